From an optimization exercise on the open Yosys and OpenROAD flow, aimed at small area, a short achievable clock period and few clock cycles; shortcuts taken in it are not production practice. RTL that was checked went through simulation tests only; none was proved equivalent to the original. The runs stand in the order in which they began. Some may have run side by side, so a run need not build on the results above it, and the first need not be the original design. Some runs may be left out. An edit can pass the tests and still lose a function that they never use. The RTL of runs 13, 15 to 17 and 26 was laid out without a check of its function.

==> flow/design.v <==
`default_nettype none
package lfts_pkg;
	localparam int YAW_W    = 16;
	localparam int TIME_W   = 32;
	localparam int ANGLE_W  = 9;
	localparam int PERIOD_W = 20;
	localparam int PROD_W   = 36;   
	localparam int THR_W    = 33;   
	localparam int HEAD_W   = 40;   
	localparam int PWR_W    = 8;
	localparam int CFG_IDX_W  = 2;
	localparam int CFG_DATA_W = 20;
	localparam logic [THR_W-1:0] HEADING_PER_DEG = THR_W'(16000000);
	localparam logic [ANGLE_W-1:0]  TURN_ANGLE_RST       = ANGLE_W'(72);
	localparam logic [ANGLE_W-1:0]  TURNAROUND_ANGLE_RST = ANGLE_W'(140);
	localparam logic [PERIOD_W-1:0] PERIOD_RST           = PERIOD_W'(10000);
	localparam logic signed [PWR_W-1:0] PWR_ZERO = PWR_W'(0);
	localparam logic signed [PWR_W-1:0] PWR_FWD  = PWR_W'(60);
	localparam logic signed [PWR_W-1:0] PWR_TURN = PWR_W'(70);
	localparam logic signed [PWR_W-1:0] PWR_BACK = 8'shBA;   
	localparam logic signed [PWR_W-1:0] PWR_CHK  = PWR_W'(50);
	typedef logic [2:0] mode_t;
	localparam logic [2:0] MODE_FWD        = 3'd0;
	localparam logic [2:0] MODE_LEFT       = 3'd1;
	localparam logic [2:0] MODE_CHECK      = 3'd2;
	localparam logic [2:0] MODE_RIGHT      = 3'd3;
	localparam logic [2:0] MODE_TURN90     = 3'd4;
	localparam logic [2:0] MODE_TURNAROUND = 3'd5;
	typedef logic [CFG_IDX_W-1:0] cfg_reg_t;
	localparam logic [CFG_IDX_W-1:0] REG_TURN_ANGLE       = 2'd0;
	localparam logic [CFG_IDX_W-1:0] REG_TURNAROUND_ANGLE = 2'd1;
	localparam logic [CFG_IDX_W-1:0] REG_PERIOD           = 2'd2;
	typedef struct packed {
		logic outer_left;
		logic inner_left;
		logic middle;
		logic inner_right;
		logic outer_right;
		logic park;
	} ir_t;
	typedef struct packed {
		ir_t  ir;
		logic turn_done;
		logic turnaround_done;
	} fsm_in_t;
	typedef struct packed {
		mode_t                   next_mode;
		logic                    clear_heading;
		logic signed [PWR_W-1:0] left_power;
		logic signed [PWR_W-1:0] right_power;
	} fsm_out_t;
	function automatic logic [THR_W-1:0] angle_thr(input logic [ANGLE_W-1:0] deg);
		angle_thr = THR_W'(deg) * HEADING_PER_DEG;
	endfunction
endpackage
`default_nettype wire
`default_nettype none
module lfts_mode_fsm
(
	input  wire [2:0] mode_i,
	input  wire [5:0] ir_i,          
	input  wire       turn_done_i,
	input  wire       back_done_i,
	output reg  [2:0] next_o,
	output reg        clr_o
);
	wire ol  = ir_i[5];
	wire il  = ir_i[4];
	wire mid = ir_i[3];
	wire irr = ir_i[2];
	wire orr = ir_i[1];
	wire pk  = ir_i[0];
	always @(*) begin
		next_o = mode_i;
		clr_o  = 1'b0;
		case (mode_i)
			lfts_pkg::MODE_LEFT: begin
				if (!ol && !il && mid && !irr && !orr) begin
					next_o = lfts_pkg::MODE_FWD;
					clr_o  = 1'b1;
				end
			end
			lfts_pkg::MODE_RIGHT: begin
				if (mid) begin
					next_o = lfts_pkg::MODE_FWD;
					clr_o  = 1'b1;
				end
			end
			lfts_pkg::MODE_TURN90: begin
				if (turn_done_i) begin
					next_o = lfts_pkg::MODE_CHECK;
					clr_o  = 1'b1;
				end
			end
			lfts_pkg::MODE_TURNAROUND: begin
				if (back_done_i) begin
					next_o = lfts_pkg::MODE_CHECK;
					clr_o  = 1'b1;
				end
			end
			lfts_pkg::MODE_CHECK: begin
				if (mid) next_o = lfts_pkg::MODE_FWD;
				if (il)  next_o = lfts_pkg::MODE_RIGHT;
				if (irr) next_o = lfts_pkg::MODE_LEFT;
			end
			default: begin
				next_o = lfts_pkg::MODE_FWD;
				if (!il && !mid && irr && !pk) next_o = lfts_pkg::MODE_LEFT;
				if (il && !mid && !irr && !pk) next_o = lfts_pkg::MODE_RIGHT;
				if (ol && il && mid && irr && orr && !pk) next_o = lfts_pkg::MODE_TURN90;
				if (!ol && !il && !mid && !irr && !orr && !pk) next_o = lfts_pkg::MODE_TURNAROUND;
			end
		endcase
	end
endmodule
module lfts_add #(
	parameter int W = 8
) (
	input  wire [W-1:0] a,
	input  wire [W-1:0] b,
	input  wire         ci,
	output wire [W-1:0] s,
	output wire         co
);
	function automatic int levels(input int n);
		levels = 0;
		while ((1 << levels) <= n) levels++;
	endfunction
	localparam int L = levels(W);
	logic [W:0] g [L+1];
	logic [W:0] p [L+1];
	always_comb begin
		g[0] = {a & b, ci};
		p[0] = {a ^ b, 1'b0};
		for (int l = 0; l < L; l++) begin
			for (int i = 0; i <= W; i++) begin
				if ((i >> l) & 1) begin
					g[l+1][i] = g[l][i] | (p[l][i] & g[l][((i >> l) << l) - 1]);
					p[l+1][i] = p[l][i] & p[l][((i >> l) << l) - 1];
				end else begin
					g[l+1][i] = g[l][i];
					p[l+1][i] = p[l][i];
				end
			end
		end
	end
	assign s  = p[0][W:1] ^ g[L][W-1:0];
	assign co = g[L][W];
endmodule
module lfts_booth_array
(
	input  wire [15:0] y,
	input  wire [5:0]  one,
	input  wire [5:0]  two,
	input  wire [4:0]  neg,
	output wire [25:0] ra,
	output wire [25:0] rb
);
	wire [16:0] y1 = {y[15], y};
	wire [16:0] y2 = {y, 1'b0};
	wire [16:0] x0 = (({17{one[0]}} & y1) | ({17{two[0]}} & y2)) ^ {17{neg[0]}};
	wire [16:0] x1 = (({17{one[1]}} & y1) | ({17{two[1]}} & y2)) ^ {17{neg[1]}};
	wire [16:0] x2 = (({17{one[2]}} & y1) | ({17{two[2]}} & y2)) ^ {17{neg[2]}};
	wire [16:0] x3 = (({17{one[3]}} & y1) | ({17{two[3]}} & y2)) ^ {17{neg[3]}};
	wire [16:0] x4 = (({17{one[4]}} & y1) | ({17{two[4]}} & y2)) ^ {17{neg[4]}};
	wire [15:0] x5 = {16{one[5]}} & y;
	wire t1 = x0[6] ^ x1[4];
	wire t2 = x0[6] & x1[4];
	wire t3 = x0[7] ^ x1[5];
	wire t4 = x0[7] & x1[5];
	wire t5 = x0[8] ^ x1[6] ^ x2[4];
	wire t6 = (x0[8] & x1[6]) | (x2[4] & (x0[8] ^ x1[6]));
	wire t7 = x3[2] ^ x4[0];
	wire t8 = x3[2] & x4[0];
	wire t9 = x0[9] ^ x1[7] ^ x2[5];
	wire t10 = (x0[9] & x1[7]) | (x2[5] & (x0[9] ^ x1[7]));
	wire t11 = x3[3] ^ x4[1];
	wire t12 = x3[3] & x4[1];
	wire t13 = x0[10] ^ x1[8] ^ x2[6];
	wire t14 = (x0[10] & x1[8]) | (x2[6] & (x0[10] ^ x1[8]));
	wire t15 = x3[4] ^ x4[2] ^ x5[0];
	wire t16 = (x3[4] & x4[2]) | (x5[0] & (x3[4] ^ x4[2]));
	wire t17 = x0[11] ^ x1[9] ^ x2[7];
	wire t18 = (x0[11] & x1[9]) | (x2[7] & (x0[11] ^ x1[9]));
	wire t19 = x3[5] ^ x4[3] ^ x5[1];
	wire t20 = (x3[5] & x4[3]) | (x5[1] & (x3[5] ^ x4[3]));
	wire t21 = x0[12] ^ x1[10] ^ x2[8];
	wire t22 = (x0[12] & x1[10]) | (x2[8] & (x0[12] ^ x1[10]));
	wire t23 = x3[6] ^ x4[4] ^ x5[2];
	wire t24 = (x3[6] & x4[4]) | (x5[2] & (x3[6] ^ x4[4]));
	wire t25 = x0[13] ^ x1[11] ^ x2[9];
	wire t26 = (x0[13] & x1[11]) | (x2[9] & (x0[13] ^ x1[11]));
	wire t27 = x3[7] ^ x4[5] ^ x5[3];
	wire t28 = (x3[7] & x4[5]) | (x5[3] & (x3[7] ^ x4[5]));
	wire t29 = x0[14] ^ x1[12] ^ x2[10];
	wire t30 = (x0[14] & x1[12]) | (x2[10] & (x0[14] ^ x1[12]));
	wire t31 = x3[8] ^ x4[6] ^ x5[4];
	wire t32 = (x3[8] & x4[6]) | (x5[4] & (x3[8] ^ x4[6]));
	wire t33 = x0[15] ^ x1[13] ^ x2[11];
	wire t34 = (x0[15] & x1[13]) | (x2[11] & (x0[15] ^ x1[13]));
	wire t35 = x3[9] ^ x4[7] ^ x5[5];
	wire t36 = (x3[9] & x4[7]) | (x5[5] & (x3[9] ^ x4[7]));
	wire t37 = x1[14] ^ x2[12] ^ x3[10];
	wire t38 = (x1[14] & x2[12]) | (x3[10] & (x1[14] ^ x2[12]));
	wire t39 = x4[8] ^ x5[6] ^ x0[16];
	wire t40 = (x4[8] & x5[6]) | (x0[16] & (x4[8] ^ x5[6]));
	wire t41 = x1[15] ^ x2[13] ^ x3[11];
	wire t42 = (x1[15] & x2[13]) | (x3[11] & (x1[15] ^ x2[13]));
	wire t43 = x4[9] ^ x5[7] ^ x0[16];
	wire t44 = (x4[9] & x5[7]) | (x0[16] & (x4[9] ^ x5[7]));
	wire t45 = ~x1[16] ^ x2[14] ^ x3[12];
	wire t46 = (~x1[16] & x2[14]) | (x3[12] & (~x1[16] ^ x2[14]));
	wire t47 = x4[10] ^ x5[8] ^ ~x0[16];
	wire t48 = (x4[10] & x5[8]) | (~x0[16] & (x4[10] ^ x5[8]));
	wire t49 = x2[15] ^ x3[13] ^ x4[11];
	wire t50 = (x2[15] & x3[13]) | (x4[11] & (x2[15] ^ x3[13]));
	wire t51 = x5[9] ^ 1'b1;
	wire t52 = x5[9] & 1'b1;
	wire t53 = ~x2[16] ^ x3[14] ^ x4[12];
	wire t54 = (~x2[16] & x3[14]) | (x4[12] & (~x2[16] ^ x3[14]));
	wire t55 = x3[15] ^ x4[13];
	wire t56 = x3[15] & x4[13];
	wire t57 = x0[4] ^ x1[2];
	wire t58 = x0[4] & x1[2];
	wire t59 = x0[5] ^ x1[3];
	wire t60 = x0[5] & x1[3];
	wire t61 = x2[2] ^ x3[0] ^ neg[3];
	wire t62 = (x2[2] & x3[0]) | (neg[3] & (x2[2] ^ x3[0]));
	wire t63 = x2[3] ^ x3[1] ^ t2;
	wire t64 = (x2[3] & x3[1]) | (t2 & (x2[3] ^ x3[1]));
	wire t65 = neg[4] ^ t4 ^ t5;
	wire t66 = (neg[4] & t4) | (t5 & (neg[4] ^ t4));
	wire t67 = t6 ^ t8 ^ t9;
	wire t68 = (t6 & t8) | (t9 & (t6 ^ t8));
	wire t69 = t10 ^ t12 ^ t13;
	wire t70 = (t10 & t12) | (t13 & (t10 ^ t12));
	wire t71 = t14 ^ t16 ^ t17;
	wire t72 = (t14 & t16) | (t17 & (t14 ^ t16));
	wire t73 = t18 ^ t20 ^ t21;
	wire t74 = (t18 & t20) | (t21 & (t18 ^ t20));
	wire t75 = t22 ^ t24 ^ t25;
	wire t76 = (t22 & t24) | (t25 & (t22 ^ t24));
	wire t77 = t26 ^ t28 ^ t29;
	wire t78 = (t26 & t28) | (t29 & (t26 ^ t28));
	wire t79 = t30 ^ t32 ^ t33;
	wire t80 = (t30 & t32) | (t33 & (t30 ^ t32));
	wire t81 = t34 ^ t36 ^ t37;
	wire t82 = (t34 & t36) | (t37 & (t34 ^ t36));
	wire t83 = t38 ^ t40 ^ t41;
	wire t84 = (t38 & t40) | (t41 & (t38 ^ t40));
	wire t85 = t42 ^ t44 ^ t45;
	wire t86 = (t42 & t44) | (t45 & (t42 ^ t44));
	wire t87 = t46 ^ t48 ^ t49;
	wire t88 = (t46 & t48) | (t49 & (t46 ^ t48));
	wire t89 = x5[10] ^ t50 ^ t52;
	wire t90 = (x5[10] & t50) | (t52 & (x5[10] ^ t50));
	wire t91 = x5[11] ^ 1'b1 ^ t54;
	wire t92 = (x5[11] & 1'b1) | (t54 & (x5[11] ^ 1'b1));
	wire t93 = ~x3[16] ^ x4[14] ^ x5[12];
	wire t94 = (~x3[16] & x4[14]) | (x5[12] & (~x3[16] ^ x4[14]));
	wire t95 = x4[15] ^ x5[13];
	wire t96 = x4[15] & x5[13];
	wire t97 = x0[2] ^ x1[0];
	wire t98 = x0[2] & x1[0];
	wire t99 = x0[3] ^ x1[1];
	wire t100 = x0[3] & x1[1];
	wire t101 = x2[0] ^ neg[2] ^ t57;
	wire t102 = (x2[0] & neg[2]) | (t57 & (x2[0] ^ neg[2]));
	wire t103 = x2[1] ^ t58 ^ t59;
	wire t104 = (x2[1] & t58) | (t59 & (x2[1] ^ t58));
	wire t105 = t1 ^ t60 ^ t61;
	wire t106 = (t1 & t60) | (t61 & (t1 ^ t60));
	wire t107 = t3 ^ t62 ^ t63;
	wire t108 = (t3 & t62) | (t63 & (t3 ^ t62));
	wire t109 = t7 ^ t64 ^ t65;
	wire t110 = (t7 & t64) | (t65 & (t7 ^ t64));
	wire t111 = t11 ^ t66 ^ t67;
	wire t112 = (t11 & t66) | (t67 & (t11 ^ t66));
	wire t113 = t15 ^ t68 ^ t69;
	wire t114 = (t15 & t68) | (t69 & (t15 ^ t68));
	wire t115 = t19 ^ t70 ^ t71;
	wire t116 = (t19 & t70) | (t71 & (t19 ^ t70));
	wire t117 = t23 ^ t72 ^ t73;
	wire t118 = (t23 & t72) | (t73 & (t23 ^ t72));
	wire t119 = t27 ^ t74 ^ t75;
	wire t120 = (t27 & t74) | (t75 & (t27 ^ t74));
	wire t121 = t31 ^ t76 ^ t77;
	wire t122 = (t31 & t76) | (t77 & (t31 ^ t76));
	wire t123 = t35 ^ t78 ^ t79;
	wire t124 = (t35 & t78) | (t79 & (t35 ^ t78));
	wire t125 = t39 ^ t80 ^ t81;
	wire t126 = (t39 & t80) | (t81 & (t39 ^ t80));
	wire t127 = t43 ^ t82 ^ t83;
	wire t128 = (t43 & t82) | (t83 & (t43 ^ t82));
	wire t129 = t47 ^ t84 ^ t85;
	wire t130 = (t47 & t84) | (t85 & (t47 ^ t84));
	wire t131 = t51 ^ t86 ^ t87;
	wire t132 = (t51 & t86) | (t87 & (t51 ^ t86));
	wire t133 = t53 ^ t88 ^ t89;
	wire t134 = (t53 & t88) | (t89 & (t53 ^ t88));
	wire t135 = t55 ^ t90 ^ t91;
	wire t136 = (t55 & t90) | (t91 & (t55 ^ t90));
	wire t137 = t56 ^ t92 ^ t93;
	wire t138 = (t56 & t92) | (t93 & (t56 ^ t92));
	wire t139 = 1'b1 ^ t94 ^ t95;
	wire t140 = (1'b1 & t94) | (t95 & (1'b1 ^ t94));
	wire t141 = ~x4[16] ^ x5[14] ^ t96;
	wire t142 = (~x4[16] & x5[14]) | (t96 & (~x4[16] ^ x5[14]));
	assign ra = {~x5[15], t140, t138, t136, t134, t132, t130, t128, t126, t124, t122, t120, t118, t116, t114, t112, t110, t108, t106, t104, t102, t100, t98, neg[1], x0[1], x0[0]};
	assign rb = {t142, t141, t139, t137, t135, t133, t131, t129, t127, t125, t123, t121, t119, t117, t115, t113, t111, t109, t107, t105, t103, t101, t99, t97, 1'b0, neg[0]};
endmodule
`default_nettype wire
`default_nettype none
module line_follower_turn_sequencer
(
	input  wire                clk,
	input  wire                arst_n,
	input  wire                in_valid,
	output wire                in_ready,
	input  wire                in_ir_outer_left,
	input  wire                in_ir_inner_left,
	input  wire                in_ir_middle,
	input  wire                in_ir_inner_right,
	input  wire                in_ir_outer_right,
	input  wire                in_ir_park,
	input  wire signed [15:0]  in_yaw_rate,
	input  wire [31:0]         in_time_us,
	output wire                out_valid,
	input  wire                out_ready,
	output wire signed [7:0]   out_left_power,
	output wire signed [7:0]   out_right_power,
	output wire [2:0]          out_next_mode,
	input  wire                cfg_valid,
	output wire                cfg_ready,
	input  wire [1:0]          cfg_reg_index,
	input  wire [19:0]         cfg_wdata
);
	localparam int CAP = 7;     
	localparam int QD  = 6;     
	localparam int QA  = 3;     
	localparam logic [22:0] DEG_UNIT = 23'd15625;   
	logic [19:0] period_q;
	logic [22:0] thr_t_q;
	logic [22:0] thr_b_q;
	logic        cfg_ready_q;
	logic        wr_angle;
	assign wr_angle  = cfg_valid && cfg_ready_q && !cfg_reg_index[1];
	assign cfg_ready = cfg_ready_q;
	always_ff @(posedge clk or negedge arst_n) begin
		if (!arst_n) begin
			period_q    <= lfts_pkg::PERIOD_RST;
			cfg_ready_q <= 1'b1;
		end else begin
			cfg_ready_q <= !wr_angle;
			if (cfg_valid && cfg_ready_q && cfg_reg_index == lfts_pkg::REG_PERIOD) period_q <= cfg_wdata;
		end
	end
	logic [3:0] occ_q;
	logic       in_ready_q;
	logic       out_valid_q;
	logic       accept, pop;
	logic [3:0] occ_nx;
	assign accept   = in_valid && in_ready_q;
	assign pop      = out_valid_q && out_ready;
	assign occ_nx   = (accept == pop) ? occ_q : accept ? occ_q + 4'd1 : occ_q - 4'd1;
	assign in_ready = in_ready_q;
	always_ff @(posedge clk or negedge arst_n) begin
		if (!arst_n) begin
			occ_q      <= '0;
			in_ready_q <= 1'b1;
		end else begin
			occ_q      <= occ_nx;
			in_ready_q <= occ_nx < 4'(CAP) && !wr_angle;
		end
	end
	logic        v1, v2, v3, v4, v5;
	logic        cm1, cm2, cm3, cm4;    
	logic        ci1, ci2, ci3, ci4;    
	logic [5:0]  ir1, ir2, ir3, ir4;
	logic [31:0] t1;
	logic        int2, int3, int4;
	always_ff @(posedge clk or negedge arst_n) begin
		if (!arst_n) begin
			v1 <= 1'b0; v2 <= 1'b0; v3 <= 1'b0; v4 <= 1'b0; v5 <= 1'b0;
			cm1 <= 1'b0; cm2 <= 1'b0; cm3 <= 1'b0; cm4 <= 1'b0;
		end else begin
			v1 <= accept; v2 <= v1; v3 <= v2; v4 <= v3; v5 <= v4;
			cm1 <= wr_angle; cm2 <= cm1; cm3 <= cm2; cm4 <= cm3;
		end
	end
	always_ff @(posedge clk) begin
		ir1 <= {in_ir_outer_left, in_ir_inner_left, in_ir_middle,
			in_ir_inner_right, in_ir_outer_right, in_ir_park};
		t1  <= in_time_us;
		ci1 <= cfg_reg_index[0]; ci2 <= ci1; ci3 <= ci2; ci4 <= ci3;
	end
	logic        pend_q;
	logic [31:0] last_q;
	logic        lo_ge, lo_due, hi_ne0, hi_ne1, due;
	logic [21:0] xu, xv, xs;
	logic        x_co, lo_co;
	logic [19:0] lo_s;
	logic [11:0] dh;
	logic        dh_co;
	always_comb begin
		xu = {2'b00, t1[19:0]} ^ {2'b11, ~last_q[19:0]} ^ {2'b11, ~period_q};
		xv = ({2'b00, t1[19:0]} & {2'b11, ~last_q[19:0]})
			| ({2'b00, t1[19:0]} & {2'b11, ~period_q})
			| ({2'b11, ~last_q[19:0]} & {2'b11, ~period_q});
	end
	lfts_add #(.W(22)) u_x  (.a(xu), .b({xv[20:0], 1'b1}), .ci(1'b1), .s(xs), .co(x_co));
	lfts_add #(.W(20)) u_lo (.a(t1[19:0]), .b(~last_q[19:0]), .ci(1'b1), .s(lo_s), .co(lo_co));
	lfts_add #(.W(12)) u_hi (.a(t1[31:20]), .b(~last_q[31:20]), .ci(1'b1), .s(dh), .co(dh_co));
	assign lo_ge  = lo_co;                        
	assign lo_due = lo_ge ? !xs[21] : (xs[21:20] != 2'b10);
	assign hi_ne0 = t1[31:20] != last_q[31:20];
	assign hi_ne1 = dh != 12'd1;
	assign due    = (lo_ge ? hi_ne0 : hi_ne1) || lo_due;
	always_ff @(posedge clk or negedge arst_n) begin
		if (!arst_n) begin
			pend_q <= 1'b0;
			last_q <= '0;
		end else if (v1) begin
			if (pend_q) begin
				last_q <= t1;
				pend_q <= 1'b0;
			end else if (due) begin
				pend_q <= 1'b1;
			end
		end
	end
	always_ff @(posedge clk) begin
		int2 <= pend_q; ir2 <= ir1;
		int3 <= int2;   ir3 <= ir2;
		int4 <= int3;   ir4 <= ir3;
	end
	function automatic logic [17:0] digits(input logic [9:0] half);
		logic [12:0] x;
		logic [5:0]  one, two, neg;
		x = {2'b00, half, 1'b0};
		for (int i = 0; i < 6; i++) begin
			one[i] = x[2*i+1] ^ x[2*i];
			two[i] = (x[2*i+2] & ~x[2*i+1] & ~x[2*i]) | (~x[2*i+2] & x[2*i+1] & x[2*i]);
			neg[i] = x[2*i+2];
		end
		digits = {one, two, neg};
	endfunction
	logic        hi_next;
	logic [15:0] ya_q;
	logic [17:0] da_q;
	logic        hi_a_q, hi_b_q;    
	logic [25:0] ra, rb, ra_q, rb_q;
	logic [25:0] r_q, bsum, addend, bu, bv;
	logic [9:0]  lo10_q;
	logic        b_co;
	assign hi_next = (v1 && pend_q) || cm1;
	always_ff @(posedge clk) begin
		if (!hi_next) ya_q <= wr_angle ? {7'd0, cfg_wdata[8:0]} : in_yaw_rate;
		if (hi_next)  da_q <= digits(cm1 ? 10'(DEG_UNIT >> 10) : period_q[19:10]);
		else          da_q <= digits(wr_angle ? 10'(DEG_UNIT) : period_q[9:0]);
	end
	lfts_booth_array u_arr (
		.y   (ya_q),
		.one (da_q[17:12]),
		.two (da_q[11:6]),
		.neg (da_q[4:0]),
		.ra  (ra),
		.rb  (rb)
	);
	assign addend = hi_b_q ? {{10{r_q[25]}}, r_q[25:10]} : 26'd0;
	assign bu     = ra_q ^ rb_q ^ addend;
	assign bv     = (ra_q & rb_q) | (ra_q & addend) | (rb_q & addend);
	lfts_add #(.W(26)) u_b (.a(bu), .b({bv[24:0], 1'b0}), .ci(1'b0), .s(bsum), .co(b_co));
	always_ff @(posedge clk or negedge arst_n) begin
		if (!arst_n) begin
			hi_a_q <= 1'b0;
			hi_b_q <= 1'b0;
		end else begin
			hi_a_q <= hi_next;
			hi_b_q <= hi_a_q;
		end
	end
	always_ff @(posedge clk) begin
		ra_q   <= ra;
		rb_q   <= rb;
		r_q    <= bsum;
		lo10_q <= r_q[9:0];
	end
	logic [2:0]         mode_q;
	logic signed [39:0] head_q;
	logic               ft_q, fb_q;
	logic               ct, cb;
	logic [2:0]         next_d, next_f;
	logic               clr_d, clr_f;
	logic [35:0]        step;
	logic [40:0]        hsum;
	logic [39:0]        hsat;
	logic               h_co;
	assign ct = !head_q[39] && (head_q[38:10] >= {6'd0, thr_t_q});
	assign cb = !head_q[39] && (head_q[38:10] >= {6'd0, thr_b_q});
	lfts_mode_fsm u_fsm_d (
		.mode_i (mode_q), .ir_i (ir4), .turn_done_i (ct), .back_done_i (cb),
		.next_o (next_d), .clr_o (clr_d)
	);
	lfts_mode_fsm u_fsm_f (
		.mode_i (mode_q), .ir_i (ir4), .turn_done_i (ft_q), .back_done_i (fb_q),
		.next_o (next_f), .clr_o (clr_f)
	);
	assign step = {r_q, lo10_q};
	lfts_add #(.W(41)) u_h (
		.a ({head_q[39], head_q}), .b ({{5{step[35]}}, step}), .ci (1'b0),
		.s (hsum), .co (h_co)
	);
	always_comb begin
		if (hsum[40] != hsum[39]) hsat = hsum[40] ? {1'b1, 39'd0} : {1'b0, {39{1'b1}}};
		else                      hsat = hsum[39:0];
	end
	always_ff @(posedge clk or negedge arst_n) begin
		if (!arst_n) begin
			mode_q  <= lfts_pkg::MODE_FWD;
			head_q  <= '0;
			ft_q    <= 1'b0;
			fb_q    <= 1'b0;
			thr_t_q <= 23'(lfts_pkg::TURN_ANGLE_RST) * DEG_UNIT;
			thr_b_q <= 23'(lfts_pkg::TURNAROUND_ANGLE_RST) * DEG_UNIT;
		end else begin
			ft_q <= ct;
			fb_q <= cb;
			if (cm4 && !ci4) thr_t_q <= step[22:0];
			if (cm4 &&  ci4) thr_b_q <= step[22:0];
			if (v4) begin
				if (int4) begin
					mode_q <= next_f;
					head_q <= clr_f ? {{4{step[35]}}, step} : hsat;
				end else begin
					mode_q <= next_d;
					if (clr_d) begin
						head_q <= '0;
						ft_q   <= thr_t_q == 23'd0;
						fb_q   <= thr_b_q == 23'd0;
					end
				end
			end
		end
	end
	logic [2:0]    q_mem [QD];
	logic [QA-1:0] q_wp, q_rp;
	logic [QA:0]   q_cnt;
	logic [2:0]    out_next_q;
	logic [7:0]    out_l_q, out_r_q;
	logic          load, from_q, q_wr;
	logic [2:0]    load_next;
	logic [7:0]    dec_l, dec_r;
	assign load      = !out_valid_q || out_ready;
	assign from_q    = q_cnt != 0;
	assign q_wr      = v5 && (!load || from_q);
	assign load_next = from_q ? q_mem[q_rp] : mode_q;
	always_comb begin
		case (out_next_q)
			lfts_pkg::MODE_LEFT:       begin dec_l = lfts_pkg::PWR_FWD;  dec_r = lfts_pkg::PWR_ZERO; end
			lfts_pkg::MODE_RIGHT:      begin dec_l = lfts_pkg::PWR_ZERO; dec_r = lfts_pkg::PWR_FWD;  end
			lfts_pkg::MODE_TURN90:     begin dec_l = lfts_pkg::PWR_ZERO; dec_r = lfts_pkg::PWR_TURN; end
			lfts_pkg::MODE_TURNAROUND: begin dec_l = lfts_pkg::PWR_BACK; dec_r = lfts_pkg::PWR_TURN; end
			lfts_pkg::MODE_CHECK:      begin dec_l = lfts_pkg::PWR_CHK;  dec_r = lfts_pkg::PWR_CHK;  end
			default:                   begin dec_l = lfts_pkg::PWR_FWD;  dec_r = lfts_pkg::PWR_FWD;  end
		endcase
	end
	always_ff @(posedge clk or negedge arst_n) begin
		if (!arst_n) begin
			out_valid_q <= 1'b0;
			out_next_q  <= lfts_pkg::MODE_FWD;
			q_wp        <= '0;
			q_rp        <= '0;
			q_cnt       <= '0;
		end else begin
			if (load) begin
				if (from_q || v5) begin
					out_valid_q <= 1'b1;
					out_next_q  <= load_next;
				end else begin
					out_valid_q <= 1'b0;
				end
			end
			if (q_wr) q_wp <= (q_wp == QA'(QD - 1)) ? '0 : q_wp + 1'b1;
			if (load && from_q) q_rp <= (q_rp == QA'(QD - 1)) ? '0 : q_rp + 1'b1;
			if (q_wr && !(load && from_q)) q_cnt <= q_cnt + 1'b1;
			else if (!q_wr && load && from_q) q_cnt <= q_cnt - 1'b1;
		end
	end
	always_ff @(posedge clk) begin
		if (q_wr) q_mem[q_wp] <= mode_q;
		if (load && (from_q || v5)) begin
			out_l_q <= dec_l;
			out_r_q <= dec_r;
		end
	end
	assign out_valid       = out_valid_q;
	assign out_left_power  = out_l_q;
	assign out_right_power = out_r_q;
	assign out_next_mode   = out_next_q;
endmodule
`default_nettype wire
==> flow/run.sh <==
#!/bin/bash
# synth_recipe.tcl (not shown) runs the flow's synth.tcl, then flattens the netlist and writes it again
# the make line also repeats each setting of config.mk as NAME=value (left out here)
make -C /OpenROAD-flow-scripts/flow DESIGN_CONFIG=/design/flow/config.mk WORK_HOME=/design/flow/orfs CLKGATE_MAP_FILE= SYNTH_SCRIPT=/design/flow/synth_recipe.tcl finish
==> flow/config.mk <==
export PLATFORM = sky130hd
export DESIGN_NAME = line_follower_turn_sequencer
export DESIGN_NICKNAME = line_follower_turn_sequencer
export VERILOG_FILES = /design/flow/design.v
export SDC_FILE = /design/flow/constraint.sdc
export NUM_CORES = 4
export LEC_CHECK = 0
export CAP_MARGIN = 20
export CORE_MARGIN = 2
export CORE_UTILIZATION = 40
export SLEW_MARGIN = 20
==> flow/constraint.sdc <==
create_clock -name core_clock -period 8.0 [get_ports {clk}]
set_input_delay 1.6000 -clock core_clock [delete_from_list [all_inputs] [get_ports {clk}]]
set_output_delay 1.6000 -clock core_clock [all_outputs]
set_load 0.01 [all_outputs]
==> metrics.json, run 1 <==
{
  "timing": {
    "finalSetupViolations": 0,
    "finalCriticalPeriod_ns": 4.18,
    "report.final.hold_viol_count": 0,
    "timing_worst_slew_pin_value_ns": 1.10,
    "final_sum_of_negative_setup_slack_ns": 0,
    "worst_slew_margin_rel_pct": 26.0,
    "fmax_achieved_mhz": 239,
    "rsz0062_at_grt": "no",
    "final_max_slew_viol_count": 0,
    "min_period_over_period_pct": 52.3,
    "fin_worst_skew_ns": 0.0213
  },
  "floorplan": {
    "die-width_um": 241,
    "die_area_sq_um": 58200,
    "core.rowCount": 86,
    "floorplan.initialDensity_pct": 40.6,
    "core_region_area_sq_um": 55400,
    "ioPinCount": 103,
    "die_h_um": 241
  },
  "route": {
    "drt_drc_violations_left": 0,
    "routed_wire_length_per_instance_um": 17.2,
    "via_count": 16000,
    "routed_wirelength_mm": 52.9,
    "detailedRoute.firstIterationViolations": 946,
    "postRouteAntennaNets": 0,
    "firstDrtPassIters": 6,
    "viasPerCell": 5.22
  },
  "synth": {
    "synthesis.instances": 2237,
    "synth-warning-count": 17,
    "synth_cell_type_count": 75,
    "area_fraction_of_the_dominant_cell_type_after_synthesis_pct": 16.9,
    "synth-main-ff-cell": "sky130_fd_sc_hd__dfxtp_1",
    "async_reset_ff_share_pct": 45.6,
    "yosys-top-cells-area": "sky130_fd_sc_hd__dfrtp_1 17%, sky130_fd_sc_hd__dfxtp_1 15%, sky130_fd_sc_hd__fa_1 10%",
    "synth_sequential_area_ratio_pct": 40.1,
    "edff_count_synth": 44,
    "netlist.top_cell.by_area": "sky130_fd_sc_hd__dfrtp_1",
    "syn-mean-instance-area_sq_um": 10.1,
    "post_synthesis_cell_area_sq_um": 22500,
    "ys_seq_elements": 384
  },
  "setup_path": {
    "crit-reg2reg-launch": "head_q[11]",
    "slowest_cell_delay_on_critical_path_ns": 0.93,
    "worst_ep_arrival_time_ns": 4.58,
    "cp-end-kind": "flop",
    "required_ns": 8.40,
    "critical_path_class": "flop to flop",
    "setup.worst_path.start_class": "flop",
    "critPathSlowestCell": "sky130_fd_sc_hd__nor2_2",
    "r2r_slack_ns": 3.82,
    "cp_cell_sequence": "ha_1, and3_4, a221o_1, a311o_2, o2111ai_1, and3b_1, or2b_4, nand3_2, nor2_2, a221oi_1",
    "critical_path.max_fanout": 19,
    "rr_worst_depth": 10,
    "crit-reg2reg-capture": "head_q[4]"
  },
  "placement": {
    "routabilityCongestion": 0.914,
    "dp_hpwl_mm": 39.6,
    "io_buffer_count": 98,
    "placed_area_sq_um": 24100
  },
  "run": {
    "max_cap_viol_count": 0
  },
  "clocking": {
    "postCtsSetupRepairBufs": 0,
    "cts_tree": "done",
    "numCtsBuffers": 42,
    "root_buffer": "sky130_fd_sc_hd__clkbuf_16",
    "postCtsHoldBufs": 0,
    "cts_repair_resize_count": 0,
    "cts-root-to-sink-buffers": 3,
    "clock_pin_transition_on_the_worst_setup_and_hold_timing_paths_ns": 0.06,
    "cts_max_level": 2,
    "insertion_delay_ns": 0.58,
    "cts.sink_count": 384
  },
  "min_path": {
    "hold-path-cell-count": 0,
    "min-delay-path-class": "flop to flop",
    "min-delay-start": "ir2[0]",
    "hold-path-endpoint": "ir3[0]"
  },
  "grt": {
    "first_pass_grt_wire_length_mm": 87.7,
    "grt.total_usage_pct": 18.9,
    "grt-ovfl-total": 0,
    "grt_antenna_before_repair": 0,
    "largest_net_degree_at_the_start_of_global_routing": 71,
    "grt_pass1_vias": 16600
  },
  "finish": {
    "fill_cells": 5207,
    "syn_to_final_growth_pct": 13.5,
    "ff_latch_area_sq_um": 9030,
    "nets": 2659,
    "stdcell_area_sq_um": 25600,
    "finalCoreUtilization_pct": 46.1,
    "multi_input_comb_area_sq_um": 12100,
    "proportion_of_layout_cells_with_a_drive_suffix_above_1_pct": 8.88
  },
  "run_status": {
    "run_status": "no timing/DRC/antenna violations"
  }
}
[cell usage after synthesis (all sizes together), types with 16 or more instances]
| master | count |
|---|---|
| nor4 | 16 |
| ha | 176 |
| and2 | 24 |
| o21ai | 140 |
| nand3 | 23 |
| a21o | 35 |
| mux2 | 66 |
| dfxtp | 165 |
| dfrtp | 152 |
| nand2 | 192 |
| o211ai | 16 |
| nand2b | 18 |
| a21oi | 109 |
| inv | 263 |
| xor2 | 66 |
| a22oi | 77 |
| buf | 16 |
| dfstp | 23 |
| xnor2 | 83 |
| edfxtp | 44 |
| nor2 | 104 |
| clkbuf | 88 |
| nor3 | 27 |
| nand4 | 25 |
| fa | 113 |
[cell usage in the layout (no fill, tap or decap), types with 22 or more instances in the layout]
cell                              instances
sky130_fd_sc_hd__a21o_1                  35
sky130_fd_sc_hd__a21oi_1                109
sky130_fd_sc_hd__a22oi_1                 77
sky130_fd_sc_hd__and2_1                  23
sky130_fd_sc_hd__clkbuf_16               45
sky130_fd_sc_hd__clkdlybuf4s50_1         97
sky130_fd_sc_hd__dfrtp_1                152
sky130_fd_sc_hd__dfstp_2                 23
sky130_fd_sc_hd__dfxtp_1                165
sky130_fd_sc_hd__edfxtp_1                44
sky130_fd_sc_hd__fa_1                   113
sky130_fd_sc_hd__ha_1                   176
sky130_fd_sc_hd__inv_1                  263
sky130_fd_sc_hd__mux2_2                  66
sky130_fd_sc_hd__nand2_1                190
sky130_fd_sc_hd__nand3_1                 22
sky130_fd_sc_hd__nand4_1                 25
sky130_fd_sc_hd__nor2_1                 103
sky130_fd_sc_hd__nor3_1                  27
sky130_fd_sc_hd__o21ai_0                138
sky130_fd_sc_hd__xnor2_1                 83
sky130_fd_sc_hd__xor2_1                  66
[final cells by class]
type                       count  area share (%)
sequential                   384            35.3
clock buffer                  56            4.84
timing repair buffer         109            4.16
multi-input combinational   1489            47.3
antenna                        1         0.00979
clock inverter                20           0.832
tap                          748            3.66
inverter                     263            3.86
[layer usage]
| layer | GRT usage, % | share of wire, % |
|---|---|---|
| met3 | 2.83 | 4.7 |
| met5 | 0 | 0 |
| met4 | 6.64 | 3.1 |
| met2 | 31.7 | 47 |
| met1 | 24.9 | 45 |
[state kept, by name (all words and copies together) (netlist names), 4 cells and up]
signal and flops:
occ_q 4, out_r_q 5, rb_q 25, ir4 6
lo10_q 10, da_q 15, last_q 32, ir2 6
thr_b_q 23, period_q 20, r_q 26, t1 32
q_mem 18, ir3 6, thr_t_q 23, head_q 40
ra_q 26, ir1 6, ya_q 16, q_cnt 4
out_l_q 5
[critical path, delay by kind of cell, from the launching register on]
| family | cells | cell delay (ns) |
|---|---|---|
| AND/OR/NAND/NOR | 5 | 2.03 |
| AO/OA/AOI/OAI | 4 | 1.18 |
| flip-flops | 1 | 0.44 |
| adder cells (fa/ha/maj) | 1 | 0.36 |
[worst max path at each step]
stage / from / endpoint / slack [ns] / depth (start not counted)
global placement: head_q[11] / head_q[2] / 3.90 / 10
finish: head_q[11] / head_q[4] / 3.82 / 10
floorplan: hi_b_q / r_q[25] / 4.35 / 13
CTS: head_q[11] / head_q[4] / 3.80 / 10
detailed placement: head_q[11] / head_q[4] / 3.81 / 10
global route: hi_b_q / r_q[25] / 3.55 / 12
[per-stage QoR]
stage	hold slack (ns)	setup slack, ns	instances
6_report	0.323	3.82	3070
3_5_place_dp	0.312	3.81	2993
3_3_place_gp	0.311	3.90	2993
4_1_cts	0.324	3.80	3069
2_1_floorplan	0.310	4.35	2240
5_1_grt	0.326	3.55	3069
[cell families (layout without fill, tap and decap cells)]
logic type | after synthesis | after routing | synth area share, %
flip-flops | 384 | 384 | 40.1
other | 1 | 5 | 0.0166
multiplexers | 76 | 76 | 3.91
buffers and inverters | 367 | 448 | 6.29
adder cells (fa/ha/maj) | 289 | 289 | 19.8
AND/OR/NAND/NOR | 479 | 479 | 9.97
AO/OA/AOI/OAI | 492 | 492 | 14.1
XOR/XNOR | 149 | 149 | 5.79
Testbench counts, summed over its fixed seeds: cycles 35,495.
Power of run 1 is not shown: the default activity estimate is doubtful for this run.
==> inputs of run 2 (changes only) <==
--- a/flow/config.mk
+++ b/flow/config.mk
@@ -9,3 +9,4 @@
 export CORE_MARGIN = 2
 export CORE_UTILIZATION = 40
+export SETUP_SLACK_MARGIN = 5
 export SLEW_MARGIN = 20
==> run 2 against run 1 <==
Against the previous run: still clean; register-to-register slack gained 0.84 ns; global-route usage grew 0.84 points; utilization grew 3.7 points; cell count grew 2.7%; critical path type unchanged.
==> metrics.json, run 2 <==
{
  "finish": {
    "syn_to_final_growth_pct": 22.6,
    "largest_register_ff_count": {"value": 40, "change": "unchanged"},
    "layout.cells.most_common": "sky130_fd_sc_hd__inv_1",
    "proportion_of_layout_cells_with_a_drive_suffix_above_1": {"value": 18.7, "unit": "%", "change": "+9.8 points"},
    "largest-register": "head_q",
    "layout.cells.most_common_list": "256 x sky130_fd_sc_hd__inv_1, 168 x sky130_fd_sc_hd__nand2_1, 156 x sky130_fd_sc_hd__ha_1, 153 x sky130_fd_sc_hd__dfxtp_1, 145 x sky130_fd_sc_hd__dfrtp_1",
    "layout_top_registers": "head_q (40), last_q (32), t1 (32)",
    "n_antenna_cell": {"value": 0, "change": "-1"},
    "finalCoreUtilization": {"value": 49.8, "unit": "%", "change": "+3.7 points"},
    "nets": {"value": 2738, "change": "+3.0%"}
  },
  "timing": {
    "fin_worst_skew": {"value": 0.0123, "unit": "ns", "change": "-0.00896 ns"},
    "finalSetupViolations": {"value": 0, "change": "unchanged"},
    "worst_slew_margin_rel": {"value": 35.8, "unit": "%", "change": "+9.8 points"},
    "fmax_achieved": {"value": 300, "unit": "MHz", "change": "+25%"},
    "final_sum_of_negative_setup_slack": {"value": 0, "unit": "ns", "change": "unchanged"},
    "report.final.hold_viol_count": {"value": 0, "change": "unchanged"},
    "final_max_slew_viol_count": {"value": 0, "change": "unchanged"},
    "timing_worst_slew_pin_value": {"value": 0.959, "unit": "ns", "change": "-0.141 ns"},
    "postLayoutSetupSlackWorst": {"value": 4.66, "unit": "ns", "change": "+0.844 ns"},
    "rsz0062_at_grt": "yes",
    "finalCriticalPeriod": {"value": 3.34, "unit": "ns", "change": "-0.844 ns"},
    "min_period_over_period": {"value": 41.7, "unit": "%", "change": "-11 points"}
  },
  "grt": {
    "grt_pass1_vias": {"value": 17100, "change": "+2.7%"},
    "grt_antenna_before_repair": {"value": 0, "change": "unchanged"},
    "grt.total_usage": {"value": 19.7, "unit": "%", "change": "+0.84 points"},
    "first_pass_grt_wire_length": {"value": 91.0, "unit": "mm", "change": "+3.8%"},
    "grt-ovfl-total": {"value": 0, "change": "unchanged"},
    "largest_net_degree_at_the_start_of_global_routing": {"value": 100, "change": "+41%"}
  },
  "synth": {
    "edff_count_synth": {"value": 44, "change": "unchanged"},
    "ys_seq_elements": {"value": 384, "change": "unchanged"},
    "synth-warning-count": {"value": 17, "change": "unchanged"},
    "synth_sequential_area_ratio": {"value": 40.1, "unit": "%", "change": "unchanged"},
    "yosysMostFrequentCell": "sky130_fd_sc_hd__inv_1",
    "post_synthesis_cell_area": {"value": 22500, "unit": "sq um", "change": "unchanged"},
    "area_fraction_of_the_dominant_cell_type_after_synthesis": {"value": 16.9, "unit": "%", "change": "unchanged"},
    "synthesis.instances": {"value": 2237, "change": "unchanged"},
    "netlist.top_cell.by_area": "sky130_fd_sc_hd__dfrtp_1",
    "synth-main-ff-cell": "sky130_fd_sc_hd__dfxtp_1",
    "yosys-top-cells-area": "sky130_fd_sc_hd__dfrtp_1 17%, sky130_fd_sc_hd__dfxtp_1 15%, sky130_fd_sc_hd__fa_1 10%",
    "most_common_library_cells_after_synthesis": "263 x sky130_fd_sc_hd__inv_1, 191 x sky130_fd_sc_hd__nand2_1, 176 x sky130_fd_sc_hd__ha_1",
    "async_reset_ff_share": {"value": 45.6, "unit": "%", "change": "unchanged"},
    "syn-mean-instance-area": {"value": 10.1, "unit": "sq um", "change": "unchanged"},
    "synth_cell_type_count": {"value": 75, "change": "unchanged"}
  },
  "setup_path": {
    "r2r_slack": {"value": 4.66, "unit": "ns", "change": "+0.84 ns"},
    "critical_path.max_fanout": {"value": 4, "change": "-15"},
    "required": {"value": 8.50, "unit": "ns", "change": "+0.10 ns"},
    "cp-end-kind": "flop",
    "setup.worst_path.start_class": "flop",
    "critical_path_class": "flop to flop",
    "worst_ep_arrival_time": {"value": 3.84, "unit": "ns", "change": "-0.74 ns"}
  },
  "route": {
    "detailedRoute.firstIterationViolations": {"value": 1115, "change": "+18%"},
    "postRouteAntennaNets": {"value": 0, "change": "unchanged"},
    "routed_wire_length_per_instance": {"value": 18.1, "unit": "um", "change": "+5.0%"},
    "routed_wirelength": {"value": 57.1, "unit": "mm", "change": "+7.8%"},
    "viasPerCell": {"value": 5.26, "change": "+0.78%"},
    "firstDrtPassIters": {"value": 6, "change": "unchanged"},
    "via_count": {"value": 16600, "change": "+3.5%"},
    "drt_drc_violations_left": {"value": 0, "change": "unchanged"}
  },
  "clocking": {
    "cts.sink_count": {"value": 384, "change": "unchanged"},
    "cts_max_level": {"value": 2, "change": "unchanged"},
    "numCtsBuffers": {"value": 44, "change": "+4.8%"},
    "cts-root-to-sink-buffers": {"value": 3, "change": "unchanged"},
    "insertion_delay": {"value": 0.58, "unit": "ns", "change": "about the same"},
    "clock_pin_transition_on_the_worst_setup_and_hold_timing_paths": {"value": 0.06, "unit": "ns", "change": "about the same"},
    "cts_tree": "done",
    "root_buffer": "sky130_fd_sc_hd__clkbuf_16"
  },
  "floorplan": {
    "die_area": {"value": 58200, "unit": "sq um", "change": "unchanged"},
    "ioPinCount": {"value": 103, "change": "unchanged"},
    "floorplan.initialDensity": {"value": 40.6, "unit": "%", "change": "unchanged"},
    "die-width": {"value": 241, "unit": "um", "change": "unchanged"},
    "die_h": {"value": 241, "unit": "um", "change": "unchanged"},
    "core_region_area": {"value": 55400, "unit": "sq um", "change": "unchanged"},
    "core.rowCount": {"value": 86, "change": "unchanged"}
  },
  "run_status": {
    "run_status": "no timing/DRC/antenna violations"
  },
  "placement": {
    "io_buffer_count": {"value": 98, "change": "unchanged"},
    "detailedPlace.worstSlack": {"value": 3.83, "unit": "ns", "change": "+0.0197 ns"},
    "dp_hpwl": {"value": 39.8, "unit": "mm", "change": "+0.49%"},
    "routabilityCongestion": {"value": 0.893, "change": "-2.3%"}
  },
  "min_path": {
    "min-delay-path-class": "flop to flop"
  },
  "run": {
    "max_cap_viol_count": {"value": 0, "change": "unchanged"}
  }
}
-- run 2: kinds of logic (layout without fill, tap and decap cells) --
| group | count (synthesis) | after routing | share of synthesized area [%] |
|---|---|---|---|
| AOI/OAI and AO/OA | 492 | 492 | 14.1 |
| and+or+nand+nor | 479 | 480 | 9.97 |
| DFF | 384 | 384 | 40.1 |
| buffers and inverters | 367 | 530 | 6.29 |
| adders and majority gates | 289 | 289 | 19.8 |
| xor gates and xnor gates | 149 | 149 | 5.79 |
| muxes | 76 | 76 | 3.91 |
| other | 1 | 4 | 0.0166 |
-- run 2: what timing repair did --
item	CTS	global route
resized for setup	144	139
hold buffers	0	0
hold endpoints to repair	0	0
pin swaps	61	74
setup buffers	40	28
cloned	4	6
endpoints found under the setup margin	102	87
-- run 2: critical path, cell delays in order (launching register included) --
cell	delay, ns
sky130_fd_sc_hd__dfrtp_2	0.43
sky130_fd_sc_hd__buf_6	0.14
sky130_fd_sc_hd__and2_4	0.16
sky130_fd_sc_hd__ha_4	0.21
sky130_fd_sc_hd__ha_2	0.17
sky130_fd_sc_hd__fa_2	0.37
sky130_fd_sc_hd__a211oi_2	0.21
sky130_fd_sc_hd__o211ai_1	0.17
sky130_fd_sc_hd__a41oi_2	0.23
sky130_fd_sc_hd__o21ai_2	0.12
sky130_fd_sc_hd__a2111oi_4	0.39
sky130_fd_sc_hd__nor4b_2	0.09
sky130_fd_sc_hd__buf_4	0.15
sky130_fd_sc_hd__o21a_1	0.18
sky130_fd_sc_hd__nor2_1	0.11
sky130_fd_sc_hd__xnor2_1	0.12
-- run 2: layout make-up --
class | instances | area [sq um]
fill | 4956 | 27800
multi-input combinational | 1490 | 13200
sequential | 384 | 9060
timing repair buffer | 185 | 1920
clock buffer | 69 | 1370
inverter | 263 | 995
tap | 748 | 936
clock inverter | 13 | 165
-- run 2: layer usage --
| metal | share of wire [%] | wire [um] | GRT usage (%) | up-vias |
|---|---|---|---|---|
| met5 | 0 | 0 | 0 | - |
| met4 | 3.5 | 2000 | 7.52 | 0 |
| met3 | 4.9 | 2820 | 2.72 | 105 |
| met2 | 47 | 27100 | 33.1 | 443 |
| met1 | 44 | 25200 | 25.9 | 8136 |
| li1 | - | - | - | 7910 |
-- run 2: final timing paths --
| kind | end | startpoint | cells past startpoint |
|---|---|---|---|
| setup / recovery | r_q[24] | hi_b_q | 15 |
| hold / removal | int4 | int3 | 0 |
| setup reg to reg | r_q[24] | hi_b_q | 15 |
| hold reg to reg | int4 | int3 | 0 |
| max in group asynchronous | hi_b_q | arst_n | 2 |
| min in group asynchronous | out_next_q[0] | arst_n | 1 |
-- run 2: through the flow --
| step | hold slack [ns] | cells | area (sq um) |
|---|---|---|---|
| 2_1_floorplan | 0.310 | 2240 | 22600 |
| 3_5_place_dp | 0.312 | 2992 | 24100 |
| 6_report | 0.320 | 3152 | 27600 |
| 3_3_place_gp | 0.310 | 2992 | 24100 |
| 5_1_grt | 0.332 | 3152 | 27600 |
| 4_1_cts | 0.327 | 3118 | 26600 |
Power of run 2 is not shown: the default activity estimate is doubtful for this run.
==> inputs of run 3 (changes only) <==
--- a/flow/config.mk
+++ b/flow/config.mk
@@ -9,4 +9,5 @@
 export CORE_MARGIN = 2
 export CORE_UTILIZATION = 40
-export SETUP_SLACK_MARGIN = 5
+export CTS_BUF_LIST = sky130_fd_sc_hd__clkbuf_4 sky130_fd_sc_hd__clkbuf_8
+export SETUP_SLACK_MARGIN = 4.5
 export SLEW_MARGIN = 20
==> run 3 against run 2 <==
Against the previous run: area after synthesis did not move; hold slack improved by 0.0045 ns; final area decreased by 5.9%.
==> metrics.json, run 3 <==
{
  "placement": {
    "dp_hpwl": {"value": 40.0, "unit": "mm", "change": "+0.61%"},
    "io_buffer_count": {"value": 98, "change": "unchanged"},
    "routabilityCongestion": {"value": 0.890, "change": "-0.34%"},
    "dpl.cell_count": {"value": 2993, "change": "+0.033%"},
    "detailedPlace.worstSlack": {"value": 3.84, "unit": "ns", "change": "+0.0124 ns"}
  },
  "finish": {
    "multi_input_comb_area": {"value": 12300, "unit": "sq um", "change": "-6.8%"},
    "nets": {"value": 2701, "change": "-1.4%"},
    "layout.cells.most_common": "sky130_fd_sc_hd__inv_1",
    "syn_to_final_growth_pct": 15.4,
    "layout_top_registers": "head_q (40), last_q (32), t1 (32)",
    "largest-register": "head_q",
    "fill_cells": {"value": 5130, "change": "+3.5%"},
    "largest_register_ff_count": {"value": 40, "change": "unchanged"},
    "ff_latch_area": {"value": 9030, "unit": "sq um", "change": "-0.26%"},
    "proportion_of_layout_cells_with_a_drive_suffix_above_1": {"value": 12.2, "unit": "%", "change": "-6.4 points"},
    "layout.cells.most_common_list": "263 x sky130_fd_sc_hd__inv_1, 189 x sky130_fd_sc_hd__nand2_1, 174 x sky130_fd_sc_hd__ha_1, 164 x sky130_fd_sc_hd__dfxtp_1, 151 x sky130_fd_sc_hd__dfrtp_1",
    "finish.cell_count_without_fillers": {"value": 3134, "change": "-0.57%"}
  },
  "synth": {
    "yosysMostFrequentCell": "sky130_fd_sc_hd__inv_1",
    "edff_count_synth": {"value": 44, "change": "unchanged"},
    "area_fraction_of_the_dominant_cell_type_after_synthesis": {"value": 16.9, "unit": "%", "change": "unchanged"},
    "netlist.top_cell.by_area": "sky130_fd_sc_hd__dfrtp_1",
    "most_common_library_cells_after_synthesis": "263 x sky130_fd_sc_hd__inv_1, 191 x sky130_fd_sc_hd__nand2_1, 176 x sky130_fd_sc_hd__ha_1",
    "synth_cell_type_count": {"value": 75, "change": "unchanged"},
    "post_synthesis_cell_area": {"value": 22500, "unit": "sq um", "change": "unchanged"},
    "synth-main-ff-cell": "sky130_fd_sc_hd__dfxtp_1",
    "ys_seq_elements": {"value": 384, "change": "unchanged"},
    "yosys-top-cells-area": "sky130_fd_sc_hd__dfrtp_1 17%, sky130_fd_sc_hd__dfxtp_1 15%, sky130_fd_sc_hd__fa_1 10%",
    "syn-mean-instance-area": {"value": 10.1, "unit": "sq um", "change": "unchanged"},
    "synthesis.instances": {"value": 2237, "change": "unchanged"},
    "synth_sequential_area_ratio": {"value": 40.1, "unit": "%", "change": "unchanged"},
    "synth-warning-count": {"value": 17, "change": "unchanged"},
    "async_reset_ff_share": {"value": 45.6, "unit": "%", "change": "unchanged"}
  },
  "clocking": {
    "postCtsHoldBufs": {"value": 0, "change": "unchanged"},
    "cts_tree": "done",
    "clock_pin_transition_on_the_worst_setup_and_hold_timing_paths": {"value": 0.06, "unit": "ns", "change": "about the same"},
    "cts.sink_count": {"value": 384, "change": "unchanged"},
    "numCtsBuffers": {"value": 68, "change": "+55%"},
    "insertion_delay": {"value": 0.63, "unit": "ns", "change": "+0.05 ns"},
    "root_buffer": "sky130_fd_sc_hd__clkbuf_8",
    "cts-root-to-sink-buffers": {"value": 3, "change": "unchanged"},
    "cts_max_level": {"value": 3, "change": "+1"}
  },
  "grt": {
    "largest_net_degree_at_the_start_of_global_routing": {"value": 71, "change": "-29%"},
    "grt_pass1_vias": {"value": 16900, "change": "-1.2%"},
    "first_pass_grt_wire_length": {"value": 88.5, "unit": "mm", "change": "-2.8%"},
    "grt-ovfl-total": {"value": 0, "change": "unchanged"},
    "grt.total_usage": {"value": 19.1, "unit": "%", "change": "-0.59 points"},
    "grt_antenna_before_repair": {"value": 1, "change": "+1"}
  },
  "route": {
    "drt_drc_violations_left": {"value": 0, "change": "unchanged"},
    "via_count": {"value": 16300, "change": "-1.9%"},
    "detailedRoute.firstIterationViolations": {"value": 1057, "change": "-5.2%"},
    "viasPerCell": {"value": 5.19, "change": "-1.4%"},
    "postRouteAntennaNets": {"value": 0, "change": "unchanged"},
    "routed_wire_length_per_instance": {"value": 17.1, "unit": "um", "change": "-5.4%"},
    "firstDrtPassIters": {"value": 6, "change": "unchanged"},
    "routed_wirelength": {"value": 53.7, "unit": "mm", "change": "-6.0%"}
  },
  "timing": {
    "min_period_over_period": {"value": 41.9, "unit": "%", "change": "+0.20 points"},
    "whs": {"value": 0.324, "unit": "ns", "change": "+0.00445 ns"},
    "report.final.hold_viol_count": {"value": 0, "change": "unchanged"},
    "worst_slew_margin_rel": {"value": 29.2, "unit": "%", "change": "-6.6 points"},
    "rsz0062_at_grt": "yes",
    "finalSetupViolations": {"value": 0, "change": "unchanged"},
    "postLayoutSetupSlackWorst": {"value": 4.65, "unit": "ns", "change": "-0.0157 ns"},
    "fmax_achieved": {"value": 298, "unit": "MHz", "change": "-0.47%"},
    "final_sum_of_negative_setup_slack": {"value": 0, "unit": "ns", "change": "unchanged"},
    "finalCriticalPeriod": {"value": 3.35, "unit": "ns", "change": "+0.0157 ns"},
    "fin_worst_skew": {"value": 0.0352, "unit": "ns", "change": "+0.0229 ns"},
    "final_max_slew_viol_count": {"value": 0, "change": "unchanged"},
    "timing_worst_slew_pin_value": {"value": 1.06, "unit": "ns", "change": "+0.102 ns"}
  },
  "setup_path": {
    "worst_ep_arrival_time": {"value": 3.87, "unit": "ns", "change": "+0.03 ns"},
    "critical_path_class": "flop to flop",
    "r2r_slack": {"value": 4.65, "unit": "ns", "change": "-0.02 ns"},
    "rr_worst_depth": {"value": 13, "change": "-2"},
    "critical_path.max_fanout": {"value": 29, "change": "+25"},
    "setup.worst_path.start_class": "flop",
    "crit-reg2reg-capture": "head_q[2]",
    "cp-end-kind": "flop",
    "crit-reg2reg-launch": "thr_t_q[3]",
    "required": {"value": 8.51, "unit": "ns", "change": "about the same"}
  },
  "min_path": {
    "hold-path-endpoint": "ir4[5]",
    "hold-path-cell-count": {"value": 0, "change": "unchanged"},
    "min-delay-path-class": "flop to flop",
    "min-delay-start": "ir3[5]"
  },
  "floorplan": {
    "die-width": {"value": 241, "unit": "um", "change": "unchanged"},
    "die_area": {"value": 58200, "unit": "sq um", "change": "unchanged"},
    "core.rowCount": {"value": 86, "change": "unchanged"},
    "floorplan.initialDensity": {"value": 40.6, "unit": "%", "change": "unchanged"},
    "core_region_area": {"value": 55400, "unit": "sq um", "change": "unchanged"},
    "ioPinCount": {"value": 103, "change": "unchanged"},
    "die_h": {"value": 241, "unit": "um", "change": "unchanged"}
  },
  "run": {
    "max_cap_viol_count": {"value": 0, "change": "unchanged"}
  },
  "run_status": {
    "run_status": "no timing/DRC/antenna violations"
  }
}
-- run 3: cells by family (layout without fill, tap and decap cells) --
kind of cell,Yosys count,after routing,share of synthesized area [%]
flip-flops,384,384,40.1
other,1,5,0.0166
AND/OR/NAND/NOR,479,479,9.97
AO/OA/AOI/OAI,492,492,14.1
XOR/XNOR,149,149,5.79
adder cells (fa/ha/maj),289,289,19.8
multiplexers,76,76,3.91
buffers and inverters,367,512,6.29
-- run 3: how the worst max path moves through the flow --
stage	startpoint	endpoint	slack (ns)
after floorplan	hi_b_q	r_q[25]	4.51
after global placement	head_q[11]	head_q[4]	3.92
after detailed placement	head_q[11]	head_q[2]	3.84
after CTS	thr_b_q[12]	head_q[2]	4.49
after global routing	hi_b_q	r_q[24]	4.46
final	thr_t_q[3]	head_q[2]	4.65
-- run 3: cell type report --
cell class,instances,share of cell area [%]
Clock buffer,102,4.95
Inverter,263,3.80
Multi-Input combinational cell,1489,47.2
Timing Repair Buffer,125,4.71
Antenna cell,1,0.00963
Sequential cell,384,34.8
Tap cell,748,3.60
Clock inverter,22,0.953
-- run 3: critical path: stages, from the launching register on --
cell and delay (ns):
sky130_fd_sc_hd__dfstp_2 0.55, sky130_fd_sc_hd__inv_1 0.04, sky130_fd_sc_hd__ha_1 0.31, sky130_fd_sc_hd__a21oi_1 0.13
sky130_fd_sc_hd__a21boi_0 0.15, sky130_fd_sc_hd__o311ai_1 0.34, sky130_fd_sc_hd__a41oi_2 0.24, sky130_fd_sc_hd__o41ai_4 0.43
sky130_fd_sc_hd__o31ai_2 0.17, sky130_fd_sc_hd__o21ai_2 0.20, sky130_fd_sc_hd__buf_12 0.22, sky130_fd_sc_hd__nor2_4 0.06
sky130_fd_sc_hd__buf_4 0.15, sky130_fd_sc_hd__a221oi_1 0.25
-- run 3: stage by stage --
| stage | area, sq um | util [%] |
|---|---|---|
| after floorplan | 22500 | - |
| after global placement | 24100 | 43.5 |
| after detailed placement | 24100 | 43.5 |
| after CTS | 25800 | 46.5 |
| after global routing | 26000 | 46.9 |
| final | 26000 | 46.9 |
-- run 3: what timing repair did --
item / CTS / global route
resized for setup: 19 / 22
setup buffers: 5 / 11
pin swaps: 4 / 18
endpoints found under the setup margin: 40 / 41
-- run 3: metal layers --
layer  part of all wire, %  wire (um)  GRT usage (%)  vias to the layer above
li1                      -          -              -                     7848
met1                    45      24200           24.7                     7949
met2                    48      25700           32.3                      379
met3                   4.3       2330           3.45                       99
met4                   2.8       1510           6.43                        0
met5                     0          0              0                        -
Power of run 3 is not shown: the default activity estimate is doubtful for this run.
==> inputs of run 4 (changes only) <==
--- a/flow/config.mk
+++ b/flow/config.mk
@@ -9,5 +9,4 @@
 export CORE_MARGIN = 2
 export CORE_UTILIZATION = 40
-export CTS_BUF_LIST = sky130_fd_sc_hd__clkbuf_4 sky130_fd_sc_hd__clkbuf_8
 export SETUP_SLACK_MARGIN = 4.5
 export SLEW_MARGIN = 20
==> run 4 against run 3 <==
Against the previous run: fmax about the same; clock skew down 0.019 ns; synthesized cell count unchanged; sequential cell count unchanged; still clean; non-clock buffer count down 2; cell count down 1.6%; die area unchanged; critical endpoint is now r_q[24]; count of clock-buffer cells in the layout down 46.
==> metrics.json, run 4 <==
{
  "synth": {
    "synthesis.instances": {"value": 2237, "change": "unchanged"},
    "syn-mean-instance-area": {"value": 10.1, "unit": "sq um", "change": "unchanged"},
    "area_fraction_of_the_dominant_cell_type_after_synthesis": {"value": 16.9, "unit": "%", "change": "unchanged"},
    "synth_cell_type_count": {"value": 75, "change": "unchanged"},
    "async_reset_ff_share": {"value": 45.6, "unit": "%", "change": "unchanged"},
    "synth_sequential_area_ratio": {"value": 40.1, "unit": "%", "change": "unchanged"},
    "yosysMostFrequentCell": "sky130_fd_sc_hd__inv_1",
    "most_common_library_cells_after_synthesis": "263 x sky130_fd_sc_hd__inv_1, 191 x sky130_fd_sc_hd__nand2_1, 176 x sky130_fd_sc_hd__ha_1",
    "netlist.top_cell.by_area": "sky130_fd_sc_hd__dfrtp_1",
    "synth-warning-count": {"value": 17, "change": "unchanged"},
    "synth-main-ff-cell": "sky130_fd_sc_hd__dfxtp_1",
    "post_synthesis_cell_area": {"value": 22500, "unit": "sq um", "change": "unchanged"},
    "edff_count_synth": {"value": 44, "change": "unchanged"},
    "yosys-top-cells-area": "sky130_fd_sc_hd__dfrtp_1 17%, sky130_fd_sc_hd__dfxtp_1 15%, sky130_fd_sc_hd__fa_1 10%",
    "ys_seq_elements": {"value": 384, "change": "unchanged"}
  },
  "floorplan": {
    "die_h": {"value": 241, "unit": "um", "change": "unchanged"},
    "die_area": {"value": 58200, "unit": "sq um", "change": "unchanged"},
    "core.rowCount": {"value": 86, "change": "unchanged"},
    "floorplan.initialDensity": {"value": 40.6, "unit": "%", "change": "unchanged"},
    "die-width": {"value": 241, "unit": "um", "change": "unchanged"},
    "ioPinCount": {"value": 103, "change": "unchanged"},
    "core_region_area": {"value": 55400, "unit": "sq um", "change": "unchanged"}
  },
  "min_path": {
    "min-delay-path-class": "flop to flop",
    "hold-path-endpoint": "ir4[4]",
    "min-delay-start": "ir3[4]",
    "hold-path-cell-count": {"value": 0, "change": "unchanged"}
  },
  "timing": {
    "final_max_slew_viol_count": {"value": 0, "change": "unchanged"},
    "min_period_over_period": {"value": 41.9, "unit": "%", "change": "about the same"},
    "fmax_achieved": {"value": 298, "unit": "MHz", "change": "about the same"},
    "finalCriticalPeriod": {"value": 3.35, "unit": "ns", "change": "-0.00302 ns"},
    "fin_worst_skew": {"value": 0.0166, "unit": "ns", "change": "-0.0185 ns"},
    "report.final.hold_viol_count": {"value": 0, "change": "unchanged"},
    "rsz0062_at_grt": "yes",
    "final_sum_of_negative_setup_slack": {"value": 0, "unit": "ns", "change": "unchanged"},
    "finalSetupViolations": {"value": 0, "change": "unchanged"},
    "worst_slew_margin_rel": {"value": 29.8, "unit": "%", "change": "+0.60 points"},
    "timing_worst_slew_pin_value": {"value": 1.05, "unit": "ns", "change": "-0.00900 ns"}
  },
  "placement": {
    "dp_hpwl": {"value": 40.0, "unit": "mm", "change": "unchanged"},
    "placed_area": {"value": 24100, "unit": "sq um", "change": "unchanged"},
    "routabilityCongestion": {"value": 0.890, "change": "unchanged"},
    "io_buffer_count": {"value": 98, "change": "unchanged"},
    "dpl.cell_count": {"value": 2993, "change": "unchanged"}
  },
  "setup_path": {
    "crit-reg2reg-launch": "hi_b_q",
    "cp-end-kind": "flop",
    "setup.worst_path.start_class": "flop",
    "crit-reg2reg-capture": "r_q[24]",
    "critPathSlowestCell": "sky130_fd_sc_hd__dfrtp_2",
    "r2r_slack": {"value": 4.65, "unit": "ns", "change": "about the same"},
    "required": {"value": 8.44, "unit": "ns", "change": "-0.07 ns"},
    "cp_cell_sequence": "and2_1, fa_1, ha_1, o21ai_0, o211ai_1, a41oi_2, o21ai_4, a2111oi_4, nor4b_2, o21a_1, nor2_1, xnor2_1",
    "critical_path.max_fanout": {"value": 7, "change": "-76%"},
    "rr_worst_depth": {"value": 12, "change": "-1"},
    "slowest_cell_delay_on_critical_path": {"value": 0.46, "unit": "ns", "change": "-0.09 ns"},
    "critical_path_class": "flop to flop",
    "worst_ep_arrival_time": {"value": 3.79, "unit": "ns", "change": "-0.08 ns"}
  },
  "route": {
    "detailedRoute.firstIterationViolations": {"value": 1132, "change": "+7.1%"},
    "routed_wirelength": {"value": 53.6, "unit": "mm", "change": "-0.11%"},
    "firstDrtPassIters": {"value": 8, "change": "+2"},
    "via_count": {"value": 16200, "change": "-0.74%"},
    "postRouteAntennaNets": {"value": 0, "change": "unchanged"},
    "routed_wire_length_per_instance": {"value": 17.4, "unit": "um", "change": "+1.5%"},
    "drt_drc_violations_left": {"value": 0, "change": "unchanged"},
    "viasPerCell": {"value": 5.24, "change": "+0.87%"}
  },
  "clocking": {
    "cts_max_level": {"value": 2, "change": "-1"},
    "numCtsBuffers": {"value": 42, "change": "-38%"},
    "root_buffer": "sky130_fd_sc_hd__clkbuf_16",
    "cts.sink_count": {"value": 384, "change": "unchanged"},
    "clock_pin_transition_on_the_worst_setup_and_hold_timing_paths": {"value": 0.06, "unit": "ns", "change": "about the same"},
    "cts-root-to-sink-buffers": {"value": 3, "change": "unchanged"},
    "postCtsHoldBufs": {"value": 0, "change": "unchanged"},
    "insertion_delay": {"value": 0.56, "unit": "ns", "change": "-0.07 ns"},
    "cts_tree": "done"
  },
  "finish": {
    "n_antenna_cell": {"value": 0, "change": "-1"},
    "finish.cell_count_without_fillers": {"value": 3084, "change": "-1.6%"},
    "layout.cells.most_common": "sky130_fd_sc_hd__inv_1",
    "proportion_of_layout_cells_with_a_drive_suffix_above_1": {"value": 9.76, "unit": "%", "change": "-2.5 points"},
    "layout_top_registers": "head_q (40), last_q (32), t1 (32)",
    "syn_to_final_growth_pct": 14.7,
    "stdcell_area": {"value": 25800, "unit": "sq um", "change": "-0.57%"},
    "layout.cells.most_common_list": "263 x sky130_fd_sc_hd__inv_1, 189 x sky130_fd_sc_hd__nand2_1, 176 x sky130_fd_sc_hd__ha_1, 164 x sky130_fd_sc_hd__dfxtp_1, 151 x sky130_fd_sc_hd__dfrtp_1",
    "finalCoreUtilization": {"value": 46.6, "unit": "%", "change": "-0.27 points"},
    "largest_register_ff_count": {"value": 40, "change": "unchanged"},
    "nets": {"value": 2673, "change": "-1.0%"},
    "fill_cells": {"value": 5147, "change": "+0.33%"},
    "largest-register": "head_q"
  },
  "grt": {
    "grt_antenna_before_repair": {"value": 0, "change": "-1"},
    "grt.total_usage": {"value": 19.0, "unit": "%", "change": "-0.11 points"},
    "grt-ovfl-total": {"value": 0, "change": "unchanged"},
    "largest_net_degree_at_the_start_of_global_routing": {"value": 71, "change": "unchanged"},
    "grt_pass1_vias": {"value": 16700, "change": "-1.1%"},
    "first_pass_grt_wire_length": {"value": 88.3, "unit": "mm", "change": "-0.15%"}
  },
  "run_status": {
    "run_status": "no timing/DRC/antenna violations"
  },
  "run": {
    "max_cap_viol_count": {"value": 0, "change": "unchanged"}
  }
}
-- run 4: through the flow --
stage	setup slack [ns]	hold WS, ns
2_1_floorplan	4.51	0.310
3_3_place_gp	3.92	0.312
3_5_place_dp	3.84	0.312
4_1_cts	4.50	0.325
5_1_grt	4.45	0.331
6_report	4.65	0.320
-- run 4: area by class of cell --
type                       instances  area [sq um]  share of cell area [%]
timing repair buffer             123          1210                    4.70
multi-input combinational       1489         12200                    47.4
inverter                         263           987                    3.82
sequential                       384          9030                    35.0
clock buffer                      56          1160                    4.51
clock inverter                    21           255                   0.988
tap                              748           936                    3.62
-- run 4: how the worst max path moves through the flow --
stage,startpoint,to,slack [ns]
after floorplan,hi_b_q,r_q[25],4.51
final,hi_b_q,r_q[24],4.65
after detailed placement,head_q[11],head_q[2],3.84
after global routing,hi_b_q,r_q[24],4.45
after CTS,thr_b_q[12],head_q[2],4.50
after global placement,head_q[11],head_q[4],3.92
-- run 4: worst max-delay path, delay by kind of cell (launching register included) --
| kind | cells | cell delay [ns] |
|---|---|---|
| AO/OA/AOI/OAI | 6 | 1.21 |
| XOR/XNOR | 1 | 0.12 |
| adder cells (fa/ha/maj) | 2 | 0.77 |
| flip-flops | 1 | 0.46 |
| AND/OR/NAND/NOR | 3 | 0.65 |
-- run 4: kinds of logic (layout without fill, tap and decap cells) --
family / count (synthesis) / count (layout) / synth area share [%]
adder cells (fa/ha/maj): 289 / 289 / 19.8
AO/OA/AOI/OAI: 492 / 492 / 14.1
other: 1 / 4 / 0.0166
AND/OR/NAND/NOR: 479 / 479 / 9.97
XOR/XNOR: 149 / 149 / 5.79
flip-flops: 384 / 384 / 40.1
buffers and inverters: 367 / 463 / 6.29
multiplexers: 76 / 76 / 3.91
-- run 4: timing repair --
action,CTS,global route
pin swaps,4,10
setup endpoints to repair,40,42
gates cloned,0,0
setup buffers,5,9
resized for setup,18,20
-- run 4: layer usage --
metal	vias up	global-route usage, %	wire, um
li1	7782	-	-
met1	7900	25.1	24100
met2	363	32.1	25500
met3	110	2.43	2250
met4	0	6.86	1730
met5	-	0	0
Power of run 4 is not shown: the default activity estimate is doubtful for this run.
==> inputs of run 5 (changes only) <==
--- a/flow/design.v
+++ b/flow/design.v
@@ -376,5 +376,4 @@
 	logic        v1, v2, v3, v4, v5;
 	logic        cm1, cm2, cm3, cm4;    
-	logic        ci1, ci2, ci3, ci4;    
 	logic [5:0]  ir1, ir2, ir3, ir4;
 	logic [31:0] t1;
@@ -390,8 +389,8 @@
 	end
 	always_ff @(posedge clk) begin
-		ir1 <= {in_ir_outer_left, in_ir_inner_left, in_ir_middle,
-			in_ir_inner_right, in_ir_outer_right, in_ir_park};
+		ir1 <= wr_angle ? {5'd0, cfg_reg_index[0]}
+			: {in_ir_outer_left, in_ir_inner_left, in_ir_middle,
+			   in_ir_inner_right, in_ir_outer_right, in_ir_park};
 		t1  <= in_time_us;
-		ci1 <= cfg_reg_index[0]; ci2 <= ci1; ci3 <= ci2; ci4 <= ci3;
 	end
 	logic        pend_q;
@@ -449,8 +448,9 @@
 	logic [15:0] ya_q;
 	logic [17:0] da_q;
-	logic        hi_a_q, hi_b_q;    
+	logic        hi_a_q;    
 	logic [25:0] ra, rb, ra_q, rb_q;
 	logic [25:0] r_q, bsum, addend, bu, bv;
 	logic [9:0]  lo10_q;
+	logic [15:0] ad_q;
 	logic        b_co;
 	assign hi_next = (v1 && pend_q) || cm1;
@@ -468,5 +468,5 @@
 		.rb  (rb)
 	);
-	assign addend = hi_b_q ? {{10{r_q[25]}}, r_q[25:10]} : 26'd0;
+	assign addend = {{10{ad_q[15]}}, ad_q};
 	assign bu     = ra_q ^ rb_q ^ addend;
 	assign bv     = (ra_q & rb_q) | (ra_q & addend) | (rb_q & addend);
@@ -475,8 +475,6 @@
 		if (!arst_n) begin
 			hi_a_q <= 1'b0;
-			hi_b_q <= 1'b0;
 		end else begin
 			hi_a_q <= hi_next;
-			hi_b_q <= hi_a_q;
 		end
 	end
@@ -485,4 +483,5 @@
 		rb_q   <= rb;
 		r_q    <= bsum;
+		ad_q   <= hi_a_q ? bsum[25:10] : 16'd0;
 		lo10_q <= r_q[9:0];
 	end
@@ -491,6 +490,6 @@
 	logic               ft_q, fb_q;
 	logic               ct, cb;
-	logic [2:0]         next_d, next_f;
-	logic               clr_d, clr_f;
+	logic [2:0]         next_m;
+	logic               clr_m;
 	logic [35:0]        step;
 	logic [40:0]        hsum;
@@ -499,11 +498,8 @@
 	assign ct = !head_q[39] && (head_q[38:10] >= {6'd0, thr_t_q});
 	assign cb = !head_q[39] && (head_q[38:10] >= {6'd0, thr_b_q});
-	lfts_mode_fsm u_fsm_d (
-		.mode_i (mode_q), .ir_i (ir4), .turn_done_i (ct), .back_done_i (cb),
-		.next_o (next_d), .clr_o (clr_d)
-	);
-	lfts_mode_fsm u_fsm_f (
-		.mode_i (mode_q), .ir_i (ir4), .turn_done_i (ft_q), .back_done_i (fb_q),
-		.next_o (next_f), .clr_o (clr_f)
+	lfts_mode_fsm u_fsm (
+		.mode_i (mode_q), .ir_i (ir4),
+		.turn_done_i (int4 ? ft_q : ct), .back_done_i (int4 ? fb_q : cb),
+		.next_o (next_m), .clr_o (clr_m)
 	);
 	assign step = {r_q, lo10_q};
@@ -527,13 +523,12 @@
 			ft_q <= ct;
 			fb_q <= cb;
-			if (cm4 && !ci4) thr_t_q <= step[22:0];
-			if (cm4 &&  ci4) thr_b_q <= step[22:0];
+			if (cm4 && !ir4[0]) thr_t_q <= step[22:0];
+			if (cm4 &&  ir4[0]) thr_b_q <= step[22:0];
 			if (v4) begin
+				mode_q <= next_m;
 				if (int4) begin
-					mode_q <= next_f;
-					head_q <= clr_f ? {{4{step[35]}}, step} : hsat;
+					head_q <= clr_m ? {{4{step[35]}}, step} : hsat;
 				end else begin
-					mode_q <= next_d;
-					if (clr_d) begin
+					if (clr_m) begin
 						head_q <= '0;
 						ft_q   <= thr_t_q == 23'd0;
@@ -589,5 +584,5 @@
 	end
 	always_ff @(posedge clk) begin
-		if (q_wr) q_mem[q_wp] <= mode_q;
+		if (v5) q_mem[q_wp] <= mode_q;    
 		if (load && (from_q || v5)) begin
 			out_l_q <= dec_l;
--- a/flow/config.mk
+++ b/flow/config.mk
@@ -9,4 +9,4 @@
 export CORE_MARGIN = 2
 export CORE_UTILIZATION = 40
-export SETUP_SLACK_MARGIN = 4.5
+export SETUP_SLACK_MARGIN = 4.8
 export SLEW_MARGIN = 20
==> run 5 against run 4 <==
Against the previous run: fmax is 2.9% higher; sequential share of layout area is 0.51 points lower; largest cell class unchanged; sequential cell count is 11 higher; still clean on timing, DRC and antenna; die area is 1.1% higher; critical endpoint is now head_q[23].
==> metrics.json, run 5 <==
{
  "placement": {
    "placed_area": {"value": 24300, "unit": "sq um", "change": "+0.80%"},
    "dp_hpwl": {"value": 39.4, "unit": "mm", "change": "-1.5%"},
    "io_buffer_count": {"value": 98, "change": "unchanged"},
    "routabilityCongestion": {"value": 0.886, "change": "-0.40%"}
  },
  "synth": {
    "edff_count_synth": {"value": 44, "change": "unchanged"},
    "yosys-top-cells-area": "sky130_fd_sc_hd__dfrtp_1 17%, sky130_fd_sc_hd__dfxtp_1 16%, sky130_fd_sc_hd__fa_1 9.9%",
    "synth-main-ff-cell": "sky130_fd_sc_hd__dfxtp_1",
    "yosysMostFrequentCell": "sky130_fd_sc_hd__nand2_1",
    "async_reset_ff_share": {"value": 44.1, "unit": "%", "change": "-1.5 points"},
    "synth_sequential_area_ratio": {"value": 40.6, "unit": "%", "change": "+0.48 points"},
    "syn-mean-instance-area": {"value": 10.4, "unit": "sq um", "change": "+3.8%"},
    "synthesis.instances": {"value": 2181, "change": "-2.5%"},
    "synth_cell_type_count": {"value": 83, "change": "+11%"},
    "most_common_library_cells_after_synthesis": "208 x sky130_fd_sc_hd__nand2_1, 193 x sky130_fd_sc_hd__inv_1, 177 x sky130_fd_sc_hd__dfxtp_1",
    "ys_seq_elements": {"value": 395, "change": "+2.9%"},
    "synth-warning-count": {"value": 17, "change": "unchanged"},
    "netlist.top_cell.by_area": "sky130_fd_sc_hd__dfrtp_1",
    "post_synthesis_cell_area": {"value": 22800, "unit": "sq um", "change": "+1.2%"},
    "area_fraction_of_the_dominant_cell_type_after_synthesis": {"value": 16.6, "unit": "%", "change": "-0.30 points"}
  },
  "floorplan": {
    "core.rowCount": {"value": 87, "change": "+1.2%"},
    "floorplan.initialDensity": {"value": 40.4, "unit": "%", "change": "-0.23 points"},
    "core_region_area": {"value": 56400, "unit": "sq um", "change": "+1.8%"},
    "die_area": {"value": 58900, "unit": "sq um", "change": "+1.1%"},
    "ioPinCount": {"value": 103, "change": "unchanged"},
    "die-width": {"value": 243, "unit": "um", "change": "+0.57%"},
    "die_h": {"value": 243, "unit": "um", "change": "+0.57%"}
  },
  "route": {
    "drt_drc_violations_left": {"value": 0, "change": "unchanged"},
    "routed_wire_length_per_instance": {"value": 18.3, "unit": "um", "change": "+5.1%"},
    "routed_wirelength": {"value": 56.3, "unit": "mm", "change": "+5.0%"},
    "via_count": {"value": 16300, "change": "+0.79%"},
    "detailedRoute.firstIterationViolations": {"value": 970, "change": "-14%"},
    "viasPerCell": {"value": 5.28, "change": "+0.86%"},
    "postRouteAntennaNets": {"value": 0, "change": "unchanged"},
    "firstDrtPassIters": {"value": 5, "change": "-3"}
  },
  "timing": {
    "final_max_slew_viol_count": {"value": 0, "change": "unchanged"},
    "worst_slew_margin_rel": {"value": 28.0, "unit": "%", "change": "-1.8 points"},
    "finalSetupViolations": {"value": 0, "change": "unchanged"},
    "min_period_over_period": {"value": 40.7, "unit": "%", "change": "-1.2 points"},
    "fmax_achieved": {"value": 307, "unit": "MHz", "change": "+2.9%"},
    "timing_worst_slew_pin_value": {"value": 1.08, "unit": "ns", "change": "+0.0276 ns"},
    "final_sum_of_negative_setup_slack": {"value": 0, "unit": "ns", "change": "unchanged"},
    "rsz0062_at_grt": "yes",
    "report.final.hold_viol_count": {"value": 0, "change": "unchanged"},
    "fin_worst_skew": {"value": 0.0305, "unit": "ns", "change": "+0.0138 ns"},
    "finalCriticalPeriod": {"value": 3.26, "unit": "ns", "change": "-0.0944 ns"}
  },
  "run_status": {
    "run_status": "no timing/DRC/antenna violations"
  },
  "clocking": {
    "insertion_delay": {"value": 0.60, "unit": "ns", "change": "+0.04 ns"},
    "numCtsBuffers": {"value": 46, "change": "+9.5%"},
    "cts.sink_count": {"value": 395, "change": "+2.9%"},
    "root_buffer": "sky130_fd_sc_hd__clkbuf_16",
    "cts-root-to-sink-buffers": {"value": 3, "change": "unchanged"},
    "cts_tree": "done",
    "clock_pin_transition_on_the_worst_setup_and_hold_timing_paths": {"value": 0.06, "unit": "ns", "change": "about the same"},
    "cts_max_level": {"value": 2, "change": "unchanged"}
  },
  "grt": {
    "largest_net_degree_at_the_start_of_global_routing": {"value": 108, "change": "+52%"},
    "first_pass_grt_wire_length": {"value": 89.2, "unit": "mm", "change": "+0.95%"},
    "grt-ovfl-total": {"value": 0, "change": "unchanged"},
    "grt_antenna_before_repair": {"value": 2, "change": "+2"},
    "grt.total_usage": {"value": 18.8, "unit": "%", "change": "-0.25 points"},
    "grt_pass1_vias": {"value": 16600, "change": "-0.66%"}
  },
  "setup_path": {
    "critical_path_class": "flop to flop",
    "required": {"value": 8.50, "unit": "ns", "change": "+0.06 ns"},
    "setup.worst_path.start_class": "flop",
    "critical_path.max_fanout": {"value": 9, "change": "+2"},
    "worst_ep_arrival_time": {"value": 3.76, "unit": "ns", "change": "-0.03 ns"},
    "cp-end-kind": "flop"
  },
  "finish": {
    "largest_register_ff_count": {"value": 40, "change": "unchanged"},
    "layout_top_registers": "head_q (40), last_q (32), t1 (32)",
    "syn_to_final_growth_pct": 18.4,
    "largest-register": "head_q",
    "stdcell_area": {"value": 27000, "unit": "sq um", "change": "+4.4%"},
    "layout.cells.most_common": "sky130_fd_sc_hd__nand2_1",
    "nets": {"value": 2658, "change": "-0.56%"},
    "layout.cells.most_common_list": "203 x sky130_fd_sc_hd__nand2_1, 188 x sky130_fd_sc_hd__inv_1, 160 x sky130_fd_sc_hd__ha_1, 159 x sky130_fd_sc_hd__dfxtp_1, 140 x sky130_fd_sc_hd__dfrtp_1",
    "proportion_of_layout_cells_with_a_drive_suffix_above_1": {"value": 16.0, "unit": "%", "change": "+6.2 points"}
  },
  "min_path": {
    "min-delay-path-class": "flop to flop"
  },
  "run": {
    "max_cap_viol_count": {"value": 0, "change": "unchanged"}
  }
}
[run 5: what timing repair did]
item / in CTS / in global routing
setup endpoints to repair: 89 / 54
hold buffers: 0 / 0
gates cloned: 3 / 3
setup buffers: 20 / 29
pin swaps: 11 / 27
resized for setup: 66 / 51
[run 5: kinds of logic (layout without fill, tap and decap cells)]
kind of cell / after synthesis / after routing / share of synthesized area, %
mux: 73 / 73 / 3.73
other cells: 1 / 5 / 0.0165
fa+ha+maj: 289 / 289 / 19.6
compound gates: 478 / 478 / 14.5
buf+inv: 298 / 433 / 5.34
flops: 395 / 395 / 40.6
xor+xnor: 157 / 157 / 6.03
simple gates: 490 / 496 / 10.2
[run 5: layer usage]
layer | track usage (%) | up-vias | wire length, um
met5 | 0 | - | 0
met4 | 6.73 | 0 | 1820
met3 | 2.82 | 121 | 3000
met2 | 31.5 | 468 | 26700
met1 | 24.6 | 7952 | 24800
li1 | - | 7742 | -
[run 5: critical path, cell delays in order, from the launching register on]
cell                       delay [ns]
sky130_fd_sc_hd__dfrtp_2         0.43
sky130_fd_sc_hd__ha_4            0.29
sky130_fd_sc_hd__and4_4          0.22
sky130_fd_sc_hd__and3_1          0.15
sky130_fd_sc_hd__or4b_4          0.54
sky130_fd_sc_hd__a21oi_4         0.20
sky130_fd_sc_hd__o211ai_1        0.19
sky130_fd_sc_hd__a211o_2         0.46
sky130_fd_sc_hd__o211a_4         0.21
sky130_fd_sc_hd__and2_4          0.19
sky130_fd_sc_hd__buf_12          0.16
sky130_fd_sc_hd__a22oi_2         0.13
[run 5: cell type report]
class	count	area (sq um)
Fill cell	5196	29400
Multi-Input combinational cell	1497	12800
Sequential cell	395	9300
Timing Repair Buffer	155	1460
Clock buffer	62	1390
Tap cell	756	946
Inverter	193	728
Clock inverter	23	315
Antenna cell	1	2.50
[run 5: metrics by stage]
stage                     std cells  worst slack (ns)  hold WS, ns  util [%]
after floorplan                2184              4.83        0.310         -
after global placement         2939              3.89        0.311      43.1
after detailed placement       2940              4.24        0.312      43.1
after CTS                      3048              4.76        0.326      46.9
after global routing           3082              4.63        0.333      47.9
final                          3082              4.74        0.324      47.9
[run 5: worst paths after layout]
| check | slack, ns | endpoint | from | cells after the start |
|---|---|---|---|---|
| setup / recovery | 4.74 | head_q[23] | head_q[14] | 11 |
| hold / removal | 0.32 | ir4[2] | ir3[2] | 0 |
| setup reg to reg | 4.74 | head_q[23] | head_q[14] | 11 |
| hold reg to reg | 0.32 | ir4[2] | ir3[2] | 0 |
| max in group asynchronous | 5.34 | v4 | arst_n | 2 |
| min in group asynchronous | 1.14 | q_rp[0] | arst_n | 1 |
Testbench counts for the RTL of run 5, summed over its fixed seeds: cycles 35,495.
Power of run 5 is not shown: the default activity estimate is doubtful for this run.
==> inputs of run 6 (changes only) <==
--- a/flow/config.mk
+++ b/flow/config.mk
@@ -8,5 +8,5 @@
 export CAP_MARGIN = 20
 export CORE_MARGIN = 2
-export CORE_UTILIZATION = 40
+export CORE_UTILIZATION = 60
 export SETUP_SLACK_MARGIN = 4.8
 export SLEW_MARGIN = 20
==> run 6 against run 5 <==
Against the previous run: sequential cell count stayed put; cell count is 8.5% lower; critical path depth is 1 higher; register-to-register slack better by 0.03 ns; die area is 33% lower; non-clock buffer count is 9 lower; area after synthesis stayed put; fmax is 1.0% higher; clock skew is 0.0096 ns lower; final area is 2.3% lower; count of clock-buffer cells in the layout is 5 higher; critical path type unchanged.
==> metrics.json, run 6 <==
{
  "clocking": {
    "cts-root-to-sink-buffers": {"value": 3, "change": "unchanged"},
    "root_buffer": "sky130_fd_sc_hd__clkbuf_16",
    "insertion_delay": {"value": 0.57, "unit": "ns", "change": "-0.03 ns"},
    "clock_pin_transition_on_the_worst_setup_and_hold_timing_paths": {"value": 0.06, "unit": "ns", "change": "about the same"},
    "cts_max_level": {"value": 2, "change": "unchanged"},
    "numCtsBuffers": {"value": 43, "change": "-6.5%"},
    "cts.sink_count": {"value": 395, "change": "unchanged"},
    "cts_tree": "done"
  },
  "synth": {
    "post_synthesis_cell_area": {"value": 22800, "unit": "sq um", "change": "unchanged"},
    "syn-mean-instance-area": {"value": 10.4, "unit": "sq um", "change": "unchanged"},
    "netlist.top_cell.by_area": "sky130_fd_sc_hd__dfrtp_1",
    "synth-warning-count": {"value": 17, "change": "unchanged"},
    "synth_sequential_area_ratio": {"value": 40.6, "unit": "%", "change": "unchanged"},
    "area_fraction_of_the_dominant_cell_type_after_synthesis": {"value": 16.6, "unit": "%", "change": "unchanged"},
    "async_reset_ff_share": {"value": 44.1, "unit": "%", "change": "unchanged"},
    "synth_cell_type_count": {"value": 83, "change": "unchanged"},
    "yosysMostFrequentCell": "sky130_fd_sc_hd__nand2_1",
    "yosys-top-cells-area": "sky130_fd_sc_hd__dfrtp_1 17%, sky130_fd_sc_hd__dfxtp_1 16%, sky130_fd_sc_hd__fa_1 9.9%",
    "ys_seq_elements": {"value": 395, "change": "unchanged"},
    "synthesis.instances": {"value": 2181, "change": "unchanged"},
    "most_common_library_cells_after_synthesis": "208 x sky130_fd_sc_hd__nand2_1, 193 x sky130_fd_sc_hd__inv_1, 177 x sky130_fd_sc_hd__dfxtp_1",
    "edff_count_synth": {"value": 44, "change": "unchanged"},
    "synth-main-ff-cell": "sky130_fd_sc_hd__dfxtp_1"
  },
  "route": {
    "routed_wirelength": {"value": 54.0, "unit": "mm", "change": "-4.2%"},
    "drt_drc_violations_left": {"value": 0, "change": "unchanged"},
    "postRouteAntennaNets": {"value": 0, "change": "unchanged"},
    "detailedRoute.firstIterationViolations": {"value": 1104, "change": "+14%"},
    "firstDrtPassIters": {"value": 6, "change": "+1"},
    "via_count": {"value": 16300, "change": "-0.074%"},
    "viasPerCell": {"value": 5.77, "change": "+9.2%"},
    "routed_wire_length_per_instance": {"value": 19.1, "unit": "um", "change": "+4.7%"}
  },
  "min_path": {
    "min-delay-start": "int2",
    "min-delay-path-class": "flop to flop",
    "hold-path-endpoint": "int3",
    "hold-path-cell-count": {"value": 0, "change": "unchanged"}
  },
  "finish": {
    "layout.cells.most_common_list": "206 x sky130_fd_sc_hd__nand2_1, 189 x sky130_fd_sc_hd__inv_1, 164 x sky130_fd_sc_hd__ha_1, 164 x sky130_fd_sc_hd__dfxtp_1, 140 x sky130_fd_sc_hd__dfrtp_1",
    "largest_register_ff_count": {"value": 40, "change": "unchanged"},
    "nets": {"value": 2647, "change": "-0.41%"},
    "multi_input_comb_area": {"value": 12900, "unit": "sq um", "change": "about the same"},
    "n_antenna_cell": {"value": 0, "change": "-1"},
    "ff_latch_area": {"value": 9290, "unit": "sq um", "change": "-0.12%"},
    "finalCoreUtilization": {"value": 70.2, "unit": "%", "change": "+22 points"},
    "proportion_of_layout_cells_with_a_drive_suffix_above_1": {"value": 14.9, "unit": "%", "change": "-1.0 points"},
    "syn_to_final_growth_pct": 15.7,
    "layout.cells.most_common": "sky130_fd_sc_hd__nand2_1",
    "largest-register": "head_q",
    "fill_cells": {"value": 2884, "change": "-44%"},
    "layout_top_registers": "head_q (40), last_q (32), t1 (32)",
    "finish.cell_count_without_fillers": {"value": 2821, "change": "-8.5%"}
  },
  "grt": {
    "grt_antenna_before_repair": {"value": 0, "change": "-2"},
    "largest_net_degree_at_the_start_of_global_routing": {"value": 107, "change": "-0.93%"},
    "grt-ovfl-total": {"value": 0, "change": "unchanged"},
    "grt_pass1_vias": {"value": 16400, "change": "-1.0%"},
    "grt.total_usage": {"value": 27.9, "unit": "%", "change": "+9.1 points"},
    "first_pass_grt_wire_length": {"value": 86.2, "unit": "mm", "change": "-3.4%"}
  },
  "setup_path": {
    "critical_path.max_fanout": {"value": 7, "change": "-2"},
    "setup.worst_path.start_class": "flop",
    "worst_ep_arrival_time": {"value": 3.67, "unit": "ns", "change": "-0.09 ns"},
    "r2r_slack": {"value": 4.78, "unit": "ns", "change": "+0.03 ns"},
    "critical_path_class": "flop to flop",
    "cp-end-kind": "flop",
    "rr_worst_depth": {"value": 12, "change": "+1"},
    "crit-reg2reg-launch": "period_q[1]",
    "crit-reg2reg-capture": "pend_q",
    "required": {"value": 8.45, "unit": "ns", "change": "-0.05 ns"}
  },
  "floorplan": {
    "die-width": {"value": 199, "unit": "um", "change": "-18%"},
    "core.rowCount": {"value": 71, "change": "-18%"},
    "die_area": {"value": 39600, "unit": "sq um", "change": "-33%"},
    "ioPinCount": {"value": 103, "change": "unchanged"},
    "die_h": {"value": 199, "unit": "um", "change": "-18%"},
    "core_region_area": {"value": 37600, "unit": "sq um", "change": "-33%"},
    "floorplan.initialDensity": {"value": 60.6, "unit": "%", "change": "+20 points"}
  },
  "timing": {
    "timing_worst_slew_pin_value": {"value": 1.08, "unit": "ns", "change": "+0.000165 ns"},
    "min_period_over_period": {"value": 40.3, "unit": "%", "change": "-0.41 points"},
    "worst_slew_margin_rel": {"value": 27.9, "unit": "%", "change": "about the same"},
    "fin_worst_skew": {"value": 0.0209, "unit": "ns", "change": "-0.00959 ns"},
    "fmax_achieved": {"value": 310, "unit": "MHz", "change": "+1.0%"},
    "report.final.hold_viol_count": {"value": 0, "change": "unchanged"},
    "finalSetupViolations": {"value": 0, "change": "unchanged"},
    "final_sum_of_negative_setup_slack": {"value": 0, "unit": "ns", "change": "unchanged"},
    "rsz0062_at_grt": "yes",
    "final_max_slew_viol_count": {"value": 0, "change": "unchanged"},
    "finalCriticalPeriod": {"value": 3.22, "unit": "ns", "change": "-0.0328 ns"}
  },
  "run_status": {
    "run_status": "no timing/DRC/antenna violations"
  },
  "run": {
    "max_cap_viol_count": {"value": 0, "change": "unchanged"}
  },
  "placement": {
    "dpl.cell_count": {"value": 2696, "change": "-8.3%"},
    "dp_hpwl": {"value": 38.0, "unit": "mm", "change": "-3.6%"},
    "io_buffer_count": {"value": 98, "change": "unchanged"},
    "routabilityCongestion": {"value": 0.949, "change": "+7.1%"}
  }
}
==> run 6: cell counts after synthesis <==
No cell type changed its count.
==> run 6: how the worst max path moves through the flow <==
stage / end / start / cells past startpoint / slack [ns]
3_3_place_gp: head_q[18] / head_q[33] / 8 / 4.02
6_report: pend_q / period_q[1] / 12 / 4.78
3_5_place_dp: head_q[18] / head_q[33] / 8 / 3.89
5_1_grt: pend_q / last_q[23] / 13 / 4.63
4_1_cts: head_q[1] / head_q[33] / 7 / 4.78
2_1_floorplan: ad_q[13] / ad_q[15] / 11 / 4.83
==> run 6: cell families after synthesis <==
group	share of synthesized area, %
AOI/OAI and AO/OA	14.5
xor gates and xnor gates	6.03
adders and majority gates	19.6
buffers and inverters	5.34
DFF	40.6
muxes	3.73
other	0.0165
and+or+nand+nor	10.2
==> run 6: layout make-up <==
class	count	share of cell area, %
multi-input combinational	1498	48.8
sequential	395	35.2
timing repair buffer	146	5.26
clock buffer	67	5.12
inverter	193	2.75
tap	511	2.42
clock inverter	11	0.479
==> run 6: what timing repair did <==
| action | 4_1_cts | 5_1_grt |
|---|---|---|
| pin swaps | 7 | 40 |
| setup buffers | 10 | 30 |
| gates resized for setup | 57 | 54 |
| endpoints found under the setup margin | 68 | 54 |
| hold buffers | 0 | 0 |
| hold endpoints to repair | 0 | 0 |
| cloned | 5 | 2 |
==> run 6: worst max-delay path, cell delays in order, from the launching register on <==
cell	delay, ns
sky130_fd_sc_hd__dfrtp_1	0.48
sky130_fd_sc_hd__fa_1	0.54
sky130_fd_sc_hd__inv_1	0.04
sky130_fd_sc_hd__ha_1	0.28
sky130_fd_sc_hd__o21a_1	0.16
sky130_fd_sc_hd__o21a_1	0.16
sky130_fd_sc_hd__o21a_1	0.16
sky130_fd_sc_hd__o21a_1	0.16
sky130_fd_sc_hd__o21ai_0	0.17
sky130_fd_sc_hd__a21oi_1	0.13
sky130_fd_sc_hd__o21ai_0	0.39
sky130_fd_sc_hd__o2111ai_1	0.21
sky130_fd_sc_hd__o211a_1	0.24
==> run 6: routing by layer <==
metal | part of all wire (%) | track usage (%) | up-vias
met1 | 43 | 35.8 | 7993
met2 | 50 | 48.5 | 457
met4 | 2.7 | 9.51 | 0
met3 | 4.8 | 3.75 | 102
met5 | 0 | 0 | -
li1 | - | - | 7719
==> run 6: metrics by stage <==
| stage | instance area (sq um) | worst slack [ns] | hold WS (ns) |
|---|---|---|---|
| global placement | 24000 | 4.02 | 0.312 |
| CTS | 25900 | 4.78 | 0.325 |
| floorplan | 22800 | 4.83 | 0.310 |
| finish | 26400 | 4.78 | 0.325 |
| global route | 26400 | 4.63 | 0.328 |
| detailed placement | 24000 | 3.89 | 0.312 |
Power of run 6 is not shown: the default activity estimate is doubtful for this run.
==> inputs of run 7 (changes only) <==
--- a/flow/design.v
+++ b/flow/design.v
@@ -448,9 +448,8 @@
 	logic [15:0] ya_q;
 	logic [17:0] da_q;
-	logic        hi_a_q;    
+	logic        hi_a_q, hi_b_q;    
 	logic [25:0] ra, rb, ra_q, rb_q;
 	logic [25:0] r_q, bsum, addend, bu, bv;
 	logic [9:0]  lo10_q;
-	logic [15:0] ad_q;
 	logic        b_co;
 	assign hi_next = (v1 && pend_q) || cm1;
@@ -468,5 +467,5 @@
 		.rb  (rb)
 	);
-	assign addend = {{10{ad_q[15]}}, ad_q};
+	assign addend = hi_b_q ? {{10{r_q[25]}}, r_q[25:10]} : 26'd0;
 	assign bu     = ra_q ^ rb_q ^ addend;
 	assign bv     = (ra_q & rb_q) | (ra_q & addend) | (rb_q & addend);
@@ -475,6 +474,8 @@
 		if (!arst_n) begin
 			hi_a_q <= 1'b0;
+			hi_b_q <= 1'b0;
 		end else begin
 			hi_a_q <= hi_next;
+			hi_b_q <= hi_a_q;
 		end
 	end
@@ -483,5 +484,4 @@
 		rb_q   <= rb;
 		r_q    <= bsum;
-		ad_q   <= hi_a_q ? bsum[25:10] : 16'd0;
 		lo10_q <= r_q[9:0];
 	end
--- a/flow/config.mk
+++ b/flow/config.mk
@@ -8,5 +8,5 @@
 export CAP_MARGIN = 20
 export CORE_MARGIN = 2
-export CORE_UTILIZATION = 60
-export SETUP_SLACK_MARGIN = 4.8
+export CORE_UTILIZATION = 65
+export SETUP_SLACK_MARGIN = 4.5
 export SLEW_MARGIN = 20
==> run 7 against run 6 <==
Against the previous run: global-route usage rose by 1.3 points; critical path depth did not move; cell count fell by 6.1%; wire length fell by 4.8%; sequential cell count fell by 15; fmax fell by 7.5%; area after synthesis fell by 3.4%; non-clock buffer count fell by 18; first-iteration DRC count fell by 0.45%; setup slack got worse by 0.26 ns; critical endpoint is now head_q[21].
==> metrics.json, run 7 <==
{
  "grt": {
    "grt_antenna_before_repair": {"value": 0, "change": "unchanged"},
    "grt-ovfl-total": {"value": 0, "change": "unchanged"},
    "first_pass_grt_wire_length": {"value": 82.3, "unit": "mm", "change": "-4.5%"},
    "grt_pass1_vias": {"value": 16200, "change": "-1.4%"},
    "grt.total_usage": {"value": 29.2, "unit": "%", "change": "+1.3 points"},
    "largest_net_degree_at_the_start_of_global_routing": {"value": 102, "change": "-4.7%"}
  },
  "placement": {
    "placed_area": {"value": 23200, "unit": "sq um", "change": "-3.2%"},
    "routabilityCongestion": {"value": 0.914, "change": "-3.8%"},
    "dp_hpwl": {"value": 36.5, "unit": "mm", "change": "-3.9%"},
    "io_buffer_count": {"value": 98, "change": "unchanged"},
    "dpl.cell_count": {"value": 2550, "change": "-5.4%"}
  },
  "setup_path": {
    "cp-end-kind": "flop",
    "r2r_slack": {"value": 4.51, "unit": "ns", "change": "-0.26 ns"},
    "critical_path_class": "flop to flop",
    "rr_worst_depth": {"value": 12, "change": "unchanged"},
    "path_buf_inv": {"value": 2, "change": "+1"},
    "crit_path_leading_delay_family": "compound AO/OA/AOI/OAI gates",
    "critical_path.max_fanout": {"value": 12, "change": "+5"},
    "setup.worst_path.start_class": "flop",
    "cp_cell_sequence": "inv_1, ha_1, a2111oi_2, o221ai_2, a32oi_1, o211ai_2, mux2i_2, o311ai_4, buf_4, nor2_1, nand2_2, o21ai_0",
    "crit-reg2reg-launch": "thr_t_q[20]",
    "slowest_cell_delay_on_critical_path": {"value": 0.55, "unit": "ns", "change": "about the same"},
    "required": {"value": 8.47, "unit": "ns", "change": "+0.02 ns"},
    "critPathSlowestCell": "sky130_fd_sc_hd__dfstp_2",
    "crit-reg2reg-capture": "head_q[21]",
    "worst_ep_arrival_time": {"value": 3.96, "unit": "ns", "change": "+0.29 ns"}
  },
  "route": {
    "routed_wirelength": {"value": 51.4, "unit": "mm", "change": "-4.8%"},
    "via_count": {"value": 15700, "change": "-3.6%"},
    "routed_wire_length_per_instance": {"value": 19.4, "unit": "um", "change": "+1.3%"},
    "detailedRoute.firstIterationViolations": {"value": 1099, "change": "-0.45%"},
    "postRouteAntennaNets": {"value": 0, "change": "unchanged"},
    "firstDrtPassIters": {"value": 6, "change": "unchanged"},
    "viasPerCell": {"value": 5.92, "change": "+2.6%"},
    "drt_drc_violations_left": {"value": 0, "change": "unchanged"}
  },
  "min_path": {
    "hold-path-endpoint": "ir2[2]",
    "min-delay-start": "ir1[2]",
    "min-delay-path-class": "flop to flop",
    "hold-path-cell-count": {"value": 0, "change": "unchanged"}
  },
  "clocking": {
    "cts-root-to-sink-buffers": {"value": 3, "change": "unchanged"},
    "root_buffer": "sky130_fd_sc_hd__clkbuf_16",
    "cts.sink_count": {"value": 380, "change": "-3.8%"},
    "clock_pin_transition_on_the_worst_setup_and_hold_timing_paths": {"value": 0.06, "unit": "ns", "change": "about the same"},
    "insertion_delay": {"value": 0.57, "unit": "ns", "change": "about the same"},
    "cts_max_level": {"value": 2, "change": "unchanged"},
    "numCtsBuffers": {"value": 42, "change": "-2.3%"},
    "postCtsHoldBufs": {"value": 0, "change": "unchanged"},
    "cts_tree": "done"
  },
  "run": {
    "max_cap_viol_count": {"value": 0, "change": "unchanged"}
  },
  "floorplan": {
    "die-width": {"value": 188, "unit": "um", "change": "-5.4%"},
    "core.rowCount": {"value": 67, "change": "-5.6%"},
    "die_area": {"value": 35400, "unit": "sq um", "change": "-11%"},
    "ioPinCount": {"value": 103, "change": "unchanged"},
    "die_h": {"value": 188, "unit": "um", "change": "-5.4%"},
    "core_region_area": {"value": 33400, "unit": "sq um", "change": "-11%"},
    "floorplan.initialDensity": {"value": 65.8, "unit": "%", "change": "+5.2 points"}
  },
  "timing": {
    "rsz0062_at_grt": "yes",
    "report.final.hold_viol_count": {"value": 0, "change": "unchanged"},
    "fin_worst_skew": {"value": 0.0133, "unit": "ns", "change": "-0.00758 ns"},
    "finalSetupViolations": {"value": 0, "change": "unchanged"},
    "timing_worst_slew_pin_value": {"value": 1.13, "unit": "ns", "change": "+0.0478 ns"},
    "finalCriticalPeriod": {"value": 3.49, "unit": "ns", "change": "+0.261 ns"},
    "final_sum_of_negative_setup_slack": {"value": 0, "unit": "ns", "change": "unchanged"},
    "min_period_over_period": {"value": 43.6, "unit": "%", "change": "+3.3 points"},
    "final_max_slew_viol_count": {"value": 0, "change": "unchanged"},
    "worst_slew_margin_rel": {"value": 24.9, "unit": "%", "change": "-3.1 points"},
    "fmax_achieved": {"value": 287, "unit": "MHz", "change": "-7.5%"}
  },
  "synth": {
    "netlist.top_cell.by_area": "sky130_fd_sc_hd__dfrtp_1",
    "synth_cell_type_count": {"value": 80, "change": "-3.6%"},
    "synth-warning-count": {"value": 17, "change": "unchanged"},
    "most_common_library_cells_after_synthesis": "188 x sky130_fd_sc_hd__inv_1, 176 x sky130_fd_sc_hd__ha_1, 163 x sky130_fd_sc_hd__nand2_1",
    "area_fraction_of_the_dominant_cell_type_after_synthesis": {"value": 17.3, "unit": "%", "change": "+0.69 points"},
    "synthesis.instances": {"value": 2091, "change": "-4.1%"},
    "syn-mean-instance-area": {"value": 10.5, "unit": "sq um", "change": "+0.80%"},
    "yosys-top-cells-area": "sky130_fd_sc_hd__dfrtp_1 17%, sky130_fd_sc_hd__dfxtp_1 15%, sky130_fd_sc_hd__fa_1 10%",
    "synth-main-ff-cell": "sky130_fd_sc_hd__dfxtp_1",
    "yosysMostFrequentCell": "sky130_fd_sc_hd__inv_1",
    "synth_sequential_area_ratio": {"value": 40.7, "unit": "%", "change": "+0.068 points"},
    "post_synthesis_cell_area": {"value": 22000, "unit": "sq um", "change": "-3.4%"},
    "edff_count_synth": {"value": 44, "change": "unchanged"},
    "ys_seq_elements": {"value": 380, "change": "-3.8%"},
    "async_reset_ff_share": {"value": 46.1, "unit": "%", "change": "+2.0 points"}
  },
  "finish": {
    "layout.cells.most_common": "sky130_fd_sc_hd__inv_1",
    "fill_cells": {"value": 2294, "change": "-20%"},
    "n_antenna_cell": {"value": 0, "change": "unchanged"},
    "layout_top_registers": "head_q (40), last_q (32), t1 (32)",
    "largest-register": "head_q",
    "stdcell_area": {"value": 25200, "unit": "sq um", "change": "-4.6%"},
    "largest_register_ff_count": {"value": 40, "change": "unchanged"},
    "finish.cell_count_without_fillers": {"value": 2650, "change": "-6.1%"},
    "proportion_of_layout_cells_with_a_drive_suffix_above_1": {"value": 12.6, "unit": "%", "change": "-2.3 points"},
    "layout.cells.most_common_list": "188 x sky130_fd_sc_hd__inv_1, 171 x sky130_fd_sc_hd__ha_1, 162 x sky130_fd_sc_hd__nand2_1, 153 x sky130_fd_sc_hd__dfxtp_1, 151 x sky130_fd_sc_hd__dfrtp_1",
    "nets": {"value": 2538, "change": "-4.1%"},
    "syn_to_final_growth_pct": 14.2
  },
  "run_status": {
    "run_status": "no timing/DRC/antenna violations"
  }
}
## run 7: changes by cell type in the layout (fill, tap and decap cells not counted), sizes merged, moves of 9 or more
| cell | previous run | this run |
|---|---|---|
| nand2 | 209 | 164 |
| a22oi | 105 | 77 |
| nor2 | 71 | 94 |
| o22ai | 9 | 32 |
| a211oi | 8 | 30 |
| o21ai | 114 | 95 |
| buf | 48 | 30 |
| a21oi | 108 | 91 |
| dfxtp | 177 | 161 |
| a32oi | 0 | 15 |
| a21o | 40 | 28 |
| clkbuf | 68 | 58 |
| xnor2 | 85 | 76 |
## run 7: layout make-up
class / instances / area, sq um / share of cell area, %
Clock inverter: 21 / 235 / 0.935
Timing Repair Buffer: 128 / 1290 / 5.13
Clock buffer: 57 / 1200 / 4.76
Multi-Input combinational cell: 1428 / 12200 / 48.5
Sequential cell: 380 / 8960 / 35.6
Inverter: 188 / 706 / 2.80
Tap cell: 448 / 561 / 2.23
## run 7: per-layer routing
layer | GRT usage, % | share of wire (%)
met1 | 37.0 | 42
met2 | 50.5 | 49
met3 | 3.37 | 4.9
met4 | 12.9 | 4.1
met5 | 0 | 0
## run 7: what timing repair did
item	in CTS	in global routing
pin swaps	7	16
setup buffers	9	10
gates cloned	1	1
setup endpoints to repair	50	47
resized for setup	28	32
## run 7: logic make-up (layout without fill, tap and decap cells)
kind of cell               Yosys count  count (layout)  synth area share, %
and+or+nand+nor                    464             464                 10.1
other                                1               4               0.0170
adders and majority gates          289             289                 20.3
AOI/OAI and AO/OA                  442             443                 13.8
buffers and inverters              287             394                 5.15
muxes                               74              74                 3.90
xor gates and xnor gates           154             154                 6.12
DFF                                380             380                 40.7
## run 7: worst max path at each step
stage / from / end / slack (ns) / cells after the start
global route: hi_b_q / r_q[23] / 4.43 / 14
CTS: thr_t_q[16] / ft_q / 4.45 / 12
floorplan: hi_b_q / r_q[24] / 4.53 / 15
finish: thr_t_q[20] / head_q[21] / 4.51 / 12
global placement: thr_b_q[16] / head_q[15] / 3.79 / 11
detailed placement: thr_b_q[16] / head_q[0] / 3.55 / 11
## run 7: through the flow
stage,hold slack [ns],setup WS (ns),util (%)
floorplan,0.310,4.53,-
global placement,0.311,3.79,69.4
detailed placement,0.312,3.55,69.4
CTS,0.326,4.45,74.3
global route,0.331,4.43,75.2
finish,0.325,4.51,75.2
## run 7: worst register-to-register path, cell delays in order (launching register included)
cell,delay [ns]
sky130_fd_sc_hd__dfstp_2,0.55
sky130_fd_sc_hd__inv_1,0.05
sky130_fd_sc_hd__ha_1,0.33
sky130_fd_sc_hd__a2111oi_2,0.41
sky130_fd_sc_hd__o221ai_2,0.19
sky130_fd_sc_hd__a32oi_1,0.25
sky130_fd_sc_hd__o211ai_2,0.14
sky130_fd_sc_hd__mux2i_2,0.27
sky130_fd_sc_hd__o311ai_4,0.18
sky130_fd_sc_hd__buf_4,0.22
sky130_fd_sc_hd__nor2_1,0.23
sky130_fd_sc_hd__nand2_2,0.29
sky130_fd_sc_hd__o21ai_0,0.29
Testbench counts for the RTL of run 7, summed over its fixed seeds: cycles 35,495.
Power of run 7 is not shown: the default activity estimate is doubtful for this run.
==> inputs of run 8 (changes only) <==
--- a/flow/design.v
+++ b/flow/design.v
@@ -448,8 +448,9 @@
 	logic [15:0] ya_q;
 	logic [17:0] da_q;
-	logic        hi_a_q, hi_b_q;    
+	logic        hi_a_q;    
 	logic [25:0] ra, rb, ra_q, rb_q;
 	logic [25:0] r_q, bsum, addend, bu, bv;
 	logic [9:0]  lo10_q;
+	logic [15:0] ad_q;
 	logic        b_co;
 	assign hi_next = (v1 && pend_q) || cm1;
@@ -467,5 +468,5 @@
 		.rb  (rb)
 	);
-	assign addend = hi_b_q ? {{10{r_q[25]}}, r_q[25:10]} : 26'd0;
+	assign addend = {{10{ad_q[15]}}, ad_q};
 	assign bu     = ra_q ^ rb_q ^ addend;
 	assign bv     = (ra_q & rb_q) | (ra_q & addend) | (rb_q & addend);
@@ -474,8 +475,6 @@
 		if (!arst_n) begin
 			hi_a_q <= 1'b0;
-			hi_b_q <= 1'b0;
 		end else begin
 			hi_a_q <= hi_next;
-			hi_b_q <= hi_a_q;
 		end
 	end
@@ -484,4 +483,5 @@
 		rb_q   <= rb;
 		r_q    <= bsum;
+		ad_q   <= hi_a_q ? bsum[25:10] : 16'd0;
 		lo10_q <= r_q[9:0];
 	end
--- a/flow/config.mk
+++ b/flow/config.mk
@@ -8,5 +8,5 @@
 export CAP_MARGIN = 20
 export CORE_MARGIN = 2
-export CORE_UTILIZATION = 65
-export SETUP_SLACK_MARGIN = 4.5
+export CORE_UTILIZATION = 75
+export SETUP_SLACK_MARGIN = 4.7
 export SLEW_MARGIN = 20
==> run 8 against run 7 <==
Against the previous run: utilization is 13 points higher; setup slack better by 0.078 ns; non-clock buffer count is 11 higher; register-to-register slack gained 0.08 ns; sequential cell count rose by 15; sequential share of layout area is 0.18 points lower; synthesized cell count grew 4.3%; critical path type unchanged.
==> metrics.json, run 8 <==
{
  "run_status": {
    "run_status": "no timing/DRC/antenna violations"
  },
  "finish": {
    "finish.cell_count_without_fillers": {"value": 2689, "change": "+1.5%"},
    "fill_cells": {"value": 1438, "change": "-37%"},
    "layout_top_registers": "head_q (40), last_q (32), t1 (32)",
    "largest-register": "head_q",
    "nets": {"value": 2637, "change": "+3.9%"},
    "largest_register_ff_count": {"value": 40, "change": "unchanged"},
    "stdcell_area": {"value": 26200, "unit": "sq um", "change": "+4.0%"},
    "syn_to_final_growth_pct": 14.8,
    "layout.cells.most_common": "sky130_fd_sc_hd__nand2_1",
    "proportion_of_layout_cells_with_a_drive_suffix_above_1": {"value": 13.9, "unit": "%", "change": "+1.3 points"},
    "layout.cells.most_common_list": "199 x sky130_fd_sc_hd__nand2_1, 193 x sky130_fd_sc_hd__inv_1, 166 x sky130_fd_sc_hd__dfxtp_1, 165 x sky130_fd_sc_hd__ha_1, 142 x sky130_fd_sc_hd__dfrtp_1"
  },
  "floorplan": {
    "core_region_area": {"value": 29800, "unit": "sq um", "change": "-11%"},
    "die_h": {"value": 178, "unit": "um", "change": "-5.2%"},
    "core.rowCount": {"value": 63, "change": "-6.0%"},
    "die-width": {"value": 178, "unit": "um", "change": "-5.2%"},
    "die_area": {"value": 31800, "unit": "sq um", "change": "-10%"},
    "floorplan.initialDensity": {"value": 76.5, "unit": "%", "change": "+11 points"},
    "ioPinCount": {"value": 103, "change": "unchanged"}
  },
  "clocking": {
    "insertion_delay": {"value": 0.54, "unit": "ns", "change": "-0.03 ns"},
    "cts.sink_count": {"value": 395, "change": "+3.9%"},
    "root_buffer": "sky130_fd_sc_hd__clkbuf_16",
    "numCtsBuffers": {"value": 41, "change": "-2.4%"},
    "clock_pin_transition_on_the_worst_setup_and_hold_timing_paths": {"value": 0.06, "unit": "ns", "change": "about the same"},
    "cts_max_level": {"value": 2, "change": "unchanged"},
    "cts-root-to-sink-buffers": {"value": 3, "change": "unchanged"},
    "cts_tree": "done"
  },
  "setup_path": {
    "critical_path.most_common_cell": "sky130_fd_sc_hd__a211o_1",
    "critical_path_class": "flop to flop",
    "crit-reg2reg-launch": "head_q[16]",
    "r2r_slack": {"value": 4.59, "unit": "ns", "change": "+0.08 ns"},
    "path_buf_inv": {"value": 2, "change": "unchanged"},
    "critPathSlowestCell": "sky130_fd_sc_hd__dfrtp_2",
    "setup.worst_path.start_class": "flop",
    "critical_path.max_fanout": {"value": 7, "change": "-5"},
    "cp-end-kind": "flop",
    "crit_path_leading_delay_family": "compound AO/OA/AOI/OAI gates",
    "rr_worst_depth": {"value": 12, "change": "unchanged"},
    "startpoint": "head_q[16]",
    "worst_ep_arrival_time": {"value": 3.87, "unit": "ns", "change": "-0.09 ns"},
    "required": {"value": 8.46, "unit": "ns", "change": "about the same"},
    "cp_cell_sequence": "ha_4, a21oi_4, o21ai_4, a221o_1, a211o_1, o211ai_1, a211o_1, buf_6, and2_4, clkbuf_16, nand3_1, a22oi_2",
    "slowest_cell_delay_on_critical_path": {"value": 0.47, "unit": "ns", "change": "-0.08 ns"},
    "crit-reg2reg-capture": "head_q[27]"
  },
  "timing": {
    "postLayoutSetupSlackWorst": {"value": 4.59, "unit": "ns", "change": "+0.0780 ns"},
    "finalCriticalPeriod": {"value": 3.41, "unit": "ns", "change": "-0.0780 ns"},
    "final_sum_of_negative_setup_slack": {"value": 0, "unit": "ns", "change": "unchanged"},
    "finalSetupViolations": {"value": 0, "change": "unchanged"},
    "fmax_achieved": {"value": 294, "unit": "MHz", "change": "+2.3%"},
    "min_period_over_period": {"value": 42.6, "unit": "%", "change": "-0.97 points"},
    "fin_worst_skew": {"value": 0.0160, "unit": "ns", "change": "+0.00275 ns"},
    "report.final.hold_viol_count": {"value": 0, "change": "unchanged"},
    "worst_slew_margin_rel": {"value": 29.3, "unit": "%", "change": "+4.5 points"},
    "final_max_slew_viol_count": {"value": 0, "change": "unchanged"},
    "rsz0062_at_grt": "yes",
    "timing_worst_slew_pin_value": {"value": 1.06, "unit": "ns", "change": "-0.0684 ns"}
  },
  "synth": {
    "yosysMostFrequentCell": "sky130_fd_sc_hd__nand2_1",
    "edff_count_synth": {"value": 44, "change": "unchanged"},
    "ys_seq_elements": {"value": 395, "change": "+3.9%"},
    "synth_sequential_area_ratio": {"value": 40.6, "unit": "%", "change": "-0.068 points"},
    "syn-mean-instance-area": {"value": 10.4, "unit": "sq um", "change": "-0.80%"},
    "synth_cell_type_count": {"value": 83, "change": "+3.8%"},
    "async_reset_ff_share": {"value": 44.1, "unit": "%", "change": "-2.0 points"},
    "synth-warning-count": {"value": 17, "change": "unchanged"},
    "post_synthesis_cell_area": {"value": 22800, "unit": "sq um", "change": "+3.5%"},
    "area_fraction_of_the_dominant_cell_type_after_synthesis": {"value": 16.6, "unit": "%", "change": "-0.69 points"},
    "synth-main-ff-cell": "sky130_fd_sc_hd__dfxtp_1",
    "synthesis.instances": {"value": 2181, "change": "+4.3%"},
    "netlist.top_cell.by_area": "sky130_fd_sc_hd__dfrtp_1",
    "most_common_library_cells_after_synthesis": "208 x sky130_fd_sc_hd__nand2_1, 193 x sky130_fd_sc_hd__inv_1, 177 x sky130_fd_sc_hd__dfxtp_1",
    "yosys-top-cells-area": "sky130_fd_sc_hd__dfrtp_1 17%, sky130_fd_sc_hd__dfxtp_1 16%, sky130_fd_sc_hd__fa_1 9.9%"
  },
  "placement": {
    "detailedPlace.worstSlack": {"value": 3.97, "unit": "ns", "change": "+0.423 ns"},
    "dpl.cell_count": {"value": 2571, "change": "+0.82%"},
    "placed_area": {"value": 23800, "unit": "sq um", "change": "+2.5%"},
    "routabilityCongestion": {"value": 0.986, "change": "+7.9%"},
    "io_buffer_count": {"value": 98, "change": "unchanged"},
    "dp_hpwl": {"value": 38.8, "unit": "mm", "change": "+6.2%"}
  },
  "min_path": {
    "hold-path-endpoint": "ir2[2]",
    "min-delay-start": "ir1[2]",
    "min-delay-path-class": "flop to flop",
    "hold-path-cell-count": {"value": 0, "change": "unchanged"}
  },
  "route": {
    "routed_wire_length_per_instance": {"value": 22.3, "unit": "um", "change": "+15%"},
    "drt_drc_violations_left": {"value": 0, "change": "unchanged"},
    "via_count": {"value": 17500, "change": "+12%"},
    "viasPerCell": {"value": 6.52, "change": "+10%"},
    "routed_wirelength": {"value": 59.9, "unit": "mm", "change": "+17%"},
    "firstDrtPassIters": {"value": 9, "change": "+3"},
    "postRouteAntennaNets": {"value": 0, "change": "unchanged"},
    "detailedRoute.firstIterationViolations": {"value": 1910, "change": "+74%"}
  },
  "grt": {
    "grt_antenna_before_repair": {"value": 0, "change": "unchanged"},
    "grt.total_usage": {"value": 37.8, "unit": "%", "change": "+8.6 points"},
    "grt-ovfl-total": {"value": 0, "change": "unchanged"},
    "grt_pass1_vias": {"value": 17900, "change": "+11%"},
    "first_pass_grt_wire_length": {"value": 93.2, "unit": "mm", "change": "+13%"},
    "largest_net_degree_at_the_start_of_global_routing": {"value": 103, "change": "+0.98%"}
  },
  "run": {
    "max_cap_viol_count": {"value": 0, "change": "unchanged"}
  }
}
run 8: cell count changes after synthesis, sizes merged, moves of 15 or more:
cell	delta
a32oi	-15
a21oi	+17
a211oi	-22
nor2	-23
o22ai	-23
dfxtp	+16
nand2	+45
a22oi	+28
o21ai	+19
run 8: per-layer routing:
| metal | vias to the layer above | global-route usage, % | part of all wire [%] | wire length (um) |
|---|---|---|---|---|
| met1 | 8575 | 44.2 | 36 | 21400 |
| met2 | 975 | 66.8 | 50 | 30100 |
| li1 | 7713 | - | - | - |
| met3 | 275 | 6.42 | 8.3 | 4950 |
| met5 | - | 0 | 0 | 0 |
| met4 | 0 | 19.3 | 5.7 | 3400 |
run 8: cell families (layout without fill, tap and decap cells):
logic type | Yosys count | after routing | synth area share (%)
adder cells (fa/ha/maj) | 289 | 289 | 19.6
buffers and inverters | 298 | 406 | 5.34
flip-flops | 395 | 395 | 40.6
multiplexers | 73 | 73 | 3.73
AND/OR/NAND/NOR | 490 | 493 | 10.2
AO/OA/AOI/OAI | 478 | 481 | 14.5
other | 1 | 5 | 0.0165
XOR/XNOR | 157 | 157 | 6.03
run 8: layout make-up:
cell class                 count  area (sq um)  share of cell area (%)
multi-input combinational   1497         12800                    48.9
sequential                   395          9280                    35.4
tap                          390           488                    1.86
clock buffer                  49          1100                    4.19
inverter                     193           724                    2.77
antenna                        1          2.50                 0.00956
timing repair buffer         139          1370                    5.25
clock inverter                25           423                    1.62
run 8: worst max-delay path by stage:
stage / endpoint / slack [ns] / depth (start not counted)
2_1_floorplan: ad_q[6] / 4.76 / 11
3_3_place_gp: head_q[30] / 4.08 / 8
3_5_place_dp: head_q[30] / 3.97 / 8
4_1_cts: head_q[25] / 4.70 / 11
5_1_grt: head_q[28] / 4.51 / 12
6_report: head_q[27] / 4.59 / 12
run 8: repair_timing:
item                       4_1_cts  5_1_grt
cloned                           5        2
setup buffers                    9       26
pin swaps                        5       26
hold endpoints to repair         0        0
setup endpoints to repair       84       52
resized for setup               36       53
hold buffers                     0        0
run 8: through the flow:
| step | util (%) | hold slack, ns |
|---|---|---|
| finish | 87.8 | 0.327 |
| global route | 87.8 | 0.334 |
| CTS | 86.0 | 0.327 |
| detailed placement | 79.9 | 0.313 |
| global placement | 79.9 | 0.312 |
| floorplan | - | 0.310 |
run 8: worst register-to-register path, cell delays in order (launching register included):
cell                        delay [ns]
sky130_fd_sc_hd__dfrtp_2          0.47
sky130_fd_sc_hd__ha_4             0.29
sky130_fd_sc_hd__a21oi_4          0.18
sky130_fd_sc_hd__o21ai_4          0.11
sky130_fd_sc_hd__a221o_1          0.42
sky130_fd_sc_hd__a211o_1          0.40
sky130_fd_sc_hd__o211ai_1         0.31
sky130_fd_sc_hd__a211o_1          0.33
sky130_fd_sc_hd__buf_6            0.13
sky130_fd_sc_hd__and2_4           0.25
sky130_fd_sc_hd__clkbuf_16        0.20
sky130_fd_sc_hd__nand3_1          0.09
sky130_fd_sc_hd__a22oi_2          0.15
Testbench counts for the RTL of run 8, summed over its fixed seeds: cycles 35,495.
Power of run 8 is not shown: the default activity estimate is doubtful for this run.
==> inputs of run 9 (changes only) <==
--- a/flow/design.v
+++ b/flow/design.v
@@ -448,9 +448,8 @@
 	logic [15:0] ya_q;
 	logic [17:0] da_q;
-	logic        hi_a_q;    
+	logic        hi_a_q, hi_b_q;    
 	logic [25:0] ra, rb, ra_q, rb_q;
 	logic [25:0] r_q, bsum, addend, bu, bv;
 	logic [9:0]  lo10_q;
-	logic [15:0] ad_q;
 	logic        b_co;
 	assign hi_next = (v1 && pend_q) || cm1;
@@ -468,5 +467,5 @@
 		.rb  (rb)
 	);
-	assign addend = {{10{ad_q[15]}}, ad_q};
+	assign addend = hi_b_q ? {{10{r_q[25]}}, r_q[25:10]} : 26'd0;
 	assign bu     = ra_q ^ rb_q ^ addend;
 	assign bv     = (ra_q & rb_q) | (ra_q & addend) | (rb_q & addend);
@@ -475,6 +474,8 @@
 		if (!arst_n) begin
 			hi_a_q <= 1'b0;
+			hi_b_q <= 1'b0;
 		end else begin
 			hi_a_q <= hi_next;
+			hi_b_q <= hi_a_q;
 		end
 	end
@@ -483,9 +484,8 @@
 		rb_q   <= rb;
 		r_q    <= bsum;
-		ad_q   <= hi_a_q ? bsum[25:10] : 16'd0;
 		lo10_q <= r_q[9:0];
 	end
 	logic [2:0]         mode_q;
-	logic signed [39:0] head_q;
+	logic signed [40:0] head_q;    
 	logic               ft_q, fb_q;
 	logic               ct, cb;
@@ -494,8 +494,8 @@
 	logic [35:0]        step;
 	logic [40:0]        hsum;
-	logic [39:0]        hsat;
+	logic [40:0]        hsat;
 	logic               h_co;
-	assign ct = !head_q[39] && (head_q[38:10] >= {6'd0, thr_t_q});
-	assign cb = !head_q[39] && (head_q[38:10] >= {6'd0, thr_b_q});
+	assign ct = !head_q[40] && (head_q[39:10] >= {7'd0, thr_t_q});
+	assign cb = !head_q[40] && (head_q[39:10] >= {7'd0, thr_b_q});
 	lfts_mode_fsm u_fsm (
 		.mode_i (mode_q), .ir_i (ir4),
@@ -505,10 +505,10 @@
 	assign step = {r_q, lo10_q};
 	lfts_add #(.W(41)) u_h (
-		.a ({head_q[39], head_q}), .b ({{5{step[35]}}, step}), .ci (1'b0),
+		.a ({head_q[39], head_q[39:0]}), .b ({{5{step[35]}}, step}), .ci (1'b0),
 		.s (hsum), .co (h_co)
 	);
 	always_comb begin
-		if (hsum[40] != hsum[39]) hsat = hsum[40] ? {1'b1, 39'd0} : {1'b0, {39{1'b1}}};
-		else                      hsat = hsum[39:0];
+		if (head_q[40] != head_q[39]) hsat = head_q[40] ? {2'b11, 39'd0} : {2'b00, {39{1'b1}}};
+		else                          hsat = head_q;
 	end
 	always_ff @(posedge clk or negedge arst_n) begin
@@ -525,15 +525,15 @@
 			if (cm4 && !ir4[0]) thr_t_q <= step[22:0];
 			if (cm4 &&  ir4[0]) thr_b_q <= step[22:0];
-			if (v4) begin
+			if (v4 && int4) begin
 				mode_q <= next_m;
-				if (int4) begin
-					head_q <= clr_m ? {{4{step[35]}}, step} : hsat;
-				end else begin
-					if (clr_m) begin
-						head_q <= '0;
-						ft_q   <= thr_t_q == 23'd0;
-						fb_q   <= thr_b_q == 23'd0;
-					end
-				end
+				head_q <= clr_m ? {{5{step[35]}}, step} : hsum;
+			end else if (v4 && clr_m) begin
+				mode_q <= next_m;
+				head_q <= '0;
+				ft_q   <= thr_t_q == 23'd0;
+				fb_q   <= thr_b_q == 23'd0;
+			end else begin
+				if (v4) mode_q <= next_m;
+				head_q <= hsat;
 			end
 		end
--- a/flow/config.mk
+++ b/flow/config.mk
@@ -8,5 +8,5 @@
 export CAP_MARGIN = 20
 export CORE_MARGIN = 2
-export CORE_UTILIZATION = 75
+export CORE_UTILIZATION = 60
 export SETUP_SLACK_MARGIN = 4.7
 export SLEW_MARGIN = 20
==> run 9 against run 8 <==
Against the previous run: still clean on timing, DRC and antenna; synthesized cell count down 4.8%; utilization is 19 points lower; sequential share of layout area up 0.15 points; critical path depth is 1 higher; setup slack better by 0.16 ns; fmax is 4.9% higher; non-clock buffer count is 18 lower; cell count down 1.6%; via count fell by 13%; final area shrank 3.5%; critical endpoint is now r_q[25].
==> metrics.json, run 9 <==
{
  "run_status": {
    "run_status": "no timing/DRC/antenna violations"
  },
  "setup_path": {
    "setup.worst_path.start_class": "flop",
    "critical_path.max_fanout": {"value": 7, "change": "unchanged"},
    "crit-reg2reg-launch": "hi_b_q",
    "rr_worst_depth": {"value": 13, "change": "+1"},
    "r2r_slack": {"value": 4.75, "unit": "ns", "change": "+0.16 ns"},
    "critical_path_class": "flop to flop",
    "required": {"value": 8.49, "unit": "ns", "change": "+0.03 ns"},
    "cp-end-kind": "flop",
    "crit-reg2reg-capture": "r_q[25]",
    "worst_ep_arrival_time": {"value": 3.74, "unit": "ns", "change": "-0.13 ns"}
  },
  "synth": {
    "post_synthesis_cell_area": {"value": 22100, "unit": "sq um", "change": "-3.1%"},
    "most_common_library_cells_after_synthesis": "179 x sky130_fd_sc_hd__inv_1, 176 x sky130_fd_sc_hd__ha_1, 161 x sky130_fd_sc_hd__dfxtp_1",
    "yosysMostFrequentCell": "sky130_fd_sc_hd__inv_1",
    "syn-mean-instance-area": {"value": 10.6, "unit": "sq um", "change": "+1.8%"},
    "async_reset_ff_share": {"value": 46.2, "unit": "%", "change": "+2.1 points"},
    "synth_sequential_area_ratio": {"value": 40.6, "unit": "%", "change": "+0.062 points"},
    "netlist.top_cell.by_area": "sky130_fd_sc_hd__dfrtp_1",
    "ys_seq_elements": {"value": 381, "change": "-3.5%"},
    "area_fraction_of_the_dominant_cell_type_after_synthesis": {"value": 17.3, "unit": "%", "change": "+0.75 points"},
    "synth-warning-count": {"value": 17, "change": "unchanged"},
    "synthesis.instances": {"value": 2076, "change": "-4.8%"},
    "edff_count_synth": {"value": 44, "change": "unchanged"},
    "yosys-top-cells-area": "sky130_fd_sc_hd__dfrtp_1 17%, sky130_fd_sc_hd__dfxtp_1 15%, sky130_fd_sc_hd__fa_1 10%",
    "synth-main-ff-cell": "sky130_fd_sc_hd__dfxtp_1",
    "synth_cell_type_count": {"value": 76, "change": "-8.4%"}
  },
  "clocking": {
    "insertion_delay": {"value": 0.56, "unit": "ns", "change": "+0.02 ns"},
    "cts_max_level": {"value": 2, "change": "unchanged"},
    "cts.sink_count": {"value": 381, "change": "-3.5%"},
    "root_buffer": "sky130_fd_sc_hd__clkbuf_16",
    "numCtsBuffers": {"value": 42, "change": "+2.4%"},
    "cts_tree": "done",
    "clock_pin_transition_on_the_worst_setup_and_hold_timing_paths": {"value": 0.06, "unit": "ns", "change": "about the same"},
    "cts-root-to-sink-buffers": {"value": 3, "change": "unchanged"}
  },
  "grt": {
    "largest_net_degree_at_the_start_of_global_routing": {"value": 105, "change": "+1.9%"},
    "grt-ovfl-total": {"value": 0, "change": "unchanged"},
    "first_pass_grt_wire_length": {"value": 82.1, "unit": "mm", "change": "-12%"},
    "grt_antenna_before_repair": {"value": 1, "change": "+1"},
    "grt_pass1_vias": {"value": 16100, "change": "-9.8%"},
    "grt.total_usage": {"value": 26.8, "unit": "%", "change": "-11 points"}
  },
  "timing": {
    "whs": {"value": 0.325, "unit": "ns", "change": "-0.00133 ns"},
    "timing_worst_slew_pin_value": {"value": 1.08, "unit": "ns", "change": "+0.0182 ns"},
    "final_sum_of_negative_setup_slack": {"value": 0, "unit": "ns", "change": "unchanged"},
    "postLayoutSetupSlackWorst": {"value": 4.75, "unit": "ns", "change": "+0.158 ns"},
    "finalSetupViolations": {"value": 0, "change": "unchanged"},
    "fin_worst_skew": {"value": 0.0114, "unit": "ns", "change": "-0.00466 ns"},
    "finalCriticalPeriod": {"value": 3.25, "unit": "ns", "change": "-0.158 ns"},
    "worst_slew_margin_rel": {"value": 28.1, "unit": "%", "change": "-1.2 points"},
    "rsz0062_at_grt": "yes",
    "fmax_achieved": {"value": 308, "unit": "MHz", "change": "+4.9%"},
    "final_max_slew_viol_count": {"value": 0, "change": "unchanged"},
    "min_period_over_period": {"value": 40.6, "unit": "%", "change": "-2.0 points"},
    "report.final.hold_viol_count": {"value": 0, "change": "unchanged"}
  },
  "finish": {
    "syn_to_final_growth_pct": 14.3,
    "nets": {"value": 2513, "change": "-4.7%"},
    "layout.cells.most_common": "sky130_fd_sc_hd__inv_1",
    "largest-register": "head_q",
    "proportion_of_layout_cells_with_a_drive_suffix_above_1": {"value": 12.2, "unit": "%", "change": "-1.7 points"},
    "layout.cells.most_common_list": "179 x sky130_fd_sc_hd__inv_1, 172 x sky130_fd_sc_hd__ha_1, 155 x sky130_fd_sc_hd__dfxtp_1, 152 x sky130_fd_sc_hd__nand2_1, 151 x sky130_fd_sc_hd__dfrtp_1",
    "layout_top_registers": "head_q (41), last_q (32), t1 (32)",
    "largest_register_ff_count": {"value": 41, "change": "+2.5%"}
  },
  "route": {
    "routed_wirelength": {"value": 49.7, "unit": "mm", "change": "-17%"},
    "routed_wire_length_per_instance": {"value": 18.8, "unit": "um", "change": "-16%"},
    "detailedRoute.firstIterationViolations": {"value": 935, "change": "-51%"},
    "viasPerCell": {"value": 5.79, "change": "-11%"},
    "drt_drc_violations_left": {"value": 0, "change": "unchanged"},
    "via_count": {"value": 15300, "change": "-13%"},
    "postRouteAntennaNets": {"value": 0, "change": "unchanged"},
    "firstDrtPassIters": {"value": 5, "change": "-4"}
  },
  "floorplan": {
    "die-width": {"value": 196, "unit": "um", "change": "+9.8%"},
    "core.rowCount": {"value": 70, "change": "+11%"},
    "die_h": {"value": 196, "unit": "um", "change": "+9.8%"},
    "floorplan.initialDensity": {"value": 60.6, "unit": "%", "change": "-16 points"},
    "core_region_area": {"value": 36400, "unit": "sq um", "change": "+22%"},
    "die_area": {"value": 38400, "unit": "sq um", "change": "+21%"},
    "ioPinCount": {"value": 103, "change": "unchanged"}
  },
  "placement": {
    "routabilityCongestion": {"value": 0.915, "change": "-7.2%"},
    "detailedPlace.worstSlack": {"value": 4.13, "unit": "ns", "change": "+0.163 ns"},
    "dp_hpwl": {"value": 35.7, "unit": "mm", "change": "-7.9%"},
    "io_buffer_count": {"value": 98, "change": "unchanged"}
  },
  "run": {
    "max_cap_viol_count": {"value": 0, "change": "unchanged"}
  },
  "min_path": {
    "hold-path-cell-count": {"value": 0, "change": "unchanged"},
    "min-delay-path-class": "flop to flop",
    "hold-path-endpoint": "ir3[1]",
    "min-delay-start": "ir2[1]"
  }
}
-- run 9: changes by cell type after synthesis, moves of 8 or more --
cell and change:
sky130_fd_sc_hd__mux2i_1 +17, sky130_fd_sc_hd__nand2_1 -55, sky130_fd_sc_hd__dfxtp_1 -16, sky130_fd_sc_hd__a221oi_1 +16
sky130_fd_sc_hd__inv_1 -14, sky130_fd_sc_hd__a22oi_2 -29, sky130_fd_sc_hd__xor2_1 +8, sky130_fd_sc_hd__o21ai_0 -42
sky130_fd_sc_hd__o22a_1 +22, sky130_fd_sc_hd__nand3_1 -12, sky130_fd_sc_hd__nor2_1 +35
-- run 9: cell families (layout without fill, tap and decap cells) --
logic type | count (synthesis) | after routing | share of synthesized area, %
multiplexers | 92 | 92 | 4.74
flip-flops | 381 | 381 | 40.6
other | 1 | 5 | 0.0170
XOR/XNOR | 161 | 161 | 6.38
AO/OA/AOI/OAI | 415 | 416 | 12.9
buffers and inverters | 283 | 378 | 5.25
AND/OR/NAND/NOR | 454 | 456 | 9.90
adder cells (fa/ha/maj) | 289 | 289 | 20.2
-- run 9: cell type report --
type                            instances  area (sq um)
Clock buffer                           53          1230
Clock inverter                         25           349
Fill cell                            2757         11200
Multi-Input combinational cell       1418         12200
Antenna cell                            1          2.50
Tap cell                              468           586
Inverter                              179           672
Sequential cell                       381          8990
Timing Repair Buffer                  121          1220
-- run 9: metrics by stage --
stage | instances | utilization [%] | instance area (sq um)
after floorplan | 2079 | - | 22100
after global placement | 2548 | 63.8 | 23200
after detailed placement | 2548 | 63.8 | 23200
after CTS | 2637 | 68.7 | 25000
after global routing | 2645 | 69.3 | 25200
final | 2646 | 69.3 | 25200
-- run 9: critical path, stage by stage (launching register included) --
cell and delay, ns:
sky130_fd_sc_hd__dfrtp_2 0.45, sky130_fd_sc_hd__buf_12 0.15, sky130_fd_sc_hd__buf_4 0.13, sky130_fd_sc_hd__and2_4 0.17, sky130_fd_sc_hd__fa_1 0.56, sky130_fd_sc_hd__ha_4 0.23
sky130_fd_sc_hd__a21o_1 0.17, sky130_fd_sc_hd__a21o_1 0.17, sky130_fd_sc_hd__a21o_1 0.18, sky130_fd_sc_hd__a21oi_2 0.20, sky130_fd_sc_hd__a311oi_2 0.15, sky130_fd_sc_hd__a211o_1 0.36
sky130_fd_sc_hd__a21oi_2 0.14, sky130_fd_sc_hd__xnor2_1 0.12
-- run 9: repair_timing --
action,in CTS,in global routing
endpoints found under the setup margin,52,48
setup buffers,9,6
cloned,2,2
resized for setup,22,32
pin swaps,5,11
hold buffers,0,0
-- run 9: worst max path at each step --
stage,cells after the start,endpoint,startpoint,slack [ns]
floorplan,15,r_q[16],hi_b_q,4.73
global placement,13,head_q[35],thr_b_q[2],4.24
detailed placement,13,head_q[36],thr_b_q[2],4.13
CTS,11,head_q[36],thr_b_q[13],4.69
global route,12,head_q[36],thr_t_q[11],4.57
finish,13,r_q[25],hi_b_q,4.75
-- run 9: per-layer routing --
metal | up-vias | GRT usage (%) | wire (um)
li1 | 7296 | - | -
met1 | 7506 | 33.6 | 21100
met2 | 386 | 45.9 | 24200
met3 | 137 | 3.82 | 2090
met4 | 0 | 12.8 | 2290
met5 | - | 0 | 0
Testbench counts for the RTL of run 9, summed over its fixed seeds: cycles 35,495.
Power of run 9 is not shown: the default activity estimate is doubtful for this run.
==> inputs of run 10 (changes only) <==
--- a/flow/design.v
+++ b/flow/design.v
@@ -400,6 +400,6 @@
 	logic        x_co, lo_co;
 	logic [19:0] lo_s;
-	logic [11:0] dh;
-	logic        dh_co;
+	logic [11:0] ha, hb;
+	logic        hz;
 	always_comb begin
 		xu = {2'b00, t1[19:0]} ^ {2'b11, ~last_q[19:0]} ^ {2'b11, ~period_q};
@@ -410,9 +410,14 @@
 	lfts_add #(.W(22)) u_x  (.a(xu), .b({xv[20:0], 1'b1}), .ci(1'b1), .s(xs), .co(x_co));
 	lfts_add #(.W(20)) u_lo (.a(t1[19:0]), .b(~last_q[19:0]), .ci(1'b1), .s(lo_s), .co(lo_co));
-	lfts_add #(.W(12)) u_hi (.a(t1[31:20]), .b(~last_q[31:20]), .ci(1'b1), .s(dh), .co(dh_co));
+	assign ha = t1[31:20];
+	assign hb = ~last_q[31:20];
+	always_comb begin
+		hz = !(ha[0] ^ hb[0]);
+		for (int i = 1; i < 12; i++) hz = hz && ((ha[i] ^ hb[i]) == (ha[i-1] | hb[i-1]));
+	end
 	assign lo_ge  = lo_co;                        
 	assign lo_due = lo_ge ? !xs[21] : (xs[21:20] != 2'b10);
 	assign hi_ne0 = t1[31:20] != last_q[31:20];
-	assign hi_ne1 = dh != 12'd1;
+	assign hi_ne1 = !hz;
 	assign due    = (lo_ge ? hi_ne0 : hi_ne1) || lo_due;
 	always_ff @(posedge clk or negedge arst_n) begin
==> run 10 against run 9 <==
Against the previous run: via count up 1.2%; sequential cell count is the same; die area is 0.25% lower; utilization rose by 0.19 points; area after synthesis is 0.25% lower; count of clock-buffer cells in the layout increased by 10; hold slack lost 0.0044 ns; critical path depth is the same; cell count grew 1.1%; synthesized cell count rose by 0.63%; setup slack got worse by 0.18 ns.
==> metrics.json, run 10 <==
{
  "clocking": {
    "insertion_delay": {"value": 0.58, "unit": "ns", "change": "+0.02 ns"},
    "clock_pin_transition_on_the_worst_setup_and_hold_timing_paths": {"value": 0.06, "unit": "ns", "change": "about the same"},
    "cts-root-to-sink-buffers": {"value": 3, "change": "unchanged"},
    "postCtsHoldBufs": {"value": 0, "change": "unchanged"},
    "cts_tree": "done",
    "numCtsBuffers": {"value": 42, "change": "unchanged"},
    "cts.sink_count": {"value": 381, "change": "unchanged"},
    "root_buffer": "sky130_fd_sc_hd__clkbuf_16",
    "cts_max_level": {"value": 2, "change": "unchanged"}
  },
  "placement": {
    "io_buffer_count": {"value": 98, "change": "unchanged"},
    "dp_hpwl": {"value": 36.8, "unit": "mm", "change": "+2.9%"},
    "routabilityCongestion": {"value": 0.883, "change": "-3.6%"}
  },
  "floorplan": {
    "die_h": {"value": 196, "unit": "um", "change": "-0.12%"},
    "die-width": {"value": 196, "unit": "um", "change": "-0.12%"},
    "die_area": {"value": 38300, "unit": "sq um", "change": "-0.25%"},
    "core.rowCount": {"value": 70, "change": "unchanged"},
    "ioPinCount": {"value": 103, "change": "unchanged"},
    "floorplan.initialDensity": {"value": 60.6, "unit": "%", "change": "about the same"},
    "core_region_area": {"value": 36300, "unit": "sq um", "change": "-0.24%"}
  },
  "timing": {
    "finalSetupViolations": {"value": 0, "change": "unchanged"},
    "min_period_over_period": {"value": 42.9, "unit": "%", "change": "+2.3 points"},
    "fin_worst_skew": {"value": 0.0323, "unit": "ns", "change": "+0.0209 ns"},
    "finalCriticalPeriod": {"value": 3.43, "unit": "ns", "change": "+0.181 ns"},
    "rsz0062_at_grt": "yes",
    "report.final.hold_viol_count": {"value": 0, "change": "unchanged"},
    "final_sum_of_negative_setup_slack": {"value": 0, "unit": "ns", "change": "unchanged"},
    "fmax_achieved": {"value": 292, "unit": "MHz", "change": "-5.3%"},
    "whs": {"value": 0.321, "unit": "ns", "change": "-0.00437 ns"},
    "final_max_slew_viol_count": {"value": 0, "change": "unchanged"},
    "worst_slew_margin_rel": {"value": 30.9, "unit": "%", "change": "+2.8 points"},
    "timing_worst_slew_pin_value": {"value": 1.04, "unit": "ns", "change": "-0.0418 ns"}
  },
  "setup_path": {
    "r2r_slack": {"value": 4.57, "unit": "ns", "change": "-0.18 ns"},
    "cp_cell_sequence": "and2_4, fa_1, fa_2, a211oi_2, nor2_2, o41ai_4, a211oi_2, a221o_1, buf_4, a21o_1, a21o_1, a21oi_2, xnor2_1",
    "cp-end-kind": "flop",
    "critical_path_class": "flop to flop",
    "crit_path_leading_delay_family": "compound AO/OA/AOI/OAI gates",
    "slowest_cell_delay_on_critical_path": {"value": 0.47, "unit": "ns", "change": "-0.09 ns"},
    "crit-reg2reg-capture": "r_q[18]",
    "critPathSlowestCell": "sky130_fd_sc_hd__fa_1",
    "worst_ep_arrival_time": {"value": 3.91, "unit": "ns", "change": "+0.17 ns"},
    "rr_worst_depth": {"value": 13, "change": "unchanged"},
    "crit-reg2reg-launch": "hi_b_q",
    "path_buf_inv": {"value": 1, "change": "-1"},
    "setup.worst_path.start_class": "flop",
    "critical_path.max_fanout": {"value": 6, "change": "-1"},
    "required": {"value": 8.48, "unit": "ns", "change": "about the same"},
    "crit_cells": {"value": 13, "change": "unchanged"}
  },
  "synth": {
    "synth_cell_type_count": {"value": 71, "change": "-6.6%"},
    "synth-warning-count": {"value": 14, "change": "-3"},
    "yosys-top-cells-area": "sky130_fd_sc_hd__dfrtp_1 17%, sky130_fd_sc_hd__dfxtp_1 15%, sky130_fd_sc_hd__fa_1 10%",
    "yosysMostFrequentCell": "sky130_fd_sc_hd__ha_1",
    "netlist.top_cell.by_area": "sky130_fd_sc_hd__dfrtp_1",
    "syn-mean-instance-area": {"value": 10.5, "unit": "sq um", "change": "-0.87%"},
    "async_reset_ff_share": {"value": 46.2, "unit": "%", "change": "unchanged"},
    "synth-main-ff-cell": "sky130_fd_sc_hd__dfxtp_1",
    "area_fraction_of_the_dominant_cell_type_after_synthesis": {"value": 17.4, "unit": "%", "change": "+0.043 points"},
    "post_synthesis_cell_area": {"value": 22000, "unit": "sq um", "change": "-0.25%"},
    "synthesis.instances": {"value": 2089, "change": "+0.63%"},
    "edff_count_synth": {"value": 44, "change": "unchanged"},
    "most_common_library_cells_after_synthesis": "176 x sky130_fd_sc_hd__ha_1, 174 x sky130_fd_sc_hd__inv_1, 161 x sky130_fd_sc_hd__dfxtp_1",
    "ys_seq_elements": {"value": 381, "change": "unchanged"},
    "synth_sequential_area_ratio": {"value": 40.7, "unit": "%", "change": "+0.10 points"}
  },
  "finish": {
    "largest_register_ff_count": {"value": 41, "change": "unchanged"},
    "layout_top_registers": "head_q (41), last_q (32), t1 (32)",
    "syn_to_final_growth_pct": 14.6,
    "nets": {"value": 2543, "change": "+1.2%"},
    "layout.cells.most_common": "sky130_fd_sc_hd__ha_1",
    "proportion_of_layout_cells_with_a_drive_suffix_above_1": {"value": 12.2, "unit": "%", "change": "+0.061 points"},
    "largest-register": "head_q",
    "n_antenna_cell": {"value": 0, "change": "-1"},
    "layout.cells.most_common_list": "174 x sky130_fd_sc_hd__ha_1, 172 x sky130_fd_sc_hd__inv_1, 154 x sky130_fd_sc_hd__nand2_1, 152 x sky130_fd_sc_hd__dfxtp_1, 150 x sky130_fd_sc_hd__dfrtp_1"
  },
  "run_status": {
    "run_status": "no timing/DRC/antenna violations"
  },
  "min_path": {
    "min-delay-start": "ir2[4]",
    "min-delay-path-class": "flop to flop",
    "hold-path-endpoint": "ir3[4]",
    "hold-path-cell-count": {"value": 0, "change": "unchanged"}
  },
  "route": {
    "firstDrtPassIters": {"value": 5, "change": "unchanged"},
    "postRouteAntennaNets": {"value": 0, "change": "unchanged"},
    "viasPerCell": {"value": 5.80, "change": "about the same"},
    "routed_wirelength": {"value": 50.6, "unit": "mm", "change": "+1.8%"},
    "routed_wire_length_per_instance": {"value": 18.9, "unit": "um", "change": "+0.74%"},
    "via_count": {"value": 15500, "change": "+1.2%"},
    "drt_drc_violations_left": {"value": 0, "change": "unchanged"},
    "detailedRoute.firstIterationViolations": {"value": 930, "change": "-0.53%"}
  },
  "grt": {
    "first_pass_grt_wire_length": {"value": 82.3, "unit": "mm", "change": "+0.21%"},
    "grtUsageMet2": {"value": 46.5, "unit": "%", "change": "+0.68 points"},
    "grt-ovfl-total": {"value": 0, "change": "unchanged"},
    "grt.total_usage": {"value": 27.1, "unit": "%", "change": "+0.29 points"},
    "grt_pass1_vias": {"value": 16100, "change": "-0.12%"},
    "grt_antenna_before_repair": {"value": 0, "change": "-1"},
    "use_met3": {"value": 4.75, "unit": "%", "change": "+0.93 points"},
    "gr-usage-met1": {"value": 34.3, "unit": "%", "change": "+0.74 points"},
    "largest_net_degree_at_the_start_of_global_routing": {"value": 121, "change": "+15%"},
    "grt-busiest-layer": "met2"
  },
  "run": {
    "max_cap_viol_count": {"value": 0, "change": "unchanged"}
  }
}
## run 10: changes by cell type after synthesis, moves of 6 or more
cell                       delta
sky130_fd_sc_hd__o21ai_0     +19
sky130_fd_sc_hd__a21o_1       -9
sky130_fd_sc_hd__nand2b_1     +6
sky130_fd_sc_hd__a221oi_1     -8
sky130_fd_sc_hd__mux2i_1      +6
sky130_fd_sc_hd__a21oi_1      -9
## run 10: kinds of logic after synthesis
family                     synth area share, %
AOI/OAI and AO/OA                         12.8
buffers and inverters                     5.00
and+or+nand+nor                           9.99
DFF                                       40.7
adders and majority gates                 20.0
xor gates and xnor gates                  6.44
other                                   0.0170
muxes                                     5.00
## run 10: metal layers
layer,up-vias,wire length [um]
li1,7429,-
met1,7611,22100
met2,364,24600
met3,101,2160
met4,0,1710
met5,-,0
## run 10: layout make-up
type	count	area, sq um
sequential	381	8990
multi-input combinational	1435	12300
clock inverter	12	144
clock buffer	63	1200
fill	2804	11100
tap	468	586
inverter	174	653
timing repair buffer	142	1380
## run 10: stage by stage
step	instance area, sq um	setup WS (ns)	util, %	cells
after global placement	23300	4.00	64.1	2564
after global routing	25300	4.42	69.5	2675
final	25300	4.57	69.5	2675
after CTS	24900	4.56	68.6	2656
after floorplan	22100	4.42	-	2092
after detailed placement	23300	3.89	64.1	2564
## run 10: worst max-delay path by stage
stage	start	end	slack, ns
floorplan	hi_b_q	r_q[25]	4.42
global placement	thr_b_q[21]	head_q[34]	4.00
detailed placement	thr_t_q[20]	head_q[34]	3.89
CTS	hi_b_q	r_q[25]	4.56
global route	hi_b_q	r_q[24]	4.42
finish	hi_b_q	r_q[18]	4.57
## run 10: timing repair
| item | 4_1_cts | 5_1_grt |
|---|---|---|
| pin swaps | 25 | 17 |
| resized for setup | 37 | 27 |
| setup buffers | 16 | 15 |
| cloned | 1 | 2 |
| hold endpoints to repair | 0 | 0 |
| setup endpoints to repair | 79 | 56 |
Testbench counts for the RTL of run 10, summed over its fixed seeds: cycles 35,495.
Power of run 10 is not shown: the default activity estimate is doubtful for this run.
==> inputs of run 11 (changes only) <==
--- a/flow/design.v
+++ b/flow/design.v
@@ -400,6 +400,6 @@
 	logic        x_co, lo_co;
 	logic [19:0] lo_s;
-	logic [11:0] ha, hb;
-	logic        hz;
+	logic [11:0] dh;
+	logic        dh_co;
 	always_comb begin
 		xu = {2'b00, t1[19:0]} ^ {2'b11, ~last_q[19:0]} ^ {2'b11, ~period_q};
@@ -410,14 +410,9 @@
 	lfts_add #(.W(22)) u_x  (.a(xu), .b({xv[20:0], 1'b1}), .ci(1'b1), .s(xs), .co(x_co));
 	lfts_add #(.W(20)) u_lo (.a(t1[19:0]), .b(~last_q[19:0]), .ci(1'b1), .s(lo_s), .co(lo_co));
-	assign ha = t1[31:20];
-	assign hb = ~last_q[31:20];
-	always_comb begin
-		hz = !(ha[0] ^ hb[0]);
-		for (int i = 1; i < 12; i++) hz = hz && ((ha[i] ^ hb[i]) == (ha[i-1] | hb[i-1]));
-	end
+	lfts_add #(.W(12)) u_hi (.a(t1[31:20]), .b(~last_q[31:20]), .ci(1'b1), .s(dh), .co(dh_co));
 	assign lo_ge  = lo_co;                        
 	assign lo_due = lo_ge ? !xs[21] : (xs[21:20] != 2'b10);
 	assign hi_ne0 = t1[31:20] != last_q[31:20];
-	assign hi_ne1 = !hz;
+	assign hi_ne1 = dh != 12'd1;
 	assign due    = (lo_ge ? hi_ne0 : hi_ne1) || lo_due;
 	always_ff @(posedge clk or negedge arst_n) begin
--- a/flow/config.mk
+++ b/flow/config.mk
@@ -9,4 +9,4 @@
 export CORE_MARGIN = 2
 export CORE_UTILIZATION = 60
-export SETUP_SLACK_MARGIN = 4.7
+export SETUP_SLACK_MARGIN = 4.9
 export SLEW_MARGIN = 20
==> run 11 against run 10 <==
Against the previous run: still clean on timing, DRC and antenna; die area grew 0.25%; wire length shrank 0.49%; setup slack gained 0.14 ns; sequential share of layout area shrank 0.86 points; hold slack gained 0.0045 ns; critical endpoint is now r_q[16]; largest cell class unchanged; highest routed layer unchanged.
==> metrics.json, run 11 <==
{
  "run_status": {
    "run_status": "no timing/DRC/antenna violations"
  },
  "synth": {
    "yosys-top-cells-area": "sky130_fd_sc_hd__dfrtp_1 17%, sky130_fd_sc_hd__dfxtp_1 15%, sky130_fd_sc_hd__fa_1 10%",
    "area_fraction_of_the_dominant_cell_type_after_synthesis": {"value": 17.3, "unit": "%", "change": "-0.043 points"},
    "synthesis.instances": {"value": 2076, "change": "-0.62%"},
    "synth.mux.area_fraction": {"value": 4.74, "unit": "%", "change": "-0.27 points"},
    "synth-main-ff-cell": "sky130_fd_sc_hd__dfxtp_1",
    "synth_sequential_area_ratio": {"value": 40.6, "unit": "%", "change": "-0.10 points"},
    "syn-mean-instance-area": {"value": 10.6, "unit": "sq um", "change": "+0.88%"},
    "edff_count_synth": {"value": 44, "change": "unchanged"},
    "ys_seq_elements": {"value": 381, "change": "unchanged"},
    "combinational_family_with_the_most_area_after_synthesis": "adder cells",
    "synth_compound_gate_area_share": {"value": 12.9, "unit": "%", "change": "+0.047 points"},
    "yosys.area_share.adder": {"value": 20.2, "unit": "%", "change": "+0.22 points"},
    "synth_cell_type_count": {"value": 76, "change": "+7.0%"},
    "synth_simple_gate_area_share": {"value": 9.90, "unit": "%", "change": "-0.087 points"},
    "yosysMostFrequentCell": "sky130_fd_sc_hd__inv_1",
    "post_synthesis_cell_area": {"value": 22100, "unit": "sq um", "change": "+0.25%"},
    "most_common_library_cells_after_synthesis": "179 x sky130_fd_sc_hd__inv_1, 176 x sky130_fd_sc_hd__ha_1, 161 x sky130_fd_sc_hd__dfxtp_1",
    "synth-warning-count": {"value": 17, "change": "+3"},
    "yosys.area_share.xor_xnor": {"value": 6.38, "unit": "%", "change": "-0.056 points"},
    "netlist.top_cell.by_area": "sky130_fd_sc_hd__dfrtp_1",
    "async_reset_ff_share": {"value": 46.2, "unit": "%", "change": "unchanged"}
  },
  "finish": {
    "largest_register_ff_count": {"value": 41, "change": "unchanged"},
    "layout_top_registers": "head_q (41), last_q (32), t1 (32)",
    "nets": {"value": 2542, "change": "-0.039%"},
    "ff_latch_area": {"value": 9010, "unit": "sq um", "change": "+0.18%"},
    "n_antenna_cell": {"value": 0, "change": "unchanged"},
    "layout.cells.most_common_list": "175 x sky130_fd_sc_hd__inv_1, 160 x sky130_fd_sc_hd__ha_1, 149 x sky130_fd_sc_hd__nand2_1, 148 x sky130_fd_sc_hd__dfxtp_1, 145 x sky130_fd_sc_hd__dfrtp_1",
    "layout.cells.most_common": "sky130_fd_sc_hd__inv_1",
    "proportion_of_layout_cells_with_a_drive_suffix_above_1": {"value": 15.9, "unit": "%", "change": "+3.7 points"},
    "largest-register": "head_q",
    "finalCoreUtilization": {"value": 71.2, "unit": "%", "change": "+1.7 points"},
    "fill_cells": {"value": 2737, "change": "-2.4%"},
    "multi_input_comb_area": {"value": 12500, "unit": "sq um", "change": "+1.9%"},
    "syn_to_final_growth_pct": 17.4
  },
  "grt": {
    "grtUsageMet2": {"value": 45.6, "unit": "%", "change": "-0.96 points"},
    "grt_antenna_before_repair": {"value": 0, "change": "unchanged"},
    "largest_net_degree_at_the_start_of_global_routing": {"value": 112, "change": "-7.4%"},
    "gr-usage-met1": {"value": 33.9, "unit": "%", "change": "-0.43 points"},
    "grt_pass1_vias": {"value": 16000, "change": "-0.81%"},
    "use_met3": {"value": 4.09, "unit": "%", "change": "-0.66 points"},
    "grt-busiest-layer": "met2",
    "grt.total_usage": {"value": 26.5, "unit": "%", "change": "-0.57 points"},
    "first_pass_grt_wire_length": {"value": 81.1, "unit": "mm", "change": "-1.5%"},
    "grt-ovfl-total": {"value": 0, "change": "unchanged"}
  },
  "setup_path": {
    "rr_worst_depth": {"value": 13, "change": "unchanged"},
    "r2r_slack": {"value": 4.71, "unit": "ns", "change": "+0.14 ns"},
    "crit-reg2reg-capture": "r_q[16]",
    "setup.worst_path.start_class": "flop",
    "critical_path_class": "flop to flop",
    "critical_path.max_fanout": {"value": 8, "change": "+2"},
    "worst_ep_arrival_time": {"value": 3.74, "unit": "ns", "change": "-0.17 ns"},
    "required": {"value": 8.45, "unit": "ns", "change": "-0.03 ns"},
    "crit-reg2reg-launch": "hi_b_q",
    "cp-end-kind": "flop"
  },
  "floorplan": {
    "core_region_area": {"value": 36400, "unit": "sq um", "change": "+0.24%"},
    "ioPinCount": {"value": 103, "change": "unchanged"},
    "die_area": {"value": 38400, "unit": "sq um", "change": "+0.25%"},
    "die_h": {"value": 196, "unit": "um", "change": "+0.12%"},
    "floorplan.initialDensity": {"value": 60.6, "unit": "%", "change": "about the same"},
    "die-width": {"value": 196, "unit": "um", "change": "+0.12%"},
    "core.rowCount": {"value": 70, "change": "unchanged"}
  },
  "timing": {
    "final_sum_of_negative_setup_slack": {"value": 0, "unit": "ns", "change": "unchanged"},
    "timing_worst_slew_pin_value": {"value": 1.34, "unit": "ns", "change": "+0.305 ns"},
    "finalCriticalPeriod": {"value": 3.29, "unit": "ns", "change": "-0.142 ns"},
    "fin_worst_skew": {"value": 0.0194, "unit": "ns", "change": "-0.0129 ns"},
    "fmax_achieved": {"value": 304, "unit": "MHz", "change": "+4.3%"},
    "min_period_over_period": {"value": 41.1, "unit": "%", "change": "-1.8 points"},
    "worst_slew_margin_rel": {"value": 10.0, "unit": "%", "change": "-21 points"},
    "finalSetupViolations": {"value": 0, "change": "unchanged"},
    "rsz0062_at_grt": "yes",
    "final_max_slew_viol_count": {"value": 0, "change": "unchanged"},
    "report.final.hold_viol_count": {"value": 0, "change": "unchanged"}
  },
  "clocking": {
    "numCtsBuffers": {"value": 43, "change": "+2.4%"},
    "cts_tree": "done",
    "postCtsHoldBufs": {"value": 0, "change": "unchanged"},
    "clock_pin_transition_on_the_worst_setup_and_hold_timing_paths": {"value": 0.06, "unit": "ns", "change": "about the same"},
    "cts_max_level": {"value": 2, "change": "unchanged"},
    "insertion_delay": {"value": 0.58, "unit": "ns", "change": "about the same"},
    "root_buffer": "sky130_fd_sc_hd__clkbuf_16",
    "cts.sink_count": {"value": 381, "change": "unchanged"},
    "cts-root-to-sink-buffers": {"value": 3, "change": "unchanged"}
  },
  "placement": {
    "routabilityCongestion": {"value": 0.916, "change": "+3.8%"},
    "io_buffer_count": {"value": 98, "change": "unchanged"},
    "dp_hpwl": {"value": 35.2, "unit": "mm", "change": "-4.4%"}
  },
  "route": {
    "via_count": {"value": 15400, "change": "-0.88%"},
    "viasPerCell": {"value": 5.75, "change": "-0.88%"},
    "routed_wirelength": {"value": 50.3, "unit": "mm", "change": "-0.49%"},
    "detailedRoute.firstIterationViolations": {"value": 891, "change": "-4.2%"},
    "routed_wire_length_per_instance": {"value": 18.8, "unit": "um", "change": "-0.49%"},
    "postRouteAntennaNets": {"value": 0, "change": "unchanged"},
    "drt_drc_violations_left": {"value": 0, "change": "unchanged"},
    "firstDrtPassIters": {"value": 7, "change": "+2"}
  },
  "min_path": {
    "hold-path-cell-count": {"value": 0, "change": "unchanged"},
    "min-delay-path-class": "flop to flop",
    "hold-path-endpoint": "ir3[4]",
    "min-delay-start": "ir2[4]"
  },
  "run": {
    "max_cap_viol_count": {"value": 0, "change": "unchanged"}
  }
}
[run 11: metal layers]
metal / up-vias / wire length [um]
met5: - / 0
met4: 0 / 1720
met3: 109 / 2200
met2: 371 / 24600
met1: 7529 / 21800
li1: 7359 / -
[run 11: logic make-up after synthesis]
group | count (synthesis)
AND/OR/NAND/NOR | 454
AO/OA/AOI/OAI | 415
flip-flops | 381
adder cells (fa/ha/maj) | 289
buffers and inverters | 283
XOR/XNOR | 161
multiplexers | 92
other | 1
[run 11: worst max-delay path, cell delays in order (launching register included)]
cell and delay (ns):
sky130_fd_sc_hd__dfrtp_2 0.47, sky130_fd_sc_hd__and2_4 0.16, sky130_fd_sc_hd__fa_1 0.46, sky130_fd_sc_hd__fa_2 0.37, sky130_fd_sc_hd__a21oi_2 0.13, sky130_fd_sc_hd__nor2b_1 0.07
sky130_fd_sc_hd__a311o_1 0.41, sky130_fd_sc_hd__nand3_2 0.11, sky130_fd_sc_hd__nand2_1 0.07, sky130_fd_sc_hd__and2_4 0.18, sky130_fd_sc_hd__a21oi_2 0.15, sky130_fd_sc_hd__inv_1 0.08
sky130_fd_sc_hd__fa_2 0.33, sky130_fd_sc_hd__xor2_1 0.16
[run 11: stage by stage]
stage | setup WS [ns] | hold WS, ns | instance area (sq um) | std cells
detailed placement | 4.14 | 0.312 | 23300 | 2549
global placement | 4.25 | 0.311 | 23300 | 2549
floorplan | 4.90 | 0.310 | 22100 | 2079
global route | 4.56 | 0.331 | 25900 | 2675
finish | 4.71 | 0.326 | 25900 | 2675
CTS | 4.67 | 0.326 | 25200 | 2648
[run 11: final cells by class]
class,instances,area share [%]
inverters,179,2.61
well taps,468,2.26
flip-flops and latches,381,34.7
clock inverters,15,0.946
repair buffers,147,6.03
clock buffers,65,5.11
multi-input cells,1420,48.3
[run 11: timing repair]
item	4_1_cts	5_1_grt
cloned	4	4
setup buffers	15	23
setup endpoints to repair	61	68
gates resized for setup	42	88
endpoints found under the hold margin	0	0
pin swaps	14	55
[run 11: worst max-delay path by stage]
stage                           from          to  slack (ns)
after detailed placement  thr_b_q[2]  head_q[38]        4.14
final                         hi_b_q     r_q[16]        4.71
after CTS                     hi_b_q     r_q[24]        4.67
after global placement    thr_b_q[2]  head_q[37]        4.25
after floorplan               hi_b_q     r_q[25]        4.90
after global routing          hi_b_q     r_q[25]        4.56
Testbench counts for the RTL of run 11, summed over its fixed seeds: cycles 35,495.
Power of run 11 is not shown: the default activity estimate is doubtful for this run.
==> inputs of run 12 (changes only) <==
--- a/flow/design.v
+++ b/flow/design.v
@@ -350,5 +350,5 @@
 		if (!arst_n) begin
 			period_q    <= lfts_pkg::PERIOD_RST;
-			cfg_ready_q <= 1'b1;
+			cfg_ready_q <= 1'b0;    
 		end else begin
 			cfg_ready_q <= !wr_angle;
@@ -368,5 +368,5 @@
 		if (!arst_n) begin
 			occ_q      <= '0;
-			in_ready_q <= 1'b1;
+			in_ready_q <= 1'b0;     
 		end else begin
 			occ_q      <= occ_nx;
@@ -389,7 +389,6 @@
 	end
 	always_ff @(posedge clk) begin
-		ir1 <= wr_angle ? {5'd0, cfg_reg_index[0]}
-			: {in_ir_outer_left, in_ir_inner_left, in_ir_middle,
-			   in_ir_inner_right, in_ir_outer_right, in_ir_park};
+		ir1 <= {in_ir_outer_left, in_ir_inner_left, in_ir_middle,
+			in_ir_inner_right, in_ir_outer_right, wr_angle ? cfg_reg_index[0] : in_ir_park};
 		t1  <= in_time_us;
 	end
@@ -400,6 +399,6 @@
 	logic        x_co, lo_co;
 	logic [19:0] lo_s;
-	logic [11:0] dh;
-	logic        dh_co;
+	logic [11:0] ha, hb;
+	logic        hz;
 	always_comb begin
 		xu = {2'b00, t1[19:0]} ^ {2'b11, ~last_q[19:0]} ^ {2'b11, ~period_q};
@@ -410,9 +409,14 @@
 	lfts_add #(.W(22)) u_x  (.a(xu), .b({xv[20:0], 1'b1}), .ci(1'b1), .s(xs), .co(x_co));
 	lfts_add #(.W(20)) u_lo (.a(t1[19:0]), .b(~last_q[19:0]), .ci(1'b1), .s(lo_s), .co(lo_co));
-	lfts_add #(.W(12)) u_hi (.a(t1[31:20]), .b(~last_q[31:20]), .ci(1'b1), .s(dh), .co(dh_co));
+	assign ha = t1[31:20];
+	assign hb = ~last_q[31:20];
+	always_comb begin
+		hz = !(ha[0] ^ hb[0]);
+		for (int i = 1; i < 12; i++) hz = hz && ((ha[i] ^ hb[i]) == (ha[i-1] | hb[i-1]));
+	end
 	assign lo_ge  = lo_co;                        
 	assign lo_due = lo_ge ? !xs[21] : (xs[21:20] != 2'b10);
 	assign hi_ne0 = t1[31:20] != last_q[31:20];
-	assign hi_ne1 = dh != 12'd1;
+	assign hi_ne1 = !hz;
 	assign due    = (lo_ge ? hi_ne0 : hi_ne1) || lo_due;
 	always_ff @(posedge clk or negedge arst_n) begin
@@ -488,6 +492,8 @@
 	logic [2:0]         mode_q;
 	logic signed [40:0] head_q;    
-	logic               ft_q, fb_q;
-	logic               ct, cb;
+	logic               f_q;       
+	logic               thr_sel_t;
+	logic [22:0]        thr_sel;
+	logic               cmp;
 	logic [2:0]         next_m;
 	logic               clr_m;
@@ -496,9 +502,11 @@
 	logic [40:0]        hsat;
 	logic               h_co;
-	assign ct = !head_q[40] && (head_q[39:10] >= {7'd0, thr_t_q});
-	assign cb = !head_q[40] && (head_q[39:10] >= {7'd0, thr_b_q});
+	assign thr_sel_t = mode_q == lfts_pkg::MODE_TURN90
+		|| (mode_q == lfts_pkg::MODE_FWD && (&ir4[5:1]) && !ir4[0]);
+	assign thr_sel   = thr_sel_t ? thr_t_q : thr_b_q;
+	assign cmp       = !head_q[40] && (head_q[39:10] >= {7'd0, thr_sel});
 	lfts_mode_fsm u_fsm (
 		.mode_i (mode_q), .ir_i (ir4),
-		.turn_done_i (int4 ? ft_q : ct), .back_done_i (int4 ? fb_q : cb),
+		.turn_done_i (int4 ? f_q : cmp), .back_done_i (int4 ? f_q : cmp),
 		.next_o (next_m), .clr_o (clr_m)
 	);
@@ -516,11 +524,9 @@
 			mode_q  <= lfts_pkg::MODE_FWD;
 			head_q  <= '0;
-			ft_q    <= 1'b0;
-			fb_q    <= 1'b0;
+			f_q     <= 1'b0;
 			thr_t_q <= 23'(lfts_pkg::TURN_ANGLE_RST) * DEG_UNIT;
 			thr_b_q <= 23'(lfts_pkg::TURNAROUND_ANGLE_RST) * DEG_UNIT;
 		end else begin
-			ft_q <= ct;
-			fb_q <= cb;
+			f_q <= cmp;
 			if (cm4 && !ir4[0]) thr_t_q <= step[22:0];
 			if (cm4 &&  ir4[0]) thr_b_q <= step[22:0];
@@ -531,6 +537,4 @@
 				mode_q <= next_m;
 				head_q <= '0;
-				ft_q   <= thr_t_q == 23'd0;
-				fb_q   <= thr_b_q == 23'd0;
 			end else begin
 				if (v4) mode_q <= next_m;
--- a/flow/config.mk
+++ b/flow/config.mk
@@ -9,4 +9,4 @@
 export CORE_MARGIN = 2
 export CORE_UTILIZATION = 60
-export SETUP_SLACK_MARGIN = 4.9
+export SETUP_SLACK_MARGIN = 4.7
 export SLEW_MARGIN = 20
==> run 12 against run 11 <==
Against the previous run: count of clock-buffer cells in the layout decreased by 3; first-iteration DRC count is 2.8% lower; clock skew is 0.0035 ns lower; sequential share of layout area increased by 1.1 points; fmax shrank 19%; still clean.
==> metrics.json, run 12 <==
{
  "route": {
    "detailedRoute.firstIterationViolations": {"value": 866, "change": "-2.8%"},
    "drt_drc_violations_left": {"value": 0, "change": "unchanged"},
    "dr_wl_met3": {"value": 2.29, "unit": "mm", "change": "+4.0%"},
    "viasPerCell": {"value": 5.87, "change": "+2.2%"},
    "met2_wirelength": {"value": 24.8, "unit": "mm", "change": "+0.65%"},
    "routed_wirelength": {"value": 49.8, "unit": "mm", "change": "-1.1%"},
    "postRouteAntennaNets": {"value": 0, "change": "unchanged"},
    "via_count": {"value": 15100, "change": "-1.9%"},
    "detail_route.wirelength.met1": {"value": 21.0, "unit": "mm", "change": "-3.9%"},
    "maxUsedRoutingLayer": "met4",
    "firstDrtPassIters": {"value": 5, "change": "-2"},
    "routed_wire_length_per_instance": {"value": 19.4, "unit": "um", "change": "+3.1%"}
  },
  "synth": {
    "yosys-top-cells-area": "sky130_fd_sc_hd__dfrtp_1 18%, sky130_fd_sc_hd__dfxtp_1 15%, sky130_fd_sc_hd__fa_1 10%",
    "yosysMostFrequentCell": "sky130_fd_sc_hd__dfxtp_1",
    "synth_sequential_area_ratio": {"value": 41.7, "unit": "%", "change": "+1.1 points"},
    "synth-warning-count": {"value": 14, "change": "-3"},
    "most_common_library_cells_after_synthesis": "161 x sky130_fd_sc_hd__dfxtp_1, 154 x sky130_fd_sc_hd__dfrtp_1, 153 x sky130_fd_sc_hd__ha_1",
    "netlist.top_cell.by_area": "sky130_fd_sc_hd__dfrtp_1",
    "post_synthesis_cell_area": {"value": 21400, "unit": "sq um", "change": "-2.9%"},
    "synth_cell_type_count": {"value": 79, "change": "+3.9%"},
    "edff_count_synth": {"value": 44, "change": "unchanged"},
    "async_reset_ff_share": {"value": 46.1, "unit": "%", "change": "-0.14 points"},
    "synth-main-ff-cell": "sky130_fd_sc_hd__dfxtp_1",
    "ys_seq_elements": {"value": 380, "change": "-0.26%"},
    "area_fraction_of_the_dominant_cell_type_after_synthesis": {"value": 18.0, "unit": "%", "change": "+0.64 points"},
    "syn-mean-instance-area": {"value": 10.8, "unit": "sq um", "change": "+1.7%"},
    "synthesis.instances": {"value": 1981, "change": "-4.6%"}
  },
  "finish": {
    "layout_top_registers": "head_q (41), last_q (32), t1 (32)",
    "nets": {"value": 2419, "change": "-4.8%"},
    "proportion_of_layout_cells_with_a_drive_suffix_above_1": {"value": 14.2, "unit": "%", "change": "-1.8 points"},
    "largest-register": "head_q",
    "layout.cells.most_common_list": "158 x sky130_fd_sc_hd__dfxtp_1, 152 x sky130_fd_sc_hd__dfrtp_1, 149 x sky130_fd_sc_hd__ha_1, 139 x sky130_fd_sc_hd__nand2_1, 128 x sky130_fd_sc_hd__inv_1",
    "layout.cells.most_common": "sky130_fd_sc_hd__dfxtp_1",
    "largest_register_ff_count": {"value": 41, "change": "unchanged"},
    "syn_to_final_growth_pct": 16.5,
    "n_antenna_cell": {"value": 0, "change": "unchanged"}
  },
  "grt": {
    "grt-ovfl-total": {"value": 0, "change": "unchanged"},
    "grt_pass1_vias": {"value": 15300, "change": "-4.1%"},
    "grt_antenna_before_repair": {"value": 0, "change": "unchanged"},
    "first_pass_grt_wire_length": {"value": 79.9, "unit": "mm", "change": "-1.4%"},
    "largest_net_degree_at_the_start_of_global_routing": {"value": 103, "change": "-8.0%"},
    "grt.total_usage": {"value": 27.5, "unit": "%", "change": "+1.0 points"}
  },
  "timing": {
    "fmax_achieved": {"value": 247, "unit": "MHz", "change": "-19%"},
    "finalSetupViolations": {"value": 0, "change": "unchanged"},
    "min_period_over_period": {"value": 50.6, "unit": "%", "change": "+9.5 points"},
    "finalCriticalPeriod": {"value": 4.05, "unit": "ns", "change": "+0.762 ns"},
    "timing_worst_slew_pin_value": {"value": 1.08, "unit": "ns", "change": "-0.262 ns"},
    "report.final.hold_viol_count": {"value": 0, "change": "unchanged"},
    "final_max_slew_viol_count": {"value": 0, "change": "unchanged"},
    "fin_worst_skew": {"value": 0.0159, "unit": "ns", "change": "-0.00350 ns"},
    "final_sum_of_negative_setup_slack": {"value": 0, "unit": "ns", "change": "unchanged"},
    "worst_slew_margin_rel": {"value": 28.0, "unit": "%", "change": "+18 points"},
    "rsz0062_at_grt": "yes"
  },
  "floorplan": {
    "die_h": {"value": 193, "unit": "um", "change": "-1.4%"},
    "core.rowCount": {"value": 69, "change": "-1.4%"},
    "core_region_area": {"value": 35400, "unit": "sq um", "change": "-2.9%"},
    "floorplan.initialDensity": {"value": 60.6, "unit": "%", "change": "about the same"},
    "die-width": {"value": 193, "unit": "um", "change": "-1.4%"},
    "die_area": {"value": 37300, "unit": "sq um", "change": "-2.9%"},
    "ioPinCount": {"value": 103, "change": "unchanged"}
  },
  "run_status": {
    "run_status": "no timing/DRC/antenna violations"
  },
  "placement": {
    "routabilityCongestion": {"value": 0.857, "change": "-6.5%"},
    "dp_hpwl": {"value": 34.5, "unit": "mm", "change": "-1.9%"},
    "io_buffer_count": {"value": 98, "change": "unchanged"}
  },
  "setup_path": {
    "critical_path_class": "flop to flop",
    "cp-end-kind": "flop",
    "worst_ep_arrival_time": {"value": 4.49, "unit": "ns", "change": "+0.75 ns"},
    "critical_path.max_fanout": {"value": 5, "change": "-3"},
    "required": {"value": 8.44, "unit": "ns", "change": "about the same"},
    "setup.worst_path.start_class": "flop"
  },
  "clocking": {
    "clock_pin_transition_on_the_worst_setup_and_hold_timing_paths": {"value": 0.06, "unit": "ns", "change": "about the same"},
    "numCtsBuffers": {"value": 42, "change": "-2.3%"},
    "cts-root-to-sink-buffers": {"value": 3, "change": "unchanged"},
    "root_buffer": "sky130_fd_sc_hd__clkbuf_16",
    "postCtsHoldBufs": {"value": 0, "change": "unchanged"},
    "cts_tree": "done",
    "cts.sink_count": {"value": 380, "change": "-0.26%"},
    "insertion_delay": {"value": 0.58, "unit": "ns", "change": "about the same"},
    "cts_max_level": {"value": 2, "change": "unchanged"}
  },
  "min_path": {
    "min-delay-path-class": "flop to flop"
  },
  "run": {
    "max_cap_viol_count": {"value": 0, "change": "unchanged"}
  }
}
run 12: worst max-delay path, cell delays in order, from the launching register on:
cell	delay [ns]
sky130_fd_sc_hd__dfxtp_4	0.34
sky130_fd_sc_hd__and3_4	0.17
sky130_fd_sc_hd__nand3_2	0.08
sky130_fd_sc_hd__nor2_2	0.11
sky130_fd_sc_hd__nor2_2	0.05
sky130_fd_sc_hd__nor3_4	0.19
sky130_fd_sc_hd__buf_12	0.15
sky130_fd_sc_hd__buf_12	0.12
sky130_fd_sc_hd__mux2i_4	0.25
sky130_fd_sc_hd__ha_4	0.16
sky130_fd_sc_hd__nand4_1	0.15
sky130_fd_sc_hd__or2_1	0.28
sky130_fd_sc_hd__or4_4	0.43
sky130_fd_sc_hd__a31oi_4	0.23
sky130_fd_sc_hd__a21oi_2	0.07
sky130_fd_sc_hd__a211oi_4	0.39
sky130_fd_sc_hd__buf_6	0.19
sky130_fd_sc_hd__o31ai_4	0.08
sky130_fd_sc_hd__a2111oi_2	0.37
sky130_fd_sc_hd__nor3_1	0.09
run 12: cell type report:
cell class	count	area, sq um
repair buffers	146	1520
inverters	129	484
flip-flops and latches	380	8960
well taps	461	577
multi-input cells	1376	12100
clock buffers	62	1200
clock inverters	13	173
fillers	2633	10400
run 12: what timing repair did:
action                     4_1_cts  5_1_grt
pin swaps                       35       16
setup endpoints to repair       58       58
gates cloned                     8        0
resized for setup               64       36
setup buffers                   27        9
run 12: metrics by stage:
stage / setup WS (ns) / utilization, % / area (sq um) / hold WS (ns) / cells
after global routing: 3.86 / 70.6 / 25000 / 0.328 / 2567
after global placement: 3.69 / 64.2 / 22700 / 0.310 / 2447
after floorplan: 4.29 / - / 21600 / 0.310 / 1984
final: 3.95 / 70.6 / 25000 / 0.325 / 2567
after CTS: 4.07 / 69.8 / 24700 / 0.326 / 2557
after detailed placement: 3.55 / 64.2 / 22700 / 0.312 / 2447
run 12: layer usage:
metal / vias up / GRT usage, %
li1: 7074 / -
met1: 7433 / 34.9
met2: 438 / 47.9
met3: 128 / 3.69
met4: 0 / 10.8
met5: - / 0
run 12: kinds of logic after synthesis:
group / count (synthesis) / synth area share [%]
XOR/XNOR: 157 / 6.41
AND/OR/NAND/NOR: 421 / 9.35
other: 1 / 0.0175
adder cells (fa/ha/maj): 264 / 19.2
multiplexers: 111 / 5.76
AO/OA/AOI/OAI: 414 / 13.2
flip-flops: 380 / 41.7
buffers and inverters: 233 / 4.26
run 12: path summary, 6_finish.rpt:
check | startpoint | end | slack, ns | cells after the start
min | ir2[5] | ir3[5] | 0.32 | 0
max in group asynchronous | arst_n | hi_b_q | 5.40 | 2
min in group asynchronous | arst_n | q_cnt[0] | 1.08 | 1
max | ir4[4] | head_q[38] | 3.95 | 19
max reg2reg | ir4[4] | head_q[38] | 3.95 | 19
min reg2reg | ir2[5] | ir3[5] | 0.32 | 0
Testbench counts for the RTL of run 12, summed over its fixed seeds: cycles 35,495.
Power of run 12 is not shown: the default activity estimate is doubtful for this run.
==> inputs of run 13 (changes only) <==
--- a/flow/design.v
+++ b/flow/design.v
@@ -452,8 +452,9 @@
 	logic [15:0] ya_q;
 	logic [17:0] da_q;
-	logic        hi_a_q, hi_b_q;    
+	logic        hi_a_q;    
 	logic [25:0] ra, rb, ra_q, rb_q;
 	logic [25:0] r_q, bsum, addend, bu, bv;
 	logic [9:0]  lo10_q;
+	logic [15:0] ad_q;
 	logic        b_co;
 	assign hi_next = (v1 && pend_q) || cm1;
@@ -471,5 +472,5 @@
 		.rb  (rb)
 	);
-	assign addend = hi_b_q ? {{10{r_q[25]}}, r_q[25:10]} : 26'd0;
+	assign addend = {{10{ad_q[15]}}, ad_q};
 	assign bu     = ra_q ^ rb_q ^ addend;
 	assign bv     = (ra_q & rb_q) | (ra_q & addend) | (rb_q & addend);
@@ -478,8 +479,6 @@
 		if (!arst_n) begin
 			hi_a_q <= 1'b0;
-			hi_b_q <= 1'b0;
 		end else begin
 			hi_a_q <= hi_next;
-			hi_b_q <= hi_a_q;
 		end
 	end
@@ -488,4 +487,5 @@
 		rb_q   <= rb;
 		r_q    <= bsum;
+		ad_q   <= hi_a_q ? bsum[25:10] : 16'd0;
 		lo10_q <= r_q[9:0];
 	end
==> run 13 against run 12 <==
Against the previous run: still clean on timing, DRC and antenna; via count down 0.87%; wire length down 3.1%; area after synthesis up 0.52%; clock skew up 0.0052 ns; cell count up 0.19%; hold slack about the same.
==> metrics.json, run 13 <==
{
  "synth": {
    "edff_count_synth": {"value": 44, "change": "unchanged"},
    "synth_cell_type_count": {"value": 71, "change": "-10%"},
    "yosys-top-cells-area": "sky130_fd_sc_hd__dfrtp_1 18%, sky130_fd_sc_hd__dfxtp_1 16%, sky130_fd_sc_hd__fa_1 10%",
    "synth_sequential_area_ratio": {"value": 42.9, "unit": "%", "change": "+1.2 points"},
    "yosysMostFrequentCell": "sky130_fd_sc_hd__dfxtp_1",
    "synth-warning-count": {"value": 14, "change": "unchanged"},
    "async_reset_ff_share": {"value": 44.1, "unit": "%", "change": "-2.0 points"},
    "area_fraction_of_the_dominant_cell_type_after_synthesis": {"value": 17.8, "unit": "%", "change": "-0.21 points"},
    "ys_seq_elements": {"value": 395, "change": "+3.9%"},
    "netlist.top_cell.by_area": "sky130_fd_sc_hd__dfrtp_1",
    "synthesis.instances": {"value": 1998, "change": "+0.86%"},
    "post_synthesis_cell_area": {"value": 21600, "unit": "sq um", "change": "+0.52%"},
    "synth-main-ff-cell": "sky130_fd_sc_hd__dfxtp_1",
    "most_common_library_cells_after_synthesis": "177 x sky130_fd_sc_hd__dfxtp_1, 157 x sky130_fd_sc_hd__nand2_1, 153 x sky130_fd_sc_hd__dfrtp_1, 153 x sky130_fd_sc_hd__ha_1, 123 x sky130_fd_sc_hd__inv_1",
    "syn-mean-instance-area": {"value": 10.8, "unit": "sq um", "change": "-0.34%"}
  },
  "route": {
    "postRouteAntennaNets": {"value": 0, "change": "unchanged"},
    "viasPerCell": {"value": 5.81, "change": "-1.1%"},
    "routed_wirelength": {"value": 48.3, "unit": "mm", "change": "-3.1%"},
    "via_count": {"value": 14900, "change": "-0.87%"},
    "detailedRoute.firstIterationViolations": {"value": 1000, "change": "+15%"},
    "firstDrtPassIters": {"value": 6, "change": "+1"},
    "drt_drc_violations_left": {"value": 0, "change": "unchanged"},
    "routed_wire_length_per_instance": {"value": 18.8, "unit": "um", "change": "-3.3%"}
  },
  "setup_path": {
    "crit-reg2reg-capture": "head_q[1]",
    "critPathSlowestCell": "sky130_fd_sc_hd__dfxtp_2",
    "r2r_slack": {"value": 4.63, "unit": "ns", "change": "+0.68 ns"},
    "cp-end-kind": "flop",
    "crit_cells": {"value": 18, "change": "-1"},
    "cp_cell_sequence": "nor2b_4, nand3_2, nor2_2, o211ai_1, buf_6, buf_12, mux2i_2, ha_1, a21o_1, a21o_1, a21oi_2, o211a_1, o21ai_2, nand3_4, nand4_1, buf_6, clkbuf_16, o22a_1",
    "required": {"value": 8.45, "unit": "ns", "change": "about the same"},
    "critical_path.max_fanout": {"value": 6, "change": "+1"},
    "slowest_cell_delay_on_critical_path": {"value": 0.32, "unit": "ns", "change": "-0.11 ns"},
    "setup.worst_path.start_class": "flop",
    "rr_worst_depth": {"value": 18, "change": "-1"},
    "critical_path_class": "flop to flop",
    "worst_ep_arrival_time": {"value": 3.82, "unit": "ns", "change": "-0.67 ns"},
    "path_buf_inv": {"value": 4, "change": "+1"},
    "crit-reg2reg-launch": "ir4[4]",
    "crit_path_leading_delay_family": "compound AO/OA/AOI/OAI gates"
  },
  "timing": {
    "final_sum_of_negative_setup_slack": {"value": 0, "unit": "ns", "change": "unchanged"},
    "fin_worst_skew": {"value": 0.0211, "unit": "ns", "change": "+0.00523 ns"},
    "finalSetupViolations": {"value": 0, "change": "unchanged"},
    "rsz0062_at_grt": "yes",
    "final_max_slew_viol_count": {"value": 0, "change": "unchanged"},
    "worst_slew_margin_rel": {"value": 30.1, "unit": "%", "change": "+2.1 points"},
    "min_period_over_period": {"value": 42.1, "unit": "%", "change": "-8.5 points"},
    "report.final.hold_viol_count": {"value": 0, "change": "unchanged"},
    "finalCriticalPeriod": {"value": 3.37, "unit": "ns", "change": "-0.682 ns"},
    "fmax_achieved": {"value": 297, "unit": "MHz", "change": "+20%"},
    "timing_worst_slew_pin_value": {"value": 1.05, "unit": "ns", "change": "-0.0305 ns"}
  },
  "clocking": {
    "cts_max_level": {"value": 2, "change": "unchanged"},
    "postCtsHoldBufs": {"value": 0, "change": "unchanged"},
    "clock_pin_transition_on_the_worst_setup_and_hold_timing_paths": {"value": 0.06, "unit": "ns", "change": "about the same"},
    "cts_tree": "done",
    "cts.sink_count": {"value": 395, "change": "+3.9%"},
    "insertion_delay": {"value": 0.57, "unit": "ns", "change": "about the same"},
    "numCtsBuffers": {"value": 43, "change": "+2.4%"},
    "root_buffer": "sky130_fd_sc_hd__clkbuf_16",
    "cts-root-to-sink-buffers": {"value": 3, "change": "unchanged"}
  },
  "finish": {
    "syn_to_final_growth_pct": 14.6,
    "n_antenna_cell": {"value": 0, "change": "unchanged"},
    "largest-register": "head_q",
    "proportion_of_layout_cells_with_a_drive_suffix_above_1": {"value": 11.9, "unit": "%", "change": "-2.3 points"},
    "nets": {"value": 2421, "change": "+0.083%"},
    "largest_register_ff_count": {"value": 41, "change": "unchanged"},
    "layout.cells.most_common_list": "172 x sky130_fd_sc_hd__dfxtp_1, 157 x sky130_fd_sc_hd__nand2_1, 153 x sky130_fd_sc_hd__ha_1, 150 x sky130_fd_sc_hd__dfrtp_1, 123 x sky130_fd_sc_hd__inv_1",
    "layout_top_registers": "head_q (41), last_q (32), t1 (32)",
    "layout.cells.most_common": "sky130_fd_sc_hd__dfxtp_1"
  },
  "placement": {
    "io_buffer_count": {"value": 98, "change": "unchanged"},
    "dp_hpwl": {"value": 34.0, "unit": "mm", "change": "-1.4%"},
    "routabilityCongestion": {"value": 0.877, "change": "+2.4%"}
  },
  "grt": {
    "largest_net_degree_at_the_start_of_global_routing": {"value": 94, "change": "-8.7%"},
    "first_pass_grt_wire_length": {"value": 79.1, "unit": "mm", "change": "-1.1%"},
    "grt-ovfl-total": {"value": 0, "change": "unchanged"},
    "grt.total_usage": {"value": 26.0, "unit": "%", "change": "-1.6 points"},
    "grt_antenna_before_repair": {"value": 0, "change": "unchanged"},
    "grt_pass1_vias": {"value": 15500, "change": "+0.93%"}
  },
  "floorplan": {
    "core_region_area": {"value": 35500, "unit": "sq um", "change": "+0.24%"},
    "floorplan.initialDensity": {"value": 60.7, "unit": "%", "change": "+0.17 points"},
    "core.rowCount": {"value": 69, "change": "unchanged"},
    "die-width": {"value": 194, "unit": "um", "change": "+0.25%"},
    "die_h": {"value": 194, "unit": "um", "change": "+0.25%"},
    "die_area": {"value": 37500, "unit": "sq um", "change": "+0.51%"},
    "ioPinCount": {"value": 103, "change": "unchanged"}
  },
  "run": {
    "max_cap_viol_count": {"value": 0, "change": "unchanged"}
  },
  "min_path": {
    "min-delay-start": "ir3[0]",
    "hold-path-cell-count": {"value": 0, "change": "unchanged"},
    "min-delay-path-class": "flop to flop",
    "hold-path-endpoint": "ir4[0]"
  },
  "run_status": {
    "run_status": "no timing/DRC/antenna violations"
  }
}
==> run 13: cells by family (layout without fill, tap and decap cells) <==
family	Yosys count	count (layout)	synth area share (%)
AO/OA/AOI/OAI	419	419	12.8
XOR/XNOR	164	164	6.66
adder cells (fa/ha/maj)	263	263	19.1
buffers and inverters	229	336	4.12
flip-flops	395	395	42.9
multiplexers	101	101	5.27
other	1	4	0.0174
AND/OR/NAND/NOR	426	429	9.10
==> run 13: worst max-delay path by stage <==
stage | start | slack [ns] | end
global route | ir4[4] | 4.45 | head_q[1]
global placement | mode_q[1] | 4.09 | head_q[28]
detailed placement | mode_q[1] | 3.99 | head_q[38]
CTS | ir4[4] | 4.69 | head_q[23]
floorplan | ir4[4] | 4.70 | head_q[10]
finish | ir4[4] | 4.63 | head_q[1]
==> run 13: layout make-up <==
class                      instances  area (sq um)
clock buffer                      68          1300
inverter                         123           462
tap                              461           577
timing repair buffer             134          1360
multi-input combinational       1380         11600
clock inverter                    11           154
sequential                       395          9260
fill                            2648         10800
==> run 13: worst register-to-register path, stage by stage (launching register included) <==
cell                        delay (ns)
sky130_fd_sc_hd__dfxtp_2          0.32
sky130_fd_sc_hd__nor2b_4          0.12
sky130_fd_sc_hd__nand3_2          0.06
sky130_fd_sc_hd__nor2_2           0.05
sky130_fd_sc_hd__o211ai_1         0.25
sky130_fd_sc_hd__buf_6            0.19
sky130_fd_sc_hd__buf_12           0.13
sky130_fd_sc_hd__mux2i_2          0.21
sky130_fd_sc_hd__ha_1             0.28
sky130_fd_sc_hd__a21o_1           0.18
sky130_fd_sc_hd__a21o_1           0.15
sky130_fd_sc_hd__a21oi_2          0.11
sky130_fd_sc_hd__o211a_1          0.19
sky130_fd_sc_hd__o21ai_2          0.09
sky130_fd_sc_hd__nand3_4          0.10
sky130_fd_sc_hd__nand4_1          0.20
sky130_fd_sc_hd__buf_6            0.26
sky130_fd_sc_hd__clkbuf_16        0.17
sky130_fd_sc_hd__o22a_1           0.19
==> run 13: what timing repair did <==
item / in CTS / in global routing
resized for setup: 22 / 26
setup endpoints to repair: 56 / 46
pin swaps: 8 / 19
setup buffers: 8 / 11
endpoints found under the hold margin: 0 / 0
cloned: 4 / 4
==> run 13: per-layer routing <==
metal | track usage (%) | wire length [um]
met2 | 44.5 | 23600
met1 | 33.6 | 20600
met3 | 3.56 | 2330
met5 | 0 | 0
met4 | 9.84 | 1670
==> run 13: stage by stage <==
stage | utilization [%] | std cells | setup slack, ns | hold WS, ns | cell area (sq um)
after floorplan | - | 2001 | 4.70 | 0.310 | 21600
after global routing | 69.6 | 2572 | 4.45 | 0.328 | 24700
after global placement | 64.2 | 2465 | 4.09 | 0.313 | 22800
final | 69.6 | 2572 | 4.63 | 0.325 | 24700
after CTS | 68.9 | 2557 | 4.69 | 0.325 | 24400
after detailed placement | 64.3 | 2466 | 3.99 | 0.313 | 22800
Power of run 13 is not shown: the default activity estimate is doubtful for this run.
==> inputs of run 14 (changes only) <==
--- a/flow/design.v
+++ b/flow/design.v
@@ -452,9 +452,8 @@
 	logic [15:0] ya_q;
 	logic [17:0] da_q;
-	logic        hi_a_q;    
+	logic        hi_a_q, hi_b_q;    
 	logic [25:0] ra, rb, ra_q, rb_q;
 	logic [25:0] r_q, bsum, addend, bu, bv;
 	logic [9:0]  lo10_q;
-	logic [15:0] ad_q;
 	logic        b_co;
 	assign hi_next = (v1 && pend_q) || cm1;
@@ -472,5 +471,5 @@
 		.rb  (rb)
 	);
-	assign addend = {{10{ad_q[15]}}, ad_q};
+	assign addend = hi_b_q ? {{10{r_q[25]}}, r_q[25:10]} : 26'd0;
 	assign bu     = ra_q ^ rb_q ^ addend;
 	assign bv     = (ra_q & rb_q) | (ra_q & addend) | (rb_q & addend);
@@ -479,6 +478,8 @@
 		if (!arst_n) begin
 			hi_a_q <= 1'b0;
+			hi_b_q <= 1'b0;
 		end else begin
 			hi_a_q <= hi_next;
+			hi_b_q <= hi_a_q;
 		end
 	end
@@ -487,13 +488,10 @@
 		rb_q   <= rb;
 		r_q    <= bsum;
-		ad_q   <= hi_a_q ? bsum[25:10] : 16'd0;
 		lo10_q <= r_q[9:0];
 	end
 	logic [2:0]         mode_q;
 	logic signed [40:0] head_q;    
-	logic               f_q;       
-	logic               thr_sel_t;
-	logic [22:0]        thr_sel;
-	logic               cmp;
+	logic               ft_q, fb_q;
+	logic               ct, cb;
 	logic [2:0]         next_m;
 	logic               clr_m;
@@ -502,11 +500,9 @@
 	logic [40:0]        hsat;
 	logic               h_co;
-	assign thr_sel_t = mode_q == lfts_pkg::MODE_TURN90
-		|| (mode_q == lfts_pkg::MODE_FWD && (&ir4[5:1]) && !ir4[0]);
-	assign thr_sel   = thr_sel_t ? thr_t_q : thr_b_q;
-	assign cmp       = !head_q[40] && (head_q[39:10] >= {7'd0, thr_sel});
+	assign ct = !head_q[40] && (head_q[39:10] >= {7'd0, thr_t_q});
+	assign cb = !head_q[40] && (head_q[39:10] >= {7'd0, thr_b_q});
 	lfts_mode_fsm u_fsm (
 		.mode_i (mode_q), .ir_i (ir4),
-		.turn_done_i (int4 ? f_q : cmp), .back_done_i (int4 ? f_q : cmp),
+		.turn_done_i (int4 ? ft_q : ct), .back_done_i (int4 ? fb_q : cb),
 		.next_o (next_m), .clr_o (clr_m)
 	);
@@ -524,9 +520,11 @@
 			mode_q  <= lfts_pkg::MODE_FWD;
 			head_q  <= '0;
-			f_q     <= 1'b0;
+			ft_q    <= 1'b0;
+			fb_q    <= 1'b0;
 			thr_t_q <= 23'(lfts_pkg::TURN_ANGLE_RST) * DEG_UNIT;
 			thr_b_q <= 23'(lfts_pkg::TURNAROUND_ANGLE_RST) * DEG_UNIT;
 		end else begin
-			f_q <= cmp;
+			ft_q <= ct;
+			fb_q <= cb;
 			if (cm4 && !ir4[0]) thr_t_q <= step[22:0];
 			if (cm4 &&  ir4[0]) thr_b_q <= step[22:0];
@@ -536,5 +534,5 @@
 			end else if (v4 && clr_m) begin
 				mode_q <= next_m;
-				head_q <= '0;
+				head_q <= '0;    
 			end else begin
 				if (v4) mode_q <= next_m;
==> run 14 against run 13 <==
Against the previous run: synthesized cell count increased by 4.1%; utilization increased by 0.70 points; non-clock buffer count increased by 9; critical path depth decreased by 5; wire length increased by 2.7%; global-route usage increased by 0.86 points; first-iteration DRC count decreased by 25%; sequential share of layout area decreased by 1.7 points; critical endpoint is now r_q[16]; largest cell class unchanged.
==> metrics.json, run 14 <==
{
  "route": {
    "routed_wire_length_per_instance": {"value": 18.6, "unit": "um", "change": "-0.71%"},
    "viasPerCell": {"value": 5.79, "change": "-0.40%"},
    "detailedRoute.firstIterationViolations": {"value": 747, "change": "-25%"},
    "routed_wirelength": {"value": 49.6, "unit": "mm", "change": "+2.7%"},
    "drt_drc_violations_left": {"value": 0, "change": "unchanged"},
    "firstDrtPassIters": {"value": 5, "change": "-1"},
    "via_count": {"value": 15400, "change": "+3.0%"},
    "postRouteAntennaNets": {"value": 0, "change": "unchanged"}
  },
  "setup_path": {
    "path_buf_inv": {"value": 1, "change": "-3"},
    "setup.worst_path.start_class": "flop",
    "critical_path.max_fanout": {"value": 7, "change": "+1"},
    "required": {"value": 8.45, "unit": "ns", "change": "about the same"},
    "critical_path_class": "flop to flop",
    "crit_path_leading_delay_family": "adder cells",
    "cp_cell_sequence": "and2_4, fa_1, fa_2, a21o_1, a21oi_2, o211ai_1, a2111oi_4, buf_4, nor3b_4, a22oi_2, nand2b_1, fa_2, xor2_1",
    "cp-end-kind": "flop",
    "worst_ep_arrival_time": {"value": 3.91, "unit": "ns", "change": "+0.09 ns"},
    "rr_worst_depth": {"value": 13, "change": "-5"},
    "slowest_cell_delay_on_critical_path": {"value": 0.46, "unit": "ns", "change": "+0.14 ns"},
    "critPathSlowestCell": "sky130_fd_sc_hd__dfrtp_2",
    "crit-reg2reg-launch": "hi_b_q",
    "crit-reg2reg-capture": "r_q[16]",
    "r2r_slack": {"value": 4.54, "unit": "ns", "change": "-0.10 ns"},
    "critical_path.most_common_cell": "sky130_fd_sc_hd__fa_2"
  },
  "timing": {
    "worst_slew_margin_rel": {"value": 25.9, "unit": "%", "change": "-4.1 points"},
    "finalSetupViolations": {"value": 0, "change": "unchanged"},
    "final_sum_of_negative_setup_slack": {"value": 0, "unit": "ns", "change": "unchanged"},
    "report.final.hold_viol_count": {"value": 0, "change": "unchanged"},
    "rsz0062_at_grt": "yes",
    "min_period_over_period": {"value": 43.3, "unit": "%", "change": "+1.2 points"},
    "fin_worst_skew": {"value": 0.0183, "unit": "ns", "change": "-0.00284 ns"},
    "whs": {"value": 0.324, "unit": "ns", "change": "-0.000693 ns"},
    "timing_worst_slew_pin_value": {"value": 1.11, "unit": "ns", "change": "+0.0617 ns"},
    "final_max_slew_viol_count": {"value": 0, "change": "unchanged"},
    "fmax_achieved": {"value": 289, "unit": "MHz", "change": "-2.8%"},
    "finalCriticalPeriod": {"value": 3.46, "unit": "ns", "change": "+0.0968 ns"}
  },
  "run_status": {
    "run_status": "no timing/DRC/antenna violations"
  },
  "grt": {
    "largest_net_degree_at_the_start_of_global_routing": {"value": 111, "change": "+18%"},
    "grt_antenna_before_repair": {"value": 0, "change": "unchanged"},
    "gr-usage-met1": {"value": 34.0, "unit": "%", "change": "+0.37 points"},
    "grt.total_usage": {"value": 26.8, "unit": "%", "change": "+0.86 points"},
    "grt-ovfl-total": {"value": 0, "change": "unchanged"},
    "grtUsageMet2": {"value": 47.3, "unit": "%", "change": "+2.8 points"},
    "first_pass_grt_wire_length": {"value": 82.0, "unit": "mm", "change": "+3.7%"},
    "use_met3": {"value": 4.04, "unit": "%", "change": "+0.49 points"},
    "grt_pass1_vias": {"value": 16000, "change": "+3.7%"},
    "grt-busiest-layer": "met2"
  },
  "finish": {
    "fill_cells": {"value": 2710, "change": "+2.3%"},
    "largest_register_ff_count": {"value": 41, "change": "unchanged"},
    "layout_top_registers": "head_q (41), last_q (32), t1 (32)",
    "largest-register": "head_q",
    "layout.cells.most_common_list": "181 x sky130_fd_sc_hd__inv_1, 165 x sky130_fd_sc_hd__ha_1, 159 x sky130_fd_sc_hd__nand2_1, 154 x sky130_fd_sc_hd__dfxtp_1, 152 x sky130_fd_sc_hd__dfrtp_1",
    "proportion_of_layout_cells_with_a_drive_suffix_above_1": {"value": 13.0, "unit": "%", "change": "+1.1 points"},
    "layout.cells.most_common": "sky130_fd_sc_hd__inv_1",
    "nets": {"value": 2536, "change": "+4.8%"},
    "n_antenna_cell": {"value": 0, "change": "unchanged"},
    "syn_to_final_growth_pct": 14.9
  },
  "floorplan": {
    "core.rowCount": {"value": 69, "change": "unchanged"},
    "die_h": {"value": 195, "unit": "um", "change": "+0.73%"},
    "core_region_area": {"value": 35700, "unit": "sq um", "change": "+0.73%"},
    "ioPinCount": {"value": 103, "change": "unchanged"},
    "die-width": {"value": 195, "unit": "um", "change": "+0.73%"},
    "die_area": {"value": 38000, "unit": "sq um", "change": "+1.5%"},
    "floorplan.initialDensity": {"value": 61.2, "unit": "%", "change": "+0.46 points"}
  },
  "clocking": {
    "cts_tree": "done",
    "cts-root-to-sink-buffers": {"value": 3, "change": "unchanged"},
    "cts_max_level": {"value": 2, "change": "unchanged"},
    "root_buffer": "sky130_fd_sc_hd__clkbuf_16",
    "numCtsBuffers": {"value": 41, "change": "-4.7%"},
    "insertion_delay": {"value": 0.56, "unit": "ns", "change": "about the same"},
    "cts.sink_count": {"value": 381, "change": "-3.5%"},
    "clock_pin_transition_on_the_worst_setup_and_hold_timing_paths": {"value": 0.06, "unit": "ns", "change": "about the same"},
    "postCtsHoldBufs": {"value": 0, "change": "unchanged"}
  },
  "min_path": {
    "hold-path-endpoint": "ir2[4]",
    "min-delay-start": "ir1[4]",
    "min-delay-path-class": "flop to flop",
    "hold-path-cell-count": {"value": 0, "change": "unchanged"}
  },
  "placement": {
    "io_buffer_count": {"value": 98, "change": "unchanged"},
    "routabilityCongestion": {"value": 0.869, "change": "-0.91%"},
    "dp_hpwl": {"value": 35.9, "unit": "mm", "change": "+5.4%"}
  },
  "synth": {
    "yosys-top-cells-area": "sky130_fd_sc_hd__dfrtp_1 18%, sky130_fd_sc_hd__dfxtp_1 15%, sky130_fd_sc_hd__fa_1 10%",
    "most_common_library_cells_after_synthesis": "181 x sky130_fd_sc_hd__inv_1, 176 x sky130_fd_sc_hd__ha_1, 161 x sky130_fd_sc_hd__dfxtp_1, 161 x sky130_fd_sc_hd__nand2_1, 155 x sky130_fd_sc_hd__dfrtp_1",
    "syn-mean-instance-area": {"value": 10.5, "unit": "sq um", "change": "-2.5%"},
    "synth-warning-count": {"value": 14, "change": "unchanged"},
    "synthesis.instances": {"value": 2080, "change": "+4.1%"},
    "yosysMostFrequentCell": "sky130_fd_sc_hd__inv_1",
    "post_synthesis_cell_area": {"value": 21900, "unit": "sq um", "change": "+1.5%"},
    "edff_count_synth": {"value": 44, "change": "unchanged"},
    "ys_seq_elements": {"value": 381, "change": "-3.5%"},
    "synth_cell_type_count": {"value": 88, "change": "+24%"},
    "netlist.top_cell.by_area": "sky130_fd_sc_hd__dfrtp_1",
    "synth-main-ff-cell": "sky130_fd_sc_hd__dfxtp_1",
    "async_reset_ff_share": {"value": 46.2, "unit": "%", "change": "+2.1 points"},
    "area_fraction_of_the_dominant_cell_type_after_synthesis": {"value": 17.7, "unit": "%", "change": "-0.033 points"},
    "synth_sequential_area_ratio": {"value": 41.0, "unit": "%", "change": "-1.9 points"}
  },
  "run": {
    "max_cap_viol_count": {"value": 0, "change": "unchanged"}
  }
}
-- run 14: cell types whose count changed in the layout (fill, tap and decap cells not counted), moves of 14 or more --
| cell | previous run | this run |
|---|---|---|
| sky130_fd_sc_hd__a21oi_1 | 95 | 109 |
| sky130_fd_sc_hd__a22oi_1 | 78 | 100 |
| sky130_fd_sc_hd__dfxtp_1 | 172 | 154 |
| sky130_fd_sc_hd__inv_1 | 123 | 181 |
| sky130_fd_sc_hd__mux2i_1 | 27 | 5 |
-- run 14: cell families (layout without fill, tap and decap cells) --
logic type	count (synthesis)	in the layout	share of synthesized area (%)
XOR/XNOR	161	161	6.45
buffers and inverters	281	398	5.06
adder cells (fa/ha/maj)	286	286	20.1
AND/OR/NAND/NOR	451	451	9.69
AO/OA/AOI/OAI	445	445	13.7
other	1	4	0.0171
flip-flops	381	381	41.0
multiplexers	74	74	3.94
-- run 14: final cells by class --
| class | instances | area (sq um) | area share, % |
|---|---|---|---|
| repair buffers | 143 | 1400 | 5.56 |
| well taps | 461 | 577 | 2.29 |
| clock inverters | 11 | 83.8 | 0.333 |
| clock buffers | 63 | 1270 | 5.06 |
| multi-input cells | 1421 | 12100 | 48.3 |
| flip-flops and latches | 381 | 8990 | 35.8 |
| inverters | 181 | 679 | 2.70 |
-- run 14: worst max path at each step --
stage / startpoint / to / slack (ns) / depth (start not counted)
finish: hi_b_q / r_q[16] / 4.54 / 13
global route: hi_b_q / r_q[16] / 4.41 / 13
CTS: hi_b_q / r_q[16] / 4.56 / 13
detailed placement: hi_b_q / r_q[16] / 4.23 / 12
global placement: hi_b_q / r_q[16] / 4.28 / 12
floorplan: hi_b_q / r_q[16] / 4.56 / 14
-- run 14: repair_timing --
action                     in CTS  in global routing
setup buffers                  19                 14
pin swaps                      24                 35
gates resized for setup        29                 50
setup endpoints to repair      52                 54
cloned                          0                  1
-- run 14: layer usage --
metal / up-vias / wire length (um)
li1: 7329 / -
met1: 7583 / 21200
met2: 398 / 24700
met3: 87 / 2280
met4: 0 / 1390
met5: - / 0
-- run 14: metrics by stage --
stage / utilization [%] / worst slack (ns) / area (sq um) / instances
6_report: 70.3 / 4.54 / 25100 / 2661
5_1_grt: 70.3 / 4.41 / 25100 / 2661
4_1_cts: 69.3 / 4.56 / 24800 / 2646
3_5_place_dp: 64.7 / 4.23 / 23100 / 2553
3_3_place_gp: 64.7 / 4.28 / 23100 / 2553
2_1_floorplan: - / 4.56 / 21900 / 2083
Testbench counts for the RTL of run 14, summed over its fixed seeds: cycles 35,495.
Power of run 14 is not shown: the default activity estimate is doubtful for this run.
==> inputs of run 15 (changes only) <==
--- a/flow/design.v
+++ b/flow/design.v
@@ -452,8 +452,9 @@
 	logic [15:0] ya_q;
 	logic [17:0] da_q;
-	logic        hi_a_q, hi_b_q;    
+	logic        hi_a_q;    
 	logic [25:0] ra, rb, ra_q, rb_q;
 	logic [25:0] r_q, bsum, addend, bu, bv;
 	logic [9:0]  lo10_q;
+	logic [15:0] ad_q;
 	logic        b_co;
 	assign hi_next = (v1 && pend_q) || cm1;
@@ -471,5 +472,5 @@
 		.rb  (rb)
 	);
-	assign addend = hi_b_q ? {{10{r_q[25]}}, r_q[25:10]} : 26'd0;
+	assign addend = {{10{ad_q[15]}}, ad_q};
 	assign bu     = ra_q ^ rb_q ^ addend;
 	assign bv     = (ra_q & rb_q) | (ra_q & addend) | (rb_q & addend);
@@ -478,8 +479,6 @@
 		if (!arst_n) begin
 			hi_a_q <= 1'b0;
-			hi_b_q <= 1'b0;
 		end else begin
 			hi_a_q <= hi_next;
-			hi_b_q <= hi_a_q;
 		end
 	end
@@ -488,4 +487,5 @@
 		rb_q   <= rb;
 		r_q    <= bsum;
+		ad_q   <= hi_a_q ? bsum[25:10] : 16'd0;
 		lo10_q <= r_q[9:0];
 	end
==> run 15 against run 14 <==
Against the previous run: still clean on timing, DRC and antenna; sequential cell count grew 15; fmax rose by 6.0%; register-to-register slack better by 0.20 ns; non-clock buffer count shrank 16; via count is 2.9% higher; hold slack barely moved; setup slack improved by 0.20 ns; sequential share of layout area grew 0.76 points; critical endpoint is now head_q[23]; largest cell class unchanged.
==> metrics.json, run 15 <==
{
  "grt": {
    "grt.total_usage": {"value": 26.9, "unit": "%", "change": "+0.087 points"},
    "grt_pass1_vias": {"value": 16200, "change": "+0.85%"},
    "grt-ovfl-total": {"value": 0, "change": "unchanged"},
    "grt_antenna_before_repair": {"value": 0, "change": "unchanged"},
    "first_pass_grt_wire_length": {"value": 83.2, "unit": "mm", "change": "+1.4%"},
    "grtUsageMet2": {"value": 45.9, "unit": "%", "change": "-1.4 points"},
    "grt-busiest-layer": "met2",
    "gr-usage-met1": {"value": 34.8, "unit": "%", "change": "+0.77 points"},
    "largest_net_degree_at_the_start_of_global_routing": {"value": 83, "change": "-25%"},
    "use_met3": {"value": 4.23, "unit": "%", "change": "+0.18 points"}
  },
  "timing": {
    "min_period_over_period": {"value": 40.9, "unit": "%", "change": "-2.5 points"},
    "postLayoutSetupSlackWorst": {"value": 4.73, "unit": "ns", "change": "+0.197 ns"},
    "rsz0062_at_grt": "yes",
    "report.final.hold_viol_count": {"value": 0, "change": "unchanged"},
    "worst_slew_margin_rel": {"value": 28.9, "unit": "%", "change": "+3.0 points"},
    "timing_worst_slew_pin_value": {"value": 1.06, "unit": "ns", "change": "-0.0447 ns"},
    "fmax_achieved": {"value": 306, "unit": "MHz", "change": "+6.0%"},
    "finalSetupViolations": {"value": 0, "change": "unchanged"},
    "fin_worst_skew": {"value": 0.0239, "unit": "ns", "change": "+0.00567 ns"},
    "finalCriticalPeriod": {"value": 3.27, "unit": "ns", "change": "-0.197 ns"},
    "final_sum_of_negative_setup_slack": {"value": 0, "unit": "ns", "change": "unchanged"},
    "final_max_slew_viol_count": {"value": 0, "change": "unchanged"}
  },
  "synth": {
    "netlist.top_cell.by_area": "sky130_fd_sc_hd__dfrtp_1",
    "ys_seq_elements": {"value": 396, "change": "+3.9%"},
    "synth-main-ff-cell": "sky130_fd_sc_hd__dfxtp_1",
    "area_fraction_of_the_dominant_cell_type_after_synthesis": {"value": 17.3, "unit": "%", "change": "-0.44 points"},
    "syn-mean-instance-area": {"value": 10.5, "unit": "sq um", "change": "-0.60%"},
    "edff_count_synth": {"value": 44, "change": "unchanged"},
    "post_synthesis_cell_area": {"value": 22300, "unit": "sq um", "change": "+1.9%"},
    "synth_sequential_area_ratio": {"value": 41.6, "unit": "%", "change": "+0.56 points"},
    "synthesis.instances": {"value": 2132, "change": "+2.5%"},
    "synth_cell_type_count": {"value": 76, "change": "-14%"},
    "most_common_library_cells_after_synthesis": "214 x sky130_fd_sc_hd__inv_1, 177 x sky130_fd_sc_hd__dfxtp_1, 176 x sky130_fd_sc_hd__ha_1",
    "yosys-top-cells-area": "sky130_fd_sc_hd__dfrtp_1 17%, sky130_fd_sc_hd__dfxtp_1 16%, sky130_fd_sc_hd__fa_1 9.9%",
    "yosysMostFrequentCell": "sky130_fd_sc_hd__inv_1",
    "synth-warning-count": {"value": 14, "change": "unchanged"},
    "async_reset_ff_share": {"value": 44.2, "unit": "%", "change": "-2.0 points"}
  },
  "floorplan": {
    "core_region_area": {"value": 36600, "unit": "sq um", "change": "+2.4%"},
    "die_area": {"value": 38700, "unit": "sq um", "change": "+1.8%"},
    "die-width": {"value": 197, "unit": "um", "change": "+0.92%"},
    "ioPinCount": {"value": 103, "change": "unchanged"},
    "floorplan.initialDensity": {"value": 60.9, "unit": "%", "change": "-0.32 points"},
    "die_h": {"value": 197, "unit": "um", "change": "+0.92%"},
    "core.rowCount": {"value": 70, "change": "+1.4%"}
  },
  "placement": {
    "routabilityCongestion": {"value": 0.926, "change": "+6.6%"},
    "dp_hpwl": {"value": 36.3, "unit": "mm", "change": "+1.3%"},
    "detailedPlace.worstSlack": {"value": 4.14, "unit": "ns", "change": "-0.0852 ns"},
    "io_buffer_count": {"value": 98, "change": "unchanged"}
  },
  "setup_path": {
    "worst_ep_arrival_time": {"value": 3.75, "unit": "ns", "change": "-0.16 ns"},
    "crit_path_leading_delay_family": "simple AND/OR/NAND/NOR gates",
    "slowest_cell_delay_on_critical_path": {"value": 0.54, "unit": "ns", "change": "+0.08 ns"},
    "cp_cell_sequence": "or4_4, nor4_4, nand4b_1, and2_4, o311a_4, o21a_4, buf_12, or4_1, a32oi_1",
    "required": {"value": 8.48, "unit": "ns", "change": "+0.03 ns"},
    "critical_path_class": "flop to flop",
    "setup.worst_path.start_class": "flop",
    "critPathSlowestCell": "sky130_fd_sc_hd__or4_4",
    "critical_path.max_fanout": {"value": 12, "change": "+5"},
    "path_buf_inv": {"value": 1, "change": "unchanged"},
    "cp-end-kind": "flop"
  },
  "clocking": {
    "postCtsHoldBufs": {"value": 0, "change": "unchanged"},
    "root_buffer": "sky130_fd_sc_hd__clkbuf_16",
    "cts-root-to-sink-buffers": {"value": 3, "change": "unchanged"},
    "insertion_delay": {"value": 0.59, "unit": "ns", "change": "+0.03 ns"},
    "cts.sink_count": {"value": 396, "change": "+3.9%"},
    "clock_pin_transition_on_the_worst_setup_and_hold_timing_paths": {"value": 0.06, "unit": "ns", "change": "about the same"},
    "cts_tree": "done",
    "numCtsBuffers": {"value": 43, "change": "+4.9%"},
    "cts_max_level": {"value": 2, "change": "unchanged"}
  },
  "finish": {
    "fill_cells": {"value": 2825, "change": "+4.2%"},
    "largest-register": "head_q",
    "proportion_of_layout_cells_with_a_drive_suffix_above_1": {"value": 11.5, "unit": "%", "change": "-1.4 points"},
    "n_antenna_cell": {"value": 0, "change": "unchanged"},
    "syn_to_final_growth_pct": 14.0,
    "layout.cells.most_common": "sky130_fd_sc_hd__inv_1",
    "layout_top_registers": "head_q (41), last_q (32), t1 (32)",
    "layout.cells.most_common_list": "214 x sky130_fd_sc_hd__inv_1, 174 x sky130_fd_sc_hd__ha_1, 172 x sky130_fd_sc_hd__dfxtp_1, 152 x sky130_fd_sc_hd__dfrtp_1, 149 x sky130_fd_sc_hd__nand2_1",
    "largest_register_ff_count": {"value": 41, "change": "unchanged"},
    "nets": {"value": 2564, "change": "+1.1%"}
  },
  "route": {
    "routed_wirelength": {"value": 51.6, "unit": "mm", "change": "+4.1%"},
    "via_count": {"value": 15800, "change": "+2.9%"},
    "firstDrtPassIters": {"value": 5, "change": "unchanged"},
    "viasPerCell": {"value": 5.87, "change": "+1.5%"},
    "drt_drc_violations_left": {"value": 0, "change": "unchanged"},
    "detailedRoute.firstIterationViolations": {"value": 1013, "change": "+36%"},
    "postRouteAntennaNets": {"value": 0, "change": "unchanged"},
    "routed_wire_length_per_instance": {"value": 19.1, "unit": "um", "change": "+2.6%"}
  },
  "run": {
    "max_cap_viol_count": {"value": 0, "change": "unchanged"}
  },
  "min_path": {
    "min-delay-path-class": "flop to flop"
  },
  "run_status": {
    "run_status": "no timing/DRC/antenna violations"
  }
}
==> run 15: changes by cell type after synthesis, sizes merged, moves of 8 or more <==
cell,change
a32oi,+35
a21oi,-34
dfxtp,+16
a22oi,-22
a31oi,-12
clkbuf,+18
nand4,+8
inv,+33
a21o,-17
nand2,-11
nor2,-35
nand3,+60
nor3,+8
==> run 15: layout make-up <==
type | count | area, sq um | share of cell area, %
Clock buffer | 61 | 1320 | 5.18
Clock inverter | 18 | 163 | 0.640
Inverter | 214 | 803 | 3.16
Multi-Input combinational cell | 1415 | 12000 | 47.2
Sequential cell | 396 | 9280 | 36.5
Tap cell | 468 | 586 | 2.30
Timing Repair Buffer | 127 | 1260 | 4.95
==> run 15: cells by family after synthesis <==
group	synth area share, %
flops	41.6
xor+xnor	6.21
compound gates	12.1
other cells	0.0168
fa+ha+maj	19.8
mux	3.87
simple gates	10.8
buf+inv	5.64
==> run 15: final timing paths <==
kind	startpoint	end	slack (ns)	cells after the start
worst min register to register	ir3[2]	ir4[2]	0.32	0
worst min-delay path	ir3[2]	ir4[2]	0.32	0
max in group asynchronous	arst_n	last_q[13]	5.65	2
min in group asynchronous	arst_n	out_next_q[1]	1.09	1
worst max register to register	head_q[33]	head_q[23]	4.73	9
worst max-delay path	head_q[33]	head_q[23]	4.73	9
==> run 15: worst register-to-register path, cell delays in order (launching register included) <==
cell and delay (ns):
sky130_fd_sc_hd__dfrtp_1 0.40, sky130_fd_sc_hd__or4_4 0.54, sky130_fd_sc_hd__nor4_4 0.35, sky130_fd_sc_hd__nand4b_1 0.18
sky130_fd_sc_hd__and2_4 0.21, sky130_fd_sc_hd__o311a_4 0.35, sky130_fd_sc_hd__o21a_4 0.24, sky130_fd_sc_hd__buf_12 0.16
sky130_fd_sc_hd__or4_1 0.52, sky130_fd_sc_hd__a32oi_1 0.22
==> run 15: metal layers <==
metal | vias to the layer above | wire, um
li1 | 7496 | -
met1 | 7741 | 22000
met2 | 476 | 24900
met3 | 132 | 2750
met4 | 0 | 1920
met5 | - | 0
==> run 15: repair_timing <==
action / in CTS / in global routing
setup endpoints to repair: 46 / 46
cloned: 1 / 2
pin swaps: 9 / 20
setup buffers: 6 / 9
gates resized for setup: 24 / 30
==> run 15: per-stage QoR <==
step                area, sq um  cells  hold slack (ns)  util (%)
floorplan                 22300   2135            0.310         -
global placement          23500   2602            0.312      64.2
detailed placement        23500   2602            0.312      64.2
CTS                       25200   2688            0.325      68.8
global route              25400   2699            0.331      69.4
finish                    25400   2699            0.324      69.4
Power of run 15 is not shown: the default activity estimate is doubtful for this run.
==> inputs of run 16 (changes only) <==
--- a/flow/config.mk
+++ b/flow/config.mk
@@ -9,4 +9,4 @@
 export CORE_MARGIN = 2
 export CORE_UTILIZATION = 60
-export SETUP_SLACK_MARGIN = 4.7
+export SETUP_SLACK_MARGIN = 4.6
 export SLEW_MARGIN = 20
==> run 16 against run 15 <==
Against the previous run: still clean; critical path depth up 3; area after synthesis did not move; die area did not move; wire length fell by 3.3%; final area down 0.93%; sequential cell count stayed put; global-route usage shrank 0.27 points; setup slack worse by 0.039 ns; clock skew grew 0.011 ns; register-to-register slack lost 0.04 ns; synthesized cell count is the same; cell count is 0.41% lower; largest cell class unchanged; highest routed layer unchanged.
==> metrics.json, run 16 <==
{
  "synth": {
    "syn-mean-instance-area": {"value": 10.5, "unit": "sq um", "change": "unchanged"},
    "synth-warning-count": {"value": 14, "change": "unchanged"},
    "most_common_library_cells_after_synthesis": "214 x sky130_fd_sc_hd__inv_1, 177 x sky130_fd_sc_hd__dfxtp_1, 176 x sky130_fd_sc_hd__ha_1",
    "ys_seq_elements": {"value": 396, "change": "unchanged"},
    "async_reset_ff_share": {"value": 44.2, "unit": "%", "change": "unchanged"},
    "edff_count_synth": {"value": 44, "change": "unchanged"},
    "synth_sequential_area_ratio": {"value": 41.6, "unit": "%", "change": "unchanged"},
    "synth_cell_type_count": {"value": 76, "change": "unchanged"},
    "synth-main-ff-cell": "sky130_fd_sc_hd__dfxtp_1",
    "post_synthesis_cell_area": {"value": 22300, "unit": "sq um", "change": "unchanged"},
    "netlist.top_cell.by_area": "sky130_fd_sc_hd__dfrtp_1",
    "synthesis.instances": {"value": 2132, "change": "unchanged"},
    "yosysMostFrequentCell": "sky130_fd_sc_hd__inv_1",
    "yosys-top-cells-area": "sky130_fd_sc_hd__dfrtp_1 17%, sky130_fd_sc_hd__dfxtp_1 16%, sky130_fd_sc_hd__fa_1 9.9%",
    "area_fraction_of_the_dominant_cell_type_after_synthesis": {"value": 17.3, "unit": "%", "change": "unchanged"}
  },
  "finish": {
    "nets": {"value": 2552, "change": "-0.47%"},
    "layout_top_registers": "head_q (41), last_q (32), t1 (32)",
    "syn_to_final_growth_pct": 13.0,
    "largest_register_ff_count": {"value": 41, "change": "unchanged"},
    "layout.cells.most_common_list": "214 x sky130_fd_sc_hd__inv_1, 175 x sky130_fd_sc_hd__ha_1, 175 x sky130_fd_sc_hd__dfxtp_1, 154 x sky130_fd_sc_hd__dfrtp_1, 149 x sky130_fd_sc_hd__nand2_1",
    "n_antenna_cell": {"value": 0, "change": "unchanged"},
    "layout.cells.most_common": "sky130_fd_sc_hd__inv_1",
    "largest-register": "head_q",
    "proportion_of_layout_cells_with_a_drive_suffix_above_1": {"value": 10.0, "unit": "%", "change": "-1.5 points"},
    "fill_cells": {"value": 2854, "change": "+1.0%"}
  },
  "grt": {
    "grt_antenna_before_repair": {"value": 0, "change": "unchanged"},
    "grt_pass1_vias": {"value": 16200, "change": "-0.12%"},
    "grt.total_usage": {"value": 26.6, "unit": "%", "change": "-0.27 points"},
    "largest_net_degree_at_the_start_of_global_routing": {"value": 106, "change": "+28%"},
    "grt-ovfl-total": {"value": 0, "change": "unchanged"},
    "first_pass_grt_wire_length": {"value": 82.4, "unit": "mm", "change": "-0.93%"}
  },
  "timing": {
    "fin_worst_skew": {"value": 0.0351, "unit": "ns", "change": "+0.0112 ns"},
    "worst_slew_margin_rel": {"value": 27.7, "unit": "%", "change": "-1.2 points"},
    "fmax_achieved": {"value": 302, "unit": "MHz", "change": "-1.2%"},
    "final_sum_of_negative_setup_slack": {"value": 0, "unit": "ns", "change": "unchanged"},
    "min_period_over_period": {"value": 41.3, "unit": "%", "change": "+0.49 points"},
    "final_max_slew_viol_count": {"value": 0, "change": "unchanged"},
    "timing_worst_slew_pin_value": {"value": 1.08, "unit": "ns", "change": "+0.0184 ns"},
    "finalSetupViolations": {"value": 0, "change": "unchanged"},
    "rsz0062_at_grt": "yes",
    "finalCriticalPeriod": {"value": 3.31, "unit": "ns", "change": "+0.0390 ns"},
    "report.final.hold_viol_count": {"value": 0, "change": "unchanged"}
  },
  "floorplan": {
    "die_h": {"value": 197, "unit": "um", "change": "unchanged"},
    "ioPinCount": {"value": 103, "change": "unchanged"},
    "floorplan.initialDensity": {"value": 60.9, "unit": "%", "change": "unchanged"},
    "die_area": {"value": 38700, "unit": "sq um", "change": "unchanged"},
    "core.rowCount": {"value": 70, "change": "unchanged"},
    "core_region_area": {"value": 36600, "unit": "sq um", "change": "unchanged"},
    "die-width": {"value": 197, "unit": "um", "change": "unchanged"}
  },
  "route": {
    "detailedRoute.firstIterationViolations": {"value": 960, "change": "-5.2%"},
    "postRouteAntennaNets": {"value": 0, "change": "unchanged"},
    "firstDrtPassIters": {"value": 5, "change": "unchanged"},
    "routed_wire_length_per_instance": {"value": 18.6, "unit": "um", "change": "-2.9%"},
    "drt_drc_violations_left": {"value": 0, "change": "unchanged"},
    "viasPerCell": {"value": 5.82, "change": "-0.88%"},
    "routed_wirelength": {"value": 49.9, "unit": "mm", "change": "-3.3%"},
    "via_count": {"value": 15600, "change": "-1.3%"}
  },
  "clocking": {
    "cts-root-to-sink-buffers": {"value": 3, "change": "unchanged"},
    "cts_max_level": {"value": 2, "change": "unchanged"},
    "clock_pin_transition_on_the_worst_setup_and_hold_timing_paths": {"value": 0.06, "unit": "ns", "change": "about the same"},
    "cts_tree": "done",
    "cts.sink_count": {"value": 396, "change": "unchanged"},
    "insertion_delay": {"value": 0.58, "unit": "ns", "change": "about the same"},
    "root_buffer": "sky130_fd_sc_hd__clkbuf_16",
    "numCtsBuffers": {"value": 43, "change": "unchanged"},
    "postCtsHoldBufs": {"value": 0, "change": "unchanged"}
  },
  "setup_path": {
    "required": {"value": 8.48, "unit": "ns", "change": "about the same"},
    "critical_path.max_fanout": {"value": 3, "change": "-9"},
    "cp_cell_sequence": "ha_1, ha_1, fa_2, a21o_1, a21oi_2, o21ai_2, and4_4, o211ai_1, a211oi_2, o31a_1, or3b_2, a21boi_1",
    "r2r_slack": {"value": 4.69, "unit": "ns", "change": "-0.04 ns"},
    "setup.worst_path.start_class": "flop",
    "crit_path_leading_delay_family": "compound AO/OA/AOI/OAI gates",
    "slowest_cell_delay_on_critical_path": {"value": 0.46, "unit": "ns", "change": "-0.08 ns"},
    "critical_path.most_common_cell": "sky130_fd_sc_hd__ha_1",
    "path_buf_inv": {"value": 0, "change": "-1"},
    "rr_worst_depth": {"value": 12, "change": "+3"},
    "critPathSlowestCell": "sky130_fd_sc_hd__or3b_2",
    "crit-reg2reg-capture": "ad_q[15]",
    "critical_path_class": "flop to flop",
    "worst_ep_arrival_time": {"value": 3.79, "unit": "ns", "change": "+0.04 ns"},
    "cp-end-kind": "flop",
    "crit-reg2reg-launch": "ra_q[1]"
  },
  "placement": {
    "routabilityCongestion": {"value": 0.930, "change": "+0.42%"},
    "dp_hpwl": {"value": 35.7, "unit": "mm", "change": "-1.8%"},
    "io_buffer_count": {"value": 98, "change": "unchanged"}
  },
  "run_status": {
    "run_status": "no timing/DRC/antenna violations"
  },
  "run": {
    "max_cap_viol_count": {"value": 0, "change": "unchanged"}
  },
  "min_path": {
    "min-delay-start": "ir3[5]",
    "hold-path-endpoint": "ir4[5]",
    "hold-path-cell-count": {"value": 0, "change": "unchanged"},
    "min-delay-path-class": "flop to flop"
  }
}
[run 16: metal layers]
metal	wire, um	GRT usage [%]	share of wire, %
met5	0	0	0
met4	1640	9.41	3.3
met3	2330	3.92	4.7
met2	24000	45.3	48
met1	21900	35.0	44
[run 16: layout make-up]
type / instances / area [sq um] / share of cell area (%)
clock inverter: 18 / 185 / 0.735
sequential: 396 / 9280 / 36.8
multi-input combinational: 1414 / 11900 / 47.2
clock buffer: 62 / 1290 / 5.13
timing repair buffer: 116 / 1140 / 4.55
tap: 468 / 586 / 2.33
inverter: 214 / 803 / 3.19
[run 16: cell families after synthesis]
kind of cell / Yosys count / synth area share (%)
other cells: 1 / 0.0168
mux: 74 / 3.87
simple gates: 490 / 10.8
compound gates: 402 / 12.1
xor+xnor: 158 / 6.21
flops: 396 / 41.6
fa+ha+maj: 286 / 19.8
buf+inv: 325 / 5.64
[run 16: worst max path at each step]
stage	from	end	slack [ns]	cells after the start
floorplan	ra_q[2]	ad_q[15]	4.67	11
global placement	thr_b_q[21]	head_q[8]	4.24	12
detailed placement	thr_b_q[21]	head_q[8]	4.09	12
CTS	ad_q[15]	ad_q[15]	4.61	10
global route	thr_t_q[3]	head_q[3]	4.57	12
finish	ra_q[1]	ad_q[15]	4.69	12
[run 16: metrics by stage]
stage	utilization (%)	setup slack (ns)	hold slack (ns)	instance area, sq um	cells
finish	68.8	4.69	0.325	25200	2688
detailed placement	64.2	4.09	0.312	23500	2602
global placement	64.2	4.24	0.311	23500	2601
global route	68.8	4.57	0.329	25200	2688
floorplan	-	4.67	0.310	22300	2135
CTS	68.4	4.61	0.326	25000	2685
[run 16: what timing repair did]
item,CTS,global route
setup endpoints to repair,43,46
cloned,0,1
gates resized for setup,10,24
setup buffers,3,2
pin swaps,8,10
Power of run 16 is not shown: the default activity estimate is doubtful for this run.
==> inputs of run 17 (changes only) <==
--- a/flow/config.mk
+++ b/flow/config.mk
@@ -9,4 +9,5 @@
 export CORE_MARGIN = 2
 export CORE_UTILIZATION = 60
-export SETUP_SLACK_MARGIN = 4.6
+export SETUP_SLACK_MARGIN = 4.8
 export SLEW_MARGIN = 20
+export TNS_END_PERCENT = 10
==> run 17 against run 16 <==
Against the previous run: final area rose by 0.83%; setup slack improved by 0.086 ns; cell count rose by 0.19%; synthesized cell count did not move; hold slack barely moved; register-to-register slack improved by 0.12 ns; critical path depth fell by 11; fmax rose by 2.7%; area after synthesis did not move; non-clock buffer count rose by 6; die area did not move; utilization rose by 0.57 points; critical path type is now flop to output pin; highest routed layer unchanged.
==> metrics.json, run 17 <==
{
  "run_status": {
    "run_status": "no timing/DRC/antenna violations"
  },
  "synth": {
    "netlist.top_cell.by_area": "sky130_fd_sc_hd__dfrtp_1",
    "edff_count_synth": {"value": 44, "change": "unchanged"},
    "yosysMostFrequentCell": "sky130_fd_sc_hd__inv_1",
    "synth-main-ff-cell": "sky130_fd_sc_hd__dfxtp_1",
    "synth_cell_type_count": {"value": 76, "change": "unchanged"},
    "post_synthesis_cell_area": {"value": 22300, "unit": "sq um", "change": "unchanged"},
    "syn-mean-instance-area": {"value": 10.5, "unit": "sq um", "change": "unchanged"},
    "yosys-top-cells-area": "sky130_fd_sc_hd__dfrtp_1 17%, sky130_fd_sc_hd__dfxtp_1 16%, sky130_fd_sc_hd__fa_1 9.9%",
    "synth_sequential_area_ratio": {"value": 41.6, "unit": "%", "change": "unchanged"},
    "area_fraction_of_the_dominant_cell_type_after_synthesis": {"value": 17.3, "unit": "%", "change": "unchanged"},
    "synthesis.instances": {"value": 2132, "change": "unchanged"},
    "ys_seq_elements": {"value": 396, "change": "unchanged"},
    "synth-warning-count": {"value": 14, "change": "unchanged"},
    "async_reset_ff_share": {"value": 44.2, "unit": "%", "change": "unchanged"},
    "most_common_library_cells_after_synthesis": "214 x sky130_fd_sc_hd__inv_1, 177 x sky130_fd_sc_hd__dfxtp_1, 176 x sky130_fd_sc_hd__ha_1"
  },
  "timing": {
    "fmax_achieved": {"value": 310, "unit": "MHz", "change": "+2.7%"},
    "fin_worst_skew": {"value": 0.0288, "unit": "ns", "change": "-0.00628 ns"},
    "final_max_slew_viol_count": {"value": 0, "change": "unchanged"},
    "timing_worst_slew_pin_value": {"value": 1.06, "unit": "ns", "change": "-0.0184 ns"},
    "rsz0062_at_grt": "yes",
    "final_sum_of_negative_setup_slack": {"value": 0, "unit": "ns", "change": "unchanged"},
    "finalSetupViolations": {"value": 0, "change": "unchanged"},
    "worst_slew_margin_rel": {"value": 28.9, "unit": "%", "change": "+1.2 points"},
    "finalCriticalPeriod": {"value": 3.22, "unit": "ns", "change": "-0.0864 ns"},
    "min_period_over_period": {"value": 40.3, "unit": "%", "change": "-1.1 points"},
    "report.final.hold_viol_count": {"value": 0, "change": "unchanged"}
  },
  "grt": {
    "first_pass_grt_wire_length": {"value": 82.9, "unit": "mm", "change": "+0.63%"},
    "largest_net_degree_at_the_start_of_global_routing": {"value": 102, "change": "-3.8%"},
    "gr-usage-met1": {"value": 34.9, "unit": "%", "change": "-0.075 points"},
    "grtUsageMet2": {"value": 45.2, "unit": "%", "change": "-0.065 points"},
    "grt_pass1_vias": {"value": 16000, "change": "-0.96%"},
    "grt.total_usage": {"value": 26.9, "unit": "%", "change": "+0.22 points"},
    "use_met3": {"value": 4.47, "unit": "%", "change": "+0.55 points"},
    "grt-ovfl-total": {"value": 0, "change": "unchanged"},
    "grt-busiest-layer": "met2",
    "grt_antenna_before_repair": {"value": 0, "change": "unchanged"}
  },
  "setup_path": {
    "cp_cell_sequence": "clkdlybuf4s50_1",
    "required": {"value": 6.40, "unit": "ns", "change": "-2.08 ns"},
    "critPathSlowestCell": "sky130_fd_sc_hd__clkdlybuf4s50_1",
    "slowest_cell_delay_on_critical_path": {"value": 0.59, "unit": "ns", "change": "+0.13 ns"},
    "r2r_slack": {"value": 4.81, "unit": "ns", "change": "+0.12 ns"},
    "worst_ep_arrival_time": {"value": 1.62, "unit": "ns", "change": "-2.17 ns"},
    "path_buf_inv": {"value": 1, "change": "+1"},
    "critical_path.max_fanout": {"value": 8, "change": "+5"},
    "crit_path_leading_delay_family": "buffers and inverters",
    "cp-end-kind": "output pin",
    "setup.worst_path.start_class": "flop",
    "crit-reg2reg-capture": "head_q[25]",
    "startpoint": "out_next_q[0]",
    "crit-reg2reg-launch": "head_q[1]",
    "rr_worst_depth": {"value": 9, "change": "-3"},
    "critical_path_class": "flop to output pin"
  },
  "route": {
    "drt_drc_violations_left": {"value": 0, "change": "unchanged"},
    "viasPerCell": {"value": 5.80, "change": "-0.26%"},
    "routed_wire_length_per_instance": {"value": 18.7, "unit": "um", "change": "+0.44%"},
    "via_count": {"value": 15600, "change": "-0.077%"},
    "postRouteAntennaNets": {"value": 0, "change": "unchanged"},
    "firstDrtPassIters": {"value": 5, "change": "unchanged"},
    "routed_wirelength": {"value": 50.2, "unit": "mm", "change": "+0.63%"},
    "detailedRoute.firstIterationViolations": {"value": 831, "change": "-13%"}
  },
  "placement": {
    "io_buffer_count": {"value": 98, "change": "unchanged"},
    "dp_hpwl": {"value": 35.5, "unit": "mm", "change": "-0.49%"},
    "dpl.cell_count": {"value": 2602, "change": "unchanged"},
    "routabilityCongestion": {"value": 0.879, "change": "-5.5%"}
  },
  "clocking": {
    "cts-root-to-sink-buffers": {"value": 3, "change": "unchanged"},
    "cts_max_level": {"value": 2, "change": "unchanged"},
    "clock_pin_transition_on_the_worst_setup_and_hold_timing_paths": {"value": 0.06, "unit": "ns", "change": "about the same"},
    "cts_tree": "done",
    "postCtsHoldBufs": {"value": 0, "change": "unchanged"},
    "cts.sink_count": {"value": 396, "change": "unchanged"},
    "root_buffer": "sky130_fd_sc_hd__clkbuf_16",
    "insertion_delay": {"value": 0.57, "unit": "ns", "change": "about the same"},
    "numCtsBuffers": {"value": 43, "change": "unchanged"}
  },
  "min_path": {
    "hold-path-cell-count": {"value": 0, "change": "unchanged"},
    "hold-path-endpoint": "ir4[0]",
    "min-delay-start": "ir3[0]",
    "min-delay-path-class": "flop to flop"
  },
  "finish": {
    "layout.cells.most_common": "sky130_fd_sc_hd__inv_1",
    "multi_input_comb_area": {"value": 12000, "unit": "sq um", "change": "+1.3%"},
    "nets": {"value": 2559, "change": "+0.27%"},
    "layout_top_registers": "head_q (41), last_q (32), t1 (32)",
    "largest_register_ff_count": {"value": 41, "change": "unchanged"},
    "fill_cells": {"value": 2797, "change": "-2.0%"},
    "proportion_of_layout_cells_with_a_drive_suffix_above_1": {"value": 11.8, "unit": "%", "change": "+1.8 points"},
    "finish.cell_count_without_fillers": {"value": 2693, "change": "+0.19%"},
    "syn_to_final_growth_pct": 13.9,
    "n_antenna_cell": {"value": 0, "change": "unchanged"},
    "layout.cells.most_common_list": "214 x sky130_fd_sc_hd__inv_1, 171 x sky130_fd_sc_hd__ha_1, 171 x sky130_fd_sc_hd__dfxtp_1, 153 x sky130_fd_sc_hd__dfrtp_1, 149 x sky130_fd_sc_hd__nand2_1",
    "ff_latch_area": {"value": 9280, "unit": "sq um", "change": "about the same"},
    "largest-register": "head_q"
  },
  "floorplan": {
    "floorplan.initialDensity": {"value": 60.9, "unit": "%", "change": "unchanged"},
    "die_area": {"value": 38700, "unit": "sq um", "change": "unchanged"},
    "ioPinCount": {"value": 103, "change": "unchanged"},
    "core.rowCount": {"value": 70, "change": "unchanged"},
    "die_h": {"value": 197, "unit": "um", "change": "unchanged"},
    "die-width": {"value": 197, "unit": "um", "change": "unchanged"},
    "core_region_area": {"value": 36600, "unit": "sq um", "change": "unchanged"}
  },
  "run": {
    "max_cap_viol_count": {"value": 0, "change": "unchanged"}
  }
}
run 17: cells by family (layout without fill, tap and decap cells):
kind of cell               Yosys count  in the layout  synth area share, %
AOI/OAI and AO/OA                  402            403                 12.1
other                                1              4               0.0168
buffers and inverters              325            414                 5.64
xor gates and xnor gates           158            158                 6.21
DFF                                396            396                 41.6
and+or+nand+nor                    490            490                 10.8
muxes                               74             74                 3.87
adders and majority gates          286            286                 19.8
run 17: per-stage QoR:
stage | area (sq um) | utilization [%] | hold WS (ns) | setup slack [ns]
5_1_grt | 25400 | 69.4 | 0.326 | 4.71
3_3_place_gp | 23500 | 64.3 | 0.310 | 4.38
4_1_cts | 25200 | 68.8 | 0.325 | 4.72
3_5_place_dp | 23500 | 64.3 | 0.312 | 4.28
2_1_floorplan | 22300 | - | 0.310 | 4.81
6_report | 25400 | 69.4 | 0.325 | 4.78
run 17: how the worst max path moves through the flow:
stage                            end  slack, ns  cells after the start
global placement          head_q[38]       4.38                     11
floorplan                   ad_q[15]       4.81                     12
global route                ad_q[15]       4.71                     12
finish              out_next_mode[0]       4.78                      1
detailed placement        head_q[38]       4.28                     11
CTS                         ad_q[15]       4.72                     12
run 17: worst register-to-register path, stage by stage, from the launching register on:
cell                        delay (ns)
sky130_fd_sc_hd__dfrtp_1          0.38
sky130_fd_sc_hd__ha_1             0.31
sky130_fd_sc_hd__a211oi_2         0.44
sky130_fd_sc_hd__nor4_4           0.14
sky130_fd_sc_hd__o2111ai_1        0.44
sky130_fd_sc_hd__a31oi_2          0.19
sky130_fd_sc_hd__o21ai_0          0.32
sky130_fd_sc_hd__a21boi_0         0.20
sky130_fd_sc_hd__or4_1            0.50
sky130_fd_sc_hd__a32oi_1          0.20
run 17: final cells by class:
type | count | area share [%]
clock buffers | 56 | 4.77
clock inverters | 22 | 0.872
repair buffers | 122 | 4.90
well taps | 468 | 2.31
multi-input cells | 1415 | 47.4
flip-flops and latches | 396 | 36.6
inverters | 214 | 3.16
run 17: metal layers:
metal / wire length (um) / up-vias
li1: - / 7486
met1: 21600 / 7601
met2: 24400 / 440
met3: 2580 / 102
met4: 1670 / 0
met5: 0 / -
run 17: what timing repair did:
action	4_1_cts	5_1_grt
gates cloned	3	0
pin swaps	12	13
endpoints found under the setup margin	54	55
resized for setup	31	35
setup buffers	5	5
Power of run 17 is not shown: the default activity estimate is doubtful for this run.
==> inputs of run 18 (changes only) <==
--- a/flow/design.v
+++ b/flow/design.v
@@ -494,6 +494,8 @@
 	logic               ft_q, fb_q;
 	logic               ct, cb;
-	logic [2:0]         next_m;
-	logic               clr_m;
+	logic [2:0]         next_d, next_f;
+	logic               clr_d, clr_f;
+	logic [40:0]        head_o;    
+	logic               zero_q;    
 	logic [35:0]        step;
 	logic [40:0]        hsum;
@@ -502,8 +504,11 @@
 	assign ct = !head_q[40] && (head_q[39:10] >= {7'd0, thr_t_q});
 	assign cb = !head_q[40] && (head_q[39:10] >= {7'd0, thr_b_q});
-	lfts_mode_fsm u_fsm (
-		.mode_i (mode_q), .ir_i (ir4),
-		.turn_done_i (int4 ? ft_q : ct), .back_done_i (int4 ? fb_q : cb),
-		.next_o (next_m), .clr_o (clr_m)
+	lfts_mode_fsm u_fsm_d (
+		.mode_i (mode_q), .ir_i (ir4), .turn_done_i (ct), .back_done_i (cb),
+		.next_o (next_d), .clr_o (clr_d)
+	);
+	lfts_mode_fsm u_fsm_f (
+		.mode_i (mode_q), .ir_i (ir4), .turn_done_i (ft_q), .back_done_i (fb_q),
+		.next_o (next_f), .clr_o (clr_f)
 	);
 	assign step = {r_q, lo10_q};
@@ -515,4 +520,7 @@
 		if (head_q[40] != head_q[39]) hsat = head_q[40] ? {2'b11, 39'd0} : {2'b00, {39{1'b1}}};
 		else                          hsat = head_q;
+		if (v4 && int4)       head_o = {{5{step[35]}}, step};    
+		else if (zero_q)      head_o = '0;
+		else                  head_o = hsat;
 	end
 	always_ff @(posedge clk or negedge arst_n) begin
@@ -520,4 +528,5 @@
 			mode_q  <= lfts_pkg::MODE_FWD;
 			head_q  <= '0;
+			zero_q  <= 1'b0;
 			ft_q    <= 1'b0;
 			fb_q    <= 1'b0;
@@ -529,14 +538,11 @@
 			if (cm4 && !ir4[0]) thr_t_q <= step[22:0];
 			if (cm4 &&  ir4[0]) thr_b_q <= step[22:0];
-			if (v4 && int4) begin
-				mode_q <= next_m;
-				head_q <= clr_m ? {{5{step[35]}}, step} : hsum;
-			end else if (v4 && clr_m) begin
-				mode_q <= next_m;
-				head_q <= '0;    
-			end else begin
-				if (v4) mode_q <= next_m;
-				head_q <= hsat;
+			head_q <= (v4 && int4 && !clr_f && !zero_q) ? hsum : head_o;
+			zero_q <= v4 && !int4 && clr_d;
+			if (zero_q) begin
+				ft_q <= thr_t_q == 23'd0;
+				fb_q <= thr_b_q == 23'd0;
 			end
+			if (v4) mode_q <= int4 ? next_f : next_d;
 		end
 	end
--- a/flow/config.mk
+++ b/flow/config.mk
@@ -9,5 +9,5 @@
 export CORE_MARGIN = 2
 export CORE_UTILIZATION = 60
-export SETUP_SLACK_MARGIN = 4.8
+export SETUP_SLACK_MARGIN = 5
 export SLEW_MARGIN = 20
 export TNS_END_PERCENT = 10
==> run 18 against run 17 <==
Against the previous run: cell count increased by 2.5%; still clean; critical path type unchanged; critical endpoint is now out_next_mode[2]; register-to-register slack better by 0.14 ns; via count grew 1.7%; wire length decreased by 0.64%; synthesized cell count is 2.8% higher; clock skew decreased by 0.0096 ns; final area rose by 0.70%; non-clock buffer count decreased by 5; sequential share of layout area decreased by 0.15 points; hold slack is essentially flat; die area is 1.2% higher.
==> metrics.json, run 18 <==
{
  "run_status": {
    "run_status": "no timing/DRC/antenna violations"
  },
  "timing": {
    "rsz0062_at_grt": "yes",
    "timing_worst_slew_pin_value": {"value": 1.04, "unit": "ns", "change": "-0.0230 ns"},
    "final_max_slew_viol_count": {"value": 0, "change": "unchanged"},
    "postLayoutSetupSlackWorst": {"value": 4.81, "unit": "ns", "change": "+0.0307 ns"},
    "finalSetupViolations": {"value": 0, "change": "unchanged"},
    "whs": {"value": 0.325, "unit": "ns", "change": "+0.000278 ns"},
    "fmax_achieved": {"value": 313, "unit": "MHz", "change": "+0.96%"},
    "worst_slew_margin_rel": {"value": 30.5, "unit": "%", "change": "+1.5 points"},
    "min_period_over_period": {"value": 39.9, "unit": "%", "change": "-0.38 points"},
    "final_sum_of_negative_setup_slack": {"value": 0, "unit": "ns", "change": "unchanged"},
    "finalCriticalPeriod": {"value": 3.19, "unit": "ns", "change": "-0.0307 ns"},
    "report.final.hold_viol_count": {"value": 0, "change": "unchanged"},
    "fin_worst_skew": {"value": 0.0192, "unit": "ns", "change": "-0.00959 ns"}
  },
  "synth": {
    "edff_count_synth": {"value": 44, "change": "unchanged"},
    "synth_cell_type_count": {"value": 79, "change": "+3.9%"},
    "syn-mean-instance-area": {"value": 10.3, "unit": "sq um", "change": "-1.5%"},
    "area_fraction_of_the_dominant_cell_type_after_synthesis": {"value": 17.2, "unit": "%", "change": "-0.090 points"},
    "synth-warning-count": {"value": 14, "change": "unchanged"},
    "netlist.top_cell.by_area": "sky130_fd_sc_hd__dfrtp_1",
    "post_synthesis_cell_area": {"value": 22600, "unit": "sq um", "change": "+1.2%"},
    "yosys-top-cells-area": "sky130_fd_sc_hd__dfrtp_1 17%, sky130_fd_sc_hd__dfxtp_1 16%, sky130_fd_sc_hd__fa_1 9.8%",
    "async_reset_ff_share": {"value": 44.3, "unit": "%", "change": "+0.14 points"},
    "synth-main-ff-cell": "sky130_fd_sc_hd__dfxtp_1",
    "synthesis.instances": {"value": 2191, "change": "+2.8%"},
    "yosysMostFrequentCell": "sky130_fd_sc_hd__inv_1",
    "synth_sequential_area_ratio": {"value": 41.2, "unit": "%", "change": "-0.37 points"},
    "most_common_library_cells_after_synthesis": "203 x sky130_fd_sc_hd__inv_1, 192 x sky130_fd_sc_hd__nand2_1, 177 x sky130_fd_sc_hd__dfxtp_1",
    "ys_seq_elements": {"value": 397, "change": "+0.25%"}
  },
  "clocking": {
    "insertion_delay": {"value": 0.58, "unit": "ns", "change": "about the same"},
    "cts-root-to-sink-buffers": {"value": 3, "change": "unchanged"},
    "cts_max_level": {"value": 2, "change": "unchanged"},
    "cts_tree": "done",
    "numCtsBuffers": {"value": 43, "change": "unchanged"},
    "root_buffer": "sky130_fd_sc_hd__clkbuf_16",
    "clock_pin_transition_on_the_worst_setup_and_hold_timing_paths": {"value": 0.06, "unit": "ns", "change": "about the same"},
    "cts.sink_count": {"value": 397, "change": "+0.25%"}
  },
  "floorplan": {
    "core_region_area": {"value": 37300, "unit": "sq um", "change": "+1.9%"},
    "core.rowCount": {"value": 71, "change": "+1.4%"},
    "die_h": {"value": 198, "unit": "um", "change": "+0.57%"},
    "die-width": {"value": 198, "unit": "um", "change": "+0.57%"},
    "ioPinCount": {"value": 103, "change": "unchanged"},
    "die_area": {"value": 39200, "unit": "sq um", "change": "+1.2%"},
    "floorplan.initialDensity": {"value": 60.4, "unit": "%", "change": "-0.44 points"}
  },
  "setup_path": {
    "critical_path_class": "flop to output pin",
    "critPathSlowestCell": "sky130_fd_sc_hd__clkdlybuf4s50_1",
    "cp-end-kind": "output pin",
    "setup.worst_path.start_class": "flop",
    "path_buf_inv": {"value": 1, "change": "unchanged"},
    "required": {"value": 6.40, "unit": "ns", "change": "about the same"},
    "cp_cell_sequence": "clkdlybuf4s50_1",
    "crit_path_leading_delay_family": "buffers and inverters",
    "slowest_cell_delay_on_critical_path": {"value": 0.57, "unit": "ns", "change": "-0.02 ns"},
    "critical_path.max_fanout": {"value": 9, "change": "+1"},
    "worst_ep_arrival_time": {"value": 1.59, "unit": "ns", "change": "-0.03 ns"}
  },
  "route": {
    "viasPerCell": {"value": 5.76, "change": "-0.76%"},
    "via_count": {"value": 15900, "change": "+1.7%"},
    "routed_wire_length_per_instance": {"value": 18.1, "unit": "um", "change": "-3.1%"},
    "firstDrtPassIters": {"value": 5, "change": "unchanged"},
    "routed_wirelength": {"value": 49.9, "unit": "mm", "change": "-0.64%"},
    "drt_drc_violations_left": {"value": 0, "change": "unchanged"},
    "postRouteAntennaNets": {"value": 0, "change": "unchanged"},
    "detailedRoute.firstIterationViolations": {"value": 774, "change": "-6.9%"}
  },
  "placement": {
    "routabilityCongestion": {"value": 0.883, "change": "+0.43%"},
    "io_buffer_count": {"value": 98, "change": "unchanged"},
    "detailedPlace.worstSlack": {"value": 4.32, "unit": "ns", "change": "+0.0387 ns"},
    "dp_hpwl": {"value": 36.8, "unit": "mm", "change": "+3.5%"}
  },
  "min_path": {
    "min-delay-path-class": "flop to flop"
  },
  "finish": {
    "n_antenna_cell": {"value": 0, "change": "unchanged"},
    "largest_register_ff_count": {"value": 41, "change": "unchanged"},
    "proportion_of_layout_cells_with_a_drive_suffix_above_1": {"value": 10.4, "unit": "%", "change": "-1.5 points"},
    "layout.cells.most_common_list": "202 x sky130_fd_sc_hd__inv_1, 190 x sky130_fd_sc_hd__nand2_1, 174 x sky130_fd_sc_hd__ha_1, 172 x sky130_fd_sc_hd__dfxtp_1, 152 x sky130_fd_sc_hd__dfrtp_1",
    "largest-register": "head_q",
    "layout.cells.most_common": "sky130_fd_sc_hd__inv_1",
    "syn_to_final_growth_pct": 13.4,
    "fill_cells": {"value": 2880, "change": "+3.0%"},
    "layout_top_registers": "head_q (41), last_q (32), t1 (32)",
    "finalCoreUtilization": {"value": 68.5, "unit": "%", "change": "-0.83 points"},
    "nets": {"value": 2619, "change": "+2.3%"}
  },
  "grt": {
    "grt_pass1_vias": {"value": 16000, "change": "+0.22%"},
    "grt_antenna_before_repair": {"value": 1, "change": "+1"},
    "grt-ovfl-total": {"value": 0, "change": "unchanged"},
    "grt.total_usage": {"value": 26.3, "unit": "%", "change": "-0.56 points"},
    "largest_net_degree_at_the_start_of_global_routing": {"value": 112, "change": "+9.8%"},
    "first_pass_grt_wire_length": {"value": 82.0, "unit": "mm", "change": "-1.1%"}
  },
  "run": {
    "max_cap_viol_count": {"value": 0, "change": "unchanged"}
  }
}
[run 18: cell count changes in the layout (fill, tap and decap cells not counted), moves of 11 or more]
| cell | previous run | this run |
|---|---|---|
| sky130_fd_sc_hd__nor4_1 | 6 | 22 |
| sky130_fd_sc_hd__a21oi_1 | 74 | 129 |
| sky130_fd_sc_hd__nand2_1 | 149 | 190 |
| sky130_fd_sc_hd__xor2_1 | 77 | 66 |
| sky130_fd_sc_hd__nor2_1 | 70 | 104 |
| sky130_fd_sc_hd__nand3_1 | 96 | 26 |
| sky130_fd_sc_hd__a32oi_1 | 35 | 0 |
| sky130_fd_sc_hd__inv_1 | 214 | 202 |
| sky130_fd_sc_hd__a21o_1 | 23 | 37 |
| sky130_fd_sc_hd__o21ai_0 | 76 | 103 |
| sky130_fd_sc_hd__or3_1 | 12 | 1 |
[run 18: final timing paths]
check,slack [ns],cells after the start,to,start
setup / recovery,4.81,1,out_next_mode[2],out_next_q[2]
hold / removal,0.33,0,ir4[3],ir3[3]
setup reg to reg,4.95,7,head_q[33],mode_q[0]
hold reg to reg,0.33,0,ir4[3],ir3[3]
max in group asynchronous,5.41,2,period_q[3],arst_n
min in group asynchronous,1.14,1,q_cnt[1],arst_n
[run 18: per-stage QoR]
step | area, sq um | instances
finish | 25600 | 2761
global placement | 23800 | 2672
detailed placement | 23800 | 2672
floorplan | 22600 | 2194
CTS | 25400 | 2754
global route | 25600 | 2761
[run 18: routing by layer]
layer	share of wire [%]	GRT usage (%)
met2	48	45.0
met3	4.1	3.42
met5	0	0
met1	44	33.9
met4	3.8	10.7
[run 18: cell type report]
type	count	area [sq um]	area share, %
inverter	203	762	2.98
sequential	397	9310	36.4
timing repair buffer	117	1130	4.43
multi-input combinational	1490	12200	47.7
clock buffer	58	1250	4.87
tap	474	593	2.32
clock inverter	22	332	1.30
[run 18: cells by family after synthesis]
logic type	count (synthesis)	share of synthesized area, %
XOR/XNOR	155	6.02
adder cells (fa/ha/maj)	286	19.5
other	1	0.0166
AND/OR/NAND/NOR	502	10.7
buffers and inverters	307	5.26
AO/OA/AOI/OAI	463	13.2
multiplexers	80	4.10
flip-flops	397	41.2
[run 18: timing repair]
item	in CTS	in global routing
pin swaps	4	10
setup buffers	2	6
gates resized for setup	14	19
hold buffers	0	0
setup endpoints to repair	90	76
Testbench counts for the RTL of run 18, summed over its fixed seeds: cycles 35,495.
Power of run 18 is not shown: the default activity estimate is doubtful for this run.
==> inputs of run 19 (changes only) <==
--- a/flow/config.mk
+++ b/flow/config.mk
@@ -9,5 +9,5 @@
 export CORE_MARGIN = 2
 export CORE_UTILIZATION = 60
-export SETUP_SLACK_MARGIN = 5
+export SETUP_SLACK_MARGIN = 4.8
 export SLEW_MARGIN = 20
 export TNS_END_PERCENT = 10
==> run 19 against run 18 <==
Against the previous run: setup slack worse by 0.0066 ns; largest cell class unchanged; sequential cell count stayed put; utilization is 0.32 points lower; critical path type unchanged; count of clock-buffer cells in the layout stayed put; still clean; highest routed layer unchanged.
==> metrics.json, run 19 <==
{
  "synth": {
    "synth.mux.area_fraction": {"value": 4.10, "unit": "%", "change": "unchanged"},
    "synth_simple_gate_area_share": {"value": 10.7, "unit": "%", "change": "unchanged"},
    "most_common_library_cells_after_synthesis": "203 x sky130_fd_sc_hd__inv_1, 192 x sky130_fd_sc_hd__nand2_1, 177 x sky130_fd_sc_hd__dfxtp_1",
    "yosys.area_share.xor_xnor": {"value": 6.02, "unit": "%", "change": "unchanged"},
    "netlist.top_cell.by_area": "sky130_fd_sc_hd__dfrtp_1",
    "combinational_family_with_the_most_area_after_synthesis": "adder cells",
    "synthesis.instances": {"value": 2191, "change": "unchanged"},
    "synth_cell_type_count": {"value": 79, "change": "unchanged"},
    "post_synthesis_cell_area": {"value": 22600, "unit": "sq um", "change": "unchanged"},
    "yosysMostFrequentCell": "sky130_fd_sc_hd__inv_1",
    "syn-mean-instance-area": {"value": 10.3, "unit": "sq um", "change": "unchanged"},
    "edff_count_synth": {"value": 44, "change": "unchanged"},
    "ys_seq_elements": {"value": 397, "change": "unchanged"},
    "synth-main-ff-cell": "sky130_fd_sc_hd__dfxtp_1",
    "synth_compound_gate_area_share": {"value": 13.2, "unit": "%", "change": "unchanged"},
    "synth_sequential_area_ratio": {"value": 41.2, "unit": "%", "change": "unchanged"},
    "synth-warning-count": {"value": 14, "change": "unchanged"},
    "yosys-top-cells-area": "sky130_fd_sc_hd__dfrtp_1 17%, sky130_fd_sc_hd__dfxtp_1 16%, sky130_fd_sc_hd__fa_1 9.8%",
    "async_reset_ff_share": {"value": 44.3, "unit": "%", "change": "unchanged"},
    "area_fraction_of_the_dominant_cell_type_after_synthesis": {"value": 17.2, "unit": "%", "change": "unchanged"},
    "yosys.area_share.adder": {"value": 19.5, "unit": "%", "change": "unchanged"}
  },
  "setup_path": {
    "crit_path_leading_delay_family": "buffers and inverters",
    "critical_path_class": "flop to output pin",
    "critPathSlowestCell": "sky130_fd_sc_hd__clkdlybuf4s50_1",
    "setup.worst_path.start_class": "flop",
    "path_buf_inv": {"value": 1, "change": "unchanged"},
    "cp-end-kind": "output pin",
    "critical_path.max_fanout": {"value": 9, "change": "unchanged"},
    "required": {"value": 6.40, "unit": "ns", "change": "about the same"},
    "slowest_cell_delay_on_critical_path": {"value": 0.58, "unit": "ns", "change": "about the same"},
    "worst_ep_arrival_time": {"value": 1.60, "unit": "ns", "change": "about the same"},
    "cp_cell_sequence": "clkdlybuf4s50_1"
  },
  "timing": {
    "finalCriticalPeriod": {"value": 3.20, "unit": "ns", "change": "+0.00660 ns"},
    "rsz0062_at_grt": "yes",
    "min_period_over_period": {"value": 40.0, "unit": "%", "change": "+0.082 points"},
    "finalSetupViolations": {"value": 0, "change": "unchanged"},
    "fmax_achieved": {"value": 313, "unit": "MHz", "change": "-0.21%"},
    "final_sum_of_negative_setup_slack": {"value": 0, "unit": "ns", "change": "unchanged"},
    "worst_slew_margin_rel": {"value": 30.6, "unit": "%", "change": "+0.14 points"},
    "timing_worst_slew_pin_value": {"value": 1.04, "unit": "ns", "change": "-0.00212 ns"},
    "fin_worst_skew": {"value": 0.0213, "unit": "ns", "change": "+0.00209 ns"},
    "final_max_slew_viol_count": {"value": 0, "change": "unchanged"},
    "report.final.hold_viol_count": {"value": 0, "change": "unchanged"}
  },
  "route": {
    "dr_wl_met3": {"value": 2.04, "unit": "mm", "change": "about the same"},
    "routed_wirelength": {"value": 49.7, "unit": "mm", "change": "-0.39%"},
    "via_count": {"value": 15800, "change": "-0.47%"},
    "maxUsedRoutingLayer": "met4",
    "detailedRoute.firstIterationViolations": {"value": 770, "change": "-0.52%"},
    "firstDrtPassIters": {"value": 5, "change": "unchanged"},
    "met2_wirelength": {"value": 24.1, "unit": "mm", "change": "+0.12%"},
    "postRouteAntennaNets": {"value": 0, "change": "unchanged"},
    "routed_wire_length_per_instance": {"value": 18.1, "unit": "um", "change": "-0.14%"},
    "viasPerCell": {"value": 5.75, "change": "-0.21%"},
    "drt_drc_violations_left": {"value": 0, "change": "unchanged"},
    "detail_route.wirelength.met1": {"value": 21.8, "unit": "mm", "change": "-0.46%"}
  },
  "floorplan": {
    "die_h": {"value": 198, "unit": "um", "change": "unchanged"},
    "die-width": {"value": 198, "unit": "um", "change": "unchanged"},
    "core.rowCount": {"value": 71, "change": "unchanged"},
    "ioPinCount": {"value": 103, "change": "unchanged"},
    "die_area": {"value": 39200, "unit": "sq um", "change": "unchanged"},
    "floorplan.initialDensity": {"value": 60.4, "unit": "%", "change": "unchanged"},
    "core_region_area": {"value": 37300, "unit": "sq um", "change": "unchanged"}
  },
  "clocking": {
    "insertion_delay": {"value": 0.58, "unit": "ns", "change": "about the same"},
    "cts_tree": "done",
    "root_buffer": "sky130_fd_sc_hd__clkbuf_16",
    "cts_max_level": {"value": 2, "change": "unchanged"},
    "cts-root-to-sink-buffers": {"value": 3, "change": "unchanged"},
    "clock_pin_transition_on_the_worst_setup_and_hold_timing_paths": {"value": 0.06, "unit": "ns", "change": "about the same"},
    "cts.sink_count": {"value": 397, "change": "unchanged"},
    "numCtsBuffers": {"value": 43, "change": "unchanged"}
  },
  "min_path": {
    "min-delay-path-class": "flop to flop"
  },
  "finish": {
    "syn_to_final_growth_pct": 12.9,
    "layout_top_registers": "head_q (41), last_q (32), t1 (32)",
    "nets": {"value": 2612, "change": "-0.27%"},
    "n_antenna_cell": {"value": 0, "change": "unchanged"},
    "fill_cells": {"value": 2888, "change": "+0.28%"},
    "multi_input_comb_area": {"value": 12100, "unit": "sq um", "change": "-0.51%"},
    "ff_latch_area": {"value": 9310, "unit": "sq um", "change": "unchanged"},
    "largest-register": "head_q",
    "largest_register_ff_count": {"value": 41, "change": "unchanged"},
    "layout.cells.most_common_list": "203 x sky130_fd_sc_hd__inv_1, 190 x sky130_fd_sc_hd__nand2_1, 176 x sky130_fd_sc_hd__ha_1, 172 x sky130_fd_sc_hd__dfxtp_1, 152 x sky130_fd_sc_hd__dfrtp_1",
    "stdcell_area": {"value": 25500, "unit": "sq um", "change": "-0.46%"},
    "layout.cells.most_common": "sky130_fd_sc_hd__inv_1",
    "proportion_of_layout_cells_with_a_drive_suffix_above_1": {"value": 9.69, "unit": "%", "change": "-0.67 points"}
  },
  "grt": {
    "grt_pass1_vias": {"value": 16000, "change": "-0.24%"},
    "largest_net_degree_at_the_start_of_global_routing": {"value": 112, "change": "unchanged"},
    "grt_antenna_before_repair": {"value": 1, "change": "unchanged"},
    "grt-ovfl-total": {"value": 0, "change": "unchanged"},
    "grt.total_usage": {"value": 26.2, "unit": "%", "change": "-0.049 points"},
    "first_pass_grt_wire_length": {"value": 81.8, "unit": "mm", "change": "-0.17%"}
  },
  "placement": {
    "dp_hpwl": {"value": 36.8, "unit": "mm", "change": "unchanged"},
    "routabilityCongestion": {"value": 0.883, "change": "unchanged"},
    "io_buffer_count": {"value": 98, "change": "unchanged"},
    "placed_area": {"value": 23800, "unit": "sq um", "change": "unchanged"}
  },
  "run": {
    "max_cap_viol_count": {"value": 0, "change": "unchanged"}
  },
  "run_status": {
    "run_status": "no timing/DRC/antenna violations"
  }
}
==> run 19: cell types whose count changed in the layout (fill, tap and decap cells not counted), sizes merged <==
cell           before  now
buf                19   12
clkdlybuf4s50      96   97
dlymetal6s2s        1    0
==> run 19: timing repair <==
action	in CTS	in global routing
setup buffers	0	1
hold buffers	0	0
setup endpoints to repair	40	30
pin swaps	0	3
resized for setup	5	14
==> run 19: metal layers <==
layer	up-vias	GRT usage (%)
met2	361	44.9
met5	-	0
met3	103	3.41
li1	7642	-
met1	7722	33.9
met4	0	10.5
==> run 19: area by class of cell <==
type / count / area share, %
multi-input combinational: 1490 / 47.7
timing repair buffer: 110 / 4.24
tap: 474 / 2.33
clock buffer: 58 / 4.90
sequential: 397 / 36.6
clock inverter: 22 / 1.30
inverter: 203 / 2.99
==> run 19: path summary, 6_finish.rpt <==
check	startpoint	end	slack [ns]	depth (start not counted)
max in group asynchronous	arst_n	period_q[3]	5.41	2
setup / recovery	out_next_q[2]	out_next_mode[2]	4.80	1
min in group asynchronous	arst_n	q_cnt[1]	1.14	1
setup reg to reg	ra_q[2]	ad_q[7]	4.86	10
hold / removal	ir3[3]	ir4[3]	0.33	0
hold reg to reg	ir3[3]	ir4[3]	0.33	0
==> run 19: kinds of logic after synthesis <==
logic type,after synthesis
fa+ha+maj,286
mux,80
buf+inv,307
other cells,1
simple gates,502
xor+xnor,155
compound gates,463
flops,397
==> run 19: through the flow <==
| step | worst slack, ns | util, % | instances | hold WS, ns |
|---|---|---|---|---|
| after detailed placement | 4.32 | 63.8 | 2672 | 0.312 |
| after floorplan | 5.03 | - | 2194 | 0.310 |
| after CTS | 4.65 | 68.0 | 2752 | 0.325 |
| after global placement | 4.40 | 63.8 | 2672 | 0.310 |
| after global routing | 4.73 | 68.2 | 2754 | 0.331 |
| final | 4.80 | 68.2 | 2754 | 0.325 |
Power of run 19 is not shown: the default activity estimate is doubtful for this run.
==> inputs of run 20 (changes only) <==
--- a/flow/design.v
+++ b/flow/design.v
@@ -59,5 +59,5 @@
 (
 	input  wire [2:0] mode_i,
-	input  wire [5:0] ir_i,          
+	input  wire [3:0] code_i,        
 	input  wire       turn_done_i,
 	input  wire       back_done_i,
@@ -65,10 +65,7 @@
 	output reg        clr_o
 );
-	wire ol  = ir_i[5];
-	wire il  = ir_i[4];
-	wire mid = ir_i[3];
-	wire irr = ir_i[2];
-	wire orr = ir_i[1];
-	wire pk  = ir_i[0];
+	wire [1:0] chk = code_i[3:2];    
+	wire       mid = code_i[1];
+	wire       e   = code_i[0];
 	always @(*) begin
 		next_o = mode_i;
@@ -76,5 +73,5 @@
 		case (mode_i)
 			lfts_pkg::MODE_LEFT: begin
-				if (!ol && !il && mid && !irr && !orr) begin
+				if (chk == 2'd0 && e) begin
 					next_o = lfts_pkg::MODE_FWD;
 					clr_o  = 1'b1;
@@ -100,18 +97,42 @@
 			end
 			lfts_pkg::MODE_CHECK: begin
-				if (mid) next_o = lfts_pkg::MODE_FWD;
-				if (il)  next_o = lfts_pkg::MODE_RIGHT;
-				if (irr) next_o = lfts_pkg::MODE_LEFT;
+				case (chk)
+					2'd0:    next_o = lfts_pkg::MODE_FWD;
+					2'd1:    next_o = lfts_pkg::MODE_LEFT;
+					2'd3:    next_o = lfts_pkg::MODE_RIGHT;
+					default: next_o = lfts_pkg::MODE_CHECK;
+				endcase
 			end
 			default: begin
 				next_o = lfts_pkg::MODE_FWD;
-				if (!il && !mid && irr && !pk) next_o = lfts_pkg::MODE_LEFT;
-				if (il && !mid && !irr && !pk) next_o = lfts_pkg::MODE_RIGHT;
-				if (ol && il && mid && irr && orr && !pk) next_o = lfts_pkg::MODE_TURN90;
-				if (!ol && !il && !mid && !irr && !orr && !pk) next_o = lfts_pkg::MODE_TURNAROUND;
+				if (e) begin
+					case (chk)
+						2'd1:    next_o = mid ? lfts_pkg::MODE_TURN90 : lfts_pkg::MODE_LEFT;
+						2'd2:    next_o = lfts_pkg::MODE_TURNAROUND;
+						2'd3:    next_o = lfts_pkg::MODE_RIGHT;
+						default: next_o = lfts_pkg::MODE_FWD;
+					endcase
+				end
 			end
 		endcase
 	end
 endmodule
+module lfts_ir_code
+(
+	input  wire [5:0] ir_i,          
+	output wire [3:0] code_o
+);
+	wire ol  = ir_i[5];
+	wire il  = ir_i[4];
+	wire mid = ir_i[3];
+	wire irr = ir_i[2];
+	wire orr = ir_i[1];
+	wire pk  = ir_i[0];
+	wire [1:0] chk = irr ? 2'd1 : il ? 2'd3 : mid ? 2'd0 : 2'd2;
+	wire left_exit = !ol && !il && mid && !irr && !orr;
+	wire fwd_turn  = !pk && ((!il && !mid && irr) || (il && !mid && !irr)
+		|| (ol && il && mid && irr && orr) || (!ol && !il && !mid && !irr && !orr));
+	assign code_o = {chk, mid, left_exit || fwd_turn};
+endmodule
 module lfts_add #(
 	parameter int W = 8
@@ -376,5 +397,6 @@
 	logic        v1, v2, v3, v4, v5;
 	logic        cm1, cm2, cm3, cm4;    
-	logic [5:0]  ir1, ir2, ir3, ir4;
+	logic [3:0]  ir1, ir2, ir3, ir4;    
+	logic [3:0]  ir_code;
 	logic [31:0] t1;
 	logic        int2, int3, int4;
@@ -388,7 +410,11 @@
 		end
 	end
+	lfts_ir_code u_code (
+		.ir_i   ({in_ir_outer_left, in_ir_inner_left, in_ir_middle,
+			in_ir_inner_right, in_ir_outer_right, in_ir_park}),
+		.code_o (ir_code)
+	);
 	always_ff @(posedge clk) begin
-		ir1 <= {in_ir_outer_left, in_ir_inner_left, in_ir_middle,
-			in_ir_inner_right, in_ir_outer_right, wr_angle ? cfg_reg_index[0] : in_ir_park};
+		ir1 <= {ir_code[3:1], wr_angle ? cfg_reg_index[0] : ir_code[0]};
 		t1  <= in_time_us;
 	end
@@ -505,9 +531,9 @@
 	assign cb = !head_q[40] && (head_q[39:10] >= {7'd0, thr_b_q});
 	lfts_mode_fsm u_fsm_d (
-		.mode_i (mode_q), .ir_i (ir4), .turn_done_i (ct), .back_done_i (cb),
+		.mode_i (mode_q), .code_i (ir4), .turn_done_i (ct), .back_done_i (cb),
 		.next_o (next_d), .clr_o (clr_d)
 	);
 	lfts_mode_fsm u_fsm_f (
-		.mode_i (mode_q), .ir_i (ir4), .turn_done_i (ft_q), .back_done_i (fb_q),
+		.mode_i (mode_q), .code_i (ir4), .turn_done_i (ft_q), .back_done_i (fb_q),
 		.next_o (next_f), .clr_o (clr_f)
 	);
==> run 20 against run 19 <==
Against the previous run: synthesized cell count fell by 2.4%; die area decreased by 1.4%; via count decreased by 1.7%; still clean on timing, DRC and antenna; sequential share of layout area about the same; fmax is 0.53% lower; clock skew decreased by 0.0041 ns; largest cell class unchanged; wire length shrank 0.41%; area after synthesis fell by 1.4%; cell count fell by 2.3%; non-clock buffer count stayed put; global-route usage rose by 0.38 points.
==> metrics.json, run 20 <==
{
  "setup_path": {
    "setup.worst_path.start_class": "flop",
    "startpoint": "out_next_q[0]",
    "critical_path_class": "flop to output pin",
    "r2r_slack": {"value": 4.88, "unit": "ns", "change": "+0.02 ns"},
    "slowest_cell_delay_on_critical_path": {"value": 0.59, "unit": "ns", "change": "about the same"},
    "worst_ep_arrival_time": {"value": 1.61, "unit": "ns", "change": "about the same"},
    "critPathSlowestCell": "sky130_fd_sc_hd__clkdlybuf4s50_1",
    "path_buf_inv": {"value": 1, "change": "unchanged"},
    "crit-reg2reg-capture": "ad_q[10]",
    "cp_cell_sequence": "clkdlybuf4s50_1",
    "crit-reg2reg-launch": "ra_q[2]",
    "required": {"value": 6.40, "unit": "ns", "change": "about the same"},
    "critical_path.max_fanout": {"value": 7, "change": "-2"},
    "cp-end-kind": "output pin",
    "rr_worst_depth": {"value": 10, "change": "unchanged"},
    "crit_path_leading_delay_family": "buffers and inverters"
  },
  "clocking": {
    "clock_pin_transition_on_the_worst_setup_and_hold_timing_paths": {"value": 0.06, "unit": "ns", "change": "about the same"},
    "cts_max_level": {"value": 2, "change": "unchanged"},
    "cts-root-to-sink-buffers": {"value": 3, "change": "unchanged"},
    "cts.sink_count": {"value": 389, "change": "-2.0%"},
    "cts_tree": "done",
    "numCtsBuffers": {"value": 42, "change": "-2.3%"},
    "postCtsHoldBufs": {"value": 0, "change": "unchanged"},
    "root_buffer": "sky130_fd_sc_hd__clkbuf_16",
    "postCtsSetupRepairBufs": {"value": 0, "change": "unchanged"},
    "insertion_delay": {"value": 0.56, "unit": "ns", "change": "-0.02 ns"}
  },
  "route": {
    "firstDrtPassIters": {"value": 5, "change": "unchanged"},
    "drt_drc_violations_left": {"value": 0, "change": "unchanged"},
    "routed_wirelength": {"value": 49.5, "unit": "mm", "change": "-0.41%"},
    "viasPerCell": {"value": 5.78, "change": "+0.52%"},
    "routed_wire_length_per_instance": {"value": 18.4, "unit": "um", "change": "+1.9%"},
    "via_count": {"value": 15600, "change": "-1.7%"},
    "postRouteAntennaNets": {"value": 0, "change": "unchanged"},
    "detailedRoute.firstIterationViolations": {"value": 852, "change": "+11%"}
  },
  "synth": {
    "netlist.top_cell.by_area": "sky130_fd_sc_hd__dfrtp_1",
    "edff_count_synth": {"value": 44, "change": "unchanged"},
    "most_common_library_cells_after_synthesis": "198 x sky130_fd_sc_hd__inv_1, 176 x sky130_fd_sc_hd__ha_1, 169 x sky130_fd_sc_hd__dfxtp_1",
    "synthesis.instances": {"value": 2138, "change": "-2.4%"},
    "synth_cell_type_count": {"value": 82, "change": "+3.8%"},
    "area_fraction_of_the_dominant_cell_type_after_synthesis": {"value": 17.4, "unit": "%", "change": "+0.25 points"},
    "synth-warning-count": {"value": 14, "change": "unchanged"},
    "post_synthesis_cell_area": {"value": 22200, "unit": "sq um", "change": "-1.4%"},
    "ys_seq_elements": {"value": 389, "change": "-2.0%"},
    "synth-main-ff-cell": "sky130_fd_sc_hd__dfxtp_1",
    "async_reset_ff_share": {"value": 45.2, "unit": "%", "change": "+0.91 points"},
    "yosys-top-cells-area": "sky130_fd_sc_hd__dfrtp_1 17%, sky130_fd_sc_hd__dfxtp_1 15%, sky130_fd_sc_hd__fa_1 9.9%",
    "synth_sequential_area_ratio": {"value": 41.1, "unit": "%", "change": "-0.12 points"},
    "yosysMostFrequentCell": "sky130_fd_sc_hd__inv_1",
    "syn-mean-instance-area": {"value": 10.4, "unit": "sq um", "change": "+1.0%"}
  },
  "timing": {
    "final_max_slew_viol_count": {"value": 0, "change": "unchanged"},
    "fmax_achieved": {"value": 311, "unit": "MHz", "change": "-0.53%"},
    "finalCriticalPeriod": {"value": 3.21, "unit": "ns", "change": "+0.0171 ns"},
    "min_period_over_period": {"value": 40.2, "unit": "%", "change": "+0.21 points"},
    "whs": {"value": 0.325, "unit": "ns", "change": "+0.0000720 ns"},
    "timing_worst_slew_pin_value": {"value": 1.08, "unit": "ns", "change": "+0.0359 ns"},
    "report.final.hold_viol_count": {"value": 0, "change": "unchanged"},
    "final_sum_of_negative_setup_slack": {"value": 0, "unit": "ns", "change": "unchanged"},
    "worst_slew_margin_rel": {"value": 28.2, "unit": "%", "change": "-2.4 points"},
    "finalSetupViolations": {"value": 0, "change": "unchanged"},
    "rsz0062_at_grt": "yes",
    "fin_worst_skew": {"value": 0.0172, "unit": "ns", "change": "-0.00415 ns"}
  },
  "finish": {
    "layout_top_registers": "head_q (41), last_q (32), t1 (32)",
    "syn_to_final_growth_pct": 12.6,
    "largest_register_ff_count": {"value": 41, "change": "unchanged"},
    "proportion_of_layout_cells_with_a_drive_suffix_above_1": {"value": 9.53, "unit": "%", "change": "-0.16 points"},
    "finish.cell_count_without_fillers": {"value": 2692, "change": "-2.3%"},
    "largest-register": "head_q",
    "layout.cells.most_common": "sky130_fd_sc_hd__inv_1",
    "nets": {"value": 2557, "change": "-2.1%"},
    "n_antenna_cell": {"value": 0, "change": "unchanged"},
    "layout.cells.most_common_list": "198 x sky130_fd_sc_hd__inv_1, 176 x sky130_fd_sc_hd__ha_1, 167 x sky130_fd_sc_hd__dfxtp_1, 166 x sky130_fd_sc_hd__nand2_1, 153 x sky130_fd_sc_hd__dfrtp_1"
  },
  "grt": {
    "grt-ovfl-total": {"value": 0, "change": "unchanged"},
    "grt_antenna_before_repair": {"value": 0, "change": "-1"},
    "first_pass_grt_wire_length": {"value": 81.9, "unit": "mm", "change": "about the same"},
    "largest_net_degree_at_the_start_of_global_routing": {"value": 125, "change": "+12%"},
    "grt_pass1_vias": {"value": 16000, "change": "+0.11%"},
    "gr-usage-met1": {"value": 33.9, "unit": "%", "change": "-0.056 points"},
    "grt-busiest-layer": "met2",
    "grtUsageMet2": {"value": 46.6, "unit": "%", "change": "+1.7 points"},
    "grt.total_usage": {"value": 26.6, "unit": "%", "change": "+0.38 points"},
    "use_met3": {"value": 3.29, "unit": "%", "change": "-0.12 points"}
  },
  "floorplan": {
    "die_h": {"value": 196, "unit": "um", "change": "-0.70%"},
    "floorplan.initialDensity": {"value": 60.9, "unit": "%", "change": "+0.42 points"},
    "core_region_area": {"value": 36500, "unit": "sq um", "change": "-2.1%"},
    "ioPinCount": {"value": 103, "change": "unchanged"},
    "die-width": {"value": 196, "unit": "um", "change": "-0.70%"},
    "die_area": {"value": 38600, "unit": "sq um", "change": "-1.4%"},
    "core.rowCount": {"value": 70, "change": "-1.4%"}
  },
  "min_path": {
    "min-delay-path-class": "flop to flop",
    "hold-path-endpoint": "ir3[2]",
    "min-delay-start": "ir2[2]",
    "hold-path-cell-count": {"value": 0, "change": "unchanged"}
  },
  "run_status": {
    "run_status": "no timing/DRC/antenna violations"
  },
  "run": {
    "max_cap_viol_count": {"value": 0, "change": "unchanged"}
  },
  "placement": {
    "io_buffer_count": {"value": 98, "change": "unchanged"},
    "dp_hpwl": {"value": 36.3, "unit": "mm", "change": "-1.3%"},
    "dpl.cell_count": {"value": 2613, "change": "-2.2%"},
    "routabilityCongestion": {"value": 0.825, "change": "-6.5%"}
  }
}
run 20: how the worst max path moves through the flow:
| stage | to | slack, ns | cells after the start |
|---|---|---|---|
| detailed placement | q_cnt[3] | 4.23 | 9 |
| CTS | ad_q[15] | 4.67 | 11 |
| global route | ad_q[10] | 4.72 | 10 |
| floorplan | q_cnt[3] | 4.92 | 8 |
| finish | out_next_mode[0] | 4.79 | 1 |
| global placement | q_cnt[3] | 4.28 | 9 |
run 20: cell type report:
cell class / count / area [sq um]
multi-input combinational: 1449 / 12000
fill: 2888 / 11500
sequential: 389 / 9140
clock buffer: 60 / 1260
timing repair buffer: 110 / 1100
inverter: 198 / 743
tap: 468 / 586
clock inverter: 18 / 194
run 20: logic make-up after synthesis:
family / synth area share (%)
AOI/OAI and AO/OA: 13.8
buffers and inverters: 5.25
and+or+nand+nor: 9.59
adders and majority gates: 19.8
DFF: 41.1
xor gates and xnor gates: 6.30
muxes: 4.13
other: 0.0169
run 20: timing repair:
item | 4_1_cts | 5_1_grt
endpoints found under the setup margin | 30 | 17
pin swaps | 0 | 0
resized for setup | 1 | 11
run 20: metal layers:
metal	vias to the layer above	routed length (um)
li1	7440	-
met4	0	1740
met5	-	0
met2	388	24600
met1	7623	21100
met3	101	2110
run 20: stage by stage:
step	area, sq um	setup WS, ns	util [%]
4_1_cts	25000	4.67	68.3
6_report	25000	4.79	68.5
3_3_place_gp	23500	4.28	64.3
3_5_place_dp	23500	4.23	64.3
5_1_grt	25000	4.72	68.5
2_1_floorplan	22200	4.92	-
Testbench counts for the RTL of run 20, summed over its fixed seeds: cycles 35,495.
Power of run 20 is not shown: the default activity estimate is doubtful for this run.
==> inputs of run 21 (changes only) <==
--- a/flow/config.mk
+++ b/flow/config.mk
@@ -9,4 +9,6 @@
 export CORE_MARGIN = 2
 export CORE_UTILIZATION = 60
+export CTS_CLUSTER_DIAMETER = 120
+export CTS_CLUSTER_SIZE = 25
 export SETUP_SLACK_MARGIN = 4.8
 export SLEW_MARGIN = 20
==> run 21 against run 20 <==
Against the previous run: register-to-register slack is essentially flat; cell count shrank 1.6%; die area did not move; fmax rose by 0.41%; hold slack worse by 0.0012 ns; highest routed layer unchanged; synthesized cell count did not move; count of clock-buffer cells in the layout down 28; clock skew decreased by 0.0014 ns; still clean on timing, DRC and antenna; area after synthesis did not move; wire length is 1.8% lower.
==> metrics.json, run 21 <==
{
  "run_status": {
    "run_status": "no timing/DRC/antenna violations"
  },
  "timing": {
    "min_period_over_period": {"value": 40.0, "unit": "%", "change": "-0.16 points"},
    "finalSetupViolations": {"value": 0, "change": "unchanged"},
    "final_sum_of_negative_setup_slack": {"value": 0, "unit": "ns", "change": "unchanged"},
    "finalCriticalPeriod": {"value": 3.20, "unit": "ns", "change": "-0.0130 ns"},
    "rsz0062_at_grt": "yes",
    "fmax_achieved": {"value": 312, "unit": "MHz", "change": "+0.41%"},
    "fin_worst_skew": {"value": 0.0158, "unit": "ns", "change": "-0.00141 ns"},
    "worst_slew_margin_rel": {"value": 28.1, "unit": "%", "change": "-0.060 points"},
    "whs": {"value": 0.324, "unit": "ns", "change": "-0.00120 ns"},
    "postLayoutSetupSlackWorst": {"value": 4.80, "unit": "ns", "change": "+0.0130 ns"},
    "report.final.hold_viol_count": {"value": 0, "change": "unchanged"},
    "timing_worst_slew_pin_value": {"value": 1.08, "unit": "ns", "change": "+0.000898 ns"},
    "final_max_slew_viol_count": {"value": 0, "change": "unchanged"}
  },
  "synth": {
    "synth-warning-count": {"value": 14, "change": "unchanged"},
    "yosys-top-cells-area": "sky130_fd_sc_hd__dfrtp_1 17%, sky130_fd_sc_hd__dfxtp_1 15%, sky130_fd_sc_hd__fa_1 9.9%",
    "yosysMostFrequentCell": "sky130_fd_sc_hd__inv_1",
    "post_synthesis_cell_area": {"value": 22200, "unit": "sq um", "change": "unchanged"},
    "async_reset_ff_share": {"value": 45.2, "unit": "%", "change": "unchanged"},
    "area_fraction_of_the_dominant_cell_type_after_synthesis": {"value": 17.4, "unit": "%", "change": "unchanged"},
    "most_common_library_cells_after_synthesis": "198 x sky130_fd_sc_hd__inv_1, 176 x sky130_fd_sc_hd__ha_1, 169 x sky130_fd_sc_hd__dfxtp_1",
    "synthesis.instances": {"value": 2138, "change": "unchanged"},
    "netlist.top_cell.by_area": "sky130_fd_sc_hd__dfrtp_1",
    "synth-main-ff-cell": "sky130_fd_sc_hd__dfxtp_1",
    "syn-mean-instance-area": {"value": 10.4, "unit": "sq um", "change": "unchanged"},
    "synth_cell_type_count": {"value": 82, "change": "unchanged"},
    "edff_count_synth": {"value": 44, "change": "unchanged"},
    "ys_seq_elements": {"value": 389, "change": "unchanged"},
    "synth_sequential_area_ratio": {"value": 41.1, "unit": "%", "change": "unchanged"}
  },
  "setup_path": {
    "crit-reg2reg-capture": "ad_q[10]",
    "worst_ep_arrival_time": {"value": 1.60, "unit": "ns", "change": "about the same"},
    "critical_path_class": "flop to output pin",
    "critical_path.max_fanout": {"value": 7, "change": "unchanged"},
    "critPathSlowestCell": "sky130_fd_sc_hd__clkdlybuf4s50_1",
    "crit_path_leading_delay_family": "buffers and inverters",
    "slowest_cell_delay_on_critical_path": {"value": 0.59, "unit": "ns", "change": "about the same"},
    "cp-end-kind": "output pin",
    "startpoint": "out_next_q[0]",
    "crit_cells": {"value": 1, "change": "unchanged"},
    "setup.worst_path.start_class": "flop",
    "rr_worst_depth": {"value": 10, "change": "unchanged"},
    "cp_cell_sequence": "clkdlybuf4s50_1",
    "crit-reg2reg-launch": "ra_q[2]",
    "required": {"value": 6.40, "unit": "ns", "change": "about the same"},
    "path_buf_inv": {"value": 1, "change": "unchanged"},
    "r2r_slack": {"value": 4.88, "unit": "ns", "change": "about the same"}
  },
  "route": {
    "drt_drc_violations_left": {"value": 0, "change": "unchanged"},
    "detailedRoute.firstIterationViolations": {"value": 874, "change": "+2.6%"},
    "postRouteAntennaNets": {"value": 0, "change": "unchanged"},
    "viasPerCell": {"value": 5.78, "change": "+0.12%"},
    "routed_wirelength": {"value": 48.6, "unit": "mm", "change": "-1.8%"},
    "firstDrtPassIters": {"value": 5, "change": "unchanged"},
    "routed_wire_length_per_instance": {"value": 18.4, "unit": "um", "change": "-0.19%"},
    "via_count": {"value": 15300, "change": "-1.5%"}
  },
  "grt": {
    "grt-ovfl-total": {"value": 0, "change": "unchanged"},
    "grt_pass1_vias": {"value": 15800, "change": "-1.4%"},
    "largest_net_degree_at_the_start_of_global_routing": {"value": 125, "change": "unchanged"},
    "grt.total_usage": {"value": 25.9, "unit": "%", "change": "-0.72 points"},
    "grt_antenna_before_repair": {"value": 0, "change": "unchanged"},
    "gr-usage-met1": {"value": 34.3, "unit": "%", "change": "+0.45 points"},
    "use_met3": {"value": 2.09, "unit": "%", "change": "-1.2 points"},
    "grtUsageMet2": {"value": 45.8, "unit": "%", "change": "-0.75 points"},
    "grt-busiest-layer": "met2",
    "first_pass_grt_wire_length": {"value": 80.9, "unit": "mm", "change": "-1.2%"}
  },
  "floorplan": {
    "floorplan.initialDensity": {"value": 60.9, "unit": "%", "change": "unchanged"},
    "core_region_area": {"value": 36500, "unit": "sq um", "change": "unchanged"},
    "die_h": {"value": 196, "unit": "um", "change": "unchanged"},
    "die_area": {"value": 38600, "unit": "sq um", "change": "unchanged"},
    "core.rowCount": {"value": 70, "change": "unchanged"},
    "die-width": {"value": 196, "unit": "um", "change": "unchanged"},
    "ioPinCount": {"value": 103, "change": "unchanged"}
  },
  "placement": {
    "io_buffer_count": {"value": 98, "change": "unchanged"},
    "dp_hpwl": {"value": 36.3, "unit": "mm", "change": "unchanged"},
    "detailedPlace.worstSlack": {"value": 4.23, "unit": "ns", "change": "unchanged"},
    "routabilityCongestion": {"value": 0.825, "change": "unchanged"}
  },
  "clocking": {
    "postCtsSetupRepairBufs": {"value": 0, "change": "unchanged"},
    "cts.sink_count": {"value": 389, "change": "unchanged"},
    "clock_pin_transition_on_the_worst_setup_and_hold_timing_paths": {"value": 0.10, "unit": "ns", "change": "+0.04 ns"},
    "cts_max_level": {"value": 1, "change": "-1"},
    "root_buffer": "sky130_fd_sc_hd__clkbuf_16",
    "cts-root-to-sink-buffers": {"value": 3, "change": "unchanged"},
    "postCtsHoldBufs": {"value": 0, "change": "unchanged"},
    "numCtsBuffers": {"value": 19, "change": "-55%"},
    "insertion_delay": {"value": 0.54, "unit": "ns", "change": "-0.02 ns"},
    "cts_tree": "done"
  },
  "finish": {
    "nets": {"value": 2535, "change": "-0.86%"},
    "layout.cells.most_common_list": "198 x sky130_fd_sc_hd__inv_1, 176 x sky130_fd_sc_hd__ha_1, 167 x sky130_fd_sc_hd__dfxtp_1, 166 x sky130_fd_sc_hd__nand2_1, 153 x sky130_fd_sc_hd__dfrtp_1",
    "largest-register": "head_q",
    "n_antenna_cell": {"value": 0, "change": "unchanged"},
    "syn_to_final_growth_pct": 8.53,
    "finalCoreUtilization": {"value": 66.1, "unit": "%", "change": "-2.5 points"},
    "largest_register_ff_count": {"value": 41, "change": "unchanged"},
    "layout_top_registers": "head_q (41), last_q (32), t1 (32)",
    "layout.cells.most_common": "sky130_fd_sc_hd__inv_1",
    "proportion_of_layout_cells_with_a_drive_suffix_above_1": {"value": 7.70, "unit": "%", "change": "-1.8 points"}
  },
  "min_path": {
    "min-delay-path-class": "flop to flop",
    "min-delay-start": "ir3[1]",
    "hold-path-cell-count": {"value": 0, "change": "unchanged"},
    "hold-path-endpoint": "ir4[1]"
  },
  "run": {
    "max_cap_viol_count": {"value": 0, "change": "unchanged"}
  }
}
## run 21: per-layer routing
metal,up-vias,part of all wire [%]
met5,-,0
met4,0,2.7
met3,72,3.7
met2,326,49
met1,7548,44
li1,7376,-
## run 21: metrics by stage
step / area, sq um / std cells
global route: 24100 / 2649
finish: 24100 / 2649
floorplan: 22200 / 2141
CTS: 24000 / 2647
global placement: 23500 / 2612
detailed placement: 23500 / 2613
## run 21: kinds of logic (layout without fill, tap and decap cells)
group                      Yosys count  in the layout  synth area share, %
and+or+nand+nor                    448            448                 9.59
muxes                               79             79                 4.13
other                                1              4               0.0169
AOI/OAI and AO/OA                  472            472                 13.8
DFF                                389            389                 41.1
xor gates and xnor gates           160            160                 6.30
adders and majority gates          286            286                 19.8
buffers and inverters              303            343                 5.25
## run 21: repair_timing
action,CTS,global route
pin swaps,0,1
setup endpoints to repair,31,18
gates resized for setup,1,11
## run 21: layout make-up
class	count	area (sq um)
inverter	198	743
clock inverter	2	25.0
sequential	389	9140
timing repair buffer	111	1110
clock buffer	32	524
fill	2957	12400
multi-input combinational	1449	12000
tap	468	586
## run 21: how the worst max path moves through the flow
| stage | end |
|---|---|
| after floorplan | q_cnt[3] |
| after global placement | q_cnt[3] |
| after detailed placement | q_cnt[3] |
| after CTS | ad_q[15] |
| after global routing | ad_q[10] |
| final | out_next_mode[0] |
Power of run 21 is not shown: the default activity estimate is doubtful for this run.
==> inputs of run 22 (changes only) <==
--- a/flow/config.mk
+++ b/flow/config.mk
@@ -9,6 +9,6 @@
 export CORE_MARGIN = 2
 export CORE_UTILIZATION = 60
-export CTS_CLUSTER_DIAMETER = 120
-export CTS_CLUSTER_SIZE = 25
+export CTS_CLUSTER_DIAMETER = 100
+export CTS_CLUSTER_SIZE = 20
 export SETUP_SLACK_MARGIN = 4.8
 export SLEW_MARGIN = 20
==> run 22 against run 21 <==
Against the previous run: critical path depth is the same; wire length shrank 0.25%; sequential share of layout area down 0.13 points; die area unchanged; cell count up 0.15%; global-route usage shrank 0.072 points; count of clock-buffer cells in the layout is 6 higher; synthesized cell count stayed put; fmax hardly changed; setup slack worse by 0.0031 ns; final area grew 0.34%; largest cell class unchanged; highest routed layer unchanged.
==> metrics.json, run 22 <==
{
  "floorplan": {
    "core.rowCount": {"value": 70, "change": "unchanged"},
    "ioPinCount": {"value": 103, "change": "unchanged"},
    "die_area": {"value": 38600, "unit": "sq um", "change": "unchanged"},
    "die_h": {"value": 196, "unit": "um", "change": "unchanged"},
    "floorplan.initialDensity": {"value": 60.9, "unit": "%", "change": "unchanged"},
    "core_region_area": {"value": 36500, "unit": "sq um", "change": "unchanged"},
    "die-width": {"value": 196, "unit": "um", "change": "unchanged"}
  },
  "min_path": {
    "min-delay-start": "ir3[3]",
    "min-delay-path-class": "flop to flop"
  },
  "finish": {
    "largest-register": "head_q",
    "finish.cell_count_without_fillers": {"value": 2653, "change": "+0.15%"},
    "nets": {"value": 2538, "change": "+0.12%"},
    "syn_to_final_growth_pct": 8.90,
    "layout_top_registers": "head_q (41), last_q (32), t1 (32)",
    "fill_cells": {"value": 2964, "change": "+0.24%"},
    "n_antenna_cell": {"value": 0, "change": "unchanged"},
    "proportion_of_layout_cells_with_a_drive_suffix_above_1": {"value": 7.78, "unit": "%", "change": "+0.077 points"},
    "layout.cells.most_common": "sky130_fd_sc_hd__inv_1",
    "layout.cells.most_common_list": "198 x sky130_fd_sc_hd__inv_1, 176 x sky130_fd_sc_hd__ha_1, 167 x sky130_fd_sc_hd__dfxtp_1, 166 x sky130_fd_sc_hd__nand2_1, 153 x sky130_fd_sc_hd__dfrtp_1",
    "largest_register_ff_count": {"value": 41, "change": "unchanged"}
  },
  "synth": {
    "synth_cell_type_count": {"value": 82, "change": "unchanged"},
    "edff_count_synth": {"value": 44, "change": "unchanged"},
    "synth.mux.area_fraction": {"value": 4.13, "unit": "%", "change": "unchanged"},
    "synth_compound_gate_area_share": {"value": 13.8, "unit": "%", "change": "unchanged"},
    "synth_simple_gate_area_share": {"value": 9.59, "unit": "%", "change": "unchanged"},
    "synth_sequential_area_ratio": {"value": 41.1, "unit": "%", "change": "unchanged"},
    "yosys-top-cells-area": "sky130_fd_sc_hd__dfrtp_1 17%, sky130_fd_sc_hd__dfxtp_1 15%, sky130_fd_sc_hd__fa_1 9.9%",
    "netlist.top_cell.by_area": "sky130_fd_sc_hd__dfrtp_1",
    "synth-warning-count": {"value": 14, "change": "unchanged"},
    "post_synthesis_cell_area": {"value": 22200, "unit": "sq um", "change": "unchanged"},
    "ys_seq_elements": {"value": 389, "change": "unchanged"},
    "most_common_library_cells_after_synthesis": "198 x sky130_fd_sc_hd__inv_1, 176 x sky130_fd_sc_hd__ha_1, 169 x sky130_fd_sc_hd__dfxtp_1",
    "synth-main-ff-cell": "sky130_fd_sc_hd__dfxtp_1",
    "area_fraction_of_the_dominant_cell_type_after_synthesis": {"value": 17.4, "unit": "%", "change": "unchanged"},
    "yosys.area_share.xor_xnor": {"value": 6.30, "unit": "%", "change": "unchanged"},
    "combinational_family_with_the_most_area_after_synthesis": "adder cells",
    "synthesis.instances": {"value": 2138, "change": "unchanged"},
    "async_reset_ff_share": {"value": 45.2, "unit": "%", "change": "unchanged"},
    "syn-mean-instance-area": {"value": 10.4, "unit": "sq um", "change": "unchanged"},
    "yosysMostFrequentCell": "sky130_fd_sc_hd__inv_1",
    "yosys.area_share.adder": {"value": 19.8, "unit": "%", "change": "unchanged"}
  },
  "setup_path": {
    "path_buf_inv": {"value": 1, "change": "unchanged"},
    "cp_cell_sequence": "clkdlybuf4s50_1",
    "required": {"value": 6.40, "unit": "ns", "change": "about the same"},
    "slowest_cell_delay_on_critical_path": {"value": 0.59, "unit": "ns", "change": "about the same"},
    "critical_path.max_fanout": {"value": 7, "change": "unchanged"},
    "worst_ep_arrival_time": {"value": 1.60, "unit": "ns", "change": "about the same"},
    "critical_path_class": "flop to output pin",
    "startpoint": "out_next_q[1]",
    "r2r_slack": {"value": 4.90, "unit": "ns", "change": "+0.02 ns"},
    "crit_path_leading_delay_family": "buffers and inverters",
    "crit-reg2reg-launch": "ra_q[2]",
    "setup.worst_path.start_class": "flop",
    "cp-end-kind": "output pin",
    "critPathSlowestCell": "sky130_fd_sc_hd__clkdlybuf4s50_1"
  },
  "placement": {
    "dp_hpwl": {"value": 36.3, "unit": "mm", "change": "unchanged"},
    "routabilityCongestion": {"value": 0.825, "change": "unchanged"},
    "dpl.cell_count": {"value": 2613, "change": "unchanged"},
    "io_buffer_count": {"value": 98, "change": "unchanged"}
  },
  "timing": {
    "min_period_over_period": {"value": 40.0, "unit": "%", "change": "about the same"},
    "worst_slew_margin_rel": {"value": 28.5, "unit": "%", "change": "+0.33 points"},
    "fmax_achieved": {"value": 312, "unit": "MHz", "change": "about the same"},
    "fin_worst_skew": {"value": 0.0174, "unit": "ns", "change": "+0.00165 ns"},
    "report.final.hold_viol_count": {"value": 0, "change": "unchanged"},
    "final_max_slew_viol_count": {"value": 0, "change": "unchanged"},
    "whs": {"value": 0.318, "unit": "ns", "change": "-0.00584 ns"},
    "finalSetupViolations": {"value": 0, "change": "unchanged"},
    "timing_worst_slew_pin_value": {"value": 1.07, "unit": "ns", "change": "-0.00496 ns"},
    "finalCriticalPeriod": {"value": 3.20, "unit": "ns", "change": "+0.00312 ns"},
    "final_sum_of_negative_setup_slack": {"value": 0, "unit": "ns", "change": "unchanged"},
    "rsz0062_at_grt": "yes"
  },
  "grt": {
    "grt-ovfl-total": {"value": 0, "change": "unchanged"},
    "grt_pass1_vias": {"value": 15800, "change": "+0.15%"},
    "first_pass_grt_wire_length": {"value": 80.6, "unit": "mm", "change": "-0.39%"},
    "grt_antenna_before_repair": {"value": 0, "change": "unchanged"},
    "grt.total_usage": {"value": 25.8, "unit": "%", "change": "-0.072 points"},
    "largest_net_degree_at_the_start_of_global_routing": {"value": 125, "change": "unchanged"}
  },
  "route": {
    "viasPerCell": {"value": 5.78, "change": "about the same"},
    "drt_drc_violations_left": {"value": 0, "change": "unchanged"},
    "routed_wirelength": {"value": 48.5, "unit": "mm", "change": "-0.25%"},
    "via_count": {"value": 15300, "change": "+0.052%"},
    "routed_wire_length_per_instance": {"value": 18.3, "unit": "um", "change": "-0.40%"},
    "postRouteAntennaNets": {"value": 0, "change": "unchanged"},
    "firstDrtPassIters": {"value": 5, "change": "unchanged"},
    "detailedRoute.firstIterationViolations": {"value": 832, "change": "-4.8%"}
  },
  "clocking": {
    "cts-root-to-sink-buffers": {"value": 3, "change": "unchanged"},
    "root_buffer": "sky130_fd_sc_hd__clkbuf_16",
    "insertion_delay": {"value": 0.55, "unit": "ns", "change": "about the same"},
    "clock_pin_transition_on_the_worst_setup_and_hold_timing_paths": {"value": 0.08, "unit": "ns", "change": "-0.02 ns"},
    "cts.sink_count": {"value": 389, "change": "unchanged"},
    "numCtsBuffers": {"value": 23, "change": "+4"},
    "cts_tree": "done",
    "cts_max_level": {"value": 1, "change": "unchanged"}
  },
  "run_status": {
    "run_status": "no timing/DRC/antenna violations"
  },
  "run": {
    "max_cap_viol_count": {"value": 0, "change": "unchanged"}
  }
}
-- run 22: cell counts after synthesis --
Identical to the previous run, type by type.
-- run 22: cell families after synthesis --
logic type      count (synthesis)
compound gates                472
buf+inv                       303
mux                            79
simple gates                  448
fa+ha+maj                     286
xor+xnor                      160
flops                         389
other cells                     1
-- run 22: cell type report --
type	count	area, sq um	share of cell area (%)
Timing Repair Buffer	110	1100	4.54
Multi-Input combinational cell	1449	12000	49.6
Sequential cell	389	9140	37.8
Inverter	198	743	3.07
Tap cell	468	586	2.42
Clock buffer	38	632	2.61
Clock inverter	1	11.3	0.0465
-- run 22: through the flow --
| stage | area [sq um] | util, % | setup slack, ns |
|---|---|---|---|
| after global routing | 24200 | 66.3 | 4.74 |
| final | 24200 | 66.3 | 4.80 |
| after detailed placement | 23500 | 64.3 | 4.23 |
| after CTS | 24100 | 66.1 | 4.67 |
| after floorplan | 22200 | - | 4.92 |
| after global placement | 23500 | 64.3 | 4.28 |
-- run 22: what timing repair did --
item / CTS / global route
setup endpoints to repair: 30 / 18
hold buffers: 0 / 0
setup buffers: 0 / 0
gates cloned: 0 / 0
pin swaps: 0 / 1
resized for setup: 1 / 11
-- run 22: final timing paths --
kind                            depth (start not counted)                to
worst min-delay path                                    0            ir4[3]
max in group asynchronous                               2      period_q[17]
worst max register to register                         10          ad_q[10]
worst min register to register                          0            ir4[3]
worst max-delay path                                    1  out_next_mode[1]
min in group asynchronous                               1          q_cnt[1]
-- run 22: layer usage --
metal | global-route usage (%) | up-vias | part of all wire [%] | wire length [um]
li1 | - | 7373 | - | -
met1 | 33.7 | 7536 | 43 | 21000
met2 | 45.8 | 345 | 50 | 24100
met3 | 2.14 | 76 | 3.6 | 1760
met4 | 8.45 | 0 | 3.4 | 1630
met5 | 0 | - | 0 | 0
Power of run 22 is not shown: the default activity estimate is doubtful for this run.
==> inputs of run 23 (changes only) <==
--- a/flow/config.mk
+++ b/flow/config.mk
@@ -9,6 +9,6 @@
 export CORE_MARGIN = 2
 export CORE_UTILIZATION = 60
-export CTS_CLUSTER_DIAMETER = 100
-export CTS_CLUSTER_SIZE = 20
+export CTS_CLUSTER_DIAMETER = 150
+export CTS_CLUSTER_SIZE = 30
 export SETUP_SLACK_MARGIN = 4.8
 export SLEW_MARGIN = 20
==> run 23 against run 22 <==
Against the previous run: fmax increased by 1.1%; first-iteration DRC count fell by 1.7%; register-to-register slack hardly changed; non-clock buffer count is the same; synthesized cell count stayed put; critical path depth did not move; utilization decreased by 0.52 points; via count barely moved; critical path type unchanged; critical endpoint is now out_next_mode[2].
==> metrics.json, run 23 <==
{
  "run_status": {
    "run_status": "no timing/DRC/antenna violations"
  },
  "grt": {
    "first_pass_grt_wire_length": {"value": 81.0, "unit": "mm", "change": "+0.53%"},
    "grt-ovfl-total": {"value": 0, "change": "unchanged"},
    "grt_pass1_vias": {"value": 15800, "change": "-0.20%"},
    "largest_net_degree_at_the_start_of_global_routing": {"value": 125, "change": "unchanged"},
    "grt_antenna_before_repair": {"value": 0, "change": "unchanged"},
    "grt.total_usage": {"value": 26.0, "unit": "%", "change": "+0.15 points"}
  },
  "clocking": {
    "cts-root-to-sink-buffers": {"value": 3, "change": "unchanged"},
    "cts_max_level": {"value": 1, "change": "unchanged"},
    "clock_pin_transition_on_the_worst_setup_and_hold_timing_paths": {"value": 0.11, "unit": "ns", "change": "+0.03 ns"},
    "postCtsHoldBufs": {"value": 0, "change": "unchanged"},
    "cts.sink_count": {"value": 389, "change": "unchanged"},
    "numCtsBuffers": {"value": 16, "change": "-30%"},
    "insertion_delay": {"value": 0.55, "unit": "ns", "change": "about the same"},
    "root_buffer": "sky130_fd_sc_hd__clkbuf_16",
    "cts_tree": "done"
  },
  "min_path": {
    "min-delay-path-class": "flop to flop",
    "hold-path-endpoint": "ir4[1]",
    "hold-path-cell-count": {"value": 0, "change": "unchanged"},
    "min-delay-start": "ir3[1]"
  },
  "synth": {
    "synth-main-ff-cell": "sky130_fd_sc_hd__dfxtp_1",
    "yosys-top-cells-area": "sky130_fd_sc_hd__dfrtp_1 17%, sky130_fd_sc_hd__dfxtp_1 15%, sky130_fd_sc_hd__fa_1 9.9%",
    "synth_sequential_area_ratio": {"value": 41.1, "unit": "%", "change": "unchanged"},
    "synth-warning-count": {"value": 14, "change": "unchanged"},
    "async_reset_ff_share": {"value": 45.2, "unit": "%", "change": "unchanged"},
    "most_common_library_cells_after_synthesis": "198 x sky130_fd_sc_hd__inv_1, 176 x sky130_fd_sc_hd__ha_1, 169 x sky130_fd_sc_hd__dfxtp_1",
    "netlist.top_cell.by_area": "sky130_fd_sc_hd__dfrtp_1",
    "yosysMostFrequentCell": "sky130_fd_sc_hd__inv_1",
    "edff_count_synth": {"value": 44, "change": "unchanged"},
    "synth_cell_type_count": {"value": 82, "change": "unchanged"},
    "syn-mean-instance-area": {"value": 10.4, "unit": "sq um", "change": "unchanged"},
    "area_fraction_of_the_dominant_cell_type_after_synthesis": {"value": 17.4, "unit": "%", "change": "unchanged"},
    "synthesis.instances": {"value": 2138, "change": "unchanged"},
    "post_synthesis_cell_area": {"value": 22200, "unit": "sq um", "change": "unchanged"},
    "ys_seq_elements": {"value": 389, "change": "unchanged"}
  },
  "setup_path": {
    "cp_cell_sequence": "clkdlybuf4s50_1",
    "worst_ep_arrival_time": {"value": 1.57, "unit": "ns", "change": "-0.03 ns"},
    "required": {"value": 6.40, "unit": "ns", "change": "about the same"},
    "critical_path_class": "flop to output pin",
    "setup.worst_path.start_class": "flop",
    "cp-end-kind": "output pin",
    "crit-reg2reg-capture": "head_q[32]",
    "rr_worst_depth": {"value": 11, "change": "+1"},
    "critPathSlowestCell": "sky130_fd_sc_hd__clkdlybuf4s50_1",
    "crit_path_leading_delay_family": "buffers and inverters",
    "path_buf_inv": {"value": 1, "change": "unchanged"},
    "critical_path.max_fanout": {"value": 9, "change": "+2"},
    "slowest_cell_delay_on_critical_path": {"value": 0.57, "unit": "ns", "change": "-0.02 ns"},
    "crit-reg2reg-launch": "lo10_q[4]",
    "r2r_slack": {"value": 4.90, "unit": "ns", "change": "about the same"}
  },
  "floorplan": {
    "die-width": {"value": 196, "unit": "um", "change": "unchanged"},
    "die_area": {"value": 38600, "unit": "sq um", "change": "unchanged"},
    "die_h": {"value": 196, "unit": "um", "change": "unchanged"},
    "core.rowCount": {"value": 70, "change": "unchanged"},
    "ioPinCount": {"value": 103, "change": "unchanged"},
    "core_region_area": {"value": 36500, "unit": "sq um", "change": "unchanged"},
    "floorplan.initialDensity": {"value": 60.9, "unit": "%", "change": "unchanged"}
  },
  "finish": {
    "nets": {"value": 2531, "change": "-0.28%"},
    "n_antenna_cell": {"value": 0, "change": "unchanged"},
    "largest_register_ff_count": {"value": 41, "change": "unchanged"},
    "layout.cells.most_common": "sky130_fd_sc_hd__inv_1",
    "layout_top_registers": "head_q (41), last_q (32), t1 (32)",
    "proportion_of_layout_cells_with_a_drive_suffix_above_1": {"value": 7.73, "unit": "%", "change": "-0.053 points"},
    "fill_cells": {"value": 2957, "change": "-0.24%"},
    "layout.cells.most_common_list": "198 x sky130_fd_sc_hd__inv_1, 176 x sky130_fd_sc_hd__ha_1, 167 x sky130_fd_sc_hd__dfxtp_1, 166 x sky130_fd_sc_hd__nand2_1, 152 x sky130_fd_sc_hd__dfrtp_1",
    "largest-register": "head_q",
    "syn_to_final_growth_pct": 8.04
  },
  "run": {
    "max_cap_viol_count": {"value": 0, "change": "unchanged"}
  },
  "placement": {
    "dp_hpwl": {"value": 36.3, "unit": "mm", "change": "unchanged"},
    "io_buffer_count": {"value": 98, "change": "unchanged"},
    "routabilityCongestion": {"value": 0.825, "change": "unchanged"}
  },
  "timing": {
    "final_sum_of_negative_setup_slack": {"value": 0, "unit": "ns", "change": "unchanged"},
    "timing_worst_slew_pin_value": {"value": 1.07, "unit": "ns", "change": "-0.00601 ns"},
    "report.final.hold_viol_count": {"value": 0, "change": "unchanged"},
    "fin_worst_skew": {"value": 0.0371, "unit": "ns", "change": "+0.0197 ns"},
    "final_max_slew_viol_count": {"value": 0, "change": "unchanged"},
    "rsz0062_at_grt": "yes",
    "worst_slew_margin_rel": {"value": 28.9, "unit": "%", "change": "+0.40 points"},
    "fmax_achieved": {"value": 316, "unit": "MHz", "change": "+1.1%"},
    "finalCriticalPeriod": {"value": 3.17, "unit": "ns", "change": "-0.0363 ns"},
    "min_period_over_period": {"value": 39.6, "unit": "%", "change": "-0.45 points"},
    "finalSetupViolations": {"value": 0, "change": "unchanged"}
  },
  "route": {
    "postRouteAntennaNets": {"value": 0, "change": "unchanged"},
    "drt_drc_violations_left": {"value": 0, "change": "unchanged"},
    "via_count": {"value": 15300, "change": "-0.078%"},
    "viasPerCell": {"value": 5.80, "change": "+0.34%"},
    "detailedRoute.firstIterationViolations": {"value": 818, "change": "-1.7%"},
    "routed_wire_length_per_instance": {"value": 18.4, "unit": "um", "change": "+0.70%"},
    "routed_wirelength": {"value": 48.6, "unit": "mm", "change": "+0.29%"},
    "firstDrtPassIters": {"value": 5, "change": "unchanged"}
  }
}
==> run 23: cell counts after synthesis <==
Identical to the previous run, type by type.
==> run 23: metal layers <==
| metal | GRT usage (%) | up-vias | share of wire [%] |
|---|---|---|---|
| met1 | 33.9 | 7546 | 44 |
| met5 | 0 | - | 0 |
| met3 | 2.24 | 75 | 3.6 |
| li1 | - | 7357 | - |
| met4 | 7.94 | 0 | 2.9 |
| met2 | 46.2 | 340 | 50 |
==> run 23: how the worst max path moves through the flow <==
| stage | from | to | slack, ns | cells past startpoint |
|---|---|---|---|---|
| finish | out_next_q[2] | out_next_mode[2] | 4.83 | 1 |
| global route | mode_q[1] | head_q[35] | 4.75 | 9 |
| CTS | ad_q[15] | ad_q[15] | 4.66 | 11 |
| detailed placement | out_ready | q_cnt[3] | 4.23 | 9 |
| global placement | out_ready | q_cnt[3] | 4.28 | 9 |
| floorplan | out_ready | q_cnt[3] | 4.92 | 8 |
==> run 23: final cells by class <==
cell class                 instances  area, sq um  area share (%)
tap                              468          586            2.44
multi-input combinational       1449        12000            50.0
clock inverter                     1         16.3          0.0677
sequential                       389         9140            38.1
inverter                         198          743            3.09
clock buffer                      27          442            1.84
timing repair buffer             110         1080            4.50
==> run 23: per-stage QoR <==
step | utilization [%] | worst slack [ns] | std cells | cell area (sq um) | hold WS, ns
after floorplan | - | 4.92 | 2141 | 22200 | 0.310
after global placement | 64.3 | 4.28 | 2612 | 23500 | 0.312
after detailed placement | 64.3 | 4.23 | 2613 | 23500 | 0.312
after CTS | 65.6 | 4.66 | 2641 | 24000 | 0.335
after global routing | 65.8 | 4.75 | 2642 | 24000 | 0.343
final | 65.8 | 4.83 | 2642 | 24000 | 0.336
==> run 23: cells by family after synthesis <==
kind of cell               share of synthesized area [%]
DFF                                                 41.1
muxes                                               4.13
buffers and inverters                               5.25
xor gates and xnor gates                            6.30
AOI/OAI and AO/OA                                   13.8
other                                             0.0169
and+or+nand+nor                                     9.59
adders and majority gates                           19.8
==> run 23: repair_timing <==
action | CTS | global route
gates resized for setup | 1 | 16
setup buffers | 0 | 1
endpoints found under the hold margin | 0 | 0
pin swaps | 0 | 6
setup endpoints to repair | 32 | 29
Power of run 23 is not shown: the default activity estimate is doubtful for this run.
==> inputs of run 24 (changes only) <==
--- a/flow/config.mk
+++ b/flow/config.mk
@@ -8,5 +8,5 @@
 export CAP_MARGIN = 20
 export CORE_MARGIN = 2
-export CORE_UTILIZATION = 60
+export CORE_UTILIZATION = 65
 export CTS_CLUSTER_DIAMETER = 150
 export CTS_CLUSTER_SIZE = 30
==> run 24 against run 23 <==
Against the previous run: count of clock-buffer cells in the layout unchanged; final area about the same; critical path depth unchanged; highest routed layer unchanged.
==> metrics.json, run 24 <==
{
  "run_status": {
    "run_status": "no timing/DRC/antenna violations"
  },
  "min_path": {
    "min-delay-path-class": "flop to flop",
    "hold-path-cell-count": {"value": 0, "change": "unchanged"},
    "min-delay-start": "ir2[1]",
    "hold-path-endpoint": "ir3[1]"
  },
  "setup_path": {
    "crit_path_leading_delay_family": "buffers and inverters",
    "crit-reg2reg-launch": "ra_q[2]",
    "setup.worst_path.start_class": "flop",
    "critPathSlowestCell": "sky130_fd_sc_hd__clkdlybuf4s50_1",
    "startpoint": "out_next_q[2]",
    "critical_path_class": "flop to output pin",
    "critical_path.max_fanout": {"value": 9, "change": "unchanged"},
    "required": {"value": 6.40, "unit": "ns", "change": "about the same"},
    "rr_worst_depth": {"value": 10, "change": "-1"},
    "r2r_slack": {"value": 4.90, "unit": "ns", "change": "about the same"},
    "slowest_cell_delay_on_critical_path": {"value": 0.59, "unit": "ns", "change": "+0.02 ns"},
    "worst_ep_arrival_time": {"value": 1.62, "unit": "ns", "change": "+0.05 ns"},
    "path_buf_inv": {"value": 1, "change": "unchanged"},
    "cp-end-kind": "output pin",
    "crit-reg2reg-capture": "ad_q[10]",
    "cp_cell_sequence": "clkdlybuf4s50_1"
  },
  "timing": {
    "fmax_achieved": {"value": 310, "unit": "MHz", "change": "-1.8%"},
    "rsz0062_at_grt": "yes",
    "fin_worst_skew": {"value": 0.0299, "unit": "ns", "change": "-0.00724 ns"},
    "final_max_slew_viol_count": {"value": 0, "change": "unchanged"},
    "whs": {"value": 0.335, "unit": "ns", "change": "-0.000619 ns"},
    "worst_slew_margin_rel": {"value": 30.6, "unit": "%", "change": "+1.8 points"},
    "min_period_over_period": {"value": 40.3, "unit": "%", "change": "+0.72 points"},
    "timing_worst_slew_pin_value": {"value": 1.04, "unit": "ns", "change": "-0.0265 ns"},
    "final_sum_of_negative_setup_slack": {"value": 0, "unit": "ns", "change": "unchanged"},
    "finalSetupViolations": {"value": 0, "change": "unchanged"},
    "finalCriticalPeriod": {"value": 3.22, "unit": "ns", "change": "+0.0574 ns"},
    "report.final.hold_viol_count": {"value": 0, "change": "unchanged"}
  },
  "synth": {
    "synth_cell_type_count": {"value": 82, "change": "unchanged"},
    "synth_sequential_area_ratio": {"value": 41.1, "unit": "%", "change": "unchanged"},
    "most_common_library_cells_after_synthesis": "198 x sky130_fd_sc_hd__inv_1, 176 x sky130_fd_sc_hd__ha_1, 169 x sky130_fd_sc_hd__dfxtp_1",
    "edff_count_synth": {"value": 44, "change": "unchanged"},
    "syn-mean-instance-area": {"value": 10.4, "unit": "sq um", "change": "unchanged"},
    "area_fraction_of_the_dominant_cell_type_after_synthesis": {"value": 17.4, "unit": "%", "change": "unchanged"},
    "ys_seq_elements": {"value": 389, "change": "unchanged"},
    "netlist.top_cell.by_area": "sky130_fd_sc_hd__dfrtp_1",
    "async_reset_ff_share": {"value": 45.2, "unit": "%", "change": "unchanged"},
    "post_synthesis_cell_area": {"value": 22200, "unit": "sq um", "change": "unchanged"},
    "synth-main-ff-cell": "sky130_fd_sc_hd__dfxtp_1",
    "synth-warning-count": {"value": 14, "change": "unchanged"},
    "yosys-top-cells-area": "sky130_fd_sc_hd__dfrtp_1 17%, sky130_fd_sc_hd__dfxtp_1 15%, sky130_fd_sc_hd__fa_1 9.9%",
    "yosysMostFrequentCell": "sky130_fd_sc_hd__inv_1",
    "synthesis.instances": {"value": 2138, "change": "unchanged"}
  },
  "route": {
    "firstDrtPassIters": {"value": 5, "change": "unchanged"},
    "routed_wirelength": {"value": 48.1, "unit": "mm", "change": "-1.1%"},
    "postRouteAntennaNets": {"value": 0, "change": "unchanged"},
    "via_count": {"value": 15300, "change": "+0.12%"},
    "detailedRoute.firstIterationViolations": {"value": 832, "change": "+1.7%"},
    "drt_drc_violations_left": {"value": 0, "change": "unchanged"},
    "viasPerCell": {"value": 5.85, "change": "+0.84%"},
    "routed_wire_length_per_instance": {"value": 18.3, "unit": "um", "change": "-0.38%"}
  },
  "grt": {
    "grt-ovfl-total": {"value": 0, "change": "unchanged"},
    "grt_pass1_vias": {"value": 16300, "change": "+3.3%"},
    "largest_net_degree_at_the_start_of_global_routing": {"value": 100, "change": "-20%"},
    "grt_antenna_before_repair": {"value": 0, "change": "unchanged"},
    "first_pass_grt_wire_length": {"value": 81.2, "unit": "mm", "change": "+0.22%"},
    "grt.total_usage": {"value": 28.1, "unit": "%", "change": "+2.2 points"}
  },
  "clocking": {
    "numCtsBuffers": {"value": 16, "change": "unchanged"},
    "cts_tree": "done",
    "root_buffer": "sky130_fd_sc_hd__clkbuf_16",
    "insertion_delay": {"value": 0.54, "unit": "ns", "change": "about the same"},
    "cts-root-to-sink-buffers": {"value": 3, "change": "unchanged"},
    "postCtsHoldBufs": {"value": 0, "change": "unchanged"},
    "cts.sink_count": {"value": 389, "change": "unchanged"},
    "clock_pin_transition_on_the_worst_setup_and_hold_timing_paths": {"value": 0.11, "unit": "ns", "change": "about the same"},
    "postCtsSetupRepairBufs": {"value": 0, "change": "unchanged"},
    "cts_max_level": {"value": 1, "change": "unchanged"}
  },
  "finish": {
    "largest_register_ff_count": {"value": 41, "change": "unchanged"},
    "fill_cells": {"value": 2493, "change": "-16%"},
    "proportion_of_layout_cells_with_a_drive_suffix_above_1": {"value": 7.63, "unit": "%", "change": "-0.096 points"},
    "n_antenna_cell": {"value": 0, "change": "unchanged"},
    "layout.cells.most_common_list": "198 x sky130_fd_sc_hd__inv_1, 176 x sky130_fd_sc_hd__ha_1, 167 x sky130_fd_sc_hd__dfxtp_1, 166 x sky130_fd_sc_hd__nand2_1, 155 x sky130_fd_sc_hd__dfrtp_1",
    "syn_to_final_growth": {"value": 8.04, "unit": "%", "change": "about the same"},
    "stdcell_area": {"value": 24000, "unit": "sq um", "change": "about the same"},
    "layout_top_registers": "head_q (41), last_q (32), t1 (32)",
    "nets": {"value": 2532, "change": "+0.040%"},
    "largest-register": "head_q",
    "layout.cells.most_common": "sky130_fd_sc_hd__inv_1"
  },
  "run": {
    "max_cap_viol_count": {"value": 0, "change": "unchanged"}
  },
  "placement": {
    "dp_hpwl": {"value": 36.2, "unit": "mm", "change": "-0.38%"},
    "placed_area": {"value": 23500, "unit": "sq um", "change": "-0.13%"},
    "routabilityCongestion": {"value": 0.845, "change": "+2.5%"},
    "io_buffer_count": {"value": 98, "change": "unchanged"}
  },
  "floorplan": {
    "die-width": {"value": 189, "unit": "um", "change": "-3.8%"},
    "ioPinCount": {"value": 103, "change": "unchanged"},
    "core_region_area": {"value": 33600, "unit": "sq um", "change": "-8.0%"},
    "die_area": {"value": 35700, "unit": "sq um", "change": "-7.5%"},
    "die_h": {"value": 189, "unit": "um", "change": "-3.8%"},
    "core.rowCount": {"value": 67, "change": "-4.3%"},
    "floorplan.initialDensity": {"value": 66.1, "unit": "%", "change": "+5.3 points"}
  }
}
==> run 24: worst max-delay path by stage <==
stage	depth (start not counted)	slack, ns	to
2_1_floorplan	8	4.92	q_cnt[3]
3_3_place_gp	9	4.31	q_cnt[3]
3_5_place_dp	3	4.23	period_q[6]
4_1_cts	10	4.68	ad_q[10]
5_1_grt	1	4.71	out_next_mode[0]
6_report	1	4.78	out_next_mode[2]
==> run 24: layer usage <==
| metal | track usage (%) | share of wire, % | wire (um) | up-vias |
|---|---|---|---|---|
| met5 | 0 | 0 | 0 | - |
| met4 | 10.4 | 3.5 | 1680 | 0 |
| met3 | 2.61 | 4.1 | 1950 | 104 |
| met2 | 49.9 | 50 | 24100 | 379 |
| met1 | 36.0 | 42 | 20300 | 7489 |
| li1 | - | - | - | 7364 |
==> run 24: cell type report <==
class / count / area (sq um) / area share [%]
well taps: 448 / 561 / 2.33
flip-flops and latches: 389 / 9140 / 38.0
clock inverters: 1 / 16.3 / 0.0677
repair buffers: 111 / 1110 / 4.61
inverters: 198 / 743 / 3.09
clock buffers: 27 / 442 / 1.84
multi-input cells: 1449 / 12000 / 50.0
==> run 24: stage by stage <==
step | cells | worst slack (ns) | util [%]
final | 2623 | 4.78 | 71.4
after global routing | 2623 | 4.71 | 71.4
after CTS | 2621 | 4.68 | 71.2
after detailed placement | 2593 | 4.23 | 69.8
after global placement | 2593 | 4.31 | 69.8
after floorplan | 2141 | 4.92 | -
==> run 24: logic make-up (layout without fill, tap and decap cells) <==
| group | Yosys count | count (layout) | synth area share [%] |
|---|---|---|---|
| other cells | 1 | 4 | 0.0169 |
| buf+inv | 303 | 337 | 5.25 |
| xor+xnor | 160 | 160 | 6.30 |
| flops | 389 | 389 | 41.1 |
| mux | 79 | 79 | 4.13 |
| simple gates | 448 | 448 | 9.59 |
| fa+ha+maj | 286 | 286 | 19.8 |
| compound gates | 472 | 472 | 13.8 |
==> run 24: worst reg2reg max path, stage by stage, from the launching register on <==
cell and delay [ns]:
sky130_fd_sc_hd__dfxtp_1 0.33, sky130_fd_sc_hd__fa_1 0.52, sky130_fd_sc_hd__fa_2 0.44, sky130_fd_sc_hd__a211oi_2 0.23, sky130_fd_sc_hd__o211ai_1 0.19, sky130_fd_sc_hd__and3b_2 0.28, sky130_fd_sc_hd__or3_1 0.41, sky130_fd_sc_hd__a21oi_2 0.19
sky130_fd_sc_hd__o21bai_1 0.09, sky130_fd_sc_hd__xor2_1 0.16, sky130_fd_sc_hd__and2_1 0.16
==> run 24: repair_timing <==
action | CTS | global route
endpoints found under the hold margin | 0 | 0
setup endpoints to repair | 29 | 29
gates cloned | 0 | 0
pin swaps | 0 | 2
gates resized for setup | 1 | 14
Power of run 24 is not shown: the default activity estimate is doubtful for this run.
==> inputs of run 25 (changes only) <==
--- a/flow/config.mk
+++ b/flow/config.mk
@@ -8,8 +8,8 @@
 export CAP_MARGIN = 20
 export CORE_MARGIN = 2
-export CORE_UTILIZATION = 65
+export CORE_UTILIZATION = 60
 export CTS_CLUSTER_DIAMETER = 150
 export CTS_CLUSTER_SIZE = 30
-export SETUP_SLACK_MARGIN = 4.8
+export SETUP_SLACK_MARGIN = 5
 export SLEW_MARGIN = 20
 export TNS_END_PERCENT = 10
==> run 25 against run 24 <==
Against the previous run: non-clock buffer count up 13; still clean on timing, DRC and antenna; critical endpoint is now out_next_mode[0]; register-to-register slack improved by 0.08 ns; largest cell class unchanged; wire length rose by 2.2%; sequential share of layout area shrank 0.33 points; synthesized cell count unchanged; fmax is 5.6% higher.
==> metrics.json, run 25 <==
{
  "run_status": {
    "run_status": "no timing/DRC/antenna violations"
  },
  "synth": {
    "combinational_family_with_the_most_area_after_synthesis": "adder cells",
    "edff_count_synth": {"value": 44, "change": "unchanged"},
    "most_common_library_cells_after_synthesis": "198 x sky130_fd_sc_hd__inv_1, 176 x sky130_fd_sc_hd__ha_1, 169 x sky130_fd_sc_hd__dfxtp_1",
    "yosysMostFrequentCell": "sky130_fd_sc_hd__inv_1",
    "yosys-top-cells-area": "sky130_fd_sc_hd__dfrtp_1 17%, sky130_fd_sc_hd__dfxtp_1 15%, sky130_fd_sc_hd__fa_1 9.9%",
    "synth_compound_gate_area_share": {"value": 13.8, "unit": "%", "change": "unchanged"},
    "synth.mux.area_fraction": {"value": 4.13, "unit": "%", "change": "unchanged"},
    "synth_simple_gate_area_share": {"value": 9.59, "unit": "%", "change": "unchanged"},
    "netlist.top_cell.by_area": "sky130_fd_sc_hd__dfrtp_1",
    "area_fraction_of_the_dominant_cell_type_after_synthesis": {"value": 17.4, "unit": "%", "change": "unchanged"},
    "synthesis.instances": {"value": 2138, "change": "unchanged"},
    "post_synthesis_cell_area": {"value": 22200, "unit": "sq um", "change": "unchanged"},
    "synth_cell_type_count": {"value": 82, "change": "unchanged"},
    "synth_sequential_area_ratio": {"value": 41.1, "unit": "%", "change": "unchanged"},
    "yosys.area_share.xor_xnor": {"value": 6.30, "unit": "%", "change": "unchanged"},
    "async_reset_ff_share": {"value": 45.2, "unit": "%", "change": "unchanged"},
    "yosys.area_share.adder": {"value": 19.8, "unit": "%", "change": "unchanged"},
    "synth-main-ff-cell": "sky130_fd_sc_hd__dfxtp_1",
    "ys_seq_elements": {"value": 389, "change": "unchanged"},
    "synth-warning-count": {"value": 14, "change": "unchanged"},
    "syn-mean-instance-area": {"value": 10.4, "unit": "sq um", "change": "unchanged"}
  },
  "floorplan": {
    "die_h": {"value": 196, "unit": "um", "change": "+4.0%"},
    "core.rowCount": {"value": 70, "change": "+4.5%"},
    "die-width": {"value": 196, "unit": "um", "change": "+4.0%"},
    "ioPinCount": {"value": 103, "change": "unchanged"},
    "floorplan.initialDensity": {"value": 60.9, "unit": "%", "change": "-5.3 points"},
    "die_area": {"value": 38600, "unit": "sq um", "change": "+8.2%"},
    "core_region_area": {"value": 36500, "unit": "sq um", "change": "+8.6%"}
  },
  "clocking": {
    "cts_tree": "done",
    "cts_max_level": {"value": 1, "change": "unchanged"},
    "cts-root-to-sink-buffers": {"value": 3, "change": "unchanged"},
    "numCtsBuffers": {"value": 16, "change": "unchanged"},
    "postCtsHoldBufs": {"value": 0, "change": "unchanged"},
    "clock_pin_transition_on_the_worst_setup_and_hold_timing_paths": {"value": 0.11, "unit": "ns", "change": "about the same"},
    "insertion_delay": {"value": 0.53, "unit": "ns", "change": "about the same"},
    "cts.sink_count": {"value": 389, "change": "unchanged"},
    "root_buffer": "sky130_fd_sc_hd__clkbuf_16"
  },
  "timing": {
    "final_max_slew_viol_count": {"value": 0, "change": "unchanged"},
    "fmax_achieved": {"value": 328, "unit": "MHz", "change": "+5.6%"},
    "worst_slew_margin_rel": {"value": 29.7, "unit": "%", "change": "-0.98 points"},
    "report.final.hold_viol_count": {"value": 0, "change": "unchanged"},
    "rsz0062_at_grt": "yes",
    "finalCriticalPeriod": {"value": 3.05, "unit": "ns", "change": "-0.172 ns"},
    "finalSetupViolations": {"value": 0, "change": "unchanged"},
    "min_period_over_period": {"value": 38.2, "unit": "%", "change": "-2.2 points"},
    "timing_worst_slew_pin_value": {"value": 1.05, "unit": "ns", "change": "+0.0160 ns"},
    "fin_worst_skew": {"value": 0.0240, "unit": "ns", "change": "-0.00582 ns"},
    "final_sum_of_negative_setup_slack": {"value": 0, "unit": "ns", "change": "unchanged"}
  },
  "finish": {
    "layout.cells.most_common": "sky130_fd_sc_hd__inv_1",
    "finish.cell_count_without_fillers": {"value": 2656, "change": "+1.3%"},
    "largest-register": "head_q",
    "layout.cells.most_common_list": "193 x sky130_fd_sc_hd__inv_1, 173 x sky130_fd_sc_hd__ha_1, 166 x sky130_fd_sc_hd__nand2_1, 162 x sky130_fd_sc_hd__dfxtp_1, 150 x sky130_fd_sc_hd__dfrtp_1",
    "syn_to_final_growth_pct": 9.16,
    "layout_top_registers": "head_q (41), last_q (32), t1 (32)",
    "n_antenna_cell": {"value": 0, "change": "unchanged"},
    "proportion_of_layout_cells_with_a_drive_suffix_above_1": {"value": 9.55, "unit": "%", "change": "+1.9 points"},
    "largest_register_ff_count": {"value": 41, "change": "unchanged"},
    "nets": {"value": 2545, "change": "+0.51%"}
  },
  "setup_path": {
    "slowest_cell_delay_on_critical_path": {"value": 0.54, "unit": "ns", "change": "-0.05 ns"},
    "setup.worst_path.start_class": "flop",
    "required": {"value": 6.40, "unit": "ns", "change": "about the same"},
    "worst_ep_arrival_time": {"value": 1.45, "unit": "ns", "change": "-0.17 ns"},
    "critical_path_class": "flop to output pin",
    "critical_path.max_fanout": {"value": 2, "change": "-7"},
    "cp_cell_sequence": "clkdlybuf4s50_1",
    "crit_path_leading_delay_family": "buffers and inverters",
    "path_buf_inv": {"value": 1, "change": "unchanged"},
    "critPathSlowestCell": "sky130_fd_sc_hd__clkdlybuf4s50_1",
    "cp-end-kind": "output pin"
  },
  "placement": {
    "dp_hpwl": {"value": 36.6, "unit": "mm", "change": "+1.1%"},
    "dpl.cell_count": {"value": 2614, "change": "+0.81%"},
    "io_buffer_count": {"value": 98, "change": "unchanged"},
    "routabilityCongestion": {"value": 0.852, "change": "+0.83%"}
  },
  "run": {
    "max_cap_viol_count": {"value": 0, "change": "unchanged"}
  },
  "grt": {
    "grt_antenna_before_repair": {"value": 0, "change": "unchanged"},
    "first_pass_grt_wire_length": {"value": 81.0, "unit": "mm", "change": "-0.31%"},
    "grt-ovfl-total": {"value": 0, "change": "unchanged"},
    "largest_net_degree_at_the_start_of_global_routing": {"value": 123, "change": "+23%"},
    "grt.total_usage": {"value": 26.1, "unit": "%", "change": "-2.1 points"},
    "grt_pass1_vias": {"value": 15800, "change": "-3.2%"}
  },
  "route": {
    "viasPerCell": {"value": 5.74, "change": "-1.8%"},
    "via_count": {"value": 15200, "change": "-0.57%"},
    "routed_wire_length_per_instance": {"value": 18.5, "unit": "um", "change": "+0.94%"},
    "detailedRoute.firstIterationViolations": {"value": 715, "change": "-14%"},
    "firstDrtPassIters": {"value": 5, "change": "unchanged"},
    "drt_drc_violations_left": {"value": 0, "change": "unchanged"},
    "routed_wirelength": {"value": 49.2, "unit": "mm", "change": "+2.2%"},
    "postRouteAntennaNets": {"value": 0, "change": "unchanged"}
  },
  "min_path": {
    "min-delay-path-class": "flop to flop"
  }
}
[run 25: cell type report]
class	instances	area (sq um)
fill	2873	12300
multi-input combinational	1449	12100
sequential	389	9150
timing repair buffer	124	1210
inverter	198	747
tap	468	586
clock buffer	28	467
[run 25: repair_timing]
| item | CTS | global route |
|---|---|---|
| gates resized for setup | 13 | 39 |
| pin swaps | 1 | 13 |
| setup buffers | 6 | 7 |
| setup endpoints to repair | 71 | 76 |
[run 25: logic make-up after synthesis]
kind of cell	after synthesis
buf+inv	303
compound gates	472
other cells	1
fa+ha+maj	286
mux	79
simple gates	448
flops	389
xor+xnor	160
[run 25: through the flow]
stage          hold slack (ns)  instance area (sq um)  util, %  setup slack, ns
2_1_floorplan            0.310                  22200        -             5.03
3_3_place_gp             0.311                  23500     64.3             4.26
3_5_place_dp             0.314                  23500     64.4             4.38
4_1_cts                  0.342                  24100     65.9             4.89
5_1_grt                  0.346                  24300     66.4             4.87
6_report                 0.339                  24300     66.4             4.95
[run 25: path summary, 6_finish.rpt]
| check | start | slack (ns) | cells after the start | endpoint |
|---|---|---|---|---|
| max reg2reg | ra_q[8] | 4.98 | 10 | ad_q[13] |
| min in group asynchronous | arst_n | 0.97 | 1 | out_valid_q |
| max in group asynchronous | arst_n | 5.93 | 2 | last_q[22] |
| min | ir1[1] | 0.34 | 0 | ir2[1] |
| max | out_next_q[0] | 4.95 | 1 | out_next_mode[0] |
| min reg2reg | ir1[1] | 0.34 | 0 | ir2[1] |
[run 25: routing by layer]
layer	global-route usage (%)	vias up	wire length [um]
li1	-	7390	-
met1	33.4	7499	21700
met2	47.0	287	24700
met3	2.31	73	1360
met4	8.05	0	1380
met5	0	-	0
Power of run 25 is not shown: the default activity estimate is doubtful for this run.
==> inputs of run 26 (changes only) <==
--- a/flow/design.v
+++ b/flow/design.v
@@ -357,6 +357,6 @@
 	input  wire [19:0]         cfg_wdata
 );
-	localparam int CAP = 7;     
-	localparam int QD  = 6;     
+	localparam int CAP = 6;     
+	localparam int QD  = 5;     
 	localparam int QA  = 3;     
 	localparam logic [22:0] DEG_UNIT = 23'd15625;   
@@ -395,5 +395,5 @@
 		end
 	end
-	logic        v1, v2, v3, v4, v5;
+	logic        v1, v2, v3, v4;
 	logic        cm1, cm2, cm3, cm4;    
 	logic [3:0]  ir1, ir2, ir3, ir4;    
@@ -403,8 +403,8 @@
 	always_ff @(posedge clk or negedge arst_n) begin
 		if (!arst_n) begin
-			v1 <= 1'b0; v2 <= 1'b0; v3 <= 1'b0; v4 <= 1'b0; v5 <= 1'b0;
+			v1 <= 1'b0; v2 <= 1'b0; v3 <= 1'b0; v4 <= 1'b0;
 			cm1 <= 1'b0; cm2 <= 1'b0; cm3 <= 1'b0; cm4 <= 1'b0;
 		end else begin
-			v1 <= accept; v2 <= v1; v3 <= v2; v4 <= v3; v5 <= v4;
+			v1 <= accept; v2 <= v1; v3 <= v2; v4 <= v3;
 			cm1 <= wr_angle; cm2 <= cm1; cm3 <= cm2; cm4 <= cm3;
 		end
@@ -579,10 +579,11 @@
 	logic [7:0]    out_l_q, out_r_q;
 	logic          load, from_q, q_wr;
-	logic [2:0]    load_next;
+	logic [2:0]    load_next, res_next;
 	logic [7:0]    dec_l, dec_r;
 	assign load      = !out_valid_q || out_ready;
 	assign from_q    = q_cnt != 0;
-	assign q_wr      = v5 && (!load || from_q);
-	assign load_next = from_q ? q_mem[q_rp] : mode_q;
+	assign res_next  = int4 ? next_f : next_d;
+	assign q_wr      = v4 && (!load || from_q);
+	assign load_next = from_q ? q_mem[q_rp] : res_next;
 	always_comb begin
 		case (out_next_q)
@@ -604,5 +605,5 @@
 		end else begin
 			if (load) begin
-				if (from_q || v5) begin
+				if (from_q || v4) begin
 					out_valid_q <= 1'b1;
 					out_next_q  <= load_next;
@@ -618,6 +619,6 @@
 	end
 	always_ff @(posedge clk) begin
-		if (v5) q_mem[q_wp] <= mode_q;    
-		if (load && (from_q || v5)) begin
+		if (v4) q_mem[q_wp] <= res_next;    
+		if (load && (from_q || v4)) begin
 			out_l_q <= dec_l;
 			out_r_q <= dec_r;
==> run 26 against run 25 <==
Against the previous run: hold slack got worse by 0.012 ns; via count decreased by 1.1%; wire length decreased by 1.6%; sequential share of layout area about the same; first-iteration DRC count increased by 19%; global-route usage decreased by 0.052 points; final area decreased by 1.3%; register-to-register slack got worse by 0.19 ns; utilization decreased by 0.54 points; sequential cell count decreased by 4; highest routed layer unchanged.
==> metrics.json, run 26 <==
{
  "run_status": {
    "run_status": "no timing/DRC/antenna violations"
  },
  "synth": {
    "edff_count_synth": {"value": 41, "change": "-6.8%"},
    "yosys.area_share.adder": {"value": 20.2, "unit": "%", "change": "+0.43 points"},
    "synth-main-ff-cell": "sky130_fd_sc_hd__dfxtp_1",
    "combinational_family_with_the_most_area_after_synthesis": "adder cells",
    "synthesis.instances": {"value": 2109, "change": "-1.4%"},
    "synth_cell_type_count": {"value": 79, "change": "-3.7%"},
    "netlist.top_cell.by_area": "sky130_fd_sc_hd__dfrtp_1",
    "async_reset_ff_share": {"value": 45.5, "unit": "%", "change": "+0.21 points"},
    "yosysMostFrequentCell": "sky130_fd_sc_hd__inv_1",
    "post_synthesis_cell_area": {"value": 22000, "unit": "sq um", "change": "-1.0%"},
    "syn-mean-instance-area": {"value": 10.4, "unit": "sq um", "change": "+0.34%"},
    "synth-warning-count": {"value": 14, "change": "unchanged"},
    "synth_compound_gate_area_share": {"value": 13.7, "unit": "%", "change": "-0.067 points"},
    "synth.mux.area_fraction": {"value": 4.16, "unit": "%", "change": "+0.037 points"},
    "most_common_library_cells_after_synthesis": "185 x sky130_fd_sc_hd__inv_1, 180 x sky130_fd_sc_hd__ha_1, 169 x sky130_fd_sc_hd__dfxtp_1",
    "yosys-top-cells-area": "sky130_fd_sc_hd__dfrtp_1 18%, sky130_fd_sc_hd__dfxtp_1 15%, sky130_fd_sc_hd__ha_1 10%",
    "synth_sequential_area_ratio": {"value": 41.0, "unit": "%", "change": "-0.098 points"},
    "ys_seq_elements": {"value": 385, "change": "-1.0%"},
    "yosys.area_share.xor_xnor": {"value": 6.37, "unit": "%", "change": "+0.065 points"},
    "synth_simple_gate_area_share": {"value": 9.34, "unit": "%", "change": "-0.24 points"},
    "area_fraction_of_the_dominant_cell_type_after_synthesis": {"value": 17.5, "unit": "%", "change": "+0.067 points"}
  },
  "floorplan": {
    "floorplan.initialDensity": {"value": 60.5, "unit": "%", "change": "-0.33 points"},
    "die-width": {"value": 195, "unit": "um", "change": "-0.50%"},
    "die_h": {"value": 195, "unit": "um", "change": "-0.50%"},
    "core.rowCount": {"value": 70, "change": "unchanged"},
    "ioPinCount": {"value": 103, "change": "unchanged"},
    "core_region_area": {"value": 36300, "unit": "sq um", "change": "-0.48%"},
    "die_area": {"value": 38200, "unit": "sq um", "change": "-1.0%"}
  },
  "setup_path": {
    "rr_worst_depth": {"value": 11, "change": "+1"},
    "crit_cells": {"value": 11, "change": "+10"},
    "crit_path_leading_delay_family": "compound AO/OA/AOI/OAI gates",
    "critical_path_class": "flop to flop",
    "required": {"value": 8.42, "unit": "ns", "change": "+2.02 ns"},
    "slowest_cell_delay_on_critical_path": {"value": 0.44, "unit": "ns", "change": "-0.10 ns"},
    "worst_ep_arrival_time": {"value": 3.63, "unit": "ns", "change": "+2.18 ns"},
    "critical_path.max_fanout": {"value": 4, "change": "+2"},
    "setup.worst_path.start_class": "flop",
    "cp_cell_sequence": "ha_1, and2_1, a221o_1, a31o_2, a21o_1, inv_2, o21ai_1, a311o_1, a21oi_1, xor2_1, a221oi_1",
    "path_buf_inv": {"value": 1, "change": "unchanged"},
    "cp-end-kind": "flop",
    "critPathSlowestCell": "sky130_fd_sc_hd__a311o_1"
  },
  "grt": {
    "first_pass_grt_wire_length": {"value": 80.1, "unit": "mm", "change": "-1.0%"},
    "grt-ovfl-total": {"value": 0, "change": "unchanged"},
    "grt_antenna_before_repair": {"value": 0, "change": "unchanged"},
    "largest_net_degree_at_the_start_of_global_routing": {"value": 110, "change": "-11%"},
    "grt.total_usage": {"value": 26.0, "unit": "%", "change": "-0.052 points"},
    "grt_pass1_vias": {"value": 15500, "change": "-1.7%"}
  },
  "timing": {
    "fin_worst_skew": {"value": 0.0328, "unit": "ns", "change": "+0.00879 ns"},
    "final_max_slew_viol_count": {"value": 0, "change": "unchanged"},
    "finalSetupViolations": {"value": 0, "change": "unchanged"},
    "rsz0062_at_grt": "yes",
    "finalCriticalPeriod": {"value": 3.21, "unit": "ns", "change": "+0.159 ns"},
    "report.final.hold_viol_count": {"value": 0, "change": "unchanged"},
    "final_sum_of_negative_setup_slack": {"value": 0, "unit": "ns", "change": "unchanged"},
    "fmax_achieved": {"value": 311, "unit": "MHz", "change": "-4.9%"},
    "timing_worst_slew_pin_value": {"value": 1.09, "unit": "ns", "change": "+0.0367 ns"},
    "worst_slew_margin_rel": {"value": 27.1, "unit": "%", "change": "-2.5 points"},
    "min_period_over_period": {"value": 40.1, "unit": "%", "change": "+2.0 points"}
  },
  "clocking": {
    "clock_pin_transition_on_the_worst_setup_and_hold_timing_paths": {"value": 0.12, "unit": "ns", "change": "about the same"},
    "cts_max_level": {"value": 1, "change": "unchanged"},
    "cts_tree": "done",
    "cts-root-to-sink-buffers": {"value": 3, "change": "unchanged"},
    "cts.sink_count": {"value": 385, "change": "-1.0%"},
    "postCtsHoldBufs": {"value": 0, "change": "unchanged"},
    "numCtsBuffers": {"value": 16, "change": "unchanged"},
    "root_buffer": "sky130_fd_sc_hd__clkbuf_16",
    "insertion_delay": {"value": 0.53, "unit": "ns", "change": "about the same"}
  },
  "finish": {
    "layout_top_registers": "head_q (41), last_q (32), t1 (32)",
    "fill_cells": {"value": 2906, "change": "+1.1%"},
    "stdcell_area": {"value": 24000, "unit": "sq um", "change": "-1.3%"},
    "layout.cells.most_common_list": "185 x sky130_fd_sc_hd__inv_1, 178 x sky130_fd_sc_hd__ha_1, 166 x sky130_fd_sc_hd__dfxtp_1, 163 x sky130_fd_sc_hd__nand2_1, 153 x sky130_fd_sc_hd__dfrtp_1",
    "proportion_of_layout_cells_with_a_drive_suffix_above_1": {"value": 8.17, "unit": "%", "change": "-1.4 points"},
    "syn_to_final_growth_pct": 8.86,
    "layout.cells.most_common": "sky130_fd_sc_hd__inv_1",
    "largest-register": "head_q",
    "largest_register_ff_count": {"value": 41, "change": "unchanged"},
    "multi_input_comb_area": {"value": 12000, "unit": "sq um", "change": "-0.77%"},
    "ff_latch_area": {"value": 9030, "unit": "sq um", "change": "-1.4%"},
    "nets": {"value": 2516, "change": "-1.1%"},
    "n_antenna_cell": {"value": 0, "change": "unchanged"}
  },
  "placement": {
    "io_buffer_count": {"value": 98, "change": "unchanged"},
    "routabilityCongestion": {"value": 0.860, "change": "+0.92%"},
    "dp_hpwl": {"value": 36.3, "unit": "mm", "change": "-0.69%"},
    "placed_area": {"value": 23300, "unit": "sq um", "change": "-1.0%"}
  },
  "route": {
    "viasPerCell": {"value": 5.75, "change": "+0.23%"},
    "via_count": {"value": 15100, "change": "-1.1%"},
    "detailedRoute.firstIterationViolations": {"value": 854, "change": "+19%"},
    "postRouteAntennaNets": {"value": 0, "change": "unchanged"},
    "routed_wirelength": {"value": 48.4, "unit": "mm", "change": "-1.6%"},
    "routed_wire_length_per_instance": {"value": 18.4, "unit": "um", "change": "-0.36%"},
    "drt_drc_violations_left": {"value": 0, "change": "unchanged"},
    "firstDrtPassIters": {"value": 5, "change": "unchanged"}
  },
  "min_path": {
    "hold-path-cell-count": {"value": 0, "change": "unchanged"},
    "min-delay-path-class": "flop to flop"
  },
  "run": {
    "max_cap_viol_count": {"value": 0, "change": "unchanged"}
  }
}
run 26: changes by cell type after synthesis, moves of 6 or more:
cell	before	now
sky130_fd_sc_hd__nor2_1	112	94
sky130_fd_sc_hd__clkbuf_1	88	95
sky130_fd_sc_hd__o21ai_0	102	108
sky130_fd_sc_hd__inv_1	198	185
run 26: metrics by stage:
step                cells  util, %  hold WS [ns]  setup WS [ns]
floorplan            2112        -         0.310           4.87
global placement     2582     64.0         0.310           4.24
detailed placement   2582     64.0         0.312           4.18
CTS                  2622     65.7         0.329           4.77
global route         2622     65.9         0.340           4.66
finish               2622     65.9         0.327           4.79
run 26: worst register-to-register path, stage by stage (launching register included):
cell and delay, ns:
sky130_fd_sc_hd__dfrtp_1 0.42, sky130_fd_sc_hd__ha_1 0.33, sky130_fd_sc_hd__and2_1 0.22, sky130_fd_sc_hd__a221o_1 0.36
sky130_fd_sc_hd__a31o_2 0.28, sky130_fd_sc_hd__a21o_1 0.20, sky130_fd_sc_hd__inv_2 0.07, sky130_fd_sc_hd__o21ai_1 0.18
sky130_fd_sc_hd__a311o_1 0.44, sky130_fd_sc_hd__a21oi_1 0.20, sky130_fd_sc_hd__xor2_1 0.09, sky130_fd_sc_hd__a221oi_1 0.30
run 26: cell families (layout without fill, tap and decap cells):
kind of cell | after synthesis | in the layout
compound gates | 468 | 468
simple gates | 432 | 433
flops | 385 | 385
buf+inv | 294 | 335
fa+ha+maj | 290 | 290
xor+xnor | 160 | 160
mux | 79 | 79
other cells | 1 | 4
run 26: path summary, 6_finish.rpt:
kind                              end  startpoint  slack, ns
max                        head_q[28]  head_q[10]       4.79
min                            ir3[1]      ir2[1]       0.33
max reg2reg                head_q[28]  head_q[10]       4.79
min reg2reg                    ir3[1]      ir2[1]       0.33
max in group asynchronous   head_q[3]      arst_n       5.35
min in group asynchronous    q_cnt[0]      arst_n       1.17
run 26: layer usage:
layer	share of wire, %	global-route usage [%]	wire length (um)	vias to the layer above
met1	43	34.4	21000	7331
li1	-	-	-	7297
met3	4.3	2.52	2060	89
met4	2.9	8.23	1400	0
met5	0	0	0	-
met2	49	45.3	23900	371
run 26: layout make-up:
| cell class | instances | share of cell area (%) |
|---|---|---|
| clock buffer | 26 | 1.92 |
| clock inverter | 1 | 0.0261 |
| inverter | 186 | 2.91 |
| multi-input combinational | 1434 | 50.1 |
| sequential | 385 | 37.7 |
| tap | 468 | 2.44 |
| timing repair buffer | 122 | 4.86 |
run 26: timing repair:
item / CTS / global route
gates cloned: 1 / 0
resized for setup: 14 / 13
setup buffers: 12 / 0
pin swaps: 11 / 3
endpoints found under the setup margin: 84 / 120
Power of run 26 is not shown: the default activity estimate is doubtful for this run.
==> inputs of run 27 (changes only) <==
--- a/flow/design.v
+++ b/flow/design.v
@@ -357,6 +357,6 @@
 	input  wire [19:0]         cfg_wdata
 );
-	localparam int CAP = 6;     
-	localparam int QD  = 5;     
+	localparam int CAP = 7;     
+	localparam int QD  = 6;     
 	localparam int QA  = 3;     
 	localparam logic [22:0] DEG_UNIT = 23'd15625;   
@@ -395,5 +395,5 @@
 		end
 	end
-	logic        v1, v2, v3, v4;
+	logic        v1, v2, v3, v4, v5;
 	logic        cm1, cm2, cm3, cm4;    
 	logic [3:0]  ir1, ir2, ir3, ir4;    
@@ -403,8 +403,8 @@
 	always_ff @(posedge clk or negedge arst_n) begin
 		if (!arst_n) begin
-			v1 <= 1'b0; v2 <= 1'b0; v3 <= 1'b0; v4 <= 1'b0;
+			v1 <= 1'b0; v2 <= 1'b0; v3 <= 1'b0; v4 <= 1'b0; v5 <= 1'b0;
 			cm1 <= 1'b0; cm2 <= 1'b0; cm3 <= 1'b0; cm4 <= 1'b0;
 		end else begin
-			v1 <= accept; v2 <= v1; v3 <= v2; v4 <= v3;
+			v1 <= accept; v2 <= v1; v3 <= v2; v4 <= v3; v5 <= v4;
 			cm1 <= wr_angle; cm2 <= cm1; cm3 <= cm2; cm4 <= cm3;
 		end
@@ -579,11 +579,10 @@
 	logic [7:0]    out_l_q, out_r_q;
 	logic          load, from_q, q_wr;
-	logic [2:0]    load_next, res_next;
+	logic [2:0]    load_next;
 	logic [7:0]    dec_l, dec_r;
 	assign load      = !out_valid_q || out_ready;
 	assign from_q    = q_cnt != 0;
-	assign res_next  = int4 ? next_f : next_d;
-	assign q_wr      = v4 && (!load || from_q);
-	assign load_next = from_q ? q_mem[q_rp] : res_next;
+	assign q_wr      = v5 && (!load || from_q);
+	assign load_next = from_q ? q_mem[q_rp] : mode_q;
 	always_comb begin
 		case (out_next_q)
@@ -605,5 +604,5 @@
 		end else begin
 			if (load) begin
-				if (from_q || v4) begin
+				if (from_q || v5) begin
 					out_valid_q <= 1'b1;
 					out_next_q  <= load_next;
@@ -619,6 +618,6 @@
 	end
 	always_ff @(posedge clk) begin
-		if (v4) q_mem[q_wp] <= res_next;    
-		if (load && (from_q || v4)) begin
+		if (v5) q_mem[q_wp] <= mode_q;    
+		if (load && (from_q || v5)) begin
 			out_l_q <= dec_l;
 			out_r_q <= dec_r;
--- a/flow/config.mk
+++ b/flow/config.mk
@@ -8,5 +8,5 @@
 export CAP_MARGIN = 20
 export CORE_MARGIN = 2
-export CORE_UTILIZATION = 60
+export CORE_UTILIZATION = 55
 export CTS_CLUSTER_DIAMETER = 150
 export CTS_CLUSTER_SIZE = 30
==> run 27 against run 26 <==
Against the previous run: utilization fell by 4.9 points; die area rose by 10%; sequential cell count rose by 4; global-route usage fell by 1.8 points; critical path type is now flop to output pin.
==> metrics.json, run 27 <==
{
  "setup_path": {
    "worst_ep_arrival_time": {"value": 1.48, "unit": "ns", "change": "-2.15 ns"},
    "path_buf_inv": {"value": 1, "change": "unchanged"},
    "critical_path_class": "flop to output pin",
    "crit_path_leading_delay_family": "buffers and inverters",
    "cp_cell_sequence": "clkdlybuf4s50_1",
    "required": {"value": 6.40, "unit": "ns", "change": "-2.02 ns"},
    "critPathSlowestCell": "sky130_fd_sc_hd__clkdlybuf4s50_1",
    "setup.worst_path.start_class": "flop",
    "slowest_cell_delay_on_critical_path": {"value": 0.55, "unit": "ns", "change": "+0.11 ns"},
    "cp-end-kind": "output pin",
    "critical_path.max_fanout": {"value": 4, "change": "unchanged"}
  },
  "finish": {
    "layout.cells.most_common_list": "195 x sky130_fd_sc_hd__inv_1, 173 x sky130_fd_sc_hd__ha_1, 165 x sky130_fd_sc_hd__nand2_1, 164 x sky130_fd_sc_hd__dfxtp_1, 150 x sky130_fd_sc_hd__dfrtp_1",
    "fill_cells": {"value": 3369, "change": "+16%"},
    "multi_input_comb_area": {"value": 12100, "unit": "sq um", "change": "+0.91%"},
    "syn_to_final_growth_pct": 9.35,
    "proportion_of_layout_cells_with_a_drive_suffix_above_1": {"value": 9.19, "unit": "%", "change": "+1.0 points"},
    "n_antenna_cell": {"value": 0, "change": "unchanged"},
    "largest_register_ff_count": {"value": 41, "change": "unchanged"},
    "layout_top_registers": "head_q (41), last_q (32), t1 (32)",
    "ff_latch_area": {"value": 9150, "unit": "sq um", "change": "+1.4%"},
    "nets": {"value": 2543, "change": "+1.1%"},
    "largest-register": "head_q",
    "layout.cells.most_common": "sky130_fd_sc_hd__inv_1"
  },
  "synth": {
    "area_fraction_of_the_dominant_cell_type_after_synthesis": {"value": 17.4, "unit": "%", "change": "-0.067 points"},
    "synth.mux.area_fraction": {"value": 4.13, "unit": "%", "change": "-0.037 points"},
    "combinational_family_with_the_most_area_after_synthesis": "adder cells",
    "synth_compound_gate_area_share": {"value": 13.8, "unit": "%", "change": "+0.067 points"},
    "yosysMostFrequentCell": "sky130_fd_sc_hd__inv_1",
    "ys_seq_elements": {"value": 389, "change": "+1.0%"},
    "synth-main-ff-cell": "sky130_fd_sc_hd__dfxtp_1",
    "syn-mean-instance-area": {"value": 10.4, "unit": "sq um", "change": "-0.34%"},
    "most_common_library_cells_after_synthesis": "198 x sky130_fd_sc_hd__inv_1, 176 x sky130_fd_sc_hd__ha_1, 169 x sky130_fd_sc_hd__dfxtp_1",
    "yosys.area_share.xor_xnor": {"value": 6.30, "unit": "%", "change": "-0.065 points"},
    "synth_cell_type_count": {"value": 82, "change": "+3.8%"},
    "yosys-top-cells-area": "sky130_fd_sc_hd__dfrtp_1 17%, sky130_fd_sc_hd__dfxtp_1 15%, sky130_fd_sc_hd__fa_1 9.9%",
    "synthesis.instances": {"value": 2138, "change": "+1.4%"},
    "edff_count_synth": {"value": 44, "change": "+7.3%"},
    "post_synthesis_cell_area": {"value": 22200, "unit": "sq um", "change": "+1.0%"},
    "netlist.top_cell.by_area": "sky130_fd_sc_hd__dfrtp_1",
    "async_reset_ff_share": {"value": 45.2, "unit": "%", "change": "-0.21 points"},
    "synth_sequential_area_ratio": {"value": 41.1, "unit": "%", "change": "+0.098 points"},
    "synth_simple_gate_area_share": {"value": 9.59, "unit": "%", "change": "+0.24 points"},
    "synth-warning-count": {"value": 14, "change": "unchanged"},
    "yosys.area_share.adder": {"value": 19.8, "unit": "%", "change": "-0.43 points"}
  },
  "floorplan": {
    "ioPinCount": {"value": 103, "change": "unchanged"},
    "floorplan.initialDensity": {"value": 55.8, "unit": "%", "change": "-4.7 points"},
    "core.rowCount": {"value": 73, "change": "+4.3%"},
    "core_region_area": {"value": 39800, "unit": "sq um", "change": "+9.6%"},
    "die_area": {"value": 42000, "unit": "sq um", "change": "+10%"},
    "die_h": {"value": 205, "unit": "um", "change": "+4.9%"},
    "die-width": {"value": 205, "unit": "um", "change": "+4.9%"}
  },
  "timing": {
    "min_period_over_period": {"value": 38.5, "unit": "%", "change": "-1.6 points"},
    "final_max_slew_viol_count": {"value": 0, "change": "unchanged"},
    "whs": {"value": 0.335, "unit": "ns", "change": "+0.00844 ns"},
    "report.final.hold_viol_count": {"value": 0, "change": "unchanged"},
    "rsz0062_at_grt": "yes",
    "fmax_achieved": {"value": 325, "unit": "MHz", "change": "+4.3%"},
    "timing_worst_slew_pin_value": {"value": 1.07, "unit": "ns", "change": "-0.0187 ns"},
    "finalSetupViolations": {"value": 0, "change": "unchanged"},
    "finalCriticalPeriod": {"value": 3.08, "unit": "ns", "change": "-0.131 ns"},
    "fin_worst_skew": {"value": 0.0170, "unit": "ns", "change": "-0.0158 ns"},
    "final_sum_of_negative_setup_slack": {"value": 0, "unit": "ns", "change": "unchanged"},
    "worst_slew_margin_rel": {"value": 28.5, "unit": "%", "change": "+1.3 points"}
  },
  "grt": {
    "grt.total_usage": {"value": 24.3, "unit": "%", "change": "-1.8 points"},
    "grt-ovfl-total": {"value": 0, "change": "unchanged"},
    "grt_antenna_before_repair": {"value": 0, "change": "unchanged"},
    "largest_net_degree_at_the_start_of_global_routing": {"value": 114, "change": "+3.6%"},
    "first_pass_grt_wire_length": {"value": 81.3, "unit": "mm", "change": "+1.5%"},
    "grt_pass1_vias": {"value": 15700, "change": "+1.2%"}
  },
  "clocking": {
    "insertion_delay": {"value": 0.53, "unit": "ns", "change": "about the same"},
    "cts.sink_count": {"value": 389, "change": "+1.0%"},
    "cts_max_level": {"value": 1, "change": "unchanged"},
    "cts_tree": "done",
    "numCtsBuffers": {"value": 16, "change": "unchanged"},
    "root_buffer": "sky130_fd_sc_hd__clkbuf_16",
    "cts-root-to-sink-buffers": {"value": 3, "change": "unchanged"},
    "clock_pin_transition_on_the_worst_setup_and_hold_timing_paths": {"value": 0.11, "unit": "ns", "change": "about the same"}
  },
  "run_status": {
    "run_status": "no timing/DRC/antenna violations"
  },
  "route": {
    "via_count": {"value": 15100, "change": "+0.14%"},
    "drt_drc_violations_left": {"value": 0, "change": "unchanged"},
    "routed_wirelength": {"value": 49.8, "unit": "mm", "change": "+2.9%"},
    "firstDrtPassIters": {"value": 5, "change": "unchanged"},
    "routed_wire_length_per_instance": {"value": 18.4, "unit": "um", "change": "-0.50%"},
    "viasPerCell": {"value": 5.57, "change": "-3.1%"},
    "detailedRoute.firstIterationViolations": {"value": 740, "change": "-13%"},
    "postRouteAntennaNets": {"value": 0, "change": "unchanged"}
  },
  "run": {
    "max_cap_viol_count": {"value": 0, "change": "unchanged"}
  },
  "min_path": {
    "min-delay-path-class": "flop to flop"
  },
  "placement": {
    "routabilityCongestion": {"value": 0.827, "change": "-3.8%"},
    "dp_hpwl": {"value": 37.2, "unit": "mm", "change": "+2.3%"},
    "io_buffer_count": {"value": 98, "change": "unchanged"}
  }
}
run 27: changes by cell type after synthesis, sizes merged, moves of 5 or more:
cell / delta
nor3b: -5
inv: +12
a211oi: -5
nor2: +18
a31oi: +5
and3: -5
clkbuf: -6
run 27: final timing paths:
check,from,slack (ns),end,cells past startpoint
max in group asynchronous,arst_n,5.42,head_q[21],2
min in group asynchronous,arst_n,1.17,q_rp[0],1
hold reg to reg,ir3[1],0.34,ir4[1],0
setup / recovery,out_next_q[0],4.92,out_next_mode[0],1
setup reg to reg,lo10_q[1],4.94,head_q[32],11
hold / removal,ir3[1],0.34,ir4[1],0
run 27: per-layer routing:
metal,up-vias,global-route usage [%],routed length (um)
li1,7383,-,-
met1,7376,31.2,22200
met2,279,43.7,24800
met3,71,2.39,1680
met4,0,6.32,1100
met5,-,0,0
run 27: cells by family after synthesis:
logic type / after synthesis
AOI/OAI and AO/OA: 472
xor gates and xnor gates: 160
adders and majority gates: 286
buffers and inverters: 303
DFF: 389
muxes: 79
other: 1
and+or+nand+nor: 448
run 27: final cells by class:
type	count	share of cell area, %
Inverter	198	3.06
Clock buffer	28	1.92
Sequential cell	389	37.6
Multi-Input combinational cell	1449	49.9
Tap cell	525	2.70
Timing Repair Buffer	122	4.83
run 27: timing repair:
item                                    in CTS  in global routing
gates resized for setup                      1                 45
pin swaps                                    0                 17
endpoints found under the setup margin      81                103
setup buffers                                0                 12
hold buffers                                 0                  0
hold endpoints to repair                     0                  0
run 27: metrics by stage:
step / cells / area [sq um] / worst slack [ns] / util, %
after floorplan: 2141 / 22200 / 5.03 / -
after global placement: 2670 / 23600 / 4.27 / 59.2
after detailed placement: 2671 / 23600 / 4.38 / 59.2
after CTS: 2699 / 24000 / 4.71 / 60.4
after global routing: 2711 / 24300 / 4.82 / 61.0
final: 2711 / 24300 / 4.92 / 61.0
Testbench counts for the RTL of run 27, summed over its fixed seeds: cycles 35,495.
Power of run 27 is not shown: the default activity estimate is doubtful for this run.
==> inputs of run 28 (changes only) <==
--- a/flow/config.mk
+++ b/flow/config.mk
@@ -8,8 +8,8 @@
 export CAP_MARGIN = 20
 export CORE_MARGIN = 2
-export CORE_UTILIZATION = 55
+export CORE_UTILIZATION = 60
 export CTS_CLUSTER_DIAMETER = 150
 export CTS_CLUSTER_SIZE = 30
 export SETUP_SLACK_MARGIN = 5
 export SLEW_MARGIN = 20
-export TNS_END_PERCENT = 10
+export TNS_END_PERCENT = 5
==> run 28 against run 27 <==
Against the previous run: die area down 8.2%; sequential cell count is the same; count of clock-buffer cells in the layout did not move; utilization grew 5.4 points; wire length is 1.3% lower; critical path depth did not move; global-route usage rose by 1.8 points; fmax increased by 0.85%; critical endpoint unchanged.
==> metrics.json, run 28 <==
{
  "setup_path": {
    "path_buf_inv": {"value": 1, "change": "unchanged"},
    "critical_path_class": "flop to output pin",
    "critPathSlowestCell": "sky130_fd_sc_hd__clkdlybuf4s50_1",
    "critical_path.max_fanout": {"value": 2, "change": "-2"},
    "r2r_slack": {"value": 4.99, "unit": "ns", "change": "+0.05 ns"},
    "cp-end-kind": "output pin",
    "slowest_cell_delay_on_critical_path": {"value": 0.54, "unit": "ns", "change": "about the same"},
    "cp_cell_sequence": "clkdlybuf4s50_1",
    "worst_ep_arrival_time": {"value": 1.45, "unit": "ns", "change": "-0.03 ns"},
    "setup.worst_path.start_class": "flop",
    "crit_path_leading_delay_family": "buffers and inverters",
    "required": {"value": 6.40, "unit": "ns", "change": "about the same"}
  },
  "floorplan": {
    "die-width": {"value": 196, "unit": "um", "change": "-4.2%"},
    "core_region_area": {"value": 36500, "unit": "sq um", "change": "-8.3%"},
    "die_area": {"value": 38600, "unit": "sq um", "change": "-8.2%"},
    "ioPinCount": {"value": 103, "change": "unchanged"},
    "core.rowCount": {"value": 70, "change": "-4.1%"},
    "floorplan.initialDensity": {"value": 60.9, "unit": "%", "change": "+5.0 points"},
    "die_h": {"value": 196, "unit": "um", "change": "-4.2%"}
  },
  "timing": {
    "finalCriticalPeriod": {"value": 3.05, "unit": "ns", "change": "-0.0258 ns"},
    "fmax_achieved": {"value": 327, "unit": "MHz", "change": "+0.85%"},
    "report.final.hold_viol_count": {"value": 0, "change": "unchanged"},
    "final_max_slew_viol_count": {"value": 0, "change": "unchanged"},
    "fin_worst_skew": {"value": 0.0232, "unit": "ns", "change": "+0.00621 ns"},
    "rsz0062_at_grt": "yes",
    "final_sum_of_negative_setup_slack": {"value": 0, "unit": "ns", "change": "unchanged"},
    "timing_worst_slew_pin_value": {"value": 1.08, "unit": "ns", "change": "+0.00398 ns"},
    "worst_slew_margin_rel": {"value": 28.2, "unit": "%", "change": "-0.27 points"},
    "finalSetupViolations": {"value": 0, "change": "unchanged"},
    "min_period_over_period": {"value": 38.2, "unit": "%", "change": "-0.32 points"}
  },
  "clocking": {
    "numCtsBuffers": {"value": 16, "change": "unchanged"},
    "cts-root-to-sink-buffers": {"value": 3, "change": "unchanged"},
    "cts_max_level": {"value": 1, "change": "unchanged"},
    "insertion_delay": {"value": 0.53, "unit": "ns", "change": "about the same"},
    "cts.sink_count": {"value": 389, "change": "unchanged"},
    "cts_tree": "done",
    "root_buffer": "sky130_fd_sc_hd__clkbuf_16",
    "clock_pin_transition_on_the_worst_setup_and_hold_timing_paths": {"value": 0.11, "unit": "ns", "change": "about the same"}
  },
  "finish": {
    "layout.cells.most_common_list": "193 x sky130_fd_sc_hd__inv_1, 173 x sky130_fd_sc_hd__ha_1, 166 x sky130_fd_sc_hd__nand2_1, 162 x sky130_fd_sc_hd__dfxtp_1, 150 x sky130_fd_sc_hd__dfrtp_1",
    "layout.cells.most_common": "sky130_fd_sc_hd__inv_1",
    "largest_register_ff_count": {"value": 41, "change": "unchanged"},
    "proportion_of_layout_cells_with_a_drive_suffix_above_1": {"value": 9.46, "unit": "%", "change": "+0.27 points"},
    "layout_top_registers": "head_q (41), last_q (32), t1 (32)",
    "nets": {"value": 2545, "change": "+0.079%"},
    "n_antenna_cell": {"value": 0, "change": "unchanged"},
    "syn_to_final_growth_pct": 9.10,
    "largest-register": "head_q"
  },
  "route": {
    "routed_wirelength": {"value": 49.1, "unit": "mm", "change": "-1.3%"},
    "viasPerCell": {"value": 5.73, "change": "+2.8%"},
    "detailedRoute.firstIterationViolations": {"value": 708, "change": "-4.3%"},
    "postRouteAntennaNets": {"value": 0, "change": "unchanged"},
    "firstDrtPassIters": {"value": 7, "change": "+2"},
    "routed_wire_length_per_instance": {"value": 18.5, "unit": "um", "change": "+0.79%"},
    "drt_drc_violations_left": {"value": 0, "change": "unchanged"},
    "via_count": {"value": 15200, "change": "+0.71%"}
  },
  "synth": {
    "synth_cell_type_count": {"value": 82, "change": "unchanged"},
    "post_synthesis_cell_area": {"value": 22200, "unit": "sq um", "change": "unchanged"},
    "synth_compound_gate_area_share": {"value": 13.8, "unit": "%", "change": "unchanged"},
    "synth-main-ff-cell": "sky130_fd_sc_hd__dfxtp_1",
    "synthesis.instances": {"value": 2138, "change": "unchanged"},
    "synth_simple_gate_area_share": {"value": 9.59, "unit": "%", "change": "unchanged"},
    "yosysMostFrequentCell": "sky130_fd_sc_hd__inv_1",
    "ys_seq_elements": {"value": 389, "change": "unchanged"},
    "yosys.area_share.adder": {"value": 19.8, "unit": "%", "change": "unchanged"},
    "most_common_library_cells_after_synthesis": "198 x sky130_fd_sc_hd__inv_1, 176 x sky130_fd_sc_hd__ha_1, 169 x sky130_fd_sc_hd__dfxtp_1",
    "synth-warning-count": {"value": 14, "change": "unchanged"},
    "yosys-top-cells-area": "sky130_fd_sc_hd__dfrtp_1 17%, sky130_fd_sc_hd__dfxtp_1 15%, sky130_fd_sc_hd__fa_1 9.9%",
    "area_fraction_of_the_dominant_cell_type_after_synthesis": {"value": 17.4, "unit": "%", "change": "unchanged"},
    "netlist.top_cell.by_area": "sky130_fd_sc_hd__dfrtp_1",
    "edff_count_synth": {"value": 44, "change": "unchanged"},
    "async_reset_ff_share": {"value": 45.2, "unit": "%", "change": "unchanged"},
    "synth_sequential_area_ratio": {"value": 41.1, "unit": "%", "change": "unchanged"},
    "yosys.area_share.xor_xnor": {"value": 6.30, "unit": "%", "change": "unchanged"},
    "synth.mux.area_fraction": {"value": 4.13, "unit": "%", "change": "unchanged"},
    "combinational_family_with_the_most_area_after_synthesis": "adder cells",
    "syn-mean-instance-area": {"value": 10.4, "unit": "sq um", "change": "unchanged"}
  },
  "run": {
    "max_cap_viol_count": {"value": 0, "change": "unchanged"}
  },
  "placement": {
    "routabilityCongestion": {"value": 0.852, "change": "+3.0%"},
    "dp_hpwl": {"value": 36.6, "unit": "mm", "change": "-1.6%"},
    "io_buffer_count": {"value": 98, "change": "unchanged"}
  },
  "grt": {
    "grt.total_usage": {"value": 26.1, "unit": "%", "change": "+1.8 points"},
    "grt-ovfl-total": {"value": 0, "change": "unchanged"},
    "largest_net_degree_at_the_start_of_global_routing": {"value": 123, "change": "+7.9%"},
    "grt_antenna_before_repair": {"value": 0, "change": "unchanged"},
    "first_pass_grt_wire_length": {"value": 81.0, "unit": "mm", "change": "-0.42%"},
    "grt_pass1_vias": {"value": 15800, "change": "+0.46%"}
  },
  "run_status": {
    "run_status": "no timing/DRC/antenna violations"
  },
  "min_path": {
    "min-delay-path-class": "flop to flop"
  }
}
## run 28: routing by layer
metal	vias to the layer above	GRT usage [%]	part of all wire, %
met5	-	0	0
met4	0	8.05	2.8
met3	80	2.31	2.9
met2	301	47.0	50
met1	7446	33.4	44
li1	7389	-	-
## run 28: what timing repair did
| action | in CTS | in global routing |
|---|---|---|
| endpoints found under the setup margin | 71 | 76 |
| setup buffers | 6 | 7 |
| hold buffers | 0 | 0 |
| pin swaps | 1 | 13 |
| gates resized for setup | 13 | 36 |
| gates cloned | 0 | 0 |
## run 28: kinds of logic (layout without fill, tap and decap cells)
family / Yosys count / after routing
compound gates: 472 / 472
simple gates: 448 / 448
flops: 389 / 389
buf+inv: 303 / 350
fa+ha+maj: 286 / 286
xor+xnor: 160 / 160
mux: 79 / 79
other cells: 1 / 4
## run 28: area by class of cell
| type | count | area [sq um] |
|---|---|---|
| repair buffers | 124 | 1210 |
| multi-input cells | 1449 | 12100 |
| flip-flops and latches | 389 | 9150 |
| clock buffers | 28 | 467 |
| inverters | 198 | 747 |
| fillers | 2874 | 12300 |
| well taps | 468 | 586 |
## run 28: worst paths after layout
kind | cells past startpoint | startpoint | to
worst max-delay path | 1 | out_next_q[0] | out_next_mode[0]
worst min-delay path | 0 | ir1[1] | ir2[1]
worst max register to register | 10 | ra_q[8] | ad_q[13]
worst min register to register | 0 | ir1[1] | ir2[1]
max in group asynchronous | 2 | arst_n | last_q[22]
min in group asynchronous | 1 | arst_n | out_valid_q
## run 28: stage by stage
| step | area (sq um) | hold WS (ns) | util (%) | instances | setup slack, ns |
|---|---|---|---|---|---|
| after floorplan | 22200 | 0.310 | - | 2141 | 5.03 |
| after global placement | 23500 | 0.311 | 64.3 | 2612 | 4.26 |
| after detailed placement | 23500 | 0.314 | 64.4 | 2614 | 4.38 |
| after CTS | 24100 | 0.342 | 65.9 | 2648 | 4.89 |
| after global routing | 24300 | 0.346 | 66.4 | 2656 | 4.87 |
| final | 24300 | 0.339 | 66.4 | 2656 | 4.95 |
Power of run 28 is not shown: the default activity estimate is doubtful for this run.
==> inputs of run 29 (changes only) <==
--- a/flow/design.v
+++ b/flow/design.v
@@ -382,7 +382,11 @@
 	logic       accept, pop;
 	logic [3:0] occ_nx;
+	logic       rdy_same, rdy_inc, rdy_dec;
 	assign accept   = in_valid && in_ready_q;
 	assign pop      = out_valid_q && out_ready;
 	assign occ_nx   = (accept == pop) ? occ_q : accept ? occ_q + 4'd1 : occ_q - 4'd1;
+	assign rdy_same = occ_q < 4'(CAP);
+	assign rdy_inc  = occ_q < 4'(CAP - 1);
+	assign rdy_dec  = occ_q < 4'(CAP + 1);
 	assign in_ready = in_ready_q;
 	always_ff @(posedge clk or negedge arst_n) begin
@@ -392,5 +396,5 @@
 		end else begin
 			occ_q      <= occ_nx;
-			in_ready_q <= occ_nx < 4'(CAP) && !wr_angle;
+			in_ready_q <= ((accept == pop) ? rdy_same : accept ? rdy_inc : rdy_dec) && !wr_angle;
 		end
 	end
@@ -416,5 +420,5 @@
 	);
 	always_ff @(posedge clk) begin
-		ir1 <= {ir_code[3:1], wr_angle ? cfg_reg_index[0] : ir_code[0]};
+		ir1 <= {ir_code[3:1], cfg_valid ? cfg_reg_index[0] : ir_code[0]};
 		t1  <= in_time_us;
 	end
@@ -486,7 +490,7 @@
 	assign hi_next = (v1 && pend_q) || cm1;
 	always_ff @(posedge clk) begin
-		if (!hi_next) ya_q <= wr_angle ? {7'd0, cfg_wdata[8:0]} : in_yaw_rate;
+		if (!hi_next) ya_q <= cfg_valid ? {7'd0, cfg_wdata[8:0]} : in_yaw_rate;
 		if (hi_next)  da_q <= digits(cm1 ? 10'(DEG_UNIT >> 10) : period_q[19:10]);
-		else          da_q <= digits(wr_angle ? 10'(DEG_UNIT) : period_q[9:0]);
+		else          da_q <= cfg_valid ? digits(10'(DEG_UNIT)) : digits(period_q[9:0]);
 	end
 	lfts_booth_array u_arr (
@@ -575,5 +579,5 @@
 	logic [2:0]    q_mem [QD];
 	logic [QA-1:0] q_wp, q_rp;
-	logic [QA:0]   q_cnt;
+	logic [QA:0]   q_cnt, q_inc, q_dec;
 	logic [2:0]    out_next_q;
 	logic [7:0]    out_l_q, out_r_q;
@@ -583,4 +587,6 @@
 	assign load      = !out_valid_q || out_ready;
 	assign from_q    = q_cnt != 0;
+	assign q_inc     = q_cnt + 1'b1;
+	assign q_dec     = q_cnt - 1'b1;
 	assign q_wr      = v5 && (!load || from_q);
 	assign load_next = from_q ? q_mem[q_rp] : mode_q;
@@ -613,6 +619,6 @@
 			if (q_wr) q_wp <= (q_wp == QA'(QD - 1)) ? '0 : q_wp + 1'b1;
 			if (load && from_q) q_rp <= (q_rp == QA'(QD - 1)) ? '0 : q_rp + 1'b1;
-			if (q_wr && !(load && from_q)) q_cnt <= q_cnt + 1'b1;
-			else if (!q_wr && load && from_q) q_cnt <= q_cnt - 1'b1;
+			if (q_wr && !(load && from_q)) q_cnt <= q_inc;
+			else if (!q_wr && load && from_q) q_cnt <= q_dec;
 		end
 	end
--- a/flow/config.mk
+++ b/flow/config.mk
@@ -13,3 +13,3 @@
 export SETUP_SLACK_MARGIN = 5
 export SLEW_MARGIN = 20
-export TNS_END_PERCENT = 5
+export TNS_END_PERCENT = 10
==> run 29 against run 28 <==
Against the previous run: utilization increased by 0.86 points; critical endpoint is now out_valid; sequential cell count is the same; final area increased by 1.0%; critical path depth unchanged; non-clock buffer count up 21.
==> metrics.json, run 29 <==
{
  "route": {
    "dr_wl_met3": {"value": 2.24, "unit": "mm", "change": "+58%"},
    "via_count": {"value": 15200, "change": "-0.046%"},
    "routed_wire_length_per_instance": {"value": 18.3, "unit": "um", "change": "-1.1%"},
    "maxUsedRoutingLayer": "met5",
    "routed_wirelength": {"value": 48.6, "unit": "mm", "change": "-1.1%"},
    "postRouteAntennaNets": {"value": 0, "change": "unchanged"},
    "met2_wirelength": {"value": 23.5, "unit": "mm", "change": "-4.4%"},
    "firstDrtPassIters": {"value": 5, "change": "-2"},
    "detailedRoute.firstIterationViolations": {"value": 986, "change": "+39%"},
    "drt_drc_violations_left": {"value": 0, "change": "unchanged"},
    "detail_route.wirelength.met1": {"value": 21.4, "unit": "mm", "change": "-1.5%"},
    "viasPerCell": {"value": 5.72, "change": "-0.12%"}
  },
  "finish": {
    "largest_register_ff_count": {"value": 41, "change": "unchanged"},
    "layout_top_registers": "head_q (41), last_q (32), t1 (32)",
    "largest-register": "head_q",
    "proportion_of_layout_cells_with_a_drive_suffix_above_1": {"value": 11.6, "unit": "%", "change": "+2.2 points"},
    "fill_cells": {"value": 2875, "change": "+0.035%"},
    "layout.cells.most_common_list": "189 x sky130_fd_sc_hd__inv_1, 157 x sky130_fd_sc_hd__ha_1, 154 x sky130_fd_sc_hd__dfxtp_1, 147 x sky130_fd_sc_hd__dfrtp_1, 137 x sky130_fd_sc_hd__nand2_1",
    "n_antenna_cell": {"value": 0, "change": "unchanged"},
    "layout.cells.most_common": "sky130_fd_sc_hd__inv_1",
    "syn_to_final_growth_pct": 11.0,
    "nets": {"value": 2547, "change": "+0.079%"}
  },
  "setup_path": {
    "worst_ep_arrival_time": {"value": 1.56, "unit": "ns", "change": "+0.11 ns"},
    "rr_worst_depth": {"value": 13, "change": "+3"},
    "required": {"value": 6.40, "unit": "ns", "change": "about the same"},
    "cp-end-kind": "output pin",
    "cp_cell_sequence": "clkdlybuf4s50_1",
    "critical_path.max_fanout": {"value": 5, "change": "+3"},
    "crit_path_leading_delay_family": "buffers and inverters",
    "critPathSlowestCell": "sky130_fd_sc_hd__clkdlybuf4s50_1",
    "path_buf_inv": {"value": 1, "change": "unchanged"},
    "slowest_cell_delay_on_critical_path": {"value": 0.58, "unit": "ns", "change": "+0.04 ns"},
    "r2r_slack": {"value": 4.89, "unit": "ns", "change": "-0.10 ns"},
    "crit-reg2reg-capture": "ad_q[12]",
    "critical_path_class": "flop to output pin",
    "crit_cells": {"value": 1, "change": "unchanged"},
    "setup.worst_path.start_class": "flop",
    "crit-reg2reg-launch": "ra_q[2]"
  },
  "timing": {
    "worst_slew_margin_rel": {"value": 27.2, "unit": "%", "change": "-1.0 points"},
    "fin_worst_skew": {"value": 0.0240, "unit": "ns", "change": "+0.000802 ns"},
    "report.final.hold_viol_count": {"value": 0, "change": "unchanged"},
    "min_period_over_period": {"value": 39.5, "unit": "%", "change": "+1.4 points"},
    "fmax_achieved": {"value": 316, "unit": "MHz", "change": "-3.4%"},
    "finalSetupViolations": {"value": 0, "change": "unchanged"},
    "rsz0062_at_grt": "yes",
    "timing_worst_slew_pin_value": {"value": 1.09, "unit": "ns", "change": "+0.0137 ns"},
    "postLayoutSetupSlackWorst": {"value": 4.84, "unit": "ns", "change": "-0.108 ns"},
    "final_sum_of_negative_setup_slack": {"value": 0, "unit": "ns", "change": "unchanged"},
    "finalCriticalPeriod": {"value": 3.16, "unit": "ns", "change": "+0.108 ns"},
    "final_max_slew_viol_count": {"value": 0, "change": "unchanged"}
  },
  "clocking": {
    "clock_pin_transition_on_the_worst_setup_and_hold_timing_paths": {"value": 0.12, "unit": "ns", "change": "about the same"},
    "cts-root-to-sink-buffers": {"value": 3, "change": "unchanged"},
    "cts_max_level": {"value": 1, "change": "unchanged"},
    "cts_tree": "done",
    "cts.sink_count": {"value": 389, "change": "unchanged"},
    "insertion_delay": {"value": 0.54, "unit": "ns", "change": "about the same"},
    "root_buffer": "sky130_fd_sc_hd__clkbuf_16",
    "postCtsHoldBufs": {"value": 0, "change": "unchanged"},
    "numCtsBuffers": {"value": 16, "change": "unchanged"}
  },
  "synth": {
    "yosys.area_share.xor_xnor": {"value": 6.43, "unit": "%", "change": "+0.13 points"},
    "synth_simple_gate_area_share": {"value": 9.53, "unit": "%", "change": "-0.055 points"},
    "async_reset_ff_share": {"value": 45.2, "unit": "%", "change": "unchanged"},
    "yosys.area_share.adder": {"value": 20.0, "unit": "%", "change": "+0.14 points"},
    "most_common_library_cells_after_synthesis": "193 x sky130_fd_sc_hd__inv_1, 176 x sky130_fd_sc_hd__ha_1, 169 x sky130_fd_sc_hd__dfxtp_1",
    "yosys-top-cells-area": "sky130_fd_sc_hd__dfrtp_1 18%, sky130_fd_sc_hd__dfxtp_1 15%, sky130_fd_sc_hd__fa_1 10%",
    "netlist.top_cell.by_area": "sky130_fd_sc_hd__dfrtp_1",
    "synth-warning-count": {"value": 14, "change": "unchanged"},
    "synthesis.instances": {"value": 2116, "change": "-1.0%"},
    "synth.mux.area_fraction": {"value": 4.31, "unit": "%", "change": "+0.19 points"},
    "synth-main-ff-cell": "sky130_fd_sc_hd__dfxtp_1",
    "combinational_family_with_the_most_area_after_synthesis": "adder cells",
    "syn-mean-instance-area": {"value": 10.4, "unit": "sq um", "change": "+0.31%"},
    "synth_cell_type_count": {"value": 69, "change": "-16%"},
    "ys_seq_elements": {"value": 389, "change": "unchanged"},
    "synth_sequential_area_ratio": {"value": 41.4, "unit": "%", "change": "+0.30 points"},
    "post_synthesis_cell_area": {"value": 22100, "unit": "sq um", "change": "-0.72%"},
    "synth_compound_gate_area_share": {"value": 13.2, "unit": "%", "change": "-0.57 points"},
    "yosysMostFrequentCell": "sky130_fd_sc_hd__inv_1",
    "area_fraction_of_the_dominant_cell_type_after_synthesis": {"value": 17.6, "unit": "%", "change": "+0.13 points"},
    "edff_count_synth": {"value": 44, "change": "unchanged"}
  },
  "min_path": {
    "hold-path-cell-count": {"value": 0, "change": "unchanged"},
    "min-delay-path-class": "flop to flop",
    "min-delay-start": "int3",
    "hold-path-endpoint": "int4"
  },
  "run": {
    "max_cap_viol_count": {"value": 0, "change": "unchanged"}
  },
  "grt": {
    "first_pass_grt_wire_length": {"value": 80.1, "unit": "mm", "change": "-1.0%"},
    "grt_pass1_vias": {"value": 15500, "change": "-1.9%"},
    "grt_antenna_before_repair": {"value": 1, "change": "+1"},
    "grt-ovfl-total": {"value": 0, "change": "unchanged"},
    "largest_net_degree_at_the_start_of_global_routing": {"value": 108, "change": "-12%"},
    "grt.total_usage": {"value": 26.0, "unit": "%", "change": "-0.098 points"}
  },
  "placement": {
    "detailedPlace.worstSlack": {"value": 4.25, "unit": "ns", "change": "-0.125 ns"},
    "dp_hpwl": {"value": 36.1, "unit": "mm", "change": "-1.2%"},
    "routabilityCongestion": {"value": 0.883, "change": "+3.6%"},
    "io_buffer_count": {"value": 98, "change": "unchanged"}
  },
  "floorplan": {
    "core.rowCount": {"value": 70, "change": "unchanged"},
    "core_region_area": {"value": 36400, "unit": "sq um", "change": "-0.24%"},
    "floorplan.initialDensity": {"value": 60.6, "unit": "%", "change": "-0.29 points"},
    "die_h": {"value": 196, "unit": "um", "change": "-0.35%"},
    "die-width": {"value": 196, "unit": "um", "change": "-0.35%"},
    "die_area": {"value": 38300, "unit": "sq um", "change": "-0.71%"},
    "ioPinCount": {"value": 103, "change": "unchanged"}
  },
  "run_status": {
    "run_status": "no timing/DRC/antenna violations"
  }
}
-- run 29: metrics by stage --
step	cells	hold WS [ns]	utilization, %	area (sq um)
after floorplan	2119	0.310	-	22100
after detailed placement	2596	0.313	64.1	23400
after global routing	2658	0.337	67.3	24500
final	2658	0.326	67.3	24500
after global placement	2596	0.312	64.1	23400
after CTS	2638	0.328	66.0	24100
-- run 29: timing repair --
| item | 4_1_cts | 5_1_grt |
|---|---|---|
| setup endpoints to repair | 79 | 79 |
| resized for setup | 35 | 52 |
| setup buffers | 14 | 20 |
| pin swaps | 28 | 33 |
| gates cloned | 0 | 0 |
-- run 29: cells by family (layout without fill, tap and decap cells) --
kind of cell | count (synthesis) | after routing
muxes | 82 | 82
AOI/OAI and AO/OA | 468 | 468
xor gates and xnor gates | 162 | 162
adders and majority gates | 286 | 286
and+or+nand+nor | 433 | 433
DFF | 389 | 389
other | 1 | 4
buffers and inverters | 295 | 366
-- run 29: how the worst max path moves through the flow --
| stage | start | to | slack [ns] |
|---|---|---|---|
| floorplan | ra_q[2] | ad_q[15] | 4.92 |
| global placement | cfg_valid | period_q[7] | 4.29 |
| detailed placement | cfg_valid | period_q[15] | 4.25 |
| CTS | head_q[10] | head_q[40] | 4.81 |
| global route | head_q[2] | head_q[14] | 4.70 |
| finish | out_valid_q | out_valid | 4.84 |
-- run 29: final cells by class --
class                   instances  area (sq um)  share of cell area, %
multi-input cells            1435         12200                   49.9
flip-flops and latches        389          9170                   37.4
repair buffers                145          1340                   5.45
inverters                     193           724                   2.96
well taps                     468           586                   2.39
clock buffers                  28           468                   1.91
-- run 29: layer usage --
metal,track usage (%),vias up
li1,-,7373
met1,34.4,7397
met2,45.4,353
met3,3.03,84
met4,7.27,2
met5,0,-
Testbench counts for the RTL of run 29, summed over its fixed seeds: cycles 35,495.
Power of run 29 is not shown: the default activity estimate is doubtful for this run.
==> inputs of run 30 (changes only) <==
--- a/flow/design.v
+++ b/flow/design.v
@@ -382,11 +382,7 @@
 	logic       accept, pop;
 	logic [3:0] occ_nx;
-	logic       rdy_same, rdy_inc, rdy_dec;
 	assign accept   = in_valid && in_ready_q;
 	assign pop      = out_valid_q && out_ready;
 	assign occ_nx   = (accept == pop) ? occ_q : accept ? occ_q + 4'd1 : occ_q - 4'd1;
-	assign rdy_same = occ_q < 4'(CAP);
-	assign rdy_inc  = occ_q < 4'(CAP - 1);
-	assign rdy_dec  = occ_q < 4'(CAP + 1);
 	assign in_ready = in_ready_q;
 	always_ff @(posedge clk or negedge arst_n) begin
@@ -396,5 +392,5 @@
 		end else begin
 			occ_q      <= occ_nx;
-			in_ready_q <= ((accept == pop) ? rdy_same : accept ? rdy_inc : rdy_dec) && !wr_angle;
+			in_ready_q <= occ_nx < 4'(CAP) && !wr_angle;
 		end
 	end
@@ -420,5 +416,5 @@
 	);
 	always_ff @(posedge clk) begin
-		ir1 <= {ir_code[3:1], cfg_valid ? cfg_reg_index[0] : ir_code[0]};
+		ir1 <= {ir_code[3:1], wr_angle ? cfg_reg_index[0] : ir_code[0]};
 		t1  <= in_time_us;
 	end
@@ -490,7 +486,7 @@
 	assign hi_next = (v1 && pend_q) || cm1;
 	always_ff @(posedge clk) begin
-		if (!hi_next) ya_q <= cfg_valid ? {7'd0, cfg_wdata[8:0]} : in_yaw_rate;
+		if (!hi_next) ya_q <= wr_angle ? {7'd0, cfg_wdata[8:0]} : in_yaw_rate;
 		if (hi_next)  da_q <= digits(cm1 ? 10'(DEG_UNIT >> 10) : period_q[19:10]);
-		else          da_q <= cfg_valid ? digits(10'(DEG_UNIT)) : digits(period_q[9:0]);
+		else          da_q <= digits(wr_angle ? 10'(DEG_UNIT) : period_q[9:0]);
 	end
 	lfts_booth_array u_arr (
@@ -579,5 +575,5 @@
 	logic [2:0]    q_mem [QD];
 	logic [QA-1:0] q_wp, q_rp;
-	logic [QA:0]   q_cnt, q_inc, q_dec;
+	logic [QA:0]   q_cnt;
 	logic [2:0]    out_next_q;
 	logic [7:0]    out_l_q, out_r_q;
@@ -587,6 +583,4 @@
 	assign load      = !out_valid_q || out_ready;
 	assign from_q    = q_cnt != 0;
-	assign q_inc     = q_cnt + 1'b1;
-	assign q_dec     = q_cnt - 1'b1;
 	assign q_wr      = v5 && (!load || from_q);
 	assign load_next = from_q ? q_mem[q_rp] : mode_q;
@@ -619,6 +613,6 @@
 			if (q_wr) q_wp <= (q_wp == QA'(QD - 1)) ? '0 : q_wp + 1'b1;
 			if (load && from_q) q_rp <= (q_rp == QA'(QD - 1)) ? '0 : q_rp + 1'b1;
-			if (q_wr && !(load && from_q)) q_cnt <= q_inc;
-			else if (!q_wr && load && from_q) q_cnt <= q_dec;
+			if (q_wr && !(load && from_q)) q_cnt <= q_cnt + 1'b1;
+			else if (!q_wr && load && from_q) q_cnt <= q_cnt - 1'b1;
 		end
 	end
--- a/flow/config.mk
+++ b/flow/config.mk
@@ -7,4 +7,6 @@
 export LEC_CHECK = 0
 export CAP_MARGIN = 20
+export CELL_PAD_IN_SITES_DETAIL_PLACEMENT = 0
+export CELL_PAD_IN_SITES_GLOBAL_PLACEMENT = 0
 export CORE_MARGIN = 2
 export CORE_UTILIZATION = 60
==> run 30 against run 29 <==
Against the previous run: non-clock buffer count down 21; setup slack better by 0.11 ns; sequential cell count unchanged; critical path type unchanged; sequential share of layout area up 0.32 points; fmax increased by 3.6%; clock skew about the same; still clean on timing, DRC and antenna.
==> metrics.json, run 30 <==
{
  "setup_path": {
    "setup.worst_path.start_class": "flop",
    "crit-reg2reg-launch": "ra_q[8]",
    "crit-reg2reg-capture": "ad_q[13]",
    "rr_worst_depth": {"value": 10, "change": "-3"},
    "crit_path_leading_delay_family": "buffers and inverters",
    "worst_ep_arrival_time": {"value": 1.45, "unit": "ns", "change": "-0.11 ns"},
    "critical_path.max_fanout": {"value": 2, "change": "-3"},
    "slowest_cell_delay_on_critical_path": {"value": 0.54, "unit": "ns", "change": "-0.04 ns"},
    "critical_path_class": "flop to output pin",
    "cp_cell_sequence": "clkdlybuf4s50_1",
    "path_buf_inv": {"value": 1, "change": "unchanged"},
    "critPathSlowestCell": "sky130_fd_sc_hd__clkdlybuf4s50_1",
    "r2r_slack": {"value": 4.98, "unit": "ns", "change": "+0.09 ns"},
    "required": {"value": 6.40, "unit": "ns", "change": "about the same"},
    "cp-end-kind": "output pin"
  },
  "timing": {
    "final_sum_of_negative_setup_slack": {"value": 0, "unit": "ns", "change": "unchanged"},
    "fmax_achieved": {"value": 328, "unit": "MHz", "change": "+3.6%"},
    "fin_worst_skew": {"value": 0.0240, "unit": "ns", "change": "+0.0000155 ns"},
    "min_period_over_period": {"value": 38.2, "unit": "%", "change": "-1.4 points"},
    "finalCriticalPeriod": {"value": 3.05, "unit": "ns", "change": "-0.110 ns"},
    "finalSetupViolations": {"value": 0, "change": "unchanged"},
    "report.final.hold_viol_count": {"value": 0, "change": "unchanged"},
    "worst_slew_margin_rel": {"value": 29.7, "unit": "%", "change": "+2.5 points"},
    "rsz0062_at_grt": "yes",
    "final_max_slew_viol_count": {"value": 0, "change": "unchanged"},
    "timing_worst_slew_pin_value": {"value": 1.05, "unit": "ns", "change": "-0.0358 ns"}
  },
  "finish": {
    "layout_top_registers": "head_q (41), last_q (32), t1 (32)",
    "largest_register_ff_count": {"value": 41, "change": "unchanged"},
    "proportion_of_layout_cells_with_a_drive_suffix_above_1": {"value": 9.55, "unit": "%", "change": "-2.1 points"},
    "n_antenna_cell": {"value": 0, "change": "unchanged"},
    "layout.cells.most_common_list": "193 x sky130_fd_sc_hd__inv_1, 173 x sky130_fd_sc_hd__ha_1, 166 x sky130_fd_sc_hd__nand2_1, 162 x sky130_fd_sc_hd__dfxtp_1, 150 x sky130_fd_sc_hd__dfrtp_1",
    "largest-register": "head_q",
    "nets": {"value": 2545, "change": "-0.079%"},
    "ff_latch_area": {"value": 9150, "unit": "sq um", "change": "-0.15%"},
    "finalCoreUtilization": {"value": 66.4, "unit": "%", "change": "-0.82 points"},
    "syn_to_final_growth_pct": 9.16,
    "multi_input_comb_area": {"value": 12100, "unit": "sq um", "change": "-1.0%"},
    "layout.cells.most_common": "sky130_fd_sc_hd__inv_1",
    "fill_cells": {"value": 2873, "change": "-0.070%"}
  },
  "route": {
    "routed_wire_length_per_instance": {"value": 18.5, "unit": "um", "change": "+1.2%"},
    "drt_drc_violations_left": {"value": 0, "change": "unchanged"},
    "via_count": {"value": 15200, "change": "+0.26%"},
    "detailedRoute.firstIterationViolations": {"value": 715, "change": "-27%"},
    "firstDrtPassIters": {"value": 5, "change": "unchanged"},
    "postRouteAntennaNets": {"value": 0, "change": "unchanged"},
    "routed_wirelength": {"value": 49.2, "unit": "mm", "change": "+1.1%"},
    "viasPerCell": {"value": 5.74, "change": "+0.34%"}
  },
  "grt": {
    "use_met3": {"value": 2.31, "unit": "%", "change": "-0.72 points"},
    "grt_antenna_before_repair": {"value": 0, "change": "-1"},
    "grtUsageMet2": {"value": 47.0, "unit": "%", "change": "+1.6 points"},
    "grt-busiest-layer": "met2",
    "largest_net_degree_at_the_start_of_global_routing": {"value": 123, "change": "+14%"},
    "grt.total_usage": {"value": 26.1, "unit": "%", "change": "+0.098 points"},
    "grt_pass1_vias": {"value": 15800, "change": "+1.9%"},
    "first_pass_grt_wire_length": {"value": 81.0, "unit": "mm", "change": "+1.0%"},
    "grt-ovfl-total": {"value": 0, "change": "unchanged"},
    "gr-usage-met1": {"value": 33.4, "unit": "%", "change": "-1.0 points"}
  },
  "synth": {
    "area_fraction_of_the_dominant_cell_type_after_synthesis": {"value": 17.4, "unit": "%", "change": "-0.13 points"},
    "yosysMostFrequentCell": "sky130_fd_sc_hd__inv_1",
    "synthesis.instances": {"value": 2138, "change": "+1.0%"},
    "yosys.area_share.xor_xnor": {"value": 6.30, "unit": "%", "change": "-0.13 points"},
    "synth-main-ff-cell": "sky130_fd_sc_hd__dfxtp_1",
    "yosys-top-cells-area": "sky130_fd_sc_hd__dfrtp_1 17%, sky130_fd_sc_hd__dfxtp_1 15%, sky130_fd_sc_hd__fa_1 9.9%",
    "async_reset_ff_share": {"value": 45.2, "unit": "%", "change": "unchanged"},
    "netlist.top_cell.by_area": "sky130_fd_sc_hd__dfrtp_1",
    "combinational_family_with_the_most_area_after_synthesis": "adder cells",
    "ys_seq_elements": {"value": 389, "change": "unchanged"},
    "synth.mux.area_fraction": {"value": 4.13, "unit": "%", "change": "-0.19 points"},
    "post_synthesis_cell_area": {"value": 22200, "unit": "sq um", "change": "+0.73%"},
    "synth_compound_gate_area_share": {"value": 13.8, "unit": "%", "change": "+0.57 points"},
    "synth_simple_gate_area_share": {"value": 9.59, "unit": "%", "change": "+0.055 points"},
    "synth_sequential_area_ratio": {"value": 41.1, "unit": "%", "change": "-0.30 points"},
    "synth_cell_type_count": {"value": 82, "change": "+19%"},
    "most_common_library_cells_after_synthesis": "198 x sky130_fd_sc_hd__inv_1, 176 x sky130_fd_sc_hd__ha_1, 169 x sky130_fd_sc_hd__dfxtp_1",
    "synth-warning-count": {"value": 14, "change": "unchanged"},
    "syn-mean-instance-area": {"value": 10.4, "unit": "sq um", "change": "-0.31%"},
    "yosys.area_share.adder": {"value": 19.8, "unit": "%", "change": "-0.14 points"},
    "edff_count_synth": {"value": 44, "change": "unchanged"}
  },
  "floorplan": {
    "core.rowCount": {"value": 70, "change": "unchanged"},
    "die_area": {"value": 38600, "unit": "sq um", "change": "+0.71%"},
    "core_region_area": {"value": 36500, "unit": "sq um", "change": "+0.24%"},
    "ioPinCount": {"value": 103, "change": "unchanged"},
    "die-width": {"value": 196, "unit": "um", "change": "+0.35%"},
    "floorplan.initialDensity": {"value": 60.9, "unit": "%", "change": "+0.29 points"},
    "die_h": {"value": 196, "unit": "um", "change": "+0.35%"}
  },
  "placement": {
    "dp_hpwl": {"value": 36.6, "unit": "mm", "change": "+1.2%"},
    "routabilityCongestion": {"value": 0.852, "change": "-3.5%"},
    "io_buffer_count": {"value": 98, "change": "unchanged"}
  },
  "run_status": {
    "run_status": "no timing/DRC/antenna violations"
  },
  "clocking": {
    "cts_max_level": {"value": 1, "change": "unchanged"},
    "cts-root-to-sink-buffers": {"value": 3, "change": "unchanged"},
    "insertion_delay": {"value": 0.53, "unit": "ns", "change": "about the same"},
    "cts.sink_count": {"value": 389, "change": "unchanged"},
    "root_buffer": "sky130_fd_sc_hd__clkbuf_16",
    "cts_tree": "done",
    "postCtsHoldBufs": {"value": 0, "change": "unchanged"},
    "numCtsBuffers": {"value": 16, "change": "unchanged"},
    "clock_pin_transition_on_the_worst_setup_and_hold_timing_paths": {"value": 0.11, "unit": "ns", "change": "about the same"}
  },
  "min_path": {
    "hold-path-cell-count": {"value": 0, "change": "unchanged"},
    "hold-path-endpoint": "ir2[1]",
    "min-delay-start": "ir1[1]",
    "min-delay-path-class": "flop to flop"
  },
  "run": {
    "max_cap_viol_count": {"value": 0, "change": "unchanged"}
  }
}
[run 30: changes by cell type after synthesis, moves of 7 or more]
cell	previous run	this run
sky130_fd_sc_hd__nand2_1	140	166
sky130_fd_sc_hd__o21ai_0	117	102
sky130_fd_sc_hd__nor2b_1	28	14
sky130_fd_sc_hd__xnor2_1	96	86
sky130_fd_sc_hd__a21o_1	35	44
sky130_fd_sc_hd__xor2_1	66	74
sky130_fd_sc_hd__a21oi_1	133	126
sky130_fd_sc_hd__a221oi_1	5	12
sky130_fd_sc_hd__and2_1	24	31
[run 30: cell families (layout without fill, tap and decap cells)]
| group | Yosys count | after routing |
|---|---|---|
| AND/OR/NAND/NOR | 448 | 448 |
| buffers and inverters | 303 | 350 |
| other | 1 | 4 |
| multiplexers | 79 | 79 |
| adder cells (fa/ha/maj) | 286 | 286 |
| flip-flops | 389 | 389 |
| XOR/XNOR | 160 | 160 |
| AO/OA/AOI/OAI | 472 | 472 |
[run 30: through the flow]
stage | worst slack (ns) | hold WS (ns) | cells | instance area [sq um]
6_report | 4.95 | 0.339 | 2656 | 24300
5_1_grt | 4.87 | 0.346 | 2656 | 24300
4_1_cts | 4.89 | 0.342 | 2648 | 24100
3_5_place_dp | 4.38 | 0.314 | 2614 | 23500
3_3_place_gp | 4.26 | 0.311 | 2612 | 23500
2_1_floorplan | 5.03 | 0.310 | 2141 | 22200
[run 30: worst max-delay path by stage]
stage                             to  depth (start not counted)  slack [ns]             start
global route                q_cnt[3]                          9        4.87         out_ready
floorplan                   q_cnt[3]                          8        5.03         out_ready
CTS                         ad_q[10]                         10        4.89           ra_q[2]
finish              out_next_mode[0]                          1        4.95     out_next_q[0]
global placement         period_q[2]                          3        4.26  cfg_reg_index[0]
detailed placement          q_cnt[3]                          9        4.38         out_ready
[run 30: what timing repair did]
item | 4_1_cts | 5_1_grt
setup buffers | 6 | 7
setup endpoints to repair | 71 | 76
cloned | 0 | 0
resized for setup | 13 | 39
pin swaps | 1 | 13
[run 30: metal layers]
layer | vias up | wire length, um
met3 | 73 | 1360
met4 | 0 | 1380
met1 | 7499 | 21700
met5 | - | 0
met2 | 287 | 24700
li1 | 7390 | -
[run 30: area by class of cell]
| type | instances | area share [%] |
|---|---|---|
| Timing Repair Buffer | 124 | 4.99 |
| Sequential cell | 389 | 37.7 |
| Clock buffer | 28 | 1.92 |
| Inverter | 198 | 3.08 |
| Multi-Input combinational cell | 1449 | 49.9 |
| Tap cell | 468 | 2.41 |
Testbench counts for the RTL of run 30, summed over its fixed seeds: cycles 35,495.
Power of run 30 is not shown: the default activity estimate is doubtful for this run.
==> inputs of run 31 (changes only) <==
--- a/flow/config.mk
+++ b/flow/config.mk
@@ -7,10 +7,8 @@
 export LEC_CHECK = 0
 export CAP_MARGIN = 20
-export CELL_PAD_IN_SITES_DETAIL_PLACEMENT = 0
-export CELL_PAD_IN_SITES_GLOBAL_PLACEMENT = 0
 export CORE_MARGIN = 2
 export CORE_UTILIZATION = 60
-export CTS_CLUSTER_DIAMETER = 150
-export CTS_CLUSTER_SIZE = 30
+export CTS_CLUSTER_DIAMETER = 120
+export CTS_CLUSTER_SIZE = 25
 export SETUP_SLACK_MARGIN = 5
 export SLEW_MARGIN = 20
==> run 31 against run 30 <==
Against the previous run: synthesized cell count stayed put; utilization grew 0.19 points; setup slack got worse by 0.036 ns; critical endpoint is now out_next_mode[1].
==> metrics.json, run 31 <==
{
  "timing": {
    "fmax_achieved": {"value": 324, "unit": "MHz", "change": "-1.2%"},
    "worst_slew_margin_rel": {"value": 29.5, "unit": "%", "change": "-0.17 points"},
    "timing_worst_slew_pin_value": {"value": 1.06, "unit": "ns", "change": "+0.00259 ns"},
    "report.final.hold_viol_count": {"value": 0, "change": "unchanged"},
    "min_period_over_period": {"value": 38.6, "unit": "%", "change": "+0.44 points"},
    "fin_worst_skew": {"value": 0.0198, "unit": "ns", "change": "-0.00422 ns"},
    "finalCriticalPeriod": {"value": 3.09, "unit": "ns", "change": "+0.0355 ns"},
    "finalSetupViolations": {"value": 0, "change": "unchanged"},
    "rsz0062_at_grt": "yes",
    "whs": {"value": 0.335, "unit": "ns", "change": "-0.00405 ns"},
    "final_sum_of_negative_setup_slack": {"value": 0, "unit": "ns", "change": "unchanged"},
    "final_max_slew_viol_count": {"value": 0, "change": "unchanged"},
    "postLayoutSetupSlackWorst": {"value": 4.91, "unit": "ns", "change": "-0.0355 ns"}
  },
  "synth": {
    "post_synthesis_cell_area": {"value": 22200, "unit": "sq um", "change": "unchanged"},
    "yosysMostFrequentCell": "sky130_fd_sc_hd__inv_1",
    "syn-mean-instance-area": {"value": 10.4, "unit": "sq um", "change": "unchanged"},
    "most_common_library_cells_after_synthesis": "198 x sky130_fd_sc_hd__inv_1, 176 x sky130_fd_sc_hd__ha_1, 169 x sky130_fd_sc_hd__dfxtp_1",
    "synth-warning-count": {"value": 14, "change": "unchanged"},
    "synth-main-ff-cell": "sky130_fd_sc_hd__dfxtp_1",
    "synth_cell_type_count": {"value": 82, "change": "unchanged"},
    "ys_seq_elements": {"value": 389, "change": "unchanged"},
    "synth_sequential_area_ratio": {"value": 41.1, "unit": "%", "change": "unchanged"},
    "edff_count_synth": {"value": 44, "change": "unchanged"},
    "area_fraction_of_the_dominant_cell_type_after_synthesis": {"value": 17.4, "unit": "%", "change": "unchanged"},
    "netlist.top_cell.by_area": "sky130_fd_sc_hd__dfrtp_1",
    "async_reset_ff_share": {"value": 45.2, "unit": "%", "change": "unchanged"},
    "yosys-top-cells-area": "sky130_fd_sc_hd__dfrtp_1 17%, sky130_fd_sc_hd__dfxtp_1 15%, sky130_fd_sc_hd__fa_1 9.9%",
    "synthesis.instances": {"value": 2138, "change": "unchanged"}
  },
  "route": {
    "dr_wl_met3": {"value": 1.62, "unit": "mm", "change": "+19%"},
    "viasPerCell": {"value": 5.75, "change": "+0.13%"},
    "detailedRoute.firstIterationViolations": {"value": 650, "change": "-9.1%"},
    "postRouteAntennaNets": {"value": 0, "change": "unchanged"},
    "maxUsedRoutingLayer": "met4",
    "via_count": {"value": 15300, "change": "+0.21%"},
    "met2_wirelength": {"value": 24.5, "unit": "mm", "change": "-0.84%"},
    "detail_route.wirelength.met1": {"value": 21.3, "unit": "mm", "change": "-2.0%"},
    "drt_drc_violations_left": {"value": 0, "change": "unchanged"},
    "routed_wire_length_per_instance": {"value": 18.4, "unit": "um", "change": "-0.42%"},
    "firstDrtPassIters": {"value": 5, "change": "unchanged"},
    "routed_wirelength": {"value": 49.0, "unit": "mm", "change": "-0.35%"}
  },
  "finish": {
    "syn_to_final_growth_pct": 9.47,
    "proportion_of_layout_cells_with_a_drive_suffix_above_1": {"value": 9.59, "unit": "%", "change": "+0.037 points"},
    "n_antenna_cell": {"value": 0, "change": "unchanged"},
    "stdcell_area": {"value": 24300, "unit": "sq um", "change": "+0.29%"},
    "layout.cells.most_common": "sky130_fd_sc_hd__inv_1",
    "nets": {"value": 2545, "change": "unchanged"},
    "layout.cells.most_common_list": "195 x sky130_fd_sc_hd__inv_1, 172 x sky130_fd_sc_hd__ha_1, 166 x sky130_fd_sc_hd__nand2_1, 161 x sky130_fd_sc_hd__dfxtp_1, 149 x sky130_fd_sc_hd__dfrtp_1",
    "largest_register_ff_count": {"value": 41, "change": "unchanged"},
    "largest-register": "head_q",
    "layout_top_registers": "head_q (41), last_q (32), t1 (32)"
  },
  "clocking": {
    "cts.sink_count": {"value": 389, "change": "unchanged"},
    "insertion_delay": {"value": 0.55, "unit": "ns", "change": "+0.02 ns"},
    "postCtsHoldBufs": {"value": 0, "change": "unchanged"},
    "cts_tree": "done",
    "root_buffer": "sky130_fd_sc_hd__clkbuf_16",
    "numCtsBuffers": {"value": 19, "change": "+3"},
    "cts-root-to-sink-buffers": {"value": 3, "change": "unchanged"},
    "cts_max_level": {"value": 1, "change": "unchanged"},
    "clock_pin_transition_on_the_worst_setup_and_hold_timing_paths": {"value": 0.10, "unit": "ns", "change": "about the same"}
  },
  "floorplan": {
    "die_area": {"value": 38600, "unit": "sq um", "change": "unchanged"},
    "core_region_area": {"value": 36500, "unit": "sq um", "change": "unchanged"},
    "die_h": {"value": 196, "unit": "um", "change": "unchanged"},
    "ioPinCount": {"value": 103, "change": "unchanged"},
    "floorplan.initialDensity": {"value": 60.9, "unit": "%", "change": "unchanged"},
    "core.rowCount": {"value": 70, "change": "unchanged"},
    "die-width": {"value": 196, "unit": "um", "change": "unchanged"}
  },
  "min_path": {
    "min-delay-path-class": "flop to flop"
  },
  "placement": {
    "routabilityCongestion": {"value": 0.852, "change": "unchanged"},
    "placed_area": {"value": 23500, "unit": "sq um", "change": "unchanged"},
    "io_buffer_count": {"value": 98, "change": "unchanged"},
    "detailedPlace.worstSlack": {"value": 4.38, "unit": "ns", "change": "unchanged"},
    "dp_hpwl": {"value": 36.6, "unit": "mm", "change": "unchanged"}
  },
  "setup_path": {
    "crit_path_leading_delay_family": "buffers and inverters",
    "critical_path.max_fanout": {"value": 5, "change": "+3"},
    "critPathSlowestCell": "sky130_fd_sc_hd__clkdlybuf4s50_1",
    "required": {"value": 6.40, "unit": "ns", "change": "about the same"},
    "setup.worst_path.start_class": "flop",
    "slowest_cell_delay_on_critical_path": {"value": 0.55, "unit": "ns", "change": "about the same"},
    "path_buf_inv": {"value": 1, "change": "unchanged"},
    "cp-end-kind": "output pin",
    "cp_cell_sequence": "clkdlybuf4s50_1",
    "worst_ep_arrival_time": {"value": 1.49, "unit": "ns", "change": "+0.04 ns"},
    "critical_path_class": "flop to output pin"
  },
  "grt": {
    "largest_net_degree_at_the_start_of_global_routing": {"value": 123, "change": "unchanged"},
    "grt_pass1_vias": {"value": 15700, "change": "-0.33%"},
    "grt-ovfl-total": {"value": 0, "change": "unchanged"},
    "first_pass_grt_wire_length": {"value": 80.5, "unit": "mm", "change": "-0.61%"},
    "grt_antenna_before_repair": {"value": 0, "change": "unchanged"},
    "grt.total_usage": {"value": 26.0, "unit": "%", "change": "-0.11 points"}
  },
  "run_status": {
    "run_status": "no timing/DRC/antenna violations"
  },
  "run": {
    "max_cap_viol_count": {"value": 0, "change": "unchanged"}
  }
}
## run 31: changes by cell type in the layout (fill, tap and decap cells not counted), sizes merged
cell,change
clkdlybuf4s50,-1
inv,+2
dlymetal6s2s,+2
clkbuf,+3
clkinvlp,-1
dlygate4sd2,-1
clkinv,+1
buf,-3
## run 31: cell families after synthesis
| logic type | synth area share (%) |
|---|---|
| flops | 41.1 |
| compound gates | 13.8 |
| buf+inv | 5.25 |
| xor+xnor | 6.30 |
| simple gates | 9.59 |
| fa+ha+maj | 19.8 |
| other cells | 0.0169 |
| mux | 4.13 |
## run 31: worst paths after layout
path / start / endpoint / slack [ns] / cells past startpoint
setup / recovery: out_next_q[1] / out_next_mode[1] / 4.91 / 1
hold / removal: ir3[2] / ir4[2] / 0.33 / 0
max in group asynchronous: arst_n / last_q[19] / 5.93 / 2
hold reg to reg: ir3[2] / ir4[2] / 0.33 / 0
min in group asynchronous: arst_n / out_valid_q / 0.96 / 1
setup reg to reg: ra_q[8] / ad_q[15] / 5.00 / 11
## run 31: cell type report
type	count	area, sq um
inverters	198	743
clock buffers	31	520
well taps	468	586
multi-input cells	1449	12100
fillers	2866	12200
flip-flops and latches	389	9160
repair buffers	121	1190
clock inverters	2	15.0
## run 31: through the flow
step / util [%] / cells
finish: 66.6 / 2658
floorplan: - / 2141
detailed placement: 64.4 / 2614
global placement: 64.3 / 2612
global route: 66.6 / 2658
CTS: 65.8 / 2647
## run 31: layer usage
| layer | vias up | global-route usage (%) |
|---|---|---|
| met5 | - | 0 |
| met4 | 0 | 8.14 |
| met3 | 85 | 2.89 |
| met2 | 305 | 46.1 |
| met1 | 7505 | 33.4 |
| li1 | 7386 | - |
## run 31: what timing repair did
action                                  CTS  global route
pin swaps                                 0            13
gates resized for setup                   1            54
endpoints found under the setup margin   72            89
setup buffers                             0            10
## run 31: worst register-to-register path: cells and delay by family (launching register included)
| kind | cells | cell delay (ns) |
|---|---|---|
| AO/OA/AOI/OAI | 5 | 1.08 |
| flip-flops | 1 | 0.33 |
| XOR/XNOR | 1 | 0.15 |
| AND/OR/NAND/NOR | 3 | 0.55 |
| adder cells (fa/ha/maj) | 2 | 0.85 |
Power of run 31 is not shown: the default activity estimate is doubtful for this run.
==> inputs of run 32 (changes only) <==
--- a/flow/config.mk
+++ b/flow/config.mk
@@ -9,6 +9,6 @@
 export CORE_MARGIN = 2
 export CORE_UTILIZATION = 60
-export CTS_CLUSTER_DIAMETER = 120
-export CTS_CLUSTER_SIZE = 25
+export CTS_CLUSTER_DIAMETER = 140
+export CTS_CLUSTER_SIZE = 28
 export SETUP_SLACK_MARGIN = 5
 export SLEW_MARGIN = 20
==> run 32 against run 31 <==
Against the previous run: area after synthesis unchanged; cell count barely moved; critical endpoint is now out_next_mode[0]; synthesized cell count unchanged; die area unchanged; global-route usage increased by 0.096 points; hold slack worse by 0.015 ns; setup slack improved by 0.026 ns; largest cell class unchanged; non-clock buffer count increased by 5.
==> metrics.json, run 32 <==
{
  "synth": {
    "synthesis.instances": {"value": 2138, "change": "unchanged"},
    "yosys-top-cells-area": "sky130_fd_sc_hd__dfrtp_1 17%, sky130_fd_sc_hd__dfxtp_1 15%, sky130_fd_sc_hd__fa_1 9.9%",
    "ys_seq_elements": {"value": 389, "change": "unchanged"},
    "synth-main-ff-cell": "sky130_fd_sc_hd__dfxtp_1",
    "synth_cell_type_count": {"value": 82, "change": "unchanged"},
    "most_common_library_cells_after_synthesis": "198 x sky130_fd_sc_hd__inv_1, 176 x sky130_fd_sc_hd__ha_1, 169 x sky130_fd_sc_hd__dfxtp_1",
    "post_synthesis_cell_area": {"value": 22200, "unit": "sq um", "change": "unchanged"},
    "netlist.top_cell.by_area": "sky130_fd_sc_hd__dfrtp_1",
    "async_reset_ff_share": {"value": 45.2, "unit": "%", "change": "unchanged"},
    "synth_sequential_area_ratio": {"value": 41.1, "unit": "%", "change": "unchanged"},
    "edff_count_synth": {"value": 44, "change": "unchanged"},
    "synth-warning-count": {"value": 14, "change": "unchanged"},
    "yosysMostFrequentCell": "sky130_fd_sc_hd__inv_1",
    "syn-mean-instance-area": {"value": 10.4, "unit": "sq um", "change": "unchanged"},
    "area_fraction_of_the_dominant_cell_type_after_synthesis": {"value": 17.4, "unit": "%", "change": "unchanged"}
  },
  "grt": {
    "grt_antenna_before_repair": {"value": 0, "change": "unchanged"},
    "grt_pass1_vias": {"value": 15800, "change": "+0.37%"},
    "grt.total_usage": {"value": 26.1, "unit": "%", "change": "+0.096 points"},
    "grt-ovfl-total": {"value": 0, "change": "unchanged"},
    "first_pass_grt_wire_length": {"value": 81.2, "unit": "mm", "change": "+0.94%"},
    "largest_net_degree_at_the_start_of_global_routing": {"value": 123, "change": "unchanged"}
  },
  "clocking": {
    "root_buffer": "sky130_fd_sc_hd__clkbuf_16",
    "clock_pin_transition_on_the_worst_setup_and_hold_timing_paths": {"value": 0.11, "unit": "ns", "change": "about the same"},
    "postCtsHoldBufs": {"value": 0, "change": "unchanged"},
    "numCtsBuffers": {"value": 17, "change": "-2"},
    "cts_tree": "done",
    "cts.sink_count": {"value": 389, "change": "unchanged"},
    "cts_max_level": {"value": 1, "change": "unchanged"},
    "insertion_delay": {"value": 0.53, "unit": "ns", "change": "-0.02 ns"},
    "cts-root-to-sink-buffers": {"value": 3, "change": "unchanged"}
  },
  "timing": {
    "postLayoutSetupSlackWorst": {"value": 4.94, "unit": "ns", "change": "+0.0255 ns"},
    "finalSetupViolations": {"value": 0, "change": "unchanged"},
    "fmax_achieved": {"value": 327, "unit": "MHz", "change": "+0.83%"},
    "timing_worst_slew_pin_value": {"value": 1.05, "unit": "ns", "change": "-0.00307 ns"},
    "min_period_over_period": {"value": 38.3, "unit": "%", "change": "-0.32 points"},
    "fin_worst_skew": {"value": 0.0219, "unit": "ns", "change": "+0.00203 ns"},
    "final_sum_of_negative_setup_slack": {"value": 0, "unit": "ns", "change": "unchanged"},
    "final_max_slew_viol_count": {"value": 0, "change": "unchanged"},
    "finalCriticalPeriod": {"value": 3.06, "unit": "ns", "change": "-0.0255 ns"},
    "worst_slew_margin_rel": {"value": 29.7, "unit": "%", "change": "+0.20 points"},
    "report.final.hold_viol_count": {"value": 0, "change": "unchanged"},
    "rsz0062_at_grt": "yes"
  },
  "placement": {
    "io_buffer_count": {"value": 98, "change": "unchanged"},
    "routabilityCongestion": {"value": 0.852, "change": "unchanged"},
    "detailedPlace.worstSlack": {"value": 4.38, "unit": "ns", "change": "unchanged"},
    "dpl.cell_count": {"value": 2614, "change": "unchanged"},
    "dp_hpwl": {"value": 36.6, "unit": "mm", "change": "unchanged"}
  },
  "route": {
    "drt_drc_violations_left": {"value": 0, "change": "unchanged"},
    "postRouteAntennaNets": {"value": 0, "change": "unchanged"},
    "detailedRoute.firstIterationViolations": {"value": 647, "change": "-0.46%"},
    "viasPerCell": {"value": 5.74, "change": "-0.16%"},
    "firstDrtPassIters": {"value": 5, "change": "unchanged"},
    "via_count": {"value": 15300, "change": "-0.12%"},
    "routed_wire_length_per_instance": {"value": 18.5, "unit": "um", "change": "+0.48%"},
    "routed_wirelength": {"value": 49.3, "unit": "mm", "change": "+0.51%"}
  },
  "setup_path": {
    "slowest_cell_delay_on_critical_path": {"value": 0.55, "unit": "ns", "change": "about the same"},
    "crit_path_leading_delay_family": "buffers and inverters",
    "critPathSlowestCell": "sky130_fd_sc_hd__clkdlybuf4s50_1",
    "worst_ep_arrival_time": {"value": 1.46, "unit": "ns", "change": "-0.03 ns"},
    "required": {"value": 6.40, "unit": "ns", "change": "about the same"},
    "setup.worst_path.start_class": "flop",
    "cp-end-kind": "output pin",
    "path_buf_inv": {"value": 1, "change": "unchanged"},
    "cp_cell_sequence": "clkdlybuf4s50_1",
    "critical_path.max_fanout": {"value": 2, "change": "-3"},
    "critical_path_class": "flop to output pin"
  },
  "min_path": {
    "min-delay-path-class": "flop to flop"
  },
  "finish": {
    "layout_top_registers": "head_q (41), last_q (32), t1 (32)",
    "proportion_of_layout_cells_with_a_drive_suffix_above_1": {"value": 9.86, "unit": "%", "change": "+0.27 points"},
    "finish.cell_count_without_fillers": {"value": 2659, "change": "+0.038%"},
    "largest-register": "head_q",
    "n_antenna_cell": {"value": 0, "change": "unchanged"},
    "largest_register_ff_count": {"value": 41, "change": "unchanged"},
    "syn_to_final_growth_pct": 9.36,
    "nets": {"value": 2548, "change": "+0.12%"},
    "finalCoreUtilization": {"value": 66.6, "unit": "%", "change": "-0.069 points"},
    "layout.cells.most_common_list": "192 x sky130_fd_sc_hd__inv_1, 172 x sky130_fd_sc_hd__ha_1, 165 x sky130_fd_sc_hd__nand2_1, 160 x sky130_fd_sc_hd__dfxtp_1, 149 x sky130_fd_sc_hd__dfrtp_1",
    "layout.cells.most_common": "sky130_fd_sc_hd__inv_1"
  },
  "floorplan": {
    "die-width": {"value": 196, "unit": "um", "change": "unchanged"},
    "ioPinCount": {"value": 103, "change": "unchanged"},
    "core_region_area": {"value": 36500, "unit": "sq um", "change": "unchanged"},
    "floorplan.initialDensity": {"value": 60.9, "unit": "%", "change": "unchanged"},
    "core.rowCount": {"value": 70, "change": "unchanged"},
    "die_area": {"value": 38600, "unit": "sq um", "change": "unchanged"},
    "die_h": {"value": 196, "unit": "um", "change": "unchanged"}
  },
  "run": {
    "max_cap_viol_count": {"value": 0, "change": "unchanged"}
  },
  "run_status": {
    "run_status": "no timing/DRC/antenna violations"
  }
}
==> run 32: kinds of logic (layout without fill, tap and decap cells) <==
kind of cell    after synthesis  after routing  synth area share, %
compound gates              472            472                 13.8
simple gates                448            448                 9.59
flops                       389            389                 41.1
buf+inv                     303            353                 5.25
fa+ha+maj                   286            286                 19.8
xor+xnor                    160            160                 6.30
mux                          79             79                 4.13
other cells                   1              4               0.0169
==> run 32: final cells by class <==
type	instances	area [sq um]
inverters	198	751
flip-flops and latches	389	9150
clock buffers	28	467
clock inverters	1	5.00
well taps	468	586
repair buffers	126	1220
fillers	2866	12200
multi-input cells	1449	12100
==> run 32: worst paths after layout <==
path	from	cells after the start	to	slack [ns]
setup / recovery	out_next_q[0]	1	out_next_mode[0]	4.94
hold / removal	ir3[2]	0	ir4[2]	0.32
setup reg to reg	ad_q[0]	14	ad_q[15]	4.96
hold reg to reg	ir3[2]	0	ir4[2]	0.32
max in group asynchronous	arst_n	2	last_q[22]	5.94
min in group asynchronous	arst_n	1	out_next_q[1]	0.97
==> run 32: per-stage QoR <==
step	instance area (sq um)	hold WS, ns
5_1_grt	24300	0.337
3_5_place_dp	23500	0.314
4_1_cts	24100	0.329
3_3_place_gp	23500	0.311
2_1_floorplan	22200	0.310
6_report	24300	0.320
==> run 32: metal layers <==
layer  up-vias  GRT usage [%]  share of wire [%]
met1      7495           33.6                 44
met2       303           47.0                 50
met3        75           2.45                3.3
met5         -              0                  0
met4         0           7.27                2.6
li1       7389              -                  -
==> run 32: timing repair <==
| item | in CTS | in global routing |
|---|---|---|
| pin swaps | 1 | 15 |
| setup buffers | 6 | 9 |
| endpoints found under the setup margin | 73 | 79 |
| cloned | 0 | 0 |
| gates resized for setup | 12 | 45 |
Power of run 32 is not shown: the default activity estimate is doubtful for this run.
==> inputs of run 33 (changes only) <==
--- a/flow/design.v
+++ b/flow/design.v
@@ -382,7 +382,11 @@
 	logic       accept, pop;
 	logic [3:0] occ_nx;
+	logic       rdy_same, rdy_inc, rdy_dec;
 	assign accept   = in_valid && in_ready_q;
 	assign pop      = out_valid_q && out_ready;
 	assign occ_nx   = (accept == pop) ? occ_q : accept ? occ_q + 4'd1 : occ_q - 4'd1;
+	assign rdy_same = occ_q < 4'(CAP);
+	assign rdy_inc  = occ_q < 4'(CAP - 1);
+	assign rdy_dec  = occ_q < 4'(CAP + 1);
 	assign in_ready = in_ready_q;
 	always_ff @(posedge clk or negedge arst_n) begin
@@ -392,5 +396,5 @@
 		end else begin
 			occ_q      <= occ_nx;
-			in_ready_q <= occ_nx < 4'(CAP) && !wr_angle;
+			in_ready_q <= ((accept == pop) ? rdy_same : accept ? rdy_inc : rdy_dec) && !wr_angle;
 		end
 	end
@@ -416,5 +420,5 @@
 	);
 	always_ff @(posedge clk) begin
-		ir1 <= {ir_code[3:1], wr_angle ? cfg_reg_index[0] : ir_code[0]};
+		ir1 <= {ir_code[3:1], cfg_valid ? cfg_reg_index[0] : ir_code[0]};
 		t1  <= in_time_us;
 	end
@@ -486,7 +490,7 @@
 	assign hi_next = (v1 && pend_q) || cm1;
 	always_ff @(posedge clk) begin
-		if (!hi_next) ya_q <= wr_angle ? {7'd0, cfg_wdata[8:0]} : in_yaw_rate;
+		if (!hi_next) ya_q <= cfg_valid ? {7'd0, cfg_wdata[8:0]} : in_yaw_rate;
 		if (hi_next)  da_q <= digits(cm1 ? 10'(DEG_UNIT >> 10) : period_q[19:10]);
-		else          da_q <= digits(wr_angle ? 10'(DEG_UNIT) : period_q[9:0]);
+		else          da_q <= cfg_valid ? digits(10'(DEG_UNIT)) : digits(period_q[9:0]);
 	end
 	lfts_booth_array u_arr (
@@ -575,5 +579,5 @@
 	logic [2:0]    q_mem [QD];
 	logic [QA-1:0] q_wp, q_rp;
-	logic [QA:0]   q_cnt;
+	logic [QA:0]   q_cnt, q_inc, q_dec;
 	logic [2:0]    out_next_q;
 	logic [7:0]    out_l_q, out_r_q;
@@ -583,4 +587,6 @@
 	assign load      = !out_valid_q || out_ready;
 	assign from_q    = q_cnt != 0;
+	assign q_inc     = q_cnt + 1'b1;
+	assign q_dec     = q_cnt - 1'b1;
 	assign q_wr      = v5 && (!load || from_q);
 	assign load_next = from_q ? q_mem[q_rp] : mode_q;
@@ -613,6 +619,6 @@
 			if (q_wr) q_wp <= (q_wp == QA'(QD - 1)) ? '0 : q_wp + 1'b1;
 			if (load && from_q) q_rp <= (q_rp == QA'(QD - 1)) ? '0 : q_rp + 1'b1;
-			if (q_wr && !(load && from_q)) q_cnt <= q_cnt + 1'b1;
-			else if (!q_wr && load && from_q) q_cnt <= q_cnt - 1'b1;
+			if (q_wr && !(load && from_q)) q_cnt <= q_inc;
+			else if (!q_wr && load && from_q) q_cnt <= q_dec;
 		end
 	end
==> run 33 against run 32 <==
Against the previous run: count of clock-buffer cells in the layout unchanged; synthesized cell count decreased by 1.0%; non-clock buffer count increased by 22; final area increased by 1.2%; fmax decreased by 2.9%.
==> metrics.json, run 33 <==
{
  "route": {
    "routed_wirelength": {"value": 48.7, "unit": "mm", "change": "-1.1%"},
    "via_count": {"value": 15200, "change": "-0.18%"},
    "postRouteAntennaNets": {"value": 0, "change": "unchanged"},
    "viasPerCell": {"value": 5.72, "change": "-0.33%"},
    "detailedRoute.firstIterationViolations": {"value": 994, "change": "+54%"},
    "routed_wire_length_per_instance": {"value": 18.3, "unit": "um", "change": "-1.2%"},
    "firstDrtPassIters": {"value": 5, "change": "unchanged"},
    "drt_drc_violations_left": {"value": 0, "change": "unchanged"}
  },
  "placement": {
    "placed_area": {"value": 23400, "unit": "sq um", "change": "-0.60%"},
    "io_buffer_count": {"value": 98, "change": "unchanged"},
    "dpl.cell_count": {"value": 2596, "change": "-0.69%"},
    "detailedPlace.worstSlack": {"value": 4.25, "unit": "ns", "change": "-0.125 ns"},
    "dp_hpwl": {"value": 36.1, "unit": "mm", "change": "-1.2%"},
    "routabilityCongestion": {"value": 0.883, "change": "+3.6%"}
  },
  "clocking": {
    "clock_pin_transition_on_the_worst_setup_and_hold_timing_paths": {"value": 0.11, "unit": "ns", "change": "about the same"},
    "cts_tree": "done",
    "cts_max_level": {"value": 1, "change": "unchanged"},
    "root_buffer": "sky130_fd_sc_hd__clkbuf_16",
    "cts.sink_count": {"value": 389, "change": "unchanged"},
    "cts-root-to-sink-buffers": {"value": 3, "change": "unchanged"},
    "numCtsBuffers": {"value": 17, "change": "unchanged"},
    "insertion_delay": {"value": 0.54, "unit": "ns", "change": "about the same"}
  },
  "grt": {
    "grt-ovfl-total": {"value": 0, "change": "unchanged"},
    "grt_pass1_vias": {"value": 15500, "change": "-2.1%"},
    "first_pass_grt_wire_length": {"value": 80.2, "unit": "mm", "change": "-1.2%"},
    "largest_net_degree_at_the_start_of_global_routing": {"value": 108, "change": "-12%"},
    "grt.total_usage": {"value": 26.0, "unit": "%", "change": "-0.064 points"},
    "grt_antenna_before_repair": {"value": 1, "change": "+1"}
  },
  "finish": {
    "layout.cells.most_common_list": "190 x sky130_fd_sc_hd__inv_1, 156 x sky130_fd_sc_hd__ha_1, 154 x sky130_fd_sc_hd__dfxtp_1, 145 x sky130_fd_sc_hd__dfrtp_1, 138 x sky130_fd_sc_hd__nand2_1",
    "finish.cell_count_without_fillers": {"value": 2663, "change": "+0.15%"},
    "stdcell_area": {"value": 24600, "unit": "sq um", "change": "+1.2%"},
    "layout_top_registers": "head_q (41), last_q (32), t1 (32)",
    "syn_to_final_growth_pct": 11.5,
    "largest_register_ff_count": {"value": 41, "change": "unchanged"},
    "n_antenna_cell": {"value": 0, "change": "unchanged"},
    "proportion_of_layout_cells_with_a_drive_suffix_above_1": {"value": 12.1, "unit": "%", "change": "+2.3 points"},
    "nets": {"value": 2551, "change": "+0.12%"},
    "largest-register": "head_q",
    "layout.cells.most_common": "sky130_fd_sc_hd__inv_1"
  },
  "floorplan": {
    "die-width": {"value": 196, "unit": "um", "change": "-0.35%"},
    "die_h": {"value": 196, "unit": "um", "change": "-0.35%"},
    "floorplan.initialDensity": {"value": 60.6, "unit": "%", "change": "-0.29 points"},
    "core_region_area": {"value": 36400, "unit": "sq um", "change": "-0.24%"},
    "ioPinCount": {"value": 103, "change": "unchanged"},
    "core.rowCount": {"value": 70, "change": "unchanged"},
    "die_area": {"value": 38300, "unit": "sq um", "change": "-0.71%"}
  },
  "synth": {
    "syn-mean-instance-area": {"value": 10.4, "unit": "sq um", "change": "+0.31%"},
    "most_common_library_cells_after_synthesis": "193 x sky130_fd_sc_hd__inv_1, 176 x sky130_fd_sc_hd__ha_1, 169 x sky130_fd_sc_hd__dfxtp_1",
    "synthesis.instances": {"value": 2116, "change": "-1.0%"},
    "area_fraction_of_the_dominant_cell_type_after_synthesis": {"value": 17.6, "unit": "%", "change": "+0.13 points"},
    "ys_seq_elements": {"value": 389, "change": "unchanged"},
    "synth-warning-count": {"value": 14, "change": "unchanged"},
    "synth_cell_type_count": {"value": 69, "change": "-16%"},
    "netlist.top_cell.by_area": "sky130_fd_sc_hd__dfrtp_1",
    "yosysMostFrequentCell": "sky130_fd_sc_hd__inv_1",
    "yosys-top-cells-area": "sky130_fd_sc_hd__dfrtp_1 18%, sky130_fd_sc_hd__dfxtp_1 15%, sky130_fd_sc_hd__fa_1 10%",
    "async_reset_ff_share": {"value": 45.2, "unit": "%", "change": "unchanged"},
    "edff_count_synth": {"value": 44, "change": "unchanged"},
    "synth-main-ff-cell": "sky130_fd_sc_hd__dfxtp_1",
    "post_synthesis_cell_area": {"value": 22100, "unit": "sq um", "change": "-0.72%"},
    "synth_sequential_area_ratio": {"value": 41.4, "unit": "%", "change": "+0.30 points"}
  },
  "setup_path": {
    "crit-reg2reg-capture": "head_q[40]",
    "slowest_cell_delay_on_critical_path": {"value": 0.42, "unit": "ns", "change": "-0.13 ns"},
    "required": {"value": 8.46, "unit": "ns", "change": "+2.06 ns"},
    "critPathSlowestCell": "sky130_fd_sc_hd__dfrtp_1",
    "r2r_slack": {"value": 4.85, "unit": "ns", "change": "-0.11 ns"},
    "setup.worst_path.start_class": "flop",
    "cp_cell_sequence": "ha_4, a21oi_4, o21ai_4, a221oi_2, buf_4, o211ai_1, a21o_1, a221o_1, a211oi_4, a21oi_2, or3b_1, a31oi_1",
    "critical_path_class": "flop to flop",
    "critical_path.max_fanout": {"value": 3, "change": "+1"},
    "cp-end-kind": "flop",
    "crit-reg2reg-launch": "head_q[10]",
    "worst_ep_arrival_time": {"value": 3.61, "unit": "ns", "change": "+2.15 ns"},
    "rr_worst_depth": {"value": 12, "change": "-2"}
  },
  "timing": {
    "finalCriticalPeriod": {"value": 3.15, "unit": "ns", "change": "+0.0923 ns"},
    "postLayoutSetupSlackWorst": {"value": 4.85, "unit": "ns", "change": "-0.0923 ns"},
    "report.final.hold_viol_count": {"value": 0, "change": "unchanged"},
    "rsz0062_at_grt": "yes",
    "finalSetupViolations": {"value": 0, "change": "unchanged"},
    "final_max_slew_viol_count": {"value": 0, "change": "unchanged"},
    "final_sum_of_negative_setup_slack": {"value": 0, "unit": "ns", "change": "unchanged"},
    "fin_worst_skew": {"value": 0.0288, "unit": "ns", "change": "+0.00690 ns"},
    "min_period_over_period": {"value": 39.4, "unit": "%", "change": "+1.2 points"},
    "fmax_achieved": {"value": 317, "unit": "MHz", "change": "-2.9%"},
    "worst_slew_margin_rel": {"value": 26.4, "unit": "%", "change": "-3.3 points"},
    "timing_worst_slew_pin_value": {"value": 1.10, "unit": "ns", "change": "+0.0483 ns"}
  },
  "min_path": {
    "hold-path-cell-count": {"value": 0, "change": "unchanged"},
    "min-delay-path-class": "flop to flop",
    "hold-path-endpoint": "ir4[1]",
    "min-delay-start": "ir3[1]"
  },
  "run_status": {
    "run_status": "no timing/DRC/antenna violations"
  },
  "run": {
    "max_cap_viol_count": {"value": 0, "change": "unchanged"}
  }
}
## run 33: cell types whose count changed in the layout (fill, tap and decap cells not counted), moves of 9 or more
| cell | before | now |
|---|---|---|
| sky130_fd_sc_hd__a21o_1 | 44 | 35 |
| sky130_fd_sc_hd__buf_4 | 24 | 46 |
| sky130_fd_sc_hd__ha_1 | 172 | 156 |
| sky130_fd_sc_hd__ha_4 | 3 | 19 |
| sky130_fd_sc_hd__nand2_1 | 165 | 138 |
| sky130_fd_sc_hd__nor2b_1 | 13 | 27 |
| sky130_fd_sc_hd__o21ai_0 | 100 | 109 |
| sky130_fd_sc_hd__xnor2_1 | 85 | 96 |
## run 33: kinds of logic (layout without fill, tap and decap cells)
logic type      after synthesis  after routing  synth area share [%]
mux                          82             82                  4.31
xor+xnor                    162            162                  6.43
simple gates                433            433                  9.53
flops                       389            389                  41.4
compound gates              468            468                  13.2
buf+inv                     295            371                  5.12
fa+ha+maj                   286            286                  20.0
other cells                   1              4                0.0170
## run 33: metrics by stage
step | util [%] | hold slack [ns]
after floorplan | - | 0.310
after global placement | 64.1 | 0.312
after detailed placement | 64.1 | 0.313
after CTS | 65.9 | 0.333
after global routing | 67.5 | 0.346
final | 67.5 | 0.334
## run 33: critical path: cells and delay by family (launching register included)
family | cells | cell delay (ns)
compound gates | 9 | 1.91
fa+ha+maj | 1 | 0.25
simple gates | 1 | 0.35
buf+inv | 1 | 0.17
flops | 1 | 0.42
## run 33: how the worst max path moves through the flow
| stage | slack, ns | from | cells after the start | end |
|---|---|---|---|---|
| final | 4.85 | head_q[10] | 12 | head_q[40] |
| after global routing | 4.68 | head_q[10] | 12 | head_q[40] |
| after CTS | 4.81 | head_q[8] | 12 | head_q[40] |
| after detailed placement | 4.25 | cfg_valid | 4 | period_q[15] |
| after global placement | 4.29 | cfg_valid | 4 | period_q[7] |
| after floorplan | 4.92 | ra_q[2] | 12 | ad_q[15] |
## run 33: layout make-up
class	instances	area (sq um)
Sequential cell	389	9170
Multi-Input combinational cell	1435	12300
Fill cell	2868	11800
Clock inverter	2	13.8
Timing Repair Buffer	148	1380
Clock buffer	28	467
Inverter	193	724
Tap cell	468	586
## run 33: metal layers
layer | up-vias | wire length (um) | GRT usage [%]
li1 | 7374 | - | -
met3 | 68 | 2000 | 2.89
met4 | 2 | 1290 | 7.07
met1 | 7450 | 21400 | 34.5
met5 | - | 13 | 0
met2 | 341 | 24000 | 45.6
## run 33: what timing repair did
item / 4_1_cts / 5_1_grt
setup buffers: 11 / 26
pin swaps: 25 / 29
setup endpoints to repair: 78 / 81
hold buffers: 0 / 0
resized for setup: 28 / 73
Testbench counts for the RTL of run 33, summed over its fixed seeds: cycles 35,495.
Power of run 33 is not shown: the default activity estimate is doubtful for this run.

[static timing again, ports no longer ideal]
How much do the figures lean on ideal ports? The routed layouts below were timed once more, with nothing changed but the port constraints. Step 1 sets driving cells, clkbuf_16 on the clock port and buf_2 on the other inputs (assumed; they add their load-dependent delay and slew). Step 2 moves the port delays by t, midway between the first and last clock arrival at a register: inputs arrive t later, outputs are due t later. That takes back most of the time a late clock gives input paths. Slacks: no drivers / after step 1 / after step 2; pairs: no drivers / after step 1.
run | t (ns) | slack for setup (ns) | worst hold slack (ns) | worst data-port slew with drivers (ns)
run 1 | 0.623 | 3.818 / 3.818 / 3.818 | 0.323 / 0.323 / 0.323 | 0.04
run 2 | 0.630 | 4.661 / 4.661 / 4.497 | 0.320 / 0.320 / 0.320 | 0.04
run 3 | 0.671 | 4.645 / 4.619 / 4.164 | 0.324 / 0.324 / 0.324 | 0.04
run 4 | 0.612 | 4.648 / 4.648 / 4.172 | 0.320 / 0.320 / 0.320 | 0.04
run 5 | 0.637 | 4.743 / 4.743 / 4.320 | 0.324 / 0.324 / 0.324 | 0.08
run 6 | 0.613 | 4.776 / 4.776 / 4.350 | 0.325 / 0.325 / 0.325 | 0.05
run 7 | 0.617 | 4.515 / 4.515 / 4.257 | 0.325 / 0.325 / 0.325 | 0.04
run 8 | 0.593 | 4.593 / 4.593 / 4.294 | 0.327 / 0.327 / 0.327 | 0.05
run 9 | 0.608 | 4.751 / 4.718 / 4.256 | 0.325 / 0.325 / 0.325 | 0.04
run 10 | 0.617 | 4.570 / 4.570 / 4.268 | 0.321 / 0.321 / 0.321 | 0.04
run 11 | 0.622 | 4.712 / 4.712 / 4.412 | 0.326 / 0.326 / 0.326 | 0.04
run 12 | 0.623 | 3.950 / 3.950 / 3.950 | 0.325 / 0.325 / 0.325 | 0.05
run 13 | 0.611 | 4.632 / 4.632 / 4.332 | 0.325 / 0.325 / 0.325 | 0.04
run 14 | 0.604 | 4.535 / 4.535 / 4.391 | 0.324 / 0.324 / 0.324 | 0.04
run 15 | 0.629 | 4.732 / 4.732 / 4.288 | 0.324 / 0.324 / 0.324 | 0.04
run 16 | 0.618 | 4.693 / 4.664 / 4.251 | 0.325 / 0.325 / 0.325 | 0.04
run 17 | 0.611 | 4.779 / 4.724 / 4.401 | 0.325 / 0.325 / 0.325 | 0.04
run 18 | 0.628 | 4.810 / 4.753 / 4.397 | 0.325 / 0.325 / 0.325 | 0.05
run 19 | 0.627 | 4.803 / 4.748 / 4.396 | 0.325 / 0.325 / 0.325 | 0.05
run 20 | 0.612 | 4.786 / 4.731 / 4.314 | 0.325 / 0.325 / 0.325 | 0.05
run 21 | 0.580 | 4.799 / 4.745 / 4.351 | 0.324 / 0.324 / 0.324 | 0.05
run 22 | 0.591 | 4.796 / 4.743 / 4.330 | 0.318 / 0.318 / 0.318 | 0.05
run 23 | 0.581 | 4.832 / 4.778 / 4.350 | 0.336 / 0.336 / 0.336 | 0.05
run 24 | 0.583 | 4.775 / 4.721 / 4.358 | 0.335 / 0.335 / 0.335 | 0.04
run 25 | 0.577 | 4.947 / 4.892 / 4.402 | 0.339 / 0.339 / 0.339 | 0.04
run 26 | 0.571 | 4.789 / 4.744 / 4.421 | 0.327 / 0.327 / 0.327 | 0.04
run 27 | 0.582 | 4.920 / 4.862 / 4.396 | 0.335 / 0.335 / 0.335 | 0.05
run 28 | 0.578 | 4.946 / 4.890 / 4.402 | 0.339 / 0.339 / 0.339 | 0.04
run 29 | 0.584 | 4.837 / 4.784 / 4.337 | 0.326 / 0.326 / 0.326 | 0.04
run 30 | 0.577 | 4.947 / 4.892 / 4.402 | 0.339 / 0.339 / 0.339 | 0.04
run 31 | 0.585 | 4.912 / 4.859 / 4.402 | 0.335 / 0.335 / 0.335 | 0.04
run 32 | 0.574 | 4.937 / 4.883 / 4.418 | 0.320 / 0.320 / 0.320 | 0.04
run 33 | 0.576 | 4.845 / 4.797 / 4.343 | 0.334 / 0.334 / 0.334 | 0.04
After both steps setup and hold are still met in every run listed.
